Background: an optimization exercise with open tools, aiming at small area, a short achievable clock period and few clock cycles per item. Do not read the settings as production practice.
At most, simulation tests tie the RTL to the original design; equivalence was not proved.
Runs are listed by start time; runs that overlapped did not see each other's results, and the first one shown may already differ from the original design.
Some runs may be left out. An edit can pass the tests and still lose a function that they never use.
The RTL of runs 7, 8, 13, 22, 28, 31, 33, 35 and 38 was laid out without a check of its function.
No activity file was given, so power comes from the tool's default toggle rates.

==> design.v <==
package sigmoid_pkg;
  function automatic integer sig_one(input integer f);
    sig_one = 1 << f;
  endfunction
  function automatic integer sig_sat_pos(input integer f);
    sig_sat_pos = 4 << f;
  endfunction
  function automatic integer sig_sat_neg(input integer f);
    sig_sat_neg = -(4 << f);
  endfunction
  typedef struct packed {
    logic vld;
    logic mode;
    logic sat;
    logic sign;
  } sig_ctl_t;
endpackage
module sigmoid_lane #(
  parameter int W = 16,
  parameter int F = W / 2
) (
  input  logic         clk,
  input  logic         rst,
  input  logic         i_en,
  input  logic         i_vld,
  input  logic         i_mode,
  input  logic [W-1:0] i_x,
  output logic [W-1:0] o_y,
  output logic         o_sat
);
  localparam logic        [W-1:0]   ONE_W   = W'(sigmoid_pkg::sig_one(F));
  localparam logic        [2*W-1:0] ONE_2W  = (2*W)'(sigmoid_pkg::sig_one(F));
  localparam logic signed [W-1:0]   SAT_POS = W'(sigmoid_pkg::sig_sat_pos(F));
  localparam logic signed [W-1:0]   SAT_NEG = W'(sigmoid_pkg::sig_sat_neg(F));
  logic signed [W-1:0] w_xc;
  logic                w_sat;
  logic        [W-1:0] w_abs;
  logic        [W-1:0] w_t;
  logic      [2*W-1:0] w_sig;
  logic      [2*W-1:0] w_y;
  sigmoid_pkg::sig_ctl_t r_c1;
  sigmoid_pkg::sig_ctl_t r_c2;
  logic        [W-1:0] r_t;
  logic      [2*W-1:0] r_prod;
  localparam logic signed [W:0] SAT_POS_X = (W+1)'(sigmoid_pkg::sig_sat_pos(F));
  localparam logic signed [W:0] SAT_NEG_X = (W+1)'(sigmoid_pkg::sig_sat_neg(F));
  logic signed [W:0] w_x2;
  assign w_x2 = $signed({i_x, 1'b0});
  always_comb begin
    w_xc = $signed(i_x);
    if (i_mode) begin
      if (w_x2 > SAT_POS_X)      w_xc = SAT_POS;
      else if (w_x2 < SAT_NEG_X) w_xc = SAT_NEG;
      else                       w_xc = w_x2[W-1:0];
    end
  end
  assign w_sat = (w_xc >= SAT_POS) || (w_xc <= SAT_NEG);
  assign w_abs = w_xc[W-1] ? ($unsigned(~w_xc) + 1'b1) : $unsigned(w_xc);
  assign w_t   = ONE_W - (w_abs >> 2);
  always_comb begin
    if (r_c2.sat)       w_sig = r_c2.sign ? '0 : ONE_2W;
    else if (r_c2.sign) w_sig = r_prod >> (F + 1);
    else                w_sig = ONE_2W - (r_prod >> (F + 1));
    w_y = w_sig;
    if (r_c2.mode) w_y = (w_sig << 1) - ONE_2W;
  end
  always_ff @(posedge clk) begin
    if (rst) begin
      r_c1 <= '0;
    end else if (i_en) begin
      r_c1.vld  <= i_vld;
      r_c1.sat  <= w_sat;
      r_c1.sign <= w_xc[W-1];
      r_c1.mode <= i_mode;
    end
  end
  always_ff @(posedge clk) begin
    if (i_en && i_vld) r_t <= w_t;
  end
  always_ff @(posedge clk) begin
    if (rst)       r_c2 <= '0;
    else if (i_en) r_c2 <= r_c1;
  end
  always_ff @(posedge clk) begin
    if (i_en && r_c1.vld) r_prod <= (2*W)'(r_t) * (2*W)'(r_t);
  end
  always_ff @(posedge clk) begin
    if (rst) begin
      o_y   <= '0;
      o_sat <= 1'b0;
    end else if (i_en && r_c2.vld) begin
      o_y   <= W'(w_y);
      o_sat <= r_c2.sat;
    end
  end
endmodule
module sigmoid_pipe #(
  parameter int W     = 16,
  parameter int F     = W / 2,
  parameter int LANES = 4
) (
  input  logic               clk,
  input  logic               rst,
  input  logic               in_valid,
  output logic               in_ready,
  input  logic [LANES*W-1:0] in_data,
  input  logic               in_mode,
  output logic               out_valid,
  input  logic               out_ready,
  output logic [LANES*W-1:0] out_data,
  output logic [LANES-1:0]   out_sat
);
  logic       w_en;
  logic [2:0] r_vld;
  assign w_en      = !r_vld[2] || out_ready;
  assign in_ready  = w_en;
  assign out_valid = r_vld[2];
  always_ff @(posedge clk) begin
    if (rst)       r_vld <= '0;
    else if (w_en) r_vld <= {r_vld[1:0], in_valid};
  end
  for (genvar g = 0; g < LANES; g++) begin : g_lane
    sigmoid_lane #(
      .W (W),
      .F (F)
    ) u_lane (
      .clk    (clk),
      .rst    (rst),
      .i_en   (w_en),
      .i_vld  (in_valid),
      .i_mode (in_mode),
      .i_x    (in_data[g*W +: W]),
      .o_y    (out_data[g*W +: W]),
      .o_sat  (out_sat[g])
    );
  end
endmodule
==> run.sh <==
#!/bin/bash
# synth_recipe.tcl (not shown) runs the flow's synth.tcl, then flattens the netlist and writes it again
# the make line also repeats each setting of config.mk as NAME=value (left out here)
make -C /OpenROAD-flow-scripts/flow DESIGN_CONFIG=/design/flow/config.mk WORK_HOME=/design/flow/orfs CLKGATE_MAP_FILE= SYNTH_SCRIPT=/design/flow/synth_recipe.tcl finish
==> config.mk <==
export PLATFORM = sky130hd
export DESIGN_NAME = sigmoid_pipe
export DESIGN_NICKNAME = sigmoid_pipe
export VERILOG_FILES = /design/flow/design.v
export SDC_FILE = /design/flow/constraint.sdc
export NUM_CORES = 4
export LEC_CHECK = 0
export CAP_MARGIN = 20
export CORE_MARGIN = 2
export CORE_UTILIZATION = 40
export SLEW_MARGIN = 20
==> constraint.sdc <==
create_clock -name core_clock -period 7.0 [get_ports {clk}]
set_input_delay 1.4000 -clock core_clock [delete_from_list [all_inputs] [get_ports {clk}]]
set_output_delay 1.4000 -clock core_clock [all_outputs]
set_load 0.01 [all_outputs]
==> results of run 1 <==
-- per-stage QoR --
step | hold slack (ns) | utilization, %
2_1_floorplan | 0.432 | -
3_3_place_gp | 0.443 | 43.1
3_5_place_dp | 0.442 | 43.1
4_1_cts | 0.447 | 44.0
5_1_grt | 0.468 | 44.1
6_report | 0.437 | 44.1
-- metal layers --
layer | GRT usage (%) | share of wire (%) | vias to the layer above
met5 | 0 | 0.0099 | -
met4 | 2.57 | 1.3 | 2
met3 | 3.27 | 5.7 | 70
met2 | 29.1 | 42 | 579
met1 | 29.8 | 51 | 13400
li1 | - | - | 13600
-- cells by family after synthesis --
group | Yosys count | share of synthesized area, %
XOR/XNOR | 243 | 5.69
multiplexers | 28 | 0.924
buffers and inverters | 1127 | 11.4
adder cells (fa/ha/maj) | 900 | 41.9
AND/OR/NAND/NOR | 1205 | 15.3
AO/OA/AOI/OAI | 560 | 9.98
flip-flops | 213 | 14.7
-- critical path, delay by kind of cell (launching register included) --
family | cells | cell delay, ns
buf+inv | 5 | 0.46
fa+ha+maj | 7 | 3.08
compound gates | 7 | 1.59
xor+xnor | 2 | 0.28
flops | 1 | 0.66
simple gates | 2 | 0.34
-- cell usage after synthesis (all sizes together), types with 24 or more instances --
cell / number
a21oi: 176
edfxtp: 124
o21a: 29
nor2b: 29
a31oi: 28
dfxtp: 89
xor2: 78
nand2: 392
nor2: 308
and2: 157
inv: 943
o211ai: 24
a211oi: 39
buf: 40
clkbuf: 143
o21ai: 91
a21o: 27
xnor2: 165
or3: 43
nand3: 35
nor3: 110
ha: 310
fa: 589
-- cell type report --
type                            count  area share (%)
Multi-Input combinational cell   2936            67.3
Sequential cell                   213            13.4
Inverter                          944            8.64
Timing Repair Buffer              211            4.69
Tap cell                         1254            3.83
Clock buffer                       35            1.75
Clock inverter                     15           0.299
Antenna cell                        3          0.0183
-- placed cells by master (no fill, tap or decap), types with 12 or more instances in the layout --
| cell | instances |
|---|---|
| or4_1 | 12 |
| o21a_1 | 29 |
| and3_1 | 19 |
| clkdlybuf4s50_1 | 136 |
| edfxtp_1 | 124 |
| a21o_1 | 27 |
| o31ai_1 | 16 |
| dfxtp_1 | 88 |
| nand4_1 | 15 |
| o211ai_1 | 22 |
| nand2b_1 | 20 |
| a31oi_1 | 26 |
| nand2_1 | 391 |
| fa_1 | 589 |
| or2_2 | 18 |
| xor2_1 | 78 |
| nor4_1 | 21 |
| xnor2_1 | 165 |
| and2_1 | 156 |
| o21ai_0 | 87 |
| nor3_1 | 110 |
| inv_1 | 940 |
| a211oi_1 | 39 |
| mux2i_1 | 21 |
| a21oi_1 | 174 |
| nor2b_1 | 28 |
| clkbuf_16 | 27 |
| or3_1 | 41 |
| nor2_1 | 307 |
| ha_1 | 310 |
| a311oi_1 | 12 |
| buf_4 | 75 |
| nand3_1 | 34 |
-- flip-flops by register name, indices dropped and copies added (netlist names) --
signal,count
g_lane.u_lane.r_c1,9
g_lane.u_lane.o_sat,4
g_lane.u_lane.r_t,60
g_lane.u_lane.r_c2,9
g_lane.u_lane.o_y,64
g_lane.u_lane.r_prod,64
r_vld,3
-- final timing paths --
path,end,slack (ns)
setup / recovery,g_lane[3].u_lane.r_prod[24]$_DFFE_PP_,0.33
hold / removal,g_lane[0].u_lane.r_c2[2]$_SDFFE_PP0N_,0.44
setup reg to reg,g_lane[3].u_lane.r_prod[24]$_DFFE_PP_,0.33
hold reg to reg,g_lane[0].u_lane.r_c2[2]$_SDFFE_PP0N_,0.44
-- what timing repair did --
item	in CTS	in global routing
endpoints found under the setup margin	0	5
gates resized for setup	0	3
setup buffers	0	17
==> impl_metrics.yaml, run 1 <==
synth:
  ys_seq_area_share_pct: 14.7
  ys.flop_type: "edfxtp_1"
  syn-num-nets: 5244
  synth_edf_count: 124
  synth_cells: 4276
  async_flop_share_pct: 0
  yosysTopAreaCellShare_pct: 31.5
  yosysWarnings: 2
  synth_seq_cells: 213
  synth_largest_area_cell: "fa_1"
  synthDistinctLibCells: 93
  synth_area_um2: 37400
  synth.area.top_cells: "fa_1, ha_1, edfxtp_1, inv_1, dfxtp_1"
  avgSynthCellArea_um2: 8.74
critical_path:
  crit_type: "flip-flop to flip-flop"
  cp-start-kind: "flip-flop"
  reg2regPathDepth: 23
  worstPathArrival_ns: 6.98
  crit_path_top_delay_cell: "edfxtp_1"
  setup.worst_path.start: "g_lane[3].u_lane.r_t[10]$_DFFE_PP_"
  critical_path.max_fanout: 12
  crit_chain: "inv_1 -> nor2_1 -> ha_1 -> xor2_1 -> fa_1 -> inv_1 -> fa_1 -> fa_1 -> fa_1 -> inv_1 -> fa_1 -> inv_1 -> ha_1 -> a21o_1 -> a21oi_1 -> inv_1 -> o211ai_1 -> a311oi_1 -> o21a_1 -> o21a_1 -> o21a_1 -> nor2_1 -> xnor2_1"
  r2r_start: "g_lane[3].u_lane.r_t[10]$_DFFE_PP_"
  max_stage_delay_ns: 0.66
  critical_path_required_ns: 7.31
  cp-end-kind: "flip-flop"
routing:
  vias_per_cell: 4.93
  drc: 0
  drt_iter0_drc: 1744
  vias: 27600
  wl_um: 90700
  wire_per_inst_um: 16.2
  drt-pass1-iter-count: 5
  ant_nets: 0
timing:
  period_needed_ns: 6.67
  setup_viol: 0
  worst_pin_slew_ns: 1.03
  drv_slew: 0
  slew_headroom_pct: 31.2
  setup_tns_ns: 0
  hold_viol: 0
  fin_skew_ns: 0.0207
  fmax_mhz: 150
  layout_setup_ws_ns: 0.331
  rsz0062_at_grt: "false"
  fin_crit_sh_pct: 95.3
placement:
  place_area_um2: 40000
  place.gp.congestion: 0.861
  dp_hpwl_um: 75400
  io_buffer_count: 138
  dpl.cell_count: 5541
  pre_cts_ws_ns: 0.243
clock_network:
  cts_buffer_depth: 3
  cts_hold_buffers: 0
  cts_buffers: 27
  root_buffer: "clkbuf_16"
  insertion_delay_ns: 0.59
  clock-sinks: 213
  path_clk_slew_ns: 0.07
  cts_tree: "done"
  cts_htree_levels: 1
run_status:
  status: "finished clean"
finish:
  seqCellArea_um2: 5510
  layout.nets: 5301
  fin_area_um2: 41000
  fill_cells: 9119
  drive_gt1_share_pct: 4.20
  instances_no_fill: 5611
  syn2layout_area_growth_pct: 9.68
  multi_input_area_um2: 27600
global_routing:
  antenna_found_initial: 2
  grt_pass1_vias: 27700
  grt_max_degree: 83
  grt_use_total_pct: 19.4
  grt_overflow_total: 0
  grt_pass1_wl_um: 149000
die:
  die_h_um: 310
  initial_utilization_pct: 40.2
  die_area_um2: 95900
  placement_rows: 112
  coreArea_um2: 92900
  die_w_um: 310
  ios: 139
worst_hold_path:
  hold_depth: 2
  min_from: "g_lane[0].u_lane.r_c1[2]$_SDFFE_PP0N_"
  min_path_type: "flip-flop to flip-flop"
flow_run:
  cap_violations: 0
Testbench counts, summed over its fixed seeds: cycles 8,024, items 8,000.
Power of run 1 is left out: the tool's default activity adds up to more than one toggle a clock period on the data nets, which glitch-free logic cannot reach.
==> run 2, diff against run 1 <==
==> design.v (replaced) <==
package sigmoid_pkg;
  function automatic integer sig_one(input integer f);
    sig_one = 1 << f;
  endfunction
  function automatic integer sig_sat_pos(input integer f);
    sig_sat_pos = 4 << f;
  endfunction
  function automatic integer sig_sat_neg(input integer f);
    sig_sat_neg = -(4 << f);
  endfunction
endpackage
module sigmoid_core (
  input  logic [7:0] t,
  output logic [6:0] q
);
  wire t0 = (t[0] & t[5]) ^ (t[1] & t[4]);
  wire t1 = (t[0] & t[5]) & (t[1] & t[4]);
  wire t2 = (t[0] & t[6]) ^ (t[1] & t[5]);
  wire t3 = (t[0] & t[6]) & (t[1] & t[5]);
  wire t4 = (t[0] & t[7]) ^ (t[1] & t[6]) ^ (t[2] & t[5]);
  wire t5 = ((t[0] & t[7]) & (t[1] & t[6])) | ((t[0] & t[7]) & (t[2] & t[5])) | ((t[1] & t[6]) & (t[2] & t[5]));
  wire t6 = (t[1] & t[7]) ^ (t[2] & t[6]) ^ (t[3] & t[5]);
  wire t7 = ((t[1] & t[7]) & (t[2] & t[6])) | ((t[1] & t[7]) & (t[3] & t[5])) | ((t[2] & t[6]) & (t[3] & t[5]));
  wire t8 = (t[2] & t[7]) ^ (t[3] & t[6]) ^ (t[4] & t[5]);
  wire t9 = ((t[2] & t[7]) & (t[3] & t[6])) | ((t[2] & t[7]) & (t[4] & t[5])) | ((t[3] & t[6]) & (t[4] & t[5]));
  wire t10 = (t[0] & t[3]) ^ (t[1] & t[2]);
  wire t11 = (t[0] & t[3]) & (t[1] & t[2]);
  wire t12 = (t[0] & t[4]) ^ (t[1] & t[3]);
  wire t13 = (t[0] & t[4]) & (t[1] & t[3]);
  wire t14 = t0 ^ (t[2] & t[3]) ^ t[3];
  wire t15 = (t0 & (t[2] & t[3])) | (t0 & t[3]) | ((t[2] & t[3]) & t[3]);
  wire t16 = t1 ^ t2 ^ (t[2] & t[4]);
  wire t17 = (t1 & t2) | (t1 & (t[2] & t[4])) | (t2 & (t[2] & t[4]));
  wire t18 = t3 ^ t4 ^ (t[4] & ~t[3]);
  wire t19 = (t3 & t4) | (t3 & (t[4] & ~t[3])) | (t4 & (t[4] & ~t[3]));
  wire t20 = t5 ^ t6 ^ (t[3] & t[4]);
  wire t21 = (t5 & t6) | (t5 & (t[3] & t[4])) | (t6 & (t[3] & t[4]));
  wire t22 = t7 ^ t8 ^ t[5];
  wire t23 = (t7 & t8) | (t7 & t[5]) | (t8 & t[5]);
  wire t24 = t9 ^ (t[3] & t[7]) ^ (t[4] & t[6]);
  wire t25 = (t9 & (t[3] & t[7])) | (t9 & (t[4] & t[6])) | ((t[3] & t[7]) & (t[4] & t[6]));
  wire t26 = (t[4] & t[7]) ^ (t[5] & t[6]) ^ t[6];
  wire t27 = ((t[4] & t[7]) & (t[5] & t[6])) | ((t[4] & t[7]) & t[6]) | ((t[5] & t[6]) & t[6]);
  wire t28 = (t[0] & t[1]) ^ t[1];
  wire t29 = (t[0] & t[1]) & t[1];
  wire t30 = t10 ^ t[2];
  wire t31 = t10 & t[2];
  wire t32 = t11 ^ t12;
  wire t33 = t11 & t12;
  wire t34 = t13 ^ t14;
  wire t35 = t13 & t14;
  wire t36 = t15 ^ t16;
  wire t37 = t15 & t16;
  wire t38 = t17 ^ t18;
  wire t39 = t17 & t18;
  wire t40 = t19 ^ t20;
  wire t41 = t19 & t20;
  wire t42 = t21 ^ t22;
  wire t43 = t21 & t22;
  wire t44 = t23 ^ t24;
  wire t45 = t23 & t24;
  wire t46 = t25 ^ t26;
  wire t47 = t25 & t26;
  wire t48 = t27 ^ (t[5] & t[7]);
  wire t49 = t27 & (t[5] & t[7]);
  wire t50 = (t[6] & t[7]) ^ t[7];
  wire t51 = (t[6] & t[7]) & t[7];
  wire t52 = (t[0] & t[2]) & t29;
  wire t53 = (t[0] & t[2]) & t28;
  wire t54 = t33 | (t32 & t31);
  wire t55 = t32 & t30;
  wire t56 = t37 | (t36 & t35);
  wire t57 = t36 & t34;
  wire t58 = t41 | (t40 & t39);
  wire t59 = t40 & t38;
  wire t60 = t45 | (t44 & t43);
  wire t61 = t44 & t42;
  wire t62 = t49 | (t48 & t47);
  wire t63 = t48 & t46;
  wire t64 = t35 | (t34 & t54);
  wire t65 = t34 & t55;
  wire t66 = t56 | (t57 & t54);
  wire t67 = t57 & t55;
  wire t68 = t43 | (t42 & t58);
  wire t69 = t42 & t59;
  wire t70 = t60 | (t61 & t58);
  wire t71 = t61 & t59;
  wire t72 = t51 | (t50 & t62);
  wire t73 = t50 & t63;
  wire t74 = t31 | (t30 & t52);
  wire t75 = t54 | (t55 & t52);
  wire t76 = t64 | (t65 & t52);
  wire t77 = t66 | (t67 & t52);
  wire t78 = t47 | (t46 & t70);
  wire t79 = t46 & t71;
  wire t80 = t62 | (t63 & t70);
  wire t81 = t63 & t71;
  wire t82 = t72 | (t73 & t70);
  wire t83 = t73 & t71;
  wire t84 = t39 | (t38 & t77);
  wire t85 = t58 | (t59 & t77);
  wire t86 = t68 | (t69 & t77);
  wire t87 = t70 | (t71 & t77);
  wire t88 = t78 | (t79 & t77);
  wire t89 = t80 | (t81 & t77);
  wire t90 = t82 | (t83 & t77);
  wire t91 = (t[0] & t[2]) ^ t29;
  wire t92 = t30 ^ t52;
  wire t93 = t32 ^ t74;
  wire t94 = t34 ^ t75;
  wire t95 = t36 ^ t76;
  wire t96 = t38 ^ t77;
  wire t97 = t40 ^ t84;
  wire t98 = t42 ^ t85;
  wire t99 = t44 ^ t86;
  wire t100 = t46 ^ t87;
  wire t101 = t48 ^ t88;
  wire t102 = t50 ^ t89;
  assign q = {t90, t102, t101, t100, t99, t98, t97};
endmodule
module sigmoid_lane (
  input  logic        clk,
  input  logic        i_en,
  input  logic        i_mode,    
  input  logic [15:0] i_x,
  input  logic        r_mode,    
  output logic [15:0] o_y,
  output logic        o_sat
);
  logic       w_neg;
  logic       w_sat;
  logic [7:0] w_xs;      
  logic       w_lo;      
  logic [7:0] w_po;      
  logic [7:0] w_pa;      
  logic [7:0] w_t;
  assign w_neg = i_x[15];
  always_comb begin
    if (i_mode) begin
      w_sat = w_neg ? (~&i_x[14:9]  | ~|i_x[8:0]) : |i_x[14:9];
      w_xs  = i_x[8:1];
      w_lo  = i_x[0];
    end else begin
      w_sat = w_neg ? (~&i_x[14:10] | ~|i_x[9:0]) : |i_x[14:10];
      w_xs  = i_x[9:2];
      w_lo  = |i_x[1:0];
    end
    w_po[0] = 1'b0;
    w_pa[0] = 1'b1;
    for (int i = 1; i < 8; i++) begin
      w_po[i] = w_po[i-1] | w_xs[i-1];
      w_pa[i] = w_pa[i-1] & w_xs[i-1];
    end
    for (int i = 0; i < 8; i++)
      w_t[i] = w_xs[i] ^ (w_neg ? (w_lo & w_pa[i]) : w_po[i]);
    if (w_sat) w_t = 8'd1;
  end
  logic [7:0] r1_t;
  logic       r1_neg;
  logic       r1_sat;
  always_ff @(posedge clk) begin
    if (i_en) begin
      r1_t   <= w_t;
      r1_neg <= w_neg;
      r1_sat <= w_sat;
    end
  end
  logic [6:0] w_q;
  sigmoid_core u_core (
    .t (r1_t),
    .q (w_q)
  );
  logic [6:0] r2_q;
  logic       r2_t8;
  logic       r2_neg;
  logic       r2_sat;
  always_ff @(posedge clk) begin
    if (i_en) begin
      r2_q   <= w_q;
      r2_t8  <= ~|r1_t;
      r2_neg <= r1_neg;
      r2_sat <= r1_sat;
    end
  end
  logic [7:0] w_s;
  logic [8:0] w_sig;
  assign w_s   = {r2_t8, r2_q};
  assign w_sig = r2_neg ? {1'b0, w_s} : 9'd256 - {1'b0, w_s};
  always_comb begin
    if (r_mode) o_y = {{7{~w_sig[8] & ~w_sig[7]}}, w_sig[7:0], 1'b0} ^ 16'h0100;   
    else        o_y = {7'd0, w_sig};
  end
  assign o_sat = r2_sat;
endmodule
module sigmoid_pipe #(
  parameter int W     = 16,
  parameter int F     = W / 2,
  parameter int LANES = 4
) (
  input  logic               clk,
  input  logic               rst,
  input  logic               in_valid,
  output logic               in_ready,
  input  logic [LANES*W-1:0] in_data,
  input  logic               in_mode,
  output logic               out_valid,
  input  logic               out_ready,
  output logic [LANES*W-1:0] out_data,
  output logic [LANES-1:0]   out_sat
);
  logic       w_en;
  logic [1:0] r_vld;
  logic [1:0] r_mode;
  logic       w_mode;
  assign w_mode = in_mode;
  assign w_en      = !r_vld[1] || out_ready;
  assign in_ready  = w_en;
  assign out_valid = r_vld[1];
  always_ff @(posedge clk) begin
    if (rst)       r_vld <= '0;
    else if (w_en) r_vld <= {r_vld[0], in_valid};
  end
  always_ff @(posedge clk) begin
    if (w_en) r_mode <= {r_mode[0], w_mode};
  end
  for (genvar g = 0; g < LANES; g++) begin : g_lane
    sigmoid_lane u_lane (
      .clk    (clk),
      .i_en   (w_en),
      .i_mode (w_mode),
      .i_x    (in_data[g*W +: W]),
      .r_mode (r_mode[1]),
      .o_y    (out_data[g*W +: W]),
      .o_sat  (out_sat[g])
    );
  end
endmodule
==> flow/run.sh (new file) <==
#!/bin/bash
# Layout flow: the standard ORFS flow, with the port buffers made from the platform's
# plain buf_1 cell instead of the buffer buffer_ports would pick on its own.
set -euo pipefail
export BUFFER_PORTS_ARGS="-buffer_cell sky130_fd_sc_hd__buf_1"
bash standard.sh synth > synth.log 2>&1
bash standard.sh > layout.log 2>&1
==> standard.sh (new file) <==
#!/bin/bash
# synth_recipe.tcl (not shown) runs the flow's synth.tcl, then flattens the netlist and writes it again
# the make line also repeats each setting of config.mk as NAME=value (left out here)
make -C /OpenROAD-flow-scripts/flow DESIGN_CONFIG=/design/flow/config.mk WORK_HOME=/design/flow/orfs CLKGATE_MAP_FILE= SYNTH_SCRIPT=/design/flow/synth_recipe.tcl "${@:-finish}"
removed: run.sh
==> run 2 against run 1 <==
Compared with the run above:
- still clean
- synthesized area down 76%
- cell area down 76%
- synthesized cell count is 76% lower
- critical path depth decreased by 17
- global-route usage is 3.0 points lower
- clock skew down 0.013 ns
- core utilization rose by 0.16 points
- hold slack got worse by 0.018 ns
- worst setup slack better by 2.8 ns
- via count down 73%
- die area decreased by 75%
==> impl_metrics.yaml, run 2 <==
synth:
  synthXorXnorAreaFrac_pct: 6.72
  syn-num-nets: 1214
  yosysWarnings: 2
  ys_seq_area_share_pct: 27.4
  synth_comb_area_leader: "simple AND/OR/NAND/NOR gates"
  synthDistinctLibCells: 72
  ys_top_cells_by_count: "nor2_1, edfxtp_1, inv_1, and2_1, ha_1"
  yosysMostFrequentCell: "nor2_1"
  async_flop_share_pct: 0
  yosysTopAreaCellShare_pct: 27.0
  ys.flop_type: "edfxtp_1"
  synth_largest_area_cell: "edfxtp_1"
  synth.area.top_cells: "edfxtp_1, ha_1, fa_1, and2_1, nor2_1"
  synth_compound_area_share_pct: 15.9
  synth_edf_count: 82
  synth_seq_cells: 84
  synth_cells: 1045
  synthAdderAreaFrac_pct: 16.5
  avgSynthCellArea_um2: 8.74
  yosys.area_share.simple_pct: 21.6
  muxShareOfSynthArea_pct: 4.23
  synth_area_um2: 9130
finish:
  drive_gt1_share_pct: 3.19
  regMostFlops: "g_lane.u_lane.r1_t"
  syn2layout_area_growth_pct: 9.18
  antennaDiodeCount: 0
  fin_area_um2: 9970
  largest_reg_flops: 32
  final_cell_mix: "buf_1, nor2_1, edfxtp_1"
  layout.nets: 1293
  mostFrequentLayoutCell: "buf_1"
  top_regs: "g_lane.u_lane.r1_t x32, g_lane.u_lane.r2_q x28"
timing:
  setup_viol: 0
  hold_viol: 0
  rsz0062_at_grt: "false"
  fin_skew_ns: 0.00794
  worst_pin_slew_ns: 0.968
  period_needed_ns: 3.84
  setup_tns_ns: 0
  drv_slew: 0
  slew_headroom_pct: 35.5
  fin_crit_sh_pct: 54.8
  fmax_mhz: 260
power:
  vdd_drop_max_uv: 118
  p_per_area_nw_per_um2: 156
  leakage_uw: 0.00427
  finalPower_uw: 1550
critical_path:
  crit_path_top_delay_cell: "or4_1"
  crit_type: "flip-flop to primary output"
  setup.worst_path.start: "g_lane[2].u_lane.r2_q[3]$_DFFE_PP_"
  r2r_start: "g_lane[3].u_lane.r1_t[2]$_SDFFCE_PP0P_"
  max_stage_delay_ns: 0.57
  crit_chain: "or4_1 -> nor4_1 -> nor2b_1 -> o21bai_1 -> a21oi_1 -> buf_1"
  worstPathArrival_ns: 2.44
  path_buf_inv: 1
  cp_top_family: "simple AND/OR/NAND/NOR gates"
  cp-end-kind: "primary output"
  cp-start-kind: "flip-flop"
  critical_path.max_fanout: 7
  critical_path_required_ns: 5.60
global_routing:
  grt_pass1_vias: 6840
  antenna_found_initial: 0
  grt_overflow_total: 0
  grt_pass1_wl_um: 32600
  grt_max_degree: 74
  grt_use_total_pct: 16.4
die:
  ios: 139
  die_w_um: 155
  placement_rows: 55
  die_area_um2: 24000
  initial_utilization_pct: 40.6
  coreArea_um2: 22500
  die_h_um: 155
placement:
  place.gp.congestion: 0.854
  dp_hpwl_um: 14900
  place_area_um2: 9630
  io_buffer_count: 138
clock_network:
  post-cts-setup-buffer-count: 0
  cts_tree: "done"
  insertion_delay_ns: 0.34
  clock-sinks: 84
  root_buffer: "clkbuf_16"
  path_clk_slew_ns: 0.06
  cts_htree_levels: 3
  cts_buffers: 9
  cts.repair.resized: 0
  cts_buffer_depth: 2
  cts_hold_buffers: 0
routing:
  wire_per_inst_um: 13.6
  drt_iter0_drc: 394
  drc: 0
  vias_per_cell: 5.27
  vias: 7456
  drt-pass1-iter-count: 4
  wl_um: 19200
  ant_nets: 0
worst_hold_path:
  min_from: "g_lane[2].u_lane.r1_neg$_DFFE_PP_"
  min_path_type: "flip-flop to flip-flop"
flow_run:
  cap_violations: 0
run_status:
  status: "finished clean"
## run 2: cell types whose count changed in the layout (fill, tap and decap cells not counted), moves of 72 or more
cell             previous run  this run
buf_1                       0       137
nor2_1                    307        98
clkdlybuf4s50_1           136         0
xnor2_1                   165        41
inv_1                     940        77
nor3_1                    110        23
nand2_1                   391        67
fa_1                      589        32
ha_1                      310        68
buf_4                      75         3
a21oi_1                   174        57
dfxtp_1                    88         2
and2_1                    156        73
## run 2: path summary, 6_finish.rpt
kind	endpoint	slack (ns)	cells after the start
worst max-delay path	out_data[43]	3.16	6
worst min-delay path	g_lane[2].u_lane.r2_neg$_DFFE_PP_	0.42	0
worst max register to register	g_lane[3].u_lane.r2_q[6]$_DFFE_PP_	3.48	10
worst min register to register	g_lane[2].u_lane.r2_neg$_DFFE_PP_	0.42	0
## run 2: cell type report
cell class | instances | area, um2
clock buffers | 10 | 229
clock inverters | 6 | 113
fillers | 2246 | 12500
inverters | 78 | 293
multi-input cells | 810 | 5930
flip-flops and latches | 84 | 2500
well taps | 285 | 357
repair buffers | 141 | 542
## run 2: stage by stage
step           util, %  worst slack [ns]  hold WS, ns  cells
6_report          44.3              3.16        0.420   1414
5_1_grt           44.3              2.80        0.425   1414
3_5_place_dp      42.8              3.03        0.405   1398
4_1_cts           44.3              3.11        0.421   1414
3_3_place_gp      42.8              3.03        0.401   1398
2_1_floorplan        -              2.08        0.400   1045
## run 2: cell families (layout without fill, tap and decap cells)
kind of cell,after synthesis,count (layout)
simple gates,382,382
xor+xnor,70,70
fa+ha+maj,101,101
compound gates,219,219
flops,84,84
mux,38,38
buf+inv,151,235
## run 2: power breakdown
group	switching, uW	internal, uW
sequential	36.6	578
clock	198	350
combinational	233	158
total	468	1090
## run 2: worst register-to-register path, stage by stage (launching register included)
cell	delay, ns
edfxtp_1	0.55
nand2_1	0.13
fa_1	0.51
fa_1	0.52
inv_1	0.04
ha_1	0.32
a211o_1	0.32
a211oi_2	0.25
nor2_1	0.11
o41a_1	0.35
o21a_1	0.18
## run 2: per-layer routing
layer  wire (um)  up-vias  global-route usage, %
li1            -     3823                      -
met1        9130     3435                   22.0
met2        8670      182                   26.8
met3        1130       16                   3.37
met4         240        0                   4.81
met5           0        -                      0
Testbench counts for the RTL of run 2, summed over its fixed seeds: cycles 8,016, items 8,000.
==> run 3, diff against run 2 <==
--- a/config.mk
+++ b/config.mk
@@ -8,4 +8,5 @@
 export CAP_MARGIN = 20
 export CORE_MARGIN = 2
 export CORE_UTILIZATION = 40
+export SETUP_SLACK_MARGIN = 3.2
 export SLEW_MARGIN = 20
==> run 3 against run 2 <==
Compared with the run above:
- fmax is 5.2% higher
- worst setup slack better by 0.19 ns
- sequential power hardly changed
- clock skew increased by 0.0014 ns
- hold slack hardly changed
- largest power group unchanged
- highest routed layer unchanged
==> impl_metrics.yaml, run 3 <==
timing:
  setup_viol: 0
  slew_headroom_pct: 31.0
  period_needed_ns: 3.65
  rsz0062_at_grt: "true"
  fin_skew_ns: 0.00934
  setup_tns_ns: 0
  fin_crit_sh_pct: 52.1
  drv_slew: 0
  whs_ns: 0.419
  hold_viol: 0
  fmax_mhz: 274
  layout_setup_ws_ns: 3.35
  worst_pin_slew_ns: 1.04
routing:
  drt_iter0_drc: 353
  vias: 7505
  vias_per_cell: 5.27
  ant_nets: 0
  wl_um: 19400
  wire_per_inst_um: 13.6
  drc: 0
  drt-pass1-iter-count: 6
synth:
  yosysTopAreaCellShare_pct: 27.0
  yosysMostFrequentCell: "nor2_1"
  avgSynthCellArea_um2: 8.74
  synthAdderAreaFrac_pct: 16.5
  ys.flop_type: "edfxtp_1"
  ys_seq_area_share_pct: 27.4
  synth_edf_count: 82
  muxShareOfSynthArea_pct: 4.23
  synthDistinctLibCells: 72
  yosys.area_share.simple_pct: 21.6
  synth_comb_area_leader: "simple AND/OR/NAND/NOR gates"
  synth_area_um2: 9130
  synth_cells: 1045
  syn-num-nets: 1214
  synthXorXnorAreaFrac_pct: 6.72
  async_flop_share_pct: 0
  synth_seq_cells: 84
  synth_largest_area_cell: "edfxtp_1"
  synth_compound_area_share_pct: 15.9
  synth.area.top_cells: "edfxtp_1, ha_1, fa_1, and2_1, nor2_1"
  ys_top_cells_by_count: "nor2_1, edfxtp_1, inv_1, and2_1, ha_1"
  yosysWarnings: 2
placement:
  dp_hpwl_um: 14900
  dpl.cell_count: 1398
  place.gp.congestion: 0.873
  pre_cts_ws_ns: 2.93
  io_buffer_count: 138
flow_run:
  cap_violations: 0
finish:
  utilization_pct: 44.5
  fill_cells: 2238
  syn2layout_area_growth_pct: 9.77
  top_regs: "g_lane.u_lane.r1_t x32, g_lane.u_lane.r2_q x28"
  multi_input_area_um2: 5990
  layout.nets: 1302
  drive_gt1_share_pct: 5.27
  regMostFlops: "g_lane.u_lane.r1_t"
  final_cell_mix: "buf_1, nor2_1, edfxtp_1"
  largest_reg_flops: 32
  antennaDiodeCount: 0
  instances_no_fill: 1423
  seqCellArea_um2: 2500
  mostFrequentLayoutCell: "buf_1"
critical_path:
  crit_type: "primary input to flip-flop"
  critical_path.max_fanout: 55
  cp-end-kind: "flip-flop"
  crit_path_top_delay_cell: "buf_2"
  crit_chain: "buf_2 -> buf_4 -> mux2_1 -> a22oi_1 -> or3_1 -> a211oi_1 -> xor2_1 -> nor2_1"
  cp-start-kind: "primary input"
  worstPathArrival_ns: 3.74
  path_buf_inv: 2
  critical_path_required_ns: 7.10
  cp_top_family: "buffers and inverters"
  max_stage_delay_ns: 0.71
global_routing:
  grt_pass1_vias: 6891
  grt_use_total_pct: 16.2
  grt_overflow_total: 0
  grt_max_degree: 83
  antenna_found_initial: 0
  grt_pass1_wl_um: 32300
die:
  die_h_um: 155
  initial_utilization_pct: 40.6
  coreArea_um2: 22500
  die_w_um: 155
  die_area_um2: 24000
  ios: 139
  placement_rows: 55
power:
  leakage_uw: 0.00430
  p_per_area_nw_per_um2: 145
  power.share.clock_pct: 29.9
  p_int_uw: 986
  p_sw_uw: 472
  p_sw_share_pct: 32.4
  vdd_drop_max_uv: 93.6
  pwr-share-seq_pct: 42.2
  pwr-share-comb_pct: 27.9
clock_network:
  cts_tree: "done"
  cts_buffer_depth: 2
  cts_htree_levels: 3
  root_buffer: "clkbuf_16"
  cts_hold_buffers: 0
  cts_buffers: 9
  clock-sinks: 84
  path_clk_slew_ns: 0.07
  insertion_delay_ns: 0.35
run_status:
  status: "finished clean"
worst_hold_path:
  min_path_type: "flip-flop to flip-flop"
==> run 3: power groups by stage <==
stage                     Sequential [uW]  Combinational (uW)  Clock (uW)
after floorplan                       605                 324           0
after global placement                626                 390           0
after detailed placement              626                 393           0
after CTS                             615                 398         448
after global routing                  621                 461         467
final                                 616                 407         435
==> run 3: cells by family after synthesis <==
| group | count (synthesis) |
|---|---|
| DFF | 84 |
| muxes | 38 |
| AOI/OAI and AO/OA | 219 |
| xor gates and xnor gates | 70 |
| and+or+nand+nor | 382 |
| adders and majority gates | 101 |
| buffers and inverters | 151 |
==> run 3: cell type report <==
cell class,instances,area share [%]
Clock buffer,11,2.32
Clock inverter,5,0.287
Inverter,78,2.96
Multi-Input combinational cell,810,59.7
Sequential cell,84,25.0
Tap cell,285,3.56
Timing Repair Buffer,150,6.17
==> run 3: timing repair <==
action / in CTS / in global routing
resized for setup: 5 / 22
endpoints found under the setup margin: 15 / 36
pin swaps: 0 / 4
setup buffers: 0 / 9
==> run 3: worst paths after layout <==
| check | from | to | slack, ns | depth (start not counted) |
|---|---|---|---|---|
| setup / recovery | in_mode | g_lane[0].u_lane.r1_t[4]$_SDFFCE_PP0P_ | 3.35 | 8 |
| hold / removal | r_mode[0]$_DFFE_PP_ | r_mode[1]$_DFFE_PP_ | 0.42 | 0 |
| setup reg to reg | g_lane[3].u_lane.r1_t[7]$_SDFFCE_PP0P_ | g_lane[3].u_lane.r2_q[6]$_DFFE_PP_ | 3.47 | 11 |
| hold reg to reg | r_mode[0]$_DFFE_PP_ | r_mode[1]$_DFFE_PP_ | 0.42 | 0 |
==> run 3: stage by stage <==
| stage | instance area (um2) | power (uW) |
|---|---|---|
| after detailed placement | 9630 | 1020 |
| final | 10000 | 1460 |
| after global placement | 9630 | 1020 |
| after floorplan | 9140 | 929 |
| after global routing | 10000 | 1550 |
| after CTS | 9900 | 1460 |
==> run 3: per-layer routing <==
metal / routed length, um / part of all wire [%] / GRT usage (%)
met5: 0 / 0 / 0
met4: 351 / 1.8 / 4.85
met3: 927 / 4.8 / 2.73
met2: 8870 / 46 / 27.2
met1: 9270 / 48 / 21.6
==> run 4, diff against run 3 <==
--- a/config.mk
+++ b/config.mk
@@ -8,5 +8,5 @@
 export CAP_MARGIN = 20
 export CORE_MARGIN = 2
 export CORE_UTILIZATION = 40
-export SETUP_SLACK_MARGIN = 3.2
+export SETUP_SLACK_MARGIN = 3.5
 export SLEW_MARGIN = 20
==> run 4 against run 3 <==
Compared with the run above:
- total power rose by 2.6%
- cell count rose by 2.4%
- sequential power fell by 0.6%
- cell area rose by 3.8%
- critical path type is now flip-flop to primary output
- highest routed layer unchanged
==> impl_metrics.yaml, run 4 <==
global_routing:
  grt_pass1_wl_um: 32500
  grt_overflow_total: 0
  antenna_found_initial: 0
  grt_max_degree: 83
  grt_use_total_pct: 16.3
  grt_pass1_vias: 6977
placement:
  pre_cts_ws_ns: 2.93
  place_area_um2: 9630
  dp_hpwl_um: 14900
  place.gp.congestion: 0.873
  io_buffer_count: 138
synth:
  ys_seq_area_share_pct: 27.4
  avgSynthCellArea_um2: 8.74
  ys.flop_type: "edfxtp_1"
  synth_edf_count: 82
  yosysMostFrequentCell: "nor2_1"
  synth_cells: 1045
  yosysWarnings: 2
  async_flop_share_pct: 0
  synthDistinctLibCells: 72
  synth_area_um2: 9130
  synth.area.top_cells: "edfxtp_1, ha_1, fa_1, and2_1, nor2_1"
  yosysTopAreaCellShare_pct: 27.0
  ys_top_cells_by_count: "nor2_1, edfxtp_1, inv_1, and2_1, ha_1"
  synth_seq_cells: 84
  syn-num-nets: 1214
  synth_largest_area_cell: "edfxtp_1"
critical_path:
  crit_type: "flip-flop to primary output"
  crit_chain: "inv_2 -> ha_4 -> nand2b_4 -> or4_4 -> nor2b_4 -> nand2_1 -> o21ai_1 -> a221oi_2 -> buf_2"
  critical_path.max_fanout: 3
  cp-start-kind: "flip-flop"
  crit_path_top_delay_cell: "or4_4"
  max_stage_delay_ns: 0.43
  cp-end-kind: "primary output"
  worstPathArrival_ns: 2.19
  critical_path_required_ns: 5.60
timing:
  fmax_mhz: 279
  worst_pin_slew_ns: 1.04
  rsz0062_at_grt: "true"
  period_needed_ns: 3.59
  slew_headroom_pct: 30.8
  hold_viol: 0
  layout_setup_ws_ns: 3.41
  drv_slew: 0
  fin_skew_ns: 0.00846
  fin_crit_sh_pct: 51.3
  setup_tns_ns: 0
  setup_viol: 0
worst_hold_path:
  min_path_type: "flip-flop to flip-flop"
clock_network:
  clock-sinks: 84
  insertion_delay_ns: 0.35
  cts_htree_levels: 3
  cts_hold_buffers: 0
  cts_buffer_depth: 2
  cts_tree: "done"
  cts_buffers: 9
  root_buffer: "clkbuf_16"
  path_clk_slew_ns: 0.07
finish:
  largest_reg_flops: 32
  regMostFlops: "g_lane.u_lane.r1_t"
  utilization_pct: 46.2
  drive_gt1_share_pct: 10.8
  fin_area_um2: 10400
  final_cell_mix: "buf_1, nor2_1, edfxtp_1"
  antennaDiodeCount: 0
  syn2layout_area_growth_pct: 14.0
  top_regs: "g_lane.u_lane.r1_t x32, g_lane.u_lane.r2_q x28"
  layout.nets: 1336
  mostFrequentLayoutCell: "buf_1"
  fill_cells: 2204
routing:
  drt_iter0_drc: 354
  vias: 7649
  wire_per_inst_um: 13.7
  ant_nets: 0
  vias_per_cell: 5.25
  drt-pass1-iter-count: 5
  drc: 0
  wl_um: 20000
power:
  p_per_area_nw_per_um2: 144
  finalPower_uw: 1500
  vdd_drop_max_uv: 94.1
  leakage_uw: 0.00455
die:
  die_h_um: 155
  coreArea_um2: 22500
  placement_rows: 55
  ios: 139
  die_area_um2: 24000
  initial_utilization_pct: 40.6
  die_w_um: 155
run_status:
  status: "finished clean"
flow_run:
  cap_violations: 0
==> run 4: path summary, 6_finish.rpt <==
| check | start | cells after the start | end | slack (ns) |
|---|---|---|---|---|
| worst max register to register | g_lane[3].u_lane.r1_t[7]$_SDFFCE_PP0P_ | 11 | g_lane[3].u_lane.r2_q[6]$_DFFE_PP_ | 3.68 |
| worst min register to register | r_mode[0]$_DFFE_PP_ | 0 | r_mode[1]$_DFFE_PP_ | 0.42 |
| worst min-delay path | r_mode[0]$_DFFE_PP_ | 0 | r_mode[1]$_DFFE_PP_ | 0.42 |
| worst max-delay path | g_lane[3].u_lane.r2_q[0]$_DFFE_PP_ | 9 | out_data[55] | 3.41 |
==> run 4: report_power, final <==
group | switching [uW] | internal [uW] | leakage (uW) | total, uW
Clock | 196 | 238 | 0.000125 | 434
Combinational | 254 | 197 | 0.00350 | 451
Sequential | 33.2 | 578 | 0.000929 | 612
==> run 4: through the flow <==
stage	std cells	hold slack [ns]
after floorplan	1045	0.400
after global placement	1398	0.401
after detailed placement	1398	0.405
after CTS	1428	0.420
after global routing	1457	0.428
final	1457	0.419
==> run 4: final cells by class <==
cell class                 count  area (um2)  area share (%)
clock buffer                  11         233            2.24
clock inverter                 5        28.8           0.277
inverter                      78         297            2.85
multi-input combinational    810        6080            58.5
sequential                    84        2500            24.0
tap                          285         357            3.43
timing repair buffer         184         905            8.69
==> run 4: cells by family after synthesis <==
logic type | synth area share, %
AOI/OAI and AO/OA | 15.9
xor gates and xnor gates | 6.72
adders and majority gates | 16.5
buffers and inverters | 7.69
DFF | 27.4
muxes | 4.23
and+or+nand+nor | 21.6
==> run 4: critical path, delay by kind of cell, from the launching register on <==
family	cells	cell delay (ns)
and+or+nand+nor	4	0.73
DFF	1	0.40
AOI/OAI and AO/OA	2	0.31
buffers and inverters	2	0.27
adders and majority gates	1	0.16
==> run 4: routing by layer <==
layer | global-route usage [%] | vias up | share of wire, %
li1 | - | 3906 | -
met1 | 21.7 | 3563 | 47
met2 | 27.0 | 158 | 46
met3 | 2.81 | 22 | 4.6
met4 | 5.64 | 0 | 2.2
met5 | 0 | - | 0
==> run 4: what timing repair did <==
| item | in CTS | in global routing |
|---|---|---|
| gates resized for setup | 33 | 34 |
| setup buffers | 14 | 29 |
| endpoints found under the setup margin | 50 | 47 |
| hold endpoints to repair | 0 | 0 |
| pin swaps | 6 | 6 |
==> run 5, diff against run 4 <==
==> flow/run.sh (replaced) <==
#!/bin/bash
# Layout flow: the standard ORFS flow with two changes:
#  - port buffers use the platform's plain buf_1 cell instead of the one buffer_ports picks;
#  - clock tree: small clock buffers and no dummy loads.
set -euo pipefail
export BUFFER_PORTS_ARGS="-buffer_cell sky130_fd_sc_hd__buf_1"
export CTS_ARGS="-sink_clustering_enable -repair_clock_nets -dont_use_dummy_load -buf_list {sky130_fd_sc_hd__clkbuf_4 sky130_fd_sc_hd__clkbuf_8} -root_buf sky130_fd_sc_hd__clkbuf_8"
bash standard.sh synth > synth.log 2>&1
bash standard.sh > layout.log 2>&1
--- a/config.mk
+++ b/config.mk
@@ -8,5 +8,5 @@
 export CAP_MARGIN = 20
 export CORE_MARGIN = 2
 export CORE_UTILIZATION = 40
-export SETUP_SLACK_MARGIN = 3.5
+export SETUP_SLACK_MARGIN = 3.2
 export SLEW_MARGIN = 20
==> run 5 against run 4 <==
Compared with the run above:
- still clean on timing, DRC and antenna
- fmax down 1.6%
- clock skew up 0.0080 ns
- cell count shrank 2.7%
- clock power decreased by 35%
- worst setup slack lost 0.060 ns
- register-to-register slack got worse by 0.22 ns
- critical path type unchanged
- largest power group unchanged
==> impl_metrics.yaml, run 5 <==
die:
  coreArea_um2: 22500
  die_w_um: 155
  initial_utilization_pct: 40.6
  placement_rows: 55
  die_h_um: 155
  ios: 139
  die_area_um2: 24000
synth:
  synth_seq_cells: 84
  synth.area.top_cells: "edfxtp_1, ha_1, fa_1, and2_1, nor2_1"
  ys_seq_area_share_pct: 27.4
  ys.flop_type: "edfxtp_1"
  synth_largest_area_cell: "edfxtp_1"
  yosysWarnings: 2
  muxShareOfSynthArea_pct: 4.23
  synth_cells: 1045
  async_flop_share_pct: 0
  synthDistinctLibCells: 72
  synth_comb_area_leader: "simple AND/OR/NAND/NOR gates"
  syn-num-nets: 1214
  ys_top_cells_by_count: "nor2_1, edfxtp_1, inv_1, and2_1, ha_1"
  synthAdderAreaFrac_pct: 16.5
  synth_area_um2: 9130
  yosys.area_share.simple_pct: 21.6
  synth_edf_count: 82
  yosysTopAreaCellShare_pct: 27.0
  avgSynthCellArea_um2: 8.74
  synth_compound_area_share_pct: 15.9
  synthXorXnorAreaFrac_pct: 6.72
  yosysMostFrequentCell: "nor2_1"
clock_network:
  cts_buffers: 9
  cts_tree: "done"
  cts_hold_buffers: 0
  cts_buffer_depth: 2
  insertion_delay_ns: 0.36
  path_clk_slew_ns: 0.07
  cts_htree_levels: 3
  clock-sinks: 84
  root_buffer: "clkbuf_8"
timing:
  fmax_mhz: 274
  period_needed_ns: 3.65
  worst_pin_slew_ns: 1.05
  setup_viol: 0
  slew_headroom_pct: 30.1
  hold_viol: 0
  drv_slew: 0
  fin_skew_ns: 0.0164
  rsz0062_at_grt: "true"
  setup_tns_ns: 0
  fin_crit_sh_pct: 52.1
finish:
  mostFrequentLayoutCell: "buf_1"
  regMostFlops: "g_lane.u_lane.r1_t"
  drive_gt1_share_pct: 5.47
  largest_reg_flops: 32
  multi_input_area_um2: 6000
  fill_cells: 2250
  seqCellArea_um2: 2500
  layout.nets: 1304
  top_regs: "g_lane.u_lane.r1_t x32, g_lane.u_lane.r2_q x28"
  antennaDiodeCount: 0
  final_cell_mix: "buf_1, nor2_1, edfxtp_1"
  syn2layout_area_growth_pct: 8.55
  fin_area_um2: 9910
placement:
  io_buffer_count: 138
  place_area_um2: 9630
  dp_hpwl_um: 14900
  place.gp.congestion: 0.873
critical_path:
  max_stage_delay_ns: 0.43
  cp_top_family: "simple AND/OR/NAND/NOR gates"
  crit_path_top_delay_cell: "or4_4"
  setup.worst_path.start: "g_lane[3].u_lane.r2_q[1]$_DFFE_PP_"
  r2r_start: "g_lane[3].u_lane.r1_t[7]$_SDFFCE_PP0P_"
  worstPathArrival_ns: 2.25
  crit_type: "flip-flop to primary output"
  crit_chain: "inv_2 -> ha_4 -> nand2b_4 -> or4_4 -> nor2b_2 -> nand2_1 -> o21ai_1 -> a221oi_2 -> buf_2"
  critical_path_required_ns: 5.60
  cp-end-kind: "primary output"
  critical_path.max_fanout: 4
  cp-start-kind: "flip-flop"
  path_buf_inv: 2
routing:
  drt_iter0_drc: 388
  wl_um: 19400
  wire_per_inst_um: 13.7
  met1Wirelength_um: 9330
  vias: 7497
  met2_length_um: 8890
  routed.top_layer: "met4"
  drc: 0
  drt-pass1-iter-count: 6
  wl_met3_um: 851
  ant_nets: 0
  vias_per_cell: 5.29
run_status:
  status: "finished clean"
power:
  vdd_drop_max_uv: 73.8
  pwr-share-comb_pct: 31.5
  p_sw_uw: 442
  finalPower_uw: 1310
  p_int_uw: 865
  p_sw_share_pct: 33.8
  power.share.clock_pct: 21.5
  pwr-share-seq_pct: 47.0
  p_per_area_nw_per_um2: 132
  leakage_uw: 0.00426
worst_hold_path:
  min_from: "g_lane[1].u_lane.r1_neg$_DFFE_PP_"
  min_path_type: "flip-flop to flip-flop"
global_routing:
  antenna_found_initial: 0
  grt_pass1_vias: 6850
  grt_pass1_wl_um: 32200
  grt_max_degree: 83
  grt_use_total_pct: 16.2
  grt_overflow_total: 0
flow_run:
  cap_violations: 0
-- run 5: through the flow --
stage / util (%) / std cells / setup slack [ns] / hold WS, ns
after global placement: 42.8 / 1398 / 2.95 / 0.401
after CTS: 43.6 / 1411 / 3.21 / 0.425
after global routing: 44.0 / 1418 / 3.19 / 0.432
after floorplan: - / 1045 / 3.53 / 0.400
after detailed placement: 42.8 / 1398 / 2.93 / 0.405
final: 44.0 / 1418 / 3.35 / 0.424
-- run 5: what timing repair did --
action,CTS,global route
gates resized for setup,6,25
setup endpoints to repair,22,20
pin swaps,0,5
setup buffers,4,7
-- run 5: power by group through the flow --
stage / combinational (uW) / clock, uW / sequential (uW)
floorplan: 324 / 0 / 605
global placement: 390 / 0 / 626
detailed placement: 393 / 0 / 626
CTS: 400 / 291 / 615
global route: 465 / 309 / 620
finish: 411 / 281 / 615
-- run 5: area by class of cell --
cell class | instances | share of cell area (%)
Inverter | 78 | 2.99
Clock buffer | 9 | 1.25
Multi-Input combinational cell | 810 | 60.5
Sequential cell | 84 | 25.2
Tap cell | 285 | 3.60
Timing Repair Buffer | 152 | 6.40
-- run 5: logic make-up after synthesis --
kind of cell             count (synthesis)
AO/OA/AOI/OAI                          219
flip-flops                              84
buffers and inverters                  151
adder cells (fa/ha/maj)                101
AND/OR/NAND/NOR                        382
XOR/XNOR                                70
multiplexers                            38
-- run 5: metal layers --
| layer | vias to the layer above | track usage, % |
|---|---|---|
| li1 | 3830 | - |
| met1 | 3495 | 21.8 |
| met2 | 152 | 26.9 |
| met3 | 20 | 2.81 |
| met4 | 0 | 4.72 |
| met5 | - | 0 |
-- run 5: worst register-to-register path, cell delays in order, from the launching register on --
cell and delay, ns:
edfxtp_1 0.53, and2_1 0.24, fa_1 0.53, inv_1 0.05, fa_1 0.39, inv_1 0.07
ha_1 0.27, a211o_1 0.32, a211oi_2 0.24, nor2_1 0.11, o41a_1 0.35, o21a_1 0.18
-- run 5: worst paths after layout --
path | end | slack, ns | cells past startpoint
min | g_lane[1].u_lane.r2_neg$_DFFE_PP_ | 0.42 | 0
min reg2reg | g_lane[1].u_lane.r2_neg$_DFFE_PP_ | 0.42 | 0
max | out_data[55] | 3.35 | 9
max reg2reg | g_lane[3].u_lane.r2_q[6]$_DFFE_PP_ | 3.46 | 11
==> run 6, diff against run 5 <==
==> flow/run.sh (replaced) <==
#!/bin/bash
# Layout flow: the standard ORFS flow, with the port buffers made from the platform's
# plain buf_1 cell instead of the buffer buffer_ports would pick on its own.
set -euo pipefail
export BUFFER_PORTS_ARGS="-buffer_cell sky130_fd_sc_hd__buf_1"
bash standard.sh synth > synth.log 2>&1
bash standard.sh > layout.log 2>&1
--- a/config.mk
+++ b/config.mk
@@ -5,6 +5,7 @@
 export SDC_FILE = /design/flow/constraint.sdc
 export NUM_CORES = 4
 export LEC_CHECK = 0
+export ABC_AREA = 1
 export CAP_MARGIN = 20
 export CORE_MARGIN = 2
 export CORE_UTILIZATION = 40
==> run 6 against run 5 <==
Compared with the run above:
- critical path type unchanged
- synthesized area is essentially flat
- critical path depth shrank 3
- fmax grew 3.3%
- total power grew 13%
- count of clock-buffer cells in the layout grew 3
- cell area grew 0.83%
- largest cell class unchanged
- sequential power is essentially flat
- critical endpoint is now out_data[27]
==> impl_metrics.yaml, run 6 <==
run_status:
  status: "finished clean"
critical_path:
  cp-start-kind: "flip-flop"
  critical_path.max_fanout: 7
  crit_type: "flip-flop to primary output"
  max_stage_delay_ns: 0.43
  cp-end-kind: "primary output"
  crit_path_top_delay_cell: "edfxtp_1"
  path_buf_inv: 1
  cp_top_family: "simple AND/OR/NAND/NOR gates"
  critical_path_required_ns: 5.60
  crit_chain: "o31ai_2 -> nand2_1 -> xor2_1 -> or2_2 -> nor2_1 -> buf_1"
  worstPathArrival_ns: 2.13
synth:
  synth_cells: 1298
  synthXorXnorAreaFrac_pct: 5.56
  avgSynthCellArea_um2: 7.03
  synth_edf_count: 82
  yosys.area_share.simple_pct: 25.3
  synth_comb_area_leader: "simple AND/OR/NAND/NOR gates"
  syn-num-nets: 1467
  yosysWarnings: 2
  async_flop_share_pct: 0
  yosysMostFrequentCell: "nand2_1"
  ys.flop_type: "edfxtp_1"
  synthAdderAreaFrac_pct: 16.3
  synth_largest_area_cell: "edfxtp_1"
  synthDistinctLibCells: 40
  synth.area.top_cells: "edfxtp_1, nand2_1, inv_1, ha_1, fa_1"
  muxShareOfSynthArea_pct: 0.329
  synth_area_um2: 9130
  synth_seq_cells: 84
  ys_seq_area_share_pct: 27.4
  yosysTopAreaCellShare_pct: 27.0
  synth_compound_area_share_pct: 10.4
  ys_top_cells_by_count: "nand2_1, inv_1, edfxtp_1, nor2_1, ha_1"
placement:
  io_buffer_count: 138
  place.gp.congestion: 0.820
  place_area_um2: 9650
  pre_cts_ws_ns: 2.93
  dp_hpwl_um: 14400
timing:
  setup_viol: 0
  fin_crit_sh_pct: 50.5
  setup_tns_ns: 0
  rsz0062_at_grt: "false"
  fin_skew_ns: 0.00882
  drv_slew: 0
  hold_viol: 0
  fmax_mhz: 283
  layout_setup_ws_ns: 3.47
  period_needed_ns: 3.53
  slew_headroom_pct: 38.0
  worst_pin_slew_ns: 0.930
finish:
  layout.nets: 1557
  drive_gt1_share_pct: 2.94
  top_regs: "g_lane.u_lane.r1_t x32, g_lane.u_lane.r2_q x28"
  largest_reg_flops: 32
  mostFrequentLayoutCell: "nand2_1"
  regMostFlops: "g_lane.u_lane.r1_t"
  syn2layout_area_growth_pct: 9.47
  fin_area_um2: 9990
  final_cell_mix: "nand2_1, inv_1, buf_1"
  antennaDiodeCount: 0
  fill_cells: 2319
clock_network:
  cts_tree: "done"
  clock-sinks: 84
  cts_buffer_depth: 2
  path_clk_slew_ns: 0.06
  insertion_delay_ns: 0.34
  cts_hold_buffers: 0
  root_buffer: "clkbuf_16"
  cts_buffers: 9
  cts_htree_levels: 3
die:
  ios: 139
  placement_rows: 55
  die_h_um: 155
  die_area_um2: 24000
  coreArea_um2: 22500
  die_w_um: 155
  initial_utilization_pct: 40.6
global_routing:
  grt_max_degree: 76
  grt_pass1_vias: 6923
  grt_use_total_pct: 15.6
  antenna_found_initial: 0
  grt_overflow_total: 0
  grt_pass1_wl_um: 31600
power:
  p_int_uw: 1010
  p_sw_share_pct: 31.5
  p_per_area_nw_per_um2: 148
  leakage_uw: 0.00532
  p_sw_uw: 466
  pwr-share-seq_pct: 41.6
  vdd_drop_max_uv: 102
  pwr-share-comb_pct: 26.5
  power.share.clock_pct: 31.9
worst_hold_path:
  min_path_type: "flip-flop to flip-flop"
routing:
  drt_iter0_drc: 415
  drt-pass1-iter-count: 5
  wire_per_inst_um: 10.8
  ant_nets: 0
  vias_per_cell: 4.68
  vias: 7860
  wl_um: 18200
  drc: 0
flow_run:
  cap_violations: 0
run 6: cell types whose count changed in the layout (fill, tap and decap cells not counted), moves of 19 or more:
cell and delta:
mux2i_1 -30, and2_1 -72, nand2b_1 -28, nor2_1 -19, o21ai_0 +20, inv_1 +175, nand2_1 +293, nand3_1 +45
xnor2_1 -28
run 6: worst paths after layout:
path                                          start                                  to  slack [ns]  depth (start not counted)
min               g_lane[0].u_lane.r1_sat$_DFFE_PP_   g_lane[0].u_lane.r2_sat$_DFFE_PP_        0.42                          0
max reg2reg  g_lane[0].u_lane.r1_t[6]$_SDFFCE_PP0P_  g_lane[0].u_lane.r2_q[5]$_DFFE_PP_        3.67                         12
max              g_lane[1].u_lane.r2_q[2]$_DFFE_PP_                        out_data[27]        3.47                          6
min reg2reg       g_lane[0].u_lane.r1_sat$_DFFE_PP_   g_lane[0].u_lane.r2_sat$_DFFE_PP_        0.42                          0
run 6: power by group through the flow:
stage               sequential [uW]  combinational (uW)  clock (uW)
finish                          615                 391         471
global route                    620                 456         501
CTS                             615                 394         485
detailed placement              629                 384           0
global placement                628                 381           0
floorplan                       604                 328           0
run 6: metrics by stage:
step,instances,utilization (%),power [uW],hold WS (ns)
after floorplan,1298,-,932,0.400
final,1678,44.4,1480,0.420
after global placement,1658,42.9,1010,0.401
after CTS,1678,44.4,1490,0.418
after detailed placement,1658,42.9,1010,0.407
after global routing,1678,44.4,1580,0.429
run 6: cells by family after synthesis:
group,count (synthesis)
AO/OA/AOI/OAI,175
flip-flops,84
adder cells (fa/ha/maj),100
XOR/XNOR,58
AND/OR/NAND/NOR,558
buffers and inverters,320
multiplexers,3
run 6: timing repair:
item,CTS,global route
setup buffers,3,0
setup endpoints to repair,43,29
resized for setup,1,4
pin swaps,0,0
cloned,1,0
run 6: worst register-to-register path: stages (launching register included):
cell	delay, ns
edfxtp_1	0.58
nand2_1	0.14
fa_1	0.50
fa_1	0.52
inv_1	0.04
ha_1	0.28
inv_1	0.06
o21bai_1	0.22
inv_1	0.06
o21ai_0	0.29
a21boi_0	0.18
nand2_1	0.13
xor2_1	0.18
run 6: per-layer routing:
layer	GRT usage (%)	part of all wire, %
met5	0	0
met4	4.10	1.1
met3	1.48	3.9
met2	22.8	39
met1	24.3	56
run 6: area by class of cell:
type / count / area [um2] / area share (%)
clock inverter: 4 / 47.5 / 0.476
tap: 285 / 357 / 3.57
multi-input combinational: 894 / 5310 / 53.1
timing repair buffer: 142 / 552 / 5.52
clock buffer: 12 / 256 / 2.57
sequential: 84 / 2500 / 25.0
timing repair inverter: 1 / 5.00 / 0.0501
inverter: 256 / 968 / 9.69
==> run 7, diff against run 6 <==
--- a/design.v
+++ b/design.v
@@ -67,56 +67,81 @@
   wire t51 = (t[6] & t[7]) & t[7];
   wire t52 = (t[0] & t[2]) & t29;
   wire t53 = (t[0] & t[2]) & t28;
-  wire t54 = t33 | (t32 & t31);
-  wire t55 = t32 & t30;
-  wire t56 = t37 | (t36 & t35);
-  wire t57 = t36 & t34;
-  wire t58 = t41 | (t40 & t39);
-  wire t59 = t40 & t38;
-  wire t60 = t45 | (t44 & t43);
-  wire t61 = t44 & t42;
-  wire t62 = t49 | (t48 & t47);
-  wire t63 = t48 & t46;
-  wire t64 = t35 | (t34 & t54);
-  wire t65 = t34 & t55;
-  wire t66 = t56 | (t57 & t54);
-  wire t67 = t57 & t55;
-  wire t68 = t43 | (t42 & t58);
-  wire t69 = t42 & t59;
-  wire t70 = t60 | (t61 & t58);
-  wire t71 = t61 & t59;
-  wire t72 = t51 | (t50 & t62);
-  wire t73 = t50 & t63;
-  wire t74 = t31 | (t30 & t52);
-  wire t75 = t54 | (t55 & t52);
-  wire t76 = t64 | (t65 & t52);
-  wire t77 = t66 | (t67 & t52);
-  wire t78 = t47 | (t46 & t70);
-  wire t79 = t46 & t71;
-  wire t80 = t62 | (t63 & t70);
-  wire t81 = t63 & t71;
-  wire t82 = t72 | (t73 & t70);
-  wire t83 = t73 & t71;
-  wire t84 = t39 | (t38 & t77);
-  wire t85 = t58 | (t59 & t77);
-  wire t86 = t68 | (t69 & t77);
-  wire t87 = t70 | (t71 & t77);
-  wire t88 = t78 | (t79 & t77);
-  wire t89 = t80 | (t81 & t77);
-  wire t90 = t82 | (t83 & t77);
-  wire t91 = (t[0] & t[2]) ^ t29;
-  wire t92 = t30 ^ t52;
-  wire t93 = t32 ^ t74;
-  wire t94 = t34 ^ t75;
-  wire t95 = t36 ^ t76;
-  wire t96 = t38 ^ t77;
-  wire t97 = t40 ^ t84;
-  wire t98 = t42 ^ t85;
-  wire t99 = t44 ^ t86;
-  wire t100 = t46 ^ t87;
-  wire t101 = t48 ^ t88;
-  wire t102 = t50 ^ t89;
-  assign q = {t90, t102, t101, t100, t99, t98, t97};
+  wire t54 = t30 & (t[0] & t[2]);
+  wire t55 = t33 | (t32 & t31);
+  wire t56 = t32 & t30;
+  wire t57 = t35 | (t34 & t33);
+  wire t58 = t34 & t32;
+  wire t59 = t37 | (t36 & t35);
+  wire t60 = t36 & t34;
+  wire t61 = t39 | (t38 & t37);
+  wire t62 = t38 & t36;
+  wire t63 = t41 | (t40 & t39);
+  wire t64 = t40 & t38;
+  wire t65 = t43 | (t42 & t41);
+  wire t66 = t42 & t40;
+  wire t67 = t45 | (t44 & t43);
+  wire t68 = t44 & t42;
+  wire t69 = t47 | (t46 & t45);
+  wire t70 = t46 & t44;
+  wire t71 = t49 | (t48 & t47);
+  wire t72 = t48 & t46;
+  wire t73 = t51 | (t50 & t49);
+  wire t74 = t50 & t48;
+  wire t75 = t31 | (t54 & t29);
+  wire t76 = t55 | (t56 & t52);
+  wire t77 = t56 & t53;
+  wire t78 = t57 | (t58 & t31);
+  wire t79 = t58 & t54;
+  wire t80 = t59 | (t60 & t55);
+  wire t81 = t60 & t56;
+  wire t82 = t61 | (t62 & t57);
+  wire t83 = t62 & t58;
+  wire t84 = t63 | (t64 & t59);
+  wire t85 = t64 & t60;
+  wire t86 = t65 | (t66 & t61);
+  wire t87 = t66 & t62;
+  wire t88 = t67 | (t68 & t63);
+  wire t89 = t68 & t64;
+  wire t90 = t69 | (t70 & t65);
+  wire t91 = t70 & t66;
+  wire t92 = t71 | (t72 & t67);
+  wire t93 = t72 & t68;
+  wire t94 = t73 | (t74 & t69);
+  wire t95 = t74 & t70;
+  wire t96 = t78 | (t79 & t29);
+  wire t97 = t80 | (t81 & t52);
+  wire t98 = t82 | (t83 & t75);
+  wire t99 = t84 | (t85 & t76);
+  wire t100 = t85 & t77;
+  wire t101 = t86 | (t87 & t78);
+  wire t102 = t87 & t79;
+  wire t103 = t88 | (t89 & t80);
+  wire t104 = t89 & t81;
+  wire t105 = t90 | (t91 & t82);
+  wire t106 = t91 & t83;
+  wire t107 = t92 | (t93 & t84);
+  wire t108 = t93 & t85;
+  wire t109 = t94 | (t95 & t86);
+  wire t110 = t95 & t87;
+  wire t111 = t101 | (t102 & t29);
+  wire t112 = t103 | (t104 & t52);
+  wire t113 = t105 | (t106 & t75);
+  wire t114 = t107 | (t108 & t76);
+  wire t115 = t109 | (t110 & t96);
+  wire t116 = (t[0] & t[2]) ^ t29;
+  wire t117 = t30 ^ t52;
+  wire t118 = t32 ^ t75;
+  wire t119 = t34 ^ t76;
+  wire t120 = t36 ^ t96;
+  wire t121 = t38 ^ t97;
+  wire t122 = t40 ^ t98;
+  wire t123 = t42 ^ t99;
+  wire t124 = t44 ^ t111;
+  wire t125 = t46 ^ t112;
+  wire t126 = t48 ^ t113;
+  wire t127 = t50 ^ t114;
+  assign q = {t115, t127, t126, t125, t124, t123, t122};
 endmodule
 module sigmoid_lane (
   input  logic        clk,
==> flow/run.sh (replaced) <==
#!/bin/bash
# Layout flow: the standard ORFS flow with two changes:
#  - port buffers use the platform's plain buf_1 cell instead of the one buffer_ports picks;
#  - clock tree: small clock buffers and no dummy loads.
set -euo pipefail
export BUFFER_PORTS_ARGS="-buffer_cell sky130_fd_sc_hd__buf_1"
export CTS_ARGS="-sink_clustering_enable -repair_clock_nets -dont_use_dummy_load -buf_list {sky130_fd_sc_hd__clkbuf_4 sky130_fd_sc_hd__clkbuf_8} -root_buf sky130_fd_sc_hd__clkbuf_8"
bash standard.sh synth > synth.log 2>&1
bash standard.sh > layout.log 2>&1
==> run 7 against run 6 <==
Compared with the run above:
- non-clock buffer count is 1 higher
- critical endpoint is now in_ready
- synthesized area is 3.4% higher
- total power is 13% lower
- core utilization is 1.1 points lower
- register-to-register slack better by 0.19 ns
- cell count is 2.6% higher
- sequential share of layout area is 0.25 points lower
- largest power group unchanged
==> impl_metrics.yaml, run 7 <==
run_status:
  status: "finished clean"
finish:
  syn2layout_area_growth_pct: 6.97
  largest_reg_flops: 32
  layout.nets: 1573
  mostFrequentLayoutCell: "nand2_1"
  top_regs: "g_lane.u_lane.r1_t x32, g_lane.u_lane.r2_q x28"
  regMostFlops: "g_lane.u_lane.r1_t"
  antennaDiodeCount: 0
  final_cell_mix: "nand2_1, inv_1, buf_1"
  fin_area_um2: 10100
  drive_gt1_share_pct: 4.28
die:
  die_area_um2: 24800
  initial_utilization_pct: 40.4
  die_h_um: 158
  die_w_um: 158
  placement_rows: 56
  coreArea_um2: 23300
  ios: 139
critical_path:
  rr_endpoint: "g_lane[2].u_lane.r2_q[6]$_DFFE_PP_"
  setup.worst_path.start: "out_ready"
  reg2regPathDepth: 11
  crit_type: "primary input to primary output"
  ff2ff_setup_slack_ns: 3.86
  critical_path.max_fanout: 10
  cp-start-kind: "primary input"
  r2r_start: "g_lane[2].u_lane.r1_t[2]$_SDFFCE_PP0P_"
  cp-end-kind: "primary output"
  worstPathArrival_ns: 2.31
  critical_path_required_ns: 5.60
synth:
  synth.area.top_cells: "edfxtp_1, nand2_1, ha_1, inv_1, fa_1"
  synth_cells: 1325
  ys_seq_area_share_pct: 26.5
  yosysMostFrequentCell: "nand2_1"
  synthDistinctLibCells: 45
  avgSynthCellArea_um2: 7.12
  synth_largest_area_cell: "edfxtp_1"
  yosysWarnings: 2
  ys.flop_type: "edfxtp_1"
  synth_area_um2: 9440
  ys_top_cells_by_count: "nand2_1, inv_1, nor2_1, edfxtp_1, ha_1"
  synth_seq_cells: 84
  syn-num-nets: 1494
  synth_edf_count: 82
  async_flop_share_pct: 0
  yosysTopAreaCellShare_pct: 26.1
worst_hold_path:
  holdPathEnd: "g_lane[1].u_lane.r2_sat$_DFFE_PP_"
  min_path_type: "flip-flop to flip-flop"
  hold_depth: 0
  min_from: "g_lane[1].u_lane.r1_sat$_DFFE_PP_"
routing:
  ant_nets: 0
  vias: 8036
  wire_per_inst_um: 10.8
  drt-pass1-iter-count: 5
  vias_per_cell: 4.67
  wl_um: 18600
  drt_iter0_drc: 463
  drc: 0
global_routing:
  grt_max_degree: 57
  grt_use_total_pct: 15.5
  grt_pass1_wl_um: 32100
  grt_overflow_total: 0
  grt_pass1_vias: 7031
  antenna_found_initial: 0
timing:
  drv_slew: 0
  fmax_mhz: 270
  worst_pin_slew_ns: 0.987
  rsz0062_at_grt: "false"
  fin_crit_sh_pct: 53.0
  period_needed_ns: 3.71
  setup_tns_ns: 0
  fin_skew_ns: 0.0183
  hold_viol: 0
  setup_viol: 0
  slew_headroom_pct: 33.8
clock_network:
  cts_tree: "done"
  cts_htree_levels: 3
  insertion_delay_ns: 0.35
  root_buffer: "clkbuf_8"
  clock-sinks: 84
  cts_buffers: 9
  cts_hold_buffers: 0
  path_clk_slew_ns: 0.08
  cts_buffer_depth: 2
power:
  leakage_uw: 0.00560
  p_per_area_nw_per_um2: 127
  vdd_drop_max_uv: 59.6
placement:
  dp_hpwl_um: 14900
  place_area_um2: 9930
  place.gp.congestion: 0.810
  io_buffer_count: 138
flow_run:
  cap_violations: 0
## run 7: cell types whose count changed in the layout (fill, tap and decap cells not counted), moves of 9 or more
cell	previous run	this run
clkbuf_16	9	0
inv_1	249	209
o21ai_1	19	10
a21o_1	0	9
nand2_1	360	369
nor2_1	79	100
a21oi_1	64	53
## run 7: kinds of logic (layout without fill, tap and decap cells)
kind of cell | count (synthesis) | in the layout | synth area share [%]
and+or+nand+nor | 607 | 607 | 27.1
muxes | 4 | 4 | 0.424
AOI/OAI and AO/OA | 177 | 177 | 11.2
DFF | 84 | 84 | 26.5
adders and majority gates | 100 | 100 | 15.8
xor gates and xnor gates | 59 | 59 | 5.48
buffers and inverters | 294 | 371 | 13.4
## run 7: area by class of cell
cell class / instances / area, um2
inverters: 216 / 821
flip-flops and latches: 84 / 2500
repair inverters: 3 / 15.0
fillers: 2398 / 13200
clock buffers: 9 / 124
multi-input cells: 947 / 5680
well taps: 319 / 399
repair buffers: 143 / 557
## run 7: per-stage QoR
| step | hold slack [ns] | util, % | worst slack (ns) | power (uW) | std cells |
|---|---|---|---|---|---|
| 5_1_grt | 0.434 | 43.3 | 3.22 | 1380 | 1721 |
| 6_report | 0.427 | 43.3 | 3.29 | 1280 | 1721 |
| 2_1_floorplan | 0.400 | - | 3.09 | 951 | 1325 |
| 3_3_place_gp | 0.405 | 42.6 | 2.98 | 1030 | 1706 |
| 4_1_cts | 0.430 | 43.3 | 3.26 | 1290 | 1721 |
| 3_5_place_dp | 0.410 | 42.6 | 2.97 | 1030 | 1706 |
## run 7: worst max-delay path by stage
stage | to | slack [ns] | depth (start not counted)
4_1_cts | in_ready | 3.26 | 4
5_1_grt | out_data[25] | 3.22 | 7
2_1_floorplan | in_ready | 3.09 | 2
6_report | in_ready | 3.29 | 4
3_5_place_dp | in_ready | 2.97 | 4
3_3_place_gp | in_ready | 2.98 | 4
## run 7: critical path, stage by stage
cell and delay (ns):
buf_1 0.10, nor2_4 0.26, clkinvlp_4 0.34, buf_1 0.21
## run 7: power by group
group / total (uW) / internal, uW / switching (uW) / leakage (uW)
Sequential: 614 / 580 / 34.3 / 0.000927
Combinational: 408 / 144 / 264 / 0.00461
Clock: 257 / 115 / 142 / 0.0000647
## run 7: layer usage
metal,part of all wire (%),vias to the layer above,GRT usage [%]
li1,-,4374,-
met3,4.6,9,0.985
met1,56,3443,24.8
met2,38,210,22.2
met4,0.92,0,4.16
met5,0,-,0
## run 7: what timing repair did
action | in CTS | in global routing
resized for setup | 1 | 1
setup endpoints to repair | 44 | 7
cloned | 3 | 0
hold endpoints to repair | 0 | 0
setup buffers | 3 | 0
pin swaps | 0 | 0
==> run 8, diff against run 7 <==
--- a/config.mk
+++ b/config.mk
@@ -9,5 +9,5 @@
 export CAP_MARGIN = 20
 export CORE_MARGIN = 2
 export CORE_UTILIZATION = 40
-export SETUP_SLACK_MARGIN = 3.2
+export SETUP_SLACK_MARGIN = 3.6
 export SLEW_MARGIN = 20
==> run 8 against run 7 <==
Compared with the run above:
- first-iteration DRC count increased by 1.3%
- fmax increased by 9.4%
- worst setup slack improved by 0.32 ns
- register-to-register slack about the same
- via count increased by 1.6%
- die area unchanged
- routed wire length increased by 3.6%
- hold slack about the same
- count of clock-buffer cells in the layout unchanged
- synthesized cell count unchanged
- critical endpoint is now out_data[15]
==> impl_metrics.yaml, run 8 <==
synth:
  syn-num-nets: 1494
  synth_seq_cells: 84
  synth_edf_count: 82
  yosysMostFrequentCell: "nand2_1"
  synth_cells: 1325
  async_flop_share_pct: 0
  synth.area.top_cells: "edfxtp_1, nand2_1, ha_1, inv_1, fa_1"
  yosysWarnings: 2
  synth_largest_area_cell: "edfxtp_1"
  synthDistinctLibCells: 45
  synth_area_um2: 9440
  ys_seq_area_share_pct: 26.5
  ys_top_cells_by_count: "nand2_1, inv_1, nor2_1, edfxtp_1, ha_1"
  yosysTopAreaCellShare_pct: 26.1
  ys.flop_type: "edfxtp_1"
  avgSynthCellArea_um2: 7.12
routing:
  drt_iter0_drc: 469
  vias: 8165
  drt-pass1-iter-count: 5
  wire_per_inst_um: 11.1
  drc: 0
  ant_nets: 0
  wl_um: 19300
  vias_per_cell: 4.68
critical_path:
  crit_chain: "nor2_2 -> nand2_1 -> o21ai_1 -> nand2_1 -> xor2_1 -> or2_4 -> nor2_4 -> buf_6"
  worst_path_most_repeated_cell: "nand2_1"
  worstPathArrival_ns: 1.99
  reg2regPathDepth: 11
  crit_path_top_delay_cell: "edfxtp_1"
  critical_path_required_ns: 5.60
  crit_type: "flip-flop to primary output"
  cp-end-kind: "primary output"
  max_stage_delay_ns: 0.42
  cp_top_family: "simple AND/OR/NAND/NOR gates"
  critical_path.max_fanout: 7
  crit_cells: 8
  path_buf_inv: 1
  cp-start-kind: "flip-flop"
global_routing:
  grt_pass1_wl_um: 32300
  grt_pass1_vias: 7059
  grt_use_total_pct: 15.6
  grt_max_degree: 57
  antenna_found_initial: 0
  grt_overflow_total: 0
finish:
  layout.nets: 1596
  final_cell_mix: "nand2_1, inv_1, buf_1"
  largest_reg_flops: 32
  top_regs: "g_lane.u_lane.r1_t x32, g_lane.u_lane.r2_q x28"
  drive_gt1_share_pct: 10.7
  regMostFlops: "g_lane.u_lane.r1_t"
  utilization_pct: 45.4
  mostFrequentLayoutCell: "nand2_1"
  antennaDiodeCount: 0
  syn2layout_area_growth_pct: 12.2
timing:
  period_needed_ns: 3.39
  drv_slew: 0
  fin_crit_sh_pct: 48.4
  setup_tns_ns: 0
  worst_pin_slew_ns: 0.968
  setup_viol: 0
  hold_viol: 0
  rsz0062_at_grt: "true"
  fmax_mhz: 295
  slew_headroom_pct: 35.1
  fin_skew_ns: 0.0189
  layout_setup_ws_ns: 3.61
clock_network:
  root_buffer: "clkbuf_8"
  path_clk_slew_ns: 0.08
  cts_buffer_depth: 2
  clock-sinks: 84
  cts_htree_levels: 3
  cts_hold_buffers: 0
  cts_tree: "done"
  insertion_delay_ns: 0.35
  cts_buffers: 9
power:
  p_per_area_nw_per_um2: 128
  vdd_drop_max_uv: 59.5
  leakage_uw: 0.00588
placement:
  pre_cts_ws_ns: 2.97
  place.gp.congestion: 0.810
  dp_hpwl_um: 14900
  io_buffer_count: 138
die:
  initial_utilization_pct: 40.4
  die_h_um: 158
  coreArea_um2: 23300
  ios: 139
  die_area_um2: 24800
  placement_rows: 56
  die_w_um: 158
worst_hold_path:
  min_path_type: "flip-flop to flip-flop"
  hold_depth: 0
run_status:
  status: "finished clean"
flow_run:
  cap_violations: 0
[run 8: cell counts after synthesis]
Identical to the previous run, type by type.
[run 8: routing by layer]
metal | track usage (%) | share of wire (%) | wire [um] | vias to the layer above
li1 | - | - | - | 4421
met1 | 25.0 | 55 | 10600 | 3519
met2 | 22.4 | 40 | 7670 | 216
met3 | 0.985 | 4.5 | 860 | 9
met4 | 4.16 | 0.89 | 171 | 0
met5 | 0 | 0 | 0 | -
[run 8: where the power goes]
group | leakage (uW) | internal [uW] | switching [uW]
Sequential | 0.000927 | 580 | 37.5
Combinational | 0.00488 | 197 | 288
Clock | 0.0000647 | 115 | 141
Total | 0.00588 | 892 | 467
[run 8: area by class of cell]
cell class / count / area, um2
clock buffers: 9 / 124
fillers: 2360 / 12700
inverters: 216 / 821
multi-input cells: 947 / 5870
flip-flops and latches: 84 / 2500
well taps: 319 / 399
repair buffers: 166 / 855
repair inverters: 3 / 15.0
[run 8: logic make-up after synthesis]
| kind of cell | Yosys count | share of synthesized area, % |
|---|---|---|
| muxes | 4 | 0.424 |
| xor gates and xnor gates | 59 | 5.48 |
| adders and majority gates | 100 | 15.8 |
| buffers and inverters | 294 | 13.4 |
| DFF | 84 | 26.5 |
| and+or+nand+nor | 607 | 27.1 |
| AOI/OAI and AO/OA | 177 | 11.2 |
[run 8: final timing paths]
kind | start | endpoint | slack [ns]
setup / recovery | g_lane[0].u_lane.r2_q[3]$_DFFE_PP_ | out_data[15] | 3.61
hold / removal | g_lane[1].u_lane.r1_sat$_DFFE_PP_ | g_lane[1].u_lane.r2_sat$_DFFE_PP_ | 0.43
setup reg to reg | g_lane[2].u_lane.r1_t[2]$_SDFFCE_PP0P_ | g_lane[2].u_lane.r2_q[6]$_DFFE_PP_ | 3.86
hold reg to reg | g_lane[1].u_lane.r1_sat$_DFFE_PP_ | g_lane[1].u_lane.r2_sat$_DFFE_PP_ | 0.43
[run 8: stage by stage]
step           power, uW  std cells  instance area, um2  hold slack, ns
2_1_floorplan        951       1325                9450           0.400
3_3_place_gp        1030       1706                9930           0.405
3_5_place_dp        1030       1706                9930           0.410
4_1_cts             1300       1723               10200           0.430
5_1_grt             1460       1744               10600           0.434
6_report            1360       1744               10600           0.427
[run 8: repair_timing]
item / 4_1_cts / 5_1_grt
setup endpoints to repair: 49 / 45
gates cloned: 3 / 0
setup buffers: 5 / 21
pin swaps: 1 / 15
resized for setup: 17 / 108
==> run 9, diff against run 8 <==
==> design.v: back to that of run 2 <==
==> run 9 against run 8 <==
Compared with the run above:
- still clean on timing, DRC and antenna
- critical path depth shrank 1
- sequential power shrank 1%
- total power shrank 0.58%
- via count shrank 1.3%
- critical endpoint is now out_data[28]
==> impl_metrics.yaml, run 9 <==
critical_path:
  path_buf_inv: 2
  r2r_start: "g_lane[2].u_lane.r1_t[0]$_SDFFCE_PP1P_"
  worstPathArrival_ns: 2.07
  crit_chain: "buf_6 -> o31ai_4 -> nand2_2 -> xor2_2 -> or2_4 -> nor2_4 -> buf_6"
  ff2ff_setup_slack_ns: 3.85
  critical_path_required_ns: 5.60
  cp_top_family: "simple AND/OR/NAND/NOR gates"
  crit_type: "flip-flop to primary output"
  max_stage_delay_ns: 0.42
  crit_cells: 7
  critical_path.max_fanout: 7
  cp-end-kind: "primary output"
  crit_path_top_delay_cell: "edfxtp_1"
  worst_path_most_repeated_cell: "buf_6"
  cp-start-kind: "flip-flop"
  reg2regPathDepth: 12
  rr_endpoint: "g_lane[2].u_lane.r2_q[5]$_DFFE_PP_"
synth:
  synth_area_um2: 9130
  synthDistinctLibCells: 40
  synth_compound_area_share_pct: 10.4
  yosysMostFrequentCell: "nand2_1"
  avgSynthCellArea_um2: 7.03
  synth_comb_area_leader: "simple AND/OR/NAND/NOR gates"
  yosys.area_share.simple_pct: 25.3
  muxShareOfSynthArea_pct: 0.329
  ys_top_cells_by_count: "nand2_1, inv_1, edfxtp_1, nor2_1, ha_1"
  ys.flop_type: "edfxtp_1"
  synthXorXnorAreaFrac_pct: 5.56
  yosysTopAreaCellShare_pct: 27.0
  synth_cells: 1298
  async_flop_share_pct: 0
  ys_seq_area_share_pct: 27.4
  yosysWarnings: 2
  synth.area.top_cells: "edfxtp_1, nand2_1, inv_1, ha_1, fa_1"
  synthAdderAreaFrac_pct: 16.3
  synth_largest_area_cell: "edfxtp_1"
  synth_edf_count: 82
  synth_seq_cells: 84
  syn-num-nets: 1467
die:
  die_w_um: 155
  ios: 139
  initial_utilization_pct: 40.6
  die_area_um2: 24000
  coreArea_um2: 22500
  die_h_um: 155
  placement_rows: 55
finish:
  final_cell_mix: "nand2_1, inv_1, buf_1"
  regMostFlops: "g_lane.u_lane.r1_t"
  utilization_pct: 46.7
  antennaDiodeCount: 0
  fin_area_um2: 10500
  mostFrequentLayoutCell: "nand2_1"
  largest_reg_flops: 32
  instances_no_fill: 1720
  syn2layout_area_growth_pct: 15.1
  top_regs: "g_lane.u_lane.r1_t x32, g_lane.u_lane.r2_q x28"
  drive_gt1_share_pct: 9.76
  layout.nets: 1606
clock_network:
  root_buffer: "clkbuf_8"
  cts_tree: "done"
  cts_hold_buffers: 0
  insertion_delay_ns: 0.35
  clock-sinks: 84
  path_clk_slew_ns: 0.07
  cts_buffers: 9
  cts_htree_levels: 3
  cts_buffer_depth: 2
global_routing:
  grt_pass1_wl_um: 31600
  grt_use_total_pct: 15.5
  grt_pass1_vias: 6960
  grt_overflow_total: 0
  grt_max_degree: 76
  antenna_found_initial: 0
run_status:
  status: "finished clean"
flow_run:
  cap_violations: 0
worst_hold_path:
  holdPathEnd: "g_lane[0].u_lane.r2_sat$_DFFE_PP_"
  hold_depth: 0
  min_path_type: "flip-flop to flip-flop"
  min_from: "g_lane[0].u_lane.r1_sat$_DFFE_PP_"
timing:
  setup_tns_ns: 0
  layout_setup_ws_ns: 3.53
  fin_crit_sh_pct: 49.6
  drv_slew: 0
  slew_headroom_pct: 39.6
  rsz0062_at_grt: "true"
  fmax_mhz: 288
  period_needed_ns: 3.47
  worst_pin_slew_ns: 0.905
  hold_viol: 0
  fin_skew_ns: 0.0225
  setup_viol: 0
power:
  p_per_area_nw_per_um2: 129
  vdd_drop_max_uv: 69.8
  leakage_uw: 0.00563
placement:
  io_buffer_count: 138
  place.gp.congestion: 0.820
  dpl.cell_count: 1658
  pre_cts_ws_ns: 2.93
  dp_hpwl_um: 14400
  place_area_um2: 9650
routing:
  drc: 0
  vias_per_cell: 4.69
  wl_um: 18800
  drt_iter0_drc: 406
  vias: 8059
  wire_per_inst_um: 10.9
  ant_nets: 0
  drt-pass1-iter-count: 5
## run 9: per-layer routing
layer  wire length (um)  vias to the layer above  GRT usage [%]
li1                   -                     4358              -
met1              10300                     3516           24.2
met2               7560                      176           23.0
met3                751                        9           1.39
met4                165                        0           3.84
met5                  0                        -              0
## run 9: cell families after synthesis
| family | Yosys count |
|---|---|
| buffers and inverters | 320 |
| XOR/XNOR | 58 |
| AND/OR/NAND/NOR | 558 |
| adder cells (fa/ha/maj) | 100 |
| multiplexers | 3 |
| flip-flops | 84 |
| AO/OA/AOI/OAI | 175 |
## run 9: cell type report
class	count	area [um2]
fillers	2280	12000
multi-input cells	894	5500
flip-flops and latches	84	2500
repair buffers	191	1050
inverters	256	971
well taps	285	357
clock buffers	9	124
repair inverters	1	5.00
## run 9: stage by stage
step / hold slack [ns] / total power [uW]
2_1_floorplan: 0.400 / 932
3_3_place_gp: 0.401 / 1010
3_5_place_dp: 0.407 / 1010
4_1_cts: 0.418 / 1290
5_1_grt: 0.426 / 1450
6_report: 0.422 / 1350
## run 9: worst max-delay path by stage
stage | from | end | slack (ns)
final | g_lane[1].u_lane.r2_q[0]$_DFFE_PP_ | out_data[28] | 3.53
after global routing | g_lane[0].u_lane.r2_q[3]$_DFFE_PP_ | out_data[14] | 3.46
after CTS | g_lane[1].u_lane.r2_q[1]$_DFFE_PP_ | out_data[28] | 3.55
after detailed placement | in_mode | g_lane[0].u_lane.r1_t[6]$_SDFFCE_PP0P_ | 2.93
after global placement | in_mode | g_lane[0].u_lane.r1_t[6]$_SDFFCE_PP0P_ | 3.00
after floorplan | out_ready | in_ready | 3.09
## run 9: what timing repair did
| item | in CTS | in global routing |
|---|---|---|
| endpoints found under the hold margin | 0 | 0 |
| setup buffers | 9 | 43 |
| cloned | 1 | 0 |
| gates resized for setup | 19 | 103 |
| endpoints found under the setup margin | 70 | 61 |
| pin swaps | 2 | 20 |
## run 9: power by group
part | switching [uW] | internal [uW]
combinational | 287 | 199
clock | 138 | 115
sequential | 31.7 | 580
Testbench counts for the RTL of run 9, summed over its fixed seeds: cycles 8,016, items 8,000.
==> run 10, diff against run 9 <==
--- a/config.mk
+++ b/config.mk
@@ -9,5 +9,5 @@
 export CAP_MARGIN = 20
 export CORE_MARGIN = 2
 export CORE_UTILIZATION = 40
-export SETUP_SLACK_MARGIN = 3.6
+export SETUP_SLACK_MARGIN = 3.2
 export SLEW_MARGIN = 20
==> run 10 against run 9 <==
Compared with the run above:
- register-to-register slack worse by 0.09 ns
- sequential power about the same
- still clean
- worst setup slack worse by 0.068 ns
- highest routed layer unchanged
- combinational power down about 20%
- routed wire length down 4.7%
==> impl_metrics.yaml, run 10 <==
run_status:
  status: "finished clean"
synth:
  yosysMostFrequentCell: "nand2_1"
  yosysWarnings: 2
  synth_largest_area_cell: "edfxtp_1"
  synth.area.top_cells: "edfxtp_1, nand2_1, inv_1, ha_1, fa_1"
  synth_edf_count: 82
  synth_cells: 1298
  synth_area_um2: 9130
  synthDistinctLibCells: 40
  yosysTopAreaCellShare_pct: 27.0
  ys_top_cells_by_count: "nand2_1, inv_1, edfxtp_1, nor2_1, ha_1"
  synth_seq_cells: 84
  syn-num-nets: 1467
  async_flop_share_pct: 0
  ys_seq_area_share_pct: 27.4
  avgSynthCellArea_um2: 7.03
  ys.flop_type: "edfxtp_1"
routing:
  drt_iter0_drc: 427
  wire_per_inst_um: 10.7
  wl_um: 17900
  vias_per_cell: 4.67
  drt-pass1-iter-count: 5
  ant_nets: 0
  drc: 0
  vias: 7804
global_routing:
  grt_use_total_pct: 15.3
  antenna_found_initial: 0
  grt_max_degree: 76
  grt_overflow_total: 0
  grt_pass1_vias: 6912
  grt_pass1_wl_um: 31300
timing:
  rsz0062_at_grt: "false"
  fmax_mhz: 283
  setup_viol: 0
  fin_skew_ns: 0.0249
  whs_ns: 0.422
  drv_slew: 0
  layout_setup_ws_ns: 3.46
  period_needed_ns: 3.54
  fin_crit_sh_pct: 50.5
  setup_tns_ns: 0
  hold_viol: 0
  slew_headroom_pct: 39.4
  worst_pin_slew_ns: 0.909
die:
  placement_rows: 55
  die_h_um: 155
  initial_utilization_pct: 40.6
  die_w_um: 155
  coreArea_um2: 22500
  ios: 139
  die_area_um2: 24000
placement:
  io_buffer_count: 138
  pre_cts_ws_ns: 2.93
  place_area_um2: 9650
  dp_hpwl_um: 14400
  place.gp.congestion: 0.820
power:
  leakage_uw: 0.00524
  power.share.clock_pct: 20.1
  p_int_uw: 832
  pwr-share-comb_pct: 31.1
  p_sw_share_pct: 33.9
  p_per_area_nw_per_um2: 128
  vdd_drop_max_uv: 69.9
  p_sw_uw: 427
  pwr-share-seq_pct: 48.8
finish:
  regMostFlops: "g_lane.u_lane.r1_t"
  drive_gt1_share_pct: 2.53
  fill_cells: 2338
  top_regs: "g_lane.u_lane.r1_t x32, g_lane.u_lane.r2_q x28"
  fin_area_um2: 9810
  final_cell_mix: "nand2_1, inv_1, buf_1"
  largest_reg_flops: 32
  antennaDiodeCount: 0
  layout.nets: 1557
  syn2layout_area_growth_pct: 7.50
  mostFrequentLayoutCell: "nand2_1"
  utilization_pct: 43.6
clock_network:
  path_clk_slew_ns: 0.07
  clock-sinks: 84
  cts_htree_levels: 3
  root_buffer: "clkbuf_8"
  cts_tree: "done"
  insertion_delay_ns: 0.35
  cts_buffer_depth: 2
  cts_buffers: 9
critical_path:
  crit_path_top_delay_cell: "edfxtp_1"
  worstPathArrival_ns: 2.14
  cp-end-kind: "primary output"
  ff2ff_setup_slack_ns: 3.76
  crit_chain: "o31ai_2 -> nand2_1 -> xor2_1 -> or2_2 -> nor2_1 -> buf_1"
  critical_path.max_fanout: 7
  critical_path_required_ns: 5.60
  crit_type: "flip-flop to primary output"
  cp-start-kind: "flip-flop"
  max_stage_delay_ns: 0.43
worst_hold_path:
  min_path_type: "flip-flop to flip-flop"
flow_run:
  cap_violations: 0
==> run 10: cell counts after synthesis <==
Identical to the previous run, type by type.
==> run 10: cell families (layout without fill, tap and decap cells) <==
| family | after synthesis | in the layout | synth area share [%] |
|---|---|---|---|
| simple gates | 558 | 558 | 25.3 |
| buf+inv | 320 | 408 | 14.6 |
| compound gates | 175 | 175 | 10.4 |
| fa+ha+maj | 100 | 100 | 16.3 |
| flops | 84 | 84 | 27.4 |
| xor+xnor | 58 | 58 | 5.56 |
| mux | 3 | 3 | 0.329 |
==> run 10: final timing paths <==
path / cells past startpoint / from / endpoint
setup / recovery: 6 / g_lane[1].u_lane.r2_q[2]$_DFFE_PP_ / out_data[27]
hold / removal: 0 / g_lane[0].u_lane.r1_sat$_DFFE_PP_ / g_lane[0].u_lane.r2_sat$_DFFE_PP_
setup reg to reg: 12 / g_lane[0].u_lane.r1_t[6]$_SDFFCE_PP0P_ / g_lane[0].u_lane.r2_q[5]$_DFFE_PP_
hold reg to reg: 0 / g_lane[0].u_lane.r1_sat$_DFFE_PP_ / g_lane[0].u_lane.r2_sat$_DFFE_PP_
==> run 10: what timing repair did <==
| action | 4_1_cts | 5_1_grt |
|---|---|---|
| hold buffers | 0 | 0 |
| gates resized for setup | 1 | 4 |
| setup buffers | 3 | 0 |
| gates cloned | 1 | 0 |
| pin swaps | 0 | 0 |
| endpoints found under the setup margin | 43 | 29 |
==> run 10: through the flow <==
| step | instances | total power, uW |
|---|---|---|
| 3_3_place_gp | 1658 | 1010 |
| 5_1_grt | 1671 | 1360 |
| 2_1_floorplan | 1298 | 932 |
| 6_report | 1671 | 1260 |
| 4_1_cts | 1671 | 1280 |
| 3_5_place_dp | 1658 | 1010 |
==> run 10: worst max-delay path, delay by kind of cell (launching register included) <==
kind	cells	cell delay, ns
and+or+nand+nor	3	0.66
buffers and inverters	1	0.19
DFF	1	0.43
AOI/OAI and AO/OA	1	0.36
xor gates and xnor gates	1	0.16
==> run 10: area by class of cell <==
cell class / instances / area [um2] / area share, %
multi-input combinational: 894 / 5310 / 54.1
sequential: 84 / 2500 / 25.5
inverter: 256 / 968 / 9.87
timing repair buffer: 142 / 552 / 5.62
tap: 285 / 357 / 3.63
clock buffer: 9 / 124 / 1.26
timing repair inverter: 1 / 5.00 / 0.0510
==> run 10: power groups by stage <==
stage | Clock [uW] | Combinational, uW | Sequential (uW)
3_5_place_dp | 0 | 384 | 629
3_3_place_gp | 0 | 381 | 628
6_report | 254 | 391 | 614
5_1_grt | 282 | 456 | 620
4_1_cts | 269 | 394 | 614
2_1_floorplan | 0 | 328 | 604
==> run 10: per-layer routing <==
metal | up-vias | track usage (%) | routed length (um)
met5 | - | 0 | 0
met4 | 0 | 3.84 | 165
met3 | 9 | 1.39 | 730
met2 | 170 | 22.6 | 6910
met1 | 3362 | 24.0 | 10100
li1 | 4263 | - | -
==> run 11, diff against run 10 <==
==> flow/run.sh (replaced) <==
#!/bin/bash
# Layout flow: the standard ORFS flow (standard.sh) with three changes:
#  - synthesis maps the logic with ABC's area mapper (flow/abc_map.script) in place of
#    ORFS's ABC script; everything else in the synthesis, registers included, is the standard flow's own
#    synth_recipe.tcl;
#  - port buffers use the platform's plain buf_1 cell instead of the one buffer_ports picks;
#  - clock tree: small clock buffers and no dummy loads.
# Each step's full output goes to a log file of its own here; ORFS keeps its per-step logs
# under orfs/logs/.
set -euo pipefail
W=$PWD
export BUFFER_PORTS_ARGS="-buffer_cell sky130_fd_sc_hd__buf_1"
export CTS_ARGS="-sink_clustering_enable -repair_clock_nets -dont_use_dummy_load -buf_list {sky130_fd_sc_hd__clkbuf_4 sky130_fd_sc_hd__clkbuf_8} -root_buf sky130_fd_sc_hd__clkbuf_8"

# synth_recipe.tcl with every "abc -script X ..." call given flow/abc_map.script as X
cat > "$W/synth_abc.tcl" <<TCL
proc abc {args} {
  set i [lsearch -exact \$args -script]
  if {\$i >= 0} { set args [lreplace \$args [expr {\$i + 1}] [expr {\$i + 1}] {$W/flow/abc_map.script}] }
  yosys abc {*}\$args
}
source {$W/synth_recipe.tcl}
TCL
sed "s#SYNTH_SCRIPT=[^ ]*#SYNTH_SCRIPT=$W/synth_abc.tcl#" standard.sh > my_standard.sh
grep -q "SYNTH_SCRIPT=$W/synth_abc.tcl" my_standard.sh

bash my_standard.sh synth > synth.log 2>&1
bash my_standard.sh > layout.log 2>&1
==> flow/abc_map.script (new file) <==
strash
dc2
dch -f
amap
topo
stime -c
buffer -c
upsize -c
dnsize -c
==> run 11 against run 10 <==
Compared with the run above:
- still clean on timing, DRC and antenna
- synthesized area down 12%
- cell area down 6.2%
- routed wire length down 2.1%
- hold slack worse by 0.00086 ns
- register-to-register slack worse by 0.37 ns
- via count down 8.8%
- synthesized cell count down 22%
- die area down 12%
- sequential cell count unchanged
- clock skew down 0.0019 ns
- cell count down 14%
- clock power up 2%
- largest power group unchanged
==> impl_metrics.yaml, run 11 <==
finish:
  final_cell_mix: "nor2_1, buf_1, inv_1"
  regMostFlops: "g_lane.u_lane.r1_t"
  antennaDiodeCount: 0
  largest_reg_flops: 32
  fin_area_um2: 9210
  top_regs: "g_lane.u_lane.r1_t x32, g_lane.u_lane.r2_q x28"
  syn2layout_area_growth_pct: 14.9
  fill_cells: 1993
  layout.nets: 1341
  drive_gt1_share_pct: 10.3
  mostFrequentLayoutCell: "nor2_1"
global_routing:
  grt_pass1_vias: 6200
  grt_max_degree: 49
  grt_use_total_pct: 15.9
  grt_pass1_wl_um: 28200
  antenna_found_initial: 0
  grt_overflow_total: 0
die:
  initial_utilization_pct: 40.9
  die_area_um2: 21200
  die_h_um: 146
  die_w_um: 146
  ios: 139
  coreArea_um2: 19600
  placement_rows: 51
routing:
  vias_per_cell: 4.96
  ant_nets: 0
  drc: 0
  drt_iter0_drc: 301
  wire_per_inst_um: 12.2
  vias: 7119
  drt-pass1-iter-count: 5
  wl_um: 17500
timing:
  hold_viol: 0
  slew_headroom_pct: 41.3
  worst_pin_slew_ns: 0.876
  setup_tns_ns: 0
  period_needed_ns: 3.64
  setup_viol: 0
  fin_crit_sh_pct: 52.0
  layout_setup_ws_ns: 3.36
  fin_skew_ns: 0.0229
  fmax_mhz: 275
  drv_slew: 0
  whs_ns: 0.421
  rsz0062_at_grt: "true"
synth:
  yosysTopAreaCellShare_pct: 30.7
  synth_largest_area_cell: "edfxtp_1"
  synth_edf_count: 82
  ys.flop_type: "edfxtp_1"
  ys_seq_area_share_pct: 31.2
  ys_top_cells_by_count: "nor2_1, inv_1, nand2_1, edfxtp_1, ha_1"
  synthDistinctLibCells: 42
  synth_cells: 1011
  synth_area_um2: 8010
  synth.area.top_cells: "edfxtp_1, ha_1, nor2_1, fa_1, inv_1"
  avgSynthCellArea_um2: 7.92
  async_flop_share_pct: 0
  synth_seq_cells: 84
  yosysWarnings: 2
  yosysMostFrequentCell: "nor2_1"
  syn-num-nets: 1180
placement:
  place.gp.congestion: 0.833
  place_area_um2: 8610
  pre_cts_ws_ns: 3.01
  io_buffer_count: 138
  dp_hpwl_um: 13400
power:
  p_sw_share_pct: 33.8
  pwr-share-comb_pct: 32.7
  leakage_uw: 0.00432
  vdd_drop_max_uv: 76.1
  p_sw_uw: 438
  p_int_uw: 858
  power.share.clock_pct: 19.9
  p_per_area_nw_per_um2: 141
  pwr-share-seq_pct: 47.4
clock_network:
  cts_buffer_depth: 2
  cts_buffers: 9
  clock-sinks: 84
  cts_tree: "done"
  cts_htree_levels: 3
  insertion_delay_ns: 0.36
  root_buffer: "clkbuf_8"
  path_clk_slew_ns: 0.07
critical_path:
  cp-end-kind: "primary output"
  critical_path_required_ns: 5.60
  crit_chain: "nor3_1 -> nor3b_2 -> a21oi_1 -> nor2_1 -> a21oi_1 -> or2_2 -> a31oi_4 -> buf_1"
  cp-start-kind: "flip-flop"
  critical_path.max_fanout: 7
  worstPathArrival_ns: 2.24
  crit_path_top_delay_cell: "edfxtp_1"
  cp_top_family: "simple AND/OR/NAND/NOR gates"
  crit_type: "flip-flop to primary output"
  path_buf_inv: 1
  max_stage_delay_ns: 0.44
  worst_path_most_repeated_cell: "a21oi_1"
flow_run:
  cap_violations: 0
run_status:
  status: "finished clean"
worst_hold_path:
  min_path_type: "flip-flop to flip-flop"
run 11: changes by cell type in the layout (fill, tap and decap cells not counted), sizes merged, moves of 22 or more:
| cell | before | now |
|---|---|---|
| o21ai | 80 | 58 |
| nand2 | 360 | 89 |
| nor2 | 82 | 183 |
| nand3 | 57 | 13 |
| a21o | 0 | 24 |
| buf | 141 | 200 |
| o22ai | 1 | 57 |
| xor2 | 45 | 0 |
| inv | 254 | 163 |
run 11: layout make-up:
| class | instances | area, um2 | area share (%) |
|---|---|---|---|
| tap | 265 | 332 | 3.60 |
| inverter | 165 | 627 | 6.81 |
| timing repair inverter | 1 | 7.51 | 0.0815 |
| multi-input combinational | 711 | 4630 | 50.3 |
| sequential | 84 | 2500 | 27.2 |
| clock buffer | 9 | 124 | 1.35 |
| timing repair buffer | 200 | 983 | 10.7 |
run 11: worst paths after layout:
| path | startpoint | endpoint | slack (ns) | cells after the start |
|---|---|---|---|---|
| setup / recovery | g_lane[3].u_lane.r2_q[2]$_DFFE_PP_ | out_data[61] | 3.36 | 8 |
| setup reg to reg | g_lane[3].u_lane.r1_t[6]$_SDFFCE_PP0P_ | g_lane[3].u_lane.r2_q[5]$_DFFE_PP_ | 3.39 | 15 |
| hold / removal | g_lane[2].u_lane.r1_neg$_DFFE_PP_ | g_lane[2].u_lane.r2_neg$_DFFE_PP_ | 0.42 | 0 |
| hold reg to reg | g_lane[2].u_lane.r1_neg$_DFFE_PP_ | g_lane[2].u_lane.r2_neg$_DFFE_PP_ | 0.42 | 0 |
run 11: power by group through the flow:
| stage | Combinational [uW] | Clock [uW] | Sequential (uW) |
|---|---|---|---|
| final | 423 | 258 | 614 |
| after global routing | 480 | 287 | 619 |
| after CTS | 397 | 272 | 616 |
| after detailed placement | 391 | 0 | 627 |
| after global placement | 388 | 0 | 627 |
| after floorplan | 316 | 0 | 614 |
run 11: logic make-up after synthesis:
logic type               count (synthesis)  share of synthesized area, %
AND/OR/NAND/NOR                        349                          18.2
flip-flops                              84                          31.2
AO/OA/AOI/OAI                          262                          20.5
buffers and inverters                  216                          11.4
adder cells (fa/ha/maj)                100                          18.6
run 11: metrics by stage:
| step | power [uW] | utilization [%] | cells |
|---|---|---|---|
| 2_1_floorplan | 930 | - | 1011 |
| 5_1_grt | 1390 | 47.0 | 1435 |
| 6_report | 1300 | 47.0 | 1435 |
| 3_5_place_dp | 1020 | 43.9 | 1367 |
| 3_3_place_gp | 1010 | 43.9 | 1367 |
| 4_1_cts | 1280 | 44.7 | 1378 |
run 11: repair_timing:
item                                    CTS  global route
gates resized for setup                   3            24
hold endpoints to repair                  0             0
endpoints found under the setup margin    9            37
gates cloned                              1             0
pin swaps                                 0            11
hold buffers                              0             0
setup buffers                             1            57
run 11: metal layers:
| layer | share of wire [%] | GRT usage [%] |
|---|---|---|
| met3 | 5.2 | 3.26 |
| met1 | 52 | 23.5 |
| met2 | 40 | 23.3 |
| met4 | 2.1 | 5.20 |
| met5 | 0 | 0 |
==> run 12, diff against run 11 <==
--- a/flow/run.sh
+++ b/flow/run.sh
@@ -1,8 +1,8 @@
 #!/bin/bash
 # Layout flow: the standard ORFS flow (standard.sh) with three changes:
-#  - synthesis maps the logic with ABC's area mapper (flow/abc_map.script) in place of
-#    ORFS's ABC script; everything else in the synthesis, registers included, is the standard flow's own
-#    synth_recipe.tcl;
+#  - synthesis leaves the adders to ABC (no ADDER_MAP_FILE, so no fa/ha cells) and maps the
+#    logic with ABC's area mapper (flow/abc_map.script) in place of ORFS's ABC script;
+#    everything else in the synthesis, registers included, is the standard flow's own synth_recipe.tcl;
 #  - port buffers use the platform's plain buf_1 cell instead of the one buffer_ports picks;
 #  - clock tree: small clock buffers and no dummy loads.
 # Each step's full output goes to a log file of its own here; ORFS keeps its per-step logs
@@ -21,8 +21,8 @@
 }
 source {$W/synth_recipe.tcl}
 TCL
-sed "s#SYNTH_SCRIPT=[^ ]*#SYNTH_SCRIPT=$W/synth_abc.tcl#" standard.sh > my_standard.sh
-grep -q "SYNTH_SCRIPT=$W/synth_abc.tcl" my_standard.sh
+sed "s#SYNTH_SCRIPT=[^ ]*#SYNTH_SCRIPT=$W/synth_abc.tcl ADDER_MAP_FILE=#" standard.sh > my_standard.sh
+grep -q "SYNTH_SCRIPT=$W/synth_abc.tcl ADDER_MAP_FILE=" my_standard.sh
 
 bash my_standard.sh synth > synth.log 2>&1
 bash my_standard.sh > layout.log 2>&1
==> run 12 against run 11 <==
Compared with the run above:
- non-clock buffer count decreased by 42
- synthesized cell count increased by 4.2%
- sequential share of layout area increased by 2.6 points
- count of clock-buffer cells in the layout unchanged
- highest routed layer unchanged
- register-to-register slack improved by 0.40 ns
- first-iteration DRC count increased by 46%
- routed wire length decreased by 5.3%
- die area decreased by 8.4%
- synthesized area decreased by 8.6%
==> impl_metrics.yaml, run 12 <==
run_status:
  status: "finished clean"
synth:
  yosysMostFrequentCell: "nor2_1"
  ys_top_cells_by_count: "nor2_1, nand2_1, o21ai_0, a21oi_1, inv_1"
  synth.area.top_cells: "edfxtp_1, nor2_1, o21ai_0, a21oi_1, o22ai_1"
  yosysTopAreaCellShare_pct: 33.6
  async_flop_share_pct: 0
  synth_cells: 1053
  synth_largest_area_cell: "edfxtp_1"
  synth_edf_count: 82
  avgSynthCellArea_um2: 6.95
  synth_seq_cells: 84
  syn-num-nets: 1122
  ys_seq_area_share_pct: 34.2
  ys.flop_type: "edfxtp_1"
  synthDistinctLibCells: 53
  yosysWarnings: 2
  synth_area_um2: 7320
critical_path:
  r2r_start: "g_lane[3].u_lane.r1_t[6]$_SDFFCE_PP0P_"
  worstPathArrival_ns: 2.33
  critical_path.max_fanout: 7
  rr_endpoint: "g_lane[3].u_lane.r2_q[5]$_DFFE_PP_"
  cp-start-kind: "flip-flop"
  cp-end-kind: "primary output"
  reg2regPathDepth: 23
  critical_path_required_ns: 5.60
  crit_type: "flip-flop to primary output"
  ff2ff_setup_slack_ns: 3.79
timing:
  drv_slew: 0
  setup_viol: 0
  fin_crit_sh_pct: 53.2
  fin_skew_ns: 0.0196
  hold_viol: 0
  slew_headroom_pct: 39.9
  rsz0062_at_grt: "true"
  period_needed_ns: 3.73
  setup_tns_ns: 0
  worst_pin_slew_ns: 0.889
  fmax_mhz: 268
global_routing:
  grt_pass1_vias: 6166
  grt_overflow_total: 0
  grt_use_total_pct: 17.0
  grt_max_degree: 76
  grt_pass1_wl_um: 28400
  antenna_found_initial: 0
finish:
  layout.nets: 1247
  utilization_pct: 46.8
  largest_reg_flops: 32
  mostFrequentLayoutCell: "nor2_1"
  antennaDiodeCount: 0
  drive_gt1_share_pct: 10.8
  regMostFlops: "g_lane.u_lane.r1_t"
  final_cell_mix: "nor2_1, buf_1, nand2_1"
  top_regs: "g_lane.u_lane.r1_t x32, g_lane.u_lane.r2_q x28"
  fill_cells: 1851
  syn2layout_area_growth_pct: 14.9
clock_network:
  root_buffer: "clkbuf_8"
  cts_buffer_depth: 2
  cts_htree_levels: 3
  insertion_delay_ns: 0.36
  cts_buffers: 9
  cts_tree: "done"
  clock-sinks: 84
  path_clk_slew_ns: 0.07
routing:
  vias_per_cell: 5.26
  drt-pass1-iter-count: 5
  wl_um: 16600
  met2_length_um: 6130
  wire_per_inst_um: 11.8
  vias: 7389
  routed.top_layer: "met4"
  ant_nets: 0
  met1Wirelength_um: 9470
  wl_met3_um: 878
  drt_iter0_drc: 438
  drc: 0
die:
  ios: 139
  die_area_um2: 19400
  coreArea_um2: 18000
  die_h_um: 139
  initial_utilization_pct: 40.8
  die_w_um: 139
  placement_rows: 49
placement:
  place.gp.congestion: 0.853
  dp_hpwl_um: 12900
  io_buffer_count: 138
power:
  p_per_area_nw_per_um2: 149
  leakage_uw: 0.00316
  vdd_drop_max_uv: 68.9
worst_hold_path:
  min_path_type: "flip-flop to flip-flop"
  min_from: "g_lane[0].u_lane.r1_sat$_DFFE_PP_"
  hold_depth: 0
  holdPathEnd: "g_lane[0].u_lane.r2_sat$_DFFE_PP_"
flow_run:
  cap_violations: 0
==> run 12: routing by layer <==
layer | global-route usage (%) | vias to the layer above
li1 | - | 4012
met1 | 28.6 | 3155
met2 | 22.4 | 215
met3 | 2.37 | 7
met4 | 3.99 | 0
met5 | 0 | -
==> run 12: how the worst max path moves through the flow <==
stage                                       startpoint                                endpoint  slack (ns)
global route        g_lane[3].u_lane.r2_q[1]$_DFFE_PP_                            out_data[57]        3.12
floorplan                                    out_ready                                in_ready        3.07
CTS                 g_lane[3].u_lane.r2_q[0]$_DFFE_PP_                            out_data[63]        3.20
detailed placement                             in_mode  g_lane[3].u_lane.r1_t[7]$_SDFFCE_PP0P_        2.79
finish              g_lane[3].u_lane.r2_q[1]$_DFFE_PP_                            out_data[57]        3.27
global placement                               in_mode  g_lane[3].u_lane.r1_t[7]$_SDFFCE_PP0P_        2.92
==> run 12: per-stage QoR <==
step | total power [uW] | setup WS, ns | instances | hold slack [ns] | cell area, um2
detailed placement | 943 | 2.79 | 1380 | 0.406 | 7900
CTS | 1220 | 3.20 | 1397 | 0.427 | 8190
floorplan | 871 | 3.07 | 1053 | 0.400 | 7330
global placement | 941 | 2.92 | 1380 | 0.404 | 7900
global route | 1330 | 3.12 | 1405 | 0.437 | 8410
finish | 1250 | 3.27 | 1405 | 0.425 | 8410
==> run 12: area by class of cell <==
| type | count | area, um2 | area share (%) |
|---|---|---|---|
| sequential | 84 | 2500 | 29.8 |
| multi-input combinational | 819 | 4330 | 51.5 |
| clock buffer | 9 | 124 | 1.47 |
| timing repair buffer | 158 | 767 | 9.12 |
| tap | 229 | 287 | 3.41 |
| inverter | 106 | 403 | 4.79 |
==> run 12: power breakdown <==
part           leakage [uW]  switching (uW)  total [uW]  internal (uW)
sequential         0.000929            23.8         601            577
clock             0.0000647             143         258            115
combinational       0.00217             239         393            155
total               0.00316             406        1250            846
==> run 12: timing repair <==
| item | CTS | global route |
|---|---|---|
| pin swaps | 1 | 16 |
| hold buffers | 0 | 0 |
| setup buffers | 8 | 8 |
| endpoints found under the setup margin | 31 | 38 |
| gates resized for setup | 32 | 59 |
==> run 12: worst max-delay path, stage by stage (launching register included) <==
cell,delay (ns)
edfxtp_1,0.40
nor3_2,0.22
nand2_1,0.11
or3_4,0.35
nor2_1,0.09
nor2_1,0.05
nor2_1,0.09
a21oi_1,0.06
or2_4,0.25
nor2_4,0.23
buf_6,0.14
==> run 12: cells by family (layout without fill, tap and decap cells) <==
logic type,Yosys count,after routing,synth area share [%]
simple gates,438,438,25.3
flops,84,84,34.2
buf+inv,150,273,9.14
xor+xnor,1,1,0.222
compound gates,380,380,31.1
==> run 13, diff against run 12 <==
--- a/design.v
+++ b/design.v
@@ -166,29 +166,25 @@
     end
   end
   logic [6:0] w_q;
+  logic [7:0] w_s;
+  logic [8:0] w_sig;
   sigmoid_core u_core (
     .t (r1_t),
     .q (w_q)
   );
-  logic [6:0] r2_q;
-  logic       r2_t8;
-  logic       r2_neg;
+  assign w_s   = {~|r1_t, w_q};
+  assign w_sig = r1_neg ? {1'b0, w_s} : 9'd256 - {1'b0, w_s};
+  logic [8:0] r2_sig;
   logic       r2_sat;
   always_ff @(posedge clk) begin
     if (i_en) begin
-      r2_q   <= w_q;
-      r2_t8  <= ~|r1_t;
-      r2_neg <= r1_neg;
+      r2_sig <= w_sig;
       r2_sat <= r1_sat;
     end
   end
-  logic [7:0] w_s;
-  logic [8:0] w_sig;
-  assign w_s   = {r2_t8, r2_q};
-  assign w_sig = r2_neg ? {1'b0, w_s} : 9'd256 - {1'b0, w_s};
   always_comb begin
-    if (r_mode) o_y = {{7{~w_sig[8] & ~w_sig[7]}}, w_sig[7:0], 1'b0} ^ 16'h0100;   
-    else        o_y = {7'd0, w_sig};
+    if (r_mode) o_y = {{7{~r2_sig[8] & ~r2_sig[7]}}, ~r2_sig[7], r2_sig[6:0], 1'b0};   
+    else        o_y = {7'd0, r2_sig};
   end
   assign o_sat = r2_sat;
 endmodule
==> run 13 against run 12 <==
Compared with the run above:
- fmax down 0.63%
- critical endpoint is now g_lane[1].u_lane.r2_sig[7]$_DFFE_PP_
- hold slack worse by 0.0045 ns
- still clean on timing, DRC and antenna
- critical path depth up 13
- highest routed layer unchanged
- critical path type is now flip-flop to flip-flop
- sequential power up 2%
==> impl_metrics.yaml, run 13 <==
timing:
  fin_skew_ns: 0.0206
  worst_pin_slew_ns: 0.823
  drv_slew: 0
  fin_crit_sh_pct: 53.6
  rsz0062_at_grt: "true"
  setup_viol: 0
  slew_headroom_pct: 44.7
  fmax_mhz: 267
  period_needed_ns: 3.75
  setup_tns_ns: 0
  hold_viol: 0
routing:
  drc: 0
  vias: 7830
  drt_iter0_drc: 424
  vias_per_cell: 5.32
  wl_um: 19100
  wire_per_inst_um: 13.0
  ant_nets: 0
  drt-pass1-iter-count: 5
die:
  ios: 139
  placement_rows: 50
  initial_utilization_pct: 40.5
  die_w_um: 141
  die_area_um2: 19900
  die_h_um: 141
  coreArea_um2: 18600
placement:
  dp_hpwl_um: 14000
  place_area_um2: 8100
  place.gp.congestion: 0.867
  io_buffer_count: 138
finish:
  antennaDiodeCount: 0
  layout.nets: 1308
  regMostFlops: "g_lane.u_lane.r2_sig"
  multi_input_area_um2: 4660
  fill_cells: 1874
  seqCellArea_um2: 2500
  largest_reg_flops: 36
  syn2layout_area_growth_pct: 19.9
  fin_area_um2: 9030
  drive_gt1_share_pct: 17.4
  top_regs: "g_lane.u_lane.r2_sig x36, g_lane.u_lane.r1_t x32"
  final_cell_mix: "nor2_1, buf_1, inv_1"
  mostFrequentLayoutCell: "nor2_1"
synth:
  synth_area_um2: 7530
  yosysMostFrequentCell: "nor2_1"
  syn-num-nets: 1154
  synth.area.top_cells: "edfxtp_1, nor2_1, a21oi_1, o22ai_1, inv_1"
  yosysWarnings: 2
  synth_cells: 1085
  synthDistinctLibCells: 61
  ys_top_cells_by_count: "nor2_1, a21oi_1, inv_1, nand2_1, edfxtp_1"
  ys.flop_type: "edfxtp_1"
  async_flop_share_pct: 0
  synth_edf_count: 82
  ys_seq_area_share_pct: 33.2
  synth_seq_cells: 84
  yosysTopAreaCellShare_pct: 32.7
  synth_largest_area_cell: "edfxtp_1"
  avgSynthCellArea_um2: 6.94
clock_network:
  cts_htree_levels: 3
  path_clk_slew_ns: 0.08
  clock-sinks: 84
  cts_tree: "done"
  cts_buffers: 9
  root_buffer: "clkbuf_8"
  insertion_delay_ns: 0.37
  cts_buffer_depth: 2
global_routing:
  grt_max_degree: 67
  grt_pass1_vias: 6544
  grt_pass1_wl_um: 29300
  antenna_found_initial: 0
  grt_use_total_pct: 17.9
  grt_overflow_total: 0
critical_path:
  crit_type: "flip-flop to flip-flop"
  cp-start-kind: "flip-flop"
  critical_path_required_ns: 7.11
  cp-end-kind: "flip-flop"
  critical_path.max_fanout: 5
  worstPathArrival_ns: 3.86
power:
  p_per_area_nw_per_um2: 138
  leakage_uw: 0.00319
  vdd_drop_max_uv: 74.6
flow_run:
  cap_violations: 0
worst_hold_path:
  min_path_type: "flip-flop to flip-flop"
run_status:
  status: "finished clean"
run 13: changes by cell type after synthesis, sizes merged, moves of 8 or more:
cell   before  now
a21oi     101  120
o21ai     128   92
nor3       26   34
nor2b       7   17
o22ai      68   76
nand2     114   89
inv       104  132
nor2      242  271
run 13: worst max-delay path, cell delays in order, from the launching register on:
cell	delay, ns
edfxtp_1	0.44
inv_2	0.08
nor2_4	0.12
inv_4	0.06
nor3_4	0.23
nor2b_4	0.07
a21oi_2	0.16
and3_4	0.22
nor2_4	0.05
nor2_2	0.11
a21oi_2	0.05
o221a_1	0.23
a21oi_2	0.14
nor2_2	0.07
a21oi_2	0.15
nor2_2	0.06
a21oi_2	0.18
a21oi_2	0.09
or3_4	0.40
nor2b_4	0.13
nand2_2	0.10
nor2_4	0.12
nand2_2	0.07
a21o_1	0.16
run 13: layout make-up:
type / instances / share of cell area (%)
multi-input combinational: 820 / 51.6
sequential: 84 / 27.7
timing repair buffer: 190 / 10.2
inverter: 134 / 5.88
tap: 234 / 3.24
clock buffer: 9 / 1.37
run 13: per-stage QoR:
step / std cells / setup WS (ns) / hold WS, ns / power (uW) / util (%)
floorplan: 1085 / 3.07 / 0.400 / 869 / -
global placement: 1414 / 2.60 / 0.401 / 940 / 43.6
detailed placement: 1414 / 2.54 / 0.405 / 942 / 43.6
CTS: 1428 / 3.22 / 0.420 / 1220 / 44.6
global route: 1471 / 3.00 / 0.432 / 1320 / 48.6
finish: 1471 / 3.25 / 0.421 / 1240 / 48.6
run 13: cells by family after synthesis:
family | after synthesis | synth area share [%]
buf+inv | 181 | 10.4
compound gates | 359 | 29.2
simple gates | 461 | 27.1
flops | 84 | 33.2
run 13: per-layer routing:
layer / GRT usage [%] / vias up / share of wire, %
li1: - / 4120 / -
met1: 22.8 / 3462 / 45
met2: 31.2 / 227 / 48
met3: 2.72 / 21 / 5.3
met4: 5.74 / 0 / 1.6
met5: 0 / - / 0
run 13: final timing paths:
path | startpoint | to | slack, ns | depth (start not counted)
worst min-delay path | g_lane[2].u_lane.r1_sat$_DFFE_PP_ | g_lane[2].u_lane.r2_sat$_DFFE_PP_ | 0.42 | 0
worst max-delay path | g_lane[1].u_lane.r1_t[1]$_SDFFCE_PP0P_ | g_lane[1].u_lane.r2_sig[7]$_DFFE_PP_ | 3.25 | 23
worst max register to register | g_lane[1].u_lane.r1_t[1]$_SDFFCE_PP0P_ | g_lane[1].u_lane.r2_sig[7]$_DFFE_PP_ | 3.25 | 23
worst min register to register | g_lane[2].u_lane.r1_sat$_DFFE_PP_ | g_lane[2].u_lane.r2_sat$_DFFE_PP_ | 0.42 | 0
run 13: what timing repair did:
action | CTS | global route
pin swaps | 0 | 49
hold buffers | 0 | 0
resized for setup | 8 | 120
setup buffers | 5 | 43
setup endpoints to repair | 76 | 34
run 13: where the power goes:
part	switching, uW	leakage (uW)	total, uW	internal (uW)
Combinational	230	0.00220	357	127
Sequential	21.4	0.000926	614	592
Clock	157	0.0000647	272	115
==> run 14, diff against run 13 <==
--- a/design.v
+++ b/design.v
@@ -166,25 +166,29 @@
     end
   end
   logic [6:0] w_q;
-  logic [7:0] w_s;
-  logic [8:0] w_sig;
   sigmoid_core u_core (
     .t (r1_t),
     .q (w_q)
   );
-  assign w_s   = {~|r1_t, w_q};
-  assign w_sig = r1_neg ? {1'b0, w_s} : 9'd256 - {1'b0, w_s};
-  logic [8:0] r2_sig;
+  logic [6:0] r2_q;
+  logic       r2_t8;
+  logic       r2_neg;
   logic       r2_sat;
   always_ff @(posedge clk) begin
     if (i_en) begin
-      r2_sig <= w_sig;
+      r2_q   <= w_q;
+      r2_t8  <= ~|r1_t;
+      r2_neg <= r1_neg;
       r2_sat <= r1_sat;
     end
   end
+  logic [7:0] w_s;
+  logic [8:0] w_sig;
+  assign w_s   = {r2_t8, r2_q};
+  assign w_sig = r2_neg ? {1'b0, w_s} : 9'd256 - {1'b0, w_s};
   always_comb begin
-    if (r_mode) o_y = {{7{~r2_sig[8] & ~r2_sig[7]}}, ~r2_sig[7], r2_sig[6:0], 1'b0};   
-    else        o_y = {7'd0, r2_sig};
+    if (r_mode) o_y = {{7{~w_sig[8] & ~w_sig[7]}}, w_sig[7:0], 1'b0} ^ 16'h0100;   
+    else        o_y = {7'd0, w_sig};
   end
   assign o_sat = r2_sat;
 endmodule
--- a/config.mk
+++ b/config.mk
@@ -9,5 +9,5 @@
 export CAP_MARGIN = 20
 export CORE_MARGIN = 2
 export CORE_UTILIZATION = 40
-export SETUP_SLACK_MARGIN = 3.2
+export SETUP_SLACK_MARGIN = 3.6
 export SLEW_MARGIN = 20
==> run 14 against run 13 <==
Compared with the run above:
- largest cell class unchanged
- highest routed layer unchanged
- register-to-register slack better by 0.60 ns
- sequential cell count did not move
- sequential share of layout area decreased by 0.20 points
- clock skew down 0.0020 ns
==> impl_metrics.yaml, run 14 <==
run_status:
  status: "finished clean"
critical_path:
  setup.worst_path.start: "g_lane[3].u_lane.r2_q[1]$_DFFE_PP_"
  cp-end-kind: "primary output"
  worstPathArrival_ns: 2.35
  crit_type: "flip-flop to primary output"
  r2r_start: "g_lane[0].u_lane.r1_t[6]$_SDFFCE_PP0P_"
  critical_path.max_fanout: 7
  cp-endpoint: "out_data[60]"
  critical_path_required_ns: 5.60
  reg2regPathDepth: 21
  cp-start-kind: "flip-flop"
  ff2ff_setup_slack_ns: 3.85
  rr_endpoint: "g_lane[0].u_lane.r2_q[5]$_DFFE_PP_"
routing:
  wire_per_inst_um: 12.2
  drt_iter0_drc: 424
  vias: 7593
  drt-pass1-iter-count: 5
  ant_nets: 0
  wl_um: 17700
  drc: 0
  vias_per_cell: 5.25
timing:
  hold_viol: 0
  setup_tns_ns: 0
  drv_slew: 0
  worst_pin_slew_ns: 0.820
  rsz0062_at_grt: "true"
  layout_setup_ws_ns: 3.25
  slew_headroom_pct: 45.1
  period_needed_ns: 3.75
  fin_crit_sh_pct: 53.6
  whs_ns: 0.426
  fmax_mhz: 267
  setup_viol: 0
  fin_skew_ns: 0.0186
synth:
  synth_seq_cells: 84
  avgSynthCellArea_um2: 6.95
  ys_top_cells_by_count: "nor2_1, nand2_1, o21ai_0, a21oi_1, inv_1"
  ys.flop_type: "edfxtp_1"
  async_flop_share_pct: 0
  yosysWarnings: 2
  synth_largest_area_cell: "edfxtp_1"
  synth_cells: 1053
  synth_edf_count: 82
  ys_seq_area_share_pct: 34.2
  synthDistinctLibCells: 53
  syn-num-nets: 1122
  synth.area.top_cells: "edfxtp_1, nor2_1, o21ai_0, a21oi_1, o22ai_1"
  yosysMostFrequentCell: "nor2_1"
  yosysTopAreaCellShare_pct: 33.6
  synth_area_um2: 7320
clock_network:
  cts_buffer_depth: 2
  insertion_delay_ns: 0.35
  clock-sinks: 84
  cts_htree_levels: 3
  cts_buffers: 9
  root_buffer: "clkbuf_8"
  cts_tree: "done"
  path_clk_slew_ns: 0.07
  cts_hold_buffers: 0
worst_hold_path:
  min_path_type: "flip-flop to flip-flop"
power:
  p_per_area_nw_per_um2: 149
  vdd_drop_max_uv: 74.0
  leakage_uw: 0.00352
die:
  die_h_um: 139
  placement_rows: 49
  initial_utilization_pct: 40.8
  die_w_um: 139
  coreArea_um2: 18000
  die_area_um2: 19400
  ios: 139
global_routing:
  grt_overflow_total: 0
  grt_max_degree: 58
  grt_pass1_vias: 6459
  grt_use_total_pct: 17.3
  grt_pass1_wl_um: 29000
  antenna_found_initial: 0
placement:
  place_area_um2: 8010
  pre_cts_ws_ns: 2.75
  dp_hpwl_um: 13000
  place.gp.congestion: 0.839
  io_buffer_count: 138
finish:
  syn2layout_area_growth_pct: 24.2
  top_regs: "g_lane.u_lane.r1_t x32, g_lane.u_lane.r2_q x28"
  regMostFlops: "g_lane.u_lane.r1_t"
  layout.nets: 1289
  fill_cells: 1815
  largest_reg_flops: 32
  final_cell_mix: "nor2_1, nand2_1, buf_1"
  drive_gt1_share_pct: 20.4
  antennaDiodeCount: 0
  mostFrequentLayoutCell: "nor2_1"
  fin_area_um2: 9090
flow_run:
  cap_violations: 0
==> run 14: changes by cell type after synthesis, moves of 6 or more <==
cell | previous run | this run
inv_2 | 24 | 13
o21ai_0 | 66 | 107
nand2_1 | 88 | 109
inv_1 | 108 | 91
a22oi_1 | 11 | 18
nor2_2 | 12 | 6
nor2b_1 | 14 | 6
a21oi_1 | 112 | 98
o22ai_1 | 75 | 67
o21ai_1 | 24 | 18
nor2_1 | 258 | 234
==> run 14: metal layers <==
metal	wire length [um]	up-vias	track usage [%]
li1	-	4096	-
met1	9390	3281	27.5
met2	7240	204	25.0
met3	876	12	1.72
met4	175	0	4.78
met5	0	-	0
==> run 14: power by group <==
part | switching, uW | internal [uW] | leakage [uW]
Sequential | 26.2 | 577 | 0.000929
Combinational | 271 | 221 | 0.00253
Clock | 144 | 115 | 0.0000647
Total | 442 | 912 | 0.00352
==> run 14: worst min-delay path by stage <==
stage | end | cells past startpoint | start | slack (ns)
after floorplan | g_lane[0].u_lane.r2_neg$_DFFE_PP_ | 0 | g_lane[0].u_lane.r1_neg$_DFFE_PP_ | 0.40
after global placement | g_lane[0].u_lane.r2_sat$_DFFE_PP_ | 0 | g_lane[0].u_lane.r1_sat$_DFFE_PP_ | 0.41
after detailed placement | g_lane[0].u_lane.r2_sat$_DFFE_PP_ | 0 | g_lane[0].u_lane.r1_sat$_DFFE_PP_ | 0.41
after CTS | g_lane[0].u_lane.r2_sat$_DFFE_PP_ | 0 | g_lane[0].u_lane.r1_sat$_DFFE_PP_ | 0.42
after global routing | g_lane[2].u_lane.r2_sat$_DFFE_PP_ | 0 | g_lane[2].u_lane.r1_sat$_DFFE_PP_ | 0.43
final | g_lane[0].u_lane.r2_sat$_DFFE_PP_ | 0 | g_lane[0].u_lane.r1_sat$_DFFE_PP_ | 0.43
==> run 14: kinds of logic (layout without fill, tap and decap cells) <==
family	after synthesis	count (layout)	share of synthesized area (%)
and+or+nand+nor	438	438	25.3
buffers and inverters	150	315	9.14
AOI/OAI and AO/OA	380	380	31.1
DFF	84	84	34.2
xor gates and xnor gates	1	1	0.222
==> run 14: layout make-up <==
| type | instances | area, um2 | area share, % |
|---|---|---|---|
| Multi-Input combinational cell | 819 | 4580 | 50.4 |
| Sequential cell | 84 | 2500 | 27.5 |
| Timing Repair Buffer | 199 | 1170 | 12.9 |
| Inverter | 106 | 420 | 4.62 |
| Tap cell | 229 | 287 | 3.15 |
| Clock buffer | 9 | 124 | 1.36 |
| Timing Repair inverter | 1 | 5.00 | 0.0550 |
==> run 14: critical path, stage by stage (launching register included) <==
cell,delay [ns]
edfxtp_1,0.41
nor3_2,0.21
nand2_1,0.09
or3_4,0.40
nor2_4,0.09
nor2_2,0.05
nor2_1,0.13
a21oi_2,0.06
or2_4,0.24
nor2_4,0.17
buf_2,0.17
==> run 14: per-stage QoR <==
stage               cells  power [uW]  utilization, %
global route         1447        1440            50.6
finish               1447        1350            50.6
CTS                  1430        1320            48.4
global placement     1380         957            44.6
detailed placement   1380         960            44.6
floorplan            1053         886               -
==> run 14: what timing repair did <==
item	4_1_cts	5_1_grt
pin swaps	30	15
cloned	1	0
gates resized for setup	106	86
setup buffers	40	17
endpoints found under the setup margin	86	87
endpoints found under the hold margin	0	0
Testbench counts for the RTL of run 14, summed over its fixed seeds: cycles 8,016, items 8,000.
==> run 15, diff against run 14 <==
--- a/config.mk
+++ b/config.mk
@@ -9,5 +9,5 @@
 export CAP_MARGIN = 20
 export CORE_MARGIN = 2
 export CORE_UTILIZATION = 40
-export SETUP_SLACK_MARGIN = 3.6
+export SETUP_SLACK_MARGIN = 2.8
 export SLEW_MARGIN = 20
==> run 15 against run 14 <==
Compared with the run above:
- routed wire length fell by 7.8%
- global-route usage fell by 0.73 points
- non-clock buffer count fell by 57
- cell count fell by 4.0%
- largest cell class unchanged
- register-to-register slack got worse by 0.12 ns
- critical endpoint is now out_data[11]
- core utilization fell by 5.9 points
- sequential power barely moved
- cell area fell by 12%
==> impl_metrics.yaml, run 15 <==
synth:
  synth_cells: 1053
  yosysWarnings: 2
  synth_edf_count: 82
  synth_compound_area_share_pct: 31.1
  synth_area_um2: 7320
  async_flop_share_pct: 0
  ys_seq_area_share_pct: 34.2
  synthAdderAreaFrac_pct: 0
  synth_comb_area_leader: "compound AO/OA/AOI/OAI gates"
  synthXorXnorAreaFrac_pct: 0.222
  ys.flop_type: "edfxtp_1"
  yosysTopAreaCellShare_pct: 33.6
  synth_largest_area_cell: "edfxtp_1"
  syn-num-nets: 1122
  synthDistinctLibCells: 53
  ys_top_cells_by_count: "nor2_1, nand2_1, o21ai_0, a21oi_1, inv_1"
  muxShareOfSynthArea_pct: 0
  synth_seq_cells: 84
  avgSynthCellArea_um2: 6.95
  yosysMostFrequentCell: "nor2_1"
  synth.area.top_cells: "edfxtp_1, nor2_1, o21ai_0, a21oi_1, o22ai_1"
  yosys.area_share.simple_pct: 25.3
clock_network:
  cts_buffers: 9
  cts_tree: "done"
  clock-sinks: 84
  cts_htree_levels: 3
  cts.repair.resized: 0
  insertion_delay_ns: 0.36
  root_buffer: "clkbuf_8"
  post-cts-setup-buffer-count: 0
  path_clk_slew_ns: 0.07
  cts_buffer_depth: 2
  cts_hold_buffers: 0
finish:
  regMostFlops: "g_lane.u_lane.r1_t"
  top_regs: "g_lane.u_lane.r1_t x32, g_lane.u_lane.r2_q x28"
  mostFrequentLayoutCell: "nor2_1"
  utilization_pct: 44.7
  fin_area_um2: 8030
  multi_input_area_um2: 4170
  final_cell_mix: "nor2_1, buf_1, nand2_1"
  antennaDiodeCount: 0
  drive_gt1_share_pct: 5.00
  largest_reg_flops: 32
  instances_no_fill: 1389
  fill_cells: 1915
  syn2layout_area_growth_pct: 9.66
  layout.nets: 1231
  seqCellArea_um2: 2500
routing:
  drc: 0
  drt-pass1-iter-count: 5
  wl_um: 16300
  ant_nets: 0
  drt_iter0_drc: 464
  vias: 7305
  vias_per_cell: 5.26
  wire_per_inst_um: 11.7
power:
  p_sw_share_pct: 32.8
  vdd_drop_max_uv: 82.6
  p_per_area_nw_per_um2: 149
  pwr-share-seq_pct: 50.1
  leakage_uw: 0.00293
  pwr-share-comb_pct: 28.1
  p_sw_uw: 393
  power.share.clock_pct: 21.8
  p_int_uw: 805
timing:
  fmax_mhz: 251
  setup_viol: 0
  setup_tns_ns: 0
  fin_crit_sh_pct: 56.9
  whs_ns: 0.425
  fin_skew_ns: 0.0202
  period_needed_ns: 3.98
  drv_slew: 0
  slew_headroom_pct: 34.3
  worst_pin_slew_ns: 0.986
  hold_viol: 0
  rsz0062_at_grt: "false"
critical_path:
  crit_path_top_delay_cell: "edfxtp_1"
  critical_path_required_ns: 5.60
  worstPathArrival_ns: 2.58
  cp-end-kind: "primary output"
  max_stage_delay_ns: 0.44
  cp_top_family: "simple AND/OR/NAND/NOR gates"
  crit_chain: "nor3_1 -> nand2b_1 -> or3_1 -> nor2_1 -> nor2_1 -> o21ai_0 -> nand2_1 -> a21oi_2 -> buf_1"
  worst_path_most_repeated_cell: "nor2_1"
  path_buf_inv: 1
  crit_type: "flip-flop to primary output"
  crit_cells: 9
  critical_path.max_fanout: 7
  cp-start-kind: "flip-flop"
  reg2regPathDepth: 20
die:
  die_w_um: 139
  die_area_um2: 19400
  placement_rows: 49
  die_h_um: 139
  initial_utilization_pct: 40.8
  ios: 139
  coreArea_um2: 18000
global_routing:
  grt_use_total_pct: 16.6
  busiest_layer: "met1"
  globalRouteMet3Util_pct: 2.13
  grt_max_degree: 83
  grtUsageMet2_pct: 22.0
  grt_pass1_wl_um: 27800
  grtUsageMet1_pct: 27.6
  grt_overflow_total: 0
  grt_pass1_vias: 6042
  antenna_found_initial: 0
flow_run:
  cap_violations: 0
worst_hold_path:
  hold_depth: 0
  min_path_type: "flip-flop to flip-flop"
placement:
  dpl.cell_count: 1380
  dp_hpwl_um: 12800
  io_buffer_count: 138
  place_area_um2: 7890
  place.gp.congestion: 0.818
run_status:
  status: "finished clean"
==> run 15: changes by cell type in the layout (fill, tap and decap cells not counted), sizes merged <==
cell / change
buf: -55
clkbuf: -2
clkinvlp: -2
clkinv: +1
==> run 15: layout make-up <==
class | instances | share of cell area [%]
clock buffers | 9 | 1.54
inverters | 106 | 5.00
multi-input cells | 819 | 51.9
flip-flops and latches | 84 | 31.2
well taps | 229 | 3.57
repair buffers | 142 | 6.83
==> run 15: final timing paths <==
check                                         startpoint                                 end  slack (ns)
setup / recovery      g_lane[0].u_lane.r2_q[0]$_DFFE_PP_                        out_data[11]        3.02
hold / removal         g_lane[0].u_lane.r1_sat$_DFFE_PP_   g_lane[0].u_lane.r2_sat$_DFFE_PP_        0.43
setup reg to reg  g_lane[0].u_lane.r1_t[5]$_SDFFCE_PP0P_  g_lane[0].u_lane.r2_q[5]$_DFFE_PP_        3.73
hold reg to reg        g_lane[0].u_lane.r1_sat$_DFFE_PP_   g_lane[0].u_lane.r2_sat$_DFFE_PP_        0.43
==> run 15: power groups by stage <==
stage	clock network (uW)	logic [uW]	registers, uW
6_report	261	336	600
5_1_grt	289	382	605
4_1_cts	274	333	600
3_5_place_dp	0	331	612
3_3_place_gp	0	329	611
2_1_floorplan	0	267	603
==> run 15: routing by layer <==
layer / vias up / share of wire (%) / wire [um]
met3: 10 / 6.1 / 989
met5: - / 0 / 0
met1: 3087 / 57 / 9270
met2: 212 / 36 / 5870
li1: 3996 / - / -
met4: 0 / 1.0 / 167
==> run 15: worst reg2reg max path, cell delays in order, from the launching register on <==
cell	delay, ns
edfxtp_1	0.46
inv_1	0.17
nor2_1	0.23
nand3_1	0.20
o21ai_0	0.14
o21ai_0	0.15
nor2_1	0.10
a21oi_1	0.06
o22a_1	0.20
a21oi_1	0.15
a21oi_2	0.09
nor2_1	0.16
nor2_2	0.07
o21ai_1	0.17
nand2_1	0.09
o21ai_1	0.12
nand2_1	0.09
nand2_1	0.10
nand2_2	0.08
inv_2	0.08
o32ai_2	0.08
==> run 15: cell families (layout without fill, tap and decap cells) <==
| group | after synthesis | after routing |
|---|---|---|
| buffers and inverters | 150 | 257 |
| AO/OA/AOI/OAI | 380 | 380 |
| AND/OR/NAND/NOR | 438 | 438 |
| XOR/XNOR | 1 | 1 |
| flip-flops | 84 | 84 |
==> run 15: stage by stage <==
stage,power [uW],worst slack [ns]
2_1_floorplan,870,2.89
4_1_cts,1210,2.85
5_1_grt,1280,2.80
6_report,1200,3.02
3_5_place_dp,943,2.85
3_3_place_gp,940,2.92
==> run 16, diff against run 15 <==
--- a/config.mk
+++ b/config.mk
@@ -9,5 +9,5 @@
 export CAP_MARGIN = 20
 export CORE_MARGIN = 2
 export CORE_UTILIZATION = 40
-export SETUP_SLACK_MARGIN = 2.8
+export SETUP_SLACK_MARGIN = 3.4
 export SLEW_MARGIN = 20
==> run 16 against run 15 <==
Compared with the run above:
- still clean on timing, DRC and antenna
- sequential power barely moved
- worst setup slack improved by 0.26 ns
- sequential cell count did not move
- sequential share of layout area fell by 2.6 points
- total power rose by 9.7%
- cell area rose by 9.2%
- via count rose by 2.8%
- hold slack improved by 0.00052 ns
- largest power group unchanged
- highest routed layer unchanged
==> impl_metrics.yaml, run 16 <==
run_status:
  status: "finished clean"
routing:
  wire_per_inst_um: 12.4
  drt_iter0_drc: 416
  drc: 0
  vias_per_cell: 5.26
  vias: 7512
  ant_nets: 0
  wl_um: 17800
  drt-pass1-iter-count: 5
timing:
  drv_slew: 0
  rsz0062_at_grt: "true"
  setup_tns_ns: 0
  whs_ns: 0.426
  fin_skew_ns: 0.0213
  slew_headroom_pct: 38.6
  setup_viol: 0
  fmax_mhz: 269
  worst_pin_slew_ns: 0.909
  hold_viol: 0
  period_needed_ns: 3.72
  fin_crit_sh_pct: 53.1
die:
  die_w_um: 139
  die_area_um2: 19400
  initial_utilization_pct: 40.8
  ios: 139
  die_h_um: 139
  coreArea_um2: 18000
  placement_rows: 49
worst_hold_path:
  min_from: "g_lane[2].u_lane.r1_sat$_DFFE_PP_"
  min_path_type: "flip-flop to flip-flop"
  holdPathEnd: "g_lane[2].u_lane.r2_sat$_DFFE_PP_"
  hold_depth: 0
clock_network:
  cts_buffers: 9
  root_buffer: "clkbuf_8"
  cts_buffer_depth: 2
  cts_hold_buffers: 0
  path_clk_slew_ns: 0.08
  cts_htree_levels: 3
  cts_tree: "done"
  insertion_delay_ns: 0.35
  clock-sinks: 84
synth:
  synth_seq_cells: 84
  synth_largest_area_cell: "edfxtp_1"
  async_flop_share_pct: 0
  synth_edf_count: 82
  yosysTopAreaCellShare_pct: 33.6
  ys_top_cells_by_count: "nor2_1, nand2_1, o21ai_0, a21oi_1, inv_1"
  synth.area.top_cells: "edfxtp_1, nor2_1, o21ai_0, a21oi_1, o22ai_1"
  avgSynthCellArea_um2: 6.95
  yosysMostFrequentCell: "nor2_1"
  synthDistinctLibCells: 53
  synth_area_um2: 7320
  ys.flop_type: "edfxtp_1"
  syn-num-nets: 1122
  ys_seq_area_share_pct: 34.2
  synth_cells: 1053
  yosysWarnings: 2
finish:
  instances_no_fill: 1428
  regMostFlops: "g_lane.u_lane.r1_t"
  syn2layout_area_growth_pct: 19.8
  top_regs: "g_lane.u_lane.r1_t x32, g_lane.u_lane.r2_q x28"
  drive_gt1_share_pct: 15.3
  mostFrequentLayoutCell: "nor2_1"
  layout.nets: 1270
  antennaDiodeCount: 0
  largest_reg_flops: 32
  final_cell_mix: "nor2_1, nand2_1, o21ai_0, buf_1, a21oi_1"
flow_run:
  cap_violations: 0
global_routing:
  grt_pass1_vias: 6252
  grt_use_total_pct: 17.7
  grt_pass1_wl_um: 29200
  grt_overflow_total: 0
  antenna_found_initial: 0
  grt_max_degree: 62
placement:
  place.gp.congestion: 0.835
  dp_hpwl_um: 13100
  dpl.cell_count: 1379
  io_buffer_count: 138
critical_path:
  r2r_start: "g_lane[1].u_lane.r1_t[5]$_SDFFCE_PP0P_"
  ff2ff_setup_slack_ns: 3.81
  reg2regPathDepth: 19
  crit_type: "flip-flop to primary output"
  max_stage_delay_ns: 0.40
  cp-end-kind: "primary output"
  critical_path_required_ns: 5.60
  worstPathArrival_ns: 2.32
  critical_path.max_fanout: 7
  rr_endpoint: "g_lane[1].u_lane.r2_q[5]$_DFFE_PP_"
  crit_path_top_delay_cell: "edfxtp_1"
  crit_chain: "nor3_2 -> nand2_1 -> or3_4 -> nor2_4 -> nor2_2 -> nor2_2 -> a21oi_2 -> or2_4 -> nor2_4 -> buf_6"
  cp-start-kind: "flip-flop"
power:
  finalPower_uw: 1310
  vdd_drop_max_uv: 76.0
  leakage_uw: 0.00333
  p_per_area_nw_per_um2: 150
[run 16: cell types whose count changed in the layout (fill, tap and decap cells not counted), sizes merged]
cell / previous run / this run
clkbuf: 9 / 10
clkinvlp: 1 / 4
inv: 103 / 102
buf: 142 / 178
[run 16: worst max path at each step]
stage | to | from | cells past startpoint
5_1_grt | out_data[61] | g_lane[3].u_lane.r2_q[2]$_DFFE_PP_ | 10
6_report | out_data[58] | g_lane[3].u_lane.r2_q[2]$_DFFE_PP_ | 10
4_1_cts | out_data[61] | g_lane[3].u_lane.r2_q[1]$_DFFE_PP_ | 10
3_3_place_gp | g_lane[0].u_lane.r1_t[7]$_SDFFCE_PP0P_ | in_mode | 11
3_5_place_dp | g_lane[0].u_lane.r1_t[7]$_SDFFCE_PP0P_ | in_mode | 10
2_1_floorplan | in_ready | out_ready | 2
[run 16: kinds of logic (layout without fill, tap and decap cells)]
logic type | count (synthesis) | in the layout | share of synthesized area (%)
flops | 84 | 84 | 34.2
buf+inv | 150 | 296 | 9.14
simple gates | 438 | 438 | 25.3
xor+xnor | 1 | 1 | 0.222
compound gates | 380 | 380 | 31.1
[run 16: stage by stage]
step,instance area (um2),util [%],setup slack [ns]
after floorplan,7350,-,3.07
after global routing,8770,48.8,3.12
after detailed placement,7900,44.0,2.47
after CTS,8480,47.2,3.25
after global placement,7900,44.0,2.54
final,8770,48.8,3.28
[run 16: worst max-delay path: cells and delay by family, from the launching register on]
kind | cells | cell delay, ns
AOI/OAI and AO/OA | 1 | 0.05
buffers and inverters | 1 | 0.14
and+or+nand+nor | 8 | 1.40
DFF | 1 | 0.40
[run 16: power by group]
part           total, uW  switching [uW]  internal (uW)
Sequential           603            26.2            577
Combinational        449             258            191
Clock                262             147            115
Total               1310             431            882
[run 16: area by class of cell]
| cell class | count | area [um2] |
|---|---|---|
| tap | 229 | 287 |
| clock buffer | 9 | 124 |
| sequential | 84 | 2500 |
| timing repair buffer | 179 | 980 |
| timing repair inverter | 2 | 10.0 |
| inverter | 106 | 405 |
| multi-input combinational | 819 | 4460 |
| fill | 1840 | 9200 |
[run 16: routing by layer]
layer / wire, um / track usage [%]
met1: 9550 / 27.9
met2: 7080 / 25.7
met3: 902 / 1.72
met4: 229 / 4.89
met5: 0 / 0
[run 16: repair_timing]
action / in CTS / in global routing
pin swaps: 19 / 20
resized for setup: 73 / 62
cloned: 2 / 0
endpoints found under the setup margin: 89 / 56
hold endpoints to repair: 0 / 0
setup buffers: 30 / 8
==> run 17, diff against run 16 <==
--- a/design.v
+++ b/design.v
@@ -182,12 +182,25 @@
       r2_sat <= r1_sat;
     end
   end
-  logic [7:0] w_s;
+  logic [7:0] w_p;
   logic [8:0] w_sig;
-  assign w_s   = {r2_t8, r2_q};
-  assign w_sig = r2_neg ? {1'b0, w_s} : 9'd256 - {1'b0, w_s};
+  logic       w_pos;
+  assign w_pos = ~r2_neg;
   always_comb begin
-    if (r_mode) o_y = {{7{~w_sig[8] & ~w_sig[7]}}, w_sig[7:0], 1'b0} ^ 16'h0100;   
+    w_p[0] = 1'b0;
+    w_p[1] = r2_q[0];
+    w_p[2] = |r2_q[1:0];
+    w_p[3] = |r2_q[2:0];
+    w_p[4] = |r2_q[3:0];
+    w_p[5] = w_p[4] | r2_q[4];
+    w_p[6] = w_p[4] | (|r2_q[5:4]);
+    w_p[7] = w_p[4] | (|r2_q[6:4]);
+    for (int i = 0; i < 7; i++) w_sig[i] = r2_q[i] ^ (w_pos & w_p[i]);
+    w_sig[7] = r2_t8 | (w_pos & w_p[7]);
+    w_sig[8] = w_pos & ~r2_t8 & ~w_p[7];
+  end
+  always_comb begin
+    if (r_mode) o_y = {{7{~w_sig[8] & ~w_sig[7]}}, ~w_sig[7], w_sig[6:0], 1'b0};   
     else        o_y = {7'd0, w_sig};
   end
   assign o_sat = r2_sat;
--- a/config.mk
+++ b/config.mk
@@ -9,5 +9,5 @@
 export CAP_MARGIN = 20
 export CORE_MARGIN = 2
 export CORE_UTILIZATION = 40
-export SETUP_SLACK_MARGIN = 3.4
+export SETUP_SLACK_MARGIN = 3.2
 export SLEW_MARGIN = 20
==> run 17 against run 16 <==
Compared with the run above:
- still clean on timing, DRC and antenna
- clock skew fell by 0.0059 ns
- cell count shrank 3.9%
- global-route usage fell by 0.34 points
- sequential power grew 7.0%
- routed wire length decreased by 4.6%
- critical endpoint is now out_data[8]
- largest cell class unchanged
==> impl_metrics.yaml, run 17 <==
clock_network:
  insertion_delay_ns: 0.37
  root_buffer: "clkbuf_8"
  cts_htree_levels: 3
  cts_buffer_depth: 2
  cts_tree: "done"
  cts_buffers: 9
  path_clk_slew_ns: 0.08
  clock-sinks: 84
global_routing:
  grt_pass1_vias: 6226
  grt_max_degree: 80
  grt_overflow_total: 0
  antenna_found_initial: 0
  grt_use_total_pct: 17.4
  grt_pass1_wl_um: 28500
synth:
  yosysMostFrequentCell: "nor2_1"
  synth_cells: 1029
  synth.area.top_cells: "edfxtp_1, nor2_1, o22ai_1, a21oi_1, nand2_1"
  synth_area_um2: 7260
  synthDistinctLibCells: 47
  synth_seq_cells: 84
  yosysTopAreaCellShare_pct: 33.9
  async_flop_share_pct: 0
  ys_top_cells_by_count: "nor2_1, nand2_1, inv_1, a21oi_1, edfxtp_1"
  avgSynthCellArea_um2: 7.06
  synth_largest_area_cell: "edfxtp_1"
  synth_edf_count: 82
  yosysWarnings: 2
  syn-num-nets: 1098
  ys.flop_type: "edfxtp_1"
  ys_seq_area_share_pct: 34.5
routing:
  ant_nets: 0
  drt-pass1-iter-count: 5
  met1Wirelength_um: 8900
  wl_met3_um: 972
  drt_iter0_drc: 484
  drc: 0
  wl_um: 16900
  routed.top_layer: "met4"
  vias: 7331
  vias_per_cell: 5.34
  wire_per_inst_um: 12.3
  met2_length_um: 6860
die:
  ios: 139
  die_h_um: 139
  die_w_um: 139
  placement_rows: 49
  initial_utilization_pct: 40.6
  coreArea_um2: 17900
  die_area_um2: 19300
power:
  p_per_area_nw_per_um2: 169
  finalPower_uw: 1380
  leakage_uw: 0.00299
  vdd_drop_max_uv: 87.9
critical_path:
  crit_chain: "o31ai_4 -> a21boi_4 -> a21boi_2 -> o21ai_1 -> a211oi_2 -> o21a_1 -> buf_1"
  critical_path_required_ns: 5.60
  max_stage_delay_ns: 0.46
  cp-start-kind: "flip-flop"
  cp_top_family: "compound AO/OA/AOI/OAI gates"
  critical_path.max_fanout: 4
  cp-end-kind: "primary output"
  path_buf_inv: 1
  crit_type: "flip-flop to primary output"
  worstPathArrival_ns: 2.26
  crit_path_top_delay_cell: "edfxtp_1"
finish:
  syn2layout_area_growth_pct: 12.1
  top_regs: "g_lane.u_lane.r1_t x32, g_lane.u_lane.r2_q x28"
  antennaDiodeCount: 0
  layout.nets: 1215
  drive_gt1_share_pct: 8.74
  fin_area_um2: 8150
  fill_cells: 1867
  multi_input_area_um2: 4180
  largest_reg_flops: 32
  regMostFlops: "g_lane.u_lane.r1_t"
  utilization_pct: 45.5
  seqCellArea_um2: 2500
  final_cell_mix: "nor2_1, buf_1, nand2_1"
  mostFrequentLayoutCell: "nor2_1"
worst_hold_path:
  min_path_type: "flip-flop to flip-flop"
timing:
  worst_pin_slew_ns: 0.963
  fin_skew_ns: 0.0153
  setup_tns_ns: 0
  period_needed_ns: 3.66
  drv_slew: 0
  slew_headroom_pct: 35.8
  rsz0062_at_grt: "false"
  fmax_mhz: 273
  hold_viol: 0
  fin_crit_sh_pct: 52.3
  setup_viol: 0
flow_run:
  cap_violations: 0
placement:
  place_area_um2: 7840
  dp_hpwl_um: 13000
  place.gp.congestion: 0.825
  io_buffer_count: 138
run_status:
  status: "finished clean"
==> run 17: cell types whose count changed in the layout (fill, tap and decap cells not counted), sizes merged, moves of 5 or more <==
| cell | delta |
|---|---|
| a211oi | +6 |
| a21boi | +9 |
| a21oi | -18 |
| buf | -32 |
| inv | +13 |
| nand2 | -11 |
| nor2 | -20 |
| nor2b | +5 |
| o21a | +5 |
| o21ai | -15 |
| o22ai | +8 |
| o31ai | +5 |
==> run 17: cell type report <==
cell class	instances	share of cell area, %
inverter	118	5.53
sequential	84	30.7
timing repair inverter	2	0.123
tap	229	3.52
timing repair buffer	147	7.25
clock buffer	9	1.52
multi-input combinational	784	51.3
==> run 17: routing by layer <==
metal | vias to the layer above | global-route usage [%]
met1 | 3163 | 26.6
met4 | 0 | 4.89
met5 | - | 0
met3 | 12 | 2.42
met2 | 227 | 25.7
li1 | 3929 | -
==> run 17: cell families after synthesis <==
logic type / Yosys count / share of synthesized area (%)
AND/OR/NAND/NOR: 403 / 23.6
AO/OA/AOI/OAI: 380 / 32.0
XOR/XNOR: 1 / 0.224
flip-flops: 84 / 34.5
buffers and inverters: 161 / 9.77
==> run 17: per-stage QoR <==
stage	worst slack [ns]	cells	hold WS, ns
floorplan	3.07	1029	0.400
global placement	2.86	1357	0.407
detailed placement	2.79	1357	0.405
CTS	3.21	1367	0.415
global route	3.16	1373	0.429
finish	3.34	1373	0.412
==> run 17: timing repair <==
| action | in CTS | in global routing |
|---|---|---|
| hold buffers | 0 | 0 |
| cloned | 1 | 1 |
| hold endpoints to repair | 0 | 0 |
| gates resized for setup | 18 | 20 |
| pin swaps | 1 | 2 |
| setup buffers | 0 | 5 |
| endpoints found under the setup margin | 14 | 33 |
==> run 17: worst reg2reg max path: cells and delay by family (launching register included) <==
kind	cells	cell delay, ns
buf+inv	2	0.20
flops	1	0.48
compound gates	5	0.66
simple gates	13	1.65
==> run 17: final timing paths <==
path,startpoint,depth (start not counted),endpoint,slack (ns)
max,g_lane[0].u_lane.r2_q[1]$_DFFE_PP_,7,out_data[8],3.34
min,g_lane[2].u_lane.r1_sat$_DFFE_PP_,0,g_lane[2].u_lane.r2_sat$_DFFE_PP_,0.41
max reg2reg,g_lane[0].u_lane.r1_t[5]$_SDFFCE_PP0P_,20,g_lane[0].u_lane.r2_q[5]$_DFFE_PP_,3.78
min reg2reg,g_lane[2].u_lane.r1_sat$_DFFE_PP_,0,g_lane[2].u_lane.r2_sat$_DFFE_PP_,0.41
==> run 17: where the power goes <==
| group | total (uW) | internal, uW | switching (uW) |
|---|---|---|---|
| logic | 468 | 173 | 296 |
| registers | 645 | 601 | 43.8 |
| clock network | 265 | 115 | 150 |
| total | 1380 | 888 | 490 |
Testbench counts for the RTL of run 17, summed over its fixed seeds: cycles 8,016, items 8,000.
==> run 18, diff against run 17 <==
==> flow/abc_map.script (replaced) <==
strash
&get -n
&deepsyn -T 60
&put
dch -f
amap
topo
stime -c
buffer -c
upsize -c
dnsize -c
==> run 18 against run 17 <==
Compared with the run above:
- still clean
- synthesized cell count shrank 5.3%
- cell count fell by 4.2%
- register-to-register slack got worse by 0.05 ns
- fmax about the same
- critical path type unchanged
- critical endpoint is now out_data[15]
- largest power group unchanged
- highest routed layer unchanged
==> impl_metrics.yaml, run 18 <==
timing:
  slew_headroom_pct: 35.3
  setup_tns_ns: 0
  period_needed_ns: 3.66
  fin_crit_sh_pct: 52.3
  worst_pin_slew_ns: 0.971
  setup_viol: 0
  hold_viol: 0
  rsz0062_at_grt: "true"
  layout_setup_ws_ns: 3.34
  drv_slew: 0
  fin_skew_ns: 0.0238
  fmax_mhz: 273
synth:
  avgSynthCellArea_um2: 7.19
  synth_cells: 974
  synth_seq_cells: 84
  yosysWarnings: 2
  synth_edf_count: 82
  synth_compound_area_share_pct: 30.2
  yosysTopAreaCellShare_pct: 35.1
  ys_top_cells_by_count: "nor2_1, inv_1, nand2_1, a21oi_1, edfxtp_1"
  syn-num-nets: 1043
  synth_comb_area_leader: "compound AO/OA/AOI/OAI gates"
  muxShareOfSynthArea_pct: 0
  ys.flop_type: "edfxtp_1"
  yosysMostFrequentCell: "nor2_1"
  synthXorXnorAreaFrac_pct: 0
  yosys.area_share.simple_pct: 23.7
  synthDistinctLibCells: 49
  synth.area.top_cells: "edfxtp_1, nor2_1, a21oi_1, inv_1, nand2_1"
  synthAdderAreaFrac_pct: 0
  synth_largest_area_cell: "edfxtp_1"
  async_flop_share_pct: 0
  ys_seq_area_share_pct: 35.7
  synth_area_um2: 7010
power:
  pwr-share-seq_pct: 49.1
  p_int_uw: 845
  power.share.clock_pct: 20.4
  p_sw_share_pct: 32.5
  p_sw_uw: 407
  leakage_uw: 0.00288
  pwr-share-comb_pct: 30.5
  p_per_area_nw_per_um2: 160
  vdd_drop_max_uv: 77.9
routing:
  ant_nets: 0
  vias_per_cell: 5.14
  vias: 6767
  wire_per_inst_um: 11.6
  drc: 0
  drt_iter0_drc: 392
  drt-pass1-iter-count: 4
  wl_um: 15200
finish:
  drive_gt1_share_pct: 7.33
  syn2layout_area_growth_pct: 12.1
  final_cell_mix: "nor2_1, buf_1, inv_1"
  largest_reg_flops: 32
  top_regs: "g_lane.u_lane.r1_t x32, g_lane.u_lane.r2_q x28"
  regMostFlops: "g_lane.u_lane.r1_t"
  mostFrequentLayoutCell: "nor2_1"
  utilization_pct: 45.6
  layout.nets: 1162
  antennaDiodeCount: 0
clock_network:
  clock-sinks: 84
  cts_buffers: 9
  cts_buffer_depth: 2
  cts_tree: "done"
  root_buffer: "clkbuf_8"
  insertion_delay_ns: 0.36
  cts_htree_levels: 3
  path_clk_slew_ns: 0.07
  cts_hold_buffers: 0
critical_path:
  crit_path_top_delay_cell: "nor3_1"
  critical_path_required_ns: 5.60
  worstPathArrival_ns: 2.26
  cp_top_family: "buffers and inverters"
  crit_chain: "buf_4 -> inv_1 -> nor3_1 -> buf_1"
  max_stage_delay_ns: 0.60
  cp-end-kind: "primary output"
  critical_path.max_fanout: 53
  cp-start-kind: "flip-flop"
  crit_type: "flip-flop to primary output"
  path_buf_inv: 3
die:
  initial_utilization_pct: 40.6
  die_w_um: 136
  die_area_um2: 18600
  placement_rows: 48
  die_h_um: 136
  coreArea_um2: 17200
  ios: 139
global_routing:
  grt_pass1_wl_um: 25300
  grt_use_total_pct: 16.4
  grt_pass1_vias: 5430
  grtUsageMet1_pct: 27.1
  busiest_layer: "met1"
  antenna_found_initial: 0
  grtUsageMet2_pct: 21.7
  grt_max_degree: 83
  grt_overflow_total: 0
  globalRouteMet3Util_pct: 1.45
placement:
  dp_hpwl_um: 11900
  pre_cts_ws_ns: 2.26
  io_buffer_count: 138
  place.gp.congestion: 0.834
flow_run:
  cap_violations: 0
run_status:
  status: "finished clean"
worst_hold_path:
  min_path_type: "flip-flop to flip-flop"
## run 18: final timing paths
kind	depth (start not counted)	startpoint	endpoint	slack, ns
setup / recovery	4	r_mode[1]$_DFFE_PP_	out_data[15]	3.34
hold / removal	0	g_lane[0].u_lane.r1_sat$_DFFE_PP_	g_lane[0].u_lane.r2_sat$_DFFE_PP_	0.43
setup reg to reg	21	g_lane[0].u_lane.r1_t[5]$_SDFFCE_PP0P_	g_lane[0].u_lane.r2_q[5]$_DFFE_PP_	3.73
hold reg to reg	0	g_lane[0].u_lane.r1_sat$_DFFE_PP_	g_lane[0].u_lane.r2_sat$_DFFE_PP_	0.43
## run 18: worst reg2reg max path, stage by stage (launching register included)
cell and delay [ns]:
edfxtp_1 0.58, clkinv_4 0.14, nor2_4 0.13, nor2_2 0.05, a21oi_2 0.16, and2b_1 0.17, a31oi_1 0.05, o21ai_2 0.09
o31ai_1 0.10, or2_1 0.24, nand2_1 0.10, nor2_1 0.06, a21o_1 0.17, nor2_2 0.12, nor2_1 0.07, nor2_2 0.14
a21oi_2 0.06, o21ai_2 0.15, nand2_2 0.08, o21ai_2 0.08, nand2_2 0.08, o22a_1 0.19
## run 18: cell families after synthesis
family,Yosys count
AO/OA/AOI/OAI,342
buffers and inverters,160
flip-flops,84
AND/OR/NAND/NOR,388
## run 18: what timing repair did
action | CTS | global route
endpoints found under the hold margin | 0 | 0
setup endpoints to repair | 15 | 49
gates resized for setup | 3 | 17
setup buffers | 0 | 12
pin swaps | 0 | 1
## run 18: power groups by stage
stage          registers (uW)  logic (uW)  clock network [uW]
5_1_grt                   619         436                 284
6_report                  615         382                 255
3_3_place_gp              623         357                   0
3_5_place_dp              624         359                   0
2_1_floorplan             614         283                   0
4_1_cts                   613         362                 267
## run 18: final cells by class
class | instances | area [um2]
clock buffers | 9 | 124
inverters | 116 | 454
multi-input cells | 730 | 3860
flip-flops and latches | 84 | 2500
well taps | 225 | 282
repair buffers | 152 | 634
fillers | 1801 | 9380
## run 18: routing by layer
layer	routed length [um]	part of all wire, %	vias to the layer above
met5	0	0	-
met4	267	1.8	0
met3	760	5.0	14
met2	5610	37	192
met1	8580	56	2850
li1	-	-	3711
## run 18: through the flow
step / power, uW / hold WS (ns) / cells / area [um2]
after floorplan: 897 / 0.400 / 974 / 7020
after global placement: 980 / 0.407 / 1295 / 7550
after detailed placement: 983 / 0.408 / 1295 / 7550
after CTS: 1240 / 0.428 / 1304 / 7690
after global routing: 1340 / 0.433 / 1316 / 7850
final: 1250 / 0.426 / 1316 / 7850
==> run 19, diff against run 18 <==
==> flow/abc_map.script (replaced) <==
strash
dc2
dch -f
amap
topo
stime -c
buffer -c
upsize -c
dnsize -c
--- a/config.mk
+++ b/config.mk
@@ -8,6 +8,6 @@
 export ABC_AREA = 1
 export CAP_MARGIN = 20
 export CORE_MARGIN = 2
-export CORE_UTILIZATION = 40
+export CORE_UTILIZATION = 65
 export SETUP_SLACK_MARGIN = 3.2
 export SLEW_MARGIN = 20
==> run 19 against run 18 <==
Compared with the run above:
- routed wire length grew 1.1%
- register-to-register slack lost 0.04 ns
- first-iteration DRC count shrank 4.3%
- sequential cell count is the same
- highest routed layer unchanged
- count of clock-buffer cells in the layout is the same
- fmax shrank 1.3%
- total power grew 8.7%
- worst setup slack lost 0.047 ns
- hold slack gained 0.0043 ns
==> impl_metrics.yaml, run 19 <==
synth:
  ys_seq_area_share_pct: 34.5
  ys_top_cells_by_count: "nor2_1, nand2_1, inv_1, a21oi_1, edfxtp_1"
  synth_cells: 1029
  avgSynthCellArea_um2: 7.06
  synthAdderAreaFrac_pct: 0
  syn-num-nets: 1098
  synthDistinctLibCells: 47
  synthXorXnorAreaFrac_pct: 0.224
  synth_comb_area_leader: "compound AO/OA/AOI/OAI gates"
  synth_edf_count: 82
  yosysMostFrequentCell: "nor2_1"
  ys.flop_type: "edfxtp_1"
  synth_compound_area_share_pct: 32.0
  synth_seq_cells: 84
  yosysTopAreaCellShare_pct: 33.9
  synth.area.top_cells: "edfxtp_1, nor2_1, o22ai_1, a21oi_1, nand2_1"
  yosys.area_share.simple_pct: 23.6
  synth_area_um2: 7260
  yosysWarnings: 2
  async_flop_share_pct: 0
  synth_largest_area_cell: "edfxtp_1"
  muxShareOfSynthArea_pct: 0
power:
  p_per_area_nw_per_um2: 169
  leakage_uw: 0.00298
  vdd_drop_max_uv: 100
  finalPower_uw: 1360
critical_path:
  rr_endpoint: "g_lane[1].u_lane.r2_q[5]$_DFFE_PP_"
  reg2regPathDepth: 22
  crit_type: "flip-flop to primary output"
  critical_path.max_fanout: 16
  critical_path_required_ns: 5.60
  r2r_start: "g_lane[1].u_lane.r1_t[6]$_SDFFCE_PP0P_"
  cp-end-kind: "primary output"
  setup.worst_path.start: "r_mode[1]$_DFFE_PP_"
  ff2ff_setup_slack_ns: 3.69
  cp-endpoint: "out_data[58]"
  worstPathArrival_ns: 2.31
  cp-start-kind: "flip-flop"
finish:
  top_regs: "g_lane.u_lane.r1_t x32, g_lane.u_lane.r2_q x28"
  drive_gt1_share_pct: 8.92
  fill_cells: 880
  largest_reg_flops: 32
  mostFrequentLayoutCell: "nor2_1"
  antennaDiodeCount: 0
  regMostFlops: "g_lane.u_lane.r1_t"
  utilization_pct: 74.0
  layout.nets: 1215
  syn2layout_area_growth_pct: 10.9
  final_cell_mix: "nor2_1, buf_1, nand2_1"
timing:
  setup_tns_ns: 0
  period_needed_ns: 3.71
  rsz0062_at_grt: "true"
  fin_skew_ns: 0.0277
  slew_headroom_pct: 45.3
  fin_crit_sh_pct: 53.0
  fmax_mhz: 270
  hold_viol: 0
  drv_slew: 0
  setup_viol: 0
  worst_pin_slew_ns: 0.817
routing:
  wire_per_inst_um: 12.0
  vias: 7362
  drt-pass1-iter-count: 5
  drt_iter0_drc: 375
  ant_nets: 0
  wl_um: 15400
  vias_per_cell: 5.73
  drc: 0
die:
  die_w_um: 110
  coreArea_um2: 10900
  initial_utilization_pct: 66.7
  die_area_um2: 12000
  ios: 139
  die_h_um: 110
  placement_rows: 38
clock_network:
  cts_buffer_depth: 2
  cts_htree_levels: 3
  insertion_delay_ns: 0.36
  root_buffer: "clkbuf_8"
  cts_buffers: 9
  cts_tree: "done"
  path_clk_slew_ns: 0.07
  cts_hold_buffers: 0
  clock-sinks: 84
global_routing:
  grt_max_degree: 85
  antenna_found_initial: 0
  grt_overflow_total: 0
  grt_use_total_pct: 25.6
  grt_pass1_vias: 5883
  grt_pass1_wl_um: 25000
flow_run:
  cap_violations: 0
run_status:
  status: "finished clean"
placement:
  dp_hpwl_um: 11500
  place.gp.congestion: 0.884
  io_buffer_count: 138
worst_hold_path:
  min_path_type: "flip-flop to flip-flop"
  hold_depth: 0
## run 19: changes by cell type after synthesis, sizes merged, moves of 5 or more
cell / change
nor4: +5
a2111oi: -8
o21ai: +11
nand3: +5
a211o: +6
nor2: +9
nand2: +10
o22a: -20
a22oi: +16
a21boi: +9
or2: -5
o22ai: +27
## run 19: routing by layer
metal  share of wire, %  wire length (um)  up-vias  GRT usage [%]
li1                   -                 -     3933              -
met1                 50              7710     3175           37.9
met2                 43              6570      242           39.6
met3                6.3               965       12           2.85
met4               0.96               148        0           7.32
met5                  0                 0        -              0
## run 19: layout make-up
cell class | count | area (um2) | share of cell area [%]
clock buffers | 9 | 124 | 1.54
inverters | 118 | 454 | 5.64
multi-input cells | 784 | 4190 | 52.0
flip-flops and latches | 84 | 2500 | 31.1
well taps | 140 | 175 | 2.17
repair buffers | 147 | 602 | 7.47
repair inverters | 2 | 10.0 | 0.124
## run 19: per-stage QoR
stage          hold slack, ns  cells  instance area, um2  setup WS, ns
2_1_floorplan           0.400   1029                7270          3.07
3_3_place_gp            0.405   1267                7720          2.99
3_5_place_dp            0.410   1267                7720          2.97
4_1_cts                 0.438   1279                7910          3.22
5_1_grt                 0.453   1284                8050          3.02
6_report                0.431   1284                8050          3.29
## run 19: kinds of logic after synthesis
| logic type | Yosys count |
|---|---|
| compound gates | 380 |
| xor+xnor | 1 |
| buf+inv | 161 |
| flops | 84 |
| simple gates | 403 |
## run 19: worst max-delay path, cell delays in order, from the launching register on
cell	delay (ns)
edfxtp_1	0.69
clkinvlp_4	0.47
nor3_1	0.60
buf_1	0.21
## run 19: power breakdown
group          internal (uW)  switching [uW]
sequential               601            45.4
clock                    115             138
combinational            170             292
total                    886             475
## run 19: timing repair
action	4_1_cts	5_1_grt
endpoints found under the setup margin	61	50
setup buffers	2	4
gates cloned	1	1
pin swaps	0	0
gates resized for setup	18	23
hold endpoints to repair	0	0
## run 19: how the worst min path moves through the flow
stage | start | endpoint
after floorplan | g_lane[0].u_lane.r1_neg$_DFFE_PP_ | g_lane[0].u_lane.r2_neg$_DFFE_PP_
after global placement | g_lane[0].u_lane.r1_sat$_DFFE_PP_ | g_lane[0].u_lane.r2_sat$_DFFE_PP_
after detailed placement | g_lane[0].u_lane.r1_sat$_DFFE_PP_ | g_lane[0].u_lane.r2_sat$_DFFE_PP_
after CTS | g_lane[0].u_lane.r1_sat$_DFFE_PP_ | g_lane[0].u_lane.r2_sat$_DFFE_PP_
after global routing | g_lane[3].u_lane.r1_sat$_DFFE_PP_ | g_lane[3].u_lane.r2_sat$_DFFE_PP_
final | g_lane[0].u_lane.r1_sat$_DFFE_PP_ | g_lane[0].u_lane.r2_sat$_DFFE_PP_
==> run 20, diff against run 19 <==
--- a/flow/run.sh
+++ b/flow/run.sh
@@ -10,7 +10,7 @@
 set -euo pipefail
 W=$PWD
 export BUFFER_PORTS_ARGS="-buffer_cell sky130_fd_sc_hd__buf_1"
-export CTS_ARGS="-sink_clustering_enable -repair_clock_nets -dont_use_dummy_load -buf_list {sky130_fd_sc_hd__clkbuf_4 sky130_fd_sc_hd__clkbuf_8} -root_buf sky130_fd_sc_hd__clkbuf_8"
+export CTS_ARGS="-sink_clustering_enable -repair_clock_nets -dont_use_dummy_load -sink_clustering_size 30 -sink_clustering_max_diameter 60 -buf_list {sky130_fd_sc_hd__clkbuf_4} -root_buf sky130_fd_sc_hd__clkbuf_8"
 
 # synth_recipe.tcl with every "abc -script X ..." call given flow/abc_map.script as X
 cat > "$W/synth_abc.tcl" <<TCL
==> flow/abc_map.script (replaced) <==
strash
&get -n
&deepsyn -T 60
&put
dch -f
amap
topo
stime -c
buffer -c
upsize -c
dnsize -c
--- a/config.mk
+++ b/config.mk
@@ -8,6 +8,6 @@
 export ABC_AREA = 1
 export CAP_MARGIN = 20
 export CORE_MARGIN = 2
-export CORE_UTILIZATION = 65
+export CORE_UTILIZATION = 40
 export SETUP_SLACK_MARGIN = 3.2
 export SLEW_MARGIN = 20
==> run 20 against run 19 <==
Compared with the run above:
- still clean on timing, DRC and antenna
- core utilization is 28 points lower
- die area is 54% higher
- critical path depth is 1 higher
- clock power hardly changed
- global-route usage is 9.1 points lower
- first-iteration DRC count is 4.5% higher
- sequential share of layout area is 0.80 points higher
- cell area is 2.5% lower
- register-to-register slack better by 0.04 ns
- routed wire length is 1.1% lower
- critical path type unchanged
- critical endpoint is now out_data[15]
==> impl_metrics.yaml, run 20 <==
worst_hold_path:
  hold_depth: 0
  min_from: "g_lane[0].u_lane.r1_sat$_DFFE_PP_"
  holdPathEnd: "g_lane[0].u_lane.r2_sat$_DFFE_PP_"
  min_path_type: "flip-flop to flip-flop"
critical_path:
  critical_path_required_ns: 5.60
  crit_type: "flip-flop to primary output"
  critical_path.max_fanout: 53
  cp-end-kind: "primary output"
  cp-start-kind: "flip-flop"
  reg2regPathDepth: 21
  ff2ff_setup_slack_ns: 3.73
  r2r_start: "g_lane[0].u_lane.r1_t[5]$_SDFFCE_PP0P_"
  rr_endpoint: "g_lane[0].u_lane.r2_q[5]$_DFFE_PP_"
  worstPathArrival_ns: 2.26
timing:
  rsz0062_at_grt: "true"
  fin_skew_ns: 0.0238
  worst_pin_slew_ns: 0.971
  setup_viol: 0
  drv_slew: 0
  period_needed_ns: 3.66
  slew_headroom_pct: 35.3
  hold_viol: 0
  setup_tns_ns: 0
  fin_crit_sh_pct: 52.3
  fmax_mhz: 273
clock_network:
  cts_buffers: 9
  cts_tree: "done"
  path_clk_slew_ns: 0.07
  insertion_delay_ns: 0.36
  root_buffer: "clkbuf_8"
  clock-sinks: 84
  cts_htree_levels: 3
  cts_buffer_depth: 2
power:
  power.share.clock_pct: 20.4
  p_per_area_nw_per_um2: 160
  p_sw_uw: 407
  p_sw_share_pct: 32.5
  finalPower_uw: 1250
  vdd_drop_max_uv: 77.9
  pwr-share-comb_pct: 30.5
  p_int_uw: 845
  leakage_uw: 0.00288
  pwr-share-seq_pct: 49.1
finish:
  largest_reg_flops: 32
  final_cell_mix: "nor2_1, buf_1, inv_1"
  layout.nets: 1162
  antennaDiodeCount: 0
  drive_gt1_share_pct: 7.33
  instances_no_fill: 1316
  mostFrequentLayoutCell: "nor2_1"
  regMostFlops: "g_lane.u_lane.r1_t"
  fill_cells: 1801
  top_regs: "g_lane.u_lane.r1_t x32, g_lane.u_lane.r2_q x28"
  fin_area_um2: 7850
  utilization_pct: 45.6
  syn2layout_area_growth_pct: 12.1
placement:
  place.gp.congestion: 0.834
  place_area_um2: 7550
  io_buffer_count: 138
  dpl.cell_count: 1295
  dp_hpwl_um: 11900
synth:
  synth_area_um2: 7010
  synth_edf_count: 82
  synth_cells: 974
  ys_top_cells_by_count: "nor2_1, inv_1, nand2_1, a21oi_1, edfxtp_1"
  ys_seq_area_share_pct: 35.7
  yosysMostFrequentCell: "nor2_1"
  async_flop_share_pct: 0
  avgSynthCellArea_um2: 7.19
  yosysWarnings: 2
  synth.area.top_cells: "edfxtp_1, nor2_1, a21oi_1, inv_1, nand2_1"
  synthDistinctLibCells: 49
  syn-num-nets: 1043
  ys.flop_type: "edfxtp_1"
  synth_largest_area_cell: "edfxtp_1"
  synth_seq_cells: 84
  yosysTopAreaCellShare_pct: 35.1
routing:
  vias_per_cell: 5.14
  wl_um: 15200
  drc: 0
  wire_per_inst_um: 11.6
  vias: 6767
  drt_iter0_drc: 392
  ant_nets: 0
  drt-pass1-iter-count: 4
global_routing:
  grt_pass1_wl_um: 25300
  grt_pass1_vias: 5430
  grt_overflow_total: 0
  grt_max_degree: 83
  grt_use_total_pct: 16.4
  antenna_found_initial: 0
run_status:
  status: "finished clean"
flow_run:
  cap_violations: 0
die:
  initial_utilization_pct: 40.6
  ios: 139
  placement_rows: 48
  coreArea_um2: 17200
  die_area_um2: 18600
  die_h_um: 136
  die_w_um: 136
[run 20: changes by cell type after synthesis, sizes merged, moves of 6 or more]
cell	change
nor2	-9
o22a	+20
a2111oi	+8
a22oi	-16
o21ai	-11
nand2	-10
o22ai	-27
a21boi	-9
a211o	-6
[run 20: cells by family after synthesis]
kind of cell / Yosys count / share of synthesized area [%]
simple gates: 388 / 23.7
compound gates: 342 / 30.2
buf+inv: 160 / 10.3
flops: 84 / 35.7
[run 20: repair_timing]
item	4_1_cts	5_1_grt
hold buffers	0	0
setup buffers	0	12
endpoints found under the setup margin	15	49
pin swaps	0	1
resized for setup	3	17
[run 20: worst max-delay path by stage]
| stage | start | end |
|---|---|---|
| floorplan | out_ready | in_ready |
| detailed placement | in_mode | g_lane[0].u_lane.r1_t[7]$_SDFFCE_PP0P_ |
| CTS | g_lane[0].u_lane.r2_q[1]$_DFFE_PP_ | out_data[8] |
| global placement | in_mode | g_lane[0].u_lane.r1_t[7]$_SDFFCE_PP0P_ |
| global route | r_mode[1]$_DFFE_PP_ | out_data[61] |
| finish | r_mode[1]$_DFFE_PP_ | out_data[15] |
[run 20: routing by layer]
layer / GRT usage [%] / vias up / wire length [um]
li1: - / 3711 / -
met1: 27.1 / 2850 / 8580
met2: 21.7 / 192 / 5610
met3: 1.45 / 14 / 760
met4: 5.79 / 0 / 267
met5: 0 / - / 0
[run 20: metrics by stage]
| stage | setup WS (ns) | hold WS (ns) |
|---|---|---|
| 2_1_floorplan | 3.07 | 0.400 |
| 3_3_place_gp | 2.31 | 0.407 |
| 3_5_place_dp | 2.26 | 0.408 |
| 4_1_cts | 3.24 | 0.428 |
| 5_1_grt | 3.02 | 0.433 |
| 6_report | 3.34 | 0.426 |
[run 20: critical path, stage by stage, from the launching register on]
cell and delay, ns:
edfxtp_1 0.33, buf_4 0.39, inv_1 0.36, nor3_1 0.60
buf_1 0.21
[run 20: cell type report]
class	count	area (um2)	share of cell area [%]
well taps	225	282	3.59
flip-flops and latches	84	2500	31.9
inverters	116	454	5.78
clock buffers	9	124	1.58
repair buffers	152	634	8.08
multi-input cells	730	3860	49.1
[run 20: power by group through the flow]
stage / Sequential, uW / Combinational, uW / Clock (uW)
4_1_cts: 613 / 362 / 267
3_3_place_gp: 623 / 357 / 0
3_5_place_dp: 624 / 359 / 0
6_report: 615 / 382 / 255
5_1_grt: 619 / 436 / 284
2_1_floorplan: 614 / 283 / 0
==> run 21, diff against run 20 <==
--- a/flow/run.sh
+++ b/flow/run.sh
@@ -10,7 +10,7 @@
 set -euo pipefail
 W=$PWD
 export BUFFER_PORTS_ARGS="-buffer_cell sky130_fd_sc_hd__buf_1"
-export CTS_ARGS="-sink_clustering_enable -repair_clock_nets -dont_use_dummy_load -sink_clustering_size 30 -sink_clustering_max_diameter 60 -buf_list {sky130_fd_sc_hd__clkbuf_4} -root_buf sky130_fd_sc_hd__clkbuf_8"
+export CTS_ARGS="-sink_clustering_enable -repair_clock_nets -dont_use_dummy_load -buf_list {sky130_fd_sc_hd__clkbuf_4 sky130_fd_sc_hd__clkbuf_8} -root_buf sky130_fd_sc_hd__clkbuf_8"
 
 # synth_recipe.tcl with every "abc -script X ..." call given flow/abc_map.script as X
 cat > "$W/synth_abc.tcl" <<TCL
--- a/config.mk
+++ b/config.mk
@@ -9,5 +9,5 @@
 export CAP_MARGIN = 20
 export CORE_MARGIN = 2
 export CORE_UTILIZATION = 40
-export SETUP_SLACK_MARGIN = 3.2
+export SETUP_SLACK_MARGIN = 3.4
 export SLEW_MARGIN = 20
==> run 21 against run 20 <==
Compared with the run above:
- still clean
- worst setup slack better by 0.11 ns
- cell area rose by 4.0%
- first-iteration DRC count decreased by 26%
- clock power about the same
- cell count grew 1.8%
- synthesized area did not move
- count of clock-buffer cells in the layout unchanged
- sequential power barely moved
- routed wire length grew 3.4%
- critical path depth stayed put
- combinational power up 11%
- critical path type is now primary input to primary output
- largest cell class unchanged
- highest routed layer unchanged
==> impl_metrics.yaml, run 21 <==
timing:
  setup_tns_ns: 0
  worst_pin_slew_ns: 0.991
  fin_skew_ns: 0.0202
  fin_crit_sh_pct: 50.7
  hold_viol: 0
  drv_slew: 0
  setup_viol: 0
  rsz0062_at_grt: "true"
  period_needed_ns: 3.55
  fmax_mhz: 282
  slew_headroom_pct: 33.6
critical_path:
  rr_endpoint: "g_lane[0].u_lane.r2_q[5]$_DFFE_PP_"
  cp-endpoint: "in_ready"
  cp-end-kind: "primary output"
  r2r_start: "g_lane[0].u_lane.r1_t[0]$_SDFFCE_PP1P_"
  critical_path_required_ns: 5.60
  worstPathArrival_ns: 2.15
  cp-start-kind: "primary input"
  ff2ff_setup_slack_ns: 3.81
  reg2regPathDepth: 21
  crit_type: "primary input to primary output"
  setup.worst_path.start: "out_ready"
  critical_path.max_fanout: 5
finish:
  largest_reg_flops: 32
  fin_area_um2: 8170
  drive_gt1_share_pct: 12.5
  syn2layout_area_growth_pct: 16.6
  regMostFlops: "g_lane.u_lane.r1_t"
  final_cell_mix: "nor2_1, buf_1, nand2_1"
  antennaDiodeCount: 0
  layout.nets: 1186
  utilization_pct: 47.4
  top_regs: "g_lane.u_lane.r1_t x32, g_lane.u_lane.r2_q x28"
  mostFrequentLayoutCell: "nor2_1"
die:
  die_area_um2: 18600
  ios: 139
  die_w_um: 136
  coreArea_um2: 17200
  placement_rows: 48
  initial_utilization_pct: 40.6
  die_h_um: 136
synth:
  ys_top_cells_by_count: "nor2_1, inv_1, nand2_1, a21oi_1, edfxtp_1"
  ys.flop_type: "edfxtp_1"
  synthDistinctLibCells: 49
  synth_edf_count: 82
  ys_seq_area_share_pct: 35.7
  avgSynthCellArea_um2: 7.19
  synth.area.top_cells: "edfxtp_1, nor2_1, a21oi_1, inv_1, nand2_1"
  synth_area_um2: 7010
  yosysWarnings: 2
  async_flop_share_pct: 0
  yosysMostFrequentCell: "nor2_1"
  syn-num-nets: 1043
  synth_cells: 974
  yosysTopAreaCellShare_pct: 35.1
  synth_seq_cells: 84
  synth_largest_area_cell: "edfxtp_1"
routing:
  vias: 6860
  ant_nets: 0
  vias_per_cell: 5.12
  wire_per_inst_um: 11.8
  wl_um: 15700
  drt_iter0_drc: 289
  drt-pass1-iter-count: 5
  drc: 0
clock_network:
  clock-sinks: 84
  root_buffer: "clkbuf_8"
  cts_buffers: 9
  cts_tree: "done"
  cts_buffer_depth: 2
  path_clk_slew_ns: 0.07
  insertion_delay_ns: 0.35
  cts_htree_levels: 3
power:
  pwr-share-seq_pct: 47.5
  p_sw_share_pct: 32.5
  p_sw_uw: 420
  vdd_drop_max_uv: 75.1
  p_int_uw: 873
  power.share.clock_pct: 19.6
  leakage_uw: 0.00303
  pwr-share-comb_pct: 32.8
  p_per_area_nw_per_um2: 158
placement:
  place.gp.congestion: 0.826
  place_area_um2: 7550
  dp_hpwl_um: 11700
  io_buffer_count: 138
worst_hold_path:
  min_path_type: "flip-flop to flip-flop"
global_routing:
  grt_overflow_total: 0
  grt_pass1_wl_um: 25300
  antenna_found_initial: 0
  grt_use_total_pct: 16.5
  grt_pass1_vias: 5460
  grt_max_degree: 54
flow_run:
  cap_violations: 0
run_status:
  status: "finished clean"
run 21: power by group through the flow:
| stage | clock network [uW] | logic [uW] | registers, uW |
|---|---|---|---|
| 2_1_floorplan | 0 | 283 | 614 |
| 3_3_place_gp | 0 | 357 | 623 |
| 3_5_place_dp | 0 | 359 | 624 |
| 4_1_cts | 265 | 375 | 614 |
| 5_1_grt | 281 | 478 | 619 |
| 6_report | 254 | 425 | 615 |
run 21: per-layer routing:
metal,GRT usage [%],up-vias,share of wire (%)
li1,-,3749,-
met1,26.9,2898,55
met2,22.6,204,38
met3,1.94,9,5.8
met4,3.99,0,0.88
met5,0,-,0
run 21: cell families (layout without fill, tap and decap cells):
logic type,after synthesis,after routing,share of synthesized area (%)
AND/OR/NAND/NOR,388,388,23.7
AO/OA/AOI/OAI,342,342,30.2
buffers and inverters,160,301,10.3
flip-flops,84,84,35.7
run 21: cell type report:
type / instances / area [um2]
inverters: 116 / 465
well taps: 225 / 282
repair inverters: 2 / 10.0
clock buffers: 9 / 124
fillers: 1776 / 9070
repair buffers: 174 / 842
multi-input cells: 730 / 3950
flip-flops and latches: 84 / 2500
run 21: worst min path at each step:
stage                                      start  slack, ns  depth (start not counted)                                end
2_1_floorplan  g_lane[0].u_lane.r1_neg$_DFFE_PP_       0.40                          0  g_lane[0].u_lane.r2_neg$_DFFE_PP_
3_3_place_gp   g_lane[3].u_lane.r1_sat$_DFFE_PP_       0.40                          0  g_lane[3].u_lane.r2_sat$_DFFE_PP_
3_5_place_dp   g_lane[2].u_lane.r1_sat$_DFFE_PP_       0.41                          0  g_lane[2].u_lane.r2_sat$_DFFE_PP_
4_1_cts        g_lane[0].u_lane.r1_sat$_DFFE_PP_       0.42                          0  g_lane[0].u_lane.r2_sat$_DFFE_PP_
5_1_grt        g_lane[2].u_lane.r1_sat$_DFFE_PP_       0.44                          0  g_lane[2].u_lane.r2_sat$_DFFE_PP_
6_report       g_lane[0].u_lane.r1_sat$_DFFE_PP_       0.42                          0  g_lane[0].u_lane.r2_sat$_DFFE_PP_
run 21: repair_timing:
action | in CTS | in global routing
hold buffers | 0 | 0
gates cloned | 2 | 1
pin swaps | 3 | 22
setup buffers | 7 | 26
hold endpoints to repair | 0 | 0
gates resized for setup | 14 | 60
setup endpoints to repair | 77 | 52
run 21: worst max-delay path, cell delays in order:
cell        delay [ns]
buf_1             0.10
nor2b_4           0.27
clkinvlp_4        0.22
buf_1             0.16
run 21: per-stage QoR:
step,hold WS [ns],cells,power [uW],worst slack [ns]
after floorplan,0.400,974,897,3.07
after global placement,0.402,1295,980,2.32
after detailed placement,0.406,1295,982,2.23
after CTS,0.425,1313,1250,3.30
after global routing,0.436,1340,1380,3.28
final,0.422,1340,1290,3.45
==> run 22, diff against run 21 <==
--- a/design.v
+++ b/design.v
@@ -123,6 +123,7 @@
   input  logic        i_en,
   input  logic        i_mode,    
   input  logic [15:0] i_x,
+  input  logic        r1_mode,   
   input  logic        r_mode,    
   output logic [15:0] o_y,
   output logic        o_sat
@@ -170,38 +171,35 @@
     .t (r1_t),
     .q (w_q)
   );
-  logic [6:0] r2_q;
-  logic       r2_t8;
+  logic [8:0] w_sc;
+  assign w_sc = r1_mode ? {~|r1_t, w_q, 1'b0} : {1'b0, ~|r1_t, w_q};
+  logic [8:0] r2_sc;
   logic       r2_neg;
   logic       r2_sat;
   always_ff @(posedge clk) begin
     if (i_en) begin
-      r2_q   <= w_q;
-      r2_t8  <= ~|r1_t;
+      r2_sc  <= w_sc;
       r2_neg <= r1_neg;
       r2_sat <= r1_sat;
     end
   end
-  logic [7:0] w_p;
-  logic [8:0] w_sig;
+  logic [9:0] w_p;
   logic       w_pos;
   assign w_pos = ~r2_neg;
   always_comb begin
     w_p[0] = 1'b0;
-    w_p[1] = r2_q[0];
-    w_p[2] = |r2_q[1:0];
-    w_p[3] = |r2_q[2:0];
-    w_p[4] = |r2_q[3:0];
-    w_p[5] = w_p[4] | r2_q[4];
-    w_p[6] = w_p[4] | (|r2_q[5:4]);
-    w_p[7] = w_p[4] | (|r2_q[6:4]);
-    for (int i = 0; i < 7; i++) w_sig[i] = r2_q[i] ^ (w_pos & w_p[i]);
-    w_sig[7] = r2_t8 | (w_pos & w_p[7]);
-    w_sig[8] = w_pos & ~r2_t8 & ~w_p[7];
-  end
-  always_comb begin
-    if (r_mode) o_y = {{7{~w_sig[8] & ~w_sig[7]}}, ~w_sig[7], w_sig[6:0], 1'b0};   
-    else        o_y = {7'd0, w_sig};
+    w_p[1] = r2_sc[0];
+    w_p[2] = |r2_sc[1:0];
+    w_p[3] = |r2_sc[2:0];
+    w_p[4] = |r2_sc[3:0];
+    w_p[5] = w_p[4] | r2_sc[4];
+    w_p[6] = w_p[4] | (|r2_sc[5:4]);
+    w_p[7] = w_p[4] | (|r2_sc[6:4]);
+    w_p[8] = w_p[4] | (|r2_sc[7:4]);
+    w_p[9] = w_p[8] | r2_sc[8];
+    for (int i = 0; i < 8; i++) o_y[i] = r2_sc[i] ^ (w_pos & w_p[i]);
+    o_y[8]    = w_pos ? ~w_p[9] : (r_mode ^ r2_sc[8]);
+    o_y[15:9] = {7{r2_neg & r_mode & ~r2_sc[8]}};
   end
   assign o_sat = r2_sat;
 endmodule
@@ -242,6 +240,7 @@
       .i_en   (w_en),
       .i_mode (w_mode),
       .i_x    (in_data[g*W +: W]),
+      .r1_mode(r_mode[0]),
       .r_mode (r_mode[1]),
       .o_y    (out_data[g*W +: W]),
       .o_sat  (out_sat[g])
--- a/config.mk
+++ b/config.mk
@@ -9,5 +9,5 @@
 export CAP_MARGIN = 20
 export CORE_MARGIN = 2
 export CORE_UTILIZATION = 40
-export SETUP_SLACK_MARGIN = 3.4
+export SETUP_SLACK_MARGIN = 3.2
 export SLEW_MARGIN = 20
==> run 22 against run 21 <==
Compared with the run above:
- count of clock-buffer cells in the layout is the same
- routed wire length grew 0.77%
- synthesized cell count grew 2.2%
- critical path depth grew 14
- fmax shrank 3.8%
- cell count is the same
- critical path type is now primary input to flip-flop
- critical endpoint is now g_lane[0].u_lane.r1_t[7]$_SDFFCE_PP0P_
==> impl_metrics.yaml, run 22 <==
flow_run:
  cap_violations: 0
clock_network:
  path_clk_slew_ns: 0.08
  cts_buffer_depth: 2
  cts_htree_levels: 3
  clock-sinks: 88
  root_buffer: "clkbuf_8"
  cts_tree: "done"
  insertion_delay_ns: 0.35
  cts_buffers: 9
  cts_hold_buffers: 0
synth:
  avgSynthCellArea_um2: 7.43
  yosysMostFrequentCell: "nor2_1"
  yosysTopAreaCellShare_pct: 34.9
  synth_seq_cells: 88
  synthDistinctLibCells: 51
  ys_top_cells_by_count: "nor2_1, nand2_1, edfxtp_1, inv_1"
  async_flop_share_pct: 0
  synth_area_um2: 7400
  ys_seq_area_share_pct: 35.5
  synth_largest_area_cell: "edfxtp_1"
  syn-num-nets: 1064
  synth.area.top_cells: "edfxtp_1, nor2_1, o22ai_1, nand2_1, o21ai_0"
  synth_edf_count: 86
  yosysWarnings: 2
  synth_cells: 995
  ys.flop_type: "edfxtp_1"
critical_path:
  cp_top_family: "compound AO/OA/AOI/OAI gates"
  crit_type: "primary input to flip-flop"
  crit_path_top_delay_cell: "o22ai_1"
  max_stage_delay_ns: 0.21
  worstPathArrival_ns: 3.76
  cp-end-kind: "flip-flop"
  path_buf_inv: 3
  crit_chain: "clkbuf_16 -> buf_4 -> o22ai_1 -> inv_1 -> o22ai_2 -> nor2_1 -> o21ai_1 -> and2_4 -> o32ai_1 -> nor2_1 -> o21ai_1 -> nor2_1 -> o21ai_1 -> nor2_1 -> o21ai_1 -> nand2_1 -> o21ai_0 -> nor2b_1"
  cp-start-kind: "primary input"
  critical_path.max_fanout: 7
  critical_path_required_ns: 7.07
global_routing:
  grt_pass1_vias: 5782
  grt_overflow_total: 0
  grt_max_degree: 52
  grt_use_total_pct: 15.7
  grt_pass1_wl_um: 26300
  antenna_found_initial: 0
placement:
  place.gp.congestion: 0.784
  place_area_um2: 7980
  io_buffer_count: 138
  dp_hpwl_um: 12300
die:
  die_h_um: 140
  ios: 139
  die_w_um: 140
  placement_rows: 49
  initial_utilization_pct: 41.0
  die_area_um2: 19600
  coreArea_um2: 18000
finish:
  top_regs: "g_lane.u_lane.r2_sc x36, g_lane.u_lane.r1_t x32"
  mostFrequentLayoutCell: "nor2_1"
  regMostFlops: "g_lane.u_lane.r2_sc"
  utilization_pct: 46.5
  layout.nets: 1182
  syn2layout_area_growth_pct: 13.3
  final_cell_mix: "nor2_1, buf_1, nand2_1"
  largest_reg_flops: 36
  antennaDiodeCount: 0
  fin_area_um2: 8380
  drive_gt1_share_pct: 14.0
routing:
  wire_per_inst_um: 11.8
  ant_nets: 0
  drt-pass1-iter-count: 5
  vias_per_cell: 5.14
  wl_um: 15900
  vias: 6893
  drc: 0
  drt_iter0_drc: 282
power:
  finalPower_uw: 1450
  vdd_drop_max_uv: 82.2
  leakage_uw: 0.00298
  p_per_area_nw_per_um2: 173
run_status:
  status: "finished clean"
timing:
  setup_tns_ns: 0
  hold_viol: 0
  rsz0062_at_grt: "true"
  fin_skew_ns: 0.0243
  period_needed_ns: 3.69
  fin_crit_sh_pct: 52.7
  setup_viol: 0
  slew_headroom_pct: 39.0
  drv_slew: 0
  fmax_mhz: 271
  worst_pin_slew_ns: 0.915
worst_hold_path:
  min_path_type: "flip-flop to flip-flop"
[run 22: changes by cell type after synthesis, moves of 16 or more]
| cell | before | now |
|---|---|---|
| nor2_1 | 209 | 175 |
| o22ai_1 | 49 | 71 |
| nor2_2 | 3 | 23 |
| o22a_1 | 20 | 0 |
| o21ai_1 | 38 | 21 |
| a21oi_1 | 83 | 67 |
[run 22: timing repair]
item	4_1_cts	5_1_grt
endpoints found under the setup margin	12	6
setup buffers	0	13
pin swaps	0	26
resized for setup	7	36
gates cloned	1	1
[run 22: metal layers]
layer	GRT usage (%)	wire (um)	vias up	part of all wire [%]
li1	-	-	3804	-
met1	24.5	8600	2875	54
met2	22.5	6280	207	40
met3	2.22	880	7	5.5
met4	4.11	109	0	0.69
met5	0	0	-	0
[run 22: power by group]
part | switching, uW | internal, uW
logic | 319 | 192
clock network | 145 | 115
registers | 46.4 | 636
[run 22: final timing paths]
| kind | from | end | slack (ns) | depth (start not counted) |
|---|---|---|---|---|
| setup / recovery | in_mode | g_lane[0].u_lane.r1_t[7]$_SDFFCE_PP0P_ | 3.31 | 18 |
| hold / removal | g_lane[1].u_lane.r1_sat$_DFFE_PP_ | g_lane[1].u_lane.r2_sat$_DFFE_PP_ | 0.42 | 0 |
| setup reg to reg | g_lane[3].u_lane.r1_t[6]$_SDFFCE_PP0P_ | g_lane[3].u_lane.r2_sc[5]$_DFFE_PP_ | 3.62 | 17 |
| hold reg to reg | g_lane[1].u_lane.r1_sat$_DFFE_PP_ | g_lane[1].u_lane.r2_sat$_DFFE_PP_ | 0.42 | 0 |
[run 22: logic make-up (layout without fill, tap and decap cells)]
group / count (synthesis) / in the layout / share of synthesized area [%]
DFF: 88 / 88 / 35.5
and+or+nand+nor: 411 / 411 / 25.7
buffers and inverters: 154 / 270 / 9.47
AOI/OAI and AO/OA: 342 / 342 / 29.4
[run 22: final cells by class]
class,instances,area [um2]
well taps,229,287
flip-flops and latches,88,2620
clock buffers,9,124
multi-input cells,753,4240
fillers,1780,9650
repair buffers,156,689
inverters,105,414
[run 22: worst reg2reg max path: stages (launching register included)]
cell	delay (ns)
edfxtp_1	0.52
inv_2	0.24
nor2_4	0.08
a32oi_1	0.21
o22ai_1	0.10
a2111oi_1	0.39
nor2_1	0.10
o21ai_1	0.25
nor2_2	0.06
nor2_1	0.16
nor2_2	0.06
a21oi_2	0.17
o21ai_2	0.09
nand2_1	0.10
and2_4	0.16
nand2_4	0.05
o32ai_2	0.24
o22ai_1	0.11
[run 22: stage by stage]
step	std cells	hold slack, ns	worst slack [ns]
2_1_floorplan	995	0.400	3.03
3_3_place_gp	1315	0.404	2.20
3_5_place_dp	1315	0.405	2.08
4_1_cts	1325	0.424	3.24
5_1_grt	1340	0.441	3.08
6_report	1340	0.423	3.31
==> run 23, diff against run 22 <==
--- a/design.v
+++ b/design.v
@@ -123,7 +123,6 @@
   input  logic        i_en,
   input  logic        i_mode,    
   input  logic [15:0] i_x,
-  input  logic        r1_mode,   
   input  logic        r_mode,    
   output logic [15:0] o_y,
   output logic        o_sat
@@ -171,35 +170,38 @@
     .t (r1_t),
     .q (w_q)
   );
-  logic [8:0] w_sc;
-  assign w_sc = r1_mode ? {~|r1_t, w_q, 1'b0} : {1'b0, ~|r1_t, w_q};
-  logic [8:0] r2_sc;
+  logic [6:0] r2_q;
+  logic       r2_t8;
   logic       r2_neg;
   logic       r2_sat;
   always_ff @(posedge clk) begin
     if (i_en) begin
-      r2_sc  <= w_sc;
+      r2_q   <= w_q;
+      r2_t8  <= ~|r1_t;
       r2_neg <= r1_neg;
       r2_sat <= r1_sat;
     end
   end
-  logic [9:0] w_p;
+  logic [7:0] w_p;
+  logic [8:0] w_sig;
   logic       w_pos;
   assign w_pos = ~r2_neg;
   always_comb begin
     w_p[0] = 1'b0;
-    w_p[1] = r2_sc[0];
-    w_p[2] = |r2_sc[1:0];
-    w_p[3] = |r2_sc[2:0];
-    w_p[4] = |r2_sc[3:0];
-    w_p[5] = w_p[4] | r2_sc[4];
-    w_p[6] = w_p[4] | (|r2_sc[5:4]);
-    w_p[7] = w_p[4] | (|r2_sc[6:4]);
-    w_p[8] = w_p[4] | (|r2_sc[7:4]);
-    w_p[9] = w_p[8] | r2_sc[8];
-    for (int i = 0; i < 8; i++) o_y[i] = r2_sc[i] ^ (w_pos & w_p[i]);
-    o_y[8]    = w_pos ? ~w_p[9] : (r_mode ^ r2_sc[8]);
-    o_y[15:9] = {7{r2_neg & r_mode & ~r2_sc[8]}};
+    w_p[1] = r2_q[0];
+    w_p[2] = |r2_q[1:0];
+    w_p[3] = |r2_q[2:0];
+    w_p[4] = |r2_q[3:0];
+    w_p[5] = w_p[4] | r2_q[4];
+    w_p[6] = w_p[4] | (|r2_q[5:4]);
+    w_p[7] = w_p[4] | (|r2_q[6:4]);
+    for (int i = 0; i < 7; i++) w_sig[i] = r2_q[i] ^ (w_pos & w_p[i]);
+    w_sig[7] = r2_t8 | (w_pos & w_p[7]);
+    w_sig[8] = w_pos & ~r2_t8 & ~w_p[7];
+  end
+  always_comb begin
+    if (r_mode) o_y = {{7{~w_sig[8] & ~w_sig[7]}}, ~w_sig[7], w_sig[6:0], 1'b0};   
+    else        o_y = {7'd0, w_sig};
   end
   assign o_sat = r2_sat;
 endmodule
@@ -240,7 +242,6 @@
       .i_en   (w_en),
       .i_mode (w_mode),
       .i_x    (in_data[g*W +: W]),
-      .r1_mode(r_mode[0]),
       .r_mode (r_mode[1]),
       .o_y    (out_data[g*W +: W]),
       .o_sat  (out_sat[g])
--- a/flow/run.sh
+++ b/flow/run.sh
@@ -1,7 +1,8 @@
 #!/bin/bash
 # Layout flow: the standard ORFS flow (standard.sh) with three changes:
 #  - synthesis leaves the adders to ABC (no ADDER_MAP_FILE, so no fa/ha cells) and maps the
-#    logic with ABC's area mapper (flow/abc_map.script) in place of ORFS's ABC script;
+#    logic with flow/abc_map.script (a 60 s &deepsyn restructuring, then ABC's area mapper)
+#    in place of ORFS's ABC script;
 #    everything else in the synthesis, registers included, is the standard flow's own synth_recipe.tcl;
 #  - port buffers use the platform's plain buf_1 cell instead of the one buffer_ports picks;
 #  - clock tree: small clock buffers and no dummy loads.
==> run 23 against run 22 <==
Compared with the run above:
- core utilization down 0.92 points
- clock power down 2%
- register-to-register slack better by 0.11 ns
- fmax up 0.71%
- critical endpoint is now out_data[15]
- largest cell class unchanged
==> impl_metrics.yaml, run 23 <==
synth:
  synth.area.top_cells: "edfxtp_1, nor2_1, a21oi_1, inv_1, nand2_1"
  yosysMostFrequentCell: "nor2_1"
  synth_cells: 974
  async_flop_share_pct: 0
  synth_largest_area_cell: "edfxtp_1"
  synth_edf_count: 82
  syn-num-nets: 1043
  ys_seq_area_share_pct: 35.7
  avgSynthCellArea_um2: 7.19
  yosysTopAreaCellShare_pct: 35.1
  synth_seq_cells: 84
  ys.flop_type: "edfxtp_1"
  synth_area_um2: 7010
  synthDistinctLibCells: 49
  ys_top_cells_by_count: "nor2_1, inv_1, nand2_1, a21oi_1, edfxtp_1"
  yosysWarnings: 2
clock_network:
  root_buffer: "clkbuf_8"
  cts_htree_levels: 3
  cts_buffers: 9
  clock-sinks: 84
  cts_buffer_depth: 2
  cts_tree: "done"
  insertion_delay_ns: 0.36
  path_clk_slew_ns: 0.07
placement:
  place.gp.congestion: 0.834
  io_buffer_count: 138
  dp_hpwl_um: 11900
  dpl.cell_count: 1295
routing:
  vias_per_cell: 5.14
  drc: 0
  wl_um: 15200
  wire_per_inst_um: 11.6
  drt-pass1-iter-count: 4
  drt_iter0_drc: 392
  ant_nets: 0
  vias: 6767
worst_hold_path:
  min_from: "g_lane[0].u_lane.r1_sat$_DFFE_PP_"
  min_path_type: "flip-flop to flip-flop"
  holdPathEnd: "g_lane[0].u_lane.r2_sat$_DFFE_PP_"
  hold_depth: 0
finish:
  seqCellArea_um2: 2500
  drive_gt1_share_pct: 7.33
  regMostFlops: "g_lane.u_lane.r1_t"
  syn2layout_area_growth_pct: 12.1
  multi_input_area_um2: 3860
  top_regs: "g_lane.u_lane.r1_t x32, g_lane.u_lane.r2_q x28"
  final_cell_mix: "nor2_1, buf_1, inv_1"
  layout.nets: 1162
  fill_cells: 1801
  mostFrequentLayoutCell: "nor2_1"
  antennaDiodeCount: 0
  largest_reg_flops: 32
  instances_no_fill: 1316
global_routing:
  grt_overflow_total: 0
  grt_max_degree: 83
  grt_use_total_pct: 16.4
  grt_pass1_wl_um: 25300
  antenna_found_initial: 0
  grt_pass1_vias: 5430
power:
  leakage_uw: 0.00288
  vdd_drop_max_uv: 77.9
  p_per_area_nw_per_um2: 160
critical_path:
  critical_path.max_fanout: 53
  crit_chain: "buf_4 -> inv_1 -> nor3_1 -> buf_1"
  cp-start-kind: "flip-flop"
  max_stage_delay_ns: 0.60
  reg2regPathDepth: 21
  cp-end-kind: "primary output"
  ff2ff_setup_slack_ns: 3.73
  critical_path_required_ns: 5.60
  r2r_start: "g_lane[0].u_lane.r1_t[5]$_SDFFCE_PP0P_"
  rr_endpoint: "g_lane[0].u_lane.r2_q[5]$_DFFE_PP_"
  crit_type: "flip-flop to primary output"
  cp_top_family: "buffers and inverters"
  worstPathArrival_ns: 2.26
  path_buf_inv: 3
  crit_path_top_delay_cell: "nor3_1"
die:
  initial_utilization_pct: 40.6
  die_w_um: 136
  ios: 139
  die_h_um: 136
  die_area_um2: 18600
  placement_rows: 48
  coreArea_um2: 17200
timing:
  slew_headroom_pct: 35.3
  fin_crit_sh_pct: 52.3
  worst_pin_slew_ns: 0.971
  whs_ns: 0.426
  setup_tns_ns: 0
  period_needed_ns: 3.66
  drv_slew: 0
  hold_viol: 0
  fin_skew_ns: 0.0238
  setup_viol: 0
  rsz0062_at_grt: "true"
  fmax_mhz: 273
run_status:
  status: "finished clean"
flow_run:
  cap_violations: 0
==> run 23: changes by cell type after synthesis, moves of 11 or more <==
cell	previous run	this run
nor2_1	175	209
a211oi_1	6	17
a31oi_1	17	6
o21ai_0	71	58
a21oi_1	67	83
a21oi_2	17	2
o22a_1	0	20
nor2_2	23	3
o21ai_1	21	38
o22ai_1	71	49
==> run 23: routing by layer <==
layer  up-vias  share of wire (%)  wire length [um]  GRT usage [%]
met5         -                  0                 0              0
met4         0                1.8               267           5.79
met3        14                5.0               760           1.45
met1      2850                 56              8580           27.1
li1       3711                  -                 -              -
met2       192                 37              5610           21.7
==> run 23: repair_timing <==
action	CTS	global route
hold endpoints to repair	0	0
setup buffers	0	12
endpoints found under the setup margin	15	49
hold buffers	0	0
resized for setup	3	17
pin swaps	0	1
==> run 23: logic make-up after synthesis <==
kind of cell	share of synthesized area [%]
AND/OR/NAND/NOR	23.7
AO/OA/AOI/OAI	30.2
buffers and inverters	10.3
flip-flops	35.7
==> run 23: how the worst max path moves through the flow <==
stage / startpoint / to / slack (ns) / cells after the start
final: r_mode[1]$_DFFE_PP_ / out_data[15] / 3.34 / 4
after global routing: r_mode[1]$_DFFE_PP_ / out_data[61] / 3.02 / 4
after CTS: g_lane[0].u_lane.r2_q[1]$_DFFE_PP_ / out_data[8] / 3.24 / 11
after detailed placement: in_mode / g_lane[0].u_lane.r1_t[7]$_SDFFCE_PP0P_ / 2.26 / 16
after global placement: in_mode / g_lane[0].u_lane.r1_t[7]$_SDFFCE_PP0P_ / 2.31 / 16
after floorplan: out_ready / in_ready / 3.07 / 2
==> run 23: through the flow <==
stage / area, um2 / utilization [%] / setup slack [ns] / total power, uW
after floorplan: 7020 / - / 3.07 / 897
after global placement: 7550 / 43.8 / 2.31 / 980
final: 7850 / 45.6 / 3.34 / 1250
after detailed placement: 7550 / 43.8 / 2.26 / 983
after CTS: 7690 / 44.6 / 3.24 / 1240
after global routing: 7850 / 45.6 / 3.02 / 1340
==> run 23: power by group <==
part / total, uW / internal, uW / switching [uW]
registers: 615 / 586 / 29.2
logic: 382 / 145 / 237
clock network: 255 / 115 / 141
total: 1250 / 845 / 407
==> run 23: final cells by class <==
class,count,area share [%]
Multi-Input combinational cell,730,49.1
Timing Repair Buffer,152,8.08
Tap cell,225,3.59
Inverter,116,5.78
Clock buffer,9,1.58
Sequential cell,84,31.9
Testbench counts for the RTL of run 23, summed over its fixed seeds: cycles 8,016, items 8,000.
==> run 24, diff against run 23 <==
--- a/config.mk
+++ b/config.mk
@@ -6,8 +6,8 @@
 export NUM_CORES = 4
 export LEC_CHECK = 0
 export ABC_AREA = 1
-export CAP_MARGIN = 20
+export CAP_MARGIN = 0
 export CORE_MARGIN = 2
 export CORE_UTILIZATION = 40
 export SETUP_SLACK_MARGIN = 3.2
-export SLEW_MARGIN = 20
+export SLEW_MARGIN = 0
==> run 24 against run 23 <==
Compared with the run above:
- critical endpoint unchanged
- count of clock-buffer cells in the layout is the same
- global-route usage is the same
- routed wire length is the same
- sequential share of layout area is the same
- largest cell class unchanged
- still clean on timing, DRC and antenna
- largest power group unchanged
- first-iteration DRC count is the same
- fmax is the same
- cell area is the same
- register-to-register slack is essentially flat
==> impl_metrics.yaml, run 24 <==
critical_path:
  critical_path.max_fanout: 53
  critical_path_required_ns: 5.60
  crit_path_top_delay_cell: "nor3_1"
  crit_type: "flip-flop to primary output"
  worstPathArrival_ns: 2.26
  r2r_start: "g_lane[0].u_lane.r1_t[5]$_SDFFCE_PP0P_"
  rr_endpoint: "g_lane[0].u_lane.r2_q[5]$_DFFE_PP_"
  reg2regPathDepth: 21
  cp-end-kind: "primary output"
  ff2ff_setup_slack_ns: 3.73
  cp-start-kind: "flip-flop"
  crit_chain: "buf_4 -> inv_1 -> nor3_1 -> buf_1"
  max_stage_delay_ns: 0.60
routing:
  wire_per_inst_um: 11.6
  ant_nets: 0
  wl_um: 15200
  vias: 6767
  drt_iter0_drc: 392
  drt-pass1-iter-count: 4
  vias_per_cell: 5.14
  drc: 0
global_routing:
  grt_max_degree: 83
  antenna_found_initial: 0
  grt_overflow_total: 0
  grt_pass1_vias: 5430
  grt_use_total_pct: 16.4
  grt_pass1_wl_um: 25300
synth:
  synth_comb_area_leader: "compound AO/OA/AOI/OAI gates"
  synthDistinctLibCells: 49
  yosysMostFrequentCell: "nor2_1"
  synth_compound_area_share_pct: 30.2
  yosys.area_share.simple_pct: 23.7
  ys.flop_type: "edfxtp_1"
  synthXorXnorAreaFrac_pct: 0
  synth_largest_area_cell: "edfxtp_1"
  syn-num-nets: 1043
  synth_seq_cells: 84
  async_flop_share_pct: 0
  synth.area.top_cells: "edfxtp_1, nor2_1, a21oi_1, inv_1, nand2_1"
  ys_top_cells_by_count: "nor2_1, inv_1, nand2_1, a21oi_1, edfxtp_1"
  yosysTopAreaCellShare_pct: 35.1
  yosysWarnings: 2
  synth_cells: 974
  synth_edf_count: 82
  synth_area_um2: 7010
  ys_seq_area_share_pct: 35.7
  muxShareOfSynthArea_pct: 0
  avgSynthCellArea_um2: 7.19
  synthAdderAreaFrac_pct: 0
timing:
  slew_headroom_pct: 35.3
  setup_viol: 0
  fmax_mhz: 273
  period_needed_ns: 3.66
  worst_pin_slew_ns: 0.971
  fin_crit_sh_pct: 52.3
  hold_viol: 0
  rsz0062_at_grt: "true"
  fin_skew_ns: 0.0238
  drv_slew: 0
  setup_tns_ns: 0
clock_network:
  insertion_delay_ns: 0.36
  cts_buffers: 9
  clock-sinks: 84
  cts_buffer_depth: 2
  cts_htree_levels: 3
  cts_hold_buffers: 0
  path_clk_slew_ns: 0.07
  root_buffer: "clkbuf_8"
  cts_tree: "done"
finish:
  antennaDiodeCount: 0
  drive_gt1_share_pct: 7.33
  largest_reg_flops: 32
  regMostFlops: "g_lane.u_lane.r1_t"
  mostFrequentLayoutCell: "nor2_1"
  syn2layout_area_growth_pct: 12.1
  instances_no_fill: 1316
  fill_cells: 1801
  top_regs: "g_lane.u_lane.r1_t x32, g_lane.u_lane.r2_q x28"
  layout.nets: 1162
  final_cell_mix: "nor2_1, buf_1, inv_1"
power:
  vdd_drop_max_uv: 77.9
  p_per_area_nw_per_um2: 160
  leakage_uw: 0.00288
  finalPower_uw: 1250
placement:
  dp_hpwl_um: 11900
  dpl.cell_count: 1295
  place.gp.congestion: 0.834
  io_buffer_count: 138
die:
  ios: 139
  die_area_um2: 18600
  die_w_um: 136
  initial_utilization_pct: 40.6
  die_h_um: 136
  coreArea_um2: 17200
  placement_rows: 48
worst_hold_path:
  hold_depth: 0
  holdPathEnd: "g_lane[0].u_lane.r2_sat$_DFFE_PP_"
  min_from: "g_lane[0].u_lane.r1_sat$_DFFE_PP_"
  min_path_type: "flip-flop to flip-flop"
flow_run:
  cap_violations: 0
run_status:
  status: "finished clean"
-- run 24: cell counts in the layout (fill, tap and decap cells not counted) --
Identical to the previous run, type by type.
-- run 24: layer usage --
layer  GRT usage [%]  wire length (um)  vias up
met4            5.79               267        0
met5               0                 0        -
met3            1.45               760       14
met1            27.1              8580     2850
met2            21.7              5610      192
li1                -                 -     3711
-- run 24: cell families after synthesis --
logic type	Yosys count
AND/OR/NAND/NOR	388
AO/OA/AOI/OAI	342
buffers and inverters	160
flip-flops	84
-- run 24: cell type report --
class	instances	area [um2]	share of cell area [%]
Multi-Input combinational cell	730	3860	49.1
Sequential cell	84	2500	31.9
Timing Repair Buffer	152	634	8.08
Inverter	116	454	5.78
Tap cell	225	282	3.59
Clock buffer	9	124	1.58
-- run 24: metrics by stage --
step | area (um2) | setup slack (ns) | utilization [%] | hold WS (ns)
CTS | 7690 | 3.24 | 44.6 | 0.428
detailed placement | 7550 | 2.26 | 43.8 | 0.408
global placement | 7550 | 2.31 | 43.8 | 0.407
finish | 7850 | 3.34 | 45.6 | 0.426
floorplan | 7020 | 3.07 | - | 0.400
global route | 7850 | 3.02 | 45.6 | 0.433
-- run 24: worst max-delay path, delay by kind of cell (launching register included) --
kind	cells	cell delay, ns
simple gates	1	0.60
flops	1	0.33
buf+inv	3	0.96
-- run 24: worst max-delay path by stage --
| stage | endpoint | slack, ns | cells past startpoint | startpoint |
|---|---|---|---|---|
| after global placement | g_lane[0].u_lane.r1_t[7]$_SDFFCE_PP0P_ | 2.31 | 16 | in_mode |
| after CTS | out_data[8] | 3.24 | 11 | g_lane[0].u_lane.r2_q[1]$_DFFE_PP_ |
| after detailed placement | g_lane[0].u_lane.r1_t[7]$_SDFFCE_PP0P_ | 2.26 | 16 | in_mode |
| final | out_data[15] | 3.34 | 4 | r_mode[1]$_DFFE_PP_ |
| after global routing | out_data[61] | 3.02 | 4 | r_mode[1]$_DFFE_PP_ |
| after floorplan | in_ready | 3.07 | 2 | out_ready |
-- run 24: power breakdown --
part           leakage (uW)  internal (uW)  total (uW)  switching (uW)
Combinational       0.00189            145         382             237
Clock             0.0000647            115         255             141
Sequential         0.000926            586         615            29.2
Total               0.00288            845        1250             407
-- run 24: timing repair --
| item | in CTS | in global routing |
|---|---|---|
| setup endpoints to repair | 15 | 49 |
| gates resized for setup | 3 | 17 |
| pin swaps | 0 | 1 |
| setup buffers | 0 | 12 |
==> run 25, diff against run 24 <==
--- a/config.mk
+++ b/config.mk
@@ -6,8 +6,9 @@
 export NUM_CORES = 4
 export LEC_CHECK = 0
 export ABC_AREA = 1
-export CAP_MARGIN = 0
+export CAP_MARGIN = 20
 export CORE_MARGIN = 2
 export CORE_UTILIZATION = 40
 export SETUP_SLACK_MARGIN = 3.2
-export SLEW_MARGIN = 0
+export SLEW_MARGIN = 20
+export TNS_END_PERCENT = 10
==> run 25 against run 24 <==
Compared with the run above:
- still clean on timing, DRC and antenna
- clock power hardly changed
- hold slack barely moved
- register-to-register slack is essentially flat
- total power down 1.2%
- clock skew about the same
- sequential cell count stayed put
- core utilization shrank 0.55 points
- via count fell by 0.99%
- critical endpoint is now out_data[8]
- largest cell class unchanged
- largest power group unchanged
- highest routed layer unchanged
==> impl_metrics.yaml, run 25 <==
run_status:
  status: "finished clean"
critical_path:
  crit_chain: "o31ai_1 -> o21ai_0 -> inv_1 -> o21ai_0 -> nor2_1 -> nor2_1 -> nor2_1 -> nor2_1 -> nor2_1 -> o21a_1 -> buf_1"
  worst_path_most_repeated_cell: "nor2_1"
  critical_path_required_ns: 5.60
  ff2ff_setup_slack_ns: 3.73
  worstPathArrival_ns: 2.33
  cp-end-kind: "primary output"
  max_stage_delay_ns: 0.43
  crit_path_top_delay_cell: "edfxtp_1"
  critical_path.max_fanout: 4
  crit_type: "flip-flop to primary output"
  cp-start-kind: "flip-flop"
die:
  die_area_um2: 18600
  coreArea_um2: 17200
  die_w_um: 136
  ios: 139
  initial_utilization_pct: 40.6
  die_h_um: 136
  placement_rows: 48
timing:
  fin_skew_ns: 0.0237
  hold_viol: 0
  rsz0062_at_grt: "true"
  worst_pin_slew_ns: 0.975
  setup_viol: 0
  slew_headroom_pct: 35.0
  period_needed_ns: 3.73
  setup_tns_ns: 0
  fmax_mhz: 268
  drv_slew: 0
  fin_crit_sh_pct: 53.3
clock_network:
  cts_tree: "done"
  cts_buffer_depth: 2
  cts_htree_levels: 3
  path_clk_slew_ns: 0.07
  insertion_delay_ns: 0.36
  cts_buffers: 9
  clock-sinks: 84
  cts_hold_buffers: 0
  root_buffer: "clkbuf_8"
power:
  pwr-share-seq_pct: 49.6
  p_int_uw: 836
  p_sw_share_pct: 32.4
  pwr-share-comb_pct: 29.8
  vdd_drop_max_uv: 77.6
  p_sw_uw: 401
  leakage_uw: 0.00284
  power.share.clock_pct: 20.6
  p_per_area_nw_per_um2: 160
  finalPower_uw: 1240
synth:
  ys_seq_area_share_pct: 35.7
  avgSynthCellArea_um2: 7.19
  ys.flop_type: "edfxtp_1"
  synth_edf_count: 82
  synth_seq_cells: 84
  syn-num-nets: 1043
  synthDistinctLibCells: 49
  async_flop_share_pct: 0
  yosysMostFrequentCell: "nor2_1"
  ys_top_cells_by_count: "nor2_1, inv_1, nand2_1, a21oi_1, edfxtp_1"
  yosysWarnings: 2
  yosysTopAreaCellShare_pct: 35.1
  synth.area.top_cells: "edfxtp_1, nor2_1, a21oi_1, inv_1, nand2_1"
  synth_cells: 974
  synth_largest_area_cell: "edfxtp_1"
  synth_area_um2: 7010
global_routing:
  grt_pass1_wl_um: 25300
  antenna_found_initial: 0
  grt_use_total_pct: 16.4
  grt_overflow_total: 0
  grt_pass1_vias: 5430
  grt_max_degree: 83
routing:
  wire_per_inst_um: 11.5
  drt-pass1-iter-count: 5
  vias: 6700
  vias_per_cell: 5.13
  wl_um: 15100
  ant_nets: 0
  drc: 0
  drt_iter0_drc: 340
finish:
  largest_reg_flops: 32
  layout.nets: 1153
  top_regs: "g_lane.u_lane.r1_t x32, g_lane.u_lane.r2_q x28"
  antennaDiodeCount: 0
  final_cell_mix: "nor2_1, buf_1, inv_1"
  utilization_pct: 45.0
  drive_gt1_share_pct: 6.38
  syn2layout_area_growth_pct: 10.7
  mostFrequentLayoutCell: "nor2_1"
  fill_cells: 1806
  instances_no_fill: 1307
  regMostFlops: "g_lane.u_lane.r1_t"
placement:
  place.gp.congestion: 0.834
  dp_hpwl_um: 11900
  dpl.cell_count: 1295
  io_buffer_count: 138
flow_run:
  cap_violations: 0
worst_hold_path:
  min_path_type: "flip-flop to flip-flop"
## run 25: repair_timing
action,in CTS,in global routing
setup buffers,0,3
cloned,0,0
pin swaps,0,0
gates resized for setup,3,11
endpoints found under the setup margin,15,49
## run 25: final timing paths
path	from	cells after the start	to
setup / recovery	g_lane[0].u_lane.r2_q[1]$_DFFE_PP_	11	out_data[8]
hold / removal	g_lane[0].u_lane.r1_sat$_DFFE_PP_	0	g_lane[0].u_lane.r2_sat$_DFFE_PP_
setup reg to reg	g_lane[0].u_lane.r1_t[5]$_SDFFCE_PP0P_	21	g_lane[0].u_lane.r2_q[5]$_DFFE_PP_
hold reg to reg	g_lane[0].u_lane.r1_sat$_DFFE_PP_	0	g_lane[0].u_lane.r2_sat$_DFFE_PP_
## run 25: cell type report
| cell class | count | area (um2) | area share, % |
|---|---|---|---|
| repair buffers | 143 | 567 | 7.31 |
| flip-flops and latches | 84 | 2500 | 32.3 |
| well taps | 225 | 282 | 3.63 |
| inverters | 116 | 454 | 5.85 |
| multi-input cells | 730 | 3830 | 49.4 |
| clock buffers | 9 | 124 | 1.60 |
## run 25: metrics by stage
step	cell area (um2)	worst slack, ns	hold WS [ns]
after floorplan	7020	3.07	0.400
after global placement	7550	2.31	0.407
after detailed placement	7550	2.26	0.408
after CTS	7690	3.24	0.428
after global routing	7760	3.02	0.433
final	7760	3.27	0.426
## run 25: critical path, delay by kind of cell (launching register included)
family	cells	cell delay [ns]
AOI/OAI and AO/OA	4	0.82
buffers and inverters	2	0.25
DFF	1	0.43
and+or+nand+nor	5	0.50
## run 25: metal layers
layer	wire length, um	vias up	global-route usage [%]
li1	-	3694	-
met5	0	-	0
met1	8580	2799	27.1
met2	5470	193	21.7
met3	735	14	1.45
met4	267	0	5.79
## run 25: kinds of logic after synthesis
logic type | after synthesis | share of synthesized area, %
DFF | 84 | 35.7
AOI/OAI and AO/OA | 342 | 30.2
buffers and inverters | 160 | 10.3
and+or+nand+nor | 388 | 23.7
## run 25: power groups by stage
stage / Clock, uW / Combinational, uW / Sequential, uW
after detailed placement: 0 / 359 / 624
after global routing: 284 / 422 / 619
after global placement: 0 / 357 / 623
final: 255 / 368 / 614
after CTS: 267 / 362 / 613
after floorplan: 0 / 283 / 614
==> run 26, diff against run 25 <==
--- a/config.mk
+++ b/config.mk
@@ -9,6 +9,6 @@
 export CAP_MARGIN = 20
 export CORE_MARGIN = 2
 export CORE_UTILIZATION = 40
+export PLACE_DENSITY = 0.8
 export SETUP_SLACK_MARGIN = 3.2
 export SLEW_MARGIN = 20
-export TNS_END_PERCENT = 10
==> run 26 against run 25 <==
Compared with the run above:
- still clean on timing, DRC and antenna
- highest routed layer unchanged
- worst setup slack improved by 0.085 ns
- register-to-register slack got worse by 0.05 ns
- routed wire length rose by 1.9%
- sequential cell count did not move
- sequential power barely moved
- global-route usage barely moved
- via count rose by 3.0%
- clock power barely moved
- sequential share of layout area fell by 0.71 points
- synthesized cell count did not move
- core utilization rose by 1.0 points
==> impl_metrics.yaml, run 26 <==
synth:
  synth_edf_count: 82
  yosysWarnings: 2
  ys_seq_area_share_pct: 35.7
  ys_top_cells_by_count: "nor2_1, inv_1, nand2_1, a21oi_1, edfxtp_1"
  synth_largest_area_cell: "edfxtp_1"
  async_flop_share_pct: 0
  synth_cells: 974
  yosysTopAreaCellShare_pct: 35.1
  syn-num-nets: 1043
  synth_seq_cells: 84
  avgSynthCellArea_um2: 7.19
  yosysMostFrequentCell: "nor2_1"
  ys.flop_type: "edfxtp_1"
  synth_area_um2: 7010
  synthDistinctLibCells: 49
  synth.area.top_cells: "edfxtp_1, nor2_1, a21oi_1, inv_1, nand2_1"
placement:
  io_buffer_count: 138
  place.gp.congestion: 0.907
  dp_hpwl_um: 11900
clock_network:
  root_buffer: "clkbuf_8"
  cts_tree: "done"
  clock-sinks: 84
  path_clk_slew_ns: 0.07
  cts_buffers: 9
  cts_htree_levels: 3
  insertion_delay_ns: 0.37
  cts_buffer_depth: 2
  cts_hold_buffers: 0
worst_hold_path:
  min_from: "g_lane[2].u_lane.r1_sat$_DFFE_PP_"
  min_path_type: "flip-flop to flip-flop"
timing:
  period_needed_ns: 3.65
  hold_viol: 0
  setup_viol: 0
  setup_tns_ns: 0
  rsz0062_at_grt: "true"
  drv_slew: 0
  fmax_mhz: 274
  fin_crit_sh_pct: 52.1
  fin_skew_ns: 0.0271
  worst_pin_slew_ns: 0.821
  slew_headroom_pct: 44.5
  whs_ns: 0.424
run_status:
  status: "finished clean"
routing:
  wl_um: 15300
  wire_per_inst_um: 11.6
  drt_iter0_drc: 340
  vias: 6903
  drc: 0
  ant_nets: 0
  vias_per_cell: 5.22
  drt-pass1-iter-count: 5
power:
  pwr-share-comb_pct: 31.1
  vdd_drop_max_uv: 71.1
  p_sw_share_pct: 32.5
  p_sw_uw: 409
  power.share.clock_pct: 20.1
  finalPower_uw: 1260
  p_int_uw: 851
  p_per_area_nw_per_um2: 159
  pwr-share-seq_pct: 48.8
  leakage_uw: 0.00292
critical_path:
  critical_path.max_fanout: 7
  r2r_start: "g_lane[0].u_lane.r1_t[5]$_SDFFCE_PP0P_"
  critical_path_required_ns: 5.60
  worstPathArrival_ns: 2.25
  cp-end-kind: "primary output"
  setup.worst_path.start: "g_lane[2].u_lane.r2_neg$_DFFE_PP_"
  crit_type: "flip-flop to primary output"
  cp-start-kind: "flip-flop"
die:
  die_w_um: 136
  coreArea_um2: 17200
  ios: 139
  die_area_um2: 18600
  initial_utilization_pct: 40.6
  placement_rows: 48
  die_h_um: 136
flow_run:
  cap_violations: 0
finish:
  syn2layout_area_growth_pct: 13.2
  mostFrequentLayoutCell: "nor2_1"
  antennaDiodeCount: 0
  fill_cells: 1720
  final_cell_mix: "nor2_1, buf_1, nand2_1"
  top_regs: "g_lane.u_lane.r1_t x32, g_lane.u_lane.r2_q x28"
  layout.nets: 1168
  regMostFlops: "g_lane.u_lane.r1_t"
  drive_gt1_share_pct: 8.39
  largest_reg_flops: 32
global_routing:
  grt_max_degree: 85
  grt_use_total_pct: 16.4
  antenna_found_initial: 0
  grt_pass1_vias: 5686
  grt_overflow_total: 0
  grt_pass1_wl_um: 25200
## run 26: cell counts after synthesis
No cell type changed its count.
## run 26: through the flow
step	std cells	setup WS [ns]	utilization, %	instance area [um2]
after floorplan	974	3.07	-	7020
after global placement	1295	2.35	43.8	7550
after detailed placement	1295	2.18	43.8	7550
after CTS	1304	3.21	44.7	7700
after global routing	1322	3.15	46.0	7930
final	1322	3.35	46.0	7930
## run 26: path summary, 6_finish.rpt
path	end	slack (ns)	cells after the start
max	out_data[39]	3.35	12
min	g_lane[2].u_lane.r2_sat$_DFFE_PP_	0.42	0
max reg2reg	g_lane[0].u_lane.r2_q[5]$_DFFE_PP_	3.68	21
min reg2reg	g_lane[2].u_lane.r2_sat$_DFFE_PP_	0.42	0
## run 26: cells by family after synthesis
group / synth area share [%]
simple gates: 23.7
compound gates: 30.2
buf+inv: 10.3
flops: 35.7
## run 26: routing by layer
| layer | global-route usage [%] | wire length, um | vias to the layer above |
|---|---|---|---|
| li1 | - | - | 3715 |
| met1 | 25.0 | 8140 | 2949 |
| met2 | 23.9 | 6030 | 223 |
| met3 | 2.09 | 962 | 16 |
| met4 | 5.21 | 218 | 0 |
| met5 | 0 | 0 | - |
## run 26: final cells by class
class                           count  area (um2)  area share [%]
Clock buffer                        9         124            1.56
Inverter                          116         460            5.81
Multi-Input combinational cell    730        3860            48.7
Sequential cell                    84        2500            31.6
Tap cell                          225         282            3.55
Timing Repair Buffer              158         699            8.82
## run 26: timing repair
item / CTS / global route
setup buffers: 0 / 18
resized for setup: 5 / 27
gates cloned: 0 / 0
endpoints found under the setup margin: 27 / 49
pin swaps: 0 / 5
## run 26: critical path: stages, from the launching register on
cell	delay (ns)
edfxtp_1	0.47
inv_1	0.20
o31ai_4	0.11
o21ai_1	0.12
inv_1	0.07
o21ai_0	0.10
nor2_1	0.08
nor2_1	0.13
nor2_1	0.07
a21oi_1	0.19
nand2_1	0.08
o21ai_0	0.09
buf_1	0.20
## run 26: power by group through the flow
stage                     logic [uW]  clock network, uW  registers, uW
after global routing             445                283            619
final                            391                254            615
after CTS                        362                262            612
after detailed placement         359                  0            623
after global placement           353                  0            622
after floorplan                  283                  0            614
==> run 27, diff against run 26 <==
--- a/config.mk
+++ b/config.mk
@@ -7,8 +7,9 @@
 export LEC_CHECK = 0
 export ABC_AREA = 1
 export CAP_MARGIN = 20
+export CELL_PAD_IN_SITES_DETAIL_PLACEMENT = 0
+export CELL_PAD_IN_SITES_GLOBAL_PLACEMENT = 0
 export CORE_MARGIN = 2
 export CORE_UTILIZATION = 40
-export PLACE_DENSITY = 0.8
 export SETUP_SLACK_MARGIN = 3.2
 export SLEW_MARGIN = 20
==> run 27 against run 26 <==
Compared with the run above:
- sequential cell count stayed put
- clock skew down 0.0033 ns
- hold slack better by 0.0026 ns
- sequential share of layout area rose by 0.32 points
- sequential power hardly changed
- critical path type unchanged
- global-route usage hardly changed
- non-clock buffer count is 6 lower
- total power fell by 0.56%
- still clean
- critical path depth is 8 lower
- core utilization shrank 0.46 points
- first-iteration DRC count increased by 15%
- via count is 2.0% lower
==> impl_metrics.yaml, run 27 <==
run_status:
  status: "finished clean"
die:
  ios: 139
  die_w_um: 136
  initial_utilization_pct: 40.6
  placement_rows: 48
  die_area_um2: 18600
  die_h_um: 136
  coreArea_um2: 17200
global_routing:
  grt_pass1_wl_um: 25300
  grt_overflow_total: 0
  grt_pass1_vias: 5430
  grt_use_total_pct: 16.4
  grt_max_degree: 83
  antenna_found_initial: 0
synth:
  yosysWarnings: 2
  synthDistinctLibCells: 49
  ys_top_cells_by_count: "nor2_1, inv_1, nand2_1, a21oi_1, edfxtp_1"
  synth_area_um2: 7010
  synth_edf_count: 82
  synth_seq_cells: 84
  ys.flop_type: "edfxtp_1"
  ys_seq_area_share_pct: 35.7
  async_flop_share_pct: 0
  synth_cells: 974
  avgSynthCellArea_um2: 7.19
  synth_largest_area_cell: "edfxtp_1"
  synth.area.top_cells: "edfxtp_1, nor2_1, a21oi_1, inv_1, nand2_1"
  yosysMostFrequentCell: "nor2_1"
  yosysTopAreaCellShare_pct: 35.1
  syn-num-nets: 1043
timing:
  fmax_mhz: 273
  slew_headroom_pct: 35.3
  drv_slew: 0
  fin_skew_ns: 0.0238
  worst_pin_slew_ns: 0.971
  hold_viol: 0
  setup_viol: 0
  rsz0062_at_grt: "true"
  period_needed_ns: 3.66
  fin_crit_sh_pct: 52.3
  setup_tns_ns: 0
routing:
  drt_iter0_drc: 392
  vias: 6767
  drc: 0
  drt-pass1-iter-count: 4
  ant_nets: 0
  vias_per_cell: 5.14
  wl_um: 15200
  wire_per_inst_um: 11.6
critical_path:
  rr_endpoint: "g_lane[0].u_lane.r2_q[5]$_DFFE_PP_"
  crit_chain: "buf_4 -> inv_1 -> nor3_1 -> buf_1"
  r2r_start: "g_lane[0].u_lane.r1_t[5]$_SDFFCE_PP0P_"
  critical_path_required_ns: 5.60
  max_stage_delay_ns: 0.60
  critical_path.max_fanout: 53
  ff2ff_setup_slack_ns: 3.73
  cp-start-kind: "flip-flop"
  path_buf_inv: 3
  cp-end-kind: "primary output"
  crit_path_top_delay_cell: "nor3_1"
  crit_type: "flip-flop to primary output"
  cp_top_family: "buffers and inverters"
  reg2regPathDepth: 21
  worstPathArrival_ns: 2.26
power:
  leakage_uw: 0.00288
  p_per_area_nw_per_um2: 160
  vdd_drop_max_uv: 77.9
clock_network:
  cts_tree: "done"
  cts_buffer_depth: 2
  path_clk_slew_ns: 0.07
  root_buffer: "clkbuf_8"
  cts_htree_levels: 3
  cts_hold_buffers: 0
  insertion_delay_ns: 0.36
  clock-sinks: 84
  cts_buffers: 9
finish:
  syn2layout_area_growth_pct: 12.1
  layout.nets: 1162
  top_regs: "g_lane.u_lane.r1_t x32, g_lane.u_lane.r2_q x28"
  drive_gt1_share_pct: 7.33
  instances_no_fill: 1316
  antennaDiodeCount: 0
  regMostFlops: "g_lane.u_lane.r1_t"
  largest_reg_flops: 32
  mostFrequentLayoutCell: "nor2_1"
  final_cell_mix: "nor2_1, buf_1, inv_1"
placement:
  io_buffer_count: 138
  dp_hpwl_um: 11900
  dpl.cell_count: 1295
  place.gp.congestion: 0.834
worst_hold_path:
  min_from: "g_lane[0].u_lane.r1_sat$_DFFE_PP_"
  hold_depth: 0
  holdPathEnd: "g_lane[0].u_lane.r2_sat$_DFFE_PP_"
  min_path_type: "flip-flop to flip-flop"
flow_run:
  cap_violations: 0
==> run 27: cell counts after synthesis <==
Identical to the previous run, type by type.
==> run 27: kinds of logic after synthesis <==
kind of cell / Yosys count / synth area share, %
flops: 84 / 35.7
simple gates: 388 / 23.7
compound gates: 342 / 30.2
buf+inv: 160 / 10.3
==> run 27: through the flow <==
step	hold slack [ns]	util (%)	power, uW	setup WS, ns	instance area [um2]
3_5_place_dp	0.408	43.8	983	2.26	7550
3_3_place_gp	0.407	43.8	980	2.31	7550
2_1_floorplan	0.400	-	897	3.07	7020
4_1_cts	0.428	44.6	1240	3.24	7690
5_1_grt	0.433	45.6	1340	3.02	7850
6_report	0.426	45.6	1250	3.34	7850
==> run 27: area by class of cell <==
type                            instances  area, um2
Multi-Input combinational cell        730       3860
Sequential cell                        84       2500
Tap cell                              225        282
Timing Repair Buffer                  152        634
Fill cell                            1801       9380
Clock buffer                            9        124
Inverter                              116        454
==> run 27: per-layer routing <==
| metal | wire, um | vias up | track usage (%) | part of all wire (%) |
|---|---|---|---|---|
| li1 | - | 3711 | - | - |
| met4 | 267 | 0 | 5.79 | 1.8 |
| met2 | 5610 | 192 | 21.7 | 37 |
| met1 | 8580 | 2850 | 27.1 | 56 |
| met5 | 0 | - | 0 | 0 |
| met3 | 760 | 14 | 1.45 | 5.0 |
==> run 27: how the worst max path moves through the flow <==
stage / start / endpoint / slack [ns] / depth (start not counted)
3_3_place_gp: in_mode / g_lane[0].u_lane.r1_t[7]$_SDFFCE_PP0P_ / 2.31 / 16
6_report: r_mode[1]$_DFFE_PP_ / out_data[15] / 3.34 / 4
4_1_cts: g_lane[0].u_lane.r2_q[1]$_DFFE_PP_ / out_data[8] / 3.24 / 11
3_5_place_dp: in_mode / g_lane[0].u_lane.r1_t[7]$_SDFFCE_PP0P_ / 2.26 / 16
2_1_floorplan: out_ready / in_ready / 3.07 / 2
5_1_grt: r_mode[1]$_DFFE_PP_ / out_data[61] / 3.02 / 4
==> run 27: timing repair <==
action	CTS	global route
endpoints found under the setup margin	15	49
setup buffers	0	12
pin swaps	0	1
resized for setup	3	17
==> run 27: power breakdown <==
part	internal, uW	switching (uW)	leakage [uW]	total (uW)
sequential	586	29.2	0.000926	615
combinational	145	237	0.00189	382
clock	115	141	0.0000647	255
total	845	407	0.00288	1250
==> run 27: worst reg2reg max path: cells and delay by family, from the launching register on <==
family / cells / cell delay, ns
buffers and inverters: 1 / 0.14
AOI/OAI and AO/OA: 9 / 1.05
DFF: 1 / 0.58
and+or+nand+nor: 11 / 1.24
==> run 28, diff against run 27 <==
--- a/design.v
+++ b/design.v
@@ -123,6 +123,7 @@
   input  logic        i_en,
   input  logic        i_mode,    
   input  logic [15:0] i_x,
+  input  logic        r1_mode,   
   input  logic        r_mode,    
   output logic [15:0] o_y,
   output logic        o_sat
@@ -174,8 +175,10 @@
   logic       r2_t8;
   logic       r2_neg;
   logic       r2_sat;
+  logic       r2_ext;    
   always_ff @(posedge clk) begin
     if (i_en) begin
+      r2_ext <= r1_mode & r1_neg & |r1_t;
       r2_q   <= w_q;
       r2_t8  <= ~|r1_t;
       r2_neg <= r1_neg;
@@ -200,8 +203,8 @@
     w_sig[8] = w_pos & ~r2_t8 & ~w_p[7];
   end
   always_comb begin
-    if (r_mode) o_y = {{7{~w_sig[8] & ~w_sig[7]}}, ~w_sig[7], w_sig[6:0], 1'b0};   
-    else        o_y = {7'd0, w_sig};
+    if (r_mode) o_y = {{7{r2_ext}}, ~w_sig[7], w_sig[6:0], 1'b0};   
+    else        o_y = {{7{r2_ext}}, w_sig};
   end
   assign o_sat = r2_sat;
 endmodule
@@ -242,6 +245,7 @@
       .i_en   (w_en),
       .i_mode (w_mode),
       .i_x    (in_data[g*W +: W]),
+      .r1_mode(r_mode[0]),
       .r_mode (r_mode[1]),
       .o_y    (out_data[g*W +: W]),
       .o_sat  (out_sat[g])
--- a/config.mk
+++ b/config.mk
@@ -7,8 +7,6 @@
 export LEC_CHECK = 0
 export ABC_AREA = 1
 export CAP_MARGIN = 20
-export CELL_PAD_IN_SITES_DETAIL_PLACEMENT = 0
-export CELL_PAD_IN_SITES_GLOBAL_PLACEMENT = 0
 export CORE_MARGIN = 2
 export CORE_UTILIZATION = 40
 export SETUP_SLACK_MARGIN = 3.2
==> run 28 against run 27 <==
Compared with the run above:
- still clean on timing, DRC and antenna
- critical path depth is 9 higher
- die area is 3.0% higher
- via count up 0.15%
- hold slack worse by 0.0041 ns
- critical path type unchanged
- critical endpoint is now out_data[24]
==> impl_metrics.yaml, run 28 <==
finish:
  top_regs: "g_lane.u_lane.r1_t x32, g_lane.u_lane.r2_q x28"
  utilization_pct: 45.5
  mostFrequentLayoutCell: "nor2_1"
  regMostFlops: "g_lane.u_lane.r1_t"
  multi_input_area_um2: 3890
  fill_cells: 1828
  largest_reg_flops: 32
  instances_no_fill: 1331
  fin_area_um2: 8130
  antennaDiodeCount: 0
  syn2layout_area_growth_pct: 12.5
  drive_gt1_share_pct: 11.2
  seqCellArea_um2: 2620
  layout.nets: 1173
  final_cell_mix: "nor2_1, buf_1, nand2_1"
clock_network:
  cts_buffer_depth: 2
  path_clk_slew_ns: 0.07
  root_buffer: "clkbuf_8"
  cts_tree: "done"
  cts_buffers: 9
  cts_hold_buffers: 0
  insertion_delay_ns: 0.35
  cts_htree_levels: 3
  clock-sinks: 88
critical_path:
  max_stage_delay_ns: 0.40
  critical_path.max_fanout: 3
  crit_chain: "o21ai_1 -> nand2_1 -> nand2_1 -> o21ai_1 -> inv_1 -> o21ai_2 -> inv_1 -> o21ai_0 -> nor2_1 -> nor2_1 -> nor2_1 -> o21a_1 -> clkbuf_2"
  cp_top_family: "compound AO/OA/AOI/OAI gates"
  crit_path_top_delay_cell: "edfxtp_1"
  critical_path_required_ns: 5.60
  worst_path_most_repeated_cell: "nor2_1"
  path_buf_inv: 3
  cp-end-kind: "primary output"
  crit_type: "flip-flop to primary output"
  worstPathArrival_ns: 2.21
  cp-start-kind: "flip-flop"
synth:
  synth_cells: 986
  synth_seq_cells: 88
  yosysWarnings: 2
  synthDistinctLibCells: 49
  syn-num-nets: 1055
  avgSynthCellArea_um2: 7.32
  ys_seq_area_share_pct: 36.3
  synth_largest_area_cell: "edfxtp_1"
  async_flop_share_pct: 0
  ys_top_cells_by_count: "nor2_1, nand2_1, inv_1, o21ai_0, edfxtp_1"
  yosysMostFrequentCell: "nor2_1"
  synth_edf_count: 86
  synth.area.top_cells: "edfxtp_1, nor2_1, o21ai_0, o22ai_1, nand2_1"
  synth_area_um2: 7220
  ys.flop_type: "edfxtp_1"
  yosysTopAreaCellShare_pct: 35.8
die:
  die_w_um: 138
  placement_rows: 49
  initial_utilization_pct: 40.5
  die_area_um2: 19100
  ios: 139
  die_h_um: 138
  coreArea_um2: 17800
power:
  p_sw_share_pct: 36.2
  power.share.clock_pct: 17.1
  p_int_uw: 975
  pwr-share-seq_pct: 45.3
  p_sw_uw: 553
  p_per_area_nw_per_um2: 188
  pwr-share-comb_pct: 37.5
  leakage_uw: 0.00302
  vdd_drop_max_uv: 112
  finalPower_uw: 1530
global_routing:
  grt_max_degree: 50
  grt_pass1_wl_um: 25800
  antenna_found_initial: 0
  grt_overflow_total: 0
  grt_use_total_pct: 15.7
  grt_pass1_vias: 5493
timing:
  hold_viol: 0
  period_needed_ns: 3.61
  slew_headroom_pct: 53.8
  fin_skew_ns: 0.0213
  worst_pin_slew_ns: 0.693
  fmax_mhz: 277
  setup_viol: 0
  drv_slew: 0
  rsz0062_at_grt: "false"
  setup_tns_ns: 0
  fin_crit_sh_pct: 51.5
placement:
  dp_hpwl_um: 12000
  place.gp.congestion: 0.848
  io_buffer_count: 138
  dpl.cell_count: 1306
  place_area_um2: 7740
routing:
  drt_iter0_drc: 360
  drc: 0
  wl_um: 15800
  wire_per_inst_um: 11.8
  drt-pass1-iter-count: 4
  vias_per_cell: 5.09
  vias: 6777
  ant_nets: 0
worst_hold_path:
  min_path_type: "flip-flop to flip-flop"
flow_run:
  cap_violations: 0
run_status:
  status: "finished clean"
run 28: kinds of logic (layout without fill, tap and decap cells):
family,after synthesis,after routing,share of synthesized area [%]
AO/OA/AOI/OAI,341,341,29.4
buffers and inverters,177,293,11.0
flip-flops,88,88,36.3
AND/OR/NAND/NOR,380,380,23.3
run 28: layer usage:
metal	routed length [um]	track usage (%)	up-vias
met5	0	0	-
met4	158	4.19	0
met3	900	1.73	11
met2	6150	21.2	188
met1	8550	25.9	2872
li1	-	-	3706
run 28: metrics by stage:
stage | hold WS (ns) | setup WS (ns)
2_1_floorplan | 0.400 | 3.03
3_3_place_gp | 0.406 | 2.09
3_5_place_dp | 0.405 | 1.95
4_1_cts | 0.421 | 3.17
5_1_grt | 0.428 | 3.17
6_report | 0.422 | 3.39
run 28: power by group through the flow:
stage	sequential (uW)	combinational [uW]	clock, uW
after global routing	701	653	288
after CTS	692	538	271
after global placement	704	526	0
after floorplan	686	427	0
after detailed placement	705	531	0
final	692	573	262
run 28: final timing paths:
path / startpoint / end / slack, ns / cells past startpoint
hold / removal: g_lane[0].u_lane.r1_sat$_DFFE_PP_ / g_lane[0].u_lane.r2_sat$_DFFE_PP_ / 0.42 / 0
setup / recovery: g_lane[1].u_lane.r2_q[1]$_DFFE_PP_ / out_data[24] / 3.39 / 13
hold reg to reg: g_lane[0].u_lane.r1_sat$_DFFE_PP_ / g_lane[0].u_lane.r2_sat$_DFFE_PP_ / 0.42 / 0
setup reg to reg: g_lane[3].u_lane.r1_t[6]$_SDFFCE_PP0P_ / g_lane[3].u_lane.r2_q[5]$_DFFE_PP_ / 3.70 / 20
run 28: final cells by class:
cell class | instances | share of cell area, %
flip-flops and latches | 88 | 32.3
multi-input cells | 721 | 47.9
clock buffers | 9 | 1.52
inverters | 128 | 6.16
repair buffers | 156 | 8.58
well taps | 229 | 3.53
run 28: what timing repair did:
action / 4_1_cts / 5_1_grt
gates resized for setup: 5 / 52
pin swaps: 0 / 12
endpoints found under the setup margin: 32 / 19
setup buffers: 1 / 13
gates cloned: 0 / 2
run 28: worst reg2reg max path, delay by kind of cell, from the launching register on:
kind | cells | cell delay (ns)
compound gates | 10 | 1.51
buf+inv | 3 | 0.48
flops | 1 | 0.43
simple gates | 7 | 0.61
==> run 29, diff against run 28 <==
--- a/design.v
+++ b/design.v
@@ -123,7 +123,6 @@
   input  logic        i_en,
   input  logic        i_mode,    
   input  logic [15:0] i_x,
-  input  logic        r1_mode,   
   input  logic        r_mode,    
   output logic [15:0] o_y,
   output logic        o_sat
@@ -175,10 +174,8 @@
   logic       r2_t8;
   logic       r2_neg;
   logic       r2_sat;
-  logic       r2_ext;    
   always_ff @(posedge clk) begin
     if (i_en) begin
-      r2_ext <= r1_mode & r1_neg & |r1_t;
       r2_q   <= w_q;
       r2_t8  <= ~|r1_t;
       r2_neg <= r1_neg;
@@ -203,8 +200,8 @@
     w_sig[8] = w_pos & ~r2_t8 & ~w_p[7];
   end
   always_comb begin
-    if (r_mode) o_y = {{7{r2_ext}}, ~w_sig[7], w_sig[6:0], 1'b0};   
-    else        o_y = {{7{r2_ext}}, w_sig};
+    if (r_mode) o_y = {{7{~w_sig[8] & ~w_sig[7]}}, ~w_sig[7], w_sig[6:0], 1'b0};   
+    else        o_y = {7'd0, w_sig};
   end
   assign o_sat = r2_sat;
 endmodule
@@ -245,7 +242,6 @@
       .i_en   (w_en),
       .i_mode (w_mode),
       .i_x    (in_data[g*W +: W]),
-      .r1_mode(r_mode[0]),
       .r_mode (r_mode[1]),
       .o_y    (out_data[g*W +: W]),
       .o_sat  (out_sat[g])
--- a/config.mk
+++ b/config.mk
@@ -9,5 +9,5 @@
 export CAP_MARGIN = 20
 export CORE_MARGIN = 2
 export CORE_UTILIZATION = 40
-export SETUP_SLACK_MARGIN = 3.2
+export SETUP_SLACK_MARGIN = 3.0
 export SLEW_MARGIN = 20
==> run 29 against run 28 <==
Compared with the run above:
- critical path type unchanged
- synthesized area shrank 3.0%
- fmax is 2.8% lower
- highest routed layer unchanged
- sequential share of layout area grew 0.25 points
- total power shrank 20%
- still clean
- cell area decreased by 5.3%
- clock skew increased by 0.0065 ns
==> impl_metrics.yaml, run 29 <==
clock_network:
  cts_buffer_depth: 2
  clock-sinks: 84
  cts_htree_levels: 3
  cts_buffers: 9
  cts_tree: "done"
  root_buffer: "clkbuf_8"
  post-cts-setup-buffer-count: 0
  insertion_delay_ns: 0.36
  path_clk_slew_ns: 0.08
  cts_hold_buffers: 0
placement:
  place_area_um2: 7550
  dp_hpwl_um: 11900
  io_buffer_count: 138
  place.gp.congestion: 0.819
global_routing:
  grt_pass1_vias: 5369
  grtUsageMet1_pct: 26.3
  grtUsageMet2_pct: 22.3
  grt_overflow_total: 0
  busiest_layer: "met1"
  antenna_found_initial: 0
  globalRouteMet3Util_pct: 1.42
  grt_max_degree: 83
  grt_use_total_pct: 16.2
  grt_pass1_wl_um: 24900
timing:
  fin_skew_ns: 0.0278
  drv_slew: 0
  setup_viol: 0
  fin_crit_sh_pct: 53.0
  period_needed_ns: 3.71
  fmax_mhz: 269
  whs_ns: 0.423
  hold_viol: 0
  worst_pin_slew_ns: 0.986
  setup_tns_ns: 0
  rsz0062_at_grt: "true"
  slew_headroom_pct: 34.3
synth:
  syn-num-nets: 1043
  yosysTopAreaCellShare_pct: 35.1
  async_flop_share_pct: 0
  yosysWarnings: 2
  synth.area.top_cells: "edfxtp_1, nor2_1, a21oi_1, inv_1, nand2_1"
  ys.flop_type: "edfxtp_1"
  ys_top_cells_by_count: "nor2_1, inv_1, nand2_1, a21oi_1, edfxtp_1"
  synthDistinctLibCells: 49
  synth_area_um2: 7010
  synth_cells: 974
  synth_seq_cells: 84
  synth_edf_count: 82
  yosysMostFrequentCell: "nor2_1"
  synth_largest_area_cell: "edfxtp_1"
  ys_seq_area_share_pct: 35.7
  avgSynthCellArea_um2: 7.19
critical_path:
  reg2regPathDepth: 21
  worst_path_most_repeated_cell: "nor2_1"
  cp-end-kind: "primary output"
  crit_type: "flip-flop to primary output"
  worstPathArrival_ns: 2.31
  crit_chain: "o31ai_1 -> o21ai_0 -> inv_1 -> o21ai_0 -> nor2_1 -> nor2_1 -> nor2_1 -> nor2_1 -> nor2_1 -> o21a_1 -> buf_1"
  cp_top_family: "compound AO/OA/AOI/OAI gates"
  max_stage_delay_ns: 0.42
  crit_cells: 11
  crit_path_top_delay_cell: "edfxtp_1"
  critical_path.max_fanout: 4
  cp-start-kind: "flip-flop"
  path_buf_inv: 2
  critical_path_required_ns: 5.60
die:
  initial_utilization_pct: 40.6
  die_w_um: 136
  placement_rows: 48
  die_h_um: 136
  die_area_um2: 18600
  ios: 139
  coreArea_um2: 17200
finish:
  antennaDiodeCount: 0
  drive_gt1_share_pct: 5.65
  top_regs: "g_lane.u_lane.r1_t x32, g_lane.u_lane.r2_q x28"
  fin_area_um2: 7690
  layout.nets: 1150
  syn2layout_area_growth_pct: 9.82
  regMostFlops: "g_lane.u_lane.r1_t"
  utilization_pct: 44.6
  mostFrequentLayoutCell: "nor2_1"
  final_cell_mix: "nor2_1, buf_1, inv_1"
  largest_reg_flops: 32
power:
  vdd_drop_max_uv: 66.7
  leakage_uw: 0.00281
  p_per_area_nw_per_um2: 159
routing:
  drt_iter0_drc: 346
  vias: 6627
  wl_um: 14900
  wire_per_inst_um: 11.4
  vias_per_cell: 5.08
  drt-pass1-iter-count: 5
  ant_nets: 0
  drc: 0
worst_hold_path:
  min_path_type: "flip-flop to flip-flop"
  hold_depth: 0
flow_run:
  cap_violations: 0
run_status:
  status: "finished clean"
run 29: cell count changes after synthesis, sizes merged, moves of 14 or more:
cell | before | now
a21oi | 63 | 85
inv | 128 | 114
nand2 | 114 | 93
nor2 | 178 | 213
o21ai | 120 | 102
o22a | 4 | 20
o22ai | 76 | 49
run 29: repair_timing:
item                                    CTS  global route
pin swaps                                 0             0
gates resized for setup                   2             4
endpoints found under the setup margin   11            15
run 29: routing by layer:
metal  wire length [um]  vias up  part of all wire (%)
met4                143        0                  0.96
met3                841        9                   5.6
met2               5510      209                    37
met1               8410     2732                    56
li1                   -     3677                     -
met5                  0        -                     0
run 29: final timing paths:
check	endpoint	slack, ns	start
worst max-delay path	out_data[24]	3.29	g_lane[1].u_lane.r2_q[1]$_DFFE_PP_
worst min-delay path	g_lane[0].u_lane.r2_sat$_DFFE_PP_	0.42	g_lane[0].u_lane.r1_sat$_DFFE_PP_
worst max register to register	g_lane[0].u_lane.r2_q[5]$_DFFE_PP_	3.70	g_lane[0].u_lane.r1_t[5]$_SDFFCE_PP0P_
worst min register to register	g_lane[0].u_lane.r2_sat$_DFFE_PP_	0.42	g_lane[0].u_lane.r1_sat$_DFFE_PP_
run 29: power by group:
group / internal [uW] / switching (uW) / leakage [uW]
clock network: 115 / 137 / 0.0000647
registers: 586 / 26.7 / 0.000926
logic: 130 / 231 / 0.00182
run 29: stage by stage:
step,power [uW],worst slack [ns],std cells
after floorplan,897,3.01,974
after global placement,980,2.33,1295
after detailed placement,982,2.27,1295
after CTS,1240,3.11,1304
after global routing,1310,2.98,1304
final,1230,3.29,1304
run 29: area by class of cell:
class / count / area, um2
Inverter: 116 / 452
Timing Repair Buffer: 140 / 541
Multi-Input combinational cell: 730 / 3790
Sequential cell: 84 / 2500
Fill cell: 1790 / 9540
Tap cell: 225 / 282
Clock buffer: 9 / 124
run 29: cells by family after synthesis:
group           Yosys count  share of synthesized area [%]
compound gates          342                           30.2
simple gates            388                           23.7
buf+inv                 160                           10.3
flops                    84                           35.7
Testbench counts for the RTL of run 29, summed over its fixed seeds: cycles 8,016, items 8,000.
==> run 30, diff against run 29 <==
--- a/config.mk
+++ b/config.mk
@@ -9,5 +9,5 @@
 export CAP_MARGIN = 20
 export CORE_MARGIN = 2
 export CORE_UTILIZATION = 40
-export SETUP_SLACK_MARGIN = 3.0
+export SETUP_SLACK_MARGIN = 3.3
 export SLEW_MARGIN = 20
==> run 30 against run 29 <==
Compared with the run above:
- still clean
- worst setup slack improved by 0.090 ns
- largest cell class unchanged
- cell area is 4.3% higher
- sequential power is 0.7% higher
- largest power group unchanged
- critical path type unchanged
- highest routed layer unchanged
==> impl_metrics.yaml, run 30 <==
run_status:
  status: "finished clean"
synth:
  synth.area.top_cells: "edfxtp_1, nor2_1, a21oi_1, inv_1, nand2_1"
  yosysTopAreaCellShare_pct: 35.1
  synth_largest_area_cell: "edfxtp_1"
  synth_cells: 974
  ys_seq_area_share_pct: 35.7
  avgSynthCellArea_um2: 7.19
  yosysMostFrequentCell: "nor2_1"
  yosysWarnings: 2
  synthDistinctLibCells: 49
  synth_edf_count: 82
  synth_area_um2: 7010
  synth_seq_cells: 84
  syn-num-nets: 1043
  async_flop_share_pct: 0
  ys.flop_type: "edfxtp_1"
  ys_top_cells_by_count: "nor2_1, inv_1, nand2_1, a21oi_1, edfxtp_1"
placement:
  place_area_um2: 7550
  dpl.cell_count: 1295
  io_buffer_count: 138
  place.gp.congestion: 0.834
  dp_hpwl_um: 11900
  pre_cts_ws_ns: 2.26
timing:
  setup_viol: 0
  hold_viol: 0
  worst_pin_slew_ns: 0.980
  period_needed_ns: 3.62
  rsz0062_at_grt: "true"
  setup_tns_ns: 0
  fin_crit_sh_pct: 51.7
  fmax_mhz: 276
  layout_setup_ws_ns: 3.38
  slew_headroom_pct: 34.7
  fin_skew_ns: 0.0238
  drv_slew: 0
global_routing:
  busiest_layer: "met1"
  grt_pass1_wl_um: 25200
  grt_pass1_vias: 5430
  grtUsageMet1_pct: 27.0
  grt_overflow_total: 0
  grt_use_total_pct: 16.4
  antenna_found_initial: 0
  globalRouteMet3Util_pct: 1.45
  grt_max_degree: 83
  grtUsageMet2_pct: 21.7
clock_network:
  cts_buffer_depth: 2
  clock-sinks: 84
  insertion_delay_ns: 0.36
  cts_buffers: 9
  root_buffer: "clkbuf_8"
  cts_hold_buffers: 0
  cts_htree_levels: 3
  path_clk_slew_ns: 0.07
  cts_tree: "done"
routing:
  wl_um: 15400
  drc: 0
  wire_per_inst_um: 11.6
  drt_iter0_drc: 333
  drt-pass1-iter-count: 6
  vias_per_cell: 5.13
  vias: 6802
  ant_nets: 0
finish:
  mostFrequentLayoutCell: "nor2_1"
  top_regs: "g_lane.u_lane.r1_t x32, g_lane.u_lane.r2_q x28"
  syn2layout_area_growth_pct: 14.6
  drive_gt1_share_pct: 10.7
  multi_input_area_um2: 3930
  fill_cells: 1792
  regMostFlops: "g_lane.u_lane.r1_t"
  fin_area_um2: 8030
  seqCellArea_um2: 2500
  antennaDiodeCount: 0
  layout.nets: 1173
  instances_no_fill: 1327
  final_cell_mix: "nor2_1, buf_1, nand2_1"
  largest_reg_flops: 32
die:
  die_w_um: 136
  placement_rows: 48
  die_h_um: 136
  coreArea_um2: 17200
  ios: 139
  die_area_um2: 18600
  initial_utilization_pct: 40.6
flow_run:
  cap_violations: 0
power:
  p_per_area_nw_per_um2: 159
  leakage_uw: 0.00296
  finalPower_uw: 1280
  vdd_drop_max_uv: 78.2
critical_path:
  cp-start-kind: "flip-flop"
  crit_type: "flip-flop to primary output"
  worstPathArrival_ns: 2.22
  cp-end-kind: "primary output"
  critical_path.max_fanout: 3
  critical_path_required_ns: 5.60
worst_hold_path:
  min_path_type: "flip-flop to flip-flop"
run 30: cell count changes in the layout (fill, tap and decap cells not counted), sizes merged:
cell,before,now
buf,140,159
clkbuf,9,13
clkinvlp,1,2
inv,113,112
run 30: area by class of cell:
| class | instances | share of cell area (%) |
|---|---|---|
| multi-input combinational | 730 | 48.9 |
| tap | 225 | 3.51 |
| sequential | 84 | 31.2 |
| timing repair buffer | 163 | 9.09 |
| inverter | 116 | 5.74 |
| clock buffer | 9 | 1.54 |
run 30: worst paths after layout:
| kind | slack (ns) | depth (start not counted) | from | end |
|---|---|---|---|---|
| worst min-delay path | 0.43 | 0 | g_lane[0].u_lane.r1_sat$_DFFE_PP_ | g_lane[0].u_lane.r2_sat$_DFFE_PP_ |
| worst min register to register | 0.43 | 0 | g_lane[0].u_lane.r1_sat$_DFFE_PP_ | g_lane[0].u_lane.r2_sat$_DFFE_PP_ |
| worst max-delay path | 3.38 | 11 | g_lane[0].u_lane.r2_q[2]$_DFFE_PP_ | out_data[8] |
| worst max register to register | 3.73 | 21 | g_lane[0].u_lane.r1_t[5]$_SDFFCE_PP0P_ | g_lane[0].u_lane.r2_q[5]$_DFFE_PP_ |
run 30: kinds of logic after synthesis:
family	after synthesis	share of synthesized area (%)
simple gates	388	23.7
compound gates	342	30.2
buf+inv	160	10.3
flops	84	35.7
run 30: worst max-delay path, cell delays in order, from the launching register on:
cell and delay (ns):
edfxtp_1 0.45, o31ai_4 0.34, o21ai_2 0.10, inv_1 0.07, o21ai_1 0.09, nor2_2 0.16, nor2_2 0.06, nor2_2 0.15
nor2_1 0.05, nor2_1 0.14, o21a_1 0.14, clkbuf_2 0.13
run 30: what timing repair did:
item | CTS | global route
setup endpoints to repair | 43 | 50
pin swaps | 0 | 17
resized for setup | 8 | 50
setup buffers | 0 | 23
run 30: power by group:
part,switching (uW),internal (uW),leakage [uW]
Clock,141,115,0.0000647
Sequential,30.3,586,0.000926
Combinational,246,161,0.00197
Total,417,862,0.00296
run 30: metal layers:
metal	up-vias	part of all wire [%]
met2	193	38
met1	2860	56
met3	14	4.9
met4	0	1.7
met5	-	0
li1	3735	-
run 30: metrics by stage:
step | util (%) | hold slack (ns)
after floorplan | - | 0.400
after global placement | 43.8 | 0.407
after detailed placement | 43.8 | 0.408
after CTS | 44.8 | 0.428
after global routing | 46.6 | 0.433
final | 46.6 | 0.426
==> run 31, diff against run 30 <==
--- a/design.v
+++ b/design.v
@@ -153,7 +153,6 @@
     end
     for (int i = 0; i < 8; i++)
       w_t[i] = w_xs[i] ^ (w_neg ? (w_lo & w_pa[i]) : w_po[i]);
-    if (w_sat) w_t = 8'd1;
   end
   logic [7:0] r1_t;
   logic       r1_neg;
@@ -176,8 +175,8 @@
   logic       r2_sat;
   always_ff @(posedge clk) begin
     if (i_en) begin
-      r2_q   <= w_q;
-      r2_t8  <= ~|r1_t;
+      r2_q   <= w_q & {7{~r1_sat}};
+      r2_t8  <= ~|r1_t & ~r1_sat;
       r2_neg <= r1_neg;
       r2_sat <= r1_sat;
     end
--- a/flow/run.sh
+++ b/flow/run.sh
@@ -1,8 +1,7 @@
 #!/bin/bash
 # Layout flow: the standard ORFS flow (standard.sh) with three changes:
 #  - synthesis leaves the adders to ABC (no ADDER_MAP_FILE, so no fa/ha cells) and maps the
-#    logic with flow/abc_map.script (a 60 s &deepsyn restructuring, then ABC's area mapper)
-#    in place of ORFS's ABC script;
+#    logic with ABC's area mapper (flow/abc_map.script) in place of ORFS's ABC script;
 #    everything else in the synthesis, registers included, is the standard flow's own synth_recipe.tcl;
 #  - port buffers use the platform's plain buf_1 cell instead of the one buffer_ports picks;
 #  - clock tree: small clock buffers and no dummy loads.
--- a/config.mk
+++ b/config.mk
@@ -9,5 +9,5 @@
 export CAP_MARGIN = 20
 export CORE_MARGIN = 2
 export CORE_UTILIZATION = 40
-export SETUP_SLACK_MARGIN = 3.3
+export SETUP_SLACK_MARGIN = 3.2
 export SLEW_MARGIN = 20
==> run 31 against run 30 <==
Compared with the run above:
- routed wire length is 12% higher
- clock power is 9.0% higher
- non-clock buffer count is 7 lower
- core utilization is 0.20 points lower
- global-route usage is 1.5 points higher
- clock skew hardly changed
- synthesized cell count is 0.62% higher
- largest cell class unchanged
- worst setup slack worse by 0.073 ns
- critical endpoint is now out_data[22]
- first-iteration DRC count is 39% higher
- count of clock-buffer cells in the layout stayed put
==> impl_metrics.yaml, run 31 <==
synth:
  async_flop_share_pct: 0
  synth_seq_cells: 84
  syn-num-nets: 1049
  synthDistinctLibCells: 45
  synth_edf_count: 82
  synth.area.top_cells: "edfxtp_1, nor2_1, a21oi_1, o22ai_1, nand2_1"
  yosysWarnings: 2
  synth_cells: 980
  ys_top_cells_by_count: "nor2_1, nand2_1, inv_1, a21oi_1, edfxtp_1"
  synth_largest_area_cell: "edfxtp_1"
  avgSynthCellArea_um2: 7.14
  synth_area_um2: 7000
  yosysMostFrequentCell: "nor2_1"
  ys.flop_type: "edfxtp_1"
  ys_seq_area_share_pct: 35.8
  yosysTopAreaCellShare_pct: 35.2
critical_path:
  critical_path.max_fanout: 5
  critical_path_required_ns: 5.60
  crit_chain: "buf_4 -> buf_4 -> o21ai_0 -> inv_1 -> o21ai_0 -> inv_1 -> o21ai_0 -> nor2_1 -> a21oi_1 -> nor2_1 -> a21oi_2 -> clkbuf_2"
  crit_type: "flip-flop to primary output"
  cp-start-kind: "flip-flop"
  cp-end-kind: "primary output"
  ff2ff_setup_slack_ns: 3.77
  worst_path_most_repeated_cell: "o21ai_0"
  reg2regPathDepth: 20
  worstPathArrival_ns: 2.29
  crit_path_top_delay_cell: "edfxtp_1"
  max_stage_delay_ns: 0.42
routing:
  routed.top_layer: "met5"
  met2_length_um: 7610
  vias_per_cell: 5.25
  wl_um: 17200
  drt-pass1-iter-count: 5
  met1Wirelength_um: 8110
  drt_iter0_drc: 464
  ant_nets: 0
  wl_met3_um: 1160
  vias: 6941
  wire_per_inst_um: 13.1
  drc: 0
finish:
  seqCellArea_um2: 2500
  drive_gt1_share_pct: 12.0
  fin_area_um2: 7960
  top_regs: "g_lane.u_lane.r1_t x32, g_lane.u_lane.r2_q x28"
  utilization_pct: 46.4
  multi_input_area_um2: 3900
  layout.nets: 1166
  regMostFlops: "g_lane.u_lane.r1_t"
  final_cell_mix: "nor2_1, buf_1, nand2_1"
  syn2layout_area_growth_pct: 13.8
  mostFrequentLayoutCell: "nor2_1"
  largest_reg_flops: 32
  instances_no_fill: 1321
  fill_cells: 1800
worst_hold_path:
  hold_depth: 0
  min_path_type: "flip-flop to flip-flop"
placement:
  dp_hpwl_um: 12700
  place.gp.congestion: 0.842
  dpl.cell_count: 1295
  io_buffer_count: 138
  place_area_um2: 7520
  pre_cts_ws_ns: 1.98
timing:
  rsz0062_at_grt: "true"
  hold_viol: 0
  setup_viol: 0
  setup_tns_ns: 0
  layout_setup_ws_ns: 3.31
  drv_slew: 0
  worst_pin_slew_ns: 0.687
  fmax_mhz: 271
  period_needed_ns: 3.69
  slew_headroom_pct: 54.2
  fin_skew_ns: 0.0239
  fin_crit_sh_pct: 52.8
clock_network:
  root_buffer: "clkbuf_8"
  cts_tree: "done"
  path_clk_slew_ns: 0.07
  cts_buffers: 9
  cts_htree_levels: 3
  cts_buffer_depth: 2
  insertion_delay_ns: 0.38
  clock-sinks: 84
power:
  leakage_uw: 0.00297
  p_per_area_nw_per_um2: 234
  pwr-share-comb_pct: 50.1
  p_sw_uw: 804
  vdd_drop_max_uv: 103
  power.share.clock_pct: 14.9
  p_int_uw: 1060
  p_sw_share_pct: 43.1
  pwr-share-seq_pct: 34.9
die:
  coreArea_um2: 17200
  die_h_um: 136
  die_w_um: 136
  placement_rows: 48
  ios: 139
  initial_utilization_pct: 40.7
  die_area_um2: 18600
run_status:
  status: "finished clean"
global_routing:
  grt_overflow_total: 0
  grt_pass1_wl_um: 26500
  grt_use_total_pct: 17.9
  grt_max_degree: 54
  grt_pass1_vias: 5676
  antenna_found_initial: 2
flow_run:
  cap_violations: 0
[run 31: cell type report]
class / count / share of cell area [%]
multi-input combinational: 735 / 48.9
sequential: 84 / 31.4
timing repair buffer: 156 / 8.82
inverter: 110 / 5.61
tap: 225 / 3.54
clock buffer: 9 / 1.56
timing repair inverter: 1 / 0.0943
antenna: 1 / 0.0314
[run 31: metal layers]
layer / up-vias / GRT usage, %
met4: 2 / 6.83
li1: 3700 / -
met2: 230 / 28.4
met5: - / 0
met3: 23 / 3.69
met1: 2986 / 24.1
[run 31: worst paths after layout]
kind,from,to
worst max-delay path,g_lane[1].u_lane.r2_neg$_DFFE_PP_,out_data[22]
worst min-delay path,r_mode[0]$_DFFE_PP_,r_mode[1]$_DFFE_PP_
worst max register to register,g_lane[3].u_lane.r1_t[6]$_DFFE_PP_,g_lane[3].u_lane.r2_q[5]$_DFFE_PP_
worst min register to register,r_mode[0]$_DFFE_PP_,r_mode[1]$_DFFE_PP_
[run 31: through the flow]
| stage | hold slack, ns | total power (uW) |
|---|---|---|
| 2_1_floorplan | 0.400 | 1410 |
| 3_3_place_gp | 0.403 | 1550 |
| 3_5_place_dp | 0.406 | 1560 |
| 4_1_cts | 0.425 | 1850 |
| 5_1_grt | 0.437 | 2030 |
| 6_report | 0.423 | 1870 |
[run 31: repair_timing]
action | 4_1_cts | 5_1_grt
gates cloned | 1 | 1
pin swaps | 0 | 5
resized for setup | 10 | 52
setup buffers | 3 | 11
hold buffers | 0 | 0
setup endpoints to repair | 49 | 50
[run 31: cells by family (layout without fill, tap and decap cells)]
kind of cell	Yosys count	after routing	synth area share (%)
AOI/OAI and AO/OA	336	336	29.0
and+or+nand+nor	399	399	24.9
DFF	84	84	35.8
buffers and inverters	161	276	10.3
other	0	1	0
[run 31: critical path: cells and delay by family (launching register included)]
kind                   cells  cell delay, ns
AND/OR/NAND/NOR            2            0.16
AO/OA/AOI/OAI              5            0.74
buffers and inverters      5            0.61
flip-flops                 1            0.42
[run 31: power groups by stage]
stage	combinational, uW	sequential [uW]	clock [uW]
4_1_cts	912	651	290
5_1_grt	1070	660	307
3_5_place_dp	900	664	0
2_1_floorplan	764	641	0
6_report	936	652	279
3_3_place_gp	891	663	0
==> run 32, diff against run 31 <==
--- a/design.v
+++ b/design.v
@@ -131,7 +131,8 @@
   logic       w_sat;
   logic [7:0] w_xs;      
   logic       w_lo;      
-  logic [7:0] w_po;      
+  logic [7:0] w_y;
+  logic       w_cin;
   logic [7:0] w_pa;      
   logic [7:0] w_t;
   assign w_neg = i_x[15];
@@ -145,14 +146,18 @@
       w_xs  = i_x[9:2];
       w_lo  = |i_x[1:0];
     end
-    w_po[0] = 1'b0;
+    w_y     = w_xs ^ {8{~w_neg}};
+    w_cin   = ~w_neg | w_lo;
     w_pa[0] = 1'b1;
-    for (int i = 1; i < 8; i++) begin
-      w_po[i] = w_po[i-1] | w_xs[i-1];
-      w_pa[i] = w_pa[i-1] & w_xs[i-1];
-    end
-    for (int i = 0; i < 8; i++)
-      w_t[i] = w_xs[i] ^ (w_neg ? (w_lo & w_pa[i]) : w_po[i]);
+    w_pa[1] = w_y[0];
+    w_pa[2] = &w_y[1:0];
+    w_pa[3] = w_pa[2] & w_y[2];
+    w_pa[4] = w_pa[2] & (&w_y[3:2]);
+    w_pa[5] = w_pa[4] & w_y[4];
+    w_pa[6] = w_pa[4] & (&w_y[5:4]);
+    w_pa[7] = w_pa[4] & (&w_y[6:4]);
+    w_t = w_y ^ (w_pa & {8{w_cin}});
+    if (w_sat) w_t = 8'd1;
   end
   logic [7:0] r1_t;
   logic       r1_neg;
@@ -175,8 +180,8 @@
   logic       r2_sat;
   always_ff @(posedge clk) begin
     if (i_en) begin
-      r2_q   <= w_q & {7{~r1_sat}};
-      r2_t8  <= ~|r1_t & ~r1_sat;
+      r2_q   <= w_q;
+      r2_t8  <= ~|r1_t;
       r2_neg <= r1_neg;
       r2_sat <= r1_sat;
     end
--- a/flow/run.sh
+++ b/flow/run.sh
@@ -1,7 +1,8 @@
 #!/bin/bash
 # Layout flow: the standard ORFS flow (standard.sh) with three changes:
 #  - synthesis leaves the adders to ABC (no ADDER_MAP_FILE, so no fa/ha cells) and maps the
-#    logic with ABC's area mapper (flow/abc_map.script) in place of ORFS's ABC script;
+#    logic with flow/abc_map.script (a 60 s &deepsyn restructuring, then ABC's area mapper)
+#    in place of ORFS's ABC script;
 #    everything else in the synthesis, registers included, is the standard flow's own synth_recipe.tcl;
 #  - port buffers use the platform's plain buf_1 cell instead of the one buffer_ports picks;
 #  - clock tree: small clock buffers and no dummy loads.
==> run 32 against run 31 <==
Compared with the run above:
- clock power down 3%
- cell area down 0.35%
- routed wire length down 0.95%
- register-to-register slack worse by 0.02 ns
- highest routed layer is now met4
- synthesized cell count up 2.0%
- synthesized area up 0.84%
- sequential power down 6.4%
- fmax up 3.0%
- combinational power down about 60%
- worst setup slack better by 0.11 ns
- core utilization down 0.48 points
==> impl_metrics.yaml, run 32 <==
synth:
  avgSynthCellArea_um2: 7.06
  synthDistinctLibCells: 53
  synth_seq_cells: 84
  synth_area_um2: 7060
  syn-num-nets: 1069
  synth.area.top_cells: "edfxtp_1, nor2_1, a21oi_1, nand2_1, o21ai_0"
  yosysWarnings: 2
  ys.flop_type: "edfxtp_1"
  yosysMostFrequentCell: "nor2_1"
  synth_largest_area_cell: "edfxtp_1"
  synth_edf_count: 82
  synth_cells: 1000
  ys_top_cells_by_count: "nor2_1, nand2_1, a21oi_1, edfxtp_1, o21ai_0"
  async_flop_share_pct: 0
  yosysTopAreaCellShare_pct: 34.9
  ys_seq_area_share_pct: 35.5
die:
  coreArea_um2: 17300
  die_area_um2: 18700
  ios: 139
  die_h_um: 137
  die_w_um: 137
  placement_rows: 48
  initial_utilization_pct: 40.8
power:
  vdd_drop_max_uv: 86.7
  power.share.clock_pct: 21.6
  finalPower_uw: 1250
  leakage_uw: 0.00298
  p_int_uw: 838
  p_per_area_nw_per_um2: 158
  pwr-share-comb_pct: 29.7
  p_sw_share_pct: 33.2
  p_sw_uw: 416
  pwr-share-seq_pct: 48.7
clock_network:
  path_clk_slew_ns: 0.08
  cts_buffer_depth: 2
  cts_htree_levels: 3
  root_buffer: "clkbuf_8"
  cts_hold_buffers: 0
  insertion_delay_ns: 0.36
  clock-sinks: 84
  cts_buffers: 9
  cts_tree: "done"
finish:
  regMostFlops: "g_lane.u_lane.r1_t"
  antennaDiodeCount: 0
  utilization_pct: 45.9
  instances_no_fill: 1342
  syn2layout_area_growth_pct: 12.4
  layout.nets: 1188
  largest_reg_flops: 32
  final_cell_mix: "nor2_1, buf_1, nand2_1"
  top_regs: "g_lane.u_lane.r1_t x32, g_lane.u_lane.r2_q x28"
  mostFrequentLayoutCell: "nor2_1"
  drive_gt1_share_pct: 7.79
routing:
  vias: 7023
  wire_per_inst_um: 12.7
  vias_per_cell: 5.23
  drt_iter0_drc: 497
  drt-pass1-iter-count: 4
  drc: 0
  wl_um: 17100
  ant_nets: 0
critical_path:
  cp_top_family: "compound AO/OA/AOI/OAI gates"
  worstPathArrival_ns: 2.19
  cp-start-kind: "flip-flop"
  critical_path_required_ns: 5.60
  cp-end-kind: "primary output"
  crit_path_top_delay_cell: "edfxtp_1"
  path_buf_inv: 2
  critical_path.max_fanout: 3
  worst_path_most_repeated_cell: "nor2_1"
  max_stage_delay_ns: 0.45
  crit_type: "flip-flop to primary output"
  crit_chain: "o31ai_4 -> o21ai_1 -> inv_1 -> o21ai_0 -> nor2_1 -> nor2_1 -> nor2_1 -> nor2_1 -> nor2_1 -> o21a_1 -> buf_1"
  ff2ff_setup_slack_ns: 3.75
worst_hold_path:
  min_path_type: "flip-flop to flip-flop"
timing:
  fin_crit_sh_pct: 51.3
  setup_tns_ns: 0
  rsz0062_at_grt: "false"
  fin_skew_ns: 0.0221
  setup_viol: 0
  fmax_mhz: 279
  slew_headroom_pct: 28.7
  hold_viol: 0
  period_needed_ns: 3.59
  worst_pin_slew_ns: 1.07
  drv_slew: 0
placement:
  place.gp.congestion: 0.863
  dpl.cell_count: 1318
  io_buffer_count: 138
  dp_hpwl_um: 13000
global_routing:
  grt_pass1_vias: 5640
  grt_use_total_pct: 17.8
  grt_pass1_wl_um: 26500
  antenna_found_initial: 0
  grt_max_degree: 84
  grt_overflow_total: 0
run_status:
  status: "finished clean"
flow_run:
  cap_violations: 0
run 32: cell types whose count changed after synthesis, sizes merged, moves of 6 or more:
| cell | before | now |
|---|---|---|
| a22oi | 12 | 3 |
| or2 | 0 | 6 |
| nor2b | 15 | 5 |
| inv | 110 | 91 |
| nor3 | 13 | 26 |
| nor2 | 222 | 233 |
| nand2 | 104 | 118 |
| o21a | 16 | 25 |
| o31ai | 0 | 9 |
| o22a | 4 | 16 |
| a21oi | 98 | 109 |
| o22ai | 72 | 27 |
| and3 | 0 | 10 |
run 32: worst reg2reg max path, delay by kind of cell (launching register included):
family | cells | cell delay [ns]
DFF | 1 | 0.52
and+or+nand+nor | 12 | 1.24
AOI/OAI and AO/OA | 8 | 0.98
buffers and inverters | 2 | 0.26
run 32: final timing paths:
kind | startpoint | end | depth (start not counted)
worst max-delay path | g_lane[1].u_lane.r2_q[2]$_DFFE_PP_ | out_data[24] | 11
worst min-delay path | g_lane[2].u_lane.r1_neg$_DFFE_PP_ | g_lane[2].u_lane.r2_neg$_DFFE_PP_ | 0
worst max register to register | g_lane[2].u_lane.r1_t[5]$_SDFFCE_PP0P_ | g_lane[2].u_lane.r2_q[5]$_DFFE_PP_ | 22
worst min register to register | g_lane[2].u_lane.r1_neg$_DFFE_PP_ | g_lane[2].u_lane.r2_neg$_DFFE_PP_ | 0
run 32: cell type report:
class / instances / area [um2]
multi-input combinational: 774 / 4000
clock buffer: 9 / 124
fill: 1784 / 9360
timing repair buffer: 156 / 671
sequential: 84 / 2500
tap: 225 / 282
inverter: 94 / 359
run 32: metrics by stage:
stage / instance area (um2) / hold slack, ns / setup WS, ns
floorplan: 7070 / 0.400 / 3.07
global placement: 7600 / 0.402 / 2.41
detailed placement: 7600 / 0.405 / 2.32
CTS: 7740 / 0.422 / 3.19
global route: 7940 / 0.439 / 3.12
finish: 7940 / 0.420 / 3.41
run 32: power by group through the flow:
stage / logic (uW) / clock network (uW) / registers [uW]
after floorplan: 267 / 0 / 611
after global placement: 344 / 0 / 618
after detailed placement: 346 / 0 / 619
after CTS: 349 / 285 / 608
after global routing: 425 / 301 / 614
final: 373 / 271 / 610
run 32: logic make-up after synthesis:
kind of cell | share of synthesized area, %
buffers and inverters | 9.08
AOI/OAI and AO/OA | 29.2
and+or+nand+nor | 26.3
DFF | 35.5
run 32: what timing repair did:
item / in CTS / in global routing
resized for setup: 4 / 25
endpoints found under the hold margin: 0 / 0
setup buffers: 0 / 15
pin swaps: 0 / 8
setup endpoints to repair: 37 / 29
run 32: per-layer routing:
layer,GRT usage (%),vias up,share of wire [%]
li1,-,3762,-
met1,25.7,3069,49
met2,27.5,185,44
met3,3.30,7,6.5
met4,4.70,0,0.75
met5,0,-,0
Testbench counts for the RTL of run 32, summed over its fixed seeds: cycles 8,016, items 8,000.
==> run 33, diff against run 32 <==
--- a/design.v
+++ b/design.v
@@ -123,6 +123,7 @@
   input  logic        i_en,
   input  logic        i_mode,    
   input  logic [15:0] i_x,
+  input  logic        r1_mode,   
   input  logic        r_mode,    
   output logic [15:0] o_y,
   output logic        o_sat
@@ -178,8 +179,10 @@
   logic       r2_t8;
   logic       r2_neg;
   logic       r2_sat;
+  logic       r2_ext;    
   always_ff @(posedge clk) begin
     if (i_en) begin
+      r2_ext <= r1_mode & r1_neg & |r1_t;
       r2_q   <= w_q;
       r2_t8  <= ~|r1_t;
       r2_neg <= r1_neg;
@@ -204,8 +207,8 @@
     w_sig[8] = w_pos & ~r2_t8 & ~w_p[7];
   end
   always_comb begin
-    if (r_mode) o_y = {{7{~w_sig[8] & ~w_sig[7]}}, ~w_sig[7], w_sig[6:0], 1'b0};   
-    else        o_y = {7'd0, w_sig};
+    if (r_mode) o_y = {{7{r2_ext}}, ~w_sig[7], w_sig[6:0], 1'b0};   
+    else        o_y = {{7{r2_ext}}, w_sig};
   end
   assign o_sat = r2_sat;
 endmodule
@@ -246,6 +249,7 @@
       .i_en   (w_en),
       .i_mode (w_mode),
       .i_x    (in_data[g*W +: W]),
+      .r1_mode(r_mode[0]),
       .r_mode (r_mode[1]),
       .o_y    (out_data[g*W +: W]),
       .o_sat  (out_sat[g])
==> run 33 against run 32 <==
Compared with the run above:
- still clean
- critical path depth unchanged
- critical endpoint is now out_data[56]
- synthesized area increased by 4.7%
- critical path type unchanged
- hold slack improved by 0.0075 ns
==> impl_metrics.yaml, run 33 <==
run_status:
  status: "finished clean"
timing:
  rsz0062_at_grt: "false"
  setup_viol: 0
  setup_tns_ns: 0
  drv_slew: 0
  fin_crit_sh_pct: 51.8
  fmax_mhz: 276
  whs_ns: 0.427
  fin_skew_ns: 0.0224
  period_needed_ns: 3.62
  hold_viol: 0
  worst_pin_slew_ns: 1.07
  slew_headroom_pct: 28.8
critical_path:
  crit_type: "flip-flop to primary output"
  cp-start-kind: "flip-flop"
  reg2regPathDepth: 21
  crit_chain: "o31ai_4 -> o21ai_0 -> inv_1 -> o21ai_0 -> nor2_1 -> nor2_1 -> nor2_1 -> nor2_1 -> nor2_2 -> o21a_1 -> buf_1"
  max_stage_delay_ns: 0.44
  cp-end-kind: "primary output"
  critical_path.max_fanout: 3
  path_buf_inv: 2
  r2r_start: "g_lane[1].u_lane.r1_t[5]$_SDFFCE_PP0P_"
  crit_path_top_delay_cell: "edfxtp_1"
  ff2ff_setup_slack_ns: 3.89
  cp_top_family: "compound AO/OA/AOI/OAI gates"
  worstPathArrival_ns: 2.22
  rr_endpoint: "g_lane[1].u_lane.r2_q[5]$_DFFE_PP_"
  worst_path_most_repeated_cell: "nor2_1"
  critical_path_required_ns: 5.60
synth:
  yosysWarnings: 2
  synth_cells: 1019
  avgSynthCellArea_um2: 7.25
  async_flop_share_pct: 0
  yosysTopAreaCellShare_pct: 35.0
  ys_top_cells_by_count: "nor2_1, nand2_1, a21oi_1, edfxtp_1, inv_1"
  synth_edf_count: 86
  ys_seq_area_share_pct: 35.5
  synth_largest_area_cell: "edfxtp_1"
  synth_area_um2: 7390
  ys.flop_type: "edfxtp_1"
  yosysMostFrequentCell: "nor2_1"
  synth_seq_cells: 88
  syn-num-nets: 1088
  synthDistinctLibCells: 56
  synth.area.top_cells: "edfxtp_1, nor2_1, a21oi_1, nand2_1, o21ai_0"
finish:
  drive_gt1_share_pct: 12.0
  largest_reg_flops: 32
  final_cell_mix: "nor2_1, buf_1, nand2_1"
  fill_cells: 1839
  mostFrequentLayoutCell: "nor2_1"
  regMostFlops: "g_lane.u_lane.r1_t"
  layout.nets: 1208
  antennaDiodeCount: 0
  syn2layout_area_growth_pct: 12.4
  top_regs: "g_lane.u_lane.r1_t x32, g_lane.u_lane.r2_q x28"
clock_network:
  cts_buffer_depth: 2
  path_clk_slew_ns: 0.07
  cts_buffers: 9
  insertion_delay_ns: 0.37
  cts_tree: "done"
  clock-sinks: 88
  root_buffer: "clkbuf_8"
  cts_hold_buffers: 0
  cts_htree_levels: 3
routing:
  met2_length_um: 6750
  wl_um: 16700
  ant_nets: 0
  drt_iter0_drc: 430
  met1Wirelength_um: 8910
  drt-pass1-iter-count: 6
  wl_met3_um: 811
  wire_per_inst_um: 12.2
  routed.top_layer: "met4"
  drc: 0
  vias: 7085
  vias_per_cell: 5.19
die:
  die_area_um2: 19600
  placement_rows: 49
  ios: 139
  coreArea_um2: 18000
  die_w_um: 140
  die_h_um: 140
  initial_utilization_pct: 41.0
worst_hold_path:
  min_path_type: "flip-flop to flip-flop"
  min_from: "g_lane[1].u_lane.r1_sat$_DFFE_PP_"
  holdPathEnd: "g_lane[1].u_lane.r2_sat$_DFFE_PP_"
  hold_depth: 0
power:
  vdd_drop_max_uv: 86.1
  p_per_area_nw_per_um2: 158
  p_sw_uw: 435
  p_sw_share_pct: 33.1
  pwr-share-comb_pct: 30.0
  pwr-share-seq_pct: 49.2
  p_int_uw: 881
  power.share.clock_pct: 20.8
  leakage_uw: 0.00307
placement:
  place.gp.congestion: 0.834
  io_buffer_count: 138
  dp_hpwl_um: 12700
global_routing:
  grt_overflow_total: 0
  grt_pass1_wl_um: 28000
  antenna_found_initial: 0
  grt_use_total_pct: 17.0
  grt_max_degree: 84
  grt_pass1_vias: 6018
flow_run:
  cap_violations: 0
run 33: area by class of cell:
class | instances | area (um2) | share of cell area (%)
clock buffers | 9 | 124 | 1.49
repair inverters | 2 | 15.0 | 0.181
flip-flops and latches | 88 | 2620 | 31.6
multi-input cells | 780 | 4160 | 50.1
repair buffers | 160 | 721 | 8.68
inverters | 98 | 378 | 4.55
well taps | 229 | 287 | 3.45
run 33: how the worst max path moves through the flow:
stage                                       start                                     end  slack (ns)  depth (start not counted)
2_1_floorplan                           out_ready                                in_ready        3.03                          2
5_1_grt        g_lane[1].u_lane.r2_q[2]$_DFFE_PP_                            out_data[24]        3.16                         11
6_report       g_lane[3].u_lane.r2_q[0]$_DFFE_PP_                            out_data[56]        3.38                         11
4_1_cts                                   in_mode  g_lane[1].u_lane.r1_t[7]$_SDFFCE_PP0P_        3.18                         16
3_5_place_dp                              in_mode  g_lane[1].u_lane.r1_t[7]$_SDFFCE_PP0P_        2.50                         15
3_3_place_gp                              in_mode  g_lane[1].u_lane.r1_t[7]$_SDFFCE_PP0P_        2.57                         15
run 33: stage by stage:
step | cell area [um2] | power [uW] | cells | worst slack [ns] | util (%)
after floorplan | 7400 | 931 | 1019 | 3.03 | -
after global placement | 7900 | 1020 | 1336 | 2.57 | 43.8
after detailed placement | 7900 | 1020 | 1336 | 2.50 | 43.8
after CTS | 8050 | 1300 | 1347 | 3.18 | 44.7
after global routing | 8300 | 1410 | 1366 | 3.16 | 46.1
final | 8300 | 1320 | 1366 | 3.38 | 46.1
run 33: power groups by stage:
stage | sequential (uW) | combinational (uW) | clock [uW]
after floorplan | 646 | 285 | 0
after global placement | 655 | 360 | 0
after detailed placement | 655 | 362 | 0
after CTS | 644 | 367 | 286
after global routing | 652 | 450 | 303
final | 647 | 395 | 273
run 33: cells by family (layout without fill, tap and decap cells):
group,count (synthesis),count (layout),synth area share [%]
simple gates,434,434,25.7
compound gates,346,346,29.4
buf+inv,151,269,9.42
flops,88,88,35.5
run 33: routing by layer:
layer | track usage (%) | up-vias
met2 | 24.8 | 191
met1 | 26.4 | 3047
met4 | 4.79 | 0
met3 | 2.19 | 14
li1 | - | 3833
met5 | 0 | -
run 33: what timing repair did:
item | in CTS | in global routing
endpoints found under the hold margin | 0 | 0
gates cloned | 2 | 1
endpoints found under the setup margin | 23 | 40
setup buffers | 0 | 18
gates resized for setup | 4 | 32
pin swaps | 0 | 12
run 33: worst register-to-register path: cells and delay by family, from the launching register on:
family          cells  cell delay [ns]
compound gates     10             1.17
buf+inv             2             0.16
flops               1             0.54
simple gates        9             0.99
==> run 34, diff against run 33 <==
--- a/design.v
+++ b/design.v
@@ -123,7 +123,6 @@
   input  logic        i_en,
   input  logic        i_mode,    
   input  logic [15:0] i_x,
-  input  logic        r1_mode,   
   input  logic        r_mode,    
   output logic [15:0] o_y,
   output logic        o_sat
@@ -179,10 +178,8 @@
   logic       r2_t8;
   logic       r2_neg;
   logic       r2_sat;
-  logic       r2_ext;    
   always_ff @(posedge clk) begin
     if (i_en) begin
-      r2_ext <= r1_mode & r1_neg & |r1_t;
       r2_q   <= w_q;
       r2_t8  <= ~|r1_t;
       r2_neg <= r1_neg;
@@ -207,8 +204,8 @@
     w_sig[8] = w_pos & ~r2_t8 & ~w_p[7];
   end
   always_comb begin
-    if (r_mode) o_y = {{7{r2_ext}}, ~w_sig[7], w_sig[6:0], 1'b0};   
-    else        o_y = {{7{r2_ext}}, w_sig};
+    if (r_mode) o_y = {{7{~w_sig[8] & ~w_sig[7]}}, ~w_sig[7], w_sig[6:0], 1'b0};   
+    else        o_y = {7'd0, w_sig};
   end
   assign o_sat = r2_sat;
 endmodule
@@ -249,7 +246,6 @@
       .i_en   (w_en),
       .i_mode (w_mode),
       .i_x    (in_data[g*W +: W]),
-      .r1_mode(r_mode[0]),
       .r_mode (r_mode[1]),
       .o_y    (out_data[g*W +: W]),
       .o_sat  (out_sat[g])
--- a/flow/run.sh
+++ b/flow/run.sh
@@ -11,7 +11,7 @@
 set -euo pipefail
 W=$PWD
 export BUFFER_PORTS_ARGS="-buffer_cell sky130_fd_sc_hd__buf_1"
-export CTS_ARGS="-sink_clustering_enable -repair_clock_nets -dont_use_dummy_load -buf_list {sky130_fd_sc_hd__clkbuf_4 sky130_fd_sc_hd__clkbuf_8} -root_buf sky130_fd_sc_hd__clkbuf_8"
+export CTS_ARGS="-repair_clock_nets -dont_use_dummy_load -buf_list {sky130_fd_sc_hd__clkbuf_8 sky130_fd_sc_hd__clkbuf_16} -root_buf sky130_fd_sc_hd__clkbuf_16 -sink_clustering_enable -sink_clustering_size 50 -sink_clustering_max_diameter 150"
 
 # synth_recipe.tcl with every "abc -script X ..." call given flow/abc_map.script as X
 cat > "$W/synth_abc.tcl" <<TCL
==> run 34 against run 33 <==
Compared with the run above:
- largest cell class unchanged
- still clean
- highest routed layer unchanged
- clock skew shrank 0.0061 ns
- sequential share of layout area shrank 0.37 points
- core utilization up 0.28 points
- hold slack worse by 0.011 ns
==> impl_metrics.yaml, run 34 <==
synth:
  synth_edf_count: 82
  synth_cells: 1000
  syn-num-nets: 1069
  synthAdderAreaFrac_pct: 0
  synth_compound_area_share_pct: 29.2
  ys_top_cells_by_count: "nor2_1, nand2_1, a21oi_1, edfxtp_1, o21ai_0"
  ys.flop_type: "edfxtp_1"
  synth_largest_area_cell: "edfxtp_1"
  synthXorXnorAreaFrac_pct: 0
  yosys.area_share.simple_pct: 26.3
  async_flop_share_pct: 0
  synth.area.top_cells: "edfxtp_1, nor2_1, a21oi_1, nand2_1, o21ai_0"
  synth_comb_area_leader: "compound AO/OA/AOI/OAI gates"
  ys_seq_area_share_pct: 35.5
  synthDistinctLibCells: 53
  muxShareOfSynthArea_pct: 0
  avgSynthCellArea_um2: 7.06
  yosysMostFrequentCell: "nor2_1"
  synth_seq_cells: 84
  synth_area_um2: 7060
  yosysTopAreaCellShare_pct: 34.9
  yosysWarnings: 2
power:
  pwr-share-comb_pct: 26.7
  p_per_area_nw_per_um2: 172
  p_int_uw: 947
  pwr-share-seq_pct: 44.3
  leakage_uw: 0.00301
  p_sw_share_pct: 31.3
  vdd_drop_max_uv: 106
  power.share.clock_pct: 28.9
  p_sw_uw: 432
worst_hold_path:
  min_path_type: "flip-flop to flip-flop"
  min_from: "g_lane[2].u_lane.r1_neg$_DFFE_PP_"
timing:
  drv_slew: 0
  fmax_mhz: 278
  whs_ns: 0.416
  period_needed_ns: 3.59
  setup_viol: 0
  fin_skew_ns: 0.0163
  layout_setup_ws_ns: 3.41
  fin_crit_sh_pct: 51.3
  hold_viol: 0
  setup_tns_ns: 0
  slew_headroom_pct: 29.1
  worst_pin_slew_ns: 1.06
  rsz0062_at_grt: "false"
critical_path:
  cp-end-kind: "primary output"
  crit_chain: "inv_1 -> o31ai_4 -> o21ai_1 -> inv_1 -> o21ai_0 -> nor2_1 -> nor2_1 -> nor2_1 -> a21oi_1 -> nand2_1 -> o21ai_0 -> buf_1"
  setup.worst_path.start: "g_lane[2].u_lane.r2_neg$_DFFE_PP_"
  path_buf_inv: 3
  cp-start-kind: "flip-flop"
  r2r_start: "g_lane[2].u_lane.r1_t[5]$_SDFFCE_PP0P_"
  critical_path_required_ns: 5.60
  cp_top_family: "compound AO/OA/AOI/OAI gates"
  worstPathArrival_ns: 2.19
  crit_path_top_delay_cell: "edfxtp_1"
  critical_path.max_fanout: 6
  worst_path_most_repeated_cell: "nor2_1"
  max_stage_delay_ns: 0.48
  crit_type: "flip-flop to primary output"
die:
  placement_rows: 48
  die_area_um2: 18700
  ios: 139
  initial_utilization_pct: 40.8
  die_w_um: 137
  die_h_um: 137
  coreArea_um2: 17300
finish:
  final_cell_mix: "nor2_1, buf_1, nand2_1"
  top_regs: "g_lane.u_lane.r1_t x32, g_lane.u_lane.r2_q x28"
  regMostFlops: "g_lane.u_lane.r1_t"
  drive_gt1_share_pct: 7.28
  layout.nets: 1184
  largest_reg_flops: 32
  mostFrequentLayoutCell: "nor2_1"
  fill_cells: 1771
  utilization_pct: 46.3
  syn2layout_area_growth_pct: 13.6
global_routing:
  grt_use_total_pct: 17.9
  grt_pass1_vias: 5647
  grt_overflow_total: 0
  grt_pass1_wl_um: 26600
  antenna_found_initial: 0
  grt_max_degree: 84
placement:
  place.gp.congestion: 0.863
  pre_cts_ws_ns: 2.32
  dp_hpwl_um: 13000
  io_buffer_count: 138
routing:
  ant_nets: 0
  vias_per_cell: 5.22
  wire_per_inst_um: 12.7
  drc: 0
  wl_um: 17000
  vias: 6987
  drt_iter0_drc: 492
  drt-pass1-iter-count: 5
clock_network:
  cts_buffers: 9
  cts_buffer_depth: 2
  insertion_delay_ns: 0.34
  path_clk_slew_ns: 0.05
  root_buffer: "clkbuf_16"
  cts_tree: "done"
  clock-sinks: 84
  cts_hold_buffers: 0
  cts_htree_levels: 3
flow_run:
  cap_violations: 0
run_status:
  status: "finished clean"
==> run 34: cell count changes after synthesis, sizes merged, moves of 4 or more <==
| cell | change |
|---|---|
| a211oi | -5 |
| a21oi | -5 |
| and3 | +6 |
| buf | -6 |
| edfxtp | -4 |
| inv | -6 |
| nand2 | -10 |
| nor3 | +9 |
| o22ai | -6 |
==> run 34: per-layer routing <==
metal / vias to the layer above / GRT usage, % / share of wire (%)
met4: 0 / 4.87 / 0.92
met2: 160 / 27.5 / 43
met5: - / 0 / 0
met3: 12 / 3.30 / 6.8
li1: 3760 / - / -
met1: 3055 / 25.8 / 49
==> run 34: cells by family after synthesis <==
family,after synthesis
AOI/OAI and AO/OA,337
and+or+nand+nor,437
buffers and inverters,142
DFF,84
==> run 34: timing repair <==
item | in CTS | in global routing
setup buffers | 0 | 11
gates resized for setup | 3 | 23
pin swaps | 0 | 4
gates cloned | 0 | 0
endpoints found under the setup margin | 36 | 18
==> run 34: power by group through the flow <==
stage	Clock, uW	Combinational [uW]	Sequential (uW)
after floorplan	0	267	611
after global placement	0	344	618
after detailed placement	0	346	619
after CTS	411	348	608
after global routing	429	421	615
final	399	369	612
==> run 34: worst paths after layout <==
path,slack [ns],cells after the start,endpoint
min reg2reg,0.42,0,g_lane[2].u_lane.r2_neg$_DFFE_PP_
max,3.41,12,out_data[39]
min,0.42,0,g_lane[2].u_lane.r2_neg$_DFFE_PP_
max reg2reg,3.75,22,g_lane[2].u_lane.r2_q[5]$_DFFE_PP_
==> run 34: area by class of cell <==
| class | instances | area (um2) | area share (%) |
|---|---|---|---|
| multi-input combinational | 774 | 4000 | 49.9 |
| sequential | 84 | 2500 | 31.2 |
| timing repair buffer | 152 | 647 | 8.07 |
| inverter | 94 | 359 | 4.48 |
| tap | 225 | 282 | 3.51 |
| clock buffer | 9 | 225 | 2.81 |
| antenna | 1 | 2.50 | 0.0312 |
==> run 34: stage by stage <==
| stage | total power [uW] | cell area, um2 | instances |
|---|---|---|---|
| 2_1_floorplan | 878 | 7070 | 1000 |
| 3_3_place_gp | 962 | 7600 | 1318 |
| 3_5_place_dp | 965 | 7600 | 1318 |
| 4_1_cts | 1370 | 7840 | 1327 |
| 5_1_grt | 1470 | 8010 | 1338 |
| 6_report | 1380 | 8020 | 1339 |
Testbench counts for the RTL of run 34, summed over its fixed seeds: cycles 8,016, items 8,000.
==> run 35, diff against run 34 <==
--- a/design.v
+++ b/design.v
@@ -157,7 +157,7 @@
     w_pa[6] = w_pa[4] & (&w_y[5:4]);
     w_pa[7] = w_pa[4] & (&w_y[6:4]);
     w_t = w_y ^ (w_pa & {8{w_cin}});
-    if (w_sat) w_t = 8'd1;
+    if (w_sat) w_t = {4'd0, w_t[3:1], 1'b1};
   end
   logic [7:0] r1_t;
   logic       r1_neg;
--- a/flow/run.sh
+++ b/flow/run.sh
@@ -11,7 +11,7 @@
 set -euo pipefail
 W=$PWD
 export BUFFER_PORTS_ARGS="-buffer_cell sky130_fd_sc_hd__buf_1"
-export CTS_ARGS="-repair_clock_nets -dont_use_dummy_load -buf_list {sky130_fd_sc_hd__clkbuf_8 sky130_fd_sc_hd__clkbuf_16} -root_buf sky130_fd_sc_hd__clkbuf_16 -sink_clustering_enable -sink_clustering_size 50 -sink_clustering_max_diameter 150"
+export CTS_ARGS="-sink_clustering_enable -repair_clock_nets -dont_use_dummy_load -buf_list {sky130_fd_sc_hd__clkbuf_4 sky130_fd_sc_hd__clkbuf_8} -root_buf sky130_fd_sc_hd__clkbuf_8"
 
 # synth_recipe.tcl with every "abc -script X ..." call given flow/abc_map.script as X
 cat > "$W/synth_abc.tcl" <<TCL
==> run 35 against run 34 <==
Compared with the run above:
- register-to-register slack better by 0.17 ns
- cell count is 2.0% lower
- synthesized area is 0.30% lower
- global-route usage is 1.9 points lower
- total power is 6.5% higher
- sequential power is 9.5% higher
- count of clock-buffer cells in the layout stayed put
- still clean
- critical endpoint is now out_data[40]
- critical path type unchanged
- hold slack better by 0.0079 ns
==> impl_metrics.yaml, run 35 <==
synth:
  async_flop_share_pct: 0
  synthXorXnorAreaFrac_pct: 0
  synthAdderAreaFrac_pct: 0
  ys_seq_area_share_pct: 35.6
  ys.flop_type: "edfxtp_1"
  synth_compound_area_share_pct: 29.2
  synth_seq_cells: 84
  avgSynthCellArea_um2: 7.22
  synth_cells: 975
  yosys.area_share.simple_pct: 26.5
  yosysWarnings: 2
  yosysMostFrequentCell: "nor2_1"
  yosysTopAreaCellShare_pct: 35.0
  syn-num-nets: 1044
  synth_comb_area_leader: "compound AO/OA/AOI/OAI gates"
  muxShareOfSynthArea_pct: 0
  synth_area_um2: 7040
  ys_top_cells_by_count: "nor2_1, nand2_1, a21oi_1, edfxtp_1, o21ai_0"
  synth_largest_area_cell: "edfxtp_1"
  synth.area.top_cells: "edfxtp_1, nor2_1, a21oi_1, o21ai_0, nand2_1"
  synthDistinctLibCells: 55
  synth_edf_count: 82
timing:
  fin_skew_ns: 0.0221
  whs_ns: 0.424
  rsz0062_at_grt: "false"
  fmax_mhz: 277
  slew_headroom_pct: 34.5
  period_needed_ns: 3.61
  setup_tns_ns: 0
  fin_crit_sh_pct: 51.6
  setup_viol: 0
  worst_pin_slew_ns: 0.982
  hold_viol: 0
  drv_slew: 0
finish:
  layout.nets: 1158
  top_regs: "g_lane.u_lane.r1_t x32, g_lane.u_lane.r2_q x28"
  drive_gt1_share_pct: 9.38
  final_cell_mix: "nor2_1, buf_1, nand2_1"
  largest_reg_flops: 32
  syn2layout_area_growth_pct: 12.3
  antennaDiodeCount: 0
  mostFrequentLayoutCell: "nor2_1"
  regMostFlops: "g_lane.u_lane.r1_t"
clock_network:
  cts_buffer_depth: 2
  clock-sinks: 84
  cts_htree_levels: 3
  cts_hold_buffers: 0
  cts_buffers: 9
  insertion_delay_ns: 0.35
  root_buffer: "clkbuf_8"
  cts_tree: "done"
  path_clk_slew_ns: 0.07
critical_path:
  path_buf_inv: 2
  crit_type: "flip-flop to primary output"
  critical_path_required_ns: 5.60
  max_stage_delay_ns: 0.44
  critical_path.max_fanout: 3
  worst_path_most_repeated_cell: "nor2_1"
  crit_chain: "o31ai_4 -> o21ai_1 -> inv_1 -> o21ai_0 -> nor2_1 -> nor2_1 -> nor2_1 -> nor2_1 -> nor2_1 -> o21a_1 -> buf_1"
  cp-end-kind: "primary output"
  cp_top_family: "compound AO/OA/AOI/OAI gates"
  cp-start-kind: "flip-flop"
  crit_path_top_delay_cell: "edfxtp_1"
  worstPathArrival_ns: 2.21
placement:
  io_buffer_count: 138
  dp_hpwl_um: 11600
  place.gp.congestion: 0.830
routing:
  drt-pass1-iter-count: 7
  drc: 0
  drt_iter0_drc: 310
  vias_per_cell: 5.09
  wl_um: 14800
  ant_nets: 0
  wire_per_inst_um: 11.3
  vias: 6684
global_routing:
  grt_pass1_wl_um: 24600
  antenna_found_initial: 0
  grt_max_degree: 82
  grt_use_total_pct: 16.0
  grt_pass1_vias: 5410
  grt_overflow_total: 0
power:
  p_per_area_nw_per_um2: 186
  leakage_uw: 0.00295
  vdd_drop_max_uv: 75.1
die:
  die_h_um: 137
  initial_utilization_pct: 40.8
  die_area_um2: 18700
  die_w_um: 137
  placement_rows: 48
  coreArea_um2: 17200
  ios: 139
run_status:
  status: "finished clean"
flow_run:
  cap_violations: 0
worst_hold_path:
  min_path_type: "flip-flop to flip-flop"
run 35: changes by cell type after synthesis, moves of 4 or more:
cell and change:
o21a_1 -4, nor3_1 -12, inv_1 -10, nor2_4 +4, o22ai_1 +10, nor2_1 -5
a211oi_1 -5, nand2_1 -11, nor2_2 +5
run 35: metrics by stage:
step	total power (uW)	worst slack, ns	instance area, um2	utilization [%]	std cells
5_1_grt	1590	3.20	7900	45.8	1312
2_1_floorplan	1060	3.07	7050	-	975
4_1_cts	1450	3.22	7720	44.8	1303
3_5_place_dp	1190	2.72	7580	44.0	1293
3_3_place_gp	1180	2.77	7580	44.0	1293
6_report	1470	3.39	7900	45.8	1312
run 35: final timing paths:
check	from	slack, ns	to	cells after the start
max	g_lane[2].u_lane.r2_q[1]$_DFFE_PP_	3.39	out_data[40]	11
min	g_lane[1].u_lane.r1_sat$_DFFE_PP_	0.42	g_lane[1].u_lane.r2_sat$_DFFE_PP_	0
max reg2reg	g_lane[1].u_lane.r1_t[5]$_SDFFCE_PP0P_	3.92	g_lane[1].u_lane.r2_q[5]$_DFFE_PP_	19
min reg2reg	g_lane[1].u_lane.r1_sat$_DFFE_PP_	0.42	g_lane[1].u_lane.r2_sat$_DFFE_PP_	0
run 35: layout make-up:
type | instances | area [um2]
timing repair buffer | 151 | 649
timing repair inverter | 1 | 5.00
fill | 1767 | 9340
tap | 225 | 282
inverter | 85 | 327
multi-input combinational | 757 | 4010
sequential | 84 | 2500
clock buffer | 9 | 124
run 35: cells by family after synthesis:
family                 Yosys count
and+or+nand+nor                425
buffers and inverters          134
AOI/OAI and AO/OA              332
DFF                             84
run 35: power breakdown:
part           switching, uW  internal (uW)
Clock                    141            115
Sequential              54.1            616
Combinational            336            207
Total                    532            938
run 35: worst reg2reg max path: cells and delay by family (launching register included):
| family | cells | cell delay, ns |
|---|---|---|
| compound gates | 7 | 1.11 |
| buf+inv | 1 | 0.20 |
| flops | 1 | 0.42 |
| simple gates | 11 | 1.07 |
run 35: per-layer routing:
metal / GRT usage [%] / up-vias / share of wire, % / routed length [um]
met5: 0 / - / 0 / 0
met4: 4.69 / 0 / 1.2 / 180
met3: 1.48 / 14 / 6.4 / 943
met2: 21.5 / 220 / 36 / 5410
met1: 26.5 / 2758 / 56 / 8300
li1: - / 3692 / - / -
run 35: what timing repair did:
action / in CTS / in global routing
cloned: 1 / 1
pin swaps: 0 / 2
setup buffers: 0 / 8
endpoints found under the hold margin: 0 / 0
gates resized for setup: 2 / 25
setup endpoints to repair: 4 / 48
==> run 36, diff against run 35 <==
--- a/design.v
+++ b/design.v
@@ -123,6 +123,7 @@
   input  logic        i_en,
   input  logic        i_mode,    
   input  logic [15:0] i_x,
+  input  logic        r1_mode,   
   input  logic        r_mode,    
   output logic [15:0] o_y,
   output logic        o_sat
@@ -157,7 +158,7 @@
     w_pa[6] = w_pa[4] & (&w_y[5:4]);
     w_pa[7] = w_pa[4] & (&w_y[6:4]);
     w_t = w_y ^ (w_pa & {8{w_cin}});
-    if (w_sat) w_t = {4'd0, w_t[3:1], 1'b1};
+    if (w_sat) w_t = 8'd1;
   end
   logic [7:0] r1_t;
   logic       r1_neg;
@@ -174,38 +175,35 @@
     .t (r1_t),
     .q (w_q)
   );
-  logic [6:0] r2_q;
-  logic       r2_t8;
+  logic [8:0] w_sc;
+  assign w_sc = r1_mode ? {~|r1_t, w_q, 1'b0} : {1'b0, ~|r1_t, w_q};
+  logic [8:0] r2_sc;
   logic       r2_neg;
   logic       r2_sat;
   always_ff @(posedge clk) begin
     if (i_en) begin
-      r2_q   <= w_q;
-      r2_t8  <= ~|r1_t;
+      r2_sc  <= w_sc;
       r2_neg <= r1_neg;
       r2_sat <= r1_sat;
     end
   end
-  logic [7:0] w_p;
-  logic [8:0] w_sig;
+  logic [9:0] w_p;
   logic       w_pos;
   assign w_pos = ~r2_neg;
   always_comb begin
     w_p[0] = 1'b0;
-    w_p[1] = r2_q[0];
-    w_p[2] = |r2_q[1:0];
-    w_p[3] = |r2_q[2:0];
-    w_p[4] = |r2_q[3:0];
-    w_p[5] = w_p[4] | r2_q[4];
-    w_p[6] = w_p[4] | (|r2_q[5:4]);
-    w_p[7] = w_p[4] | (|r2_q[6:4]);
-    for (int i = 0; i < 7; i++) w_sig[i] = r2_q[i] ^ (w_pos & w_p[i]);
-    w_sig[7] = r2_t8 | (w_pos & w_p[7]);
-    w_sig[8] = w_pos & ~r2_t8 & ~w_p[7];
-  end
-  always_comb begin
-    if (r_mode) o_y = {{7{~w_sig[8] & ~w_sig[7]}}, ~w_sig[7], w_sig[6:0], 1'b0};   
-    else        o_y = {7'd0, w_sig};
+    w_p[1] = r2_sc[0];
+    w_p[2] = |r2_sc[1:0];
+    w_p[3] = |r2_sc[2:0];
+    w_p[4] = |r2_sc[3:0];
+    w_p[5] = w_p[4] | r2_sc[4];
+    w_p[6] = w_p[4] | (|r2_sc[5:4]);
+    w_p[7] = w_p[4] | (|r2_sc[6:4]);
+    w_p[8] = w_p[4] | (|r2_sc[7:4]);
+    w_p[9] = w_p[8] | r2_sc[8];
+    for (int i = 0; i < 8; i++) o_y[i] = r2_sc[i] ^ (w_pos & w_p[i]);
+    o_y[8]    = w_pos ? ~w_p[9] : (r_mode ^ r2_sc[8]);
+    o_y[15:9] = {7{r2_neg & r_mode & ~r2_sc[8]}};
   end
   assign o_sat = r2_sat;
 endmodule
@@ -246,6 +244,7 @@
       .i_en   (w_en),
       .i_mode (w_mode),
       .i_x    (in_data[g*W +: W]),
+      .r1_mode(r_mode[0]),
       .r_mode (r_mode[1]),
       .o_y    (out_data[g*W +: W]),
       .o_sat  (out_sat[g])
--- a/config.mk
+++ b/config.mk
@@ -9,5 +9,5 @@
 export CAP_MARGIN = 20
 export CORE_MARGIN = 2
 export CORE_UTILIZATION = 40
-export SETUP_SLACK_MARGIN = 3.2
+export SETUP_SLACK_MARGIN = 3.45
 export SLEW_MARGIN = 20
==> run 36 against run 35 <==
Compared with the run above:
- non-clock buffer count rose by 39
- core utilization increased by 2.2 points
- still clean on timing, DRC and antenna
- critical endpoint is now out_data[7]
- total power is 12% lower
==> impl_metrics.yaml, run 36 <==
timing:
  rsz0062_at_grt: "true"
  setup_tns_ns: 0
  worst_pin_slew_ns: 0.861
  layout_setup_ws_ns: 3.57
  fin_skew_ns: 0.0155
  fmax_mhz: 292
  setup_viol: 0
  drv_slew: 0
  fin_crit_sh_pct: 49.0
  slew_headroom_pct: 42.3
  whs_ns: 0.423
  hold_viol: 0
  period_needed_ns: 3.43
synth:
  synth_largest_area_cell: "edfxtp_1"
  ys_seq_area_share_pct: 36.4
  avgSynthCellArea_um2: 7.33
  async_flop_share_pct: 0
  ys.flop_type: "edfxtp_1"
  synth_cells: 984
  synth_area_um2: 7210
  syn-num-nets: 1053
  synthDistinctLibCells: 55
  ys_top_cells_by_count: "nor2_1, a21oi_1, nand2_1, edfxtp_1, inv_1"
  synth.area.top_cells: "edfxtp_1, nor2_1, a21oi_1, o21ai_0, o22ai_1"
  synth_edf_count: 86
  synth_seq_cells: 88
  yosysWarnings: 2
  yosysMostFrequentCell: "nor2_1"
  yosysTopAreaCellShare_pct: 35.8
power:
  p_sw_share_pct: 32.0
  vdd_drop_max_uv: 78.8
  leakage_uw: 0.00317
  p_per_area_nw_per_um2: 151
  p_int_uw: 877
  finalPower_uw: 1290
  pwr-share-seq_pct: 50.1
  power.share.clock_pct: 20.4
  p_sw_uw: 413
  pwr-share-comb_pct: 29.4
routing:
  ant_nets: 0
  vias: 7050
  drt_iter0_drc: 313
  vias_per_cell: 5.17
  drc: 0
  drt-pass1-iter-count: 5
  wire_per_inst_um: 12.1
  wl_um: 16500
critical_path:
  crit_chain: "nor3_2 -> nand2b_1 -> or3_1 -> nor2_2 -> nor2_1 -> a21oi_1 -> clkbuf_2"
  crit_type: "flip-flop to primary output"
  worstPathArrival_ns: 2.03
  ff2ff_setup_slack_ns: 3.70
  critical_path_required_ns: 5.60
  path_buf_inv: 1
  cp-start-kind: "flip-flop"
  critical_path.max_fanout: 4
  reg2regPathDepth: 21
  cp-end-kind: "primary output"
  r2r_start: "g_lane[3].u_lane.r1_t[6]$_SDFFCE_PP0P_"
  crit_path_top_delay_cell: "edfxtp_1"
  max_stage_delay_ns: 0.43
  cp_top_family: "simple AND/OR/NAND/NOR gates"
  rr_endpoint: "g_lane[3].u_lane.r2_sc[5]$_DFFE_PP_"
clock_network:
  cts_htree_levels: 3
  insertion_delay_ns: 0.36
  cts_hold_buffers: 0
  cts_buffer_depth: 2
  cts_tree: "done"
  clock-sinks: 88
  cts_buffers: 9
  root_buffer: "clkbuf_8"
  path_clk_slew_ns: 0.08
global_routing:
  grt_pass1_wl_um: 25900
  grt_max_degree: 47
  grtUsageMet2_pct: 22.2
  antenna_found_initial: 0
  globalRouteMet3Util_pct: 2.29
  grt_use_total_pct: 15.8
  grtUsageMet1_pct: 25.2
  grt_overflow_total: 0
  grt_pass1_vias: 5617
  busiest_layer: "met1"
die:
  placement_rows: 49
  die_h_um: 138
  initial_utilization_pct: 40.4
  die_w_um: 138
  coreArea_um2: 17800
  die_area_um2: 19100
  ios: 139
worst_hold_path:
  min_from: "g_lane[2].u_lane.r1_sat$_DFFE_PP_"
  min_path_type: "flip-flop to flip-flop"
  hold_depth: 0
  holdPathEnd: "g_lane[2].u_lane.r2_sat$_DFFE_PP_"
run_status:
  status: "finished clean"
finish:
  fill_cells: 1791
  largest_reg_flops: 36
  syn2layout_area_growth_pct: 18.7
  layout.nets: 1205
  top_regs: "g_lane.u_lane.r2_sc x36, g_lane.u_lane.r1_t x32"
  final_cell_mix: "nor2_1, buf_1, a21oi_1"
  mostFrequentLayoutCell: "nor2_1"
  utilization_pct: 48.0
  antennaDiodeCount: 0
  drive_gt1_share_pct: 16.2
  regMostFlops: "g_lane.u_lane.r2_sc"
placement:
  dp_hpwl_um: 12000
  io_buffer_count: 138
  pre_cts_ws_ns: 2.61
  place.gp.congestion: 0.858
flow_run:
  cap_violations: 0
-- run 36: changes by cell type after synthesis, moves of 12 or more --
cell,change
o22a_1,-12
nor3_1,+12
o22ai_1,+21
a31oi_1,+17
nand2_1,-18
nor2_1,-15
-- run 36: repair_timing --
item | in CTS | in global routing
pin swaps | 0 | 20
resized for setup | 8 | 95
setup buffers | 1 | 47
cloned | 4 | 2
endpoints found under the setup margin | 34 | 48
-- run 36: power by group through the flow --
stage	combinational (uW)	clock (uW)	sequential (uW)
4_1_cts	334	274	649
6_report	380	263	646
3_5_place_dp	329	0	660
3_3_place_gp	326	0	659
5_1_grt	430	294	651
2_1_floorplan	262	0	646
-- run 36: worst max-delay path by stage --
| stage | start | to | slack (ns) | cells after the start |
|---|---|---|---|---|
| floorplan | out_ready | in_ready | 3.03 | 2 |
| global placement | in_mode | g_lane[3].u_lane.r1_t[7]$_SDFFCE_PP0P_ | 2.67 | 16 |
| detailed placement | in_mode | g_lane[3].u_lane.r1_t[7]$_SDFFCE_PP0P_ | 2.61 | 16 |
| CTS | out_ready | in_ready | 3.47 | 4 |
| global route | g_lane[3].u_lane.r1_t[6]$_SDFFCE_PP0P_ | g_lane[3].u_lane.r2_sc[5]$_DFFE_PP_ | 3.35 | 21 |
| finish | g_lane[0].u_lane.r2_sc[0]$_SDFFCE_PP0P_ | out_data[7] | 3.57 | 7 |
-- run 36: stage by stage --
step | cells | cell area, um2
floorplan | 984 | 7230
global placement | 1299 | 7700
detailed placement | 1299 | 7700
CTS | 1313 | 7890
global route | 1363 | 8570
finish | 1363 | 8570
-- run 36: cell type report --
cell class | instances | area, um2 | area share [%]
multi-input combinational | 754 | 4200 | 49.1
timing repair buffer | 190 | 953 | 11.1
sequential | 88 | 2620 | 30.6
inverter | 88 | 348 | 4.06
timing repair inverter | 5 | 30.0 | 0.351
clock buffer | 9 | 124 | 1.45
tap | 229 | 287 | 3.35
-- run 36: worst reg2reg max path: cells and delay by family (launching register included) --
| family | cells | cell delay, ns |
|---|---|---|
| buffers and inverters | 1 | 0.11 |
| AOI/OAI and AO/OA | 10 | 1.47 |
| DFF | 1 | 0.43 |
| and+or+nand+nor | 10 | 1.00 |
-- run 36: metal layers --
layer	vias to the layer above	wire length, um
li1	3830	-
met1	3025	8740
met2	186	6810
met3	9	801
met4	0	141
met5	-	0
-- run 36: kinds of logic (layout without fill, tap and decap cells) --
| kind of cell | Yosys count | in the layout | share of synthesized area (%) |
|---|---|---|---|
| buffers and inverters | 142 | 292 | 9.33 |
| and+or+nand+nor | 411 | 411 | 25.4 |
| AOI/OAI and AO/OA | 343 | 343 | 29.0 |
| DFF | 88 | 88 | 36.4 |
Testbench counts for the RTL of run 36, summed over its fixed seeds: cycles 8,016, items 8,000.
==> run 37, diff against run 36 <==
--- a/config.mk
+++ b/config.mk
@@ -9,5 +9,5 @@
 export CAP_MARGIN = 20
 export CORE_MARGIN = 2
 export CORE_UTILIZATION = 40
-export SETUP_SLACK_MARGIN = 3.45
+export SETUP_SLACK_MARGIN = 3.2
 export SLEW_MARGIN = 20
==> run 37 against run 36 <==
Compared with the run above:
- synthesized cell count did not move
- die area is the same
- worst setup slack worse by 0.13 ns
- critical endpoint is now out_data[39]
- largest cell class unchanged
==> impl_metrics.yaml, run 37 <==
finish:
  mostFrequentLayoutCell: "nor2_1"
  final_cell_mix: "nor2_1, buf_1, a21oi_1"
  fill_cells: 1837
  drive_gt1_share_pct: 7.58
  layout.nets: 1166
  syn2layout_area_growth_pct: 10.5
  top_regs: "g_lane.u_lane.r2_sc x36, g_lane.u_lane.r1_t x32"
  regMostFlops: "g_lane.u_lane.r2_sc"
  largest_reg_flops: 36
  antennaDiodeCount: 0
die:
  placement_rows: 49
  coreArea_um2: 17800
  ios: 139
  initial_utilization_pct: 40.4
  die_h_um: 138
  die_w_um: 138
  die_area_um2: 19100
critical_path:
  cp-end-kind: "primary output"
  worstPathArrival_ns: 2.15
  cp-start-kind: "flip-flop"
  critical_path.max_fanout: 5
  critical_path_required_ns: 5.60
  reg2regPathDepth: 20
  crit_type: "flip-flop to primary output"
synth:
  synthDistinctLibCells: 55
  synth_seq_cells: 88
  synth_largest_area_cell: "edfxtp_1"
  synth_cells: 984
  avgSynthCellArea_um2: 7.33
  async_flop_share_pct: 0
  yosysMostFrequentCell: "nor2_1"
  syn-num-nets: 1053
  synth_area_um2: 7210
  yosysTopAreaCellShare_pct: 35.8
  ys_seq_area_share_pct: 36.4
  synth_edf_count: 86
  synth.area.top_cells: "edfxtp_1, nor2_1, a21oi_1, o21ai_0, o22ai_1"
  ys.flop_type: "edfxtp_1"
  ys_top_cells_by_count: "nor2_1, a21oi_1, nand2_1, edfxtp_1, inv_1"
  yosysWarnings: 2
timing:
  layout_setup_ws_ns: 3.45
  drv_slew: 0
  worst_pin_slew_ns: 0.855
  period_needed_ns: 3.55
  setup_tns_ns: 0
  hold_viol: 0
  rsz0062_at_grt: "true"
  fmax_mhz: 281
  setup_viol: 0
  fin_skew_ns: 0.0163
  fin_crit_sh_pct: 50.8
  slew_headroom_pct: 42.7
run_status:
  status: "finished clean"
clock_network:
  cts_tree: "done"
  insertion_delay_ns: 0.36
  cts_buffer_depth: 2
  cts_hold_buffers: 0
  path_clk_slew_ns: 0.08
  root_buffer: "clkbuf_8"
  clock-sinks: 88
  cts_htree_levels: 3
  cts_buffers: 9
global_routing:
  grt_max_degree: 47
  grt_use_total_pct: 15.6
  grt_overflow_total: 0
  grt_pass1_wl_um: 25700
  grt_pass1_vias: 5596
  antenna_found_initial: 0
routing:
  vias_per_cell: 5.13
  drc: 0
  drt_iter0_drc: 313
  wl_um: 15500
  drt-pass1-iter-count: 5
  vias: 6794
  wire_per_inst_um: 11.7
  ant_nets: 0
placement:
  pre_cts_ws_ns: 2.61
  place.gp.congestion: 0.858
  io_buffer_count: 138
  dp_hpwl_um: 12000
power:
  vdd_drop_max_uv: 78.5
  leakage_uw: 0.00291
  p_per_area_nw_per_um2: 156
worst_hold_path:
  hold_depth: 0
  min_path_type: "flip-flop to flip-flop"
flow_run:
  cap_violations: 0
## run 37: cell types whose count changed in the layout (fill, tap and decap cells not counted), sizes merged
cell / delta
buf: -31
clkbuf: -7
clkinv: +1
clkinvlp: -1
inv: -1
## run 37: layout make-up
type / instances / area, um2 / share of cell area, %
Clock buffer: 9 / 124 / 1.55
Sequential cell: 88 / 2620 / 32.9
Multi-Input combinational cell: 754 / 3940 / 49.5
Timing Repair Buffer: 152 / 634 / 7.96
Timing Repair inverter: 4 / 25.0 / 0.314
Inverter: 88 / 338 / 4.24
Tap cell: 229 / 287 / 3.59
## run 37: final timing paths
path	startpoint	to	slack (ns)
max	g_lane[2].u_lane.r2_sc[0]$_SDFFCE_PP0P_	out_data[39]	3.45
min	g_lane[2].u_lane.r1_sat$_DFFE_PP_	g_lane[2].u_lane.r2_sat$_DFFE_PP_	0.42
max reg2reg	g_lane[1].u_lane.r1_t[7]$_SDFFCE_PP0P_	g_lane[1].u_lane.r2_sc[6]$_DFFE_PP_	3.63
min reg2reg	g_lane[2].u_lane.r1_sat$_DFFE_PP_	g_lane[2].u_lane.r2_sat$_DFFE_PP_	0.42
## run 37: kinds of logic after synthesis
family | after synthesis | share of synthesized area [%]
and+or+nand+nor | 411 | 25.4
AOI/OAI and AO/OA | 343 | 29.0
DFF | 88 | 36.4
buffers and inverters | 142 | 9.33
## run 37: timing repair
action / CTS / global route
endpoints found under the setup margin: 21 / 28
setup buffers: 0 / 11
gates resized for setup: 2 / 11
pin swaps: 0 / 1
cloned: 3 / 1
## run 37: power breakdown
part	total, uW	switching, uW	internal (uW)	leakage [uW]
logic	338	217	122	0.00187
registers	646	31.5	614	0.000970
clock network	263	148	115	0.0000647
## run 37: per-stage QoR
| step | total power (uW) | utilization (%) | instance area, um2 | hold slack, ns | std cells |
|---|---|---|---|---|---|
| global placement | 985 | 43.2 | 7700 | 0.405 | 1299 |
| detailed placement | 988 | 43.2 | 7700 | 0.407 | 1299 |
| finish | 1250 | 44.7 | 7970 | 0.423 | 1324 |
| CTS | 1250 | 44.0 | 7850 | 0.424 | 1311 |
| floorplan | 908 | - | 7230 | 0.400 | 984 |
| global route | 1330 | 44.7 | 7970 | 0.430 | 1324 |
## run 37: critical path, stage by stage (launching register included)
cell and delay [ns]:
edfxtp_1 0.43, nor3_1 0.26, nand2b_1 0.14, or3_1 0.40, nor2_1 0.15, nor2_1 0.07
a21oi_1 0.19, buf_1 0.17
## run 37: per-layer routing
layer  share of wire (%)  GRT usage, %
met3                 5.0          2.29
met4                0.83          3.71
met1                  55          24.9
met2                  39          22.0
met5                   0             0
==> run 38, diff against run 37 <==
--- a/design.v
+++ b/design.v
@@ -158,7 +158,7 @@
     w_pa[6] = w_pa[4] & (&w_y[5:4]);
     w_pa[7] = w_pa[4] & (&w_y[6:4]);
     w_t = w_y ^ (w_pa & {8{w_cin}});
-    if (w_sat) w_t = 8'd1;
+    if (w_sat) w_t = {4'd0, w_t[3:1], 1'b1};
   end
   logic [7:0] r1_t;
   logic       r1_neg;
==> run 38 against run 37 <==
Compared with the run above:
- critical endpoint is now out_data[7]
- still clean
- first-iteration DRC count up 1.9%
- largest power group unchanged
- global-route usage fell by 0.31 points
- sequential power grew 6.8%
==> impl_metrics.yaml, run 38 <==
synth:
  synthDistinctLibCells: 58
  synth.area.top_cells: "edfxtp_1, nor2_1, a21oi_1, o22ai_1, nand2_1"
  syn-num-nets: 1052
  yosysWarnings: 2
  ys_top_cells_by_count: "nor2_1, a21oi_1, nand2_1, edfxtp_1, o21ai_0"
  synth_seq_cells: 88
  synth_largest_area_cell: "edfxtp_1"
  synth_edf_count: 86
  synth_cells: 983
  yosysTopAreaCellShare_pct: 35.2
  avgSynthCellArea_um2: 7.46
  ys.flop_type: "edfxtp_1"
  ys_seq_area_share_pct: 35.7
  synth_area_um2: 7340
  async_flop_share_pct: 0
  yosysMostFrequentCell: "nor2_1"
timing:
  fmax_mhz: 278
  fin_crit_sh_pct: 51.4
  slew_headroom_pct: 29.5
  period_needed_ns: 3.60
  rsz0062_at_grt: "false"
  whs_ns: 0.423
  fin_skew_ns: 0.0189
  worst_pin_slew_ns: 1.06
  setup_viol: 0
  drv_slew: 0
  hold_viol: 0
  setup_tns_ns: 0
placement:
  dp_hpwl_um: 12200
  io_buffer_count: 138
  place_area_um2: 7840
  place.gp.congestion: 0.848
routing:
  wl_um: 15300
  ant_nets: 0
  drc: 0
  vias: 6820
  drt_iter0_drc: 319
  wire_per_inst_um: 11.6
  vias_per_cell: 5.18
  drt-pass1-iter-count: 5
finish:
  regMostFlops: "g_lane.u_lane.r2_sc"
  drive_gt1_share_pct: 11.7
  fin_area_um2: 8110
  antennaDiodeCount: 0
  top_regs: "g_lane.u_lane.r2_sc x36, g_lane.u_lane.r1_t x32"
  largest_reg_flops: 36
  mostFrequentLayoutCell: "nor2_1"
  final_cell_mix: "nor2_1, buf_1, a21oi_1"
  syn2layout_area_growth_pct: 10.5
  utilization_pct: 45.1
  layout.nets: 1158
die:
  die_h_um: 139
  die_w_um: 139
  coreArea_um2: 18000
  ios: 139
  placement_rows: 49
  die_area_um2: 19400
  initial_utilization_pct: 40.8
global_routing:
  grt_pass1_wl_um: 25300
  globalRouteMet3Util_pct: 2.17
  grtUsageMet1_pct: 23.7
  grt_overflow_total: 0
  grt_use_total_pct: 15.3
  grtUsageMet2_pct: 22.5
  grt_pass1_vias: 5567
  busiest_layer: "met1"
  grt_max_degree: 46
  antenna_found_initial: 0
clock_network:
  cts_buffer_depth: 2
  clock-sinks: 88
  cts_hold_buffers: 0
  cts_buffers: 9
  path_clk_slew_ns: 0.08
  insertion_delay_ns: 0.35
  cts_tree: "done"
  cts_htree_levels: 3
  root_buffer: "clkbuf_8"
critical_path:
  crit_type: "flip-flop to primary output"
  cp-start-kind: "flip-flop"
  critical_path_required_ns: 5.60
  ff2ff_setup_slack_ns: 3.66
  critical_path.max_fanout: 5
  worstPathArrival_ns: 2.20
  cp-end-kind: "primary output"
worst_hold_path:
  min_path_type: "flip-flop to flip-flop"
run_status:
  status: "finished clean"
flow_run:
  cap_violations: 0
power:
  p_per_area_nw_per_um2: 178
  vdd_drop_max_uv: 71.2
  leakage_uw: 0.00284
==> run 38: cell count changes in the layout (fill, tap and decap cells not counted), moves of 6 or more <==
cell,before,now
inv_1,73,48
buf_4,12,4
nand2_1,87,93
nor3_1,26,18
o21ai_1,11,21
o21ai_0,71,58
a21oi_2,9,16
inv_2,8,23
==> run 38: metal layers <==
layer	vias up	share of wire, %
met3	6	5.4
met2	186	40
met1	2883	54
li1	3745	-
met5	-	0
met4	0	0.78
==> run 38: power by group <==
group          switching, uW  internal [uW]
logic                    313            182
clock network            144            115
registers               49.9            640
total                    507            937
==> run 38: repair_timing <==
action / CTS / global route
endpoints found under the setup margin: 4 / 8
hold endpoints to repair: 0 / 0
cloned: 0 / 2
setup buffers: 0 / 2
resized for setup: 3 / 19
pin swaps: 1 / 4
==> run 38: path summary, 6_finish.rpt <==
| path | cells after the start | end | from |
|---|---|---|---|
| max | 7 | out_data[7] | g_lane[0].u_lane.r2_sc[0]$_SDFFCE_PP0P_ |
| min | 0 | g_lane[1].u_lane.r2_sat$_DFFE_PP_ | g_lane[1].u_lane.r1_sat$_DFFE_PP_ |
| max reg2reg | 23 | g_lane[1].u_lane.r2_sc[6]$_DFFE_PP_ | g_lane[1].u_lane.r1_t[6]$_SDFFCE_PP0P_ |
| min reg2reg | 0 | g_lane[1].u_lane.r2_sat$_DFFE_PP_ | g_lane[1].u_lane.r1_sat$_DFFE_PP_ |
==> run 38: kinds of logic after synthesis <==
logic type	Yosys count	share of synthesized area [%]
flops	88	35.7
simple gates	425	26.2
compound gates	341	29.2
buf+inv	129	8.82
==> run 38: worst max-delay path, stage by stage (launching register included) <==
cell and delay (ns):
edfxtp_1 0.44, nor3_1 0.27, nand2b_1 0.14, or3_1 0.41, nor2_1 0.14, nor2_1 0.07, a21oi_1 0.22, buf_1 0.18
==> run 38: area by class of cell <==
type / count / area [um2]
fill: 1829 / 9860
multi-input combinational: 766 / 4120
sequential: 88 / 2620
timing repair buffer: 146 / 642
inverter: 78 / 310
tap: 229 / 287
clock buffer: 9 / 124
==> run 38: stage by stage <==
stage | std cells | setup WS [ns] | power (uW)
4_1_cts | 1312 | 3.21 | 1450
2_1_floorplan | 983 | 3.03 | 1080
3_3_place_gp | 1303 | 2.77 | 1180
3_5_place_dp | 1303 | 2.69 | 1190
6_report | 1316 | 3.40 | 1440
5_1_grt | 1316 | 3.20 | 1560
==> run 39, diff against run 38 <==
--- a/design.v
+++ b/design.v
@@ -158,7 +158,7 @@
     w_pa[6] = w_pa[4] & (&w_y[5:4]);
     w_pa[7] = w_pa[4] & (&w_y[6:4]);
     w_t = w_y ^ (w_pa & {8{w_cin}});
-    if (w_sat) w_t = {4'd0, w_t[3:1], 1'b1};
+    if (w_sat) w_t = 8'd1;
   end
   logic [7:0] r1_t;
   logic       r1_neg;
--- a/config.mk
+++ b/config.mk
@@ -9,5 +9,5 @@
 export CAP_MARGIN = 20
 export CORE_MARGIN = 2
 export CORE_UTILIZATION = 40
-export SETUP_SLACK_MARGIN = 3.2
+export SETUP_SLACK_MARGIN = 2.9
 export SLEW_MARGIN = 20
==> run 39 against run 38 <==
Compared with the run above:
- largest power group unchanged
- register-to-register slack got worse by 0.14 ns
- combinational power is 33% lower
- core utilization down 1.0 points
- cell count shrank 0.30%
- cell area decreased by 2.9%
- routed wire length shrank 2.3%
- hold slack got worse by 0.0024 ns
- via count decreased by 0.66%
- critical path type is now primary input to primary output
- sequential power is 6.5% lower
==> impl_metrics.yaml, run 39 <==
synth:
  synth_area_um2: 7210
  yosysWarnings: 2
  synth_edf_count: 86
  yosysMostFrequentCell: "nor2_1"
  yosysTopAreaCellShare_pct: 35.8
  synthDistinctLibCells: 55
  syn-num-nets: 1053
  async_flop_share_pct: 0
  ys.flop_type: "edfxtp_1"
  avgSynthCellArea_um2: 7.33
  synth_largest_area_cell: "edfxtp_1"
  synth.area.top_cells: "edfxtp_1, nor2_1, a21oi_1, o21ai_0, o22ai_1"
  synth_cells: 984
  synth_seq_cells: 88
  ys_top_cells_by_count: "nor2_1, a21oi_1, nand2_1, edfxtp_1, inv_1"
  ys_seq_area_share_pct: 36.4
finish:
  layout.nets: 1154
  mostFrequentLayoutCell: "nor2_1"
  top_regs: "g_lane.u_lane.r2_sc x36, g_lane.u_lane.r1_t x32"
  antennaDiodeCount: 0
  syn2layout_area_growth_pct: 9.09
  largest_reg_flops: 36
  drive_gt1_share_pct: 6.00
  utilization_pct: 44.1
  regMostFlops: "g_lane.u_lane.r2_sc"
  fill_cells: 1801
  final_cell_mix: "nor2_1, buf_1, a21oi_1"
  fin_area_um2: 7870
global_routing:
  grt_pass1_vias: 5600
  grt_max_degree: 48
  antenna_found_initial: 0
  grt_use_total_pct: 15.5
  grt_overflow_total: 0
  grt_pass1_wl_um: 25700
clock_network:
  cts_hold_buffers: 0
  cts_buffer_depth: 2
  insertion_delay_ns: 0.35
  clock-sinks: 88
  path_clk_slew_ns: 0.07
  root_buffer: "clkbuf_8"
  cts_buffers: 9
  cts_htree_levels: 3
  cts_tree: "done"
timing:
  fin_crit_sh_pct: 53.1
  slew_headroom_pct: 45.3
  setup_viol: 0
  period_needed_ns: 3.71
  fin_skew_ns: 0.0202
  fmax_mhz: 269
  hold_viol: 0
  worst_pin_slew_ns: 0.817
  setup_tns_ns: 0
  drv_slew: 0
  layout_setup_ws_ns: 3.29
  rsz0062_at_grt: "false"
routing:
  wl_um: 15000
  drt-pass1-iter-count: 4
  vias: 6775
  ant_nets: 0
  drt_iter0_drc: 319
  drc: 0
  wire_per_inst_um: 11.4
  vias_per_cell: 5.16
critical_path:
  crit_type: "primary input to primary output"
  worstPathArrival_ns: 2.31
  max_stage_delay_ns: 0.47
  worst_path_most_repeated_cell: "buf_1"
  cp_top_family: "buffers and inverters"
  cp-start-kind: "primary input"
  critical_path.max_fanout: 47
  cp-end-kind: "primary output"
  crit_path_top_delay_cell: "buf_4"
  path_buf_inv: 4
  crit_chain: "buf_1 -> nor2b_2 -> clkinvlp_4 -> buf_4 -> buf_1"
  critical_path_required_ns: 5.60
power:
  pwr-share-comb_pct: 26.9
  vdd_drop_max_uv: 76.1
  p_sw_uw: 389
  p_sw_share_pct: 31.4
  power.share.clock_pct: 20.9
  finalPower_uw: 1240
  p_int_uw: 848
  leakage_uw: 0.00286
  p_per_area_nw_per_um2: 157
  pwr-share-seq_pct: 52.2
die:
  coreArea_um2: 17800
  die_w_um: 138
  die_area_um2: 19100
  die_h_um: 138
  ios: 139
  placement_rows: 49
  initial_utilization_pct: 40.4
placement:
  dp_hpwl_um: 11900
  place.gp.congestion: 0.866
  place_area_um2: 7700
  pre_cts_ws_ns: 2.58
  io_buffer_count: 138
flow_run:
  cap_violations: 0
worst_hold_path:
  min_path_type: "flip-flop to flip-flop"
run_status:
  status: "finished clean"
## run 39: cell count changes in the layout (fill, tap and decap cells not counted), moves of 5 or more
cell and change:
nand2_1 -6, a21oi_2 -8, inv_1 +27, and2_1 +5
inv_2 -17, o21ai_2 -6, o21ai_1 -12, nor3_1 +8
o21ai_0 +16
## run 39: repair_timing
item,in CTS,in global routing
setup endpoints to repair,0,3
resized for setup,0,1
setup buffers,0,1
## run 39: layout make-up
class	instances	area, um2	area share, %
Clock buffer	9	124	1.57
Inverter	88	338	4.29
Multi-Input combinational cell	754	3920	49.8
Sequential cell	88	2620	33.3
Tap cell	229	287	3.64
Timing Repair Buffer	144	578	7.34
## run 39: kinds of logic (layout without fill, tap and decap cells)
kind of cell / Yosys count / count (layout) / synth area share, %
compound gates: 343 / 343 / 29.0
buf+inv: 142 / 241 / 9.33
flops: 88 / 88 / 36.4
simple gates: 411 / 411 / 25.4
## run 39: path summary, 6_finish.rpt
check / from / end / slack, ns / cells after the start
min reg2reg: g_lane[1].u_lane.r1_neg$_DFFE_PP_ / g_lane[1].u_lane.r2_neg$_DFFE_PP_ / 0.42 / 0
max: out_ready / in_ready / 3.29 / 5
max reg2reg: g_lane[2].u_lane.r1_t[6]$_SDFFCE_PP0P_ / g_lane[2].u_lane.r2_sc[6]$_DFFE_PP_ / 3.52 / 24
min: g_lane[1].u_lane.r1_neg$_DFFE_PP_ / g_lane[1].u_lane.r2_neg$_DFFE_PP_ / 0.42 / 0
## run 39: worst reg2reg max path, stage by stage (launching register included)
cell,delay (ns)
edfxtp_1,0.48
inv_2,0.18
nor2_2,0.07
inv_1,0.15
nor2_4,0.05
nor2b_2,0.13
nand2_1,0.08
o21a_2,0.14
nand2_2,0.07
o21ai_2,0.07
nand2_1,0.07
o21ai_1,0.08
nor2_1,0.16
a21o_1,0.12
nor2_1,0.06
nor2_1,0.17
nor2_2,0.07
a21oi_2,0.14
nor2_2,0.06
a21oi_2,0.15
nor2_2,0.06
a21oi_2,0.13
nand2_1,0.08
o32ai_1,0.33
o22ai_1,0.12
## run 39: metal layers
metal / routed length (um) / GRT usage [%] / vias to the layer above
met5: 0 / 0 / -
met4: 137 / 3.81 / 0
met3: 714 / 2.11 / 10
met2: 5690 / 21.5 / 187
met1: 8420 / 25.2 / 2831
li1: - / - / 3747
## run 39: power by group through the flow
stage | combinational (uW) | sequential [uW] | clock (uW)
floorplan | 262 | 646 | 0
global placement | 326 | 658 | 0
detailed placement | 329 | 659 | 0
CTS | 330 | 647 | 273
global route | 383 | 651 | 293
finish | 333 | 645 | 259
## run 39: stage by stage
| stage | hold WS, ns | instances |
|---|---|---|
| floorplan | 0.400 | 984 |
| global placement | 0.405 | 1300 |
| detailed placement | 0.405 | 1300 |
| CTS | 0.423 | 1309 |
| global route | 0.439 | 1312 |
| finish | 0.421 | 1312 |
Testbench counts for the RTL of run 39, summed over its fixed seeds: cycles 8,016, items 8,000.
==> run 40, diff against run 39 <==
--- a/config.mk
+++ b/config.mk
@@ -9,5 +9,5 @@
 export CAP_MARGIN = 20
 export CORE_MARGIN = 2
 export CORE_UTILIZATION = 40
-export SETUP_SLACK_MARGIN = 2.9
+export SETUP_SLACK_MARGIN = 3.1
 export SLEW_MARGIN = 20
==> run 40 against run 39 <==
Compared with the run above:
- fmax down 1.7%
- worst setup slack worse by 0.066 ns
- die area unchanged
- cell count up 0.53%
- largest cell class unchanged
- still clean
- combinational power about the same
- highest routed layer unchanged
==> impl_metrics.yaml, run 40 <==
critical_path:
  critical_path.max_fanout: 11
  worst_path_most_repeated_cell: "buf_1"
  cp_top_family: "buffers and inverters"
  cp-end-kind: "primary output"
  crit_path_top_delay_cell: "clkinvlp_4"
  path_buf_inv: 3
  reg2regPathDepth: 22
  worstPathArrival_ns: 2.38
  crit_chain: "buf_1 -> nor2b_4 -> clkinvlp_4 -> buf_1"
  critical_path_required_ns: 5.60
  setup.worst_path.start: "out_ready"
  ff2ff_setup_slack_ns: 3.57
  crit_cells: 4
  r2r_start: "g_lane[1].u_lane.r1_t[7]$_SDFFCE_PP0P_"
  max_stage_delay_ns: 0.38
  cp-start-kind: "primary input"
  rr_endpoint: "g_lane[1].u_lane.r2_sc[6]$_DFFE_PP_"
  cp-endpoint: "in_ready"
  crit_type: "primary input to primary output"
die:
  coreArea_um2: 17800
  die_h_um: 138
  die_area_um2: 19100
  ios: 139
  placement_rows: 49
  die_w_um: 138
  initial_utilization_pct: 40.4
placement:
  io_buffer_count: 138
  place.gp.congestion: 0.858
  pre_cts_ws_ns: 2.61
  place_area_um2: 7700
  dp_hpwl_um: 12000
timing:
  worst_pin_slew_ns: 0.848
  setup_tns_ns: 0
  layout_setup_ws_ns: 3.22
  period_needed_ns: 3.78
  rsz0062_at_grt: "true"
  slew_headroom_pct: 43.1
  drv_slew: 0
  hold_viol: 0
  fin_skew_ns: 0.0157
  fmax_mhz: 265
  setup_viol: 0
  fin_crit_sh_pct: 54.0
power:
  vdd_drop_max_uv: 78.6
  pwr-share-comb_pct: 27.0
  leakage_uw: 0.00288
  p_per_area_nw_per_um2: 157
  power.share.clock_pct: 21.1
  p_sw_uw: 395
  p_sw_share_pct: 31.7
  pwr-share-seq_pct: 51.9
  p_int_uw: 849
routing:
  vias_per_cell: 5.14
  wl_um: 15400
  vias: 6775
  drt-pass1-iter-count: 5
  wire_per_inst_um: 11.6
  drc: 0
  drt_iter0_drc: 295
  ant_nets: 0
worst_hold_path:
  min_path_type: "flip-flop to flip-flop"
  hold_depth: 0
synth:
  ys_seq_area_share_pct: 36.4
  yosysWarnings: 2
  ys.flop_type: "edfxtp_1"
  synth.area.top_cells: "edfxtp_1, nor2_1, a21oi_1, o21ai_0, o22ai_1"
  synth_area_um2: 7210
  async_flop_share_pct: 0
  avgSynthCellArea_um2: 7.33
  synth_edf_count: 86
  ys_top_cells_by_count: "nor2_1, a21oi_1, nand2_1, edfxtp_1, inv_1"
  synthDistinctLibCells: 55
  yosysTopAreaCellShare_pct: 35.8
  yosysMostFrequentCell: "nor2_1"
  synth_largest_area_cell: "edfxtp_1"
  synth_seq_cells: 88
  syn-num-nets: 1053
  synth_cells: 984
global_routing:
  grt_pass1_vias: 5592
  grt_use_total_pct: 15.5
  grt_max_degree: 47
  grt_pass1_wl_um: 25600
  antenna_found_initial: 0
  grt_overflow_total: 0
clock_network:
  root_buffer: "clkbuf_8"
  cts_buffer_depth: 2
  cts_hold_buffers: 0
  cts_htree_levels: 3
  cts_buffers: 9
  clock-sinks: 88
  cts_tree: "done"
  insertion_delay_ns: 0.35
  path_clk_slew_ns: 0.08
finish:
  largest_reg_flops: 36
  fin_area_um2: 7920
  fill_cells: 1836
  final_cell_mix: "nor2_1, buf_1, a21oi_1"
  regMostFlops: "g_lane.u_lane.r2_sc"
  mostFrequentLayoutCell: "nor2_1"
  top_regs: "g_lane.u_lane.r2_sc x36, g_lane.u_lane.r1_t x32"
  drive_gt1_share_pct: 6.79
  syn2layout_area_growth_pct: 9.83
  layout.nets: 1161
  antennaDiodeCount: 0
run_status:
  status: "finished clean"
flow_run:
  cap_violations: 0
[run 40: cell counts after synthesis]
Identical to the previous run, type by type.
[run 40: kinds of logic (layout without fill, tap and decap cells)]
logic type             Yosys count  count (layout)  synth area share [%]
AO/OA/AOI/OAI                  343             343                  29.0
buffers and inverters          142             248                  9.33
flip-flops                      88              88                  36.4
AND/OR/NAND/NOR                411             411                  25.4
[run 40: power by group through the flow]
stage	sequential (uW)	combinational (uW)	clock (uW)
CTS	648	331	274
floorplan	646	262	0
global placement	659	326	0
detailed placement	660	329	0
finish	646	336	263
global route	652	386	294
[run 40: cell type report]
cell class | instances | area (um2) | area share [%]
timing repair inverter | 4 | 22.5 | 0.284
multi-input combinational | 754 | 3930 | 49.6
clock buffer | 9 | 124 | 1.56
tap | 229 | 287 | 3.62
timing repair buffer | 147 | 597 | 7.53
inverter | 88 | 338 | 4.26
sequential | 88 | 2620 | 33.1
[run 40: per-stage QoR]
stage | utilization, % | hold slack [ns] | total power, uW | cells
floorplan | - | 0.400 | 908 | 984
global placement | 43.2 | 0.405 | 985 | 1299
detailed placement | 43.2 | 0.407 | 988 | 1299
CTS | 43.9 | 0.424 | 1250 | 1310
global route | 44.4 | 0.430 | 1330 | 1319
finish | 44.4 | 0.423 | 1240 | 1319
[run 40: worst min path at each step]
stage,startpoint,end,slack (ns)
5_1_grt,g_lane[1].u_lane.r1_sat$_DFFE_PP_,g_lane[1].u_lane.r2_sat$_DFFE_PP_,0.43
3_3_place_gp,g_lane[1].u_lane.r1_sat$_DFFE_PP_,g_lane[1].u_lane.r2_sat$_DFFE_PP_,0.40
6_report,g_lane[1].u_lane.r1_sat$_DFFE_PP_,g_lane[1].u_lane.r2_sat$_DFFE_PP_,0.42
4_1_cts,g_lane[3].u_lane.r1_sat$_DFFE_PP_,g_lane[3].u_lane.r2_sat$_DFFE_PP_,0.42
2_1_floorplan,g_lane[0].u_lane.r1_neg$_DFFE_PP_,g_lane[0].u_lane.r2_neg$_DFFE_PP_,0.40
3_5_place_dp,g_lane[1].u_lane.r1_sat$_DFFE_PP_,g_lane[1].u_lane.r2_sat$_DFFE_PP_,0.41
[run 40: routing by layer]
layer  wire length (um)  track usage [%]  share of wire [%]  vias to the layer above
met1               8440             24.9                 55                     2838
met3                765             2.29                5.0                        9
met4                131             3.71               0.85                        0
met2               6020             21.7                 39                      181
met5                  0                0                  0                        -
li1                   -                -                  -                     3747
[run 40: timing repair]
| action | CTS | global route |
|---|---|---|
| setup buffers | 0 | 6 |
| endpoints found under the setup margin | 3 | 24 |
| gates cloned | 2 | 2 |
| gates resized for setup | 1 | 4 |

what the ideal ports hide:
The results above use ideal ports. As a check the final layouts listed here were re-extracted and re-timed, cells and wires unchanged.
Step 1: set_driving_cell puts a clkbuf_16 on clk and a buf_2 on each other input, an assumption about the parent block.
Step 2 moves the port delays by t, midway between the first and last clock arrival at a register: inputs arrive t later, outputs are due t later. That takes back most of the time a late clock gives input paths.
Three values: ideal, step 1, step 2; two values: the first two.
run	shift t [ns]	setup WS [ns]	worst register clock-pin slew, ns	worst data-port slew with drivers (ns)	cell pins on the clock port's net
run 1	0.647	0.331 / 0.331 / 0.331	0.07 / 0.07	0.16	1
run 2	0.384	3.161 / 3.117 / 3.028	0.07 / 0.07	0.09	1
run 3	0.384	3.352 / 3.312 / 2.985	0.07 / 0.07	0.08	1
run 4	0.384	3.412 / 3.369 / 3.235	0.07 / 0.07	0.08	1
run 5	0.399	3.352 / 3.314 / 2.995	0.09 / 0.09	0.09	1
run 6	0.377	3.467 / 3.426 / 3.383	0.06 / 0.06	0.04	1
run 7	0.375	3.291 / 3.266 / 3.266	0.08 / 0.08	0.04	1
run 8	0.374	3.610 / 3.573 / 3.648	0.08 / 0.08	0.04	1
run 9	0.377	3.531 / 3.495 / 3.554	0.08 / 0.08	0.05	1
run 10	0.378	3.463 / 3.426 / 3.393	0.08 / 0.08	0.05	1
run 11	0.392	3.362 / 3.323 / 3.092	0.08 / 0.08	0.04	1
run 12	0.381	3.275 / 3.239 / 3.131	0.09 / 0.09	0.04	1
run 13	0.390	3.251 / 3.251 / 3.134	0.09 / 0.09	0.08	1
run 14	0.380	3.249 / 3.212 / 3.527	0.08 / 0.08	0.03	1
run 15	0.380	3.015 / 2.980 / 2.781	0.09 / 0.09	0.03	1
run 16	0.379	3.280 / 3.242 / 3.192	0.08 / 0.08	0.05	1
run 17	0.395	3.339 / 3.304 / 3.058	0.08 / 0.08	0.05	1
run 18	0.379	3.340 / 3.306 / 3.098	0.08 / 0.08	0.05	1
run 19	0.378	3.293 / 3.259 / 3.254	0.09 / 0.09	0.04	1
run 20	0.379	3.340 / 3.306 / 3.098	0.08 / 0.08	0.05	1
run 21	0.370	3.454 / 3.428 / 3.198	0.08 / 0.08	0.12	1
run 22	0.377	3.314 / 3.264 / 2.887	0.08 / 0.08	0.10	1
run 23	0.379	3.340 / 3.306 / 3.098	0.08 / 0.08	0.05	1
run 24	0.379	3.340 / 3.306 / 3.098	0.08 / 0.08	0.05	1
run 25	0.378	3.269 / 3.235 / 3.102	0.08 / 0.08	0.05	1
run 26	0.391	3.354 / 3.320 / 3.108	0.09 / 0.09	0.05	1
run 27	0.379	3.340 / 3.306 / 3.098	0.08 / 0.08	0.05	1
run 28	0.381	3.392 / 3.330 / 2.950	0.08 / 0.08	0.13	1
run 29	0.377	3.289 / 3.254 / 2.914	0.09 / 0.09	0.04	1
run 30	0.378	3.379 / 3.345 / 3.182	0.08 / 0.08	0.06	1
run 31	0.400	3.306 / 3.268 / 2.867	0.09 / 0.09	0.16	1
run 32	0.388	3.412 / 3.374 / 3.111	0.09 / 0.09	0.08	1
run 33	0.394	3.377 / 3.339 / 3.076	0.09 / 0.09	0.04	1
run 34	0.374	3.407 / 3.365 / 3.113	0.07 / 0.07	0.08	1
run 35	0.369	3.389 / 3.354 / 3.139	0.08 / 0.08	0.04	1
run 36	0.384	3.573 / 3.538 / 3.234	0.08 / 0.08	0.03	1
run 37	0.383	3.445 / 3.410 / 3.129	0.08 / 0.08	0.03	1
run 38	0.372	3.399 / 3.365 / 3.073	0.08 / 0.08	0.03	1
run 39	0.370	3.285 / 3.262 / 2.998	0.08 / 0.08	0.04	1
run 40	0.382	3.220 / 3.199 / 3.023	0.08 / 0.08	0.03	1
After both steps every run listed still meets setup and hold. For run 28, which loses most, drivers alone change the setup slack by -0.062 ns; drivers and shift together by -0.442 ns.
